Background: an optimization exercise with open tools, aiming at small area, a short achievable clock period and few clock cycles per item. Do not read the settings as production practice. RTL that was checked went through simulation tests only; none was proved equivalent to the original. Runs are listed by start time; runs that overlapped did not see each other's results, and the first one shown may already differ from the original design. Some runs may be left out. An edit can pass the tests and still lose a function that they never use. Only the layout flow was run in runs 11, 12, 17 and 28 to 32; the RTL was not checked for function there. The flow treats the clock pin as an ideal source, which a real chip does not have. Power and IR drop assume default switching activity.

<file path="flow/design.v">
`timescale 1ns/100ps
package mpeg_pkg;
	typedef logic [8-1:0] byte_t;
	typedef logic [16-1:0] key_t;
	typedef enum logic {
		run_misc  = 1'b0,
		run_video = 1'b1
	} run_class_e;
	typedef logic [7:0] run_len_t;
	typedef enum logic [1:0] {
		sc_idle,
		sc_zero,
		sc_zero_zero,
		sc_prefix
	} scan_state_e;
	typedef enum logic {
		join_idle,
		join_copy
	} join_state_e;
endpackage
`timescale 1ns/100ps
module mpeg_scrambler_top (
	input  logic            clk,
	input  logic            rst_n,
	input  mpeg_pkg::byte_t mpeg_in,
	input  logic            mpeg_in_en,
	input  logic            stream_end,
	input  mpeg_pkg::key_t  key_in,
	input  logic            key_en,
	output mpeg_pkg::byte_t mpeg_out,
	output logic            mpeg_out_en,
	output logic            mpeg_prog_full
);
	mpeg_pkg::key_t lfsr;
	mpeg_pkg::scan_state_e state;
	mpeg_pkg::scan_state_e state_nx;
	mpeg_pkg::run_class_e section;
	mpeg_pkg::run_class_e section_nx;
	logic carries_sign;
	logic step;
	assign carries_sign = |mpeg_in[7:1];
	assign step = mpeg_in_en & (section == mpeg_pkg::run_video) & carries_sign;
	assign mpeg_prog_full = 1'b0;
	always_comb begin
		state_nx = state;
		section_nx = section;
		case (state)
			mpeg_pkg::sc_idle: begin
				if (mpeg_in == 8'h00)
					state_nx = mpeg_pkg::sc_zero;
			end
			mpeg_pkg::sc_zero: begin
				state_nx = (mpeg_in == 8'h00) ? mpeg_pkg::sc_zero_zero : mpeg_pkg::sc_idle;
			end
			mpeg_pkg::sc_zero_zero: begin
				if (mpeg_in == 8'h01)
					state_nx = mpeg_pkg::sc_prefix;
				else if (mpeg_in != 8'h00)
					state_nx = mpeg_pkg::sc_idle;
			end
			default: begin
				state_nx = mpeg_pkg::sc_idle;
				if (mpeg_in >= 8'h01 && mpeg_in <= 8'hAF)
					section_nx = mpeg_pkg::run_video;
				else
					section_nx = mpeg_pkg::run_misc;
			end
		endcase
		if (stream_end) begin
			state_nx = mpeg_pkg::sc_idle;
			section_nx = mpeg_pkg::run_misc;
		end
	end
	always_ff @(posedge clk) begin
		mpeg_out <= {mpeg_in[7:1], mpeg_in[0] ^ ((section == mpeg_pkg::run_video) & carries_sign & lfsr[15])};
		mpeg_out_en <= mpeg_in_en & rst_n;
	end
	always_ff @(posedge clk) begin
		if (!rst_n) begin
			lfsr <= 16'hACE1;
			state <= mpeg_pkg::sc_idle;
			section <= mpeg_pkg::run_misc;
		end else begin
			if (key_en)
				lfsr <= (key_in == '0) ? mpeg_pkg::key_t'(16'hACE1) : key_in;
			else if (step)
				lfsr <= {lfsr[14:0], lfsr[15] ^ lfsr[13] ^ lfsr[12] ^ lfsr[10]};
			if (mpeg_in_en) begin
				state <= state_nx;
				section <= section_nx;
			end
		end
	end
endmodule
</file>
<file path="flow/run.sh">
#!/bin/bash
# synth_recipe.tcl (not shown) runs the flow's synth.tcl, then flattens the netlist and writes it again
# the make line also repeats each setting of config.mk as NAME=value (left out here)
make -C /OpenROAD-flow-scripts/flow DESIGN_CONFIG=/design/flow/config.mk WORK_HOME=/design/flow/orfs CLKGATE_MAP_FILE= SYNTH_SCRIPT=/design/flow/synth_recipe.tcl finish
</file>
<file path="flow/config.mk">
export PLATFORM = sky130hd
export DESIGN_NAME = mpeg_scrambler_top
export DESIGN_NICKNAME = mpeg_scrambler_top
export VERILOG_FILES = /design/flow/design.v
export SDC_FILE = /design/flow/constraint.sdc
export NUM_CORES = 4
export LEC_CHECK = 0
export CAP_MARGIN = 20
export CORE_MARGIN = 2
export CORE_UTILIZATION = 40
export CTS_BUF_LIST = sky130_fd_sc_hd__clkbuf_8 sky130_fd_sc_hd__clkbuf_16
export SLEW_MARGIN = 20
</file>
<file path="flow/constraint.sdc">
create_clock -name core_clock -period 5.0 [get_ports {clk}]
set_input_delay 1.0000 -clock core_clock [delete_from_list [all_inputs] [get_ports {clk}]]
set_output_delay 1.0000 -clock core_clock [all_outputs]
set_load 0.01 [all_outputs]
</file>
==> flow_summary.toml, run 1 <==
[critical_path]
regToRegStartpoint = "section$_SDFFE_PN0P_"
cp-start-kind = "primary input"
r2r_cells = 4
cp.required_ns = 5.12
path_depth = 5
r2r_end = "lfsr[5]$_SDFFE_PN1P_"
crit_path_max_fanout = 17
setup.worst_path.class = "primary input to flip-flop"
critical_path.cell_chain = "clkdlybuf4s50_1 > inv_1 > a41o_1 > nor2_1 > o221ai_1"
critical-path-top-delay-family = "buffers and inverters"
crit_arrival_ns = 2.83
worst-r2r-setup-slack_ns = 3.42
timing.critical_path.slowest_cell_delay_ns = 0.89
end_kind = "flip-flop"
cpMaxStageDelayCell = "sky130_fd_sc_hd__clkdlybuf4s50_1"
worst-path-buf-inv = 2

[cts]
cts_sinks = 28
cts_resized = 0
cts-hold-fix-buffers = 0
tritoncts = "built"
cts_inserted_buffers = 3
cts.reportedPaths.clkPinSlew_ns = 0.09
postCtsSetupBuffers = 0
cts.path.max_buffers = 2
clock_insertion_delay_at_the_later_pin_of_the_skew_report_ns = 0.27
cts_root_buf = "sky130_fd_sc_hd__clkbuf_8"
clock_tree.htree_level_count = 1

[routing]
wl_per_cell_um = 13.2
post_drt_via_cell_ratio = 5.30
drt.antenna.violating_nets = 0
drt_wl_total_um = 2700
drc = 0
drt_first_iter_violations = 30
dr_total_vias = 1081
first_pass_iters = 4

[timing]
slew_viol_final = 0
setup_tns_ns = 0
report.final.hold_viol_count = 0
timing.final.crit_period_ns = 2.71
achievable-frequency_mhz = 369
rsz0062_at_grt = "no"
timing.final.setup_violations = 0
worst_tran_pin_value_ns = 0.757
min_period_over_period = 0.542
fin_skew_ns = 0.00208
fin_hold_ws_ns = 0.459
headroom_to_the_max_slew_limit = 0.492

[hold_path]
hp-class = "flip-flop to flip-flop"
hold-path-endpoint = "lfsr[8]$_SDFFE_PN0P_"
min_from = "lfsr[8]$_SDFFE_PN0P_"
whs_path_depth = 2

[global_routing]
grt_pass1_wl_um = 4400
grt_start_max_net_pins = 21
globalRouteTotalUtil = 0.165
first_global_vias = 1016
grt_overflow_total = 0
grt_antenna_before_repair = 0

[synth]
synth.top_cell.area_share = 0.459
top_cell_type_by_total_area_after_synthesis = "sky130_fd_sc_hd__dfxtp_1"
share_of_synthesized_cell_area_in_full_adder_half_adder_and_majority_cells = 0
synthesis.yosys.warnings = 1
post-synth-top-count-cell = "sky130_fd_sc_hd__dfxtp_1"
synth_compound_area_frac = 0.269
synth.cell_area_um2 = 1220
synthesis.nets = 166
post_synth_mux_area_share = 0.00819
synth_comb_area_leader = "compound AO/OA/AOI/OAI gates"
synth_seq_area_share = 0.459
postSynth.topFlopCell = "sky130_fd_sc_hd__dfxtp_1"
async_reset_ff_frac = 0
syn-instance-count = 137
avgSynthCellArea_um2 = 8.92
fraction_of_synthesized_cell_area_in_xor_and_xnor_cells = 0.0358
synth-edff-count = 0
synth_top_cells_by_count = "sky130_fd_sc_hd__dfxtp_1, sky130_fd_sc_hd__a21oi_1, sky130_fd_sc_hd__inv_1"
synthTopCellsByArea = "sky130_fd_sc_hd__dfxtp_1, sky130_fd_sc_hd__a21oi_1, sky130_fd_sc_hd__o221ai_1"
synth_cell_type_count = 35
synth.ff_latch_count = 28
synth-simple-area-share = 0.153

[place]
buffer_ports.inserted = 37
finalWeightedCongestion = 0.782
dp_hpwl_um = 2070

[finish]
flow.area_growth_from_synthesis_pct = 34.3
seq_area_um2 = 561
final_nets = 201
fraction_of_layout_cells_with_a_size_suffix_above_1 = 0.0702
multi_input_comb_area_um2 = 573
n_fill_cell = 273
antenna_cells = 0

[floorplanning]
chipWidth_um = 59.3
die_area_um2 = 3510
placement_rows = 20
floorplan.initialDensity = 0.411
io-pin-count = 39
core-area_um2 = 2980
die_h_um = 59.3

[pwr]
comb_power_share = 0.156
sequentialPowerShare = 0.540
p_switching_uw = 103
share_clk_of_total_power = 0.305
vdd_drop_max_mv = 0.126
switching_share = 0.229
power.internal_uw = 345
power.leakage_uw = 0.000664
cell_area_power_density_nw_per_um2 = 273

[run]
cap_violations = 0

[outcome]
status = "no timing/DRC/antenna violations"
==> sequential cells by signal, summed over array words and instances (netlist names) <==
signal and count:
section 1, mpeg_out_en 1, mpeg_out 8, state 2
lfsr 16
==> per-stage QoR <==
step | power, µW | util | setup slack [ns] | area, µm² | instances
6_report | 448 | 0.551 | 2.29 | 1640 | 204
5_1_grt | 471 | 0.551 | 2.16 | 1640 | 204
4_1_cts | 453 | 0.551 | 2.29 | 1640 | 204
3_5_place_dp | 317 | 0.533 | 2.00 | 1590 | 200
3_3_place_gp | 316 | 0.533 | 2.04 | 1590 | 200
2_1_floorplan | 277 | - | 3.01 | 1220 | 137
==> layout make-up <==
type,instances,share of cell area
Multi-Input combinational cell,91,0.349
Sequential cell,28,0.341
Timing Repair Buffer,37,0.226
Clock buffer,4,0.0335
Inverter,11,0.0252
Tap cell,33,0.0252
==> cell families after synthesis <==
family | after synthesis
other cells | 1
compound gates | 51
xor+xnor | 5
flops | 28
mux | 1
simple gates | 33
buf+inv | 18
==> cells in the final DEF (no fill, tap or decap) <==
cell type,n
sky130_fd_sc_hd__a211oi_1,1
sky130_fd_sc_hd__a21bo_1,1
sky130_fd_sc_hd__a21boi_0,1
sky130_fd_sc_hd__a21boi_2,1
sky130_fd_sc_hd__a21o_1,1
sky130_fd_sc_hd__a21oi_1,23
sky130_fd_sc_hd__a21oi_2,2
sky130_fd_sc_hd__a41o_1,1
sky130_fd_sc_hd__and2_1,2
sky130_fd_sc_hd__and2_2,1
sky130_fd_sc_hd__and2b_2,1
sky130_fd_sc_hd__and3_1,1
sky130_fd_sc_hd__clkbuf_8,4
sky130_fd_sc_hd__clkdlybuf4s50_1,37
sky130_fd_sc_hd__conb_1,1
sky130_fd_sc_hd__dfxtp_1,28
sky130_fd_sc_hd__inv_1,11
sky130_fd_sc_hd__mux2i_1,1
sky130_fd_sc_hd__nand2_1,10
sky130_fd_sc_hd__nand2_4,1
sky130_fd_sc_hd__nor2_1,8
sky130_fd_sc_hd__nor3_1,1
sky130_fd_sc_hd__nor3b_1,1
sky130_fd_sc_hd__nor4_1,5
sky130_fd_sc_hd__nor4_4,1
sky130_fd_sc_hd__o21a_1,1
sky130_fd_sc_hd__o21ai_0,10
sky130_fd_sc_hd__o221ai_1,7
sky130_fd_sc_hd__o221ai_2,1
sky130_fd_sc_hd__o32ai_1,1
sky130_fd_sc_hd__or2b_1,1
sky130_fd_sc_hd__xnor2_1,2
sky130_fd_sc_hd__xor2_1,3
==> metal layers <==
metal  share of wire  global-route usage
met1            0.48               0.214
met2            0.46               0.272
met3           0.056              0.0306
met4          0.0071              0.0584
met5               0                   0
==> tightest hold or removal path, cell delays in order, from the launching register on <==
cell	delay, ns
sky130_fd_sc_hd__dfxtp_1	0.32
sky130_fd_sc_hd__nand2_1	0.05
sky130_fd_sc_hd__a21oi_1	0.05
==> how the worst max path moves through the flow <==
stage / startpoint / endpoint / slack, ns
finish: key_en / lfsr[10]$_SDFFE_PN1P_ / 2.29
global route: key_en / lfsr[10]$_SDFFE_PN1P_ / 2.16
CTS: key_en / lfsr[10]$_SDFFE_PN1P_ / 2.29
detailed placement: key_en / lfsr[10]$_SDFFE_PN1P_ / 2.00
global placement: key_en / lfsr[13]$_SDFFE_PN1P_ / 2.04
floorplan: mpeg_in[7] / lfsr[13]$_SDFFE_PN1P_ / 3.01
==> power by group through the flow <==
stage / clock network (µW) / registers (µW) / logic, µW
finish: 136 / 242 / 69.8
global route: 151 / 243 / 76.9
CTS: 141 / 242 / 70.2
detailed placement: 0 / 247 / 69.8
global placement: 0 / 247 / 69.7
floorplan: 0 / 248 / 29.1
Testbench counts, summed over its fixed seeds: cycles 173,216, bytes 173,208.
==> inputs of run 2 (changes only) <==
--- a/flow/config.mk
+++ b/flow/config.mk
@@ -9,4 +9,5 @@
 export CORE_MARGIN = 2
 export CORE_UTILIZATION = 40
 export CTS_BUF_LIST = sky130_fd_sc_hd__clkbuf_8 sky130_fd_sc_hd__clkbuf_16
+export SETUP_SLACK_MARGIN = 3.3
 export SLEW_MARGIN = 20
==> run 2 against run 1 <==
  * Combinational power grew 23%
  * Non-clock buffer count grew 13
  * Total power grew 0.90%
  * Clock skew grew 0.0084 ns
  * Global-route usage grew 3.5 points
  * Sequential share of layout area shrank 6.3 points
  * Register-to-register slack gained 0.42 ns
  * Worst hold slack gained 0.018 ns
  * Utilization grew 13 points
  * Via count grew 10%
  * Cell count grew 6.4%
  * Largest cell class unchanged
  * Largest power group unchanged
==> flow_summary.toml, run 2 <==
[critical_path]
setup.worst_path.class = "primary input to flip-flop"
crit_path_max_fanout = 4
cp-start-kind = "primary input"
crit_arrival_ns = 2.04
setup.worst_path.start = "mpeg_in[4]"
cp.required_ns = 5.16
regToRegStartpoint = "section$_SDFFE_PN0P_"
end_kind = "flip-flop"
worst-r2r-setup-slack_ns = 3.84

[finish]
reg_top3 = "lfsr: 16 flops, mpeg_out: 8 flops, state: 2 flops"
most-common-layout-cells = "sky130_fd_sc_hd__dfxtp_1, sky130_fd_sc_hd__buf_2, sky130_fd_sc_hd__buf_6, sky130_fd_sc_hd__a21oi_2, sky130_fd_sc_hd__inv_1"
largest_register = "lfsr"
flip_flop_count_of_the_largest_register_all_copies_and_words_added = 16
flow.area_growth_from_synthesis_pct = 64.8
layout.core_utilization = 0.676
final_nets = 215
layout_commonest_cell = "sky130_fd_sc_hd__dfxtp_1"
n_fill_cell = 246
antenna_cells = 0
fraction_of_layout_cells_with_a_size_suffix_above_1 = 0.571

[synth]
synth-edff-count = 0
post-synth-top-count-cell = "sky130_fd_sc_hd__dfxtp_1"
synthesis.nets = 166
synth_top_cells_by_count = "sky130_fd_sc_hd__dfxtp_1, sky130_fd_sc_hd__a21oi_1, sky130_fd_sc_hd__inv_1"
synth_cell_type_count = 35
avgSynthCellArea_um2 = 8.92
synth_seq_area_share = 0.459
synth.ff_latch_count = 28
postSynth.topFlopCell = "sky130_fd_sc_hd__dfxtp_1"
synth.top_cell.area_share = 0.459
async_reset_ff_frac = 0
synthTopCellsByArea = "sky130_fd_sc_hd__dfxtp_1, sky130_fd_sc_hd__a21oi_1, sky130_fd_sc_hd__o221ai_1"
synth.cell_area_um2 = 1220
top_cell_type_by_total_area_after_synthesis = "sky130_fd_sc_hd__dfxtp_1"
synthesis.yosys.warnings = 1
syn-instance-count = 137

[pwr]
total_power_uw = 452
vdd_drop_max_mv = 0.148
power.leakage_uw = 0.000809
cell_area_power_density_nw_per_um2 = 224

[floorplanning]
floorplan.initialDensity = 0.411
io-pin-count = 39
placement_rows = 20
chipWidth_um = 59.3
die_h_um = 59.3
core-area_um2 = 2980
die_area_um2 = 3510

[cts]
cts.path.max_buffers = 2
clock_insertion_delay_at_the_later_pin_of_the_skew_report_ns = 0.27
clock_tree.htree_level_count = 1
cts.reportedPaths.clkPinSlew_ns = 0.10
cts_inserted_buffers = 3
cts_root_buf = "sky130_fd_sc_hd__clkbuf_8"
cts-hold-fix-buffers = 0
tritoncts = "built"
cts_sinks = 28

[global_routing]
grt_overflow_total = 0
first_global_vias = 1192
grt_antenna_before_repair = 0
grt_start_max_net_pins = 21
globalRouteTotalUtil = 0.200
grt_pass1_wl_um = 5330

[place]
buffer_ports.inserted = 37
place_worst_setup_slack_ns = 1.98
finalWeightedCongestion = 0.832
dp_hpwl_um = 2040

[routing]
drc = 0
drt_wl_total_um = 3400
drt_first_iter_violations = 26
drt.antenna.violating_nets = 0
wl_per_cell_um = 15.7
post_drt_via_cell_ratio = 5.50
dr_total_vias = 1193
first_pass_iters = 4

[timing]
timing.final.ws_setup_ns = 3.12
timing.final.crit_period_ns = 1.88
slew_viol_final = 0
setup_tns_ns = 0
timing.final.setup_violations = 0
rsz0062_at_grt = "yes"
report.final.hold_viol_count = 0
achievable-frequency_mhz = 532
fin_skew_ns = 0.0105
min_period_over_period = 0.376

[hold_path]
hp-class = "flip-flop to flip-flop"
min_from = "lfsr[8]$_SDFFE_PN0P_"

[run]
cap_violations = 0

[outcome]
status = "no timing/DRC/antenna violations"
run 2: cell counts after synthesis:
Identical to the previous run, type by type.
run 2: final timing paths:
kind | to | depth (start not counted)
setup / recovery | lfsr[1]$_SDFFE_PN0P_ | 8
hold / removal | lfsr[8]$_SDFFE_PN0P_ | 2
setup reg to reg | lfsr[1]$_SDFFE_PN0P_ | 5
hold reg to reg | lfsr[8]$_SDFFE_PN0P_ | 2
run 2: area by class of cell:
cell class | count | area (µm²) | share of cell area
repair buffers | 50 | 409 | 0.203
flip-flops and latches | 28 | 562 | 0.279
well taps | 33 | 41.3 | 0.0205
clock buffers | 3 | 41.3 | 0.0205
multi-input cells | 92 | 916 | 0.455
inverters | 11 | 45.0 | 0.0224
run 2: logic make-up after synthesis:
kind of cell,after synthesis,share of synthesized area
buffers and inverters,18,0.0727
other,1,0.00307
multiplexers,1,0.00819
flip-flops,28,0.459
AO/OA/AOI/OAI,51,0.269
AND/OR/NAND/NOR,33,0.153
XOR/XNOR,5,0.0358
run 2: metrics by stage:
stage / cell area (µm²) / hold WS [ns] / instances
global route: 2010 / 0.496 / 217
finish: 2010 / 0.476 / 217
global placement: 1590 / 0.442 / 200
floorplan: 1230 / 0.430 / 137
detailed placement: 1590 / 0.449 / 200
CTS: 1950 / 0.471 / 217
run 2: critical path, cell delays in order:
cell and delay [ns]:
sky130_fd_sc_hd__buf_8 0.10, sky130_fd_sc_hd__nor4_4 0.28, sky130_fd_sc_hd__buf_6 0.17, sky130_fd_sc_hd__buf_6 0.11
sky130_fd_sc_hd__a21boi_4 0.06, sky130_fd_sc_hd__buf_6 0.13, sky130_fd_sc_hd__a21oi_4 0.12, sky130_fd_sc_hd__a21oi_2 0.07
run 2: report_power, final:
part	switching [µW]	leakage [µW]	internal, µW
Combinational	46.1	0.000555	39.7
Sequential	9.45	0.000233	236
Clock	66.8	0.0000216	54.0
Total	122	0.000809	329
run 2: what timing repair did:
action,4_1_cts,5_1_grt
cloned,1,0
pin swaps,41,13
setup buffers,13,0
endpoints found under the setup margin,30,29
gates resized for setup,198,20
run 2: per-layer routing:
metal | part of all wire | global-route usage
met4 | 0.014 | 0.0682
met2 | 0.52 | 0.359
met3 | 0.052 | 0.0306
met5 | 0 | 0
met1 | 0.41 | 0.240
==> inputs of run 3 (changes only) <==
==> flow/flow/run.sh (new file) <==
#!/bin/bash
# Standard ORFS layout, with plain buf_1 cells as the port buffers instead of the delay buffer
# that buffer_ports picks on its own. Make's full output goes to flow_make.log here.
set -euo pipefail
bash standard.sh "BUFFER_PORTS_ARGS=-buffer_cell sky130_fd_sc_hd__buf_1" finish > flow_make.log 2>&1
==> flow/standard.sh (new file) <==
#!/bin/bash
# synth_recipe.tcl (not shown) runs the flow's synth.tcl, then flattens the netlist and writes it again
# the make line also repeats each setting of config.mk as NAME=value (left out here)
make -C /OpenROAD-flow-scripts/flow DESIGN_CONFIG=/design/flow/config.mk WORK_HOME=/design/flow/orfs CLKGATE_MAP_FILE= SYNTH_SCRIPT=/design/flow/synth_recipe.tcl "${@:-finish}"
removed: flow/run.sh
==> run 3 against run 2 <==
  * Still clean
  * Utilization decreased by 11 points
  * Clock skew decreased by 0.0056 ns
  * Sequential cell count unchanged
  * Register-to-register slack got worse by 0.08 ns
  * Cell area decreased by 16%
  * Total power decreased by 0.71%
  * Die area unchanged
  * Critical path type unchanged
==> flow_summary.toml, run 3 <==
[outcome]
status = "no timing/DRC/antenna violations"

[finish]
fraction_of_layout_cells_with_a_size_suffix_above_1 = 0.371
reg_top3 = "lfsr: 16 flops, mpeg_out: 8 flops, state: 2 flops"
largest_register = "lfsr"
final_nets = 208
seq_area_um2 = 562
multi_input_comb_area_um2 = 749
layout_commonest_cell = "sky130_fd_sc_hd__dfxtp_1"
flow.area_growth_from_synthesis_pct = 39.1
n_fill_cell = 292
flip_flop_count_of_the_largest_register_all_copies_and_words_added = 16
antenna_cells = 0
most-common-layout-cells = "sky130_fd_sc_hd__dfxtp_1, sky130_fd_sc_hd__buf_1, sky130_fd_sc_hd__a21oi_2, sky130_fd_sc_hd__buf_2"

[routing]
drt_first_iter_violations = 20
first_pass_iters = 4
drt_wl_total_um = 3020
drt.antenna.violating_nets = 0
dr_total_vias = 1161
post_drt_via_cell_ratio = 5.50
drc = 0
wl_per_cell_um = 14.3

[cts]
cts.path.max_buffers = 2
cts_root_buf = "sky130_fd_sc_hd__clkbuf_8"
clock_tree.htree_level_count = 1
cts.reportedPaths.clkPinSlew_ns = 0.09
cts_inserted_buffers = 3
cts_sinks = 28
clock_insertion_delay_at_the_later_pin_of_the_skew_report_ns = 0.27
tritoncts = "built"

[run]
cap_violations = 0

[global_routing]
globalRouteTotalUtil = 0.181
grt_pass1_wl_um = 4860
grt_start_max_net_pins = 21
first_global_vias = 1090
grt_antenna_before_repair = 0
grt_overflow_total = 0

[floorplanning]
placement_rows = 20
chipWidth_um = 59.3
io-pin-count = 39
core-area_um2 = 2980
die_area_um2 = 3510
floorplan.initialDensity = 0.411
die_h_um = 59.3

[timing]
fin_hold_ws_ns = 0.469
rsz0062_at_grt = "yes"
fin_skew_ns = 0.00496
report.final.hold_viol_count = 0
min_period_over_period = 0.363
timing.final.ws_setup_ns = 3.19
slew_viol_final = 0
setup_tns_ns = 0
achievable-frequency_mhz = 552
timing.final.setup_violations = 0
timing.final.crit_period_ns = 1.81

[synth]
synth.ff_latch_count = 28
syn-instance-count = 137
synth.cell_area_um2 = 1220
async_reset_ff_frac = 0
synth_top_cells_by_count = "sky130_fd_sc_hd__dfxtp_1, sky130_fd_sc_hd__a21oi_1, sky130_fd_sc_hd__inv_1"
post-synth-top-count-cell = "sky130_fd_sc_hd__dfxtp_1"
top_cell_type_by_total_area_after_synthesis = "sky130_fd_sc_hd__dfxtp_1"
synth_seq_area_share = 0.459
synthesis.yosys.warnings = 1
synthTopCellsByArea = "sky130_fd_sc_hd__dfxtp_1, sky130_fd_sc_hd__a21oi_1, sky130_fd_sc_hd__o221ai_1"
synthesis.nets = 166
postSynth.topFlopCell = "sky130_fd_sc_hd__dfxtp_1"
synth_cell_type_count = 35
synth-edff-count = 0
synth.top_cell.area_share = 0.459
avgSynthCellArea_um2 = 8.92

[critical_path]
timing.critical_path.slowest_cell_delay_ns = 0.26
crit_arrival_ns = 2.03
cpMaxStageDelayCell = "sky130_fd_sc_hd__nor4_4"
critical_path.cell_chain = "buf_8 > nor4_4 > buf_6 > a21bo_4 > buf_12 > nand2_2 > a21oi_2"
setup.worst_path.class = "primary input to flip-flop"
cp-start-kind = "primary input"
cp.required_ns = 5.21
end_kind = "flip-flop"
crit_path_max_fanout = 7

[pwr]
switching_share = 0.252
vdd_drop_max_mv = 0.126
comb_power_share = 0.151
power.leakage_uw = 0.000667
power.internal_uw = 336
share_clk_of_total_power = 0.304
total_power_uw = 448
sequentialPowerShare = 0.545
p_switching_uw = 113
cell_area_power_density_nw_per_um2 = 264

[place]
dp_hpwl_um = 2000
buffer_ports.inserted = 37
place_worst_setup_slack_ns = 2.28
finalWeightedCongestion = 0.855

[hold_path]
hp-class = "flip-flop to flip-flop"
## run 3: cell counts after synthesis
No cell type changed its count.
## run 3: logic make-up (layout without fill, tap and decap cells)
group                  Yosys count  count (layout)  share of synthesized area
other                            1               1                    0.00307
AO/OA/AOI/OAI                   51              52                      0.269
flip-flops                      28              28                      0.459
XOR/XNOR                         5               5                     0.0358
AND/OR/NAND/NOR                 33              33                      0.153
multiplexers                     1               1                    0.00819
buffers and inverters           18              58                     0.0727
## run 3: worst max-delay path, delay by kind of cell
| family | cells | cell delay [ns] |
|---|---|---|
| buffers and inverters | 3 | 0.42 |
| AO/OA/AOI/OAI | 2 | 0.28 |
| AND/OR/NAND/NOR | 2 | 0.32 |
## run 3: final cells by class
cell class | instances | share of cell area
inverter | 11 | 0.0265
sequential | 28 | 0.330
multi-input combinational | 92 | 0.441
tap | 33 | 0.0243
clock buffer | 4 | 0.0324
timing repair buffer | 43 | 0.146
## run 3: power by group through the flow
stage | registers, µW | logic (µW) | clock network, µW
floorplan | 248 | 29.2 | 0
global placement | 247 | 50.0 | 0
detailed placement | 247 | 51.0 | 0
CTS | 243 | 63.3 | 139
global route | 245 | 74.9 | 148
finish | 244 | 67.8 | 136
## run 3: repair_timing
item                       in CTS  in global routing
setup buffers                   5                  1
hold buffers                    0                  0
gates cloned                    1                  0
setup endpoints to repair      29                 29
resized for setup              50                 13
pin swaps                      17                  8
## run 3: final timing paths
kind / startpoint / to / slack [ns] / cells after the start
worst max-delay path: mpeg_in[4] / lfsr[4]$_SDFFE_PN0P_ / 3.19 / 7
worst min-delay path: lfsr[2]$_SDFFE_PN0P_ / lfsr[2]$_SDFFE_PN0P_ / 0.47 / 2
worst max register to register: section$_SDFFE_PN0P_ / lfsr[6]$_SDFFE_PN1P_ / 3.76 / 4
worst min register to register: lfsr[2]$_SDFFE_PN0P_ / lfsr[2]$_SDFFE_PN0P_ / 0.47 / 2
## run 3: stage by stage
step                cells  cell area (µm²)  utilization
floorplan             137             1230            -
finish                211             1700        0.571
global route          211             1700        0.571
global placement      200             1360        0.457
CTS                   210             1640        0.550
detailed placement    200             1360        0.457
## run 3: metal layers
metal	global-route usage	routed length (µm)	up-vias
met5	0	0	-
met4	0.0682	40	0
met3	0.0262	149	5
met2	0.320	1500	34
met1	0.220	1330	556
li1	-	-	566
==> inputs of run 4 (changes only) <==
--- a/flow/config.mk
+++ b/flow/config.mk
@@ -9,5 +9,5 @@
 export CORE_MARGIN = 2
 export CORE_UTILIZATION = 40
 export CTS_BUF_LIST = sky130_fd_sc_hd__clkbuf_8 sky130_fd_sc_hd__clkbuf_16
-export SETUP_SLACK_MARGIN = 3.3
+export SETUP_SLACK_MARGIN = 3.0
 export SLEW_MARGIN = 20
==> run 4 against run 3 <==
  * Sequential power hardly changed
  * Routed wire length fell by 9.2%
  * Sequential cell count did not move
  * Largest power group unchanged
  * Critical path depth unchanged
  * Clock power up 29%
  * Setup slack got worse by 0.12 ns
  * Synthesized cell count unchanged
  * Critical endpoint is now lfsr[9]$_SDFFE_PN0P_
  * Global-route usage shrank 2.2 points
==> flow_summary.toml, run 4 <==
[timing]
fin_skew_ns = 0.00261
timing.final.ws_setup_ns = 3.07
achievable-frequency_mhz = 519
worst_tran_pin_value_ns = 0.777
timing.final.setup_violations = 0
slew_viol_final = 0
timing.final.crit_period_ns = 1.93
setup_tns_ns = 0
report.final.hold_viol_count = 0
headroom_to_the_max_slew_limit = 0.482
min_period_over_period = 0.386
rsz0062_at_grt = "yes"

[place]
dp_hpwl_um = 1930
place_worst_setup_slack_ns = 2.32
finalWeightedCongestion = 0.780
buffer_ports.inserted = 37
postPlaceCellArea_um2 = 1360

[routing]
first_pass_iters = 4
post_drt_via_cell_ratio = 5.44
dr_total_vias = 1148
drt_wl_total_um = 2750
wl_per_cell_um = 13.0
drt.antenna.violating_nets = 0
drt_first_iter_violations = 47
drc = 0

[finish]
most-common-layout-cells = "sky130_fd_sc_hd__buf_1, sky130_fd_sc_hd__dfxtp_1, sky130_fd_sc_hd__a21oi_1"
flip_flop_count_of_the_largest_register_all_copies_and_words_added = 16
largest_register = "lfsr"
n_fill_cell = 289
flow.area_growth_from_synthesis_pct = 24.1
reg_top3 = "lfsr: 16 flops, mpeg_out: 8 flops, state: 2 flops"
final_nets = 208
fraction_of_layout_cells_with_a_size_suffix_above_1 = 0.135
antenna_cells = 0
design_area_final_um2 = 1520
layout_commonest_cell = "sky130_fd_sc_hd__buf_1"

[global_routing]
grt_start_max_net_pins = 21
globalRouteTotalUtil = 0.159
grt_antenna_before_repair = 0
grt_overflow_total = 0
grt_pass1_wl_um = 4260
first_global_vias = 963

[synth]
synth.ff_latch_count = 28
synth_seq_area_share = 0.459
synth.top_cell.area_share = 0.459
avgSynthCellArea_um2 = 8.92
synth.cell_area_um2 = 1220
async_reset_ff_frac = 0
post-synth-top-count-cell = "sky130_fd_sc_hd__dfxtp_1"
share_of_synthesized_cell_area_in_full_adder_half_adder_and_majority_cells = 0
fraction_of_synthesized_cell_area_in_xor_and_xnor_cells = 0.0358
synth_cell_type_count = 35
synth-edff-count = 0
postSynth.topFlopCell = "sky130_fd_sc_hd__dfxtp_1"
synth_compound_area_frac = 0.269
synth_top_cells_by_count = "sky130_fd_sc_hd__dfxtp_1, sky130_fd_sc_hd__a21oi_1, sky130_fd_sc_hd__inv_1"
synthesis.nets = 166
synth_comb_area_leader = "compound AO/OA/AOI/OAI gates"
synth-simple-area-share = 0.153
post_synth_mux_area_share = 0.00819
synthTopCellsByArea = "sky130_fd_sc_hd__dfxtp_1, sky130_fd_sc_hd__a21oi_1, sky130_fd_sc_hd__o221ai_1"
syn-instance-count = 137
top_cell_type_by_total_area_after_synthesis = "sky130_fd_sc_hd__dfxtp_1"
synthesis.yosys.warnings = 1

[run]
cap_violations = 0

[pwr]
power.internal_uw = 365
cell_area_power_density_nw_per_um2 = 311
comb_power_share = 0.117
sequentialPowerShare = 0.512
vdd_drop_max_mv = 0.162
share_clk_of_total_power = 0.371
switching_share = 0.227
p_switching_uw = 107
power.leakage_uw = 0.000608

[outcome]
status = "no timing/DRC/antenna violations"

[cts]
clock_insertion_delay_at_the_later_pin_of_the_skew_report_ns = 0.27
tritoncts = "built"
cts_inserted_buffers = 3
cts_sinks = 28
cts.reportedPaths.clkPinSlew_ns = 0.09
cts_root_buf = "sky130_fd_sc_hd__clkbuf_8"
cts.path.max_buffers = 2
clock_tree.htree_level_count = 1

[floorplanning]
floorplan.initialDensity = 0.411
die_area_um2 = 3510
die_h_um = 59.3
io-pin-count = 39
core-area_um2 = 2980
placement_rows = 20
chipWidth_um = 59.3

[critical_path]
setup.worst_path.class = "primary input to flip-flop"
crit_path_max_fanout = 8
end_kind = "flip-flop"
cp-start-kind = "primary input"
crit_arrival_ns = 2.13
cp.required_ns = 5.20

[hold_path]
hp-class = "flip-flop to flip-flop"
run 4: cell counts after synthesis:
Identical to the previous run, type by type.
run 4: logic make-up (layout without fill, tap and decap cells):
group | Yosys count | in the layout
AOI/OAI and AO/OA | 51 | 52
xor gates and xnor gates | 5 | 5
buffers and inverters | 18 | 58
DFF | 28 | 28
muxes | 1 | 1
other | 1 | 1
and+or+nand+nor | 33 | 33
run 4: worst paths after layout:
path         slack (ns)                     to                 start  cells past startpoint
min                0.46   lfsr[2]$_SDFFE_PN0P_  lfsr[2]$_SDFFE_PN0P_                      2
max reg2reg        3.71  lfsr[13]$_SDFFE_PN1P_  section$_SDFFE_PN0P_                      5
min reg2reg        0.46   lfsr[2]$_SDFFE_PN0P_  lfsr[2]$_SDFFE_PN0P_                      2
max                3.07   lfsr[9]$_SDFFE_PN0P_            mpeg_in[1]                      7
run 4: power by group through the flow:
| stage | clock network [µW] | registers [µW] | logic [µW] |
|---|---|---|---|
| 4_1_cts | 179 | 242 | 51.0 |
| 6_report | 175 | 242 | 55.4 |
| 3_3_place_gp | 0 | 247 | 49.5 |
| 3_5_place_dp | 0 | 247 | 50.4 |
| 2_1_floorplan | 0 | 248 | 29.1 |
| 5_1_grt | 189 | 243 | 61.9 |
run 4: repair_timing:
item,in CTS,in global routing
pin swaps,0,2
endpoints found under the setup margin,16,14
setup buffers,0,6
hold buffers,0,0
cloned,0,1
gates resized for setup,4,5
run 4: cell type report:
type / count / area, µm² / area share
flip-flops and latches: 28 / 561 / 0.370
repair buffers: 43 / 188 / 0.124
multi-input cells: 92 / 611 / 0.403
inverters: 11 / 45.0 / 0.0297
clock buffers: 3 / 41.3 / 0.0272
well taps: 33 / 41.3 / 0.0272
clock inverters: 1 / 30.0 / 0.0198
run 4: worst max-delay path: stages:
cell and delay (ns):
sky130_fd_sc_hd__buf_1 0.15, sky130_fd_sc_hd__nor4_4 0.07, sky130_fd_sc_hd__buf_4 0.16, sky130_fd_sc_hd__buf_4 0.13, sky130_fd_sc_hd__a21boi_2 0.32, sky130_fd_sc_hd__a21oi_1 0.13, sky130_fd_sc_hd__a21oi_1 0.17
run 4: through the flow:
stage | power [µW] | util | instances | hold WS, ns
floorplan | 277 | - | 137 | 0.430
global route | 494 | 0.509 | 211 | 0.474
finish | 472 | 0.509 | 211 | 0.455
detailed placement | 297 | 0.455 | 200 | 0.445
CTS | 472 | 0.484 | 204 | 0.458
global placement | 296 | 0.455 | 200 | 0.443
run 4: per-layer routing:
layer	up-vias	GRT usage	part of all wire
li1	567	-	-
met2	44	0.246	0.47
met1	533	0.216	0.45
met5	-	0	0
met3	4	0.0262	0.060
met4	0	0.0747	0.015
==> inputs of run 5 (changes only) <==
--- a/flow/config.mk
+++ b/flow/config.mk
@@ -9,5 +9,4 @@
 export CORE_MARGIN = 2
 export CORE_UTILIZATION = 40
 export CTS_BUF_LIST = sky130_fd_sc_hd__clkbuf_8 sky130_fd_sc_hd__clkbuf_16
-export SETUP_SLACK_MARGIN = 3.0
 export SLEW_MARGIN = 20
==> run 5 against run 4 <==
  * Still clean on timing, DRC and antenna
  * Clock skew up 0.0020 ns
  * Global-route usage barely moved
  * Clock-buffer cell count unchanged
  * Sequential power hardly changed
  * Maximum frequency down 20%
  * Register-to-register slack got worse by 0.27 ns
  * Routed wire length decreased by 6.0%
  * Total power shrank 0.91%
  * Non-clock buffer count down 6
  * Worst hold slack improved by 0.0017 ns
  * Utilization down 3.0 points
  * Setup slack got worse by 0.50 ns
  * Critical path type unchanged
  * Largest cell class unchanged
  * Highest routed layer unchanged
==> flow_summary.toml, run 5 <==
[finish]
antenna_cells = 0
largest_register = "lfsr"
reg_top3 = "lfsr: 16 flops, mpeg_out: 8 flops, state: 2 flops"
layout.core_utilization = 0.479
layout_commonest_cell = "sky130_fd_sc_hd__buf_1"
flow.area_growth_from_synthesis_pct = 16.7
final_nets = 201
flip_flop_count_of_the_largest_register_all_copies_and_words_added = 16
fraction_of_layout_cells_with_a_size_suffix_above_1 = 0.0702
most-common-layout-cells = "sky130_fd_sc_hd__buf_1, sky130_fd_sc_hd__dfxtp_1, sky130_fd_sc_hd__a21oi_1, sky130_fd_sc_hd__inv_1"

[routing]
drc = 0
first_pass_iters = 4
drt_first_iter_violations = 34
post_drt_via_cell_ratio = 5.31
dr_total_vias = 1083
drt.antenna.violating_nets = 0
wl_per_cell_um = 12.6
drt_wl_total_um = 2580

[place]
dp_hpwl_um = 1930
finalWeightedCongestion = 0.780
buffer_ports.inserted = 37

[pwr]
cell_area_power_density_nw_per_um2 = 328
power.leakage_uw = 0.000570
vdd_drop_max_mv = 0.158

[timing]
fin_hold_ws_ns = 0.457
timing.final.crit_period_ns = 2.42
report.final.hold_viol_count = 0
headroom_to_the_max_slew_limit = 0.484
worst_tran_pin_value_ns = 0.774
achievable-frequency_mhz = 412
slew_viol_final = 0
min_period_over_period = 0.485
setup_tns_ns = 0
fin_skew_ns = 0.00460
timing.final.setup_violations = 0
rsz0062_at_grt = "no"

[synth]
async_reset_ff_frac = 0
avgSynthCellArea_um2 = 8.92
synthesis.yosys.warnings = 1
syn-instance-count = 137
synthTopCellsByArea = "sky130_fd_sc_hd__dfxtp_1, sky130_fd_sc_hd__a21oi_1, sky130_fd_sc_hd__o221ai_1"
synth-edff-count = 0
post-synth-top-count-cell = "sky130_fd_sc_hd__dfxtp_1"
synth.ff_latch_count = 28
synth.top_cell.area_share = 0.459
synthesis.nets = 166
top_cell_type_by_total_area_after_synthesis = "sky130_fd_sc_hd__dfxtp_1"
synth_seq_area_share = 0.459
synth_cell_type_count = 35
synth.cell_area_um2 = 1220
postSynth.topFlopCell = "sky130_fd_sc_hd__dfxtp_1"
synth_top_cells_by_count = "sky130_fd_sc_hd__dfxtp_1, sky130_fd_sc_hd__a21oi_1, sky130_fd_sc_hd__inv_1"

[critical_path]
crit_path_max_fanout = 17
cp.required_ns = 5.11
end_kind = "flip-flop"
setup.worst_path.class = "primary input to flip-flop"
cp-start-kind = "primary input"
crit_arrival_ns = 2.54

[floorplanning]
io-pin-count = 39
chipWidth_um = 59.3
core-area_um2 = 2980
floorplan.initialDensity = 0.411
placement_rows = 20
die_h_um = 59.3
die_area_um2 = 3510

[cts]
cts_resized = 0
cts_root_buf = "sky130_fd_sc_hd__clkbuf_8"
cts-hold-fix-buffers = 0
postCtsSetupBuffers = 0
clock_tree.htree_level_count = 1
tritoncts = "built"
clock_insertion_delay_at_the_later_pin_of_the_skew_report_ns = 0.27
cts.reportedPaths.clkPinSlew_ns = 0.10
cts.path.max_buffers = 2
cts_inserted_buffers = 3
cts_sinks = 28

[global_routing]
globalRouteTotalUtil = 0.159
grt_pass1_wl_um = 4240
grt_overflow_total = 0
first_global_vias = 959
grt_antenna_before_repair = 0
grt_start_max_net_pins = 21

[outcome]
status = "no timing/DRC/antenna violations"

[hold_path]
hp-class = "flip-flop to flip-flop"

[run]
cap_violations = 0
## run 5: layout make-up
type                       count  area, µm²
fill                         297       1550
multi-input combinational     91        573
sequential                    28        561
timing repair buffer          37        139
clock buffer                   3       41.3
inverter                      11       41.3
tap                           33       41.3
clock inverter                 1       30.0
## run 5: final timing paths
| check | from | end | slack [ns] | cells after the start |
|---|---|---|---|---|
| max | key_en | lfsr[15]$_SDFFE_PN1P_ | 2.58 | 5 |
| min reg2reg | lfsr[2]$_SDFFE_PN0P_ | lfsr[2]$_SDFFE_PN0P_ | 0.46 | 2 |
| min | lfsr[2]$_SDFFE_PN0P_ | lfsr[2]$_SDFFE_PN0P_ | 0.46 | 2 |
| max reg2reg | section$_SDFFE_PN0P_ | lfsr[5]$_SDFFE_PN1P_ | 3.44 | 4 |
## run 5: power by group
part / total (µW) / internal (µW) / switching, µW / leakage, µW
Clock: 176 / 107 / 68.6 / 0.0000357
Combinational: 50.6 / 20.0 / 30.6 / 0.000301
Sequential: 242 / 235 / 6.20 / 0.000233
Total: 468 / 363 / 105 / 0.000570
## run 5: kinds of logic (layout without fill, tap and decap cells)
family,after synthesis,after routing,share of synthesized area
compound gates,51,51,0.269
xor+xnor,5,5,0.0358
buf+inv,18,52,0.0727
flops,28,28,0.459
mux,1,1,0.00819
other cells,1,1,0.00307
simple gates,33,33,0.153
## run 5: metal layers
layer,wire length (µm),up-vias,global-route usage,share of wire
met3,154,4,0.0262,0.060
li1,-,548,-,-
met4,42,0,0.0747,0.016
met2,1200,38,0.245,0.47
met5,0,-,0,0
met1,1180,493,0.216,0.46
## run 5: metrics by stage
stage / cell area, µm² / total power (µW) / setup WS [ns] / std cells
after global placement: 1360 / 296 / 2.36 / 200
after CTS: 1430 / 471 / 2.62 / 204
after global routing: 1430 / 489 / 2.43 / 204
final: 1430 / 468 / 2.58 / 204
after floorplan: 1220 / 277 / 3.01 / 137
after detailed placement: 1360 / 297 / 2.32 / 200
## run 5: worst max-delay path, cell delays in order
cell and delay (ns):
sky130_fd_sc_hd__buf_1 0.55, sky130_fd_sc_hd__inv_1 0.34, sky130_fd_sc_hd__a41o_1 0.39, sky130_fd_sc_hd__nor2_1 0.13, sky130_fd_sc_hd__o221ai_1 0.11
==> inputs of run 6 (changes only) <==
==> flow/design.v (replaced) <==
`timescale 1ns/100ps
package mpeg_pkg;
	typedef logic [8-1:0] byte_t;
	typedef logic [16-1:0] key_t;
	typedef enum logic {
		run_misc  = 1'b0,
		run_video = 1'b1
	} run_class_e;
	typedef logic [7:0] run_len_t;
	typedef enum logic [1:0] {
		sc_idle,
		sc_zero,
		sc_zero_zero,
		sc_prefix
	} scan_state_e;
	typedef enum logic {
		join_idle,
		join_copy
	} join_state_e;
endpackage
`timescale 1ns/100ps
module mpeg_scrambler_top (
	input  logic            clk,
	input  logic            rst_n,
	input  mpeg_pkg::byte_t mpeg_in,
	input  logic            mpeg_in_en,
	input  logic            stream_end,
	input  mpeg_pkg::key_t  key_in,
	input  logic            key_en,
	output mpeg_pkg::byte_t mpeg_out,
	output logic            mpeg_out_en,
	output logic            mpeg_prog_full
);
	localparam logic [1:0] SC_IDLE = 2'b00;
	localparam logic [1:0] SC_ZERO = 2'b01;
	localparam logic [1:0] SC_ZERO_ZERO = 2'b11;
	localparam logic [1:0] SC_PREFIX = 2'b10;
	mpeg_pkg::key_t lfsr;
	logic step_d;
	logic key_bit;
	logic [1:0] state;
	logic [1:0] state_nx;
	logic video;
	logic video_nx;
	logic carries_sign;
	logic is_zero;
	logic is_one;
	logic is_slice;
	logic step;
	assign carries_sign = |mpeg_in[7:1];
	assign is_zero = ~carries_sign & ~mpeg_in[0];
	assign is_one = ~carries_sign & mpeg_in[0];
	assign is_slice = (mpeg_in >= 8'h01) && (mpeg_in <= 8'hAF);
	assign key_bit = step_d ? lfsr[14] : lfsr[15];
	assign step = mpeg_in_en & video & carries_sign;
	assign mpeg_prog_full = 1'b0;
	always_comb begin
		state_nx = state;
		video_nx = video;
		case (state)
			SC_IDLE: state_nx = is_zero ? SC_ZERO : SC_IDLE;
			SC_ZERO: state_nx = is_zero ? SC_ZERO_ZERO : SC_IDLE;
			SC_ZERO_ZERO: state_nx = is_one ? SC_PREFIX : (is_zero ? SC_ZERO_ZERO : SC_IDLE);
			default: begin
				state_nx = SC_IDLE;
				video_nx = is_slice;
			end
		endcase
		if (stream_end) begin
			state_nx = SC_IDLE;
			video_nx = 1'b0;
		end
	end
	always_ff @(posedge clk) begin
		mpeg_out <= {mpeg_in[7:1], mpeg_in[0] ^ (video & carries_sign & key_bit)};
		mpeg_out_en <= mpeg_in_en & rst_n;
	end
	always_ff @(posedge clk) begin
		if (!rst_n) begin
			lfsr <= 16'hACE1;
			step_d <= 1'b0;
			state <= SC_IDLE;
			video <= 1'b0;
		end else begin
			if (key_en)
				lfsr <= (key_in == '0) ? mpeg_pkg::key_t'(16'hACE1) : key_in;
			else if (step_d)
				lfsr <= {lfsr[14:0], lfsr[15] ^ lfsr[13] ^ lfsr[12] ^ lfsr[10]};
			step_d <= step & ~key_en;
			if (mpeg_in_en) begin
				state <= state_nx;
				video <= video_nx;
			end
		end
	end
endmodule
==> run 6 against run 5 <==
  * Sequential share of layout area up 1.2 points
  * Clock skew about the same
  * Via count down 8.9%
  * Still clean
  * Die area down 2.5%
  * Clock-buffer cell count up 4
  * Synthesized area down 2.7%
  * Critical endpoint is now video$_SDFFE_PN0P_
  * Combinational power up 0.8%
  * Setup slack better by 0.23 ns
  * Critical path type unchanged
  * Cell area up 0.44%
  * Routed wire length down 4.9%
  * Non-clock buffer count unchanged
  * First-iteration DRC count down 15%
==> flow_summary.toml, run 6 <==
[routing]
post_drt_via_cell_ratio = 5.31
drt_first_iter_violations = 29
drt_wl_total_um = 2450
dr_total_vias = 987
wl_per_cell_um = 13.2
drc = 0
first_pass_iters = 4
drt.antenna.violating_nets = 0

[timing]
slew_viol_final = 0
rsz0062_at_grt = "no"
fin_hold_ws_ns = 0.462
achievable-frequency_mhz = 456
min_period_over_period = 0.439
setup_tns_ns = 0
timing.final.setup_violations = 0
report.final.hold_viol_count = 0
fin_skew_ns = 0.00493
timing.final.crit_period_ns = 2.19
headroom_to_the_max_slew_limit = 0.438
worst_tran_pin_value_ns = 0.844

[pwr]
vdd_drop_max_mv = 0.299
sequentialPowerShare = 0.490
cell_area_power_density_nw_per_um2 = 357
share_clk_of_total_power = 0.410
p_switching_uw = 120
switching_share = 0.234
total_power_uw = 512
power.leakage_uw = 0.000561
power.internal_uw = 392
comb_power_share = 0.100

[cts]
clock_insertion_delay_at_the_later_pin_of_the_skew_report_ns = 0.28
clock_tree.htree_level_count = 2
cts_inserted_buffers = 5
cts_resized = 0
cts.reportedPaths.clkPinSlew_ns = 0.06
tritoncts = "built"
cts_root_buf = "sky130_fd_sc_hd__clkbuf_8"
cts.path.max_buffers = 2
cts-hold-fix-buffers = 0
cts_sinks = 29
postCtsSetupBuffers = 0

[hold_path]
hp-class = "flip-flop to flip-flop"

[finish]
flow.area_growth_from_synthesis_pct = 20.4
fraction_of_layout_cells_with_a_size_suffix_above_1 = 0.123
post_layout_nonfiller_instances = 186
layout_commonest_cell = "sky130_fd_sc_hd__buf_1"
antenna_cells = 0
flip_flop_count_of_the_largest_register_all_copies_and_words_added = 16
largest_register = "lfsr"
reg_top3 = "lfsr: 16 flops, mpeg_out: 8 flops, state: 2 flops"
final_nets = 183
most-common-layout-cells = "sky130_fd_sc_hd__buf_1, sky130_fd_sc_hd__dfxtp_1, sky130_fd_sc_hd__nand2_1, sky130_fd_sc_hd__mux2i_1, sky130_fd_sc_hd__o211a_1"

[synth]
synth-edff-count = 0
synth_cell_type_count = 32
post-synth-top-count-cell = "sky130_fd_sc_hd__dfxtp_1"
top_cell_type_by_total_area_after_synthesis = "sky130_fd_sc_hd__dfxtp_1"
synth.ff_latch_count = 29
avgSynthCellArea_um2 = 10.2
synthesis.yosys.warnings = 1
synth.cell_area_um2 = 1190
synth_seq_area_share = 0.488
async_reset_ff_frac = 0
synthesis.nets = 146
synth_top_cells_by_count = "sky130_fd_sc_hd__dfxtp_1, sky130_fd_sc_hd__nand2_1, sky130_fd_sc_hd__mux2i_1"
synth.top_cell.area_share = 0.488
syn-instance-count = 117
postSynth.topFlopCell = "sky130_fd_sc_hd__dfxtp_1"
synthTopCellsByArea = "sky130_fd_sc_hd__dfxtp_1, sky130_fd_sc_hd__mux2i_1, sky130_fd_sc_hd__o211a_1"

[global_routing]
grt_start_max_net_pins = 22
first_global_vias = 885
grt_overflow_total = 0
grt_antenna_before_repair = 0
globalRouteTotalUtil = 0.157
grt_pass1_wl_um = 3940

[critical_path]
crit_arrival_ns = 2.41
worst-r2r-setup-slack_ns = 3.35
cp.required_ns = 5.22
crit_path_max_fanout = 21
cp-start-kind = "primary input"
end_kind = "flip-flop"
setup.worst_path.class = "primary input to flip-flop"

[floorplanning]
die_area_um2 = 3430
io-pin-count = 39
core-area_um2 = 2780
floorplan.initialDensity = 0.428
placement_rows = 19
die_h_um = 58.5
chipWidth_um = 58.5

[place]
dp_hpwl_um = 1810
placedCellCount = 178
finalWeightedCongestion = 0.758
buffer_ports.inserted = 37

[outcome]
status = "no timing/DRC/antenna violations"

[run]
cap_violations = 0
==> run 6: cell families after synthesis <==
family,count (synthesis),share of synthesized area
and+or+nand+nor,33,0.137
muxes,16,0.142
DFF,29,0.488
xor gates and xnor gates,4,0.0294
buffers and inverters,10,0.0400
AOI/OAI and AO/OA,24,0.161
other,1,0.00315
==> run 6: area by class of cell <==
type | instances | area (µm²)
inverters | 3 | 11.3
clock inverters | 1 | 5.00
clock buffers | 7 | 96.3
multi-input cells | 78 | 562
well taps | 31 | 38.8
flip-flops and latches | 29 | 581
repair buffers | 37 | 139
fillers | 274 | 1350
==> run 6: routing by layer <==
layer | routed length [µm] | GRT usage | vias up
met3 | 150 | 0.0527 | 5
li1 | - | - | 497
met4 | 55 | 0.110 | 0
met5 | 0 | 0 | -
met1 | 1140 | 0.204 | 456
met2 | 1110 | 0.217 | 29
==> run 6: power by group through the flow <==
stage | Clock, µW | Sequential [µW] | Combinational (µW)
floorplan | 0 | 256 | 30.6
global placement | 0 | 255 | 50.3
detailed placement | 0 | 256 | 50.8
CTS | 215 | 251 | 51.2
global route | 227 | 252 | 56.7
finish | 210 | 251 | 51.0
==> run 6: path summary, 6_finish.rpt <==
check | from | endpoint | depth (start not counted)
min reg2reg | video$_SDFFE_PN0P_ | step_d$_SDFF_PN0_ | 2
max reg2reg | step_d$_SDFF_PN0_ | lfsr[15]$_SDFFE_PN1P_ | 3
max | rst_n | video$_SDFFE_PN0P_ | 4
min | video$_SDFFE_PN0P_ | step_d$_SDFF_PN0_ | 2
==> run 6: critical path, cell delays in order <==
cell and delay (ns):
sky130_fd_sc_hd__buf_1 0.62, sky130_fd_sc_hd__nand2_1 0.20, sky130_fd_sc_hd__a2111oi_0 0.41, sky130_fd_sc_hd__a32o_1 0.18
==> run 6: per-stage QoR <==
step,area [µm²],worst slack (ns),util
2_1_floorplan,1190,3.12,-
3_3_place_gp,1330,2.63,0.479
3_5_place_dp,1330,2.52,0.479
4_1_cts,1430,2.79,0.515
5_1_grt,1430,2.65,0.515
6_report,1430,2.81,0.515
Testbench counts for the RTL of run 6, summed over its fixed seeds: cycles 173,216, bytes 173,208.
==> inputs of run 7 (changes only) <==
--- a/flow/config.mk
+++ b/flow/config.mk
@@ -9,4 +9,5 @@
 export CORE_MARGIN = 2
 export CORE_UTILIZATION = 40
 export CTS_BUF_LIST = sky130_fd_sc_hd__clkbuf_8 sky130_fd_sc_hd__clkbuf_16
+export SETUP_SLACK_MARGIN = 3.2
 export SLEW_MARGIN = 20
==> run 7 against run 6 <==
  * Still clean
  * Via count rose by 0.51%
  * Global-route usage rose by 1.9 points
  * First-iteration DRC count is the same
  * Register-to-register slack improved by 0.03 ns
  * Highest routed layer unchanged
==> flow_summary.toml, run 7 <==
[outcome]
status = "no timing/DRC/antenna violations"

[timing]
rsz0062_at_grt = "no"
achievable-frequency_mhz = 570
report.final.hold_viol_count = 0
timing.final.crit_period_ns = 1.75
worst_tran_pin_value_ns = 0.823
timing.final.setup_violations = 0
fin_hold_ws_ns = 0.461
min_period_over_period = 0.351
slew_viol_final = 0
headroom_to_the_max_slew_limit = 0.451
setup_tns_ns = 0
fin_skew_ns = 0.00274

[critical_path]
timing.critical_path.slowest_cell_delay_ns = 0.26
cpMaxStageDelayCell = "sky130_fd_sc_hd__nor4_4"
cp.required_ns = 5.17
worst-r2r-setup-slack_ns = 3.38
setup.worst_path.class = "primary input to flip-flop"
r2r_end = "lfsr[15]$_SDFFE_PN1P_"
worst-path-buf-inv = 1
cp-start-kind = "primary input"
critical-path-top-delay-family = "simple AND/OR/NAND/NOR gates"
regToRegStartpoint = "step_d$_SDFF_PN0_"
r2r_cells = 3
end_kind = "flip-flop"
crit_arrival_ns = 1.92
critical_path.cell_chain = "clkbuf_2 > nor4_4 > nand2_2 > or2_0 > a32o_1"
crit_path_max_fanout = 5

[place]
placedCellCount = 178
buffer_ports.inserted = 37
postPlaceCellArea_um2 = 1350
dp_hpwl_um = 1810
finalWeightedCongestion = 0.740

[floorplanning]
floorplan.initialDensity = 0.428
core-area_um2 = 2780
die_area_um2 = 3430
die_h_um = 58.5
placement_rows = 19
io-pin-count = 39
chipWidth_um = 58.5

[pwr]
vdd_drop_max_mv = 0.301
power.leakage_uw = 0.000591
total_power_uw = 521
cell_area_power_density_nw_per_um2 = 343

[synth]
synth_seq_area_share = 0.488
synthesis.nets = 146
synth-edff-count = 0
synthTopCellsByArea = "sky130_fd_sc_hd__dfxtp_1, sky130_fd_sc_hd__mux2i_1, sky130_fd_sc_hd__o211a_1"
synthesis.yosys.warnings = 1
synth.cell_area_um2 = 1190
post-synth-top-count-cell = "sky130_fd_sc_hd__dfxtp_1"
synth_cell_type_count = 32
top_cell_type_by_total_area_after_synthesis = "sky130_fd_sc_hd__dfxtp_1"
synth_top_cells_by_count = "sky130_fd_sc_hd__dfxtp_1, sky130_fd_sc_hd__nand2_1, sky130_fd_sc_hd__mux2i_1"
synth.top_cell.area_share = 0.488
async_reset_ff_frac = 0
syn-instance-count = 117
avgSynthCellArea_um2 = 10.2
synth.ff_latch_count = 29
postSynth.topFlopCell = "sky130_fd_sc_hd__dfxtp_1"

[hold_path]
min_from = "video$_SDFFE_PN0P_"
hp-class = "flip-flop to flip-flop"
hold-path-endpoint = "step_d$_SDFF_PN0_"
whs_path_depth = 2

[cts]
cts.reportedPaths.clkPinSlew_ns = 0.06
clock_tree.htree_level_count = 2
cts_sinks = 29
cts.path.max_buffers = 2
tritoncts = "built"
cts_inserted_buffers = 5
clock_insertion_delay_at_the_later_pin_of_the_skew_report_ns = 0.28
cts-hold-fix-buffers = 0
cts_root_buf = "sky130_fd_sc_hd__clkbuf_8"

[finish]
fraction_of_layout_cells_with_a_size_suffix_above_1 = 0.205
n_fill_cell = 268
layout_commonest_cell = "sky130_fd_sc_hd__buf_1"
reg_top3 = "lfsr: 16 flops, mpeg_out: 8 flops, state: 2 flops"
largest_register = "lfsr"
flip_flop_count_of_the_largest_register_all_copies_and_words_added = 16
most-common-layout-cells = "sky130_fd_sc_hd__buf_1, sky130_fd_sc_hd__dfxtp_1, sky130_fd_sc_hd__nand2_1, sky130_fd_sc_hd__mux2i_1, sky130_fd_sc_hd__o211a_1"
antenna_cells = 0
design_area_final_um2 = 1520
final_nets = 184
post_layout_nonfiller_instances = 187
flow.area_growth_from_synthesis_pct = 27.6

[run]
cap_violations = 0

[routing]
drt_first_iter_violations = 29
drt_wl_total_um = 2630
post_drt_via_cell_ratio = 5.30
wl_per_cell_um = 14.1
first_pass_iters = 4
drc = 0
dr_total_vias = 992
drt.antenna.violating_nets = 0

[global_routing]
grt_antenna_before_repair = 0
grt_overflow_total = 0
grt_pass1_wl_um = 4370
grt_start_max_net_pins = 22
globalRouteTotalUtil = 0.176
first_global_vias = 949
run 7: changes by cell type in the layout (fill, tap and decap cells not counted), moves of 2 or more:
cell and delta:
sky130_fd_sc_hd__clkbuf_4 +2, sky130_fd_sc_hd__nor4_4 +2, sky130_fd_sc_hd__clkbuf_2 +2, sky130_fd_sc_hd__nor4_2 +3, sky130_fd_sc_hd__buf_1 -5, sky130_fd_sc_hd__nor4_1 -5
run 7: area by class of cell:
class                           instances  area, µm²  area share
Multi-Input combinational cell         78        619       0.408
Sequential cell                        29        581       0.383
Timing Repair Buffer                   38        164       0.108
Clock buffer                            7       96.3      0.0635
Tap cell                               31       38.8      0.0256
Inverter                                3       13.8     0.00907
Clock inverter                          1       5.00     0.00330
run 7: tightest hold or removal path, stage by stage, from the launching register on:
cell and delay (ns):
sky130_fd_sc_hd__dfxtp_1 0.33, sky130_fd_sc_hd__nand2_1 0.06, sky130_fd_sc_hd__nor3_1 0.04
run 7: timing repair:
item / 4_1_cts / 5_1_grt
setup endpoints to repair: 10 / 11
hold endpoints to repair: 0 / 0
setup buffers: 0 / 1
gates resized for setup: 2 / 18
pin swaps: 0 / 6
run 7: cells by family (layout without fill, tap and decap cells):
kind of cell	after synthesis	after routing	synth area share
XOR/XNOR	4	4	0.0294
AND/OR/NAND/NOR	33	33	0.137
AO/OA/AOI/OAI	24	24	0.161
other	1	1	0.00315
buffers and inverters	10	49	0.0400
flip-flops	29	29	0.488
multiplexers	16	16	0.142
run 7: power breakdown:
part / switching (µW) / internal (µW)
Sequential: 6.72 / 244
Clock: 89.0 / 124
Combinational: 30.8 / 26.0
run 7: worst max-delay path by stage:
| stage | from | endpoint | slack (ns) | cells past startpoint |
|---|---|---|---|---|
| after global placement | rst_n | video$_SDFFE_PN0P_ | 2.60 | 4 |
| after global routing | key_in[11] | lfsr[0]$_SDFFE_PN1P_ | 3.20 | 5 |
| final | mpeg_in[7] | video$_SDFFE_PN0P_ | 3.25 | 5 |
| after detailed placement | rst_n | video$_SDFFE_PN0P_ | 2.52 | 4 |
| after floorplan | mpeg_in[5] | video$_SDFFE_PN0P_ | 3.14 | 4 |
| after CTS | key_in[11] | lfsr[0]$_SDFFE_PN1P_ | 3.20 | 5 |
run 7: stage by stage:
step / setup WS (ns) / util
floorplan: 3.14 / -
global placement: 2.60 / 0.484
detailed placement: 2.52 / 0.484
CTS: 3.20 / 0.521
global route: 3.20 / 0.546
finish: 3.25 / 0.546
run 7: per-layer routing:
layer,global-route usage,vias to the layer above,wire length (µm),part of all wire
li1,-,501,-,-
met1,0.219,452,1270,0.48
met3,0.0747,5,194,0.074
met4,0.0897,0,63,0.024
met2,0.258,34,1100,0.42
met5,0,-,0,0
==> inputs of run 8 (changes only) <==
==> flow/flow/run.sh (replaced) <==
#!/bin/bash
# Standard ORFS layout with plain buf_1 cells as the port buffers (buffer_ports otherwise picks a
# delay buffer) and a leaner clock tree. Make's full output goes to flow_make.log here.
set -euo pipefail
bash standard.sh "BUFFER_PORTS_ARGS=-buffer_cell sky130_fd_sc_hd__buf_1" \
	"CTS_ARGS=-sink_clustering_enable -repair_clock_nets -dont_use_dummy_load -buf_list sky130_fd_sc_hd__clkbuf_16 -root_buf sky130_fd_sc_hd__clkbuf_16 -sink_clustering_size 40 -sink_clustering_max_diameter 200" finish > flow_make.log 2>&1
==> run 8 against run 7 <==
  * Still clean
  * Setup slack got worse by 0.0082 ns
  * Combinational power grew 6.3%
  * Maximum frequency shrank 0.47%
  * Worst hold slack gained 0.029 ns
  * Cell area increased by 4.4%
  * Largest cell class unchanged
  * Highest routed layer unchanged
==> flow_summary.toml, run 8 <==
[outcome]
status = "no timing/DRC/antenna violations"

[floorplanning]
core-area_um2 = 2780
placement_rows = 19
floorplan.initialDensity = 0.428
die_h_um = 58.5
io-pin-count = 39
chipWidth_um = 58.5
die_area_um2 = 3430

[routing]
drt_wl_total_um = 2650
dr_total_vias = 982
drt-met1-wl_um = 1210
post_drt_via_cell_ratio = 5.34
met3WireLength_um = 183
drt_first_iter_violations = 25
top_layer = "met4"
wl_per_cell_um = 14.4
first_pass_iters = 4
route.met2.wl_um = 1190
drc = 0
drt.antenna.violating_nets = 0

[timing]
min_period_over_period = 0.352
headroom_to_the_max_slew_limit = 0.464
worst_tran_pin_value_ns = 0.803
rsz0062_at_grt = "no"
achievable-frequency_mhz = 568
timing.final.setup_violations = 0
slew_viol_final = 0
setup_tns_ns = 0
timing.final.crit_period_ns = 1.76
fin_hold_ws_ns = 0.490
fin_skew_ns = 0.00771
report.final.hold_viol_count = 0

[place]
buffer_ports.inserted = 37
dp_hpwl_um = 1810
finalWeightedCongestion = 0.740
placedCellCount = 178

[synth]
synth-edff-count = 0
synthTopCellsByArea = "sky130_fd_sc_hd__dfxtp_1, sky130_fd_sc_hd__mux2i_1, sky130_fd_sc_hd__o211a_1"
async_reset_ff_frac = 0
synth_cell_type_count = 32
avgSynthCellArea_um2 = 10.2
syn-instance-count = 117
synth.cell_area_um2 = 1190
post-synth-top-count-cell = "sky130_fd_sc_hd__dfxtp_1"
synth_seq_area_share = 0.488
synth.top_cell.area_share = 0.488
top_cell_type_by_total_area_after_synthesis = "sky130_fd_sc_hd__dfxtp_1"
synthesis.nets = 146
postSynth.topFlopCell = "sky130_fd_sc_hd__dfxtp_1"
synth_top_cells_by_count = "sky130_fd_sc_hd__dfxtp_1, sky130_fd_sc_hd__nand2_1, sky130_fd_sc_hd__mux2i_1"
synthesis.yosys.warnings = 1
synth.ff_latch_count = 29

[cts]
cts_root_buf = "sky130_fd_sc_hd__clkbuf_16"
clock_insertion_delay_at_the_later_pin_of_the_skew_report_ns = 0.27
clock_tree.htree_level_count = 2
cts_inserted_buffers = 5
cts.reportedPaths.clkPinSlew_ns = 0.05
tritoncts = "built"
cts.path.max_buffers = 2
cts_sinks = 29

[finish]
post_layout_nonfiller_instances = 184
final_nets = 184
antenna_cells = 0
seq_area_um2 = 581
layout_commonest_cell = "sky130_fd_sc_hd__buf_1"
reg_top3 = "lfsr: 16 flops, mpeg_out: 8 flops, state: 2 flops"
fraction_of_layout_cells_with_a_size_suffix_above_1 = 0.203
flip_flop_count_of_the_largest_register_all_copies_and_words_added = 16
flow.area_growth_from_synthesis_pct = 33.1
largest_register = "lfsr"
layout.core_utilization = 0.570
most-common-layout-cells = "sky130_fd_sc_hd__buf_1, sky130_fd_sc_hd__dfxtp_1, sky130_fd_sc_hd__nand2_1, sky130_fd_sc_hd__mux2i_1, sky130_fd_sc_hd__o211a_1"
multi_input_comb_area_um2 = 647
n_fill_cell = 260

[pwr]
power.leakage_uw = 0.000612
cell_area_power_density_nw_per_um2 = 363
vdd_drop_max_mv = 0.345

[global_routing]
grt_overflow_total = 0
grt_start_max_net_pins = 22
globalRouteTotalUtil = 0.174
grt_pass1_wl_um = 4400
grt_antenna_before_repair = 0
first_global_vias = 956

[critical_path]
critical_path.cell_chain = "buf_6 > nor4_4 > nand2_2 > or2_0 > a32o_1"
cpMaxStageDelayCell = "sky130_fd_sc_hd__nor4_4"
worst-path-buf-inv = 1
timing.critical_path.slowest_cell_delay_ns = 0.27
critical-path-top-delay-family = "simple AND/OR/NAND/NOR gates"
cp-start-kind = "primary input"
cp.required_ns = 5.16
crit_path_max_fanout = 5
crit_arrival_ns = 1.92
setup.worst_path.class = "primary input to flip-flop"
end_kind = "flip-flop"

[hold_path]
hp-class = "flip-flop to flip-flop"

[run]
cap_violations = 0
[run 8: cell counts after synthesis]
No cell type changed its count.
[run 8: what timing repair did]
action                                  4_1_cts  5_1_grt
pin swaps                                     1        8
resized for setup                             5       25
endpoints found under the setup margin       11       11
setup buffers                                 0        1
cloned                                        0        0
hold buffers                                  0        0
[run 8: worst register-to-register path: stages, from the launching register on]
cell                      delay [ns]
sky130_fd_sc_hd__dfxtp_1        0.84
sky130_fd_sc_hd__mux2_2         0.43
sky130_fd_sc_hd__o22ai_1        0.15
sky130_fd_sc_hd__nand2_1        0.07
[run 8: cell type report]
class                   instances  area share
clock buffers                   5      0.0790
inverters                       3     0.00869
multi-input cells              78       0.408
flip-flops and latches         29       0.367
well taps                      31      0.0245
repair buffers                 38       0.113
[run 8: cell families after synthesis]
family	share of synthesized area
AND/OR/NAND/NOR	0.137
buffers and inverters	0.0400
other	0.00315
XOR/XNOR	0.0294
AO/OA/AOI/OAI	0.161
multiplexers	0.142
flip-flops	0.488
[run 8: report_power, final]
part | leakage [µW] | switching, µW | internal, µW
Combinational | 0.000309 | 32.4 | 28.0
Sequential | 0.000241 | 6.76 | 245
Clock | 0.0000616 | 88.3 | 174
Total | 0.000612 | 127 | 447
[run 8: routing by layer]
metal  GRT usage  up-vias
met5           0        -
met4      0.0897        0
met3      0.0549        8
met2       0.260       36
met1       0.225      438
li1            -      500
[run 8: metrics by stage]
stage               area, µm²  power, µW  worst slack (ns)
floorplan                1210        288              3.14
global placement         1350        307              2.60
detailed placement       1350        308              2.52
CTS                      1490        573              3.20
global route             1580        600              3.20
finish                   1580        575              3.24
[run 8: worst paths after layout]
kind / end / from / cells past startpoint / slack (ns)
worst min register to register: step_d$_SDFF_PN0_ / video$_SDFFE_PN0P_ / 2 / 0.49
worst max-delay path: video$_SDFFE_PN0P_ / mpeg_in[3] / 5 / 3.24
worst max register to register: lfsr[15]$_SDFFE_PN1P_ / step_d$_SDFF_PN0_ / 3 / 3.40
worst min-delay path: step_d$_SDFF_PN0_ / video$_SDFFE_PN0P_ / 2 / 0.49
==> inputs of run 9 (changes only) <==
--- a/flow/config.mk
+++ b/flow/config.mk
@@ -9,5 +9,5 @@
 export CORE_MARGIN = 2
 export CORE_UTILIZATION = 40
 export CTS_BUF_LIST = sky130_fd_sc_hd__clkbuf_8 sky130_fd_sc_hd__clkbuf_16
-export SETUP_SLACK_MARGIN = 3.2
+export SETUP_SLACK_MARGIN = 3.3
 export SLEW_MARGIN = 20
==> run 9 against run 8 <==
  * Sequential cell count stayed put
  * Utilization increased by 4.0 points
  * Sequential share of layout area shrank 2.3 points
  * Clock-buffer cell count is the same
  * Via count up 1.3%
  * Worst hold slack got worse by 0.041 ns
  * Routed wire length grew 2.2%
  * Total power rose by 1.6%
  * Register-to-register slack hardly changed
  * First-iteration DRC count is 92% lower
  * Setup slack better by 0.016 ns
  * Largest cell class unchanged
==> flow_summary.toml, run 9 <==
[routing]
drt_wl_total_um = 2710
wl_per_cell_um = 14.7
dr_total_vias = 995
post_drt_via_cell_ratio = 5.41
drt_first_iter_violations = 2
drc = 0
drt.antenna.violating_nets = 0
first_pass_iters = 4

[finish]
layout_commonest_cell = "sky130_fd_sc_hd__dfxtp_1"
layout.core_utilization = 0.610
design_area_final_um2 = 1700
final_nets = 184
antenna_cells = 0
flow.area_growth_from_synthesis_pct = 42.5
largest_register = "lfsr"
most-common-layout-cells = "sky130_fd_sc_hd__dfxtp_1, sky130_fd_sc_hd__nand2_1, sky130_fd_sc_hd__buf_1, sky130_fd_sc_hd__mux2i_1"
flip_flop_count_of_the_largest_register_all_copies_and_words_added = 16
reg_top3 = "lfsr: 16 flops, mpeg_out: 8 flops, state: 2 flops"
fraction_of_layout_cells_with_a_size_suffix_above_1 = 0.327

[timing]
timing.final.setup_violations = 0
timing.final.crit_period_ns = 1.74
fin_hold_ws_ns = 0.449
slew_viol_final = 0
report.final.hold_viol_count = 0
headroom_to_the_max_slew_limit = 0.444
worst_tran_pin_value_ns = 0.832
fin_skew_ns = 0.00888
min_period_over_period = 0.349
achievable-frequency_mhz = 573
rsz0062_at_grt = "yes"
setup_tns_ns = 0

[place]
dp_hpwl_um = 1840
postPlaceCellArea_um2 = 1420
buffer_ports.inserted = 37
finalWeightedCongestion = 0.727

[hold_path]
whs_path_depth = 2
hp-class = "flip-flop to flip-flop"
min_from = "video$_SDFFE_PN0P_"

[run]
cap_violations = 0

[global_routing]
first_global_vias = 946
grt_overflow_total = 0
grt_antenna_before_repair = 0
grt_start_max_net_pins = 22
grt_pass1_wl_um = 4200
globalRouteTotalUtil = 0.168

[critical_path]
critical_path.cell_chain = "buf_6 > nor4_4 > a41o_4 > nor3b_2 > a31oi_1"
worst-r2r-setup-slack_ns = 3.39
regToRegStartpoint = "step_d$_SDFF_PN0_"
crit_path_max_fanout = 8
cp.required_ns = 5.19
setup.worst_path.class = "primary input to flip-flop"
setup.worst_path.start = "key_in[6]"
r2r_cells = 3
end_kind = "flip-flop"
crit_arrival_ns = 1.93
cp-start-kind = "primary input"
timing.critical_path.slowest_cell_delay_ns = 0.34
cpMaxStageDelayCell = "sky130_fd_sc_hd__a41o_4"

[cts]
clock_tree.htree_level_count = 2
cts-hold-fix-buffers = 0
cts.path.max_buffers = 2
cts.reportedPaths.clkPinSlew_ns = 0.05
clock_insertion_delay_at_the_later_pin_of_the_skew_report_ns = 0.27
cts_root_buf = "sky130_fd_sc_hd__clkbuf_16"
tritoncts = "built"
cts_sinks = 29
cts_inserted_buffers = 5

[pwr]
cell_area_power_density_nw_per_um2 = 345
vdd_drop_max_mv = 0.276
power.leakage_uw = 0.000678
total_power_uw = 584

[synth]
synth_top_cells_by_count = "sky130_fd_sc_hd__dfxtp_1, sky130_fd_sc_hd__nand2_1, sky130_fd_sc_hd__mux2i_1"
synth-edff-count = 0
postSynth.topFlopCell = "sky130_fd_sc_hd__dfxtp_1"
synth_seq_area_share = 0.488
avgSynthCellArea_um2 = 10.2
synth.ff_latch_count = 29
synth.cell_area_um2 = 1190
synthesis.nets = 146
synthTopCellsByArea = "sky130_fd_sc_hd__dfxtp_1, sky130_fd_sc_hd__mux2i_1, sky130_fd_sc_hd__o211a_1"
synth_cell_type_count = 32
async_reset_ff_frac = 0
syn-instance-count = 117
top_cell_type_by_total_area_after_synthesis = "sky130_fd_sc_hd__dfxtp_1"
synthesis.yosys.warnings = 1
post-synth-top-count-cell = "sky130_fd_sc_hd__dfxtp_1"
synth.top_cell.area_share = 0.488

[floorplanning]
core-area_um2 = 2780
die_h_um = 58.5
chipWidth_um = 58.5
floorplan.initialDensity = 0.428
placement_rows = 19
io-pin-count = 39
die_area_um2 = 3430

[outcome]
status = "no timing/DRC/antenna violations"
## run 9: cell counts after synthesis
Identical to the previous run, type by type.
## run 9: layout make-up
class                           count  area [µm²]
Clock buffer                        5         125
Tap cell                           31        38.8
Inverter                            3        16.3
Multi-Input combinational cell     78         672
Fill cell                         248        1090
Sequential cell                    29         583
Timing Repair Buffer               38         260
## run 9: worst max-delay path, delay by kind of cell
family	cells	cell delay [ns]
buffers and inverters	1	0.10
AOI/OAI and AO/OA	2	0.48
and+or+nand+nor	2	0.36
## run 9: logic make-up after synthesis
family / share of synthesized area
buf+inv: 0.0400
flops: 0.488
simple gates: 0.137
compound gates: 0.161
mux: 0.142
other cells: 0.00315
xor+xnor: 0.0294
## run 9: metal layers
| metal | global-route usage | share of wire | vias to the layer above |
|---|---|---|---|
| met5 | 0 | 0 | - |
| met4 | 0.0797 | 0.013 | 0 |
| met3 | 0.0747 | 0.068 | 4 |
| met2 | 0.271 | 0.47 | 35 |
| met1 | 0.190 | 0.45 | 460 |
| li1 | - | - | 496 |
## run 9: power breakdown
part           switching (µW)  leakage [µW]  total [µW]  internal (µW)
Combinational            34.5      0.000376        70.2           35.7
Sequential               6.54      0.000241         252            245
Clock                    88.1     0.0000616         262            174
## run 9: metrics by stage
step                worst slack (ns)  std cells
floorplan                       3.14        117
global placement                2.58        178
detailed placement              2.47        178
CTS                             3.26        184
global route                    3.18        184
finish                          3.26        184
## run 9: repair_timing
action	in CTS	in global routing
hold endpoints to repair	0	0
setup buffers	1	0
pin swaps	9	8
setup endpoints to repair	28	18
gates resized for setup	42	14
cloned	0	0
## run 9: path summary, 6_finish.rpt
kind                           end
max           lfsr[0]$_SDFFE_PN1P_
max reg2reg  lfsr[15]$_SDFFE_PN1P_
min reg2reg      step_d$_SDFF_PN0_
min              step_d$_SDFF_PN0_
==> inputs of run 10 (changes only) <==
==> flow/flow/run.sh (replaced) <==
#!/bin/bash
# Standard ORFS layout with plain buf_1 cells as the port buffers (buffer_ports otherwise picks a
# delay buffer) and a single clock buffer (flow/pre_cts.tcl) in place of the clock tree.
# Make's full output goes to flow_make.log here.
set -euo pipefail
bash standard.sh "BUFFER_PORTS_ARGS=-buffer_cell sky130_fd_sc_hd__buf_1" \
	"PRE_CTS_TCL=$(pwd)/flow/pre_cts.tcl" finish > flow_make.log 2>&1
==> flow/flow/pre_cts.tcl (new file) <==
# One clock buffer, placed at the centre of the registers, drives every register: the design is
# small enough for a single clkbuf_16, and clock_tree_synthesis then leaves the buffered net as is.
set sx 0
set sy 0
set n 0
foreach inst [[ord::get_db_block] getInsts] {
  if { [[$inst getMaster] isSequential] } {
    lassign [$inst getLocation] x y
    set sx [expr { $sx + $x }]
    set sy [expr { $sy + $y }]
    incr n
  }
}
set cx [ord::dbu_to_microns [expr { $sx / $n }]]
set cy [ord::dbu_to_microns [expr { $sy / $n }]]
insert_buffer -buffer_cell sky130_fd_sc_hd__clkbuf_16 -net clk -buffer_name clkbuf_root \
  -location [list $cx $cy]
--- a/flow/config.mk
+++ b/flow/config.mk
@@ -8,6 +8,5 @@
 export CAP_MARGIN = 20
 export CORE_MARGIN = 2
 export CORE_UTILIZATION = 40
-export CTS_BUF_LIST = sky130_fd_sc_hd__clkbuf_8 sky130_fd_sc_hd__clkbuf_16
-export SETUP_SLACK_MARGIN = 3.3
+export SETUP_SLACK_MARGIN = 3.2
 export SLEW_MARGIN = 20
==> run 10 against run 9 <==
  * Die area unchanged
  * Sequential share of layout area increased by 1.4 points
  * Utilization decreased by 2.6 points
  * Combinational power about the same
  * Synthesized area unchanged
==> flow_summary.toml, run 10 <==
[timing]
timing.final.crit_period_ns = 1.82
setup_tns_ns = 0
timing.final.ws_setup_ns = 3.18
report.final.hold_viol_count = 0
min_period_over_period = 0.365
slew_viol_final = 0
fin_skew_ns = 0.00381
achievable-frequency_mhz = 548
rsz0062_at_grt = "yes"
headroom_to_the_max_slew_limit = 0.441
worst_tran_pin_value_ns = 0.838
timing.final.setup_violations = 0

[synth]
synth_cell_type_count = 32
synthesis.nets = 146
syn-instance-count = 117
synth.ff_latch_count = 29
synthTopCellsByArea = "sky130_fd_sc_hd__dfxtp_1, sky130_fd_sc_hd__mux2i_1, sky130_fd_sc_hd__o211a_1"
synth.cell_area_um2 = 1190
avgSynthCellArea_um2 = 10.2
synth.top_cell.area_share = 0.488
synth_seq_area_share = 0.488
post-synth-top-count-cell = "sky130_fd_sc_hd__dfxtp_1"
synth-edff-count = 0
top_cell_type_by_total_area_after_synthesis = "sky130_fd_sc_hd__dfxtp_1"
postSynth.topFlopCell = "sky130_fd_sc_hd__dfxtp_1"
synthesis.yosys.warnings = 1
synth_top_cells_by_count = "sky130_fd_sc_hd__dfxtp_1, sky130_fd_sc_hd__nand2_1, sky130_fd_sc_hd__mux2i_1"
async_reset_ff_frac = 0

[place]
place_worst_setup_slack_ns = 2.52
buffer_ports.inserted = 37
dp_hpwl_um = 1810
finalWeightedCongestion = 0.740
postPlaceCellArea_um2 = 1350

[finish]
flip_flop_count_of_the_largest_register_all_copies_and_words_added = 16
layout_commonest_cell = "sky130_fd_sc_hd__dfxtp_1"
reg_top3 = "lfsr: 16 flops, mpeg_out: 8 flops, state: 2 flops"
seq_area_um2 = 581
final_nets = 183
antenna_cells = 0
design_area_final_um2 = 1620
flow.area_growth_from_synthesis_pct = 36.4
multi_input_comb_area_um2 = 694
n_fill_cell = 259
fraction_of_layout_cells_with_a_size_suffix_above_1 = 0.276
largest_register = "lfsr"
most-common-layout-cells = "sky130_fd_sc_hd__dfxtp_1, sky130_fd_sc_hd__buf_1, sky130_fd_sc_hd__nand2_1, sky130_fd_sc_hd__mux2i_1, sky130_fd_sc_hd__buf_6"
layout.core_utilization = 0.583

[critical_path]
setup.worst_path.class = "primary input to flip-flop"
cp.required_ns = 5.11
critical_path.cell_chain = "buf_6 > nor4_4 > nand2_2 > or3_1 > a21oi_2"
crit_arrival_ns = 1.93
critical-path-top-delay-family = "simple AND/OR/NAND/NOR gates"
regToRegStartpoint = "step_d$_SDFF_PN0_"
setup.worst_path.start = "mpeg_in[3]"
path_depth = 5
worst-path-buf-inv = 1
timing.critical_path.slowest_cell_delay_ns = 0.33
end_kind = "flip-flop"
crit_path_max_fanout = 4
cpMaxStageDelayCell = "sky130_fd_sc_hd__or3_1"
r2r_cells = 3
cp-start-kind = "primary input"

[global_routing]
first_global_vias = 944
grt_start_max_net_pins = 30
grt_overflow_total = 0
grt_pass1_wl_um = 4370
globalRouteTotalUtil = 0.158
grt_antenna_before_repair = 0

[routing]
drt_first_iter_violations = 14
wl_per_cell_um = 13.9
drc = 0
post_drt_via_cell_ratio = 5.27
first_pass_iters = 4
drt.antenna.violating_nets = 0
dr_total_vias = 964
drt_wl_total_um = 2540

[floorplanning]
chipWidth_um = 58.5
core-area_um2 = 2780
floorplan.initialDensity = 0.428
die_area_um2 = 3430
die_h_um = 58.5
placement_rows = 19
io-pin-count = 39

[hold_path]
whs_path_depth = 2
min_from = "video$_SDFFE_PN0P_"
hp-class = "flip-flop to flip-flop"

[pwr]
cell_area_power_density_nw_per_um2 = 256
power.leakage_uw = 0.000622
vdd_drop_max_mv = 0.261

[cts]
clock_insertion_delay_at_the_later_pin_of_the_skew_report_ns = 0.17
cts.reportedPaths.clkPinSlew_ns = 0.11
cts-hold-fix-buffers = 0

[run]
cap_violations = 0

[outcome]
status = "no timing/DRC/antenna violations"
==> run 10: kinds of logic (layout without fill, tap and decap cells) <==
group | count (synthesis) | after routing | synth area share
buffers and inverters | 10 | 45 | 0.0400
AOI/OAI and AO/OA | 24 | 24 | 0.161
xor gates and xnor gates | 4 | 4 | 0.0294
other | 1 | 1 | 0.00315
DFF | 29 | 29 | 0.488
muxes | 16 | 16 | 0.142
and+or+nand+nor | 33 | 33 | 0.137
==> run 10: final cells by class, without the clock buffers <==
cell class / instances / area share
Timing Repair Buffer: 41 / 0.165
Tap cell: 31 / 0.0239
Inverter: 3 / 0.0100
Sequential cell: 29 / 0.358
Multi-Input combinational cell: 78 / 0.428
==> run 10: tightest hold or removal path, delay by kind of cell, from the launching register on <==
kind,cells,cell delay (ns)
flops,1,0.35
simple gates,2,0.11
==> run 10: per-stage QoR <==
| stage | std cells | hold WS, ns | total power [µW] |
|---|---|---|---|
| after floorplan | 117 | 0.428 | 288 |
| after global placement | 178 | 0.447 | 307 |
| after detailed placement | 178 | 0.450 | 308 |
| after CTS | 183 | 0.469 | 396 |
| after global routing | 183 | 0.508 | 439 |
| final | 183 | 0.485 | 416 |
==> run 10: path summary, 6_finish.rpt <==
check,to,slack [ns]
setup / recovery,state[1]$_SDFFE_PN0P_,3.18
hold / removal,step_d$_SDFF_PN0_,0.48
setup reg to reg,lfsr[15]$_SDFFE_PN1P_,3.36
hold reg to reg,step_d$_SDFF_PN0_,0.48
==> run 10: power breakdown <==
group          internal, µW  switching (µW)
Combinational          35.5            34.9
Sequential              244            6.75
Clock                  37.1            57.5
Total                   317            99.1
==> run 10: repair_timing <==
item,CTS,global route
setup buffers,4,0
pin swaps,10,5
setup endpoints to repair,22,11
gates resized for setup,48,11
hold endpoints to repair,0,0
==> run 10: per-layer routing <==
metal  global-route usage  vias to the layer above  share of wire
met5                    0                        -              0
li1                     -                      500              -
met3              0.00879                        2          0.050
met2                0.274                       23           0.47
met4               0.0133                        0          0.011
met1                0.227                      439           0.47
==> inputs of run 11 (changes only) <==
--- a/flow/design.v
+++ b/flow/design.v
@@ -37,6 +37,7 @@
 	localparam logic [1:0] SC_PREFIX = 2'b10;
 	mpeg_pkg::key_t lfsr;
 	logic step_d;
+	logic key_zero_d;
 	logic key_bit;
 	logic [1:0] state;
 	logic [1:0] state_nx;
@@ -51,7 +52,7 @@
 	assign is_zero = ~carries_sign & ~mpeg_in[0];
 	assign is_one = ~carries_sign & mpeg_in[0];
 	assign is_slice = (mpeg_in >= 8'h01) && (mpeg_in <= 8'hAF);
-	assign key_bit = step_d ? lfsr[14] : lfsr[15];
+	assign key_bit = key_zero_d ? 16'hACE1 >> (16 - 1) : (step_d ? lfsr[14] : lfsr[15]);
 	assign step = mpeg_in_en & video & carries_sign;
 	assign mpeg_prog_full = 1'b0;
 	always_comb begin
@@ -79,14 +80,18 @@
 		if (!rst_n) begin
 			lfsr <= 16'hACE1;
 			step_d <= 1'b0;
+			key_zero_d <= 1'b0;
 			state <= SC_IDLE;
 			video <= 1'b0;
 		end else begin
 			if (key_en)
-				lfsr <= (key_in == '0) ? mpeg_pkg::key_t'(16'hACE1) : key_in;
+				lfsr <= key_in;
+			else if (key_zero_d)
+				lfsr <= 16'hACE1;
 			else if (step_d)
 				lfsr <= {lfsr[14:0], lfsr[15] ^ lfsr[13] ^ lfsr[12] ^ lfsr[10]};
 			step_d <= step & ~key_en;
+			key_zero_d <= key_en & (key_in == '0);
 			if (mpeg_in_en) begin
 				state <= state_nx;
 				video <= video_nx;
==> run 11 against run 10 <==
  * Die area grew 5.0%
  * Sequential power up 3%
  * Utilization fell by 3.8 points
  * Highest routed layer unchanged
  * Global-route usage up 0.59 points
  * Worst hold slack improved by 0.00058 ns
  * Critical path type unchanged
  * Clock skew down 0.00066 ns
  * Routed wire length rose by 12%
  * Still clean on timing, DRC and antenna
==> flow_summary.toml, run 11 <==
[routing]
wl_per_cell_um = 12.7
drt_wl_total_um = 2860
first_pass_iters = 4
drt.antenna.violating_nets = 0
drc = 0
post_drt_via_cell_ratio = 4.89
dr_total_vias = 1105
drt_first_iter_violations = 20

[synth]
synth_seq_area_share = 0.479
post-synth-top-count-cell = "sky130_fd_sc_hd__dfxtp_1"
post_synth_mux_area_share = 0.0529
top_cell_type_by_total_area_after_synthesis = "sky130_fd_sc_hd__dfxtp_1"
synthesis.yosys.warnings = 1
synthTopCellsByArea = "sky130_fd_sc_hd__dfxtp_1, sky130_fd_sc_hd__nor2b_1, sky130_fd_sc_hd__a21oi_1"
async_reset_ff_frac = 0
synth_comb_area_leader = "simple AND/OR/NAND/NOR gates"
synth-simple-area-share = 0.225
fraction_of_synthesized_cell_area_in_xor_and_xnor_cells = 0.0279
synth-edff-count = 0
syn-instance-count = 140
synth_top_cells_by_count = "sky130_fd_sc_hd__dfxtp_1, sky130_fd_sc_hd__nand2_1, sky130_fd_sc_hd__a21oi_1"
synth.cell_area_um2 = 1250
avgSynthCellArea_um2 = 8.96
synth_cell_type_count = 35
synthesis.nets = 169
synth.top_cell.area_share = 0.479
postSynth.topFlopCell = "sky130_fd_sc_hd__dfxtp_1"
synth.ff_latch_count = 30
synth_compound_area_frac = 0.175
share_of_synthesized_cell_area_in_full_adder_half_adder_and_majority_cells = 0

[pwr]
power.leakage_uw = 0.000614
vdd_drop_max_mv = 0.179
comb_power_share = 0.169
sequentialPowerShare = 0.605
switching_share = 0.238
cell_area_power_density_nw_per_um2 = 260
power.internal_uw = 327
share_clk_of_total_power = 0.226
p_switching_uw = 102

[cts]
clock_insertion_delay_at_the_later_pin_of_the_skew_report_ns = 0.17
cts-hold-fix-buffers = 0
cts.reportedPaths.clkPinSlew_ns = 0.11

[outcome]
status = "no timing/DRC/antenna violations"

[finish]
multi_input_comb_area_um2 = 669
antenna_cells = 0
most-common-layout-cells = "sky130_fd_sc_hd__buf_1, sky130_fd_sc_hd__dfxtp_1, sky130_fd_sc_hd__nand2_1, sky130_fd_sc_hd__a21oi_1, sky130_fd_sc_hd__nor2b_1"
seq_area_um2 = 601
design_area_final_um2 = 1650
layout_commonest_cell = "sky130_fd_sc_hd__buf_1"
flip_flop_count_of_the_largest_register_all_copies_and_words_added = 16
largest_register = "lfsr"
post_layout_nonfiller_instances = 226
fraction_of_layout_cells_with_a_size_suffix_above_1 = 0.176
reg_top3 = "lfsr: 16 flops, mpeg_out: 8 flops, state: 2 flops"
flow.area_growth_from_synthesis_pct = 31.7
layout.core_utilization = 0.545
final_nets = 213
n_fill_cell = 286

[global_routing]
grt_antenna_before_repair = 0
grt_pass1_wl_um = 4760
grt_start_max_net_pins = 31
first_global_vias = 1095
grt_overflow_total = 0
globalRouteTotalUtil = 0.164

[critical_path]
cp.required_ns = 5.11
worst-r2r-setup-slack_ns = 3.46
crit_path_max_fanout = 2
cp-start-kind = "primary input"
end_kind = "flip-flop"
setup.worst_path.class = "primary input to flip-flop"
crit_arrival_ns = 1.93

[timing]
report.final.hold_viol_count = 0
rsz0062_at_grt = "yes"
timing.final.setup_violations = 0
achievable-frequency_mhz = 550
slew_viol_final = 0
min_period_over_period = 0.364
fin_skew_ns = 0.00315
setup_tns_ns = 0
headroom_to_the_max_slew_limit = 0.526
worst_tran_pin_value_ns = 0.710
timing.final.crit_period_ns = 1.82

[floorplanning]
io-pin-count = 39
floorplan.initialDensity = 0.414
die_area_um2 = 3600
core-area_um2 = 3030
placement_rows = 20
die_h_um = 60.0
chipWidth_um = 60.0

[place]
finalWeightedCongestion = 0.789
dp_hpwl_um = 1950
placedCellCount = 213
buffer_ports.inserted = 37
postPlaceCellArea_um2 = 1420

[run]
cap_violations = 0

[hold_path]
hp-class = "flip-flop to flip-flop"
-- run 11: cell types whose count changed after synthesis, moves of 3 or more --
cell                      previous run  this run
sky130_fd_sc_hd__a22oi_1             0         5
sky130_fd_sc_hd__mux2i_1             9         1
sky130_fd_sc_hd__o22ai_1             7         1
sky130_fd_sc_hd__mux2_2              7         0
sky130_fd_sc_hd__o21ai_1             0         3
sky130_fd_sc_hd__mux2_1              0         5
sky130_fd_sc_hd__buf_2               2         5
sky130_fd_sc_hd__o211a_1             8         0
sky130_fd_sc_hd__nor2b_1             1        15
sky130_fd_sc_hd__o21ai_0             1         6
sky130_fd_sc_hd__a21oi_1             2        18
-- run 11: power by group through the flow --
stage                     Clock [µW]  Combinational [µW]  Sequential, µW
after global placement             0                55.4             264
final                           97.0                72.4             259
after global routing             109                79.4             261
after CTS                       72.7                71.6             265
after floorplan                    0                35.1             265
after detailed placement           0                56.0             265
-- run 11: worst max-delay path, cell delays in order --
cell,delay (ns)
sky130_fd_sc_hd__buf_6,0.10
sky130_fd_sc_hd__nor4_4,0.26
sky130_fd_sc_hd__nand2_2,0.11
sky130_fd_sc_hd__or3_4,0.34
sky130_fd_sc_hd__a21oi_2,0.12
-- run 11: worst paths after layout --
| path | cells after the start | startpoint | to |
|---|---|---|---|
| max | 5 | mpeg_in[3] | state[1]$_SDFFE_PN0P_ |
| min | 2 | lfsr[6]$_SDFFE_PN1P_ | lfsr[6]$_SDFFE_PN1P_ |
| max reg2reg | 3 | step_d$_SDFF_PN0_ | lfsr[9]$_SDFFE_PN0P_ |
| min reg2reg | 2 | lfsr[6]$_SDFFE_PN1P_ | lfsr[6]$_SDFFE_PN1P_ |
-- run 11: cell type report, without the clock buffers --
class	instances	share of cell area
well taps	44	0.0333
repair buffers	49	0.178
flip-flops and latches	30	0.364
multi-input cells	100	0.405
inverters	2	0.00455
-- run 11: logic make-up (layout without fill, tap and decap cells) --
kind of cell,count (synthesis),after routing
AOI/OAI and AO/OA,38,38
DFF,30,30
other,1,1
buffers and inverters,10,52
xor gates and xnor gates,4,4
muxes,6,6
and+or+nand+nor,51,51
-- run 11: repair_timing --
action / 4_1_cts / 5_1_grt
setup buffers: 12 / 0
pin swaps: 7 / 0
resized for setup: 33 / 1
setup endpoints to repair: 23 / 1
-- run 11: stage by stage --
step           setup WS (ns)  total power [µW]  hold slack (ns)
6_report                3.18               429            0.485
5_1_grt                 3.13               449            0.509
4_1_cts                 2.99               409            0.457
3_5_place_dp            2.71               321            0.457
3_3_place_gp            2.74               320            0.452
2_1_floorplan           3.16               300            0.432
-- run 11: routing by layer --
layer | track usage | up-vias | share of wire
met3 | 0.0152 | 2 | 0.039
met1 | 0.219 | 515 | 0.44
met4 | 0.0159 | 0 | 0.0063
met2 | 0.297 | 23 | 0.52
li1 | - | 565 | -
met5 | 0 | - | 0
==> inputs of run 12 (changes only) <==
--- a/flow/config.mk
+++ b/flow/config.mk
@@ -8,5 +8,5 @@
 export CAP_MARGIN = 20
 export CORE_MARGIN = 2
 export CORE_UTILIZATION = 40
-export SETUP_SLACK_MARGIN = 3.2
+export SETUP_SLACK_MARGIN = 3.35
 export SLEW_MARGIN = 20
==> run 12 against run 11 <==
  * Still clean
  * Critical path depth stayed put
  * First-iteration DRC count increased by 5.0%
  * Synthesized cell count unchanged
  * Combinational power up 18%
  * Sequential share of layout area decreased by 2.5 points
  * Via count decreased by 0.36%
  * Worst hold slack better by 0.0028 ns
  * Critical path type unchanged
  * Critical endpoint unchanged
==> flow_summary.toml, run 12 <==
[outcome]
status = "no timing/DRC/antenna violations"

[routing]
first_pass_iters = 4
drc = 0
drt_wl_total_um = 2830
drt.antenna.violating_nets = 0
drt_first_iter_violations = 21
dr_total_vias = 1101
wl_per_cell_um = 12.8
post_drt_via_cell_ratio = 4.96

[cts]
cts-hold-fix-buffers = 0
clock_insertion_delay_at_the_later_pin_of_the_skew_report_ns = 0.17
cts.reportedPaths.clkPinSlew_ns = 0.11

[finish]
antenna_cells = 0
largest_register = "lfsr"
fraction_of_layout_cells_with_a_size_suffix_above_1 = 0.331
most-common-layout-cells = "sky130_fd_sc_hd__dfxtp_1, sky130_fd_sc_hd__buf_1, sky130_fd_sc_hd__nand2_1, sky130_fd_sc_hd__nor2b_1, sky130_fd_sc_hd__a21oi_1"
flip_flop_count_of_the_largest_register_all_copies_and_words_added = 16
reg_top3 = "lfsr: 16 flops, mpeg_out: 8 flops, state: 2 flops"
layout_commonest_cell = "sky130_fd_sc_hd__dfxtp_1"
flow.area_growth_from_synthesis_pct = 42.8
post_layout_nonfiller_instances = 222
final_nets = 209

[synth]
synth.top_cell.area_share = 0.479
fraction_of_synthesized_cell_area_in_xor_and_xnor_cells = 0.0279
synth_seq_area_share = 0.479
syn-instance-count = 140
share_of_synthesized_cell_area_in_full_adder_half_adder_and_majority_cells = 0
synth_cell_type_count = 35
synth_top_cells_by_count = "sky130_fd_sc_hd__dfxtp_1, sky130_fd_sc_hd__nand2_1, sky130_fd_sc_hd__a21oi_1"
avgSynthCellArea_um2 = 8.96
synth.cell_area_um2 = 1250
top_cell_type_by_total_area_after_synthesis = "sky130_fd_sc_hd__dfxtp_1"
synthesis.yosys.warnings = 1
synth-edff-count = 0
post_synth_mux_area_share = 0.0529
post-synth-top-count-cell = "sky130_fd_sc_hd__dfxtp_1"
postSynth.topFlopCell = "sky130_fd_sc_hd__dfxtp_1"
synth.ff_latch_count = 30
synth_comb_area_leader = "simple AND/OR/NAND/NOR gates"
synthesis.nets = 169
synth_compound_area_frac = 0.175
async_reset_ff_frac = 0
synthTopCellsByArea = "sky130_fd_sc_hd__dfxtp_1, sky130_fd_sc_hd__nor2b_1, sky130_fd_sc_hd__a21oi_1"
synth-simple-area-share = 0.225

[timing]
rsz0062_at_grt = "yes"
achievable-frequency_mhz = 556
timing.final.crit_period_ns = 1.80
timing.final.setup_violations = 0
min_period_over_period = 0.360
slew_viol_final = 0
setup_tns_ns = 0
worst_tran_pin_value_ns = 0.644
headroom_to_the_max_slew_limit = 0.570
report.final.hold_viol_count = 0
timing.final.ws_setup_ns = 3.20
fin_skew_ns = 0.00726

[place]
finalWeightedCongestion = 0.736
dp_hpwl_um = 1950
buffer_ports.inserted = 37
place_worst_setup_slack_ns = 2.69
placedCellCount = 213

[global_routing]
grt_pass1_wl_um = 4800
grt_start_max_net_pins = 31
grt_antenna_before_repair = 0
globalRouteTotalUtil = 0.167
grt_overflow_total = 0
first_global_vias = 1088

[critical_path]
crit_arrival_ns = 1.91
setup.worst_path.class = "primary input to flip-flop"
cp-start-kind = "primary input"
critical_path.cell_chain = "buf_8 > nor4_4 > nand2_2 > or3_1 > a21oi_2"
timing.critical_path.slowest_cell_delay_ns = 0.33
cpMaxStageDelayCell = "sky130_fd_sc_hd__or3_1"
critical-path-top-delay-family = "simple AND/OR/NAND/NOR gates"
crit_path_max_fanout = 2
worst-path-buf-inv = 1
cp.required_ns = 5.11
end_kind = "flip-flop"

[pwr]
vdd_drop_max_mv = 0.155
power.leakage_uw = 0.000663
cell_area_power_density_nw_per_um2 = 247

[floorplanning]
chipWidth_um = 60.0
die_area_um2 = 3600
io-pin-count = 39
die_h_um = 60.0
placement_rows = 20
floorplan.initialDensity = 0.414
core-area_um2 = 3030

[hold_path]
hp-class = "flip-flop to flip-flop"

[run]
cap_violations = 0
run 12: cell counts after synthesis:
Identical to the previous run, type by type.
run 12: per-stage QoR:
stage	cell area, µm²	power (µW)	util	hold WS, ns
global route	1790	465	0.591	0.518
floorplan	1310	303	-	0.430
finish	1790	442	0.591	0.488
detailed placement	1450	323	0.478	0.457
CTS	1760	420	0.580	0.461
global placement	1450	322	0.478	0.443
run 12: final timing paths:
| kind | from | to | slack, ns | depth (start not counted) |
|---|---|---|---|---|
| max | mpeg_in[3] | state[1]$_SDFFE_PN0P_ | 3.20 | 5 |
| min | lfsr[6]$_SDFFE_PN1P_ | lfsr[6]$_SDFFE_PN1P_ | 0.49 | 2 |
| max reg2reg | step_d$_SDFF_PN0_ | lfsr[12]$_SDFFE_PN0P_ | 3.53 | 3 |
| min reg2reg | lfsr[6]$_SDFFE_PN1P_ | lfsr[6]$_SDFFE_PN1P_ | 0.49 | 2 |
run 12: routing by layer:
layer,share of wire,global-route usage,up-vias
met5,0,0,-
met1,0.47,0.229,514
li1,-,-,564
met2,0.49,0.301,21
met3,0.030,0.00866,2
met4,0.0053,0.00635,0
run 12: power breakdown:
part	switching [µW]	total (µW)	internal (µW)
clock	59.3	96.6	37.2
combinational	40.2	85.3	45.1
sequential	7.14	260	253
run 12: timing repair:
item                                    4_1_cts  5_1_grt
endpoints found under the hold margin         0        0
pin swaps                                    14        4
endpoints found under the setup margin       23       17
setup buffers                                 7        0
resized for setup                            47       24
gates cloned                                  1        0
run 12: area by class of cell, without the clock buffers:
class	instances	area [µm²]
fillers	269	1240
inverters	2	7.51
multi-input cells	100	754
flip-flops and latches	30	607
well taps	44	55.1
repair buffers	45	342
run 12: logic make-up (layout without fill, tap and decap cells):
kind of cell | Yosys count | after routing
other | 1 | 1
DFF | 30 | 30
and+or+nand+nor | 51 | 51
buffers and inverters | 10 | 48
AOI/OAI and AO/OA | 38 | 38
muxes | 6 | 6
xor gates and xnor gates | 4 | 4
run 12: worst register-to-register path: stages (launching register included):
cell and delay (ns):
sky130_fd_sc_hd__dfxtp_1 0.75, sky130_fd_sc_hd__mux2_1 0.40, sky130_fd_sc_hd__a22oi_2 0.15, sky130_fd_sc_hd__nor2b_1 0.06
==> inputs of run 13 (changes only) <==
--- a/flow/design.v
+++ b/flow/design.v
@@ -37,7 +37,6 @@
 	localparam logic [1:0] SC_PREFIX = 2'b10;
 	mpeg_pkg::key_t lfsr;
 	logic step_d;
-	logic key_zero_d;
 	logic key_bit;
 	logic [1:0] state;
 	logic [1:0] state_nx;
@@ -52,7 +51,7 @@
 	assign is_zero = ~carries_sign & ~mpeg_in[0];
 	assign is_one = ~carries_sign & mpeg_in[0];
 	assign is_slice = (mpeg_in >= 8'h01) && (mpeg_in <= 8'hAF);
-	assign key_bit = key_zero_d ? 16'hACE1 >> (16 - 1) : (step_d ? lfsr[14] : lfsr[15]);
+	assign key_bit = step_d ? lfsr[14] : lfsr[15];
 	assign step = mpeg_in_en & video & carries_sign;
 	assign mpeg_prog_full = 1'b0;
 	always_comb begin
@@ -80,18 +79,14 @@
 		if (!rst_n) begin
 			lfsr <= 16'hACE1;
 			step_d <= 1'b0;
-			key_zero_d <= 1'b0;
 			state <= SC_IDLE;
 			video <= 1'b0;
 		end else begin
 			if (key_en)
-				lfsr <= key_in;
-			else if (key_zero_d)
-				lfsr <= 16'hACE1;
+				lfsr <= (key_in == '0) ? mpeg_pkg::key_t'(16'hACE1) : key_in;
 			else if (step_d)
 				lfsr <= {lfsr[14:0], lfsr[15] ^ lfsr[13] ^ lfsr[12] ^ lfsr[10]};
 			step_d <= step & ~key_en;
-			key_zero_d <= key_en & (key_in == '0);
 			if (mpeg_in_en) begin
 				state <= state_nx;
 				video <= video_nx;
==> flow/flow/run.sh (replaced) <==
#!/bin/bash
# Standard ORFS layout with plain buf_1 cells as the port buffers (buffer_ports otherwise picks a
# delay buffer) and a leaner clock tree. Make's full output goes to flow_make.log here.
set -euo pipefail
bash standard.sh "BUFFER_PORTS_ARGS=-buffer_cell sky130_fd_sc_hd__buf_1" \
	"CTS_ARGS=-sink_clustering_enable -repair_clock_nets -dont_use_dummy_load -buf_list {sky130_fd_sc_hd__clkbuf_8 sky130_fd_sc_hd__clkbuf_16}" finish > flow_make.log 2>&1
--- a/flow/config.mk
+++ b/flow/config.mk
@@ -6,7 +6,8 @@
 export NUM_CORES = 4
 export LEC_CHECK = 0
 export CAP_MARGIN = 20
-export CORE_MARGIN = 2
-export CORE_UTILIZATION = 40
-export SETUP_SLACK_MARGIN = 3.35
+export CORE_AREA = 2.5 2.5 58.5 58.5
+export CTS_BUF_LIST = sky130_fd_sc_hd__clkbuf_8 sky130_fd_sc_hd__clkbuf_16
+export DIE_AREA = 0 0 61 61
+export SETUP_SLACK_MARGIN = 3.2
 export SLEW_MARGIN = 20
removed: flow/flow/pre_cts.tcl
==> run 13 against run 12 <==
  * Still clean
  * First-iteration DRC count up 33%
  * Clock power rose by 69%
  * Maximum frequency increased by 2.5%
  * Setup slack better by 0.043 ns
  * Routed wire length decreased by 6.8%
  * Worst hold slack got worse by 0.019 ns
==> flow_summary.toml, run 13 <==
[outcome]
status = "no timing/DRC/antenna violations"

[critical_path]
worst-r2r-setup-slack_ns = 3.39
crit_path_max_fanout = 5
cp.required_ns = 5.19
cp-start-kind = "primary input"
end_kind = "flip-flop"
crit_arrival_ns = 1.95
setup.worst_path.class = "primary input to flip-flop"

[run]
cap_violations = 0

[finish]
flow.area_growth_from_synthesis_pct = 25.4
layout_commonest_cell = "sky130_fd_sc_hd__buf_1"
flip_flop_count_of_the_largest_register_all_copies_and_words_added = 16
reg_top3 = "lfsr: 16 flops, mpeg_out: 8 flops, state: 2 flops"
fraction_of_layout_cells_with_a_size_suffix_above_1 = 0.184
antenna_cells = 0
post_layout_nonfiller_instances = 196
largest_register = "lfsr"
most-common-layout-cells = "sky130_fd_sc_hd__buf_1, sky130_fd_sc_hd__dfxtp_1, sky130_fd_sc_hd__nand2_1, sky130_fd_sc_hd__mux2i_1, sky130_fd_sc_hd__o211a_1"
final_nets = 183

[routing]
drc = 0
first_pass_iters = 5
dr_total_vias = 1005
drt.antenna.violating_nets = 0
drt_first_iter_violations = 28
drt_wl_total_um = 2640
wl_per_cell_um = 13.5
post_drt_via_cell_ratio = 5.13

[floorplanning]
core-area_um2 = 3030
floorplan.initialDensity = 0.393
placement_rows = 20
die_area_um2 = 3720
io-pin-count = 39
chipWidth_um = 61
die_h_um = 61

[timing]
achievable-frequency_mhz = 569
rsz0062_at_grt = "no"
slew_viol_final = 0
timing.final.ws_setup_ns = 3.24
worst_tran_pin_value_ns = 0.804
report.final.hold_viol_count = 0
timing.final.setup_violations = 0
min_period_over_period = 0.351
timing.final.crit_period_ns = 1.76
fin_skew_ns = 0.0130
headroom_to_the_max_slew_limit = 0.463
setup_tns_ns = 0

[synth]
synth.cell_area_um2 = 1190
synth.ff_latch_count = 29
synthesis.yosys.warnings = 1
syn-instance-count = 117
top_cell_type_by_total_area_after_synthesis = "sky130_fd_sc_hd__dfxtp_1"
synth-edff-count = 0
avgSynthCellArea_um2 = 10.2
post-synth-top-count-cell = "sky130_fd_sc_hd__dfxtp_1"
synth_cell_type_count = 32
synth_top_cells_by_count = "sky130_fd_sc_hd__dfxtp_1, sky130_fd_sc_hd__nand2_1, sky130_fd_sc_hd__mux2i_1"
synthTopCellsByArea = "sky130_fd_sc_hd__dfxtp_1, sky130_fd_sc_hd__mux2i_1, sky130_fd_sc_hd__o211a_1"
synth.top_cell.area_share = 0.488
postSynth.topFlopCell = "sky130_fd_sc_hd__dfxtp_1"
synth_seq_area_share = 0.488
async_reset_ff_frac = 0
synthesis.nets = 146

[cts]
clock_insertion_delay_at_the_later_pin_of_the_skew_report_ns = 0.27
cts_sinks = 29
cts.path.max_buffers = 2
postCtsSetupBuffers = 0
cts_inserted_buffers = 5
clock_tree.htree_level_count = 2
tritoncts = "built"
cts.reportedPaths.clkPinSlew_ns = 0.06
cts_root_buf = "sky130_fd_sc_hd__clkbuf_8"

[pwr]
cell_area_power_density_nw_per_um2 = 316
vdd_drop_max_mv = 0.193
total_power_uw = 471
power.leakage_uw = 0.000565

[global_routing]
globalRouteTotalUtil = 0.159
grt_pass1_wl_um = 4220
grt_overflow_total = 0
first_global_vias = 953
grt_start_max_net_pins = 22
grt_antenna_before_repair = 0

[place]
buffer_ports.inserted = 37
place_worst_setup_slack_ns = 2.53
dp_hpwl_um = 1950
placedCellCount = 191
finalWeightedCongestion = 0.698

[hold_path]
hp-class = "flip-flop to flip-flop"
[run 13: changes by cell type after synthesis, sizes merged, moves of 5 or more]
cell   delta
mux2i     +8
o211a     +8
o21ai     -8
a22oi     -5
nor2b    -14
a21oi    -16
o22ai     +6
[run 13: final timing paths]
check,from,to,cells after the start
worst max register to register,step_d$_SDFF_PN0_,lfsr[15]$_SDFFE_PN1P_,3
worst max-delay path,mpeg_in[3],state[1]$_SDFFE_PN0P_,5
worst min-delay path,video$_SDFFE_PN0P_,step_d$_SDFF_PN0_,2
worst min register to register,video$_SDFFE_PN0P_,step_d$_SDFF_PN0_,2
[run 13: cells by family after synthesis]
group | Yosys count | synth area share
mux | 16 | 0.142
buf+inv | 10 | 0.0400
xor+xnor | 4 | 0.0294
compound gates | 24 | 0.161
simple gates | 33 | 0.137
flops | 29 | 0.488
other cells | 1 | 0.00315
[run 13: repair_timing]
action,4_1_cts,5_1_grt
setup endpoints to repair,11,4
hold buffers,0,0
pin swaps,0,4
gates resized for setup,8,15
[run 13: per-layer routing]
layer | share of wire | track usage | up-vias
met5 | 0 | 0 | -
met4 | 0.0057 | 0.0652 | 0
met3 | 0.048 | 0.0597 | 2
met2 | 0.49 | 0.257 | 23
met1 | 0.46 | 0.191 | 482
li1 | - | - | 498
[run 13: cell type report]
type                            instances  area, µm²
Multi-Input combinational cell         78        613
Tap cell                               44       55.1
Inverter                                3       13.8
Clock buffer                            5       68.8
Fill cell                             295       1540
Sequential cell                        29        581
Timing Repair Buffer                   37        161
[run 13: through the flow]
| stage | hold slack [ns] | area [µm²] | util |
|---|---|---|---|
| after floorplan | 0.428 | 1210 | - |
| after global placement | 0.444 | 1360 | 0.450 |
| after detailed placement | 0.453 | 1360 | 0.450 |
| after CTS | 0.469 | 1440 | 0.476 |
| after global routing | 0.492 | 1490 | 0.493 |
| final | 0.469 | 1490 | 0.493 |
[run 13: power breakdown]
part | internal [µW] | switching [µW]
logic | 26.1 | 30.5
clock network | 89.0 | 74.3
registers | 245 | 6.71
total | 360 | 112
[run 13: worst max-delay path, stage by stage]
cell	delay, ns
sky130_fd_sc_hd__buf_6	0.10
sky130_fd_sc_hd__nor4_4	0.26
sky130_fd_sc_hd__nand2_2	0.12
sky130_fd_sc_hd__or3_4	0.34
sky130_fd_sc_hd__a21oi_2	0.12
Testbench counts for the RTL of run 13, summed over its fixed seeds: cycles 173,216, bytes 173,208.
==> inputs of run 14 (changes only) <==
==> flow/flow/run.sh (replaced) <==
#!/bin/bash
# Standard ORFS layout with plain buf_1 cells as the port buffers (buffer_ports otherwise picks a
# delay buffer) and a clock tree without dummy loads. Make's full output goes to flow_make.log here.
set -euo pipefail
bash standard.sh "BUFFER_PORTS_ARGS=-buffer_cell sky130_fd_sc_hd__buf_1" \
	"CTS_ARGS=-sink_clustering_enable -repair_clock_nets -dont_use_dummy_load -buf_list {sky130_fd_sc_hd__clkbuf_8 sky130_fd_sc_hd__clkbuf_16}" \
	finish > flow_make.log 2>&1
--- a/flow/config.mk
+++ b/flow/config.mk
@@ -7,7 +7,6 @@
 export LEC_CHECK = 0
 export CAP_MARGIN = 20
 export CORE_AREA = 2.5 2.5 58.5 58.5
-export CTS_BUF_LIST = sky130_fd_sc_hd__clkbuf_8 sky130_fd_sc_hd__clkbuf_16
 export DIE_AREA = 0 0 61 61
-export SETUP_SLACK_MARGIN = 3.2
+export SETUP_SLACK_MARGIN = 3.25
 export SLEW_MARGIN = 20
==> run 14 against run 13 <==
  * Combinational power up 13%
  * Cell count rose by 0.51%
  * Setup slack improved by 0.0063 ns
  * Largest power group unchanged
  * Cell area is 6.5% higher
  * Worst hold slack hardly changed
  * Sequential share of layout area is 2.4 points lower
  * Critical endpoint is now video$_SDFFE_PN0P_
  * Utilization grew 3.2 points
  * Clock-buffer cell count stayed put
  * Largest cell class unchanged
  * Still clean on timing, DRC and antenna
==> flow_summary.toml, run 14 <==
[synth]
synthesis.yosys.warnings = 1
synth.cell_area_um2 = 1190
synth_seq_area_share = 0.488
synthesis.nets = 146
post-synth-top-count-cell = "sky130_fd_sc_hd__dfxtp_1"
synth.ff_latch_count = 29
synth-edff-count = 0
synth.top_cell.area_share = 0.488
syn-instance-count = 117
async_reset_ff_frac = 0
avgSynthCellArea_um2 = 10.2
top_cell_type_by_total_area_after_synthesis = "sky130_fd_sc_hd__dfxtp_1"
synthTopCellsByArea = "sky130_fd_sc_hd__dfxtp_1, sky130_fd_sc_hd__mux2i_1, sky130_fd_sc_hd__o211a_1"
synth_top_cells_by_count = "sky130_fd_sc_hd__dfxtp_1, sky130_fd_sc_hd__nand2_1, sky130_fd_sc_hd__mux2i_1"
synth_cell_type_count = 32
postSynth.topFlopCell = "sky130_fd_sc_hd__dfxtp_1"

[cts]
clock_insertion_delay_at_the_later_pin_of_the_skew_report_ns = 0.27
cts_inserted_buffers = 5
cts.path.max_buffers = 2
cts-hold-fix-buffers = 0
clock_tree.htree_level_count = 2
cts_root_buf = "sky130_fd_sc_hd__clkbuf_8"
cts.reportedPaths.clkPinSlew_ns = 0.06
tritoncts = "built"
cts_sinks = 29

[finish]
largest_register = "lfsr"
final_nets = 184
post_layout_nonfiller_instances = 197
reg_top3 = "lfsr: 16 flops, mpeg_out: 8 flops, state: 2 flops"
layout.core_utilization = 0.525
flow.area_growth_from_synthesis_pct = 33.5
flip_flop_count_of_the_largest_register_all_copies_and_words_added = 16
fraction_of_layout_cells_with_a_size_suffix_above_1 = 0.281
antenna_cells = 0
layout_commonest_cell = "sky130_fd_sc_hd__dfxtp_1"
most-common-layout-cells = "sky130_fd_sc_hd__dfxtp_1, sky130_fd_sc_hd__buf_1, sky130_fd_sc_hd__nand2_1, sky130_fd_sc_hd__mux2i_1, sky130_fd_sc_hd__clkbuf_2"

[global_routing]
grt_start_max_net_pins = 22
first_global_vias = 1048
globalRouteTotalUtil = 0.166
grt_antenna_before_repair = 0
grt_overflow_total = 0
grt_pass1_wl_um = 4400

[routing]
post_drt_via_cell_ratio = 5.08
wl_per_cell_um = 13.4
drt_wl_total_um = 2640
drt.antenna.violating_nets = 0
drc = 0
drt_first_iter_violations = 25
dr_total_vias = 1001
first_pass_iters = 4

[timing]
setup_tns_ns = 0
min_period_over_period = 0.350
fin_skew_ns = 0.00710
timing.final.setup_violations = 0
worst_tran_pin_value_ns = 0.859
rsz0062_at_grt = "yes"
headroom_to_the_max_slew_limit = 0.426
timing.final.crit_period_ns = 1.75
report.final.hold_viol_count = 0
achievable-frequency_mhz = 571
slew_viol_final = 0

[critical_path]
critical_path.cell_chain = "buf_8 > nor4_4 > nand2_2 > or2_0 > a32o_1"
worst-path-buf-inv = 1
r2r_end = "lfsr[15]$_SDFFE_PN1P_"
cp.required_ns = 5.16
r2r_cells = 3
regToRegStartpoint = "step_d$_SDFF_PN0_"
crit_path_max_fanout = 4
cpMaxStageDelayCell = "sky130_fd_sc_hd__nor4_4"
setup.worst_path.class = "primary input to flip-flop"
path_depth = 5
critical-path-top-delay-family = "simple AND/OR/NAND/NOR gates"
end_kind = "flip-flop"
crit_arrival_ns = 1.91
worst-r2r-setup-slack_ns = 3.35
timing.critical_path.slowest_cell_delay_ns = 0.27
cp-start-kind = "primary input"

[hold_path]
min_from = "video$_SDFFE_PN0P_"
whs_path_depth = 2
hp-class = "flip-flop to flip-flop"
hold-path-endpoint = "step_d$_SDFF_PN0_"

[place]
finalWeightedCongestion = 0.746
dp_hpwl_um = 1820
buffer_ports.inserted = 37
placedCellCount = 191

[floorplanning]
die_h_um = 61
chipWidth_um = 61
die_area_um2 = 3720
placement_rows = 20
floorplan.initialDensity = 0.393
io-pin-count = 39
core-area_um2 = 3030

[pwr]
cell_area_power_density_nw_per_um2 = 301
vdd_drop_max_mv = 0.161
power.leakage_uw = 0.000621

[outcome]
status = "no timing/DRC/antenna violations"

[run]
cap_violations = 0
[run 14: cell counts after synthesis]
No cell type changed its count.
[run 14: what timing repair did]
item / CTS / global route
setup buffers: 1 / 0
cloned: 0 / 0
gates resized for setup: 16 / 25
pin swaps: 6 / 8
endpoints found under the setup margin: 12 / 17
[run 14: power by group]
part	leakage (µW)	total (µW)	internal [µW]	switching, µW
Sequential	0.000241	251	245	6.49
Clock	0.0000359	163	89.1	73.9
Combinational	0.000344	63.8	30.6	33.3
[run 14: stage by stage]
step           total power (µW)  setup WS (ns)  instance area (µm²)  hold slack [ns]
2_1_floorplan               289           3.14                 1250            0.428
3_5_place_dp                310           2.50                 1400            0.456
5_1_grt                     505           3.18                 1590            0.512
4_1_cts                     479           3.26                 1510            0.467
3_3_place_gp                309           2.60                 1400            0.441
6_report                    478           3.25                 1590            0.469
[run 14: layout make-up]
type                    count  area, µm²
clock buffers               5       68.8
fillers                   296       1440
inverters                   3       13.8
multi-input cells          78        671
flip-flops and latches     29        581
well taps                  44       55.1
repair buffers             38        200
[run 14: worst min-delay path, stage by stage (launching register included)]
cell and delay [ns]:
sky130_fd_sc_hd__dfxtp_1 0.32, sky130_fd_sc_hd__nand2_1 0.07, sky130_fd_sc_hd__nor3_1 0.04
[run 14: logic make-up after synthesis]
kind of cell    Yosys count  synth area share
compound gates           24             0.161
xor+xnor                  4            0.0294
buf+inv                  10            0.0400
flops                    29             0.488
mux                      16             0.142
other cells               1           0.00315
simple gates             33             0.137
[run 14: per-layer routing]
layer,share of wire,vias to the layer above,GRT usage,wire [µm]
met5,0,-,0,0
met4,0.020,0,0.0901,53
met3,0.066,6,0.0725,174
met2,0.49,34,0.284,1300
met1,0.42,463,0.171,1110
li1,-,498,-,-
[run 14: worst max-delay path by stage]
stage | from | end
6_report | mpeg_in[4] | video$_SDFFE_PN0P_
2_1_floorplan | mpeg_in[5] | video$_SDFFE_PN0P_
3_5_place_dp | rst_n | video$_SDFFE_PN0P_
5_1_grt | mpeg_in[4] | video$_SDFFE_PN0P_
4_1_cts | key_in[3] | lfsr[0]$_SDFFE_PN1P_
3_3_place_gp | rst_n | video$_SDFFE_PN0P_
==> inputs of run 15 (changes only) <==
==> flow/flow/run.sh (replaced) <==
#!/bin/bash
# Standard ORFS layout with plain buf_1 cells as the port buffers (buffer_ports otherwise picks a
# delay buffer) and a clock tree without dummy loads. Make's full output goes to flow_make.log here.
set -euo pipefail
bash standard.sh "BUFFER_PORTS_ARGS=-buffer_cell sky130_fd_sc_hd__buf_1" \
	"CTS_ARGS=-sink_clustering_enable -repair_clock_nets -dont_use_dummy_load -buf_list {sky130_fd_sc_hd__clkbuf_8 sky130_fd_sc_hd__clkbuf_16} -sink_clustering_size 16 -sink_clustering_max_diameter 100" \
	finish > flow_make.log 2>&1
--- a/flow/config.mk
+++ b/flow/config.mk
@@ -8,5 +8,5 @@
 export CAP_MARGIN = 20
 export CORE_AREA = 2.5 2.5 58.5 58.5
 export DIE_AREA = 0 0 61 61
-export SETUP_SLACK_MARGIN = 3.25
+export SETUP_SLACK_MARGIN = 3.2
 export SLEW_MARGIN = 20
==> run 15 against run 14 <==
  * Sequential power is essentially flat
  * Global-route usage shrank 0.74 points
  * Synthesized area is the same
  * Maximum frequency shrank 0.36%
  * Critical path depth is the same
  * Critical path type unchanged
  * Critical endpoint is now state[1]$_SDFFE_PN0P_
  * Largest power group unchanged
==> flow_summary.toml, run 15 <==
[synth]
synth_seq_area_share = 0.488
synth_top_cells_by_count = "sky130_fd_sc_hd__dfxtp_1, sky130_fd_sc_hd__nand2_1, sky130_fd_sc_hd__mux2i_1"
synth.cell_area_um2 = 1190
synthesis.nets = 146
synth.ff_latch_count = 29
synthesis.yosys.warnings = 1
syn-instance-count = 117
synth_cell_type_count = 32
synth.top_cell.area_share = 0.488
avgSynthCellArea_um2 = 10.2
async_reset_ff_frac = 0
synth-edff-count = 0
synthTopCellsByArea = "sky130_fd_sc_hd__dfxtp_1, sky130_fd_sc_hd__mux2i_1, sky130_fd_sc_hd__o211a_1"
post-synth-top-count-cell = "sky130_fd_sc_hd__dfxtp_1"
postSynth.topFlopCell = "sky130_fd_sc_hd__dfxtp_1"
top_cell_type_by_total_area_after_synthesis = "sky130_fd_sc_hd__dfxtp_1"

[critical_path]
r2r_end = "lfsr[15]$_SDFFE_PN1P_"
cp.required_ns = 5.19
r2r_cells = 3
cp-start-kind = "primary input"
crit_arrival_ns = 1.95
end_kind = "flip-flop"
crit_path_max_fanout = 5
regToRegStartpoint = "step_d$_SDFF_PN0_"
setup.worst_path.class = "primary input to flip-flop"
worst-r2r-setup-slack_ns = 3.39

[floorplanning]
die_area_um2 = 3720
die_h_um = 61
core-area_um2 = 3030
floorplan.initialDensity = 0.393
chipWidth_um = 61
placement_rows = 20
io-pin-count = 39

[timing]
timing.final.crit_period_ns = 1.76
timing.final.setup_violations = 0
fin_skew_ns = 0.0130
rsz0062_at_grt = "no"
achievable-frequency_mhz = 569
headroom_to_the_max_slew_limit = 0.463
slew_viol_final = 0
setup_tns_ns = 0
report.final.hold_viol_count = 0
worst_tran_pin_value_ns = 0.804
min_period_over_period = 0.351

[pwr]
total_power_uw = 471
power.leakage_uw = 0.000565
cell_area_power_density_nw_per_um2 = 316
vdd_drop_max_mv = 0.193

[routing]
dr_total_vias = 1005
drc = 0
wl_per_cell_um = 13.5
drt.antenna.violating_nets = 0
drt_wl_total_um = 2640
first_pass_iters = 5
drt_first_iter_violations = 28
post_drt_via_cell_ratio = 5.13

[cts]
tritoncts = "built"
postCtsSetupBuffers = 0
cts_sinks = 29
clock_insertion_delay_at_the_later_pin_of_the_skew_report_ns = 0.27
cts.path.max_buffers = 2
cts_root_buf = "sky130_fd_sc_hd__clkbuf_8"
clock_tree.htree_level_count = 2
cts.reportedPaths.clkPinSlew_ns = 0.06
cts_inserted_buffers = 5

[place]
dp_hpwl_um = 1950
buffer_ports.inserted = 37
postPlaceCellArea_um2 = 1360
finalWeightedCongestion = 0.698

[global_routing]
grt_start_max_net_pins = 22
grt_antenna_before_repair = 0
grt_pass1_wl_um = 4220
globalRouteTotalUtil = 0.159
grt_overflow_total = 0
first_global_vias = 953

[finish]
most-common-layout-cells = "sky130_fd_sc_hd__buf_1, sky130_fd_sc_hd__dfxtp_1, sky130_fd_sc_hd__nand2_1, sky130_fd_sc_hd__mux2i_1, sky130_fd_sc_hd__o211a_1"
design_area_final_um2 = 1490
flow.area_growth_from_synthesis_pct = 25.4
reg_top3 = "lfsr: 16 flops, mpeg_out: 8 flops, state: 2 flops"
fraction_of_layout_cells_with_a_size_suffix_above_1 = 0.184
layout_commonest_cell = "sky130_fd_sc_hd__buf_1"
seq_area_um2 = 581
flip_flop_count_of_the_largest_register_all_copies_and_words_added = 16
n_fill_cell = 295
antenna_cells = 0
largest_register = "lfsr"
multi_input_comb_area_um2 = 613
final_nets = 183

[run]
cap_violations = 0

[hold_path]
min_from = "video$_SDFFE_PN0P_"
hold-path-endpoint = "step_d$_SDFF_PN0_"
hp-class = "flip-flop to flip-flop"
whs_path_depth = 2

[outcome]
status = "no timing/DRC/antenna violations"
run 15: cell counts after synthesis:
Identical to the previous run, type by type.
run 15: per-layer routing:
layer	track usage	share of wire	wire, µm	up-vias
met1	0.191	0.46	1200	482
li1	-	-	-	498
met5	0	0	0	-
met2	0.257	0.49	1300	23
met3	0.0597	0.048	126	2
met4	0.0652	0.0057	15	0
run 15: timing repair:
item / 4_1_cts / 5_1_grt
hold buffers: 0 / 0
gates resized for setup: 8 / 15
pin swaps: 0 / 4
setup endpoints to repair: 11 / 4
endpoints found under the hold margin: 0 / 0
run 15: cell families after synthesis:
logic type                synth area share
and+or+nand+nor                      0.137
DFF                                  0.488
other                              0.00315
xor gates and xnor gates            0.0294
AOI/OAI and AO/OA                    0.161
muxes                                0.142
buffers and inverters               0.0400
run 15: worst max path at each step:
stage | start | endpoint
2_1_floorplan | mpeg_in[5] | video$_SDFFE_PN0P_
3_3_place_gp | rst_n | video$_SDFFE_PN0P_
3_5_place_dp | rst_n | video$_SDFFE_PN0P_
4_1_cts | mpeg_in[5] | state[1]$_SDFFE_PN0P_
5_1_grt | mpeg_in[3] | video$_SDFFE_PN0P_
6_report | mpeg_in[3] | state[1]$_SDFFE_PN0P_
run 15: critical path, cell delays in order:
cell                      delay (ns)
sky130_fd_sc_hd__buf_6          0.10
sky130_fd_sc_hd__nor4_4         0.26
sky130_fd_sc_hd__nand2_2        0.12
sky130_fd_sc_hd__or3_4          0.34
sky130_fd_sc_hd__a21oi_2        0.12
run 15: final cells by class:
type / instances / share of cell area
flip-flops and latches: 29 / 0.389
repair buffers: 37 / 0.108
well taps: 44 / 0.0369
multi-input cells: 78 / 0.411
inverters: 3 / 0.00922
clock buffers: 5 / 0.0461
run 15: where the power goes:
part           internal (µW)  switching (µW)  leakage (µW)
clock                   89.0            74.3     0.0000359
combinational           26.1            30.5      0.000288
sequential               245            6.71      0.000241
total                    360             112      0.000565
run 15: metrics by stage:
step / hold WS (ns) / utilization / cells / setup slack, ns
2_1_floorplan: 0.428 / - / 117 / 3.14
3_3_place_gp: 0.444 / 0.450 / 191 / 2.63
3_5_place_dp: 0.453 / 0.450 / 191 / 2.53
4_1_cts: 0.469 / 0.476 / 196 / 3.20
5_1_grt: 0.492 / 0.493 / 196 / 3.20
6_report: 0.469 / 0.493 / 196 / 3.24
==> inputs of run 16 (changes only) <==
==> flow/flow/run.sh (replaced) <==
#!/bin/bash
# Standard ORFS layout with plain buf_1 cells as the port buffers (buffer_ports otherwise picks a
# delay buffer) and a clock tree without dummy loads. Make's full output goes to flow_make.log here.
set -euo pipefail
bash standard.sh "BUFFER_PORTS_ARGS=-buffer_cell sky130_fd_sc_hd__buf_1" \
	"CTS_ARGS=-sink_clustering_enable -repair_clock_nets -dont_use_dummy_load -buf_list sky130_fd_sc_hd__clkbuf_8 -sink_clustering_size 30 -sink_clustering_max_diameter 200" \
	finish > flow_make.log 2>&1
==> run 16 against run 15 <==
  * Still clean
  * Register-to-register slack about the same
  * Cell count unchanged
  * Synthesized area unchanged
  * Global-route usage unchanged
  * First-iteration DRC count unchanged
  * Via count unchanged
  * Sequential share of layout area unchanged
  * Routed wire length unchanged
  * Critical path type unchanged
  * Critical endpoint unchanged
  * Highest routed layer unchanged
==> flow_summary.toml, run 16 <==
[cts]
clock_tree.htree_level_count = 2
cts.reportedPaths.clkPinSlew_ns = 0.06
cts_sinks = 29
tritoncts = "built"
cts_inserted_buffers = 5
cts.path.max_buffers = 2
postCtsSetupBuffers = 0
clock_insertion_delay_at_the_later_pin_of_the_skew_report_ns = 0.27
cts_root_buf = "sky130_fd_sc_hd__clkbuf_8"

[critical_path]
cpMaxStageDelayCell = "sky130_fd_sc_hd__or3_4"
critical-path-top-delay-family = "simple AND/OR/NAND/NOR gates"
cp.required_ns = 5.19
crit_path_max_fanout = 5
critical_path.cell_chain = "buf_6 > nor4_4 > nand2_2 > or3_4 > a21oi_2"
timing.critical_path.slowest_cell_delay_ns = 0.34
cp-start-kind = "primary input"
crit_arrival_ns = 1.95
worst-path-buf-inv = 1
end_kind = "flip-flop"
setup.worst_path.class = "primary input to flip-flop"

[place]
postPlaceCellArea_um2 = 1360
finalWeightedCongestion = 0.698
buffer_ports.inserted = 37
dp_hpwl_um = 1950

[synth]
post-synth-top-count-cell = "sky130_fd_sc_hd__dfxtp_1"
postSynth.topFlopCell = "sky130_fd_sc_hd__dfxtp_1"
synth.ff_latch_count = 29
synth_seq_area_share = 0.488
synth_top_cells_by_count = "sky130_fd_sc_hd__dfxtp_1, sky130_fd_sc_hd__nand2_1, sky130_fd_sc_hd__mux2i_1"
avgSynthCellArea_um2 = 10.2
synth.cell_area_um2 = 1190
synth-edff-count = 0
async_reset_ff_frac = 0
synth.top_cell.area_share = 0.488
synthTopCellsByArea = "sky130_fd_sc_hd__dfxtp_1, sky130_fd_sc_hd__mux2i_1, sky130_fd_sc_hd__o211a_1"
synth_cell_type_count = 32
synthesis.nets = 146
syn-instance-count = 117
top_cell_type_by_total_area_after_synthesis = "sky130_fd_sc_hd__dfxtp_1"
synthesis.yosys.warnings = 1

[global_routing]
grt_overflow_total = 0
globalRouteTotalUtil = 0.159
groute.layer.met3.usage = 0.0597
first_global_vias = 953
grt_pass1_wl_um = 4220
gr-max-usage-layer = "met2"
grt.met1_usage = 0.191
grt_start_max_net_pins = 22
grt_use_met2 = 0.257
grt_antenna_before_repair = 0

[pwr]
power.internal_uw = 360
power.leakage_uw = 0.000565
vdd_drop_max_mv = 0.193
switching_share = 0.237
p_switching_uw = 112
share_clk_of_total_power = 0.347
cell_area_power_density_nw_per_um2 = 316
sequentialPowerShare = 0.533
comb_power_share = 0.120

[finish]
layout_commonest_cell = "sky130_fd_sc_hd__buf_1"
flow.area_growth_from_synthesis_pct = 25.4
largest_register = "lfsr"
flip_flop_count_of_the_largest_register_all_copies_and_words_added = 16
antenna_cells = 0
design_area_final_um2 = 1490
reg_top3 = "lfsr: 16 flops, mpeg_out: 8 flops, state: 2 flops"
fraction_of_layout_cells_with_a_size_suffix_above_1 = 0.184
most-common-layout-cells = "sky130_fd_sc_hd__buf_1, sky130_fd_sc_hd__dfxtp_1, sky130_fd_sc_hd__nand2_1, sky130_fd_sc_hd__mux2i_1, sky130_fd_sc_hd__o211a_1"
final_nets = 183

[timing]
headroom_to_the_max_slew_limit = 0.463
achievable-frequency_mhz = 569
fin_hold_ws_ns = 0.469
slew_viol_final = 0
timing.final.setup_violations = 0
report.final.hold_viol_count = 0
timing.final.crit_period_ns = 1.76
rsz0062_at_grt = "no"
fin_skew_ns = 0.0130
min_period_over_period = 0.351
setup_tns_ns = 0
worst_tran_pin_value_ns = 0.804

[routing]
dr_total_vias = 1005
drc = 0
drt.antenna.violating_nets = 0
drt_first_iter_violations = 28
drt_wl_total_um = 2640
post_drt_via_cell_ratio = 5.13
wl_per_cell_um = 13.5
first_pass_iters = 5

[floorplanning]
die_h_um = 61
die_area_um2 = 3720
floorplan.initialDensity = 0.393
chipWidth_um = 61
io-pin-count = 39
core-area_um2 = 3030
placement_rows = 20

[hold_path]
hp-class = "flip-flop to flip-flop"

[run]
cap_violations = 0

[outcome]
status = "no timing/DRC/antenna violations"
## run 16: cell counts in the layout (fill, tap and decap cells not counted)
Identical to the previous run, type by type.
## run 16: kinds of logic (layout without fill, tap and decap cells)
family / Yosys count / after routing / share of synthesized area
muxes: 16 / 16 / 0.142
other: 1 / 1 / 0.00315
DFF: 29 / 29 / 0.488
and+or+nand+nor: 33 / 33 / 0.137
xor gates and xnor gates: 4 / 4 / 0.0294
AOI/OAI and AO/OA: 24 / 24 / 0.161
buffers and inverters: 10 / 45 / 0.0400
## run 16: repair_timing
item                       4_1_cts  5_1_grt
hold buffers                     0        0
pin swaps                        0        4
setup endpoints to repair       11        4
gates resized for setup          8       15
## run 16: worst paths after layout
path,to,start,slack [ns],cells past startpoint
setup / recovery,state[1]$_SDFFE_PN0P_,mpeg_in[3],3.24,5
hold / removal,step_d$_SDFF_PN0_,video$_SDFFE_PN0P_,0.47,2
setup reg to reg,lfsr[15]$_SDFFE_PN1P_,step_d$_SDFF_PN0_,3.39,3
hold reg to reg,step_d$_SDFF_PN0_,video$_SDFFE_PN0P_,0.47,2
## run 16: per-stage QoR
step           cells   util  power [µW]  setup WS, ns
2_1_floorplan    117      -         288          3.14
3_3_place_gp     191  0.450         306          2.63
3_5_place_dp     191  0.450         309          2.53
4_1_cts          196  0.476         476          3.20
5_1_grt          196  0.493         494          3.20
6_report         196  0.493         471          3.24
## run 16: layer usage
layer,vias up,wire [µm]
met1,482,1200
met5,-,0
met2,23,1300
met4,0,15
li1,498,-
met3,2,126
## run 16: worst reg2reg max path, stage by stage, from the launching register on
cell and delay [ns]:
sky130_fd_sc_hd__dfxtp_1 0.84, sky130_fd_sc_hd__mux2_2 0.44, sky130_fd_sc_hd__o22ai_1 0.15, sky130_fd_sc_hd__nand2_1 0.06
## run 16: power groups by stage
| stage | logic (µW) | registers (µW) | clock network, µW |
|---|---|---|---|
| final | 56.6 | 251 | 163 |
| after floorplan | 31.3 | 256 | 0 |
| after global placement | 50.6 | 255 | 0 |
| after global routing | 63.2 | 252 | 178 |
| after detailed placement | 52.7 | 256 | 0 |
| after CTS | 54.0 | 251 | 171 |
## run 16: area by class of cell
class / instances / area [µm²]
clock buffers: 5 / 68.8
fillers: 295 / 1540
inverters: 3 / 13.8
multi-input cells: 78 / 613
flip-flops and latches: 29 / 581
well taps: 44 / 55.1
repair buffers: 37 / 161
==> inputs of run 17 (changes only) <==
--- a/flow/design.v
+++ b/flow/design.v
@@ -18,6 +18,23 @@
 		join_copy
 	} join_state_e;
 endpackage
+`timescale 1ns/100ps
+module byte_class (
+	input  mpeg_pkg::byte_t b,
+	output logic            carries_sign,
+	output logic            is_zero,
+	output logic            is_one,
+	output logic            is_slice
+);
+	logic none_hi;
+	logic none_lo;
+	assign none_hi = ~|b[7:4];
+	assign none_lo = ~|b[3:1];
+	assign carries_sign = ~(none_hi & none_lo);
+	assign is_zero = none_hi & none_lo & ~b[0];
+	assign is_one = none_hi & none_lo & b[0];
+	assign is_slice = (b >= 8'h01) && (b <= 8'hAF);
+endmodule
 `timescale 1ns/100ps
 module mpeg_scrambler_top (
 	input  logic            clk,
@@ -47,10 +64,13 @@
 	logic is_one;
 	logic is_slice;
 	logic step;
-	assign carries_sign = |mpeg_in[7:1];
-	assign is_zero = ~carries_sign & ~mpeg_in[0];
-	assign is_one = ~carries_sign & mpeg_in[0];
-	assign is_slice = (mpeg_in >= 8'h01) && (mpeg_in <= 8'hAF);
+	byte_class classify (
+		.b(mpeg_in),
+		.carries_sign(carries_sign),
+		.is_zero(is_zero),
+		.is_one(is_one),
+		.is_slice(is_slice)
+	);
 	assign key_bit = step_d ? lfsr[14] : lfsr[15];
 	assign step = mpeg_in_en & video & carries_sign;
 	assign mpeg_prog_full = 1'b0;
==> flow/flow/run.sh (replaced) <==
#!/bin/bash
# Standard ORFS layout with plain buf_1 cells as the port buffers (buffer_ports otherwise picks a
# delay buffer) and a clock tree without dummy loads. Make's full output goes to flow_make.log here.
set -euo pipefail
bash standard.sh "BUFFER_PORTS_ARGS=-buffer_cell sky130_fd_sc_hd__buf_1" \
	"CTS_ARGS=-sink_clustering_enable -repair_clock_nets -dont_use_dummy_load -buf_list {sky130_fd_sc_hd__clkbuf_8 sky130_fd_sc_hd__clkbuf_16}" \
	finish > flow_make.log 2>&1
--- a/flow/config.mk
+++ b/flow/config.mk
@@ -10,3 +10,4 @@
 export DIE_AREA = 0 0 61 61
 export SETUP_SLACK_MARGIN = 3.2
 export SLEW_MARGIN = 20
+export SYNTH_HIERARCHICAL = 1
==> run 17 against run 16 <==
  * Routed wire length fell by 0.30%
  * Highest routed layer unchanged
  * Largest cell class unchanged
  * Clock power barely moved
  * Synthesized area rose by 7.4%
  * Total power fell by 0.33%
  * Cell count rose by 4.6%
  * Critical path type unchanged
==> flow_summary.toml, run 17 <==
[critical_path]
r2r_end = "lfsr[5]$_SDFFE_PN1P_"
setup.worst_path.start = "mpeg_in[7]"
critical-path-top-delay-family = "simple AND/OR/NAND/NOR gates"
worst-path-buf-inv = 1
crit_arrival_ns = 2.36
cp-start-kind = "primary input"
timing.critical_path.slowest_cell_delay_ns = 0.56
critical_path.cell_chain = "buf_6 > or4_4 > or4_4 > nand2_4 > nor2_2 > xor2_1"
cp.required_ns = 5.16
regToRegStartpoint = "step_d$_SDFF_PN0_"
crit_path_max_fanout = 4
cpMaxStageDelayCell = "sky130_fd_sc_hd__or4_4"
critPathCapture = "mpeg_out[0]$_DFF_P_"
setup.worst_path.class = "primary input to flip-flop"
worst-r2r-setup-slack_ns = 3.37
path_common_cell = "sky130_fd_sc_hd__or4_4"
end_kind = "flip-flop"
path_depth = 6
r2r_cells = 3

[global_routing]
grt_overflow_total = 0
grt_start_max_net_pins = 22
first_global_vias = 959
groute.layer.met3.usage = 0.0768
grt.met1_usage = 0.175
grt_antenna_before_repair = 0
grt_use_met2 = 0.261
globalRouteTotalUtil = 0.159
gr-max-usage-layer = "met2"
grt_pass1_wl_um = 4220

[floorplanning]
core-area_um2 = 3030
floorplan.initialDensity = 0.422
die_area_um2 = 3720
die_h_um = 61
chipWidth_um = 61
placement_rows = 20
io-pin-count = 39

[timing]
report.final.hold_viol_count = 0
headroom_to_the_max_slew_limit = 0.419
min_period_over_period = 0.440
slew_viol_final = 0
setup_tns_ns = 0
achievable-frequency_mhz = 454
rsz0062_at_grt = "yes"
worst_tran_pin_value_ns = 0.870
timing.final.setup_violations = 0
fin_skew_ns = 0.0103
timing.final.crit_period_ns = 2.20

[synth]
synth_top_cells_by_count = "sky130_fd_sc_hd__dfxtp_1, sky130_fd_sc_hd__nand2_1, sky130_fd_sc_hd__mux2i_1"
synth.cell_area_um2 = 1280
post_synth_mux_area_share = 0.134
synth_seq_area_share = 0.454
top_cell_type_by_total_area_after_synthesis = "sky130_fd_sc_hd__dfxtp_1"
fraction_of_synthesized_cell_area_in_xor_and_xnor_cells = 0.0274
synth-edff-count = 0
synth.top_cell.area_share = 0.454
synth_comb_area_leader = "simple AND/OR/NAND/NOR gates"
synth_cell_type_count = 33
synth.ff_latch_count = 29
synthesis.nets = 151
avgSynthCellArea_um2 = 10.5
share_of_synthesized_cell_area_in_full_adder_half_adder_and_majority_cells = 0
synth_compound_area_frac = 0.153
postSynth.topFlopCell = "sky130_fd_sc_hd__dfxtp_1"
syn-instance-count = 122
synthesis.yosys.warnings = 7
synth-simple-area-share = 0.183
async_reset_ff_frac = 0
synthTopCellsByArea = "sky130_fd_sc_hd__dfxtp_1, sky130_fd_sc_hd__mux2i_1, sky130_fd_sc_hd__o211a_1"
post-synth-top-count-cell = "sky130_fd_sc_hd__dfxtp_1"

[routing]
drt_wl_total_um = 2630
dr_total_vias = 1040
first_pass_iters = 4
wl_per_cell_um = 12.8
drt_first_iter_violations = 39
drc = 0
drt.antenna.violating_nets = 0
post_drt_via_cell_ratio = 5.07

[place]
dp_hpwl_um = 1840
buffer_ports.inserted = 37
finalWeightedCongestion = 0.754

[finish]
antenna_cells = 0
layout_commonest_cell = "sky130_fd_sc_hd__buf_1"
flip_flop_count_of_the_largest_register_all_copies_and_words_added = 16
most-common-layout-cells = "sky130_fd_sc_hd__buf_1, sky130_fd_sc_hd__dfxtp_1, sky130_fd_sc_hd__nand2_1, sky130_fd_sc_hd__mux2i_1, sky130_fd_sc_hd__o211a_1"
layout.core_utilization = 0.535
largest_register = "lfsr"
final_nets = 192
fraction_of_layout_cells_with_a_size_suffix_above_1 = 0.248
reg_top3 = "lfsr: 16 flops, mpeg_out: 8 flops, state: 2 flops"
flow.area_growth_from_synthesis_pct = 26.7

[cts]
cts_root_buf = "sky130_fd_sc_hd__clkbuf_8"
tritoncts = "built"
cts.path.max_buffers = 2
cts_sinks = 29
cts_inserted_buffers = 5
cts.reportedPaths.clkPinSlew_ns = 0.05
cts-hold-fix-buffers = 0
clock_tree.htree_level_count = 2
clock_insertion_delay_at_the_later_pin_of_the_skew_report_ns = 0.27

[pwr]
power.leakage_uw = 0.000618
vdd_drop_max_mv = 0.176
cell_area_power_density_nw_per_um2 = 290

[hold_path]
hp-class = "flip-flop to flip-flop"
whs_path_depth = 2

[outcome]
status = "no timing/DRC/antenna violations"

[run]
cap_violations = 0
-- run 17: changes by cell type after synthesis, moves of 2 or more --
cell,before,now
sky130_fd_sc_hd__or4_1,0,2
sky130_fd_sc_hd__a2bb2oi_1,0,2
sky130_fd_sc_hd__nor2b_1,1,5
sky130_fd_sc_hd__a21oi_1,2,0
sky130_fd_sc_hd__nor4_1,5,0
sky130_fd_sc_hd__and2_1,0,2
sky130_fd_sc_hd__mux2_2,7,5
sky130_fd_sc_hd__nor3_1,2,0
sky130_fd_sc_hd__buf_6,0,2
sky130_fd_sc_hd__nor2_1,1,4
sky130_fd_sc_hd__nor4_2,0,4
sky130_fd_sc_hd__a32oi_1,0,2
-- run 17: worst register-to-register path: stages, from the launching register on --
cell and delay, ns:
sky130_fd_sc_hd__dfxtp_1 0.89, sky130_fd_sc_hd__mux2_2 0.42, sky130_fd_sc_hd__o22ai_1 0.12, sky130_fd_sc_hd__nand2_1 0.07
-- run 17: cell families after synthesis --
family / after synthesis
other: 1
AND/OR/NAND/NOR: 39
buffers and inverters: 9
AO/OA/AOI/OAI: 24
flip-flops: 29
XOR/XNOR: 4
multiplexers: 16
-- run 17: final cells by class --
cell class / count / area [µm²]
timing repair buffer: 41 / 203
sequential: 29 / 581
tap: 44 / 55.1
multi-input combinational: 84 / 702
fill: 297 / 1410
clock buffer: 5 / 68.8
inverter: 2 / 10.0
-- run 17: report_power, final --
part	switching (µW)	total, µW	internal [µW]
logic	30.3	58.3	28.0
clock network	73.5	162	88.9
registers	5.49	249	243
total	109	470	360
-- run 17: through the flow --
stage          hold WS (ns)  cell area, µm²  power (µW)  instances  worst slack [ns]
5_1_grt               0.594            1620         493        205              2.78
3_5_place_dp          0.475            1440         306        196              2.53
4_1_cts               0.544            1560         472        203              2.83
2_1_floorplan         0.453            1290         285        122              2.70
6_report              0.555            1620         470        205              2.80
3_3_place_gp          0.480            1440         304        196              2.55
-- run 17: repair_timing --
item                                   in CTS  in global routing
setup endpoints to repair                  13                 10
endpoints found under the hold margin       0                  0
setup buffers                               2                  2
resized for setup                          11                 13
pin swaps                                   1                  7
-- run 17: how the worst min path moves through the flow --
stage                               start               endpoint  slack, ns
floorplan              video$_SDFFE_PN0P_      step_d$_SDFF_PN0_       0.45
global placement       video$_SDFFE_PN0P_      step_d$_SDFF_PN0_       0.48
detailed placement     video$_SDFFE_PN0P_      step_d$_SDFF_PN0_       0.48
CTS                    video$_SDFFE_PN0P_     video$_SDFFE_PN0P_       0.54
global route           video$_SDFFE_PN0P_      step_d$_SDFF_PN0_       0.59
finish              state[1]$_SDFFE_PN0P_  state[1]$_SDFFE_PN0P_       0.56
-- run 17: routing by layer --
layer  share of wire  vias up
li1                -      518
met1            0.44      485
met2            0.47       33
met3           0.072        4
met4           0.010        0
met5               0        -
-- run 17: per-module statistics from Yosys (local to each module, per instance) --
module	cells	flops+latches	copies in the design	area (µm²)
byte_class	8	0	1	62.6
mpeg_scrambler_top	114	29	1	1210
==> inputs of run 18 (changes only) <==
--- a/flow/design.v
+++ b/flow/design.v
@@ -18,23 +18,6 @@
 		join_copy
 	} join_state_e;
 endpackage
-`timescale 1ns/100ps
-module byte_class (
-	input  mpeg_pkg::byte_t b,
-	output logic            carries_sign,
-	output logic            is_zero,
-	output logic            is_one,
-	output logic            is_slice
-);
-	logic none_hi;
-	logic none_lo;
-	assign none_hi = ~|b[7:4];
-	assign none_lo = ~|b[3:1];
-	assign carries_sign = ~(none_hi & none_lo);
-	assign is_zero = none_hi & none_lo & ~b[0];
-	assign is_one = none_hi & none_lo & b[0];
-	assign is_slice = (b >= 8'h01) && (b <= 8'hAF);
-endmodule
 `timescale 1ns/100ps
 module mpeg_scrambler_top (
 	input  logic            clk,
@@ -64,13 +47,10 @@
 	logic is_one;
 	logic is_slice;
 	logic step;
-	byte_class classify (
-		.b(mpeg_in),
-		.carries_sign(carries_sign),
-		.is_zero(is_zero),
-		.is_one(is_one),
-		.is_slice(is_slice)
-	);
+	assign carries_sign = |mpeg_in[7:1];
+	assign is_zero = ~carries_sign & ~mpeg_in[0];
+	assign is_one = ~carries_sign & mpeg_in[0];
+	assign is_slice = (mpeg_in >= 8'h01) && (mpeg_in <= 8'hAF);
 	assign key_bit = step_d ? lfsr[14] : lfsr[15];
 	assign step = mpeg_in_en & video & carries_sign;
 	assign mpeg_prog_full = 1'b0;
--- a/flow/config.mk
+++ b/flow/config.mk
@@ -8,6 +8,5 @@
 export CAP_MARGIN = 20
 export CORE_AREA = 2.5 2.5 58.5 58.5
 export DIE_AREA = 0 0 61 61
-export SETUP_SLACK_MARGIN = 3.2
+export SETUP_SLACK_MARGIN = 3.0
 export SLEW_MARGIN = 20
-export SYNTH_HIERARCHICAL = 1
==> run 18 against run 17 <==
  * Still clean on timing, DRC and antenna
  * Clock power barely moved
  * Synthesized area decreased by 6.9%
  * Register-to-register slack improved by 0.02 ns
  * Maximum frequency rose by 18%
  * Clock skew fell by 0.0037 ns
  * Die area stayed put
  * Clock-buffer cell count did not move
  * Total power down 1.5%
  * Critical path type unchanged
  * Largest cell class is now sequential cells
  * Largest power group unchanged
  * Highest routed layer unchanged
==> flow_summary.toml, run 18 <==
[outcome]
status = "no timing/DRC/antenna violations"

[synth]
synth_seq_area_share = 0.488
post-synth-top-count-cell = "sky130_fd_sc_hd__dfxtp_1"
synth.top_cell.area_share = 0.488
postSynth.topFlopCell = "sky130_fd_sc_hd__dfxtp_1"
syn-instance-count = 117
synth.ff_latch_count = 29
synthesis.yosys.warnings = 1
avgSynthCellArea_um2 = 10.2
synth_cell_type_count = 32
async_reset_ff_frac = 0
synth-edff-count = 0
synth_top_cells_by_count = "sky130_fd_sc_hd__dfxtp_1, sky130_fd_sc_hd__nand2_1, sky130_fd_sc_hd__mux2i_1"
synthesis.nets = 146
synthTopCellsByArea = "sky130_fd_sc_hd__dfxtp_1, sky130_fd_sc_hd__mux2i_1, sky130_fd_sc_hd__o211a_1"
synth.cell_area_um2 = 1190
top_cell_type_by_total_area_after_synthesis = "sky130_fd_sc_hd__dfxtp_1"

[critical_path]
cp.required_ns = 5.14
crit_arrival_ns = 2.01
crit_path_max_fanout = 18
end_kind = "flip-flop"
setup.worst_path.class = "primary input to flip-flop"
cp-start-kind = "primary input"

[run]
cap_violations = 0

[finish]
flip_flop_count_of_the_largest_register_all_copies_and_words_added = 16
fraction_of_layout_cells_with_a_size_suffix_above_1 = 0.118
antenna_cells = 0
most-common-layout-cells = "sky130_fd_sc_hd__buf_1, sky130_fd_sc_hd__dfxtp_1, sky130_fd_sc_hd__nand2_1, sky130_fd_sc_hd__mux2i_1, sky130_fd_sc_hd__o211a_1"
post_layout_nonfiller_instances = 196
reg_top3 = "lfsr: 16 flops, mpeg_out: 8 flops, state: 2 flops"
flow.area_growth_from_synthesis_pct = 19.2
layout_commonest_cell = "sky130_fd_sc_hd__buf_1"
largest_register = "lfsr"
final_nets = 183

[routing]
drt_first_iter_violations = 35
drt.antenna.violating_nets = 0
post_drt_via_cell_ratio = 4.89
dr_total_vias = 958
wl_per_cell_um = 12.2
drt_wl_total_um = 2390
drc = 0
first_pass_iters = 4

[timing]
timing.final.ws_setup_ns = 3.13
report.final.hold_viol_count = 0
timing.final.setup_violations = 0
fin_hold_ws_ns = 0.459
timing.final.crit_period_ns = 1.87
achievable-frequency_mhz = 535
fin_skew_ns = 0.00664
headroom_to_the_max_slew_limit = 0.468
slew_viol_final = 0
setup_tns_ns = 0
min_period_over_period = 0.374
rsz0062_at_grt = "no"
worst_tran_pin_value_ns = 0.797

[floorplanning]
placement_rows = 20
io-pin-count = 39
die_h_um = 61
floorplan.initialDensity = 0.393
chipWidth_um = 61
die_area_um2 = 3720
core-area_um2 = 3030

[cts]
clock_tree.htree_level_count = 2
cts.path.max_buffers = 2
cts.reportedPaths.clkPinSlew_ns = 0.05
postCtsSetupBuffers = 0
tritoncts = "built"
cts_inserted_buffers = 5
cts-hold-fix-buffers = 0
clock_insertion_delay_at_the_later_pin_of_the_skew_report_ns = 0.27
cts_sinks = 29
cts_root_buf = "sky130_fd_sc_hd__clkbuf_8"

[global_routing]
grt_start_max_net_pins = 22
grt_antenna_before_repair = 0
grt_overflow_total = 0
first_global_vias = 881
globalRouteTotalUtil = 0.145
grt_pass1_wl_um = 3820

[place]
place_worst_setup_slack_ns = 2.53
finalWeightedCongestion = 0.729
placedCellCount = 191
dp_hpwl_um = 1800
buffer_ports.inserted = 37

[pwr]
cell_area_power_density_nw_per_um2 = 326
total_power_uw = 463
power.leakage_uw = 0.000548
vdd_drop_max_mv = 0.139

[hold_path]
hp-class = "flip-flop to flip-flop"
-- run 18: logic make-up after synthesis --
logic type / Yosys count / synth area share
multiplexers: 16 / 0.142
other: 1 / 0.00315
flip-flops: 29 / 0.488
XOR/XNOR: 4 / 0.0294
AO/OA/AOI/OAI: 24 / 0.161
buffers and inverters: 10 / 0.0400
AND/OR/NAND/NOR: 33 / 0.137
-- run 18: per-stage QoR --
| stage | utilization | cell area [µm²] |
|---|---|---|
| finish | 0.469 | 1420 |
| global route | 0.469 | 1420 |
| CTS | 0.471 | 1430 |
| detailed placement | 0.445 | 1350 |
| global placement | 0.445 | 1350 |
| floorplan | - | 1190 |
-- run 18: final cells by class --
type | instances | area [µm²]
clock buffer | 5 | 68.8
fill | 297 | 1610
inverter | 3 | 11.3
multi-input combinational | 78 | 562
sequential | 29 | 581
tap | 44 | 55.1
timing repair buffer | 37 | 141
-- run 18: worst max-delay path: stages --
cell and delay [ns]:
sky130_fd_sc_hd__buf_2 0.19, sky130_fd_sc_hd__inv_2 0.17, sky130_fd_sc_hd__a41o_2 0.33, sky130_fd_sc_hd__nor3b_1 0.25
sky130_fd_sc_hd__a31oi_1 0.06
-- run 18: what timing repair did --
item | in CTS | in global routing
gates cloned | 0 | 0
setup endpoints to repair | 8 | 1
pin swaps | 0 | 0
hold endpoints to repair | 0 | 0
gates resized for setup | 3 | 2
-- run 18: final timing paths --
path                            slack, ns  cells after the start               start               endpoint
worst max-delay path                 3.13                      5              key_en   lfsr[0]$_SDFFE_PN1P_
worst min-delay path                 0.46                      2  video$_SDFFE_PN0P_      step_d$_SDFF_PN0_
worst min register to register       0.46                      2  video$_SDFFE_PN0P_      step_d$_SDFF_PN0_
worst max register to register       3.39                      3   step_d$_SDFF_PN0_  lfsr[15]$_SDFFE_PN1P_
-- run 18: layer usage --
layer | global-route usage | wire, µm
met1 | 0.172 | 1100
met2 | 0.227 | 1200
met3 | 0.0554 | 48
met4 | 0.0745 | 40
met5 | 0 | 0
-- run 18: report_power, final --
group / internal [µW] / total (µW) / switching (µW)
Combinational: 23.6 / 51.1 / 27.5
Sequential: 245 / 251 / 6.28
Clock: 89.0 / 161 / 71.6
Testbench counts for the RTL of run 18, summed over its fixed seeds: cycles 173,216, bytes 173,208.
==> inputs of run 19 (changes only) <==
--- a/flow/config.mk
+++ b/flow/config.mk
@@ -8,5 +8,5 @@
 export CAP_MARGIN = 20
 export CORE_AREA = 2.5 2.5 58.5 58.5
 export DIE_AREA = 0 0 61 61
-export SETUP_SLACK_MARGIN = 3.0
+export SETUP_SLACK_MARGIN = 3.15
 export SLEW_MARGIN = 20
==> run 19 against run 18 <==
  * Synthesized area stayed put
  * Highest routed layer unchanged
  * Setup slack better by 0.087 ns
  * Global-route usage increased by 0.33 points
  * First-iteration DRC count increased by 43%
  * Still clean on timing, DRC and antenna
==> flow_summary.toml, run 19 <==
[floorplanning]
die_area_um2 = 3720
floorplan.initialDensity = 0.393
placement_rows = 20
die_h_um = 61
core-area_um2 = 3030
chipWidth_um = 61
io-pin-count = 39

[timing]
report.final.hold_viol_count = 0
headroom_to_the_max_slew_limit = 0.469
slew_viol_final = 0
timing.final.setup_violations = 0
worst_tran_pin_value_ns = 0.796
fin_hold_ws_ns = 0.456
setup_tns_ns = 0
min_period_over_period = 0.357
achievable-frequency_mhz = 561
rsz0062_at_grt = "yes"
fin_skew_ns = 0.0142
timing.final.crit_period_ns = 1.78

[routing]
first_pass_iters = 4
post_drt_via_cell_ratio = 4.98
wl_per_cell_um = 12.6
drc = 0
met3WireLength_um = 180
drt_wl_total_um = 2490
drt-met1-wl_um = 1000
dr_total_vias = 981
top_layer = "met4"
route.met2.wl_um = 1270
drt.antenna.violating_nets = 0
drt_first_iter_violations = 50

[critical_path]
r2r_cells = 3
regToRegStartpoint = "step_d$_SDFF_PN0_"
cp.required_ns = 5.21
r2r_end = "lfsr[15]$_SDFFE_PN1P_"
cp-start-kind = "primary input"
crit_arrival_ns = 1.99
end_kind = "flip-flop"
worst-r2r-setup-slack_ns = 3.39
setup.worst_path.class = "primary input to flip-flop"
setup.worst_path.start = "mpeg_in[5]"
crit_path_max_fanout = 4

[synth]
post-synth-top-count-cell = "sky130_fd_sc_hd__dfxtp_1"
synth.ff_latch_count = 29
avgSynthCellArea_um2 = 10.2
synthesis.nets = 146
synth_cell_type_count = 32
synthTopCellsByArea = "sky130_fd_sc_hd__dfxtp_1, sky130_fd_sc_hd__mux2i_1, sky130_fd_sc_hd__o211a_1"
synthesis.yosys.warnings = 1
postSynth.topFlopCell = "sky130_fd_sc_hd__dfxtp_1"
synth_seq_area_share = 0.488
synth.cell_area_um2 = 1190
synth.top_cell.area_share = 0.488
syn-instance-count = 117
synth_top_cells_by_count = "sky130_fd_sc_hd__dfxtp_1, sky130_fd_sc_hd__nand2_1, sky130_fd_sc_hd__mux2i_1"
synth-edff-count = 0
top_cell_type_by_total_area_after_synthesis = "sky130_fd_sc_hd__dfxtp_1"
async_reset_ff_frac = 0

[hold_path]
hold-path-endpoint = "step_d$_SDFF_PN0_"
min_from = "video$_SDFFE_PN0P_"
hp-class = "flip-flop to flip-flop"
whs_path_depth = 2

[pwr]
sequentialPowerShare = 0.538
vdd_drop_max_mv = 0.176
switching_share = 0.233
p_switching_uw = 109
power.internal_uw = 358
power.leakage_uw = 0.000556
cell_area_power_density_nw_per_um2 = 322
share_clk_of_total_power = 0.349
comb_power_share = 0.113

[global_routing]
grt_antenna_before_repair = 0
globalRouteTotalUtil = 0.148
grt_overflow_total = 0
first_global_vias = 948
grt_start_max_net_pins = 22
grt_pass1_wl_um = 3840

[cts]
cts.path.max_buffers = 2
clock_insertion_delay_at_the_later_pin_of_the_skew_report_ns = 0.28
cts_sinks = 29
clock_tree.htree_level_count = 2
cts.reportedPaths.clkPinSlew_ns = 0.06
cts_inserted_buffers = 5
cts_root_buf = "sky130_fd_sc_hd__clkbuf_8"
tritoncts = "built"

[finish]
most-common-layout-cells = "sky130_fd_sc_hd__buf_1, sky130_fd_sc_hd__dfxtp_1, sky130_fd_sc_hd__nand2_1, sky130_fd_sc_hd__mux2i_1, sky130_fd_sc_hd__o211a_1"
flip_flop_count_of_the_largest_register_all_copies_and_words_added = 16
post_layout_nonfiller_instances = 197
reg_top3 = "lfsr: 16 flops, mpeg_out: 8 flops, state: 2 flops"
antenna_cells = 0
final_nets = 184
multi_input_comb_area_um2 = 578
n_fill_cell = 315
layout_commonest_cell = "sky130_fd_sc_hd__buf_1"
flow.area_growth_from_synthesis_pct = 21.9
fraction_of_layout_cells_with_a_size_suffix_above_1 = 0.144
seq_area_um2 = 581
largest_register = "lfsr"

[place]
buffer_ports.inserted = 37
finalWeightedCongestion = 0.781
placedCellCount = 191
dp_hpwl_um = 1850

[outcome]
status = "no timing/DRC/antenna violations"

[run]
cap_violations = 0
## run 19: cell counts after synthesis
Identical to the previous run, type by type.
## run 19: kinds of logic (layout without fill, tap and decap cells)
logic type	Yosys count	count (layout)	synth area share
simple gates	33	33	0.137
flops	29	29	0.488
mux	16	16	0.142
compound gates	24	24	0.161
other cells	1	1	0.00315
buf+inv	10	46	0.0400
xor+xnor	4	4	0.0294
## run 19: what timing repair did
| action | in CTS | in global routing |
|---|---|---|
| endpoints found under the setup margin | 9 | 9 |
| hold buffers | 0 | 0 |
| cloned | 0 | 0 |
| pin swaps | 0 | 3 |
| setup buffers | 0 | 1 |
| gates resized for setup | 3 | 9 |
## run 19: layer usage
layer,vias to the layer above,GRT usage
met5,-,0
met4,0,0.0745
met3,5,0.0725
met2,25,0.240
met1,453,0.161
li1,498,-
## run 19: through the flow
stage	setup slack, ns	area [µm²]	utilization	power (µW)
floorplan	3.14	1200	-	287
global placement	2.63	1350	0.447	306
detailed placement	2.48	1350	0.447	308
CTS	3.04	1430	0.473	473
global route	3.13	1450	0.479	493
finish	3.22	1450	0.479	466
## run 19: power by group through the flow
stage               clock network [µW]  registers, µW  logic, µW
floorplan                            0            256       31.0
global route                       182            252       59.1
CTS                                169            251       52.6
detailed placement                   0            256       51.8
finish                             163            251       52.9
global placement                     0            255       50.8
## run 19: worst max-delay path by stage
stage	endpoint	slack (ns)
after global routing	state[1]$_SDFFE_PN0P_	3.13
after global placement	video$_SDFFE_PN0P_	2.63
after floorplan	video$_SDFFE_PN0P_	3.14
final	state[1]$_SDFFE_PN0P_	3.22
after CTS	video$_SDFFE_PN0P_	3.04
after detailed placement	video$_SDFFE_PN0P_	2.48
## run 19: area by class of cell
cell class	count	area share
flip-flops and latches	29	0.400
multi-input cells	78	0.399
repair buffers	38	0.106
clock buffers	5	0.0475
well taps	44	0.0380
inverters	3	0.00949
## run 19: critical path, cell delays in order
cell and delay, ns:
sky130_fd_sc_hd__buf_1 0.11, sky130_fd_sc_hd__nor4_2 0.26, sky130_fd_sc_hd__nand2_1 0.15, sky130_fd_sc_hd__or3_4 0.35
sky130_fd_sc_hd__a21oi_2 0.12
==> inputs of run 20 (changes only) <==
--- a/flow/config.mk
+++ b/flow/config.mk
@@ -8,5 +8,6 @@
 export CAP_MARGIN = 20
 export CORE_AREA = 2.5 2.5 58.5 58.5
 export DIE_AREA = 0 0 61 61
-export SETUP_SLACK_MARGIN = 3.15
+export PLACE_DENSITY = 0.7
+export SETUP_SLACK_MARGIN = 3.1
 export SLEW_MARGIN = 20
==> run 20 against run 19 <==
  * Synthesized cell count unchanged
  * Sequential power about the same
  * Setup slack worse by 0.0076 ns
  * Still clean on timing, DRC and antenna
  * Sequential share of layout area rose by 0.38 points
  * First-iteration DRC count shrank 38%
  * Die area did not move
  * Routed wire length decreased by 1.4%
==> flow_summary.toml, run 20 <==
[global_routing]
first_global_vias = 945
grt_antenna_before_repair = 0
grt_overflow_total = 0
globalRouteTotalUtil = 0.149
grt_start_max_net_pins = 22
grt_pass1_wl_um = 3980

[finish]
final_nets = 183
largest_register = "lfsr"
flip_flop_count_of_the_largest_register_all_copies_and_words_added = 16
layout_commonest_cell = "sky130_fd_sc_hd__buf_1"
n_fill_cell = 304
design_area_final_um2 = 1440
reg_top3 = "lfsr: 16 flops, mpeg_out: 8 flops, state: 2 flops"
fraction_of_layout_cells_with_a_size_suffix_above_1 = 0.132
flow.area_growth_from_synthesis_pct = 20.7
antenna_cells = 0
layout.core_utilization = 0.474
most-common-layout-cells = "sky130_fd_sc_hd__buf_1, sky130_fd_sc_hd__dfxtp_1, sky130_fd_sc_hd__nand2_1, sky130_fd_sc_hd__mux2i_1, sky130_fd_sc_hd__o211a_1"

[timing]
slew_viol_final = 0
setup_tns_ns = 0
timing.final.ws_setup_ns = 3.21
timing.final.crit_period_ns = 1.79
worst_tran_pin_value_ns = 0.785
fin_skew_ns = 0.0174
rsz0062_at_grt = "no"
timing.final.setup_violations = 0
headroom_to_the_max_slew_limit = 0.476
achievable-frequency_mhz = 558
report.final.hold_viol_count = 0
min_period_over_period = 0.358

[run]
cap_violations = 0

[routing]
drc = 0
drt.antenna.violating_nets = 0
wl_per_cell_um = 12.5
dr_total_vias = 982
first_pass_iters = 4
drt_first_iter_violations = 31
drt_wl_total_um = 2450
post_drt_via_cell_ratio = 5.01

[synth]
syn-instance-count = 117
post-synth-top-count-cell = "sky130_fd_sc_hd__dfxtp_1"
synthTopCellsByArea = "sky130_fd_sc_hd__dfxtp_1, sky130_fd_sc_hd__mux2i_1, sky130_fd_sc_hd__o211a_1"
synth.cell_area_um2 = 1190
top_cell_type_by_total_area_after_synthesis = "sky130_fd_sc_hd__dfxtp_1"
synthesis.nets = 146
avgSynthCellArea_um2 = 10.2
async_reset_ff_frac = 0
synth_top_cells_by_count = "sky130_fd_sc_hd__dfxtp_1, sky130_fd_sc_hd__nand2_1, sky130_fd_sc_hd__mux2i_1"
synthesis.yosys.warnings = 1
synth.top_cell.area_share = 0.488
synth-edff-count = 0
synth_seq_area_share = 0.488
synth_cell_type_count = 32
postSynth.topFlopCell = "sky130_fd_sc_hd__dfxtp_1"
synth.ff_latch_count = 29

[critical_path]
critical_path.cell_chain = "buf_1 > nor4_1 > nand2_1 > or3_1 > a21oi_1"
crit_arrival_ns = 1.99
crit_path_max_fanout = 5
worst-r2r-setup-slack_ns = 3.41
cpMaxStageDelayCell = "sky130_fd_sc_hd__or3_1"
worst-path-buf-inv = 1
end_kind = "flip-flop"
cp-start-kind = "primary input"
setup.worst_path.class = "primary input to flip-flop"
r2r_end = "lfsr[6]$_SDFFE_PN1P_"
cp.required_ns = 5.20
critical-path-top-delay-family = "simple AND/OR/NAND/NOR gates"
regToRegStartpoint = "step_d$_SDFF_PN0_"
timing.critical_path.slowest_cell_delay_ns = 0.33
r2r_cells = 3

[cts]
cts_sinks = 29
cts_root_buf = "sky130_fd_sc_hd__clkbuf_8"
cts.path.max_buffers = 2
clock_tree.htree_level_count = 2
clock_insertion_delay_at_the_later_pin_of_the_skew_report_ns = 0.27
postCtsSetupBuffers = 0
cts.reportedPaths.clkPinSlew_ns = 0.06
tritoncts = "built"
cts_inserted_buffers = 5
cts-hold-fix-buffers = 0

[pwr]
comb_power_share = 0.113
power.leakage_uw = 0.000551
cell_area_power_density_nw_per_um2 = 322
power.internal_uw = 357
vdd_drop_max_mv = 0.127
total_power_uw = 463
share_clk_of_total_power = 0.344
sequentialPowerShare = 0.542
switching_share = 0.228
p_switching_uw = 106

[hold_path]
whs_path_depth = 2
hp-class = "flip-flop to flip-flop"
min_from = "video$_SDFFE_PN0P_"
hold-path-endpoint = "step_d$_SDFF_PN0_"

[outcome]
status = "no timing/DRC/antenna violations"

[place]
buffer_ports.inserted = 37
postPlaceCellArea_um2 = 1350
finalWeightedCongestion = 0.735
place_worst_setup_slack_ns = 2.40
dp_hpwl_um = 1860

[floorplanning]
io-pin-count = 39
chipWidth_um = 61
die_h_um = 61
core-area_um2 = 3030
placement_rows = 20
floorplan.initialDensity = 0.393
die_area_um2 = 3720
run 20: cell counts after synthesis:
No cell type changed its count.
run 20: worst max path at each step:
stage | startpoint | to | slack (ns) | cells after the start
2_1_floorplan | key_en | lfsr[0]$_SDFFE_PN1P_ | 3.12 | 5
3_3_place_gp | rst_n | video$_SDFFE_PN0P_ | 2.61 | 4
3_5_place_dp | rst_n | video$_SDFFE_PN0P_ | 2.40 | 4
4_1_cts | rst_n | video$_SDFFE_PN0P_ | 3.08 | 4
5_1_grt | mpeg_in[7] | state[1]$_SDFFE_PN0P_ | 3.11 | 5
6_report | mpeg_in[7] | state[1]$_SDFFE_PN0P_ | 3.21 | 5
run 20: final cells by class:
class / instances / area [µm²] / area share
repair buffers: 37 / 144 / 0.100
flip-flops and latches: 29 / 581 / 0.404
clock buffers: 5 / 68.8 / 0.0479
multi-input cells: 78 / 574 / 0.400
inverters: 3 / 13.8 / 0.00958
well taps: 44 / 55.1 / 0.0383
run 20: stage by stage:
step                cells  hold slack [ns]
floorplan             117            0.428
global placement      191            0.446
detailed placement    191            0.458
CTS                   196            0.466
global route          196            0.495
finish                196            0.461
run 20: layer usage:
metal,part of all wire,track usage,routed length [µm]
met5,0,0,0
met4,0.026,0.0932,65
met3,0.050,0.0469,123
met2,0.50,0.240,1230
met1,0.42,0.173,1040
run 20: logic make-up after synthesis:
logic type,count (synthesis),share of synthesized area
compound gates,24,0.161
mux,16,0.142
simple gates,33,0.137
flops,29,0.488
buf+inv,10,0.0400
other cells,1,0.00315
xor+xnor,4,0.0294
run 20: timing repair:
action | in CTS | in global routing
hold endpoints to repair | 0 | 0
resized for setup | 2 | 6
cloned | 0 | 0
endpoints found under the setup margin | 9 | 2
run 20: worst min-delay path, cell delays in order, from the launching register on:
cell,delay [ns]
sky130_fd_sc_hd__dfxtp_1,0.32
sky130_fd_sc_hd__nand2_1,0.06
sky130_fd_sc_hd__nor3_1,0.04
run 20: power by group through the flow:
stage                     Combinational [µW]  Sequential [µW]  Clock [µW]
after floorplan                         30.6              256           0
after global placement                  49.4              255           0
after detailed placement                50.9              256           0
after CTS                               51.4              251         165
after global routing                    58.7              252         174
final                                   52.5              251         159
==> inputs of run 21 (changes only) <==
==> flow/flow/run.sh (replaced) <==
#!/bin/bash
# Standard ORFS layout with plain buf_1 cells as the port buffers (buffer_ports otherwise picks a
# delay buffer), a clock tree without dummy loads, and the slow wide OR cells added to the
# platform's don't-use list (flow/dont_use.txt holds the platform's list and these), so that
# synthesis builds wide ORs from NOR and NAND gates. Make's full output goes to flow_make.log here.
set -euo pipefail
bash standard.sh "BUFFER_PORTS_ARGS=-buffer_cell sky130_fd_sc_hd__buf_1" \
	"CTS_ARGS=-sink_clustering_enable -repair_clock_nets -dont_use_dummy_load -buf_list {sky130_fd_sc_hd__clkbuf_8 sky130_fd_sc_hd__clkbuf_16}" \
	"DONT_USE_CELLS=$(cat flow/dont_use.txt)" \
	finish > flow_make.log 2>&1
==> flow/flow/dont_use.txt (new file) <==
sky130_fd_sc_hd__probe_p_8 sky130_fd_sc_hd__probec_p_8 sky130_fd_sc_hd__lpflow_bleeder_1 sky130_fd_sc_hd__lpflow_clkbufkapwr_1 sky130_fd_sc_hd__lpflow_clkbufkapwr_16 sky130_fd_sc_hd__lpflow_clkbufkapwr_2 sky130_fd_sc_hd__lpflow_clkbufkapwr_4 sky130_fd_sc_hd__lpflow_clkbufkapwr_8 sky130_fd_sc_hd__lpflow_clkinvkapwr_1 sky130_fd_sc_hd__lpflow_clkinvkapwr_16 sky130_fd_sc_hd__lpflow_clkinvkapwr_2 sky130_fd_sc_hd__lpflow_clkinvkapwr_4 sky130_fd_sc_hd__lpflow_clkinvkapwr_8 sky130_fd_sc_hd__lpflow_decapkapwr_12 sky130_fd_sc_hd__lpflow_decapkapwr_3 sky130_fd_sc_hd__lpflow_decapkapwr_4 sky130_fd_sc_hd__lpflow_decapkapwr_6 sky130_fd_sc_hd__lpflow_decapkapwr_8 sky130_fd_sc_hd__lpflow_inputiso0n_1 sky130_fd_sc_hd__lpflow_inputiso0p_1 sky130_fd_sc_hd__lpflow_inputiso1n_1 sky130_fd_sc_hd__lpflow_inputiso1p_1 sky130_fd_sc_hd__lpflow_inputisolatch_1 sky130_fd_sc_hd__lpflow_isobufsrc_1 sky130_fd_sc_hd__lpflow_isobufsrc_16 sky130_fd_sc_hd__lpflow_isobufsrc_2 sky130_fd_sc_hd__lpflow_isobufsrc_4 sky130_fd_sc_hd__lpflow_isobufsrc_8 sky130_fd_sc_hd__lpflow_isobufsrckapwr_16 sky130_fd_sc_hd__lpflow_lsbuf_lh_hl_isowell_tap_1 sky130_fd_sc_hd__lpflow_lsbuf_lh_hl_isowell_tap_2 sky130_fd_sc_hd__lpflow_lsbuf_lh_hl_isowell_tap_4 sky130_fd_sc_hd__lpflow_lsbuf_lh_isowell_4 sky130_fd_sc_hd__lpflow_lsbuf_lh_isowell_tap_1 sky130_fd_sc_hd__lpflow_lsbuf_lh_isowell_tap_2 sky130_fd_sc_hd__lpflow_lsbuf_lh_isowell_tap_4 sky130_fd_sc_hd__or4_1 sky130_fd_sc_hd__or4_2 sky130_fd_sc_hd__or4_4 sky130_fd_sc_hd__or4b_1 sky130_fd_sc_hd__or4b_2 sky130_fd_sc_hd__or4b_4 sky130_fd_sc_hd__or4bb_1 sky130_fd_sc_hd__or4bb_2 sky130_fd_sc_hd__or4bb_4 sky130_fd_sc_hd__or3_1 sky130_fd_sc_hd__or3_2 sky130_fd_sc_hd__or3_4 sky130_fd_sc_hd__or3b_1 sky130_fd_sc_hd__or3b_2 sky130_fd_sc_hd__or3b_4
--- a/flow/config.mk
+++ b/flow/config.mk
@@ -8,6 +8,5 @@
 export CAP_MARGIN = 20
 export CORE_AREA = 2.5 2.5 58.5 58.5
 export DIE_AREA = 0 0 61 61
-export PLACE_DENSITY = 0.7
-export SETUP_SLACK_MARGIN = 3.1
+export SETUP_SLACK_MARGIN = 3.2
 export SLEW_MARGIN = 20
==> run 21 against run 20 <==
  * Sequential power about the same
  * Non-clock buffer count is 1 higher
  * Die area did not move
  * Register-to-register slack about the same
  * Synthesized cell count did not move
  * Via count is 0.10% higher
  * Combinational power is 7.8% higher
  * Largest cell class is now multi-input gates
==> flow_summary.toml, run 21 <==
[outcome]
status = "no timing/DRC/antenna violations"

[timing]
timing.final.crit_period_ns = 1.76
min_period_over_period = 0.353
worst_tran_pin_value_ns = 0.814
achievable-frequency_mhz = 567
timing.final.setup_violations = 0
slew_viol_final = 0
timing.final.ws_setup_ns = 3.24
setup_tns_ns = 0
headroom_to_the_max_slew_limit = 0.457
report.final.hold_viol_count = 0
fin_skew_ns = 0.00566
rsz0062_at_grt = "yes"

[finish]
flip_flop_count_of_the_largest_register_all_copies_and_words_added = 16
post_layout_nonfiller_instances = 197
flow.area_growth_from_synthesis_pct = 25.3
fraction_of_layout_cells_with_a_size_suffix_above_1 = 0.176
most-common-layout-cells = "sky130_fd_sc_hd__buf_1, sky130_fd_sc_hd__dfxtp_1, sky130_fd_sc_hd__nand2_1, sky130_fd_sc_hd__mux2i_1, sky130_fd_sc_hd__o211a_1"
largest_register = "lfsr"
layout_commonest_cell = "sky130_fd_sc_hd__buf_1"
reg_top3 = "lfsr: 16 flops, mpeg_out: 8 flops, state: 2 flops"
antenna_cells = 0
final_nets = 184

[synth]
synth-edff-count = 0
synth_cell_type_count = 33
synth.top_cell.area_share = 0.484
synth.cell_area_um2 = 1200
async_reset_ff_frac = 0
synthTopCellsByArea = "sky130_fd_sc_hd__dfxtp_1, sky130_fd_sc_hd__mux2i_1, sky130_fd_sc_hd__o211a_1"
post-synth-top-count-cell = "sky130_fd_sc_hd__dfxtp_1"
avgSynthCellArea_um2 = 10.3
top_cell_type_by_total_area_after_synthesis = "sky130_fd_sc_hd__dfxtp_1"
synth.ff_latch_count = 29
synthesis.nets = 146
postSynth.topFlopCell = "sky130_fd_sc_hd__dfxtp_1"
syn-instance-count = 117
synth_top_cells_by_count = "sky130_fd_sc_hd__dfxtp_1, sky130_fd_sc_hd__nand2_1, sky130_fd_sc_hd__mux2i_1"
synthesis.yosys.warnings = 1
synth_seq_area_share = 0.484

[critical_path]
setup.worst_path.class = "primary input to flip-flop"
cp.required_ns = 5.16
cp-start-kind = "primary input"
setup.worst_path.start = "mpeg_in[3]"
crit_arrival_ns = 1.93
regToRegStartpoint = "step_d$_SDFF_PN0_"
end_kind = "flip-flop"
crit_path_max_fanout = 4

[routing]
drt_first_iter_violations = 15
drc = 0
post_drt_via_cell_ratio = 4.99
dr_total_vias = 983
wl_per_cell_um = 12.7
drt_wl_total_um = 2500
first_pass_iters = 4
drt.antenna.violating_nets = 0

[cts]
cts_root_buf = "sky130_fd_sc_hd__clkbuf_8"
clock_insertion_delay_at_the_later_pin_of_the_skew_report_ns = 0.27
clock_tree.htree_level_count = 2
cts_sinks = 29
cts_inserted_buffers = 5
cts.path.max_buffers = 2
cts.reportedPaths.clkPinSlew_ns = 0.06
tritoncts = "built"

[pwr]
cell_area_power_density_nw_per_um2 = 313
power.leakage_uw = 0.000565
vdd_drop_max_mv = 0.131

[floorplanning]
chipWidth_um = 61
placement_rows = 20
die_h_um = 61
io-pin-count = 39
floorplan.initialDensity = 0.396
die_area_um2 = 3720
core-area_um2 = 3030

[hold_path]
hp-class = "flip-flop to flip-flop"
min_from = "video$_SDFFE_PN0P_"

[place]
dp_hpwl_um = 1840
place_worst_setup_slack_ns = 2.48
buffer_ports.inserted = 37
finalWeightedCongestion = 0.759
placedCellCount = 191

[global_routing]
grt_overflow_total = 0
first_global_vias = 993
globalRouteTotalUtil = 0.156
grt_pass1_wl_um = 4170
grt_start_max_net_pins = 22
grt_antenna_before_repair = 0

[run]
cap_violations = 0
-- run 21: through the flow --
step,total power (µW),hold slack (ns),utilization,instance area [µm²]
after floorplan,289,0.428,-,1260
after global placement,309,0.439,0.465,1410
after detailed placement,311,0.451,0.465,1410
after CTS,475,0.463,0.490,1490
after global routing,494,0.494,0.497,1500
final,470,0.469,0.497,1500
-- run 21: area by class of cell --
class	count	area, µm²
fillers	305	1520
inverters	3	13.8
clock buffers	5	68.8
flip-flops and latches	29	581
well taps	44	55.1
repair buffers	38	154
multi-input cells	78	632
-- run 21: timing repair --
action	CTS	global route
gates cloned	0	0
endpoints found under the setup margin	10	11
setup buffers	0	1
gates resized for setup	3	7
hold buffers	0	0
pin swaps	0	2
-- run 21: worst paths after layout --
kind	end	slack, ns	depth (start not counted)
min reg2reg	step_d$_SDFF_PN0_	0.47	2
max reg2reg	lfsr[15]$_SDFFE_PN1P_	3.40	3
max	video$_SDFFE_PN0P_	3.24	5
min	step_d$_SDFF_PN0_	0.47	2
-- run 21: metal layers --
metal	track usage	wire length, µm	vias up
li1	-	-	492
met1	0.156	1020	446
met2	0.283	1270	42
met3	0.0640	196	3
met4	0.0652	19	0
met5	0	0	-
-- run 21: worst max-delay path, cell delays in order --
cell and delay, ns:
sky130_fd_sc_hd__buf_1 0.11, sky130_fd_sc_hd__nor4_4 0.28, sky130_fd_sc_hd__nand2_2 0.11, sky130_fd_sc_hd__or2_0 0.22, sky130_fd_sc_hd__a32o_1 0.21
-- run 21: kinds of logic (layout without fill, tap and decap cells) --
family | Yosys count | count (layout) | synth area share
AND/OR/NAND/NOR | 33 | 33 | 0.133
flip-flops | 29 | 29 | 0.484
AO/OA/AOI/OAI | 24 | 24 | 0.164
multiplexers | 16 | 16 | 0.141
buffers and inverters | 10 | 46 | 0.0459
XOR/XNOR | 4 | 4 | 0.0292
other | 1 | 1 | 0.00313
-- run 21: where the power goes --
group / switching, µW / internal, µW / leakage [µW]
clock: 73.7 / 89.1 / 0.0000359
sequential: 6.27 / 245 / 0.000241
combinational: 30.7 / 25.9 / 0.000288
==> inputs of run 22 (changes only) <==
==> flow/flow/run.sh (replaced) <==
#!/bin/bash
# Standard ORFS layout with plain buf_1 cells as the port buffers (buffer_ports otherwise picks a
# delay buffer) and a clock tree without dummy loads. Make's full output goes to flow_make.log here.
set -euo pipefail
bash standard.sh "BUFFER_PORTS_ARGS=-buffer_cell sky130_fd_sc_hd__buf_1" \
	"CTS_ARGS=-sink_clustering_enable -repair_clock_nets -dont_use_dummy_load -buf_list {sky130_fd_sc_hd__clkbuf_8 sky130_fd_sc_hd__clkbuf_16}" \
	finish > flow_make.log 2>&1
--- a/flow/config.mk
+++ b/flow/config.mk
@@ -8,5 +8,5 @@
 export CAP_MARGIN = 20
 export CORE_AREA = 2.5 2.5 58.5 58.5
 export DIE_AREA = 0 0 61 61
-export SETUP_SLACK_MARGIN = 3.2
+export SETUP_SLACK_MARGIN = 3.1
 export SLEW_MARGIN = 20
removed: flow/flow/dont_use.txt
==> run 22 against run 21 <==
  * Largest power group unchanged
  * Synthesized area shrank 0.83%
  * Setup slack lost 0.026 ns
  * Still clean
  * Register-to-register slack is essentially flat
==> flow_summary.toml, run 22 <==
[outcome]
status = "no timing/DRC/antenna violations"

[finish]
design_area_final_um2 = 1430
flow.area_growth_from_synthesis_pct = 20.4
n_fill_cell = 299
layout_commonest_cell = "sky130_fd_sc_hd__buf_1"
most-common-layout-cells = "sky130_fd_sc_hd__buf_1, sky130_fd_sc_hd__dfxtp_1, sky130_fd_sc_hd__nand2_1, sky130_fd_sc_hd__mux2i_1, sky130_fd_sc_hd__o211a_1"
final_nets = 183
fraction_of_layout_cells_with_a_size_suffix_above_1 = 0.132
post_layout_nonfiller_instances = 196
flip_flop_count_of_the_largest_register_all_copies_and_words_added = 16
antenna_cells = 0
layout.core_utilization = 0.473
reg_top3 = "lfsr: 16 flops, mpeg_out: 8 flops, state: 2 flops"
seq_area_um2 = 581
largest_register = "lfsr"
multi_input_comb_area_um2 = 573

[routing]
drt_first_iter_violations = 42
drt_wl_total_um = 2400
drc = 0
first_pass_iters = 4
drt.antenna.violating_nets = 0
wl_per_cell_um = 12.3
dr_total_vias = 963
post_drt_via_cell_ratio = 4.91

[floorplanning]
die_h_um = 61
chipWidth_um = 61
die_area_um2 = 3720
core-area_um2 = 3030
placement_rows = 20
io-pin-count = 39
floorplan.initialDensity = 0.393

[critical_path]
crit_path_max_fanout = 21
critical-path-top-delay-family = "compound AO/OA/AOI/OAI gates"
regToRegStartpoint = "step_d$_SDFF_PN0_"
cp.required_ns = 5.21
end_kind = "flip-flop"
worst-path-buf-inv = 1
crit_arrival_ns = 2.00
worst-r2r-setup-slack_ns = 3.39
cpMaxStageDelayCell = "sky130_fd_sc_hd__a2111oi_0"
critical_path.cell_chain = "buf_2 > nand2_1 > a2111oi_0 > a32o_1"
r2r_cells = 3
r2r_end = "lfsr[15]$_SDFFE_PN1P_"
setup.worst_path.class = "primary input to flip-flop"
cp-start-kind = "primary input"
timing.critical_path.slowest_cell_delay_ns = 0.36

[place]
dp_hpwl_um = 1800
placedCellCount = 191
finalWeightedCongestion = 0.729
buffer_ports.inserted = 37
postPlaceCellArea_um2 = 1350

[run]
cap_violations = 0

[timing]
min_period_over_period = 0.358
fin_skew_ns = 0.00623
headroom_to_the_max_slew_limit = 0.467
rsz0062_at_grt = "yes"
timing.final.crit_period_ns = 1.79
worst_tran_pin_value_ns = 0.798
timing.final.setup_violations = 0
slew_viol_final = 0
report.final.hold_viol_count = 0
setup_tns_ns = 0
achievable-frequency_mhz = 559

[cts]
tritoncts = "built"
cts_inserted_buffers = 5
cts_root_buf = "sky130_fd_sc_hd__clkbuf_8"
postCtsSetupBuffers = 0
cts.path.max_buffers = 2
cts_sinks = 29
clock_insertion_delay_at_the_later_pin_of_the_skew_report_ns = 0.27
cts.reportedPaths.clkPinSlew_ns = 0.05
clock_tree.htree_level_count = 2
cts-hold-fix-buffers = 0

[hold_path]
whs_path_depth = 2
hold-path-endpoint = "step_d$_SDFF_PN0_"
min_from = "video$_SDFFE_PN0P_"
hp-class = "flip-flop to flip-flop"

[global_routing]
grt_pass1_wl_um = 3820
grt_start_max_net_pins = 22
first_global_vias = 881
globalRouteTotalUtil = 0.145
grt_antenna_before_repair = 0
grt_overflow_total = 0

[synth]
async_reset_ff_frac = 0
post-synth-top-count-cell = "sky130_fd_sc_hd__dfxtp_1"
synthTopCellsByArea = "sky130_fd_sc_hd__dfxtp_1, sky130_fd_sc_hd__mux2i_1, sky130_fd_sc_hd__o211a_1"
synth.cell_area_um2 = 1190
synth_cell_type_count = 32
synth-edff-count = 0
synth_seq_area_share = 0.488
synthesis.yosys.warnings = 1
syn-instance-count = 117
synth.ff_latch_count = 29
synth.top_cell.area_share = 0.488
synth_top_cells_by_count = "sky130_fd_sc_hd__dfxtp_1, sky130_fd_sc_hd__nand2_1, sky130_fd_sc_hd__mux2i_1"
synthesis.nets = 146
top_cell_type_by_total_area_after_synthesis = "sky130_fd_sc_hd__dfxtp_1"
postSynth.topFlopCell = "sky130_fd_sc_hd__dfxtp_1"
avgSynthCellArea_um2 = 10.2

[pwr]
power.leakage_uw = 0.000551
cell_area_power_density_nw_per_um2 = 324
vdd_drop_max_mv = 0.139
## run 22: worst max-delay path by stage
stage                            to  cells past startpoint  slack [ns]  startpoint
2_1_floorplan  lfsr[0]$_SDFFE_PN1P_                      5        3.12      key_en
3_3_place_gp     video$_SDFFE_PN0P_                      4        2.59       rst_n
3_5_place_dp     video$_SDFFE_PN0P_                      4        2.53       rst_n
4_1_cts          video$_SDFFE_PN0P_                      4        3.09       rst_n
5_1_grt          video$_SDFFE_PN0P_                      4        3.09       rst_n
6_report         video$_SDFFE_PN0P_                      4        3.21       rst_n
## run 22: logic make-up (layout without fill, tap and decap cells)
kind of cell	count (synthesis)	in the layout	share of synthesized area
XOR/XNOR	4	4	0.0294
other	1	1	0.00315
buffers and inverters	10	45	0.0400
AO/OA/AOI/OAI	24	24	0.161
AND/OR/NAND/NOR	33	33	0.137
multiplexers	16	16	0.142
flip-flops	29	29	0.488
## run 22: worst register-to-register path, cell delays in order (launching register included)
cell,delay [ns]
sky130_fd_sc_hd__dfxtp_1,0.84
sky130_fd_sc_hd__mux2_2,0.43
sky130_fd_sc_hd__o22ai_1,0.15
sky130_fd_sc_hd__nand2_1,0.07
## run 22: power breakdown
part / leakage [µW] / switching (µW) / internal (µW)
Sequential: 0.000241 / 6.23 / 245
Clock: 0.0000359 / 71.9 / 89.0
Combinational: 0.000274 / 28.3 / 23.9
Total: 0.000551 / 106 / 358
## run 22: per-layer routing
layer / up-vias / wire length [µm] / global-route usage
met3: 5 / 51 / 0.0554
li1: 495 / - / -
met1: 451 / 1110 / 0.172
met2: 12 / 1190 / 0.227
met5: - / 0 / 0
met4: 0 / 43 / 0.0745
## run 22: layout make-up
class,instances,share of cell area
Sequential cell,29,0.405
Inverter,3,0.00961
Tap cell,44,0.0384
Timing Repair Buffer,37,0.0987
Multi-Input combinational cell,78,0.400
Clock buffer,5,0.0480
## run 22: timing repair
item / 4_1_cts / 5_1_grt
pin swaps: 0 / 1
setup endpoints to repair: 9 / 3
gates resized for setup: 3 / 6
## run 22: per-stage QoR
| stage | hold slack [ns] | worst slack [ns] | total power [µW] |
|---|---|---|---|
| 2_1_floorplan | 0.428 | 3.12 | 287 |
| 3_3_place_gp | 0.444 | 2.59 | 305 |
| 3_5_place_dp | 0.452 | 2.53 | 307 |
| 4_1_cts | 0.462 | 3.09 | 473 |
| 5_1_grt | 0.485 | 3.09 | 491 |
| 6_report | 0.458 | 3.21 | 464 |
==> inputs of run 23 (changes only) <==
==> flow/flow/run.sh (replaced) <==
#!/bin/bash
# Standard ORFS layout with plain buf_1 cells as the port buffers (buffer_ports otherwise picks a
# delay buffer) and a clock tree without dummy loads. Make's full output goes to flow_make.log here.
set -euo pipefail
bash standard.sh "BUFFER_PORTS_ARGS=-buffer_cell sky130_fd_sc_hd__buf_1" \
	"CTS_ARGS=-sink_clustering_enable -repair_clock_nets -dont_use_dummy_load -buf_list sky130_fd_sc_hd__clkbuf_4" \
	finish > flow_make.log 2>&1
==> run 23 against run 22 <==
  * Still clean
  * Cell count stayed put
  * Sequential share of layout area grew 1.2 points
  * Combinational power decreased by 2%
  * Register-to-register slack lost 0.02 ns
  * Critical path type unchanged
  * Critical endpoint is now lfsr[0]$_SDFFE_PN1P_
  * Largest power group unchanged
  * Highest routed layer unchanged
==> flow_summary.toml, run 23 <==
[hold_path]
whs_path_depth = 2
hold-path-endpoint = "step_d$_SDFF_PN0_"
min_from = "video$_SDFFE_PN0P_"
hp-class = "flip-flop to flip-flop"

[place]
buffer_ports.inserted = 37
dp_hpwl_um = 1800
place_worst_setup_slack_ns = 2.53
finalWeightedCongestion = 0.729

[routing]
post_drt_via_cell_ratio = 4.96
wl_per_cell_um = 12.3
met3WireLength_um = 87
first_pass_iters = 4
drt_wl_total_um = 2420
drt_first_iter_violations = 29
top_layer = "met4"
drt.antenna.violating_nets = 0
drt-met1-wl_um = 1080
drc = 0
dr_total_vias = 972
route.met2.wl_um = 1200

[cts]
clock_insertion_delay_at_the_later_pin_of_the_skew_report_ns = 0.32
clock_tree.htree_level_count = 2
cts_root_buf = "sky130_fd_sc_hd__clkbuf_4"
tritoncts = "built"
cts.path.max_buffers = 2
cts_inserted_buffers = 5
cts.reportedPaths.clkPinSlew_ns = 0.08
cts_sinks = 29
cts-hold-fix-buffers = 0

[pwr]
cell_area_power_density_nw_per_um2 = 301
power.internal_uw = 314
power.leakage_uw = 0.000535
p_switching_uw = 104
share_clk_of_total_power = 0.279
switching_share = 0.248
vdd_drop_max_mv = 0.116
total_power_uw = 418
sequentialPowerShare = 0.598
comb_power_share = 0.123

[timing]
achievable-frequency_mhz = 560
timing.final.setup_violations = 0
slew_viol_final = 0
fin_skew_ns = 0.0101
report.final.hold_viol_count = 0
setup_tns_ns = 0
timing.final.ws_setup_ns = 3.21
fin_hold_ws_ns = 0.462
headroom_to_the_max_slew_limit = 0.462
rsz0062_at_grt = "no"
min_period_over_period = 0.357
timing.final.crit_period_ns = 1.79
worst_tran_pin_value_ns = 0.806

[global_routing]
grt_pass1_wl_um = 3820
globalRouteTotalUtil = 0.146
first_global_vias = 879
grt_antenna_before_repair = 0
grt_start_max_net_pins = 22
grt_overflow_total = 0

[finish]
flow.area_growth_from_synthesis_pct = 16.8
flip_flop_count_of_the_largest_register_all_copies_and_words_added = 16
largest_register = "lfsr"
final_nets = 183
reg_top3 = "lfsr: 16 flops, mpeg_out: 8 flops, state: 2 flops"
n_fill_cell = 297
antenna_cells = 0
most-common-layout-cells = "sky130_fd_sc_hd__buf_1, sky130_fd_sc_hd__dfxtp_1, sky130_fd_sc_hd__nand2_1, sky130_fd_sc_hd__mux2i_1, sky130_fd_sc_hd__o211a_1"
fraction_of_layout_cells_with_a_size_suffix_above_1 = 0.118
layout_commonest_cell = "sky130_fd_sc_hd__buf_1"

[run]
cap_violations = 0

[floorplanning]
die_h_um = 61
io-pin-count = 39
placement_rows = 20
core-area_um2 = 3030
die_area_um2 = 3720
chipWidth_um = 61
floorplan.initialDensity = 0.393

[critical_path]
crit_arrival_ns = 1.98
r2r_cells = 3
cp-start-kind = "primary input"
crit_path_max_fanout = 18
cp.required_ns = 5.19
setup.worst_path.class = "primary input to flip-flop"
regToRegStartpoint = "step_d$_SDFF_PN0_"
end_kind = "flip-flop"
r2r_end = "lfsr[15]$_SDFFE_PN1P_"
setup.worst_path.start = "key_en"
worst-r2r-setup-slack_ns = 3.37

[outcome]
status = "no timing/DRC/antenna violations"

[synth]
avgSynthCellArea_um2 = 10.2
synth.cell_area_um2 = 1190
synth.top_cell.area_share = 0.488
synthesis.nets = 146
async_reset_ff_frac = 0
synth_cell_type_count = 32
share_of_synthesized_cell_area_in_full_adder_half_adder_and_majority_cells = 0
top_cell_type_by_total_area_after_synthesis = "sky130_fd_sc_hd__dfxtp_1"
synth-simple-area-share = 0.137
post_synth_mux_area_share = 0.142
synthesis.yosys.warnings = 1
post-synth-top-count-cell = "sky130_fd_sc_hd__dfxtp_1"
synth-edff-count = 0
synth_compound_area_frac = 0.161
fraction_of_synthesized_cell_area_in_xor_and_xnor_cells = 0.0294
syn-instance-count = 117
synthTopCellsByArea = "sky130_fd_sc_hd__dfxtp_1, sky130_fd_sc_hd__mux2i_1, sky130_fd_sc_hd__o211a_1"
synth.ff_latch_count = 29
synth_comb_area_leader = "compound AO/OA/AOI/OAI gates"
postSynth.topFlopCell = "sky130_fd_sc_hd__dfxtp_1"
synth_seq_area_share = 0.488
synth_top_cells_by_count = "sky130_fd_sc_hd__dfxtp_1, sky130_fd_sc_hd__nand2_1, sky130_fd_sc_hd__mux2i_1"
[run 23: power groups by stage]
stage	combinational, µW	sequential (µW)	clock, µW
finish	51.4	250	117
global route	58.2	252	131
CTS	52.0	250	122
detailed placement	51.2	256	0
global placement	50.1	255	0
floorplan	30.6	256	0
[run 23: cell families (layout without fill, tap and decap cells)]
kind of cell | after synthesis | in the layout
compound gates | 24 | 24
buf+inv | 10 | 45
other cells | 1 | 1
mux | 16 | 16
flops | 29 | 29
simple gates | 33 | 33
xor+xnor | 4 | 4
[run 23: what timing repair did]
item                       4_1_cts  5_1_grt
setup endpoints to repair        9        2
hold endpoints to repair         0        0
setup buffers                    0        0
resized for setup                3        4
[run 23: worst max-delay path by stage]
| stage | to | cells past startpoint |
|---|---|---|
| final | lfsr[0]$_SDFFE_PN1P_ | 5 |
| after CTS | video$_SDFFE_PN0P_ | 4 |
| after floorplan | lfsr[0]$_SDFFE_PN1P_ | 5 |
| after detailed placement | video$_SDFFE_PN0P_ | 4 |
| after global placement | video$_SDFFE_PN0P_ | 4 |
| after global routing | lfsr[0]$_SDFFE_PN1P_ | 5 |
[run 23: final cells by class]
class / instances / area (µm²) / area share
inverter: 3 / 13.8 / 0.00990
clock buffer: 5 / 37.5 / 0.0270
timing repair buffer: 37 / 141 / 0.102
tap: 44 / 55.1 / 0.0396
multi-input combinational: 78 / 562 / 0.404
sequential: 29 / 581 / 0.418
[run 23: worst max-delay path: stages]
cell and delay, ns:
sky130_fd_sc_hd__buf_2 0.21, sky130_fd_sc_hd__inv_4 0.12, sky130_fd_sc_hd__a41o_2 0.32, sky130_fd_sc_hd__nor3b_1 0.26, sky130_fd_sc_hd__a31oi_1 0.07
[run 23: per-stage QoR]
| step | std cells | area [µm²] | util |
|---|---|---|---|
| after global routing | 196 | 1390 | 0.459 |
| final | 196 | 1390 | 0.459 |
| after detailed placement | 191 | 1350 | 0.445 |
| after floorplan | 117 | 1190 | - |
| after CTS | 196 | 1390 | 0.460 |
| after global placement | 191 | 1350 | 0.445 |
[run 23: layer usage]
| layer | track usage | vias up |
|---|---|---|
| met5 | 0 | - |
| met4 | 0.112 | 0 |
| met3 | 0.0362 | 6 |
| met2 | 0.226 | 14 |
| met1 | 0.173 | 458 |
| li1 | - | 494 |
==> inputs of run 24 (changes only) <==
==> flow/flow/run.sh (replaced) <==
#!/bin/bash
# Standard ORFS layout with plain buf_1 cells as the port buffers (buffer_ports otherwise picks a
# delay buffer) and a clock tree without dummy loads. Make's full output goes to flow_make.log here.
set -euo pipefail
bash standard.sh "BUFFER_PORTS_ARGS=-buffer_cell sky130_fd_sc_hd__buf_1" \
	"CTS_ARGS=-sink_clustering_enable -repair_clock_nets -dont_use_dummy_load -buf_list {sky130_fd_sc_hd__clkbuf_4 sky130_fd_sc_hd__clkbuf_8}" \
	finish > flow_make.log 2>&1
==> run 24 against run 23 <==
  * Sequential power hardly changed
  * Clock-buffer cell count stayed put
  * Utilization stayed put
  * Sequential share of layout area stayed put
  * Synthesized area stayed put
  * Largest cell class unchanged
==> flow_summary.toml, run 24 <==
[outcome]
status = "no timing/DRC/antenna violations"

[routing]
drt.antenna.violating_nets = 0
drc = 0
wl_per_cell_um = 12.3
post_drt_via_cell_ratio = 4.96
drt_wl_total_um = 2420
dr_total_vias = 972
first_pass_iters = 4
drt_first_iter_violations = 29

[synth]
synthTopCellsByArea = "sky130_fd_sc_hd__dfxtp_1, sky130_fd_sc_hd__mux2i_1, sky130_fd_sc_hd__o211a_1"
synth.cell_area_um2 = 1190
post-synth-top-count-cell = "sky130_fd_sc_hd__dfxtp_1"
synth_top_cells_by_count = "sky130_fd_sc_hd__dfxtp_1, sky130_fd_sc_hd__nand2_1, sky130_fd_sc_hd__mux2i_1"
synth.ff_latch_count = 29
synth.top_cell.area_share = 0.488
synthesis.yosys.warnings = 1
synth_seq_area_share = 0.488
postSynth.topFlopCell = "sky130_fd_sc_hd__dfxtp_1"
syn-instance-count = 117
avgSynthCellArea_um2 = 10.2
synth-edff-count = 0
async_reset_ff_frac = 0
synth_cell_type_count = 32
top_cell_type_by_total_area_after_synthesis = "sky130_fd_sc_hd__dfxtp_1"
synthesis.nets = 146

[global_routing]
grt_overflow_total = 0
grt_antenna_before_repair = 0
globalRouteTotalUtil = 0.146
grt_pass1_wl_um = 3820
grt_start_max_net_pins = 22
first_global_vias = 879

[critical_path]
regToRegStartpoint = "step_d$_SDFF_PN0_"
worst-r2r-setup-slack_ns = 3.37
cp.required_ns = 5.19
setup.worst_path.class = "primary input to flip-flop"
r2r_end = "lfsr[15]$_SDFFE_PN1P_"
end_kind = "flip-flop"
crit_path_max_fanout = 18
cp-start-kind = "primary input"
r2r_cells = 3
crit_arrival_ns = 1.98

[floorplanning]
die_area_um2 = 3720
placement_rows = 20
chipWidth_um = 61
die_h_um = 61
floorplan.initialDensity = 0.393
io-pin-count = 39
core-area_um2 = 3030

[pwr]
share_clk_of_total_power = 0.279
comb_power_share = 0.123
power.leakage_uw = 0.000535
switching_share = 0.248
p_switching_uw = 104
sequentialPowerShare = 0.598
vdd_drop_max_mv = 0.116
cell_area_power_density_nw_per_um2 = 301
power.internal_uw = 314

[timing]
setup_tns_ns = 0
achievable-frequency_mhz = 560
slew_viol_final = 0
fin_skew_ns = 0.0101
report.final.hold_viol_count = 0
timing.final.ws_setup_ns = 3.21
min_period_over_period = 0.357
rsz0062_at_grt = "no"
timing.final.crit_period_ns = 1.79
fin_hold_ws_ns = 0.462
worst_tran_pin_value_ns = 0.806
timing.final.setup_violations = 0
headroom_to_the_max_slew_limit = 0.462

[finish]
reg_top3 = "lfsr: 16 flops, mpeg_out: 8 flops, state: 2 flops"
flip_flop_count_of_the_largest_register_all_copies_and_words_added = 16
layout_commonest_cell = "sky130_fd_sc_hd__buf_1"
multi_input_comb_area_um2 = 562
largest_register = "lfsr"
post_layout_nonfiller_instances = 196
seq_area_um2 = 581
fraction_of_layout_cells_with_a_size_suffix_above_1 = 0.118
most-common-layout-cells = "sky130_fd_sc_hd__buf_1, sky130_fd_sc_hd__dfxtp_1, sky130_fd_sc_hd__nand2_1, sky130_fd_sc_hd__mux2i_1, sky130_fd_sc_hd__o211a_1"
flow.area_growth_from_synthesis_pct = 16.8
design_area_final_um2 = 1390
final_nets = 183
n_fill_cell = 297
antenna_cells = 0

[cts]
cts.reportedPaths.clkPinSlew_ns = 0.08
postCtsSetupBuffers = 0
cts.path.max_buffers = 2
clock_tree.htree_level_count = 2
cts_sinks = 29
cts_root_buf = "sky130_fd_sc_hd__clkbuf_4"
tritoncts = "built"
cts_inserted_buffers = 5
clock_insertion_delay_at_the_later_pin_of_the_skew_report_ns = 0.32

[place]
place_worst_setup_slack_ns = 2.53
placedCellCount = 191
dp_hpwl_um = 1800
buffer_ports.inserted = 37
finalWeightedCongestion = 0.729
postPlaceCellArea_um2 = 1350

[hold_path]
min_from = "video$_SDFFE_PN0P_"
whs_path_depth = 2
hold-path-endpoint = "step_d$_SDFF_PN0_"
hp-class = "flip-flop to flip-flop"

[run]
cap_violations = 0
-- run 24: metrics by stage --
step / utilization / total power (µW)
2_1_floorplan: - / 287
3_3_place_gp: 0.445 / 305
3_5_place_dp: 0.445 / 307
4_1_cts: 0.460 / 425
5_1_grt: 0.459 / 441
6_report: 0.459 / 418
-- run 24: final cells by class --
type	count	area share
Timing Repair Buffer	37	0.102
Clock buffer	5	0.0270
Multi-Input combinational cell	78	0.404
Tap cell	44	0.0396
Inverter	3	0.00990
Sequential cell	29	0.418
-- run 24: cells by family (layout without fill, tap and decap cells) --
family,count (synthesis),count (layout),share of synthesized area
buffers and inverters,10,45,0.0400
flip-flops,29,29,0.488
multiplexers,16,16,0.142
other,1,1,0.00315
XOR/XNOR,4,4,0.0294
AND/OR/NAND/NOR,33,33,0.137
AO/OA/AOI/OAI,24,24,0.161
-- run 24: worst max path at each step --
stage / startpoint / endpoint / slack (ns) / cells past startpoint
finish: key_en / lfsr[0]$_SDFFE_PN1P_ / 3.21 / 5
floorplan: key_en / lfsr[0]$_SDFFE_PN1P_ / 3.12 / 5
CTS: rst_n / video$_SDFFE_PN0P_ / 3.14 / 4
detailed placement: rst_n / video$_SDFFE_PN0P_ / 2.53 / 4
global route: key_in[11] / lfsr[0]$_SDFFE_PN1P_ / 3.10 / 5
global placement: rst_n / video$_SDFFE_PN0P_ / 2.59 / 4
-- run 24: power groups by stage --
| stage | Clock (µW) | Sequential (µW) | Combinational, µW |
|---|---|---|---|
| 6_report | 117 | 250 | 51.4 |
| 5_1_grt | 131 | 252 | 58.2 |
| 4_1_cts | 122 | 250 | 52.0 |
| 3_5_place_dp | 0 | 256 | 51.2 |
| 3_3_place_gp | 0 | 255 | 50.1 |
| 2_1_floorplan | 0 | 256 | 30.6 |
-- run 24: metal layers --
metal	part of all wire	track usage	routed length (µm)
met1	0.44	0.173	1080
met2	0.50	0.226	1200
met5	0	0	0
met3	0.036	0.0362	87
met4	0.022	0.112	53
-- run 24: worst max-delay path, cell delays in order --
cell and delay [ns]:
sky130_fd_sc_hd__buf_2 0.21, sky130_fd_sc_hd__inv_4 0.12, sky130_fd_sc_hd__a41o_2 0.32, sky130_fd_sc_hd__nor3b_1 0.26, sky130_fd_sc_hd__a31oi_1 0.07
-- run 24: what timing repair did --
action,CTS,global route
gates resized for setup,3,4
hold buffers,0,0
endpoints found under the setup margin,9,2
==> inputs of run 25 (changes only) <==
==> flow/flow/run.sh (replaced) <==
#!/bin/bash
# Standard ORFS layout with plain buf_1 cells as the port buffers (buffer_ports otherwise picks a
# delay buffer) and a clock tree without dummy loads. Make's full output goes to flow_make.log here.
set -euo pipefail
bash standard.sh "BUFFER_PORTS_ARGS=-buffer_cell sky130_fd_sc_hd__buf_1" \
	"CTS_ARGS=-sink_clustering_enable -repair_clock_nets -dont_use_dummy_load -buf_list sky130_fd_sc_hd__clkbuf_4" \
	finish > flow_make.log 2>&1
--- a/flow/config.mk
+++ b/flow/config.mk
@@ -8,5 +8,5 @@
 export CAP_MARGIN = 20
 export CORE_AREA = 2.5 2.5 58.5 58.5
 export DIE_AREA = 0 0 61 61
-export SETUP_SLACK_MARGIN = 3.1
+export SETUP_SLACK_MARGIN = 3.15
 export SLEW_MARGIN = 20
==> run 25 against run 24 <==
  * Worst hold slack worse by 0.0041 ns
  * Still clean on timing, DRC and antenna
  * Register-to-register slack about the same
  * Combinational power grew 2%
  * Largest cell class unchanged
==> flow_summary.toml, run 25 <==
[outcome]
status = "no timing/DRC/antenna violations"

[synth]
top_cell_type_by_total_area_after_synthesis = "sky130_fd_sc_hd__dfxtp_1"
async_reset_ff_frac = 0
synth_cell_type_count = 32
synthTopCellsByArea = "sky130_fd_sc_hd__dfxtp_1, sky130_fd_sc_hd__mux2i_1, sky130_fd_sc_hd__o211a_1"
synth.cell_area_um2 = 1190
synthesis.yosys.warnings = 1
synth_seq_area_share = 0.488
avgSynthCellArea_um2 = 10.2
synth-edff-count = 0
syn-instance-count = 117
synthesis.nets = 146
synth.ff_latch_count = 29
synth.top_cell.area_share = 0.488
synth_top_cells_by_count = "sky130_fd_sc_hd__dfxtp_1, sky130_fd_sc_hd__nand2_1, sky130_fd_sc_hd__mux2i_1"
postSynth.topFlopCell = "sky130_fd_sc_hd__dfxtp_1"
post-synth-top-count-cell = "sky130_fd_sc_hd__dfxtp_1"

[run]
cap_violations = 0

[hold_path]
hp-class = "flip-flop to flip-flop"

[finish]
antenna_cells = 0
layout_commonest_cell = "sky130_fd_sc_hd__buf_1"
largest_register = "lfsr"
reg_top3 = "lfsr: 16 flops, mpeg_out: 8 flops, state: 2 flops"
fraction_of_layout_cells_with_a_size_suffix_above_1 = 0.158
flow.area_growth_from_synthesis_pct = 18.0
final_nets = 183
flip_flop_count_of_the_largest_register_all_copies_and_words_added = 16
most-common-layout-cells = "sky130_fd_sc_hd__buf_1, sky130_fd_sc_hd__dfxtp_1, sky130_fd_sc_hd__nand2_1, sky130_fd_sc_hd__mux2i_1, sky130_fd_sc_hd__o211a_1"
n_fill_cell = 315

[routing]
first_pass_iters = 4
wl_per_cell_um = 12.5
drt_first_iter_violations = 51
post_drt_via_cell_ratio = 4.91
drt.antenna.violating_nets = 0
drc = 0
drt_wl_total_um = 2450
dr_total_vias = 963

[timing]
slew_viol_final = 0
min_period_over_period = 0.358
headroom_to_the_max_slew_limit = 0.467
timing.final.crit_period_ns = 1.79
rsz0062_at_grt = "no"
fin_skew_ns = 0.0193
worst_tran_pin_value_ns = 0.799
setup_tns_ns = 0
timing.final.setup_violations = 0
report.final.hold_viol_count = 0
achievable-frequency_mhz = 559

[critical_path]
cpMaxStageDelayCell = "sky130_fd_sc_hd__dfxtp_1"
crit_path_max_fanout = 1
cp.required_ns = 4.00
worst-path-buf-inv = 1
timing.critical_path.slowest_cell_delay_ns = 0.32
end_kind = "output pin"
setup.worst_path.class = "flip-flop to output pin"
crit_arrival_ns = 0.79
critical-path-top-delay-family = "flip-flops"
cp-start-kind = "flip-flop"
critical_path.cell_chain = "buf_1"

[floorplanning]
chipWidth_um = 61
io-pin-count = 39
die_area_um2 = 3720
die_h_um = 61
floorplan.initialDensity = 0.393
placement_rows = 20
core-area_um2 = 3030

[cts]
cts_sinks = 29
cts-hold-fix-buffers = 0
clock_insertion_delay_at_the_later_pin_of_the_skew_report_ns = 0.32
cts.path.max_buffers = 2
cts_root_buf = "sky130_fd_sc_hd__clkbuf_4"
clock_tree.htree_level_count = 2
cts.reportedPaths.clkPinSlew_ns = 0.08
postCtsSetupBuffers = 0
cts_inserted_buffers = 5
tritoncts = "built"

[place]
buffer_ports.inserted = 37
dp_hpwl_um = 1850
finalWeightedCongestion = 0.781

[global_routing]
globalRouteTotalUtil = 0.148
grt_overflow_total = 0
grt_start_max_net_pins = 22
grt_pass1_wl_um = 3860
grt_antenna_before_repair = 0
first_global_vias = 947

[pwr]
power.leakage_uw = 0.000551
vdd_drop_max_mv = 0.158
cell_area_power_density_nw_per_um2 = 298
total_power_uw = 418
[run 25: metrics by stage]
step	cell area (µm²)	utilization	cells	hold slack (ns)	worst slack (ns)
2_1_floorplan	1200	-	117	0.428	3.14
3_3_place_gp	1350	0.447	191	0.440	2.63
3_5_place_dp	1350	0.447	191	0.444	2.48
4_1_cts	1400	0.462	196	0.459	3.10
5_1_grt	1400	0.464	196	0.475	3.15
6_report	1400	0.464	196	0.458	3.21
[run 25: path summary, 6_finish.rpt]
kind | start | endpoint | slack (ns) | depth (start not counted)
worst min register to register | video$_SDFFE_PN0P_ | step_d$_SDFF_PN0_ | 0.46 | 2
worst max-delay path | mpeg_out[2]$_DFF_P_ | mpeg_out[2] | 3.21 | 1
worst max register to register | step_d$_SDFF_PN0_ | lfsr[15]$_SDFFE_PN1P_ | 3.38 | 3
worst min-delay path | video$_SDFFE_PN0P_ | step_d$_SDFF_PN0_ | 0.46 | 2
[run 25: layer usage]
layer	vias up	wire length (µm)	GRT usage
met5	-	0	0
met4	0	51	0.0839
met3	6	166	0.0661
met2	23	1230	0.240
met1	439	999	0.161
li1	495	-	-
[run 25: where the power goes]
part           internal, µW  switching [µW]
sequential              244            6.19
combinational          24.5            28.1
clock                  46.7            68.3
[run 25: cell families after synthesis]
kind of cell / count (synthesis) / share of synthesized area
AO/OA/AOI/OAI: 24 / 0.161
XOR/XNOR: 4 / 0.0294
buffers and inverters: 10 / 0.0400
flip-flops: 29 / 0.488
multiplexers: 16 / 0.142
other: 1 / 0.00315
AND/OR/NAND/NOR: 33 / 0.137
[run 25: final cells by class]
cell class	instances	area (µm²)	share of cell area
multi-input combinational	78	569	0.406
timing repair buffer	37	148	0.105
clock buffer	5	37.5	0.0267
inverter	3	13.8	0.00980
sequential	29	581	0.414
tap	44	55.1	0.0392
[run 25: worst min-delay path, stage by stage, from the launching register on]
cell                      delay (ns)
sky130_fd_sc_hd__dfxtp_1        0.33
sky130_fd_sc_hd__nand2_1        0.06
sky130_fd_sc_hd__nor3_1         0.03
[run 25: repair_timing]
| item | 4_1_cts | 5_1_grt |
|---|---|---|
| endpoints found under the hold margin | 0 | 0 |
| endpoints found under the setup margin | 9 | 7 |
| resized for setup | 3 | 10 |
==> inputs of run 26 (changes only) <==
--- a/flow/config.mk
+++ b/flow/config.mk
@@ -8,5 +8,5 @@
 export CAP_MARGIN = 20
 export CORE_AREA = 2.5 2.5 58.5 58.5
 export DIE_AREA = 0 0 61 61
-export SETUP_SLACK_MARGIN = 3.15
+export SETUP_SLACK_MARGIN = 3.05
 export SLEW_MARGIN = 20
==> run 26 against run 25 <==
  * Still clean on timing, DRC and antenna
  * Die area stayed put
  * Global-route usage shrank 0.20 points
  * Routed wire length is 1.3% lower
  * Via count rose by 1.0%
  * Clock-buffer cell count is the same
  * Worst hold slack improved by 0.0041 ns
  * Synthesized cell count stayed put
  * Critical path type is now primary input to flip-flop
  * Highest routed layer unchanged
==> flow_summary.toml, run 26 <==
[pwr]
sequentialPowerShare = 0.598
switching_share = 0.248
comb_power_share = 0.122
cell_area_power_density_nw_per_um2 = 301
vdd_drop_max_mv = 0.116
share_clk_of_total_power = 0.279
power.leakage_uw = 0.000535
power.internal_uw = 314
p_switching_uw = 104
total_power_uw = 418

[cts]
clock_tree.htree_level_count = 2
tritoncts = "built"
cts.reportedPaths.clkPinSlew_ns = 0.08
cts_inserted_buffers = 5
cts.path.max_buffers = 2
clock_insertion_delay_at_the_later_pin_of_the_skew_report_ns = 0.32
cts_root_buf = "sky130_fd_sc_hd__clkbuf_4"
cts_sinks = 29

[timing]
timing.final.setup_violations = 0
headroom_to_the_max_slew_limit = 0.462
timing.final.ws_setup_ns = 3.17
timing.final.crit_period_ns = 1.83
report.final.hold_viol_count = 0
fin_skew_ns = 0.0101
worst_tran_pin_value_ns = 0.806
setup_tns_ns = 0
achievable-frequency_mhz = 547
slew_viol_final = 0
rsz0062_at_grt = "no"
min_period_over_period = 0.365

[synth]
synth_top_cells_by_count = "sky130_fd_sc_hd__dfxtp_1, sky130_fd_sc_hd__nand2_1, sky130_fd_sc_hd__mux2i_1"
synth.ff_latch_count = 29
synth.cell_area_um2 = 1190
synth.top_cell.area_share = 0.488
avgSynthCellArea_um2 = 10.2
synthesis.yosys.warnings = 1
post-synth-top-count-cell = "sky130_fd_sc_hd__dfxtp_1"
synthesis.nets = 146
syn-instance-count = 117
synthTopCellsByArea = "sky130_fd_sc_hd__dfxtp_1, sky130_fd_sc_hd__mux2i_1, sky130_fd_sc_hd__o211a_1"
async_reset_ff_frac = 0
postSynth.topFlopCell = "sky130_fd_sc_hd__dfxtp_1"
synth_seq_area_share = 0.488
synth-edff-count = 0
synth_cell_type_count = 32
top_cell_type_by_total_area_after_synthesis = "sky130_fd_sc_hd__dfxtp_1"

[critical_path]
r2r_cells = 3
crit_path_max_fanout = 18
r2r_end = "lfsr[15]$_SDFFE_PN1P_"
worst-path-buf-inv = 2
regToRegStartpoint = "step_d$_SDFF_PN0_"
setup.worst_path.class = "primary input to flip-flop"
cpMaxStageDelayCell = "sky130_fd_sc_hd__a41o_2"
end_kind = "flip-flop"
cp.required_ns = 5.19
critical-path-top-delay-family = "compound AO/OA/AOI/OAI gates"
crit_arrival_ns = 2.02
setup.worst_path.start = "key_en"
critical_path.cell_chain = "buf_2 > inv_2 > a41o_2 > nor3b_1 > a31oi_1"
timing.critical_path.slowest_cell_delay_ns = 0.33
worst-r2r-setup-slack_ns = 3.37
cp-start-kind = "primary input"
path_depth = 5

[finish]
most-common-layout-cells = "sky130_fd_sc_hd__buf_1, sky130_fd_sc_hd__dfxtp_1, sky130_fd_sc_hd__nand2_1, sky130_fd_sc_hd__mux2i_1, sky130_fd_sc_hd__o211a_1"
antenna_cells = 0
fraction_of_layout_cells_with_a_size_suffix_above_1 = 0.118
post_layout_nonfiller_instances = 196
final_nets = 183
flip_flop_count_of_the_largest_register_all_copies_and_words_added = 16
largest_register = "lfsr"
flow.area_growth_from_synthesis_pct = 16.6
reg_top3 = "lfsr: 16 flops, mpeg_out: 8 flops, state: 2 flops"
layout_commonest_cell = "sky130_fd_sc_hd__buf_1"

[floorplanning]
die_area_um2 = 3720
die_h_um = 61
floorplan.initialDensity = 0.393
chipWidth_um = 61
placement_rows = 20
core-area_um2 = 3030
io-pin-count = 39

[hold_path]
hp-class = "flip-flop to flip-flop"
whs_path_depth = 2
hold-path-endpoint = "step_d$_SDFF_PN0_"
min_from = "video$_SDFFE_PN0P_"

[global_routing]
grt_overflow_total = 0
grt_start_max_net_pins = 22
first_global_vias = 879
grt_pass1_wl_um = 3820
grt_antenna_before_repair = 0
globalRouteTotalUtil = 0.146

[routing]
drc = 0
drt_first_iter_violations = 29
drt.antenna.violating_nets = 0
drt_wl_total_um = 2420
dr_total_vias = 973
wl_per_cell_um = 12.3
post_drt_via_cell_ratio = 4.96
first_pass_iters = 4

[place]
buffer_ports.inserted = 37
place_worst_setup_slack_ns = 2.53
dp_hpwl_um = 1800
placedCellCount = 191
finalWeightedCongestion = 0.729

[outcome]
status = "no timing/DRC/antenna violations"

[run]
cap_violations = 0
## run 26: cell count changes in the layout (fill, tap and decap cells not counted), sizes merged
cell / delta
buf: +5
clkbuf: -5
## run 26: power groups by stage
stage / Combinational [µW] / Sequential (µW) / Clock, µW
5_1_grt: 57.9 / 252 / 131
3_5_place_dp: 51.2 / 256 / 0
2_1_floorplan: 30.6 / 256 / 0
4_1_cts: 52.0 / 250 / 122
6_report: 51.2 / 250 / 117
3_3_place_gp: 50.1 / 255 / 0
## run 26: what timing repair did
item                                    CTS  global route
endpoints found under the setup margin    7             1
setup buffers                             0             0
pin swaps                                 0             0
hold buffers                              0             0
gates resized for setup                   3             2
gates cloned                              0             0
## run 26: per-layer routing
layer / wire, µm / up-vias / track usage
met5: 0 / - / 0
met4: 53 / 0 / 0.112
li1: - / 494 / -
met3: 87 / 6 / 0.0362
met1: 1080 / 459 / 0.173
met2: 1200 / 14 / 0.226
## run 26: metrics by stage
stage / hold slack [ns] / area, µm² / utilization
after global placement: 0.444 / 1350 / 0.445
after global routing: 0.490 / 1390 / 0.458
final: 0.462 / 1390 / 0.458
after detailed placement: 0.452 / 1350 / 0.445
after CTS: 0.466 / 1390 / 0.460
after floorplan: 0.428 / 1190 / -
## run 26: worst max path at each step
| stage | endpoint | slack (ns) |
|---|---|---|
| 2_1_floorplan | lfsr[0]$_SDFFE_PN1P_ | 3.12 |
| 3_3_place_gp | video$_SDFFE_PN0P_ | 2.59 |
| 3_5_place_dp | video$_SDFFE_PN0P_ | 2.53 |
| 4_1_cts | video$_SDFFE_PN0P_ | 3.14 |
| 5_1_grt | lfsr[0]$_SDFFE_PN1P_ | 3.09 |
| 6_report | lfsr[0]$_SDFFE_PN1P_ | 3.17 |
## run 26: final cells by class
| class | count | area, µm² |
|---|---|---|
| Tap cell | 44 | 55.1 |
| Multi-Input combinational cell | 78 | 562 |
| Timing Repair Buffer | 37 | 141 |
| Fill cell | 298 | 1640 |
| Sequential cell | 29 | 581 |
| Inverter | 3 | 11.3 |
| Clock buffer | 5 | 37.5 |
## run 26: kinds of logic after synthesis
kind of cell	share of synthesized area
flops	0.488
compound gates	0.161
xor+xnor	0.0294
simple gates	0.137
other cells	0.00315
buf+inv	0.0400
mux	0.142
## run 26: worst min-delay path, stage by stage, from the launching register on
cell	delay, ns
sky130_fd_sc_hd__dfxtp_1	0.33
sky130_fd_sc_hd__nand2_1	0.06
sky130_fd_sc_hd__nor3_1	0.04
==> inputs of run 27 (changes only) <==
==> flow/flow/run.sh (replaced) <==
#!/bin/bash
# Standard ORFS layout with plain buf_1 cells as the port buffers (buffer_ports otherwise picks a
# delay buffer), a clock tree of clkbuf_4 cells without dummy loads, and the slow wide OR cells
# added to the platform's don't-use list (flow/dont_use.txt holds the platform's list and these),
# so that synthesis builds wide ORs from NOR and NAND gates. Make's full output goes to
# flow_make.log here.
set -euo pipefail
bash standard.sh "BUFFER_PORTS_ARGS=-buffer_cell sky130_fd_sc_hd__buf_1" \
	"CTS_ARGS=-sink_clustering_enable -repair_clock_nets -dont_use_dummy_load -buf_list sky130_fd_sc_hd__clkbuf_4" \
	"DONT_USE_CELLS=$(cat flow/dont_use.txt)" \
	finish > flow_make.log 2>&1
==> flow/flow/dont_use.txt (new file) <==
sky130_fd_sc_hd__probe_p_8 sky130_fd_sc_hd__probec_p_8 sky130_fd_sc_hd__lpflow_bleeder_1 sky130_fd_sc_hd__lpflow_clkbufkapwr_1 sky130_fd_sc_hd__lpflow_clkbufkapwr_16 sky130_fd_sc_hd__lpflow_clkbufkapwr_2 sky130_fd_sc_hd__lpflow_clkbufkapwr_4 sky130_fd_sc_hd__lpflow_clkbufkapwr_8 sky130_fd_sc_hd__lpflow_clkinvkapwr_1 sky130_fd_sc_hd__lpflow_clkinvkapwr_16 sky130_fd_sc_hd__lpflow_clkinvkapwr_2 sky130_fd_sc_hd__lpflow_clkinvkapwr_4 sky130_fd_sc_hd__lpflow_clkinvkapwr_8 sky130_fd_sc_hd__lpflow_decapkapwr_12 sky130_fd_sc_hd__lpflow_decapkapwr_3 sky130_fd_sc_hd__lpflow_decapkapwr_4 sky130_fd_sc_hd__lpflow_decapkapwr_6 sky130_fd_sc_hd__lpflow_decapkapwr_8 sky130_fd_sc_hd__lpflow_inputiso0n_1 sky130_fd_sc_hd__lpflow_inputiso0p_1 sky130_fd_sc_hd__lpflow_inputiso1n_1 sky130_fd_sc_hd__lpflow_inputiso1p_1 sky130_fd_sc_hd__lpflow_inputisolatch_1 sky130_fd_sc_hd__lpflow_isobufsrc_1 sky130_fd_sc_hd__lpflow_isobufsrc_16 sky130_fd_sc_hd__lpflow_isobufsrc_2 sky130_fd_sc_hd__lpflow_isobufsrc_4 sky130_fd_sc_hd__lpflow_isobufsrc_8 sky130_fd_sc_hd__lpflow_isobufsrckapwr_16 sky130_fd_sc_hd__lpflow_lsbuf_lh_hl_isowell_tap_1 sky130_fd_sc_hd__lpflow_lsbuf_lh_hl_isowell_tap_2 sky130_fd_sc_hd__lpflow_lsbuf_lh_hl_isowell_tap_4 sky130_fd_sc_hd__lpflow_lsbuf_lh_isowell_4 sky130_fd_sc_hd__lpflow_lsbuf_lh_isowell_tap_1 sky130_fd_sc_hd__lpflow_lsbuf_lh_isowell_tap_2 sky130_fd_sc_hd__lpflow_lsbuf_lh_isowell_tap_4 sky130_fd_sc_hd__or4_1 sky130_fd_sc_hd__or4_2 sky130_fd_sc_hd__or4_4 sky130_fd_sc_hd__or4b_1 sky130_fd_sc_hd__or4b_2 sky130_fd_sc_hd__or4b_4 sky130_fd_sc_hd__or4bb_1 sky130_fd_sc_hd__or4bb_2 sky130_fd_sc_hd__or4bb_4 sky130_fd_sc_hd__or3_1 sky130_fd_sc_hd__or3_2 sky130_fd_sc_hd__or3_4 sky130_fd_sc_hd__or3b_1 sky130_fd_sc_hd__or3b_2 sky130_fd_sc_hd__or3b_4
--- a/flow/config.mk
+++ b/flow/config.mk
@@ -8,5 +8,5 @@
 export CAP_MARGIN = 20
 export CORE_AREA = 2.5 2.5 58.5 58.5
 export DIE_AREA = 0 0 61 61
-export SETUP_SLACK_MARGIN = 3.05
+export SETUP_SLACK_MARGIN = 3.1
 export SLEW_MARGIN = 20
==> run 27 against run 26 <==
  * Clock power barely moved
  * Synthesized area grew 0.84%
  * Combinational power hardly changed
  * Clock skew fell by 0.0051 ns
  * Cell count stayed put
==> flow_summary.toml, run 27 <==
[outcome]
status = "no timing/DRC/antenna violations"

[pwr]
cell_area_power_density_nw_per_um2 = 301
power.internal_uw = 315
comb_power_share = 0.122
share_clk_of_total_power = 0.281
p_switching_uw = 105
switching_share = 0.250
sequentialPowerShare = 0.597
vdd_drop_max_mv = 0.158
power.leakage_uw = 0.000538

[critical_path]
worst-path-buf-inv = 1
cpMaxStageDelayCell = "sky130_fd_sc_hd__nor4_1"
critical_path.cell_chain = "buf_1 > nor4_1 > a41o_2 > nor3b_1 > a31oi_1"
setup.worst_path.start = "key_in[11]"
regToRegStartpoint = "step_d$_SDFF_PN0_"
cp.required_ns = 5.25
timing.critical_path.slowest_cell_delay_ns = 0.39
setup.worst_path.class = "primary input to flip-flop"
critical-path-top-delay-family = "compound AO/OA/AOI/OAI gates"
end_kind = "flip-flop"
cp-start-kind = "primary input"
crit_path_max_fanout = 8
crit_arrival_ns = 2.04

[run]
cap_violations = 0

[hold_path]
hp-class = "flip-flop to flip-flop"
min_from = "video$_SDFFE_PN0P_"

[finish]
fraction_of_layout_cells_with_a_size_suffix_above_1 = 0.125
flow.area_growth_from_synthesis_pct = 16.1
final_nets = 183
largest_register = "lfsr"
most-common-layout-cells = "sky130_fd_sc_hd__buf_1, sky130_fd_sc_hd__dfxtp_1, sky130_fd_sc_hd__nand2_1, sky130_fd_sc_hd__mux2i_1, sky130_fd_sc_hd__o211a_1"
reg_top3 = "lfsr: 16 flops, mpeg_out: 8 flops, state: 2 flops"
n_fill_cell = 301
flip_flop_count_of_the_largest_register_all_copies_and_words_added = 16
seq_area_um2 = 581
antenna_cells = 0
layout_commonest_cell = "sky130_fd_sc_hd__buf_1"
multi_input_comb_area_um2 = 564

[timing]
timing.final.setup_violations = 0
achievable-frequency_mhz = 558
worst_tran_pin_value_ns = 0.809
slew_viol_final = 0
report.final.hold_viol_count = 0
fin_skew_ns = 0.00506
headroom_to_the_max_slew_limit = 0.460
setup_tns_ns = 0
timing.final.crit_period_ns = 1.79
fin_hold_ws_ns = 0.461
min_period_over_period = 0.358
rsz0062_at_grt = "no"

[routing]
drc = 0
first_pass_iters = 4
post_drt_via_cell_ratio = 4.87
drt_wl_total_um = 2450
dr_total_vias = 955
wl_per_cell_um = 12.5
drt.antenna.violating_nets = 0
drt_first_iter_violations = 54

[cts]
cts_inserted_buffers = 5
clock_insertion_delay_at_the_later_pin_of_the_skew_report_ns = 0.32
cts-hold-fix-buffers = 0
cts.reportedPaths.clkPinSlew_ns = 0.08
cts_root_buf = "sky130_fd_sc_hd__clkbuf_4"
cts.path.max_buffers = 2
clock_tree.htree_level_count = 2
postCtsSetupBuffers = 0
cts_sinks = 29
tritoncts = "built"

[synth]
synth_seq_area_share = 0.484
synth_top_cells_by_count = "sky130_fd_sc_hd__dfxtp_1, sky130_fd_sc_hd__nand2_1, sky130_fd_sc_hd__mux2i_1"
top_cell_type_by_total_area_after_synthesis = "sky130_fd_sc_hd__dfxtp_1"
synth_cell_type_count = 33
synthTopCellsByArea = "sky130_fd_sc_hd__dfxtp_1, sky130_fd_sc_hd__mux2i_1, sky130_fd_sc_hd__o211a_1"
syn-instance-count = 117
async_reset_ff_frac = 0
post-synth-top-count-cell = "sky130_fd_sc_hd__dfxtp_1"
postSynth.topFlopCell = "sky130_fd_sc_hd__dfxtp_1"
synth.top_cell.area_share = 0.484
synthesis.yosys.warnings = 1
avgSynthCellArea_um2 = 10.3
synthesis.nets = 146
synth-edff-count = 0
synth.ff_latch_count = 29
synth.cell_area_um2 = 1200

[floorplanning]
floorplan.initialDensity = 0.396
placement_rows = 20
die_h_um = 61
chipWidth_um = 61
io-pin-count = 39
die_area_um2 = 3720
core-area_um2 = 3030

[global_routing]
grt_start_max_net_pins = 22
grt_antenna_before_repair = 0
grt_overflow_total = 0
first_global_vias = 906
globalRouteTotalUtil = 0.145
grt_pass1_wl_um = 3800

[place]
buffer_ports.inserted = 37
dp_hpwl_um = 1790
finalWeightedCongestion = 0.784
[run 27: layout make-up]
type	instances	share of cell area
inverters	3	0.00809
clock buffers	5	0.0270
well taps	44	0.0395
multi-input cells	78	0.405
flip-flops and latches	29	0.417
repair buffers	37	0.103
[run 27: final timing paths]
kind / end / slack [ns] / cells past startpoint
worst max register to register: lfsr[15]$_SDFFE_PN1P_ / 3.40 / 3
worst min register to register: step_d$_SDFF_PN0_ / 0.46 / 2
worst min-delay path: step_d$_SDFF_PN0_ / 0.46 / 2
worst max-delay path: lfsr[0]$_SDFFE_PN1P_ / 3.21 / 5
[run 27: logic make-up (layout without fill, tap and decap cells)]
| family | after synthesis | after routing | share of synthesized area |
|---|---|---|---|
| compound gates | 24 | 24 | 0.164 |
| flops | 29 | 29 | 0.484 |
| mux | 16 | 16 | 0.141 |
| xor+xnor | 4 | 4 | 0.0292 |
| buf+inv | 10 | 45 | 0.0459 |
| other cells | 1 | 1 | 0.00313 |
| simple gates | 33 | 33 | 0.133 |
[run 27: power groups by stage]
| stage | clock network, µW | registers, µW | logic (µW) |
|---|---|---|---|
| 2_1_floorplan | 0 | 256 | 31.5 |
| 3_3_place_gp | 0 | 256 | 49.9 |
| 3_5_place_dp | 0 | 256 | 51.0 |
| 4_1_cts | 122 | 251 | 51.9 |
| 5_1_grt | 131 | 252 | 57.6 |
| 6_report | 118 | 250 | 51.2 |
[run 27: worst register-to-register path: cells and delay by family, from the launching register on]
| family | cells | cell delay (ns) |
|---|---|---|
| compound gates | 1 | 0.15 |
| flops | 1 | 0.85 |
| mux | 1 | 0.43 |
| simple gates | 1 | 0.07 |
[run 27: per-stage QoR]
stage               total power, µW   util  worst slack (ns)  cells  area (µm²)
floorplan                       288      -              3.11    117        1200
global placement                306  0.446              2.60    191        1350
detailed placement              307  0.446              2.48    191        1350
CTS                             425  0.461              3.09    196        1400
global route                    440  0.460              3.14    196        1390
finish                          420  0.460              3.21    196        1390
[run 27: layer usage]
layer  routed length, µm  track usage
met2                1200        0.235
met1                1080        0.164
met3                 120       0.0576
met5                   0            0
met4                  53       0.0745
[run 27: timing repair]
| item | CTS | global route |
|---|---|---|
| setup endpoints to repair | 9 | 1 |
| cloned | 0 | 0 |
| gates resized for setup | 3 | 3 |
==> inputs of run 28 (changes only) <==
--- a/flow/design.v
+++ b/flow/design.v
@@ -18,6 +18,26 @@
 		join_copy
 	} join_state_e;
 endpackage
+`timescale 1ns/100ps
+module lfsr_next #(
+	parameter bit DEFAULT = 1'b0
+) (
+	input  logic cur,
+	input  logic shifted,
+	input  logic key,
+	input  logic sel_key,
+	input  logic sel_shift,
+	input  logic sel_hold,
+	input  logic force_one,
+	output logic nx
+);
+	logic kept;
+	assign kept = (sel_key & key) | (sel_shift & shifted) | (sel_hold & cur);
+	if (DEFAULT)
+		assign nx = kept | force_one;
+	else
+		assign nx = kept;
+endmodule
 `timescale 1ns/100ps
 module mpeg_scrambler_top (
 	input  logic            clk,
@@ -75,17 +95,37 @@
 		mpeg_out <= {mpeg_in[7:1], mpeg_in[0] ^ (video & carries_sign & key_bit)};
 		mpeg_out_en <= mpeg_in_en & rst_n;
 	end
+	logic sel_key;
+	logic sel_shift;
+	logic sel_hold;
+	logic force_one;
+	mpeg_pkg::key_t lfsr_shifted;
+	mpeg_pkg::key_t lfsr_nx;
+	assign sel_key = rst_n & key_en & (key_in != '0);
+	assign sel_shift = rst_n & ~key_en & step_d;
+	assign sel_hold = rst_n & ~key_en & ~step_d;
+	assign force_one = ~rst_n | (key_en & (key_in == '0));
+	assign lfsr_shifted = {lfsr[14:0], lfsr[15] ^ lfsr[13] ^ lfsr[12] ^ lfsr[10]};
+	for (genvar i = 0; i < 16; i++) begin : g_lfsr
+		lfsr_next #(.DEFAULT(16'hACE1 >> i & 1)) next (
+			.cur(lfsr[i]),
+			.shifted(lfsr_shifted[i]),
+			.key(key_in[i]),
+			.sel_key(sel_key),
+			.sel_shift(sel_shift),
+			.sel_hold(sel_hold),
+			.force_one(force_one),
+			.nx(lfsr_nx[i])
+		);
+	end
+	always_ff @(posedge clk)
+		lfsr <= lfsr_nx;
 	always_ff @(posedge clk) begin
 		if (!rst_n) begin
-			lfsr <= 16'hACE1;
 			step_d <= 1'b0;
 			state <= SC_IDLE;
 			video <= 1'b0;
 		end else begin
-			if (key_en)
-				lfsr <= (key_in == '0) ? mpeg_pkg::key_t'(16'hACE1) : key_in;
-			else if (step_d)
-				lfsr <= {lfsr[14:0], lfsr[15] ^ lfsr[13] ^ lfsr[12] ^ lfsr[10]};
 			step_d <= step & ~key_en;
 			if (mpeg_in_en) begin
 				state <= state_nx;
--- a/flow/config.mk
+++ b/flow/config.mk
@@ -10,3 +10,4 @@
 export DIE_AREA = 0 0 61 61
 export SETUP_SLACK_MARGIN = 3.1
 export SLEW_MARGIN = 20
+export SYNTH_HIERARCHICAL = 1
==> run 28 against run 27 <==
  * Non-clock buffer count rose by 9
  * Worst hold slack gained 0.0046 ns
  * Die area unchanged
  * Critical path type unchanged
  * Critical endpoint is now lfsr[14]$_DFF_P_
==> flow_summary.toml, run 28 <==
[pwr]
p_switching_uw = 111
vdd_drop_max_mv = 0.180
switching_share = 0.255
power.leakage_uw = 0.000625
power.internal_uw = 325
sequentialPowerShare = 0.576
cell_area_power_density_nw_per_um2 = 276
share_clk_of_total_power = 0.268
comb_power_share = 0.157
total_power_uw = 436

[cts]
cts_sinks = 29
cts.path.max_buffers = 2
clock_insertion_delay_at_the_later_pin_of_the_skew_report_ns = 0.32
tritoncts = "built"
cts_inserted_buffers = 5
clock_tree.htree_level_count = 2
cts_root_buf = "sky130_fd_sc_hd__clkbuf_4"
cts.reportedPaths.clkPinSlew_ns = 0.09

[floorplanning]
io-pin-count = 39
die_area_um2 = 3720
placement_rows = 20
floorplan.initialDensity = 0.362
die_h_um = 61
chipWidth_um = 61
core-area_um2 = 3030

[critical_path]
worst-path-buf-inv = 2
timing.critical_path.slowest_cell_delay_ns = 0.33
critical-path-top-delay-family = "simple AND/OR/NAND/NOR gates"
end_kind = "flip-flop"
cp-start-kind = "primary input"
critical_path.cell_chain = "buf_8 > nor4_4 > nand4_1 > and3_4 > a222oi_1 > inv_1"
crit_arrival_ns = 2.16
crit_path_max_fanout = 7
cpMaxStageDelayCell = "sky130_fd_sc_hd__a222oi_1"
cp.required_ns = 5.19
setup.worst_path.class = "primary input to flip-flop"

[timing]
setup_tns_ns = 0
achievable-frequency_mhz = 508
rsz0062_at_grt = "yes"
fin_skew_ns = 0.0199
slew_viol_final = 0
report.final.hold_viol_count = 0
timing.final.setup_violations = 0
min_period_over_period = 0.394
timing.final.crit_period_ns = 1.97

[global_routing]
grt_overflow_total = 0
globalRouteTotalUtil = 0.165
grt_pass1_wl_um = 4450
grt_antenna_before_repair = 0
first_global_vias = 986
grt_start_max_net_pins = 17

[synth]
synthTopCellsByArea = "sky130_fd_sc_hd__dfxtp_1, sky130_fd_sc_hd__a222oi_1, sky130_fd_sc_hd__a22oi_1"
synth.ff_latch_count = 29
synthesis.nets = 137
async_reset_ff_frac = 0
synthesis.yosys.warnings = 7
avgSynthCellArea_um2 = 10.1
top_cell_type_by_total_area_after_synthesis = "sky130_fd_sc_hd__dfxtp_1"
synth-edff-count = 0
postSynth.topFlopCell = "sky130_fd_sc_hd__dfxtp_1"
post-synth-top-count-cell = "sky130_fd_sc_hd__dfxtp_1"
synth.cell_area_um2 = 1090
synth.top_cell.area_share = 0.530
synth_top_cells_by_count = "sky130_fd_sc_hd__dfxtp_1, sky130_fd_sc_hd__a21oi_1, sky130_fd_sc_hd__nand2_1"
synth_cell_type_count = 27
synth_seq_area_share = 0.530
syn-instance-count = 108

[finish]
flow.area_growth_from_synthesis_pct = 44.6
n_fill_cell = 291
most-common-layout-cells = "sky130_fd_sc_hd__buf_1, sky130_fd_sc_hd__dfxtp_1, sky130_fd_sc_hd__nand2_1, sky130_fd_sc_hd__inv_1"
flip_flop_count_of_the_largest_register_all_copies_and_words_added = 16
fraction_of_layout_cells_with_a_size_suffix_above_1 = 0.270
layout.core_utilization = 0.523
reg_top3 = "lfsr: 16 flops, mpeg_out: 8 flops, state: 2 flops"
final_nets = 190
largest_register = "lfsr"
antenna_cells = 0

[outcome]
status = "no timing/DRC/antenna violations"

[place]
finalWeightedCongestion = 0.880
buffer_ports.inserted = 37
dp_hpwl_um = 1820

[routing]
drt.antenna.violating_nets = 0
drt_wl_total_um = 2710
drt_first_iter_violations = 115
dr_total_vias = 1069
wl_per_cell_um = 13.4
drc = 0
first_pass_iters = 5
post_drt_via_cell_ratio = 5.27

[run]
cap_violations = 0

[hold_path]
hp-class = "flip-flop to flip-flop"
## run 28: cell types whose count changed after synthesis, sizes merged, moves of 3 or more
| cell | delta |
|---|---|
| a222oi | +8 |
| o22ai | -7 |
| o211a | -8 |
| a22oi | +8 |
| nor2b | +3 |
| mux2 | -6 |
| inv | +6 |
| nand2 | -7 |
| a21oi | +9 |
| buf | -4 |
| mux2i | -9 |
## run 28: cell type report
class                   count  area [µm²]  share of cell area
clock buffers               5        37.5              0.0237
inverters                   9        33.8              0.0213
flip-flops and latches     29         581               0.367
multi-input cells          70         592               0.374
repair buffers             46         284               0.179
well taps                  44        55.1              0.0348
## run 28: kinds of logic (layout without fill, tap and decap cells)
group / count (synthesis) / count (layout) / synth area share
AOI/OAI and AO/OA: 32 / 32 / 0.210
and+or+nand+nor: 31 / 32 / 0.176
DFF: 29 / 29 / 0.530
buffers and inverters: 10 / 60 / 0.0377
xor gates and xnor gates: 4 / 4 / 0.0320
other: 1 / 1 / 0.00343
muxes: 1 / 1 / 0.0103
## run 28: power groups by stage
stage	Combinational (µW)	Clock (µW)	Sequential, µW
finish	68.3	117	251
global route	75.4	135	253
CTS	61.8	122	251
detailed placement	50.8	0	256
global placement	49.6	0	256
floorplan	25.9	0	257
## run 28: repair_timing
action | 4_1_cts | 5_1_grt
setup buffers | 7 | 2
gates cloned | 1 | 0
pin swaps | 2 | 8
setup endpoints to repair | 16 | 17
gates resized for setup | 25 | 11
hold buffers | 0 | 0
## run 28: metrics by stage
step	hold WS (ns)	worst slack (ns)	cell area, µm²	cells
CTS	0.462	3.05	1520	201
floorplan	0.433	2.95	1150	108
global route	0.498	2.94	1580	203
detailed placement	0.448	2.54	1330	188
global placement	0.443	2.59	1330	188
finish	0.465	3.03	1580	203
## run 28: tightest hold or removal path: cells and delay by family, from the launching register on
kind | cells | cell delay (ns)
compound gates | 1 | 0.07
flops | 1 | 0.34
buf+inv | 1 | 0.05
## run 28: routing by layer
layer / track usage / part of all wire / up-vias
met5: 0 / 0 / -
met2: 0.273 / 0.49 / 44
met1: 0.195 / 0.44 / 509
met3: 0.0725 / 0.071 / 2
li1: - / - / 514
met4: 0.0466 / 0.0063 / 0
## run 28: worst paths after layout
kind | start | to | slack (ns) | cells past startpoint
max | key_in[9] | lfsr[14]$_DFF_P_ | 3.03 | 6
min reg2reg | lfsr[3]$_DFF_P_ | lfsr[4]$_DFF_P_ | 0.47 | 2
min | lfsr[3]$_DFF_P_ | lfsr[4]$_DFF_P_ | 0.47 | 2
max reg2reg | step_d$_SDFF_PN0_ | lfsr[14]$_DFF_P_ | 3.82 | 3
==> inputs of run 29 (changes only) <==
--- a/flow/config.mk
+++ b/flow/config.mk
@@ -8,6 +8,6 @@
 export CAP_MARGIN = 20
 export CORE_AREA = 2.5 2.5 58.5 58.5
 export DIE_AREA = 0 0 61 61
-export SETUP_SLACK_MARGIN = 3.1
+export SETUP_SLACK_MARGIN = 3.2
 export SLEW_MARGIN = 20
 export SYNTH_HIERARCHICAL = 1
==> run 29 against run 28 <==
  * Still clean on timing, DRC and antenna
  * Sequential power is essentially flat
  * Clock power about the same
  * Clock skew down 0.0050 ns
  * Sequential share of layout area grew 0.29 points
  * Sequential cell count did not move
  * Cell area fell by 0.79%
  * Setup slack got worse by 0.055 ns
  * Synthesized cell count is the same
  * Global-route usage down 1.2 points
  * Maximum frequency shrank 2.7%
  * Register-to-register slack got worse by 0.02 ns
  * Combinational power decreased by 3%
  * Critical path type unchanged
  * Largest power group unchanged
==> flow_summary.toml, run 29 <==
[outcome]
status = "no timing/DRC/antenna violations"

[synth]
synth_top_cells_by_count = "sky130_fd_sc_hd__dfxtp_1, sky130_fd_sc_hd__a21oi_1, sky130_fd_sc_hd__nand2_1"
synthesis.yosys.warnings = 7
avgSynthCellArea_um2 = 10.1
postSynth.topFlopCell = "sky130_fd_sc_hd__dfxtp_1"
syn-instance-count = 108
synthTopCellsByArea = "sky130_fd_sc_hd__dfxtp_1, sky130_fd_sc_hd__a222oi_1, sky130_fd_sc_hd__a22oi_1"
synth.top_cell.area_share = 0.530
async_reset_ff_frac = 0
synth.cell_area_um2 = 1090
synth.ff_latch_count = 29
top_cell_type_by_total_area_after_synthesis = "sky130_fd_sc_hd__dfxtp_1"
post-synth-top-count-cell = "sky130_fd_sc_hd__dfxtp_1"
synthesis.nets = 137
synth_cell_type_count = 27
synth_seq_area_share = 0.530
synth-edff-count = 0

[cts]
clock_insertion_delay_at_the_later_pin_of_the_skew_report_ns = 0.32
tritoncts = "built"
cts.path.max_buffers = 2
cts_root_buf = "sky130_fd_sc_hd__clkbuf_4"
cts_inserted_buffers = 5
cts-hold-fix-buffers = 0
cts.reportedPaths.clkPinSlew_ns = 0.09
clock_tree.htree_level_count = 2
cts_sinks = 29

[routing]
drt_wl_total_um = 2690
post_drt_via_cell_ratio = 5.16
drt_first_iter_violations = 60
dr_total_vias = 1048
wl_per_cell_um = 13.3
drt.antenna.violating_nets = 0
drc = 0
first_pass_iters = 5

[critical_path]
crit_arrival_ns = 2.22
r2r_end = "lfsr[2]$_DFF_P_"
regToRegStartpoint = "step_d$_SDFF_PN0_"
setup.worst_path.class = "primary input to flip-flop"
crit_path_max_fanout = 6
worst-r2r-setup-slack_ns = 3.80
r2r_cells = 3
end_kind = "flip-flop"
cp.required_ns = 5.19
cp-start-kind = "primary input"

[timing]
report.final.hold_viol_count = 0
timing.final.crit_period_ns = 2.02
min_period_over_period = 0.405
timing.final.setup_violations = 0
fin_hold_ws_ns = 0.471
setup_tns_ns = 0
slew_viol_final = 0
achievable-frequency_mhz = 494
rsz0062_at_grt = "yes"
fin_skew_ns = 0.0148

[finish]
reg_top3 = "lfsr: 16 flops, mpeg_out: 8 flops, state: 2 flops"
most-common-layout-cells = "sky130_fd_sc_hd__dfxtp_1, sky130_fd_sc_hd__buf_1, sky130_fd_sc_hd__nand2_1, sky130_fd_sc_hd__inv_1"
fraction_of_layout_cells_with_a_size_suffix_above_1 = 0.308
flow.area_growth_from_synthesis_pct = 43.4
layout_commonest_cell = "sky130_fd_sc_hd__dfxtp_1"
n_fill_cell = 287
flip_flop_count_of_the_largest_register_all_copies_and_words_added = 16
antenna_cells = 0
multi_input_comb_area_um2 = 599
post_layout_nonfiller_instances = 203
largest_register = "lfsr"
final_nets = 190
seq_area_um2 = 581

[global_routing]
grt_antenna_before_repair = 0
grt_overflow_total = 0
grt_start_max_net_pins = 17
globalRouteTotalUtil = 0.153
first_global_vias = 944
grt_pass1_wl_um = 4020

[hold_path]
hp-class = "flip-flop to flip-flop"
hold-path-endpoint = "lfsr[7]$_DFF_P_"
whs_path_depth = 2
min_from = "lfsr[6]$_DFF_P_"

[run]
cap_violations = 0

[floorplanning]
floorplan.initialDensity = 0.362
chipWidth_um = 61
die_h_um = 61
io-pin-count = 39
placement_rows = 20
core-area_um2 = 3030
die_area_um2 = 3720

[pwr]
power.leakage_uw = 0.000629
vdd_drop_max_mv = 0.165
cell_area_power_density_nw_per_um2 = 277

[place]
placedCellCount = 188
dp_hpwl_um = 1800
finalWeightedCongestion = 0.780
buffer_ports.inserted = 37
==> run 29: cell families (layout without fill, tap and decap cells) <==
logic type      count (synthesis)  after routing  synth area share
compound gates                 32             32             0.210
xor+xnor                        4              4            0.0320
buf+inv                        10             60            0.0377
flops                          29             29             0.530
mux                             1              1            0.0103
other cells                     1              1           0.00343
simple gates                   31             32             0.176
==> run 29: final cells by class <==
cell class / count / share of cell area
inverter: 9 / 0.0215
multi-input combinational: 70 / 0.382
clock buffer: 5 / 0.0239
sequential: 29 / 0.370
timing repair buffer: 46 / 0.168
tap: 44 / 0.0351
==> run 29: per-layer routing <==
layer | wire [µm] | GRT usage
met4 | 21 | 0.0683
met5 | 0 | 0
met3 | 194 | 0.0746
met1 | 1160 | 0.175
met2 | 1310 | 0.243
==> run 29: how the worst max path moves through the flow <==
| stage | slack (ns) | startpoint | cells past startpoint | to |
|---|---|---|---|---|
| 5_1_grt | 2.93 | key_in[5] | 6 | lfsr[2]$_DFF_P_ |
| 3_3_place_gp | 2.62 | rst_n | 4 | lfsr[3]$_DFF_P_ |
| 2_1_floorplan | 2.95 | key_in[1] | 5 | lfsr[12]$_DFF_P_ |
| 4_1_cts | 2.99 | key_in[14] | 6 | lfsr[2]$_DFF_P_ |
| 3_5_place_dp | 2.58 | rst_n | 4 | lfsr[2]$_DFF_P_ |
| 6_report | 2.98 | key_in[14] | 6 | lfsr[2]$_DFF_P_ |
==> run 29: power breakdown <==
part	total [µW]	internal (µW)	switching (µW)
registers	251	244	6.97
logic	66.5	32.3	34.2
clock network	117	46.8	69.9
==> run 29: worst max-delay path, cell delays in order <==
cell and delay (ns):
sky130_fd_sc_hd__buf_6 0.10, sky130_fd_sc_hd__nor4_4 0.28, sky130_fd_sc_hd__nand4_1 0.19, sky130_fd_sc_hd__and3_4 0.22, sky130_fd_sc_hd__a222oi_1 0.35, sky130_fd_sc_hd__inv_1 0.06
==> run 29: repair_timing <==
| action | CTS | global route |
|---|---|---|
| endpoints found under the setup margin | 17 | 25 |
| gates resized for setup | 15 | 25 |
| pin swaps | 8 | 10 |
| cloned | 1 | 0 |
| setup buffers | 6 | 3 |
| endpoints found under the hold margin | 0 | 0 |
==> run 29: through the flow <==
| step | utilization | area (µm²) | setup WS [ns] | total power [µW] |
|---|---|---|---|---|
| 6_report | 0.519 | 1570 | 2.98 | 434 |
| 5_1_grt | 0.519 | 1570 | 2.93 | 458 |
| 4_1_cts | 0.490 | 1480 | 2.99 | 431 |
| 3_5_place_dp | 0.442 | 1340 | 2.58 | 307 |
| 3_3_place_gp | 0.442 | 1340 | 2.62 | 306 |
| 2_1_floorplan | - | 1150 | 2.95 | 283 |
==> inputs of run 30 (changes only) <==
--- a/flow/config.mk
+++ b/flow/config.mk
@@ -8,6 +8,6 @@
 export CAP_MARGIN = 20
 export CORE_AREA = 2.5 2.5 58.5 58.5
 export DIE_AREA = 0 0 61 61
-export SETUP_SLACK_MARGIN = 3.2
+export SETUP_SLACK_MARGIN = 3.15
 export SLEW_MARGIN = 20
 export SYNTH_HIERARCHICAL = 1
==> run 30 against run 29 <==
  * First-iteration DRC count rose by 67%
  * Still clean on timing, DRC and antenna
  * Cell count up 0.99%
  * Utilization grew 1.7 points
  * Critical path depth unchanged
  * Synthesized cell count unchanged
  * Largest power group unchanged
  * Sequential share of layout area is 1.1 points lower
==> flow_summary.toml, run 30 <==
[run]
cap_violations = 0

[synth]
synth.ff_latch_count = 29
synth-edff-count = 0
synthesis.yosys.warnings = 7
synth_seq_area_share = 0.530
synth.cell_area_um2 = 1090
post-synth-top-count-cell = "sky130_fd_sc_hd__dfxtp_1"
syn-instance-count = 108
synthesis.nets = 137
async_reset_ff_frac = 0
synth_cell_type_count = 27
postSynth.topFlopCell = "sky130_fd_sc_hd__dfxtp_1"
synthTopCellsByArea = "sky130_fd_sc_hd__dfxtp_1, sky130_fd_sc_hd__a222oi_1, sky130_fd_sc_hd__a22oi_1"
top_cell_type_by_total_area_after_synthesis = "sky130_fd_sc_hd__dfxtp_1"
synth.top_cell.area_share = 0.530
avgSynthCellArea_um2 = 10.1
synth_top_cells_by_count = "sky130_fd_sc_hd__dfxtp_1, sky130_fd_sc_hd__a21oi_1, sky130_fd_sc_hd__nand2_1"

[routing]
dr_total_vias = 1093
drt_first_iter_violations = 100
wl_per_cell_um = 14.0
post_drt_via_cell_ratio = 5.33
drc = 0
first_pass_iters = 6
drt.antenna.violating_nets = 0
drt_wl_total_um = 2870

[critical_path]
crit_arrival_ns = 2.17
worst-r2r-setup-slack_ns = 3.80
setup.worst_path.class = "primary input to flip-flop"
cp.required_ns = 5.20
regToRegStartpoint = "step_d$_SDFF_PN0_"
r2r_end = "lfsr[14]$_DFF_P_"
end_kind = "flip-flop"
cp-start-kind = "primary input"
crit_path_max_fanout = 7
critical_path.cell_chain = "buf_6 > nor4_4 > nand4_1 > and3_4 > a222oi_1 > inv_1"
timing.critical_path.slowest_cell_delay_ns = 0.34
r2r_cells = 3
cpMaxStageDelayCell = "sky130_fd_sc_hd__a222oi_1"

[global_routing]
grt_pass1_wl_um = 4460
grt_start_max_net_pins = 17
grt_antenna_before_repair = 0
globalRouteTotalUtil = 0.166
first_global_vias = 991
grt_overflow_total = 0

[finish]
fraction_of_layout_cells_with_a_size_suffix_above_1 = 0.311
layout_commonest_cell = "sky130_fd_sc_hd__dfxtp_1"
flow.area_growth_from_synthesis_pct = 48.0
most-common-layout-cells = "sky130_fd_sc_hd__dfxtp_1, sky130_fd_sc_hd__buf_1, sky130_fd_sc_hd__buf_6, sky130_fd_sc_hd__nand2_1, sky130_fd_sc_hd__inv_1"
antenna_cells = 0
largest_register = "lfsr"
final_nets = 192
flip_flop_count_of_the_largest_register_all_copies_and_words_added = 16
reg_top3 = "lfsr: 16 flops, mpeg_out: 8 flops, state: 2 flops"
layout.core_utilization = 0.535
n_fill_cell = 279

[cts]
cts.reportedPaths.clkPinSlew_ns = 0.07
cts_sinks = 29
clock_tree.htree_level_count = 2
cts_inserted_buffers = 5
clock_insertion_delay_at_the_later_pin_of_the_skew_report_ns = 0.33
cts.path.max_buffers = 2
cts_root_buf = "sky130_fd_sc_hd__clkbuf_4"
tritoncts = "built"

[floorplanning]
placement_rows = 20
die_area_um2 = 3720
chipWidth_um = 61
io-pin-count = 39
floorplan.initialDensity = 0.362
core-area_um2 = 3030
die_h_um = 61

[pwr]
power.leakage_uw = 0.000650
cell_area_power_density_nw_per_um2 = 272
vdd_drop_max_mv = 0.186
total_power_uw = 441

[timing]
timing.final.setup_violations = 0
setup_tns_ns = 0
fin_skew_ns = 0.0168
min_period_over_period = 0.395
timing.final.crit_period_ns = 1.98
report.final.hold_viol_count = 0
achievable-frequency_mhz = 506
worst_tran_pin_value_ns = 0.512
slew_viol_final = 0
rsz0062_at_grt = "yes"
headroom_to_the_max_slew_limit = 0.659

[hold_path]
whs_path_depth = 2
hp-class = "flip-flop to flip-flop"
hold-path-endpoint = "lfsr[2]$_DFF_P_"
min_from = "lfsr[1]$_DFF_P_"

[place]
finalWeightedCongestion = 0.880
buffer_ports.inserted = 37
dp_hpwl_um = 1820

[outcome]
status = "no timing/DRC/antenna violations"
[run 30: cell counts after synthesis]
Identical to the previous run, type by type.
[run 30: worst max path at each step]
stage                                   to  startpoint  cells after the start  slack (ns)
after floorplan           lfsr[12]$_DFF_P_   key_in[1]                      5        2.95
after global placement    lfsr[15]$_DFF_P_       rst_n                      4        2.59
after detailed placement   lfsr[7]$_DFF_P_       rst_n                      4        2.54
after CTS                 lfsr[14]$_DFF_P_   key_in[9]                      6        3.05
after global routing       lfsr[2]$_DFF_P_   key_in[9]                      6        2.92
final                     lfsr[14]$_DFF_P_   key_in[5]                      6        3.02
[run 30: logic make-up (layout without fill, tap and decap cells)]
group | count (synthesis) | after routing | synth area share
simple gates | 31 | 32 | 0.176
xor+xnor | 4 | 4 | 0.0320
compound gates | 32 | 32 | 0.210
flops | 29 | 29 | 0.530
buf+inv | 10 | 62 | 0.0377
other cells | 1 | 1 | 0.00343
mux | 1 | 1 | 0.0103
[run 30: layout make-up]
class	count	area (µm²)	area share
Inverter	9	33.8	0.0208
Tap cell	44	55.1	0.0340
Sequential cell	29	581	0.358
Multi-Input combinational cell	70	604	0.373
Timing Repair Buffer	48	309	0.191
Clock buffer	5	37.5	0.0232
[run 30: timing repair]
action,4_1_cts,5_1_grt
endpoints found under the hold margin,0,0
setup endpoints to repair,16,21
cloned,1,0
setup buffers,7,4
hold buffers,0,0
gates resized for setup,28,20
pin swaps,3,10
[run 30: per-layer routing]
layer	vias to the layer above	track usage	wire, µm
met2	52	0.272	1380
li1	521	-	-
met5	-	0	0
met4	0	0.0466	81
met3	9	0.0725	233
met1	511	0.197	1180
[run 30: per-stage QoR]
step,cells,hold WS [ns],setup slack (ns),instance area [µm²]
6_report,205,0.468,3.02,1620
5_1_grt,205,0.498,2.92,1620
4_1_cts,201,0.462,3.05,1530
3_5_place_dp,188,0.448,2.54,1330
3_3_place_gp,188,0.443,2.59,1330
2_1_floorplan,108,0.433,2.95,1150
[run 30: power by group]
part / switching, µW / total (µW) / internal [µW]
combinational: 36.0 / 71.8 / 35.8
clock: 70.8 / 118 / 46.8
sequential: 7.09 / 251 / 244
[run 30: critical path, delay by kind of cell]
kind	cells	cell delay, ns
AOI/OAI and AO/OA	1	0.34
buffers and inverters	2	0.16
and+or+nand+nor	3	0.66
==> inputs of run 31 (changes only) <==
--- a/flow/design.v
+++ b/flow/design.v
@@ -101,7 +101,7 @@
 	logic force_one;
 	mpeg_pkg::key_t lfsr_shifted;
 	mpeg_pkg::key_t lfsr_nx;
-	assign sel_key = rst_n & key_en & (key_in != '0);
+	assign sel_key = rst_n & key_en;
 	assign sel_shift = rst_n & ~key_en & step_d;
 	assign sel_hold = rst_n & ~key_en & ~step_d;
 	assign force_one = ~rst_n | (key_en & (key_in == '0));
==> run 31 against run 30 <==
  * Still clean
  * Maximum frequency grew 8.1%
  * Combinational power is 13% lower
  * Cell count shrank 4.4%
  * Critical path type unchanged
  * Critical endpoint is now lfsr[6]$_DFF_P_
  * Highest routed layer unchanged
==> flow_summary.toml, run 31 <==
[outcome]
status = "no timing/DRC/antenna violations"

[finish]
seq_area_um2 = 581
antenna_cells = 0
fraction_of_layout_cells_with_a_size_suffix_above_1 = 0.224
largest_register = "lfsr"
layout.core_utilization = 0.498
layout_commonest_cell = "sky130_fd_sc_hd__dfxtp_1"
final_nets = 183
n_fill_cell = 297
flip_flop_count_of_the_largest_register_all_copies_and_words_added = 16
reg_top3 = "lfsr: 16 flops, mpeg_out: 8 flops, state: 2 flops"
design_area_final_um2 = 1510
most-common-layout-cells = "sky130_fd_sc_hd__dfxtp_1, sky130_fd_sc_hd__buf_1, sky130_fd_sc_hd__nand2_1"
multi_input_comb_area_um2 = 576
flow.area_growth_from_synthesis_pct = 37.1

[synth]
synthesis.yosys.warnings = 7
avgSynthCellArea_um2 = 10.3
synth_top_cells_by_count = "sky130_fd_sc_hd__dfxtp_1, sky130_fd_sc_hd__a21oi_1, sky130_fd_sc_hd__nand2_1"
postSynth.topFlopCell = "sky130_fd_sc_hd__dfxtp_1"
share_of_synthesized_cell_area_in_full_adder_half_adder_and_majority_cells = 0
synth_compound_area_frac = 0.213
synth.top_cell.area_share = 0.528
synth_seq_area_share = 0.528
synth_comb_area_leader = "compound AO/OA/AOI/OAI gates"
synthesis.nets = 136
post-synth-top-count-cell = "sky130_fd_sc_hd__dfxtp_1"
async_reset_ff_frac = 0
synth-simple-area-share = 0.180
synth.ff_latch_count = 29
fraction_of_synthesized_cell_area_in_xor_and_xnor_cells = 0.0319
top_cell_type_by_total_area_after_synthesis = "sky130_fd_sc_hd__dfxtp_1"
synth-edff-count = 0
syn-instance-count = 107
synth_cell_type_count = 30
post_synth_mux_area_share = 0.0102
synth.cell_area_um2 = 1100
synthTopCellsByArea = "sky130_fd_sc_hd__dfxtp_1, sky130_fd_sc_hd__a222oi_1, sky130_fd_sc_hd__a22oi_1"

[cts]
cts_sinks = 29
clock_tree.htree_level_count = 2
cts.reportedPaths.clkPinSlew_ns = 0.07
cts_inserted_buffers = 5
cts_root_buf = "sky130_fd_sc_hd__clkbuf_4"
tritoncts = "built"
clock_insertion_delay_at_the_later_pin_of_the_skew_report_ns = 0.32
cts-hold-fix-buffers = 0
cts.path.max_buffers = 2

[timing]
fin_skew_ns = 0.0173
timing.final.setup_violations = 0
achievable-frequency_mhz = 547
rsz0062_at_grt = "yes"
timing.final.ws_setup_ns = 3.17
setup_tns_ns = 0
timing.final.crit_period_ns = 1.83
report.final.hold_viol_count = 0
slew_viol_final = 0
min_period_over_period = 0.365

[critical_path]
crit_arrival_ns = 2.08
cp-start-kind = "primary input"
end_kind = "flip-flop"
cp.required_ns = 5.25
crit_path_max_fanout = 8
setup.worst_path.class = "primary input to flip-flop"

[global_routing]
globalRouteTotalUtil = 0.147
grt_overflow_total = 0
grt_pass1_wl_um = 3840
first_global_vias = 898
grt_antenna_before_repair = 0
grt_start_max_net_pins = 17

[routing]
wl_per_cell_um = 12.8
drt.antenna.violating_nets = 0
dr_total_vias = 997
post_drt_via_cell_ratio = 5.09
drc = 0
drt_wl_total_um = 2500
first_pass_iters = 4
drt_first_iter_violations = 59

[floorplanning]
die_h_um = 61
core-area_um2 = 3030
floorplan.initialDensity = 0.363
die_area_um2 = 3720
chipWidth_um = 61
io-pin-count = 39
placement_rows = 20

[place]
buffer_ports.inserted = 37
postPlaceCellArea_um2 = 1360
dp_hpwl_um = 1860
place_worst_setup_slack_ns = 2.61
finalWeightedCongestion = 0.765

[hold_path]
hp-class = "flip-flop to flip-flop"

[pwr]
power.leakage_uw = 0.000601
vdd_drop_max_mv = 0.142
cell_area_power_density_nw_per_um2 = 285

[run]
cap_violations = 0
run 31: routing by layer:
metal  part of all wire  GRT usage  vias up
met5                  0          0        -
met4              0.018     0.0745        0
met3              0.053     0.0512        6
met1               0.44      0.174      470
li1                   -          -      493
met2               0.48      0.235       28
run 31: area by class of cell:
cell class	instances	share of cell area
well taps	44	0.0365
inverters	8	0.0199
flip-flops and latches	29	0.385
clock buffers	5	0.0249
repair buffers	41	0.152
multi-input cells	69	0.382
run 31: power breakdown:
| group | switching, µW | total [µW] | internal [µW] |
|---|---|---|---|
| clock network | 69.0 | 116 | 46.8 |
| logic | 32.4 | 62.6 | 30.2 |
| registers | 6.78 | 251 | 244 |
run 31: path summary, 6_finish.rpt:
kind	start	to	slack, ns	cells past startpoint
hold / removal	lfsr[1]$_DFF_P_	lfsr[2]$_DFF_P_	0.48	2
setup / recovery	key_in[14]	lfsr[6]$_DFF_P_	3.17	7
hold reg to reg	lfsr[1]$_DFF_P_	lfsr[2]$_DFF_P_	0.48	2
setup reg to reg	step_d$_SDFF_PN0_	lfsr[1]$_DFF_P_	3.86	3
run 31: metrics by stage:
| step | total power [µW] | std cells | hold WS [ns] |
|---|---|---|---|
| finish | 429 | 196 | 0.475 |
| global route | 453 | 196 | 0.495 |
| CTS | 434 | 196 | 0.475 |
| detailed placement | 310 | 187 | 0.455 |
| global placement | 308 | 187 | 0.446 |
| floorplan | 284 | 107 | 0.433 |
run 31: what timing repair did:
action                                  CTS  global route
resized for setup                        25             5
pin swaps                                13             4
setup buffers                             4             0
endpoints found under the setup margin   16            17
run 31: critical path, cell delays in order:
cell	delay [ns]
sky130_fd_sc_hd__buf_6	0.11
sky130_fd_sc_hd__nor4_4	0.25
sky130_fd_sc_hd__nand4_1	0.18
sky130_fd_sc_hd__o41ai_4	0.26
sky130_fd_sc_hd__buf_6	0.19
sky130_fd_sc_hd__a21oi_2	0.04
sky130_fd_sc_hd__nand2_1	0.06
run 31: cell families (layout without fill, tap and decap cells):
family | Yosys count | count (layout)
buffers and inverters | 9 | 54
XOR/XNOR | 4 | 4
flip-flops | 29 | 29
other | 1 | 1
AO/OA/AOI/OAI | 32 | 32
AND/OR/NAND/NOR | 31 | 31
multiplexers | 1 | 1
==> inputs of run 32 (changes only) <==
--- a/flow/config.mk
+++ b/flow/config.mk
@@ -8,6 +8,6 @@
 export CAP_MARGIN = 20
 export CORE_AREA = 2.5 2.5 58.5 58.5
 export DIE_AREA = 0 0 61 61
-export SETUP_SLACK_MARGIN = 3.15
+export SETUP_SLACK_MARGIN = 3.2
 export SLEW_MARGIN = 20
 export SYNTH_HIERARCHICAL = 1
==> run 32 against run 31 <==
  * Cell area grew 3.5%
  * Sequential power is essentially flat
  * Synthesized cell count is the same
  * Die area is the same
  * Global-route usage grew 1.2 points
  * Sequential cell count is the same
  * Largest power group unchanged
  * Still clean
==> flow_summary.toml, run 32 <==
[outcome]
status = "no timing/DRC/antenna violations"

[finish]
antenna_cells = 0
flow.area_growth_from_synthesis_pct = 41.9
reg_top3 = "lfsr: 16 flops, mpeg_out: 8 flops, state: 2 flops"
layout_commonest_cell = "sky130_fd_sc_hd__dfxtp_1"
layout.core_utilization = 0.515
largest_register = "lfsr"
final_nets = 183
design_area_final_um2 = 1560
flip_flop_count_of_the_largest_register_all_copies_and_words_added = 16
fraction_of_layout_cells_with_a_size_suffix_above_1 = 0.329
most-common-layout-cells = "sky130_fd_sc_hd__dfxtp_1, sky130_fd_sc_hd__buf_1, sky130_fd_sc_hd__nand2_1"

[synth]
synth.top_cell.area_share = 0.528
synthesis.yosys.warnings = 7
top_cell_type_by_total_area_after_synthesis = "sky130_fd_sc_hd__dfxtp_1"
synth_cell_type_count = 30
synth.cell_area_um2 = 1100
synth_top_cells_by_count = "sky130_fd_sc_hd__dfxtp_1, sky130_fd_sc_hd__a21oi_1, sky130_fd_sc_hd__nand2_1"
synth_seq_area_share = 0.528
post-synth-top-count-cell = "sky130_fd_sc_hd__dfxtp_1"
syn-instance-count = 107
postSynth.topFlopCell = "sky130_fd_sc_hd__dfxtp_1"
synth-edff-count = 0
avgSynthCellArea_um2 = 10.3
async_reset_ff_frac = 0
synthTopCellsByArea = "sky130_fd_sc_hd__dfxtp_1, sky130_fd_sc_hd__a222oi_1, sky130_fd_sc_hd__a22oi_1"
synth.ff_latch_count = 29
synthesis.nets = 136

[routing]
met3WireLength_um = 151
drt-met1-wl_um = 1120
drc = 0
top_layer = "met4"
post_drt_via_cell_ratio = 5.11
dr_total_vias = 1002
drt.antenna.violating_nets = 0
drt_wl_total_um = 2630
drt_first_iter_violations = 48
route.met2.wl_um = 1310
first_pass_iters = 5
wl_per_cell_um = 13.4

[timing]
timing.final.crit_period_ns = 1.81
rsz0062_at_grt = "yes"
timing.final.setup_violations = 0
fin_hold_ws_ns = 0.451
achievable-frequency_mhz = 554
timing.final.ws_setup_ns = 3.19
slew_viol_final = 0
min_period_over_period = 0.361
setup_tns_ns = 0
report.final.hold_viol_count = 0
fin_skew_ns = 0.0188

[place]
finalWeightedCongestion = 0.804
dp_hpwl_um = 1880
place_worst_setup_slack_ns = 2.70
postPlaceCellArea_um2 = 1370
buffer_ports.inserted = 37

[floorplanning]
floorplan.initialDensity = 0.363
die_area_um2 = 3720
core-area_um2 = 3030
io-pin-count = 39
die_h_um = 61
placement_rows = 20
chipWidth_um = 61

[cts]
cts_inserted_buffers = 5
cts.path.max_buffers = 2
cts.reportedPaths.clkPinSlew_ns = 0.09
cts-hold-fix-buffers = 0
cts_sinks = 29
clock_tree.htree_level_count = 2
clock_insertion_delay_at_the_later_pin_of_the_skew_report_ns = 0.33
cts_root_buf = "sky130_fd_sc_hd__clkbuf_4"
tritoncts = "built"

[critical_path]
cpMaxStageDelayCell = "sky130_fd_sc_hd__nor4_4"
r2r_cells = 3
setup.worst_path.class = "primary input to flip-flop"
end_kind = "flip-flop"
setup.worst_path.start = "key_in[4]"
r2r_end = "lfsr[14]$_DFF_P_"
critical_path.cell_chain = "buf_8 > nor4_4 > nand4_1 > o41ai_4 > buf_6 > a21oi_2 > nand2_1"
cp-start-kind = "primary input"
regToRegStartpoint = "step_d$_SDFF_PN0_"
crit_path_max_fanout = 8
cp.required_ns = 5.25
timing.critical_path.slowest_cell_delay_ns = 0.24
critPathCapture = "lfsr[5]$_DFF_P_"
crit_arrival_ns = 2.06
worst-r2r-setup-slack_ns = 3.85
worst-path-buf-inv = 2
path_depth = 7
critical-path-top-delay-family = "simple AND/OR/NAND/NOR gates"

[global_routing]
globalRouteTotalUtil = 0.158
grt_overflow_total = 0
grt_start_max_net_pins = 17
first_global_vias = 974
grt_antenna_before_repair = 0
grt_pass1_wl_um = 4140

[pwr]
share_clk_of_total_power = 0.272
power.internal_uw = 324
p_switching_uw = 113
switching_share = 0.258
sequentialPowerShare = 0.576
comb_power_share = 0.153
power.leakage_uw = 0.000631
cell_area_power_density_nw_per_um2 = 280
vdd_drop_max_mv = 0.122

[hold_path]
hp-class = "flip-flop to flip-flop"

[run]
cap_violations = 0
run 32: layout make-up:
type / count / area (µm²)
clock buffers: 5 / 37.5
inverters: 8 / 30.0
well taps: 44 / 55.1
fillers: 285 / 1470
repair buffers: 41 / 258
multi-input cells: 69 / 596
flip-flops and latches: 29 / 584
run 32: kinds of logic (layout without fill, tap and decap cells):
family                    after synthesis  in the layout  synth area share
AOI/OAI and AO/OA                      32             32             0.213
buffers and inverters                   9             54            0.0341
muxes                                   1              1            0.0102
and+or+nand+nor                        31             31             0.180
xor gates and xnor gates                4              4            0.0319
DFF                                    29             29             0.528
other                                   1              1           0.00341
run 32: timing repair:
action | CTS | global route
setup buffers | 4 | 0
endpoints found under the setup margin | 21 | 23
resized for setup | 35 | 16
pin swaps | 13 | 3
run 32: power by group through the flow:
stage          Clock [µW]  Combinational [µW]  Sequential [µW]
2_1_floorplan           0                27.1              257
3_3_place_gp            0                52.7              256
3_5_place_dp            0                53.5              256
4_1_cts               124                63.3              251
5_1_grt               135                72.9              253
6_report              119                66.7              252
run 32: worst register-to-register path, stage by stage (launching register included):
cell,delay [ns]
sky130_fd_sc_hd__dfxtp_1,0.35
sky130_fd_sc_hd__and3b_2,0.34
sky130_fd_sc_hd__a222oi_1,0.29
sky130_fd_sc_hd__inv_1,0.08
run 32: layer usage:
| metal | global-route usage | up-vias |
|---|---|---|
| met1 | 0.176 | 472 |
| met2 | 0.264 | 31 |
| met5 | 0 | - |
| met3 | 0.0512 | 6 |
| met4 | 0.0932 | 0 |
| li1 | - | 493 |
run 32: stage by stage:
step / power, µW / instances
3_5_place_dp: 310 / 187
3_3_place_gp: 309 / 187
2_1_floorplan: 284 / 107
6_report: 437 / 196
5_1_grt: 461 / 196
4_1_cts: 438 / 196
run 32: worst min path at each step:
| stage | start | endpoint | slack (ns) | depth (start not counted) |
|---|---|---|---|---|
| after floorplan | lfsr[1]$_DFF_P_ | lfsr[2]$_DFF_P_ | 0.43 | 2 |
| after global placement | lfsr[7]$_DFF_P_ | lfsr[8]$_DFF_P_ | 0.45 | 2 |
| after detailed placement | lfsr[3]$_DFF_P_ | lfsr[4]$_DFF_P_ | 0.45 | 2 |
| after CTS | lfsr[7]$_DFF_P_ | lfsr[8]$_DFF_P_ | 0.46 | 2 |
| after global routing | lfsr[1]$_DFF_P_ | lfsr[2]$_DFF_P_ | 0.50 | 2 |
| final | lfsr[7]$_DFF_P_ | lfsr[8]$_DFF_P_ | 0.45 | 2 |
==> inputs of run 33 (changes only) <==
--- a/flow/design.v
+++ b/flow/design.v
@@ -57,6 +57,7 @@
 	localparam logic [1:0] SC_PREFIX = 2'b10;
 	mpeg_pkg::key_t lfsr;
 	logic step_d;
+	logic load_default;
 	logic key_bit;
 	logic [1:0] state;
 	logic [1:0] state_nx;
@@ -71,7 +72,7 @@
 	assign is_zero = ~carries_sign & ~mpeg_in[0];
 	assign is_one = ~carries_sign & mpeg_in[0];
 	assign is_slice = (mpeg_in >= 8'h01) && (mpeg_in <= 8'hAF);
-	assign key_bit = step_d ? lfsr[14] : lfsr[15];
+	assign key_bit = load_default ? 16'hACE1 >> (16 - 1) : (step_d ? lfsr[14] : lfsr[15]);
 	assign step = mpeg_in_en & video & carries_sign;
 	assign mpeg_prog_full = 1'b0;
 	always_comb begin
@@ -101,10 +102,10 @@
 	logic force_one;
 	mpeg_pkg::key_t lfsr_shifted;
 	mpeg_pkg::key_t lfsr_nx;
-	assign sel_key = rst_n & key_en;
-	assign sel_shift = rst_n & ~key_en & step_d;
-	assign sel_hold = rst_n & ~key_en & ~step_d;
-	assign force_one = ~rst_n | (key_en & (key_in == '0));
+	assign sel_key = key_en;
+	assign sel_shift = ~key_en & ~load_default & step_d;
+	assign sel_hold = ~key_en & ~load_default & ~step_d;
+	assign force_one = ~key_en & load_default;
 	assign lfsr_shifted = {lfsr[14:0], lfsr[15] ^ lfsr[13] ^ lfsr[12] ^ lfsr[10]};
 	for (genvar i = 0; i < 16; i++) begin : g_lfsr
 		lfsr_next #(.DEFAULT(16'hACE1 >> i & 1)) next (
@@ -123,10 +124,12 @@
 	always_ff @(posedge clk) begin
 		if (!rst_n) begin
 			step_d <= 1'b0;
+			load_default <= 1'b1;
 			state <= SC_IDLE;
 			video <= 1'b0;
 		end else begin
 			step_d <= step & ~key_en;
+			load_default <= key_en & (key_in == '0);
 			if (mpeg_in_en) begin
 				state <= state_nx;
 				video <= video_nx;
==> run 33 against run 32 <==
  * Synthesized area is 1.1% higher
  * Worst hold slack better by 0.0012 ns
  * Utilization is 4.5 points lower
  * Global-route usage is 1.9 points lower
  * Sequential cell count is 1 higher
  * Setup slack better by 0.045 ns
  * Synthesized cell count is 1.9% higher
  * Sequential share of layout area is 4.9 points higher
  * Critical path type is now flip-flop to output pin
  * Critical endpoint is now mpeg_out[3]
  * Largest power group unchanged
==> flow_summary.toml, run 33 <==
[finish]
layout_commonest_cell = "sky130_fd_sc_hd__dfxtp_1"
largest_register = "lfsr"
final_nets = 185
antenna_cells = 0
flow.area_growth_from_synthesis_pct = 28.1
flip_flop_count_of_the_largest_register_all_copies_and_words_added = 16
fraction_of_layout_cells_with_a_size_suffix_above_1 = 0.182
most-common-layout-cells = "sky130_fd_sc_hd__dfxtp_1, sky130_fd_sc_hd__buf_1, sky130_fd_sc_hd__nand2_1, sky130_fd_sc_hd__inv_1, sky130_fd_sc_hd__a21oi_1"
reg_top3 = "lfsr: 16 flops, mpeg_out: 8 flops, state: 2 flops"

[pwr]
cell_area_power_density_nw_per_um2 = 305
p_switching_uw = 107
vdd_drop_max_mv = 0.127
sequentialPowerShare = 0.608
switching_share = 0.246
comb_power_share = 0.124
power.internal_uw = 328
share_clk_of_total_power = 0.267
power.leakage_uw = 0.000576

[synth]
top_cell_type_by_total_area_after_synthesis = "sky130_fd_sc_hd__dfxtp_1"
synth-edff-count = 0
synth.top_cell.area_share = 0.540
postSynth.topFlopCell = "sky130_fd_sc_hd__dfxtp_1"
synthesis.nets = 138
synth_cell_type_count = 28
synth_top_cells_by_count = "sky130_fd_sc_hd__dfxtp_1, sky130_fd_sc_hd__nand2_1, sky130_fd_sc_hd__a21oi_1, sky130_fd_sc_hd__inv_1"
post-synth-top-count-cell = "sky130_fd_sc_hd__dfxtp_1"
synth_seq_area_share = 0.540
synthTopCellsByArea = "sky130_fd_sc_hd__dfxtp_1, sky130_fd_sc_hd__a222oi_1, sky130_fd_sc_hd__a22oi_1"
synth.ff_latch_count = 30
synth.cell_area_um2 = 1110
synthesis.yosys.warnings = 7
syn-instance-count = 109
async_reset_ff_frac = 0
avgSynthCellArea_um2 = 10.2

[cts]
cts.path.max_buffers = 2
cts-hold-fix-buffers = 0
clock_tree.htree_level_count = 2
cts.reportedPaths.clkPinSlew_ns = 0.09
clock_insertion_delay_at_the_later_pin_of_the_skew_report_ns = 0.31
cts_sinks = 30
tritoncts = "built"
cts_inserted_buffers = 5
cts_root_buf = "sky130_fd_sc_hd__clkbuf_4"

[routing]
drt.antenna.violating_nets = 0
wl_per_cell_um = 11.9
dr_total_vias = 993
drt_first_iter_violations = 146
drc = 0
post_drt_via_cell_ratio = 5.02
first_pass_iters = 4
drt_wl_total_um = 2350

[timing]
timing.final.crit_period_ns = 1.76
timing.final.setup_violations = 0
fin_skew_ns = 0.0168
min_period_over_period = 0.352
slew_viol_final = 0
headroom_to_the_max_slew_limit = 0.591
setup_tns_ns = 0
rsz0062_at_grt = "yes"
timing.final.ws_setup_ns = 3.24
achievable-frequency_mhz = 568
report.final.hold_viol_count = 0
worst_tran_pin_value_ns = 0.612

[floorplanning]
die_area_um2 = 3720
core-area_um2 = 3030
chipWidth_um = 61
die_h_um = 61
placement_rows = 20
io-pin-count = 39
floorplan.initialDensity = 0.367

[global_routing]
grt_antenna_before_repair = 0
globalRouteTotalUtil = 0.140
grt_overflow_total = 0
first_global_vias = 864
grt_start_max_net_pins = 22
grt_pass1_wl_um = 3680

[place]
buffer_ports.inserted = 37
place_worst_setup_slack_ns = 2.46
dp_hpwl_um = 1730
finalWeightedCongestion = 0.741

[critical_path]
critical-path-top-delay-family = "flip-flops"
crit_arrival_ns = 0.76
setup.worst_path.class = "flip-flop to output pin"
end_kind = "output pin"
critical_path.cell_chain = "buf_6"
timing.critical_path.slowest_cell_delay_ns = 0.33
cp-start-kind = "flip-flop"
cpMaxStageDelayCell = "sky130_fd_sc_hd__dfxtp_2"
worst-r2r-setup-slack_ns = 3.72
worst-path-buf-inv = 1
cp.required_ns = 4.00
crit_path_max_fanout = 1

[hold_path]
hp-class = "flip-flop to flip-flop"

[outcome]
status = "no timing/DRC/antenna violations"

[run]
cap_violations = 0
run 33: cell type report:
type / instances / area [µm²]
clock buffers: 5 / 37.5
fillers: 309 / 1600
inverters: 10 / 37.5
multi-input cells: 68 / 495
flip-flops and latches: 30 / 603
well taps: 44 / 55.1
repair buffers: 41 / 196
run 33: metal layers:
layer  vias up  global-route usage  share of wire
met1       456               0.158           0.44
li1        502                   -              -
met4         0              0.0745          0.022
met5         -                   0              0
met2        30               0.224           0.48
met3         5              0.0576          0.054
run 33: stage by stage:
stage,hold slack [ns],std cells,util,area (µm²),total power [µW]
finish,0.452,198,0.471,1430,435
global route,0.477,198,0.471,1430,463
global placement,0.441,189,0.436,1320,319
CTS,0.455,198,0.462,1400,440
detailed placement,0.442,189,0.436,1320,320
floorplan,0.428,109,-,1130,296
run 33: worst paths after layout:
path                                              start                to  cells after the start
worst max-delay path                mpeg_out[3]$_DFF_P_       mpeg_out[3]                      1
worst min-delay path                    lfsr[0]$_DFF_P_   lfsr[1]$_DFF_P_                      2
worst max register to register  load_default$_SDFF_PN1_  lfsr[11]$_DFF_P_                      3
worst min register to register          lfsr[0]$_DFF_P_   lfsr[1]$_DFF_P_                      2
run 33: timing repair:
action | CTS | global route
setup buffers | 4 | 0
gates resized for setup | 9 | 13
pin swaps | 2 | 0
endpoints found under the hold margin | 0 | 0
endpoints found under the setup margin | 21 | 9
run 33: cells by family (layout without fill, tap and decap cells):
kind of cell / count (synthesis) / after routing / synth area share
flip-flops: 30 / 30 / 0.540
multiplexers: 1 / 1 / 0.0101
XOR/XNOR: 4 / 4 / 0.0315
AND/OR/NAND/NOR: 30 / 30 / 0.165
buffers and inverters: 11 / 56 / 0.0405
AO/OA/AOI/OAI: 32 / 32 / 0.209
other: 1 / 1 / 0.00337
run 33: power by group through the flow:
stage / sequential, µW / combinational [µW] / clock, µW
detailed placement: 270 / 50.3 / 0
floorplan: 270 / 26.6 / 0
CTS: 264 / 52.5 / 123
global route: 266 / 60.4 / 137
finish: 265 / 54.1 / 116
global placement: 269 / 49.6 / 0
Testbench counts for the RTL of run 33, summed over its fixed seeds: cycles 173,216, bytes 173,208.
==> inputs of run 34 (changes only) <==
--- a/flow/config.mk
+++ b/flow/config.mk
@@ -8,6 +8,6 @@
 export CAP_MARGIN = 20
 export CORE_AREA = 2.5 2.5 58.5 58.5
 export DIE_AREA = 0 0 61 61
-export SETUP_SLACK_MARGIN = 3.2
+export SETUP_SLACK_MARGIN = 3.25
 export SLEW_MARGIN = 20
 export SYNTH_HIERARCHICAL = 1
==> run 34 against run 33 <==
  * Still clean on timing, DRC and antenna
  * Sequential power is essentially flat
  * Via count rose by 0.10%
  * Global-route usage grew 0.082 points
  * Combinational power decreased by 0.7%
  * Utilization rose by 0.17 points
  * Die area unchanged
  * Worst hold slack better by 0.0051 ns
  * First-iteration DRC count is 20% lower
  * Critical path depth did not move
  * Clock power barely moved
  * Critical endpoint is now mpeg_out[5]
  * Largest power group unchanged
==> flow_summary.toml, run 34 <==
[floorplanning]
floorplan.initialDensity = 0.367
placement_rows = 20
io-pin-count = 39
die_area_um2 = 3720
die_h_um = 61
chipWidth_um = 61
core-area_um2 = 3030

[critical_path]
worst-path-buf-inv = 1
critical_path.cell_chain = "buf_2"
crit_arrival_ns = 0.76
end_kind = "output pin"
critical-path-top-delay-family = "flip-flops"
setup.worst_path.class = "flip-flop to output pin"
cpMaxStageDelayCell = "sky130_fd_sc_hd__dfxtp_1"
crit_path_max_fanout = 1
cp-start-kind = "flip-flop"
timing.critical_path.slowest_cell_delay_ns = 0.32
cp.required_ns = 4.00

[routing]
wl_per_cell_um = 11.9
drt_wl_total_um = 2340
drt-met1-wl_um = 1040
dr_total_vias = 994
top_layer = "met4"
first_pass_iters = 4
route.met2.wl_um = 1130
drc = 0
post_drt_via_cell_ratio = 5.05
met3WireLength_um = 121
drt_first_iter_violations = 117
drt.antenna.violating_nets = 0

[synth]
synthesis.nets = 138
syn-instance-count = 109
synth_top_cells_by_count = "sky130_fd_sc_hd__dfxtp_1, sky130_fd_sc_hd__nand2_1, sky130_fd_sc_hd__a21oi_1, sky130_fd_sc_hd__inv_1"
postSynth.topFlopCell = "sky130_fd_sc_hd__dfxtp_1"
top_cell_type_by_total_area_after_synthesis = "sky130_fd_sc_hd__dfxtp_1"
synth-edff-count = 0
async_reset_ff_frac = 0
post-synth-top-count-cell = "sky130_fd_sc_hd__dfxtp_1"
synth_seq_area_share = 0.540
avgSynthCellArea_um2 = 10.2
synthTopCellsByArea = "sky130_fd_sc_hd__dfxtp_1, sky130_fd_sc_hd__a222oi_1, sky130_fd_sc_hd__a22oi_1"
synth.cell_area_um2 = 1110
synthesis.yosys.warnings = 7
synth.top_cell.area_share = 0.540
synth.ff_latch_count = 30
synth_cell_type_count = 28

[finish]
flip_flop_count_of_the_largest_register_all_copies_and_words_added = 16
largest_register = "lfsr"
fraction_of_layout_cells_with_a_size_suffix_above_1 = 0.176
post_layout_nonfiller_instances = 197
multi_input_comb_area_um2 = 495
layout.core_utilization = 0.472
flow.area_growth_from_synthesis_pct = 28.6
final_nets = 184
seq_area_um2 = 603
layout_commonest_cell = "sky130_fd_sc_hd__dfxtp_1"
most-common-layout-cells = "sky130_fd_sc_hd__dfxtp_1, sky130_fd_sc_hd__buf_1, sky130_fd_sc_hd__nand2_1, sky130_fd_sc_hd__inv_1, sky130_fd_sc_hd__a21oi_1"
n_fill_cell = 313
antenna_cells = 0
reg_top3 = "lfsr: 16 flops, mpeg_out: 8 flops, state: 2 flops"

[cts]
cts_root_buf = "sky130_fd_sc_hd__clkbuf_4"
cts_sinks = 30
clock_tree.htree_level_count = 2
cts.path.max_buffers = 2
cts.reportedPaths.clkPinSlew_ns = 0.09
clock_insertion_delay_at_the_later_pin_of_the_skew_report_ns = 0.32
tritoncts = "built"
cts_inserted_buffers = 5
cts-hold-fix-buffers = 0

[timing]
achievable-frequency_mhz = 568
worst_tran_pin_value_ns = 0.555
report.final.hold_viol_count = 0
rsz0062_at_grt = "yes"
timing.final.setup_violations = 0
slew_viol_final = 0
fin_skew_ns = 0.0256
timing.final.ws_setup_ns = 3.24
fin_hold_ws_ns = 0.458
headroom_to_the_max_slew_limit = 0.629
timing.final.crit_period_ns = 1.76
min_period_over_period = 0.352
setup_tns_ns = 0

[global_routing]
grt_start_max_net_pins = 22
grt_antenna_before_repair = 0
globalRouteTotalUtil = 0.140
grt_pass1_wl_um = 3680
grt_overflow_total = 0
first_global_vias = 886

[place]
dp_hpwl_um = 1760
finalWeightedCongestion = 0.741
place_worst_setup_slack_ns = 2.41
placedCellCount = 189
buffer_ports.inserted = 37

[pwr]
power.leakage_uw = 0.000573
vdd_drop_max_mv = 0.0904
cell_area_power_density_nw_per_um2 = 303

[hold_path]
hp-class = "flip-flop to flip-flop"

[run]
cap_violations = 0

[outcome]
status = "no timing/DRC/antenna violations"
-- run 34: per-stage QoR --
stage               area [µm²]  power [µW]
CTS                       1410         441
floorplan                 1130         296
finish                    1430         434
global route              1430         462
global placement          1320         319
detailed placement        1320         320
-- run 34: layout make-up --
class	instances	share of cell area
sequential	30	0.422
multi-input combinational	68	0.346
timing repair buffer	40	0.141
tap	44	0.0385
clock buffer	5	0.0262
inverter	10	0.0262
-- run 34: kinds of logic after synthesis --
kind of cell / synth area share
muxes: 0.0101
other: 0.00337
DFF: 0.540
xor gates and xnor gates: 0.0315
AOI/OAI and AO/OA: 0.209
buffers and inverters: 0.0405
and+or+nand+nor: 0.165
-- run 34: metal layers --
layer | vias to the layer above | global-route usage
met5 | - | 0
met4 | 0 | 0.0745
met3 | 4 | 0.0640
met2 | 25 | 0.220
met1 | 464 | 0.160
li1 | 501 | -
-- run 34: where the power goes --
group,leakage [µW],switching (µW),internal [µW]
registers,0.000251,9.34,255
logic,0.000299,27.8,25.9
clock network,0.0000230,68.9,46.8
total,0.000573,106,328
-- run 34: what timing repair did --
action,in CTS,in global routing
setup buffers,3,0
resized for setup,14,5
setup endpoints to repair,26,11
pin swaps,2,1
-- run 34: path summary, 6_finish.rpt --
check | from | endpoint | slack (ns) | cells past startpoint
max | mpeg_out[5]$_DFF_P_ | mpeg_out[5] | 3.24 | 1
min | video$_SDFFE_PN0P_ | step_d$_SDFF_PN0_ | 0.46 | 2
max reg2reg | load_default$_SDFF_PN1_ | lfsr[10]$_DFF_P_ | 3.80 | 3
min reg2reg | video$_SDFFE_PN0P_ | step_d$_SDFF_PN0_ | 0.46 | 2
==> inputs of run 35 (changes only) <==
==> flow/flow/run.sh (replaced) <==
#!/bin/bash
# Standard ORFS layout with plain buf_1 cells as the port buffers (buffer_ports otherwise picks a
# delay buffer), a clock tree without dummy loads, and the slow wide OR cells added to the
# platform's don't-use list (flow/dont_use.txt holds the platform's list and these), so that
# synthesis builds wide ORs from NOR and NAND gates. Make's full output goes to flow_make.log here.
set -euo pipefail
bash standard.sh "BUFFER_PORTS_ARGS=-buffer_cell sky130_fd_sc_hd__buf_1" \
	"CTS_ARGS=-sink_clustering_enable -repair_clock_nets -dont_use_dummy_load -buf_list {sky130_fd_sc_hd__clkbuf_8 sky130_fd_sc_hd__clkbuf_16}" \
	"DONT_USE_CELLS=$(cat flow/dont_use.txt)" \
	finish > flow_make.log 2>&1
==> run 35 against run 34 <==
  * Combinational power increased by 3%
  * Via count increased by 0.40%
  * Sequential share of layout area decreased by 1.9 points
  * Largest power group unchanged
  * Utilization increased by 2.0 points
  * Critical endpoint is now state[0]$_SDFFE_PN0P_
  * Routed wire length increased by 1.6%
  * Clock power increased by about 40%
  * Still clean
  * Critical path depth increased by 4
  * Synthesized area unchanged
  * First-iteration DRC count decreased by 10%
==> flow_summary.toml, run 35 <==
[outcome]
status = "no timing/DRC/antenna violations"

[synth]
top_cell_type_by_total_area_after_synthesis = "sky130_fd_sc_hd__dfxtp_1"
post-synth-top-count-cell = "sky130_fd_sc_hd__dfxtp_1"
syn-instance-count = 109
synth_top_cells_by_count = "sky130_fd_sc_hd__dfxtp_1, sky130_fd_sc_hd__nand2_1, sky130_fd_sc_hd__a21oi_1, sky130_fd_sc_hd__inv_1"
synthesis.yosys.warnings = 7
avgSynthCellArea_um2 = 10.2
postSynth.topFlopCell = "sky130_fd_sc_hd__dfxtp_1"
synth_cell_type_count = 28
async_reset_ff_frac = 0
synth.ff_latch_count = 30
synth.top_cell.area_share = 0.540
synthesis.nets = 138
synthTopCellsByArea = "sky130_fd_sc_hd__dfxtp_1, sky130_fd_sc_hd__a222oi_1, sky130_fd_sc_hd__a22oi_1"
synth-edff-count = 0
synth_seq_area_share = 0.540
synth.cell_area_um2 = 1110

[timing]
slew_viol_final = 0
timing.final.setup_violations = 0
worst_tran_pin_value_ns = 0.548
timing.final.crit_period_ns = 1.74
setup_tns_ns = 0
achievable-frequency_mhz = 574
report.final.hold_viol_count = 0
fin_skew_ns = 0.0188
rsz0062_at_grt = "yes"
headroom_to_the_max_slew_limit = 0.634
min_period_over_period = 0.348

[run]
cap_violations = 0

[finish]
reg_top3 = "lfsr: 16 flops, mpeg_out: 8 flops, state: 2 flops"
design_area_final_um2 = 1490
fraction_of_layout_cells_with_a_size_suffix_above_1 = 0.194
final_nets = 186
layout_commonest_cell = "sky130_fd_sc_hd__dfxtp_1"
flip_flop_count_of_the_largest_register_all_copies_and_words_added = 16
antenna_cells = 0
largest_register = "lfsr"
most-common-layout-cells = "sky130_fd_sc_hd__dfxtp_1, sky130_fd_sc_hd__buf_1, sky130_fd_sc_hd__nand2_1, sky130_fd_sc_hd__inv_1, sky130_fd_sc_hd__a21oi_1"
layout.core_utilization = 0.492
flow.area_growth_from_synthesis_pct = 34.0
n_fill_cell = 305
post_layout_nonfiller_instances = 199

[critical_path]
timing.critical_path.slowest_cell_delay_ns = 0.31
critPathCapture = "state[0]$_SDFFE_PN0P_"
setup.worst_path.class = "primary input to flip-flop"
critical-path-top-delay-family = "simple AND/OR/NAND/NOR gates"
setup.worst_path.start = "mpeg_in[4]"
r2r_cells = 3
r2r_end = "lfsr[13]$_DFF_P_"
crit_arrival_ns = 1.96
cpMaxStageDelayCell = "sky130_fd_sc_hd__nor4_4"
path_depth = 5
end_kind = "flip-flop"
crit_path_max_fanout = 3
worst-r2r-setup-slack_ns = 3.80
critical_path.cell_chain = "buf_8 > nor4_4 > nand2_2 > nor4b_2 > o21a_1"
cp.required_ns = 5.22
regToRegStartpoint = "load_default$_SDFF_PN1_"
worst-path-buf-inv = 1
cp-start-kind = "primary input"

[place]
placedCellCount = 189
dp_hpwl_um = 1760
finalWeightedCongestion = 0.741
postPlaceCellArea_um2 = 1320
buffer_ports.inserted = 37

[routing]
wl_per_cell_um = 11.9
drt_wl_total_um = 2380
drt.antenna.violating_nets = 0
post_drt_via_cell_ratio = 5.02
drt_first_iter_violations = 105
drc = 0
dr_total_vias = 998
first_pass_iters = 4

[cts]
cts.path.max_buffers = 2
tritoncts = "built"
clock_tree.htree_level_count = 2
cts_sinks = 30
cts_root_buf = "sky130_fd_sc_hd__clkbuf_8"
cts.reportedPaths.clkPinSlew_ns = 0.06
clock_insertion_delay_at_the_later_pin_of_the_skew_report_ns = 0.27
cts_inserted_buffers = 5

[floorplanning]
floorplan.initialDensity = 0.367
placement_rows = 20
chipWidth_um = 61
io-pin-count = 39
die_area_um2 = 3720
die_h_um = 61
core-area_um2 = 3030

[hold_path]
hp-class = "flip-flop to flip-flop"

[global_routing]
grt_start_max_net_pins = 22
grt_antenna_before_repair = 0
first_global_vias = 900
grt_pass1_wl_um = 3750
grt_overflow_total = 0
globalRouteTotalUtil = 0.142

[pwr]
total_power_uw = 482
switching_share = 0.230
power.leakage_uw = 0.000606
cell_area_power_density_nw_per_um2 = 324
comb_power_share = 0.115
sequentialPowerShare = 0.550
share_clk_of_total_power = 0.335
p_switching_uw = 111
power.internal_uw = 372
vdd_drop_max_mv = 0.105
[run 35: changes by cell type in the layout (fill, tap and decap cells not counted), sizes merged]
| cell | before | now |
|---|---|---|
| clkbuf | 5 | 13 |
| buf | 40 | 34 |
[run 35: cell families after synthesis]
logic type                after synthesis  share of synthesized area
buffers and inverters                  11                     0.0405
other                                   1                    0.00337
xor gates and xnor gates                4                     0.0315
and+or+nand+nor                        30                      0.165
muxes                                   1                     0.0101
AOI/OAI and AO/OA                      32                      0.209
DFF                                    30                      0.540
[run 35: how the worst min path moves through the flow]
| stage | from | endpoint | slack [ns] | cells after the start |
|---|---|---|---|---|
| global route | video$_SDFFE_PN0P_ | step_d$_SDFF_PN0_ | 0.47 | 2 |
| finish | video$_SDFFE_PN0P_ | step_d$_SDFF_PN0_ | 0.45 | 2 |
| floorplan | video$_SDFFE_PN0P_ | step_d$_SDFF_PN0_ | 0.43 | 2 |
| CTS | video$_SDFFE_PN0P_ | step_d$_SDFF_PN0_ | 0.46 | 2 |
| global placement | video$_SDFFE_PN0P_ | step_d$_SDFF_PN0_ | 0.44 | 2 |
| detailed placement | video$_SDFFE_PN0P_ | step_d$_SDFF_PN0_ | 0.45 | 2 |
[run 35: power by group through the flow]
stage / registers [µW] / logic, µW / clock network (µW)
2_1_floorplan: 270 / 26.6 / 0
6_report: 265 / 55.5 / 162
4_1_cts: 265 / 52.8 / 169
3_5_place_dp: 270 / 50.3 / 0
5_1_grt: 266 / 62.4 / 181
3_3_place_gp: 269 / 49.6 / 0
[run 35: worst register-to-register path: cells and delay by family (launching register included)]
family | cells | cell delay [ns]
and+or+nand+nor | 2 | 0.60
DFF | 1 | 0.45
AOI/OAI and AO/OA | 1 | 0.09
[run 35: what timing repair did]
item                       4_1_cts  5_1_grt
setup endpoints to repair       19       10
pin swaps                        3        3
resized for setup                7       19
hold buffers                     0        0
cloned                           0        0
setup buffers                    4        1
hold endpoints to repair         0        0
[run 35: final cells by class]
type	instances	area [µm²]	share of cell area
sequential	30	601	0.403
multi-input combinational	68	502	0.337
timing repair buffer	42	226	0.152
clock buffer	5	68.8	0.0462
tap	44	55.1	0.0369
inverter	10	37.5	0.0252
[run 35: through the flow]
step	hold slack (ns)	setup slack, ns
5_1_grt	0.472	3.21
3_3_place_gp	0.441	2.55
6_report	0.453	3.26
3_5_place_dp	0.445	2.41
4_1_cts	0.455	3.25
2_1_floorplan	0.428	3.20
[run 35: per-layer routing]
layer  part of all wire  track usage  vias to the layer above
li1                   -            -                      502
met1               0.45        0.163                      468
met2               0.48        0.226                       22
met3              0.048       0.0576                        6
met4              0.020       0.0745                        0
met5                  0            0                        -
==> inputs of run 36 (changes only) <==
==> flow/flow/run.sh (replaced) <==
#!/bin/bash
# Standard ORFS layout with plain buf_1 cells as the port buffers (buffer_ports otherwise picks a
# delay buffer), a single clock buffer (flow/pre_cts.tcl) in place of the clock tree, and the slow
# wide OR cells added to the platform's don't-use list (flow/dont_use.txt holds the platform's
# list and these), so that synthesis builds wide ORs from NOR and NAND gates.
# Make's full output goes to flow_make.log here.
set -euo pipefail
bash standard.sh "BUFFER_PORTS_ARGS=-buffer_cell sky130_fd_sc_hd__buf_1" \
	"PRE_CTS_TCL=$(pwd)/flow/pre_cts.tcl" \
	"DONT_USE_CELLS=$(cat flow/dont_use.txt)" \
	finish > flow_make.log 2>&1
==> flow/flow/pre_cts.tcl (new file) <==
# One clock buffer, placed at the centre of the registers, drives every register: the design is
# small enough for a single clkbuf_16, and clock_tree_synthesis then leaves the buffered net as is.
set sx 0
set sy 0
set n 0
foreach inst [[ord::get_db_block] getInsts] {
  if { [[$inst getMaster] isSequential] } {
    lassign [$inst getLocation] x y
    set sx [expr { $sx + $x }]
    set sy [expr { $sy + $y }]
    incr n
  }
}
set cx [ord::dbu_to_microns [expr { $sx / $n }]]
set cy [ord::dbu_to_microns [expr { $sy / $n }]]
insert_buffer -buffer_cell sky130_fd_sc_hd__clkbuf_16 -net clk -buffer_name clkbuf_root \
  -location [list $cx $cy]
--- a/flow/config.mk
+++ b/flow/config.mk
@@ -8,6 +8,6 @@
 export CAP_MARGIN = 20
 export CORE_AREA = 2.5 2.5 58.5 58.5
 export DIE_AREA = 0 0 61 61
-export SETUP_SLACK_MARGIN = 3.25
+export SETUP_SLACK_MARGIN = 3.3
 export SLEW_MARGIN = 20
 export SYNTH_HIERARCHICAL = 1
==> run 36 against run 35 <==
  * Still clean on timing, DRC and antenna
  * Routed wire length grew 13%
  * Sequential share of layout area shrank 2.4 points
  * Cell area grew 6.4%
  * Combinational power grew 23%
  * Cell count is the same
  * Utilization grew 3.1 points
  * Via count grew 1.8%
  * Clock skew shrank 0.017 ns
==> flow_summary.toml, run 36 <==
[synth]
postSynth.topFlopCell = "sky130_fd_sc_hd__dfxtp_1"
synth-edff-count = 0
synth_seq_area_share = 0.540
syn-instance-count = 109
synth.ff_latch_count = 30
synth_top_cells_by_count = "sky130_fd_sc_hd__dfxtp_1, sky130_fd_sc_hd__nand2_1, sky130_fd_sc_hd__a21oi_1, sky130_fd_sc_hd__inv_1"
synthesis.nets = 138
synth.top_cell.area_share = 0.540
synthesis.yosys.warnings = 7
top_cell_type_by_total_area_after_synthesis = "sky130_fd_sc_hd__dfxtp_1"
async_reset_ff_frac = 0
synthTopCellsByArea = "sky130_fd_sc_hd__dfxtp_1, sky130_fd_sc_hd__a222oi_1, sky130_fd_sc_hd__a22oi_1"
post-synth-top-count-cell = "sky130_fd_sc_hd__dfxtp_1"
synth.cell_area_um2 = 1110
avgSynthCellArea_um2 = 10.2
synth_cell_type_count = 28

[outcome]
status = "no timing/DRC/antenna violations"

[critical_path]
crit_path_max_fanout = 3
cp.required_ns = 5.11
setup.worst_path.class = "primary input to flip-flop"
cp-start-kind = "primary input"
crit_arrival_ns = 1.90
end_kind = "flip-flop"

[timing]
report.final.hold_viol_count = 0
rsz0062_at_grt = "yes"
slew_viol_final = 0
min_period_over_period = 0.359
setup_tns_ns = 0
timing.final.setup_violations = 0
achievable-frequency_mhz = 558
timing.final.crit_period_ns = 1.79
fin_skew_ns = 0.00156

[finish]
post_layout_nonfiller_instances = 199
flip_flop_count_of_the_largest_register_all_copies_and_words_added = 16
flow.area_growth_from_synthesis_pct = 42.5
layout.core_utilization = 0.524
reg_top3 = "lfsr: 16 flops, mpeg_out: 8 flops, state: 2 flops"
fraction_of_layout_cells_with_a_size_suffix_above_1 = 0.213
layout_commonest_cell = "sky130_fd_sc_hd__buf_1"
most-common-layout-cells = "sky130_fd_sc_hd__buf_1, sky130_fd_sc_hd__dfxtp_1, sky130_fd_sc_hd__nand2_1, sky130_fd_sc_hd__inv_1, sky130_fd_sc_hd__a21oi_1"
largest_register = "lfsr"
final_nets = 186
antenna_cells = 0
n_fill_cell = 277

[floorplanning]
core-area_um2 = 3030
floorplan.initialDensity = 0.367
chipWidth_um = 61
die_area_um2 = 3720
io-pin-count = 39
placement_rows = 20
die_h_um = 61

[global_routing]
grt_start_max_net_pins = 31
groute.layer.met3.usage = 0.00853
grt_pass1_wl_um = 4040
grt_use_met2 = 0.247
gr-max-usage-layer = "met2"
globalRouteTotalUtil = 0.139
grt_antenna_before_repair = 0
grt_overflow_total = 0
first_global_vias = 883
grt.met1_usage = 0.193

[routing]
drt_wl_total_um = 2680
drt_first_iter_violations = 111
dr_total_vias = 1016
post_drt_via_cell_ratio = 5.11
first_pass_iters = 4
drc = 0
drt.antenna.violating_nets = 0
wl_per_cell_um = 13.5

[run]
cap_violations = 0

[pwr]
cell_area_power_density_nw_per_um2 = 273
vdd_drop_max_mv = 0.160
power.leakage_uw = 0.000607

[cts]
clock_insertion_delay_at_the_later_pin_of_the_skew_report_ns = 0.17
cts-hold-fix-buffers = 0
cts.reportedPaths.clkPinSlew_ns = 0.11

[hold_path]
hp-class = "flip-flop to flip-flop"

[place]
finalWeightedCongestion = 0.741
placedCellCount = 189
buffer_ports.inserted = 37
dp_hpwl_um = 1740
run 36: power by group:
group	total, µW	internal, µW	leakage, µW	switching [µW]
sequential	266	255	0.000251	11.3
clock	97.7	37.3	0.0000123	60.4
combinational	68.4	35.7	0.000344	32.7
run 36: cells by family (layout without fill, tap and decap cells):
family	Yosys count	after routing	share of synthesized area
other	1	1	0.00337
buffers and inverters	11	57	0.0405
flip-flops	30	30	0.540
XOR/XNOR	4	4	0.0315
multiplexers	1	1	0.0101
AND/OR/NAND/NOR	30	30	0.165
AO/OA/AOI/OAI	32	32	0.209
run 36: routing by layer:
metal	vias up	part of all wire
met5	-	0
met4	0	0.010
met3	2	0.037
met2	22	0.51
met1	490	0.45
li1	502	-
run 36: through the flow:
| step | power, µW | worst slack, ns | hold slack [ns] | area [µm²] |
|---|---|---|---|---|
| floorplan | 296 | 3.20 | 0.428 | 1130 |
| global placement | 319 | 2.55 | 0.441 | 1320 |
| detailed placement | 320 | 2.40 | 0.441 | 1320 |
| CTS | 410 | 2.98 | 0.443 | 1560 |
| global route | 449 | 3.14 | 0.475 | 1590 |
| finish | 432 | 3.21 | 0.456 | 1590 |
run 36: area by class of cell, without the clock buffers:
type                            count  area (µm²)  area share
Inverter                           10        37.5      0.0237
Multi-Input combinational cell     68         562       0.354
Sequential cell                    30         601       0.379
Tap cell                           44        55.1      0.0347
Timing Repair Buffer               46         305       0.193
run 36: critical path: stages:
cell and delay (ns):
sky130_fd_sc_hd__buf_8 0.10, sky130_fd_sc_hd__nor4_4 0.31, sky130_fd_sc_hd__nand2_2 0.11, sky130_fd_sc_hd__buf_4 0.15, sky130_fd_sc_hd__o211ai_1 0.10, sky130_fd_sc_hd__xnor2_1 0.13
run 36: worst paths after layout:
check	from	endpoint	slack, ns	cells after the start
worst max register to register	load_default$_SDFF_PN1_	lfsr[8]$_DFF_P_	3.82	4
worst min-delay path	video$_SDFFE_PN0P_	step_d$_SDFF_PN0_	0.46	2
worst min register to register	video$_SDFFE_PN0P_	step_d$_SDFF_PN0_	0.46	2
worst max-delay path	mpeg_in[3]	mpeg_out[0]$_DFF_P_	3.21	6
run 36: timing repair:
item	CTS	global route
setup buffers	7	0
setup endpoints to repair	22	6
resized for setup	27	5
pin swaps	28	7
cloned	2	0
==> inputs of run 37 (changes only) <==
==> flow/flow/run.sh (replaced) <==
#!/bin/bash
# Standard ORFS layout with plain buf_1 cells as the port buffers (buffer_ports otherwise picks a
# delay buffer), a clock tree of clkbuf_4 cells without dummy loads, and the slow wide OR cells
# added to the platform's don't-use list (flow/dont_use.txt holds the platform's list and these),
# so that synthesis builds wide ORs from NOR and NAND gates. Make's full output goes to
# flow_make.log here.
set -euo pipefail
bash standard.sh "BUFFER_PORTS_ARGS=-buffer_cell sky130_fd_sc_hd__buf_1" \
	"CTS_ARGS=-sink_clustering_enable -repair_clock_nets -dont_use_dummy_load -buf_list sky130_fd_sc_hd__clkbuf_4" \
	"DONT_USE_CELLS=$(cat flow/dont_use.txt)" \
	finish > flow_make.log 2>&1
--- a/flow/config.mk
+++ b/flow/config.mk
@@ -8,6 +8,6 @@
 export CAP_MARGIN = 20
 export CORE_AREA = 2.5 2.5 58.5 58.5
 export DIE_AREA = 0 0 61 61
-export SETUP_SLACK_MARGIN = 3.3
+export SETUP_SLACK_MARGIN = 3.15
 export SLEW_MARGIN = 20
 export SYNTH_HIERARCHICAL = 1
removed: flow/flow/pre_cts.tcl
==> run 37 against run 36 <==
  * Still clean on timing, DRC and antenna
  * Global-route usage up 0.89 points
  * Maximum frequency up 0.53%
  * Cell area down 12%
  * Sequential power about the same
  * Via count down 2.8%
  * Cell count down 0.50%
  * Register-to-register slack worse by 0.09 ns
  * Highest routed layer unchanged
==> flow_summary.toml, run 37 <==
[finish]
final_nets = 185
layout_commonest_cell = "sky130_fd_sc_hd__buf_1"
flow.area_growth_from_synthesis_pct = 25.2
layout.core_utilization = 0.460
antenna_cells = 0
reg_top3 = "lfsr: 16 flops, mpeg_out: 8 flops, state: 2 flops"
multi_input_comb_area_um2 = 489
most-common-layout-cells = "sky130_fd_sc_hd__buf_1, sky130_fd_sc_hd__dfxtp_1, sky130_fd_sc_hd__nand2_1, sky130_fd_sc_hd__inv_1, sky130_fd_sc_hd__a21oi_1"
flip_flop_count_of_the_largest_register_all_copies_and_words_added = 16
largest_register = "lfsr"
seq_area_um2 = 601
n_fill_cell = 325
fraction_of_layout_cells_with_a_size_suffix_above_1 = 0.104
design_area_final_um2 = 1390

[synth]
synth_seq_area_share = 0.540
postSynth.topFlopCell = "sky130_fd_sc_hd__dfxtp_1"
synthTopCellsByArea = "sky130_fd_sc_hd__dfxtp_1, sky130_fd_sc_hd__a222oi_1, sky130_fd_sc_hd__a22oi_1"
synth.cell_area_um2 = 1110
syn-instance-count = 109
synthesis.yosys.warnings = 7
async_reset_ff_frac = 0
synthesis.nets = 138
synth_top_cells_by_count = "sky130_fd_sc_hd__dfxtp_1, sky130_fd_sc_hd__nand2_1, sky130_fd_sc_hd__a21oi_1, sky130_fd_sc_hd__inv_1"
synth_cell_type_count = 28
synth-edff-count = 0
avgSynthCellArea_um2 = 10.2
synth.top_cell.area_share = 0.540
top_cell_type_by_total_area_after_synthesis = "sky130_fd_sc_hd__dfxtp_1"
synth.ff_latch_count = 30
post-synth-top-count-cell = "sky130_fd_sc_hd__dfxtp_1"

[floorplanning]
die_area_um2 = 3720
core-area_um2 = 3030
die_h_um = 61
floorplan.initialDensity = 0.367
chipWidth_um = 61
io-pin-count = 39
placement_rows = 20

[critical_path]
crit_arrival_ns = 0.78
setup.worst_path.class = "flip-flop to output pin"
timing.critical_path.slowest_cell_delay_ns = 0.32
worst-path-buf-inv = 1
critical-path-top-delay-family = "flip-flops"
path_depth = 1
end_kind = "output pin"
critical_path.cell_chain = "buf_1"
cp-start-kind = "flip-flop"
r2r_cells = 3
cpMaxStageDelayCell = "sky130_fd_sc_hd__dfxtp_1"
crit_path_max_fanout = 1
cp.required_ns = 4.00

[cts]
cts-hold-fix-buffers = 0
cts_sinks = 30
tritoncts = "built"
cts_root_buf = "sky130_fd_sc_hd__clkbuf_4"
clock_tree.htree_level_count = 2
cts.reportedPaths.clkPinSlew_ns = 0.09
cts_inserted_buffers = 5
cts.path.max_buffers = 2
clock_insertion_delay_at_the_later_pin_of_the_skew_report_ns = 0.32

[timing]
headroom_to_the_max_slew_limit = 0.594
timing.final.crit_period_ns = 1.78
min_period_over_period = 0.357
rsz0062_at_grt = "no"
fin_skew_ns = 0.0145
timing.final.setup_violations = 0
worst_tran_pin_value_ns = 0.608
achievable-frequency_mhz = 561
slew_viol_final = 0
fin_hold_ws_ns = 0.460
timing.final.ws_setup_ns = 3.22
report.final.hold_viol_count = 0
setup_tns_ns = 0

[outcome]
status = "no timing/DRC/antenna violations"

[pwr]
share_clk_of_total_power = 0.270
power.leakage_uw = 0.000545
cell_area_power_density_nw_per_um2 = 311
switching_share = 0.247
p_switching_uw = 107
sequentialPowerShare = 0.612
vdd_drop_max_mv = 0.104
power.internal_uw = 326
comb_power_share = 0.118

[routing]
drc = 0
first_pass_iters = 5
post_drt_via_cell_ratio = 4.99
wl_per_cell_um = 12.4
drt.antenna.violating_nets = 0
dr_total_vias = 988
drt_first_iter_violations = 73
drt_wl_total_um = 2460

[global_routing]
grt_antenna_before_repair = 0
first_global_vias = 886
grt_overflow_total = 0
grt_pass1_wl_um = 3890
globalRouteTotalUtil = 0.148
grt_start_max_net_pins = 22

[place]
finalWeightedCongestion = 0.752
postPlaceCellArea_um2 = 1320
place_worst_setup_slack_ns = 2.37
buffer_ports.inserted = 37
dp_hpwl_um = 1800

[hold_path]
hp-class = "flip-flop to flip-flop"
whs_path_depth = 2

[run]
cap_violations = 0
==> run 37: cell count changes in the layout (fill, tap and decap cells not counted), moves of 3 or more <==
| cell | previous run | this run |
|---|---|---|
| sky130_fd_sc_hd__a22oi_1 | 0 | 8 |
| sky130_fd_sc_hd__a22oi_2 | 8 | 0 |
| sky130_fd_sc_hd__clkbuf_4 | 0 | 5 |
| sky130_fd_sc_hd__buf_16 | 3 | 0 |
==> run 37: stage by stage <==
stage	std cells	power (µW)
after detailed placement	189	320
after global placement	189	318
final	198	432
after global routing	198	459
after CTS	198	441
after floorplan	109	296
==> run 37: metal layers <==
layer / wire (µm) / up-vias / global-route usage
met5: 0 / - / 0
met3: 124 / 6 / 0.0490
met4: 51 / 0 / 0.0932
li1: - / 501 / -
met1: 1070 / 462 / 0.179
met2: 1220 / 19 / 0.226
==> run 37: logic make-up (layout without fill, tap and decap cells) <==
logic type	count (synthesis)	after routing	share of synthesized area
compound gates	32	32	0.209
xor+xnor	4	4	0.0315
buf+inv	11	56	0.0405
flops	30	30	0.540
mux	1	1	0.0101
other cells	1	1	0.00337
simple gates	30	30	0.165
==> run 37: cell type report <==
cell class	instances	area share
Multi-Input combinational cell	68	0.351
Tap cell	44	0.0395
Clock buffer	5	0.0270
Inverter	10	0.0270
Timing Repair Buffer	41	0.124
Sequential cell	30	0.431
==> run 37: power by group through the flow <==
stage / Combinational (µW) / Sequential [µW] / Clock [µW]
floorplan: 26.6 / 270 / 0
global placement: 48.5 / 270 / 0
detailed placement: 49.8 / 270 / 0
CTS: 51.5 / 265 / 125
global route: 57.5 / 267 / 135
finish: 51.1 / 265 / 117
==> run 37: path summary, 6_finish.rpt <==
path,end,slack [ns],start
worst max-delay path,mpeg_out[2],3.22,mpeg_out[2]$_DFF_P_
worst min register to register,step_d$_SDFF_PN0_,0.46,video$_SDFFE_PN0P_
worst max register to register,lfsr[15]$_DFF_P_,3.73,load_default$_SDFF_PN1_
worst min-delay path,step_d$_SDFF_PN0_,0.46,video$_SDFFE_PN0P_
==> run 37: what timing repair did <==
action	4_1_cts	5_1_grt
resized for setup	6	0
endpoints found under the setup margin	17	0
setup buffers	4	0
==> inputs of run 38 (changes only) <==
--- a/flow/config.mk
+++ b/flow/config.mk
@@ -8,6 +8,6 @@
 export CAP_MARGIN = 20
 export CORE_AREA = 2.5 2.5 58.5 58.5
 export DIE_AREA = 0 0 61 61
-export SETUP_SLACK_MARGIN = 3.15
+export SETUP_SLACK_MARGIN = 3.18
 export SLEW_MARGIN = 20
 export SYNTH_HIERARCHICAL = 1
==> run 38 against run 37 <==
  * Register-to-register slack is essentially flat
  * Cell area is 0.36% higher
  * Sequential cell count did not move
  * Total power increased by 0.11%
  * Still clean
  * Routed wire length shrank 0.12%
  * Clock power barely moved
  * Synthesized area stayed put
  * Via count unchanged
  * Non-clock buffer count unchanged
  * Worst hold slack is essentially flat
  * Maximum frequency up 0.49%
==> flow_summary.toml, run 38 <==
[outcome]
status = "no timing/DRC/antenna violations"

[critical_path]
critical_path.cell_chain = "buf_1"
crit_path_max_fanout = 1
cpMaxStageDelayCell = "sky130_fd_sc_hd__dfxtp_1"
setup.worst_path.class = "flip-flop to output pin"
crit_arrival_ns = 0.77
critical-path-top-delay-family = "flip-flops"
timing.critical_path.slowest_cell_delay_ns = 0.32
cp-start-kind = "flip-flop"
end_kind = "output pin"
worst-path-buf-inv = 1
cp.required_ns = 4.00

[hold_path]
hp-class = "flip-flop to flip-flop"

[synth]
share_of_synthesized_cell_area_in_full_adder_half_adder_and_majority_cells = 0
post_synth_mux_area_share = 0.0101
synth.ff_latch_count = 30
top_cell_type_by_total_area_after_synthesis = "sky130_fd_sc_hd__dfxtp_1"
synth-edff-count = 0
syn-instance-count = 109
synthTopCellsByArea = "sky130_fd_sc_hd__dfxtp_1, sky130_fd_sc_hd__a222oi_1, sky130_fd_sc_hd__a22oi_1"
synthesis.nets = 138
synth.top_cell.area_share = 0.540
fraction_of_synthesized_cell_area_in_xor_and_xnor_cells = 0.0315
postSynth.topFlopCell = "sky130_fd_sc_hd__dfxtp_1"
async_reset_ff_frac = 0
synth_top_cells_by_count = "sky130_fd_sc_hd__dfxtp_1, sky130_fd_sc_hd__nand2_1, sky130_fd_sc_hd__a21oi_1, sky130_fd_sc_hd__inv_1"
synth_comb_area_leader = "compound AO/OA/AOI/OAI gates"
synth_seq_area_share = 0.540
synth_cell_type_count = 28
post-synth-top-count-cell = "sky130_fd_sc_hd__dfxtp_1"
synth_compound_area_frac = 0.209
synth.cell_area_um2 = 1110
synthesis.yosys.warnings = 7
synth-simple-area-share = 0.165
avgSynthCellArea_um2 = 10.2

[finish]
final_nets = 185
fraction_of_layout_cells_with_a_size_suffix_above_1 = 0.130
post_layout_nonfiller_instances = 198
n_fill_cell = 327
flow.area_growth_from_synthesis_pct = 25.6
multi_input_comb_area_um2 = 489
flip_flop_count_of_the_largest_register_all_copies_and_words_added = 16
layout_commonest_cell = "sky130_fd_sc_hd__buf_1"
antenna_cells = 0
reg_top3 = "lfsr: 16 flops, mpeg_out: 8 flops, state: 2 flops"
most-common-layout-cells = "sky130_fd_sc_hd__buf_1, sky130_fd_sc_hd__dfxtp_1, sky130_fd_sc_hd__nand2_1, sky130_fd_sc_hd__inv_1, sky130_fd_sc_hd__a21oi_1"
design_area_final_um2 = 1400
largest_register = "lfsr"
seq_area_um2 = 601

[cts]
cts_root_buf = "sky130_fd_sc_hd__clkbuf_4"
cts_inserted_buffers = 5
tritoncts = "built"
cts-hold-fix-buffers = 0
cts_sinks = 30
cts.reportedPaths.clkPinSlew_ns = 0.09
cts.path.max_buffers = 2
clock_insertion_delay_at_the_later_pin_of_the_skew_report_ns = 0.32
clock_tree.htree_level_count = 2

[pwr]
power.internal_uw = 326
power.leakage_uw = 0.000557
p_switching_uw = 107
switching_share = 0.247
cell_area_power_density_nw_per_um2 = 310
total_power_uw = 433
vdd_drop_max_mv = 0.104
comb_power_share = 0.119
share_clk_of_total_power = 0.269
sequentialPowerShare = 0.612

[floorplanning]
die_h_um = 61
io-pin-count = 39
chipWidth_um = 61
floorplan.initialDensity = 0.367
placement_rows = 20
die_area_um2 = 3720
core-area_um2 = 3030

[timing]
rsz0062_at_grt = "no"
min_period_over_period = 0.355
setup_tns_ns = 0
report.final.hold_viol_count = 0
timing.final.ws_setup_ns = 3.23
timing.final.setup_violations = 0
worst_tran_pin_value_ns = 0.608
timing.final.crit_period_ns = 1.77
achievable-frequency_mhz = 563
fin_skew_ns = 0.0146
headroom_to_the_max_slew_limit = 0.594
slew_viol_final = 0

[global_routing]
grt_pass1_wl_um = 3890
first_global_vias = 886
globalRouteTotalUtil = 0.148
grt_start_max_net_pins = 22
grt_overflow_total = 0
grt_antenna_before_repair = 0

[routing]
drt_wl_total_um = 2460
drc = 0
wl_per_cell_um = 12.4
dr_total_vias = 988
drt_first_iter_violations = 73
drt.antenna.violating_nets = 0
post_drt_via_cell_ratio = 4.99
first_pass_iters = 5

[place]
finalWeightedCongestion = 0.752
postPlaceCellArea_um2 = 1320
dp_hpwl_um = 1800
place_worst_setup_slack_ns = 2.37
placedCellCount = 189
buffer_ports.inserted = 37

[run]
cap_violations = 0
run 38: cell types whose count changed in the layout (fill, tap and decap cells not counted):
cell                       before  now
sky130_fd_sc_hd__clkbuf_2       0    4
sky130_fd_sc_hd__buf_1         36   32
run 38: final timing paths:
check                           from           endpoint  slack [ns]  depth (start not counted)
min               video$_SDFFE_PN0P_  step_d$_SDFF_PN0_        0.46                          2
max reg2reg  load_default$_SDFF_PN1_   lfsr[15]$_DFF_P_        3.73                          3
min reg2reg       video$_SDFFE_PN0P_  step_d$_SDFF_PN0_        0.46                          2
max              mpeg_out[5]$_DFF_P_        mpeg_out[5]        3.23                          1
run 38: power by group through the flow:
stage	clock (µW)	sequential [µW]	combinational, µW
3_3_place_gp	0	270	48.5
4_1_cts	125	265	51.5
2_1_floorplan	0	270	26.6
5_1_grt	135	267	58.0
6_report	117	265	51.5
3_5_place_dp	0	270	49.8
run 38: logic make-up after synthesis:
family	after synthesis
AO/OA/AOI/OAI	32
XOR/XNOR	4
flip-flops	30
multiplexers	1
buffers and inverters	11
AND/OR/NAND/NOR	30
other	1
run 38: area by class of cell:
cell class | instances | share of cell area
Clock buffer | 5 | 0.0269
Timing Repair Buffer | 41 | 0.127
Inverter | 10 | 0.0269
Tap cell | 44 | 0.0394
Sequential cell | 30 | 0.430
Multi-Input combinational cell | 68 | 0.350
run 38: per-stage QoR:
| step | util | hold slack [ns] |
|---|---|---|
| CTS | 0.460 | 0.458 |
| finish | 0.462 | 0.460 |
| detailed placement | 0.434 | 0.446 |
| global placement | 0.434 | 0.448 |
| global route | 0.462 | 0.480 |
| floorplan | - | 0.428 |
run 38: layer usage:
layer | track usage | vias to the layer above | routed length, µm
met4 | 0.0932 | 0 | 51
met2 | 0.226 | 19 | 1210
met5 | 0 | - | 0
met1 | 0.179 | 462 | 1070
met3 | 0.0490 | 6 | 123
li1 | - | 501 | -
run 38: worst min-delay path: stages, from the launching register on:
cell                      delay (ns)
sky130_fd_sc_hd__dfxtp_1        0.33
sky130_fd_sc_hd__nand2_1        0.06
sky130_fd_sc_hd__nor3_1         0.03
run 38: repair_timing:
item,CTS,global route
setup endpoints to repair,17,4
pin swaps,2,0
resized for setup,6,4
setup buffers,4,0
==> inputs of run 39 (changes only) <==
--- a/flow/config.mk
+++ b/flow/config.mk
@@ -8,6 +8,7 @@
 export CAP_MARGIN = 20
 export CORE_AREA = 2.5 2.5 58.5 58.5
 export DIE_AREA = 0 0 61 61
-export SETUP_SLACK_MARGIN = 3.18
+export PLACE_DENSITY = 0.6
+export SETUP_SLACK_MARGIN = 3.15
 export SLEW_MARGIN = 20
 export SYNTH_HIERARCHICAL = 1
==> run 39 against run 38 <==
  * Via count unchanged
  * Critical path depth unchanged
  * Cell count unchanged
==> flow_summary.toml, run 39 <==
[outcome]
status = "no timing/DRC/antenna violations"

[pwr]
vdd_drop_max_mv = 0.104
share_clk_of_total_power = 0.270
switching_share = 0.247
cell_area_power_density_nw_per_um2 = 311
sequentialPowerShare = 0.612
p_switching_uw = 107
comb_power_share = 0.118
power.leakage_uw = 0.000545
power.internal_uw = 326

[floorplanning]
core-area_um2 = 3030
io-pin-count = 39
floorplan.initialDensity = 0.367
placement_rows = 20
die_h_um = 61
die_area_um2 = 3720
chipWidth_um = 61

[finish]
reg_top3 = "lfsr: 16 flops, mpeg_out: 8 flops, state: 2 flops"
layout_commonest_cell = "sky130_fd_sc_hd__buf_1"
post_layout_nonfiller_instances = 198
largest_register = "lfsr"
flip_flop_count_of_the_largest_register_all_copies_and_words_added = 16
fraction_of_layout_cells_with_a_size_suffix_above_1 = 0.104
final_nets = 185
layout.core_utilization = 0.460
antenna_cells = 0
n_fill_cell = 325
flow.area_growth_from_synthesis_pct = 25.2
most-common-layout-cells = "sky130_fd_sc_hd__buf_1, sky130_fd_sc_hd__dfxtp_1, sky130_fd_sc_hd__nand2_1, sky130_fd_sc_hd__inv_1, sky130_fd_sc_hd__a21oi_1"

[routing]
top_layer = "met4"
met3WireLength_um = 124
drt.antenna.violating_nets = 0
dr_total_vias = 988
drt_first_iter_violations = 73
wl_per_cell_um = 12.4
drt-met1-wl_um = 1070
drc = 0
post_drt_via_cell_ratio = 4.99
drt_wl_total_um = 2460
route.met2.wl_um = 1220
first_pass_iters = 5

[timing]
timing.final.setup_violations = 0
slew_viol_final = 0
report.final.hold_viol_count = 0
worst_tran_pin_value_ns = 0.608
timing.final.crit_period_ns = 1.78
fin_skew_ns = 0.0145
min_period_over_period = 0.357
achievable-frequency_mhz = 561
rsz0062_at_grt = "no"
setup_tns_ns = 0
headroom_to_the_max_slew_limit = 0.594

[cts]
tritoncts = "built"
cts.path.max_buffers = 2
cts_sinks = 30
clock_tree.htree_level_count = 2
clock_insertion_delay_at_the_later_pin_of_the_skew_report_ns = 0.32
cts-hold-fix-buffers = 0
cts_root_buf = "sky130_fd_sc_hd__clkbuf_4"
cts.reportedPaths.clkPinSlew_ns = 0.09
cts_inserted_buffers = 5

[critical_path]
cp.required_ns = 4.00
setup.worst_path.start = "mpeg_out[2]$_DFF_P_"
crit_path_max_fanout = 1
setup.worst_path.class = "flip-flop to output pin"
crit_arrival_ns = 0.78
critical-path-top-delay-family = "flip-flops"
cp-start-kind = "flip-flop"
cpMaxStageDelayCell = "sky130_fd_sc_hd__dfxtp_1"
timing.critical_path.slowest_cell_delay_ns = 0.32
worst-path-buf-inv = 1
critical_path.cell_chain = "buf_1"
end_kind = "output pin"
regToRegStartpoint = "load_default$_SDFF_PN1_"

[run]
cap_violations = 0

[global_routing]
first_global_vias = 886
grt_antenna_before_repair = 0
globalRouteTotalUtil = 0.148
grt_overflow_total = 0
grt_pass1_wl_um = 3890
grt_start_max_net_pins = 22

[synth]
synthesis.nets = 138
synth_cell_type_count = 28
synthTopCellsByArea = "sky130_fd_sc_hd__dfxtp_1, sky130_fd_sc_hd__a222oi_1, sky130_fd_sc_hd__a22oi_1"
postSynth.topFlopCell = "sky130_fd_sc_hd__dfxtp_1"
synth.ff_latch_count = 30
synth_seq_area_share = 0.540
top_cell_type_by_total_area_after_synthesis = "sky130_fd_sc_hd__dfxtp_1"
synthesis.yosys.warnings = 7
synth.cell_area_um2 = 1110
synth-edff-count = 0
synth_top_cells_by_count = "sky130_fd_sc_hd__dfxtp_1, sky130_fd_sc_hd__nand2_1, sky130_fd_sc_hd__a21oi_1, sky130_fd_sc_hd__inv_1"
post-synth-top-count-cell = "sky130_fd_sc_hd__dfxtp_1"
syn-instance-count = 109
avgSynthCellArea_um2 = 10.2
async_reset_ff_frac = 0
synth.top_cell.area_share = 0.540

[place]
finalWeightedCongestion = 0.752
buffer_ports.inserted = 37
placedCellCount = 189
dp_hpwl_um = 1800

[hold_path]
hp-class = "flip-flop to flip-flop"
min_from = "video$_SDFFE_PN0P_"
run 39: cell counts after synthesis:
No cell type changed its count.
run 39: final cells by class:
cell class              instances  area (µm²)  area share
well taps                      44        55.1      0.0395
repair buffers                 41         173       0.124
flip-flops and latches         30         601       0.431
multi-input cells              68         489       0.351
inverters                      10        37.5      0.0270
clock buffers                   5        37.5      0.0270
run 39: cell families (layout without fill, tap and decap cells):
family	Yosys count	after routing	share of synthesized area
AOI/OAI and AO/OA	32	32	0.209
xor gates and xnor gates	4	4	0.0315
buffers and inverters	11	56	0.0405
DFF	30	30	0.540
muxes	1	1	0.0101
other	1	1	0.00337
and+or+nand+nor	30	30	0.165
run 39: metrics by stage:
step                hold slack, ns  total power (µW)  setup WS (ns)  instance area, µm²
floorplan                    0.428               296           3.19                1130
global placement             0.448               318           2.49                1320
detailed placement           0.446               320           2.37                1320
CTS                          0.458               441           3.19                1390
global route                 0.480               459           3.16                1390
finish                       0.460               432           3.22                1390
run 39: worst paths after layout:
path                                          end  slack, ns  cells past startpoint
worst max-delay path                  mpeg_out[2]       3.22                      1
worst min-delay path            step_d$_SDFF_PN0_       0.46                      2
worst max register to register   lfsr[15]$_DFF_P_       3.73                      3
worst min register to register  step_d$_SDFF_PN0_       0.46                      2
run 39: what timing repair did:
action,in CTS,in global routing
gates resized for setup,6,0
endpoints found under the setup margin,17,0
setup buffers,4,0
run 39: metal layers:
layer / GRT usage / up-vias
li1: - / 501
met1: 0.179 / 462
met2: 0.226 / 19
met3: 0.0490 / 6
met4: 0.0932 / 0
met5: 0 / -
run 39: power by group through the flow:
stage                     registers (µW)  logic (µW)  clock network [µW]
after floorplan                      270        26.6                   0
after global placement               270        48.5                   0
after detailed placement             270        49.8                   0
after CTS                            265        51.5                 125
after global routing                 267        57.5                 135
final                                265        51.1                 117
==> inputs of run 40 (changes only) <==
--- a/flow/config.mk
+++ b/flow/config.mk
@@ -8,7 +8,7 @@
 export CAP_MARGIN = 20
 export CORE_AREA = 2.5 2.5 58.5 58.5
 export DIE_AREA = 0 0 61 61
-export PLACE_DENSITY = 0.6
+export GPL_TIMING_DRIVEN = 0
 export SETUP_SLACK_MARGIN = 3.15
 export SLEW_MARGIN = 20
 export SYNTH_HIERARCHICAL = 1
==> run 40 against run 39 <==
  * Still clean on timing, DRC and antenna
  * Utilization increased by 0.25 points
  * Clock-buffer cell count stayed put
  * Non-clock buffer count grew 1
  * Total power grew 0.76%
  * Setup slack worse by 0.0056 ns
  * Combinational power is 1% higher
  * Cell count grew 0.51%
==> flow_summary.toml, run 40 <==
[outcome]
status = "no timing/DRC/antenna violations"

[synth]
synthTopCellsByArea = "sky130_fd_sc_hd__dfxtp_1, sky130_fd_sc_hd__a222oi_1, sky130_fd_sc_hd__a22oi_1"
synth.top_cell.area_share = 0.540
synth_cell_type_count = 28
synth.ff_latch_count = 30
synth.cell_area_um2 = 1110
avgSynthCellArea_um2 = 10.2
top_cell_type_by_total_area_after_synthesis = "sky130_fd_sc_hd__dfxtp_1"
post-synth-top-count-cell = "sky130_fd_sc_hd__dfxtp_1"
synthesis.nets = 138
synthesis.yosys.warnings = 7
syn-instance-count = 109
async_reset_ff_frac = 0
synth_seq_area_share = 0.540
synth-edff-count = 0
postSynth.topFlopCell = "sky130_fd_sc_hd__dfxtp_1"
synth_top_cells_by_count = "sky130_fd_sc_hd__dfxtp_1, sky130_fd_sc_hd__nand2_1, sky130_fd_sc_hd__a21oi_1, sky130_fd_sc_hd__inv_1"

[floorplanning]
floorplan.initialDensity = 0.367
placement_rows = 20
core-area_um2 = 3030
die_h_um = 61
io-pin-count = 39
die_area_um2 = 3720
chipWidth_um = 61

[finish]
fraction_of_layout_cells_with_a_size_suffix_above_1 = 0.110
multi_input_comb_area_um2 = 489
reg_top3 = "lfsr: 16 flops, mpeg_out: 8 flops, state: 2 flops"
antenna_cells = 0
layout_commonest_cell = "sky130_fd_sc_hd__buf_1"
seq_area_um2 = 601
design_area_final_um2 = 1400
flip_flop_count_of_the_largest_register_all_copies_and_words_added = 16
layout.core_utilization = 0.462
n_fill_cell = 311
largest_register = "lfsr"
final_nets = 186
most-common-layout-cells = "sky130_fd_sc_hd__buf_1, sky130_fd_sc_hd__dfxtp_1, sky130_fd_sc_hd__nand2_1, sky130_fd_sc_hd__inv_1, sky130_fd_sc_hd__a21oi_1"
flow.area_growth_from_synthesis_pct = 25.9

[critical_path]
timing.critical_path.slowest_cell_delay_ns = 0.32
setup.worst_path.start = "mpeg_out[2]$_DFF_P_"
worst-path-buf-inv = 1
setup.worst_path.class = "flip-flop to output pin"
crit_path_max_fanout = 1
cp.required_ns = 4.00
critical-path-top-delay-family = "flip-flops"
critical_path.cell_chain = "buf_1"
end_kind = "output pin"
cp-start-kind = "flip-flop"
crit_arrival_ns = 0.79
regToRegStartpoint = "load_default$_SDFF_PN1_"
cpMaxStageDelayCell = "sky130_fd_sc_hd__dfxtp_1"

[hold_path]
min_from = "video$_SDFFE_PN0P_"
hp-class = "flip-flop to flip-flop"

[cts]
tritoncts = "built"
cts_root_buf = "sky130_fd_sc_hd__clkbuf_4"
cts.reportedPaths.clkPinSlew_ns = 0.09
cts_inserted_buffers = 5
cts_sinks = 30
clock_insertion_delay_at_the_later_pin_of_the_skew_report_ns = 0.33
cts.path.max_buffers = 2
cts-hold-fix-buffers = 0
clock_tree.htree_level_count = 2

[pwr]
total_power_uw = 436
power.leakage_uw = 0.000551
vdd_drop_max_mv = 0.113
cell_area_power_density_nw_per_um2 = 311

[timing]
worst_tran_pin_value_ns = 0.590
timing.final.crit_period_ns = 1.79
rsz0062_at_grt = "no"
achievable-frequency_mhz = 559
headroom_to_the_max_slew_limit = 0.606
timing.final.setup_violations = 0
slew_viol_final = 0
timing.final.ws_setup_ns = 3.21
report.final.hold_viol_count = 0
min_period_over_period = 0.358
setup_tns_ns = 0
fin_skew_ns = 0.0200

[global_routing]
grt_antenna_before_repair = 0
first_global_vias = 923
grt_pass1_wl_um = 3910
globalRouteTotalUtil = 0.149
grt_overflow_total = 0
grt_start_max_net_pins = 22

[place]
finalWeightedCongestion = 0.733
dp_hpwl_um = 1750
buffer_ports.inserted = 37
postPlaceCellArea_um2 = 1320
place_worst_setup_slack_ns = 2.42

[routing]
drc = 0
post_drt_via_cell_ratio = 4.99
drt_wl_total_um = 2390
first_pass_iters = 5
drt_first_iter_violations = 82
drt.antenna.violating_nets = 0
wl_per_cell_um = 12.0
dr_total_vias = 994

[run]
cap_violations = 0
[run 40: cell counts after synthesis]
No cell type changed its count.
[run 40: area by class of cell]
type | instances | area share
buffer | 1 | 0.00536
timing repair buffer | 41 | 0.123
clock buffer | 5 | 0.0268
sequential | 30 | 0.429
tap | 44 | 0.0393
multi-input combinational | 68 | 0.349
inverter | 10 | 0.0268
[run 40: path summary, 6_finish.rpt]
kind                                           to  slack (ns)  cells after the start
worst min register to register  step_d$_SDFF_PN0_        0.46                      2
worst max-delay path                  mpeg_out[2]        3.21                      1
worst min-delay path            step_d$_SDFF_PN0_        0.46                      2
worst max register to register   lfsr[11]$_DFF_P_        3.75                      3
[run 40: metal layers]
metal | wire, µm | share of wire | vias up | global-route usage
met5 | 0 | 0 | - | 0
met2 | 1150 | 0.48 | 25 | 0.221
met4 | 51 | 0.021 | 0 | 0.102
met1 | 1050 | 0.44 | 461 | 0.184
li1 | - | - | 503 | -
met3 | 132 | 0.055 | 5 | 0.0448
[run 40: what timing repair did]
item	CTS	global route
endpoints found under the setup margin	17	2
pin swaps	2	0
setup buffers	4	0
gates resized for setup	5	1
[run 40: stage by stage]
stage | cells | hold slack, ns
floorplan | 109 | 0.428
global route | 199 | 0.487
CTS | 199 | 0.463
finish | 199 | 0.465
detailed placement | 190 | 0.449
global placement | 190 | 0.442
[run 40: logic make-up after synthesis]
| group | share of synthesized area |
|---|---|
| XOR/XNOR | 0.0315 |
| AND/OR/NAND/NOR | 0.165 |
| buffers and inverters | 0.0405 |
| AO/OA/AOI/OAI | 0.209 |
| multiplexers | 0.0101 |
| other | 0.00337 |
| flip-flops | 0.540 |
[run 40: report_power, final]
part | internal (µW) | switching [µW] | leakage [µW]
Combinational | 24.2 | 27.6 | 0.000276
Clock | 46.8 | 72.8 | 0.0000230
Sequential | 255 | 9.34 | 0.000251
Total | 326 | 110 | 0.000551
==> inputs of run 41 (changes only) <==
--- a/flow/flow/run.sh
+++ b/flow/flow/run.sh
@@ -6,6 +6,6 @@
 # flow_make.log here.
 set -euo pipefail
 bash standard.sh "BUFFER_PORTS_ARGS=-buffer_cell sky130_fd_sc_hd__buf_1" \
-	"CTS_ARGS=-sink_clustering_enable -repair_clock_nets -dont_use_dummy_load -buf_list sky130_fd_sc_hd__clkbuf_4" \
+	"CTS_ARGS=-repair_clock_nets -dont_use_dummy_load -buf_list sky130_fd_sc_hd__clkbuf_4" \
 	"DONT_USE_CELLS=$(cat flow/dont_use.txt)" \
 	finish > flow_make.log 2>&1
--- a/flow/config.mk
+++ b/flow/config.mk
@@ -8,7 +8,6 @@
 export CAP_MARGIN = 20
 export CORE_AREA = 2.5 2.5 58.5 58.5
 export DIE_AREA = 0 0 61 61
-export GPL_TIMING_DRIVEN = 0
 export SETUP_SLACK_MARGIN = 3.15
 export SLEW_MARGIN = 20
 export SYNTH_HIERARCHICAL = 1
==> run 41 against run 40 <==
  * Still clean
  * Cell area shrank 0.54%
  * Critical path depth unchanged
  * Clock power barely moved
  * Routed wire length up 2.9%
  * Sequential share of layout area increased by 0.23 points
  * Synthesized cell count is the same
  * First-iteration DRC count fell by 11%
  * Critical path type unchanged
  * Critical endpoint unchanged
  * Largest power group unchanged
  * Highest routed layer unchanged
==> flow_summary.toml, run 41 <==
[routing]
wl_per_cell_um = 12.4
dr_total_vias = 988
drt.antenna.violating_nets = 0
first_pass_iters = 5
drc = 0
post_drt_via_cell_ratio = 4.99
drt_wl_total_um = 2460
drt_first_iter_violations = 73

[run]
cap_violations = 0

[finish]
final_nets = 185
largest_register = "lfsr"
post_layout_nonfiller_instances = 198
flip_flop_count_of_the_largest_register_all_copies_and_words_added = 16
n_fill_cell = 325
reg_top3 = "lfsr: 16 flops, mpeg_out: 8 flops, state: 2 flops"
layout_commonest_cell = "sky130_fd_sc_hd__buf_1"
flow.area_growth_from_synthesis_pct = 25.2
multi_input_comb_area_um2 = 489
most-common-layout-cells = "sky130_fd_sc_hd__buf_1, sky130_fd_sc_hd__dfxtp_1, sky130_fd_sc_hd__nand2_1, sky130_fd_sc_hd__inv_1, sky130_fd_sc_hd__a21oi_1"
antenna_cells = 0
fraction_of_layout_cells_with_a_size_suffix_above_1 = 0.104
seq_area_um2 = 601

[synth]
postSynth.topFlopCell = "sky130_fd_sc_hd__dfxtp_1"
synth_seq_area_share = 0.540
synthTopCellsByArea = "sky130_fd_sc_hd__dfxtp_1, sky130_fd_sc_hd__a222oi_1, sky130_fd_sc_hd__a22oi_1"
top_cell_type_by_total_area_after_synthesis = "sky130_fd_sc_hd__dfxtp_1"
syn-instance-count = 109
synth-edff-count = 0
synthesis.yosys.warnings = 7
synth.top_cell.area_share = 0.540
synth_cell_type_count = 28
synth_top_cells_by_count = "sky130_fd_sc_hd__dfxtp_1, sky130_fd_sc_hd__nand2_1, sky130_fd_sc_hd__a21oi_1, sky130_fd_sc_hd__inv_1"
post-synth-top-count-cell = "sky130_fd_sc_hd__dfxtp_1"
avgSynthCellArea_um2 = 10.2
synth.ff_latch_count = 30
synth.cell_area_um2 = 1110
synthesis.nets = 138
async_reset_ff_frac = 0

[place]
dp_hpwl_um = 1800
finalWeightedCongestion = 0.752
placedCellCount = 189
buffer_ports.inserted = 37

[timing]
rsz0062_at_grt = "no"
worst_tran_pin_value_ns = 0.608
achievable-frequency_mhz = 561
min_period_over_period = 0.357
headroom_to_the_max_slew_limit = 0.594
timing.final.setup_violations = 0
report.final.hold_viol_count = 0
timing.final.crit_period_ns = 1.78
slew_viol_final = 0
fin_skew_ns = 0.0145
setup_tns_ns = 0

[cts]
cts_sinks = 30
clock_insertion_delay_at_the_later_pin_of_the_skew_report_ns = 0.32
tritoncts = "built"
cts.reportedPaths.clkPinSlew_ns = 0.09
cts_root_buf = "sky130_fd_sc_hd__clkbuf_4"
cts_inserted_buffers = 5
clock_tree.htree_level_count = 2
cts-hold-fix-buffers = 0
cts.path.max_buffers = 2

[pwr]
vdd_drop_max_mv = 0.104
cell_area_power_density_nw_per_um2 = 311
power.leakage_uw = 0.000545

[critical_path]
cp-start-kind = "flip-flop"
timing.critical_path.slowest_cell_delay_ns = 0.32
end_kind = "output pin"
critical-path-top-delay-family = "flip-flops"
setup.worst_path.class = "flip-flop to output pin"
worst-path-buf-inv = 1
crit_path_max_fanout = 1
cp.required_ns = 4.00
critical_path.cell_chain = "buf_1"
cpMaxStageDelayCell = "sky130_fd_sc_hd__dfxtp_1"
crit_arrival_ns = 0.78

[floorplanning]
floorplan.initialDensity = 0.367
die_h_um = 61
core-area_um2 = 3030
io-pin-count = 39
placement_rows = 20
die_area_um2 = 3720
chipWidth_um = 61

[hold_path]
hp-class = "flip-flop to flip-flop"

[global_routing]
first_global_vias = 886
grt_pass1_wl_um = 3890
grt_antenna_before_repair = 0
globalRouteTotalUtil = 0.148
grt_start_max_net_pins = 22
grt_overflow_total = 0

[outcome]
status = "no timing/DRC/antenna violations"
[run 41: cell types whose count changed in the layout (fill, tap and decap cells not counted)]
| cell | delta |
|---|---|
| sky130_fd_sc_hd__clkbuf_4 | -1 |
[run 41: worst paths after layout]
path | start | end | slack [ns] | cells past startpoint
hold reg to reg | video$_SDFFE_PN0P_ | step_d$_SDFF_PN0_ | 0.46 | 2
hold / removal | video$_SDFFE_PN0P_ | step_d$_SDFF_PN0_ | 0.46 | 2
setup reg to reg | load_default$_SDFF_PN1_ | lfsr[15]$_DFF_P_ | 3.73 | 3
setup / recovery | mpeg_out[2]$_DFF_P_ | mpeg_out[2] | 3.22 | 1
[run 41: cells by family after synthesis]
logic type / share of synthesized area
muxes: 0.0101
xor gates and xnor gates: 0.0315
buffers and inverters: 0.0405
DFF: 0.540
AOI/OAI and AO/OA: 0.209
other: 0.00337
and+or+nand+nor: 0.165
[run 41: cell type report]
cell class / instances / share of cell area
flip-flops and latches: 30 / 0.431
well taps: 44 / 0.0395
inverters: 10 / 0.0270
multi-input cells: 68 / 0.351
clock buffers: 5 / 0.0270
repair buffers: 41 / 0.124
[run 41: per-stage QoR]
| stage | utilization | setup WS, ns | instance area [µm²] | total power [µW] | hold slack, ns |
|---|---|---|---|---|---|
| floorplan | - | 3.19 | 1130 | 296 | 0.428 |
| global placement | 0.434 | 2.49 | 1320 | 318 | 0.448 |
| detailed placement | 0.434 | 2.37 | 1320 | 320 | 0.446 |
| CTS | 0.460 | 3.19 | 1390 | 441 | 0.458 |
| global route | 0.460 | 3.16 | 1390 | 459 | 0.480 |
| finish | 0.460 | 3.22 | 1390 | 432 | 0.460 |
[run 41: routing by layer]
metal / up-vias / GRT usage / share of wire
met2: 19 / 0.226 / 0.49
met3: 6 / 0.0490 / 0.050
met4: 0 / 0.0932 / 0.021
li1: 501 / - / -
met5: - / 0 / 0
met1: 462 / 0.179 / 0.43
[run 41: power by group]
part           total, µW  internal, µW  switching (µW)
Clock                117          46.8            69.7
Sequential           265           255            9.89
Combinational       51.1          23.8            27.3
[run 41: repair_timing]
| item | CTS | global route |
|---|---|---|
| setup endpoints to repair | 17 | 0 |
| resized for setup | 6 | 0 |
| endpoints found under the hold margin | 0 | 0 |
| setup buffers | 4 | 0 |
==> inputs of run 42 (changes only) <==
==> flow/flow/run.sh (replaced) <==
#!/bin/bash
# Standard ORFS layout with plain buf_1 cells as the port buffers (buffer_ports otherwise picks a
# delay buffer) and a clock tree without dummy loads. Make's full output goes to flow_make.log here.
set -euo pipefail
bash standard.sh "BUFFER_PORTS_ARGS=-buffer_cell sky130_fd_sc_hd__buf_1" \
	"CTS_ARGS=-sink_clustering_enable -repair_clock_nets -dont_use_dummy_load -buf_list sky130_fd_sc_hd__clkbuf_4" \
	finish > flow_make.log 2>&1
removed: flow/flow/dont_use.txt
==> run 42 against run 41 <==
  * Register-to-register slack is essentially flat
  * Clock power about the same
  * Total power stayed put
  * Worst hold slack unchanged
  * Combinational power hardly changed
  * Die area unchanged
  * Sequential cell count stayed put
  * Largest cell class unchanged
  * Highest routed layer unchanged
==> flow_summary.toml, run 42 <==
[synth]
synth.cell_area_um2 = 1110
postSynth.topFlopCell = "sky130_fd_sc_hd__dfxtp_1"
synth_seq_area_share = 0.540
async_reset_ff_frac = 0
synth_cell_type_count = 28
synthesis.nets = 138
synth.top_cell.area_share = 0.540
avgSynthCellArea_um2 = 10.2
synth_top_cells_by_count = "sky130_fd_sc_hd__dfxtp_1, sky130_fd_sc_hd__nand2_1, sky130_fd_sc_hd__a21oi_1, sky130_fd_sc_hd__inv_1"
top_cell_type_by_total_area_after_synthesis = "sky130_fd_sc_hd__dfxtp_1"
post-synth-top-count-cell = "sky130_fd_sc_hd__dfxtp_1"
synthesis.yosys.warnings = 7
syn-instance-count = 109
synth-edff-count = 0
synth.ff_latch_count = 30
synthTopCellsByArea = "sky130_fd_sc_hd__dfxtp_1, sky130_fd_sc_hd__a222oi_1, sky130_fd_sc_hd__a22oi_1"

[critical_path]
crit_path_max_fanout = 1
cp.required_ns = 4.00
critical-path-top-delay-family = "flip-flops"
crit_arrival_ns = 0.78
cp-start-kind = "flip-flop"
cpMaxStageDelayCell = "sky130_fd_sc_hd__dfxtp_1"
setup.worst_path.class = "flip-flop to output pin"
worst-path-buf-inv = 1
timing.critical_path.slowest_cell_delay_ns = 0.32
end_kind = "output pin"
critical_path.cell_chain = "buf_1"

[floorplanning]
io-pin-count = 39
die_h_um = 61
core-area_um2 = 3030
die_area_um2 = 3720
placement_rows = 20
floorplan.initialDensity = 0.367
chipWidth_um = 61

[finish]
antenna_cells = 0
final_nets = 185
fraction_of_layout_cells_with_a_size_suffix_above_1 = 0.104
flow.area_growth_from_synthesis_pct = 25.2
layout_commonest_cell = "sky130_fd_sc_hd__buf_1"
post_layout_nonfiller_instances = 198
most-common-layout-cells = "sky130_fd_sc_hd__buf_1, sky130_fd_sc_hd__dfxtp_1, sky130_fd_sc_hd__nand2_1, sky130_fd_sc_hd__inv_1, sky130_fd_sc_hd__a21oi_1"
multi_input_comb_area_um2 = 489
reg_top3 = "lfsr: 16 flops, mpeg_out: 8 flops, state: 2 flops"
flip_flop_count_of_the_largest_register_all_copies_and_words_added = 16
n_fill_cell = 325
largest_register = "lfsr"
seq_area_um2 = 601

[cts]
cts_root_buf = "sky130_fd_sc_hd__clkbuf_4"
cts_sinks = 30
clock_insertion_delay_at_the_later_pin_of_the_skew_report_ns = 0.32
tritoncts = "built"
cts_inserted_buffers = 5
clock_tree.htree_level_count = 2
cts.path.max_buffers = 2
cts.reportedPaths.clkPinSlew_ns = 0.09
cts-hold-fix-buffers = 0

[routing]
dr_total_vias = 988
drt_first_iter_violations = 73
drt.antenna.violating_nets = 0
wl_per_cell_um = 12.4
post_drt_via_cell_ratio = 4.99
drc = 0
drt_wl_total_um = 2460
first_pass_iters = 5

[place]
dp_hpwl_um = 1800
buffer_ports.inserted = 37
placedCellCount = 189
finalWeightedCongestion = 0.752

[global_routing]
grt_overflow_total = 0
grt_pass1_wl_um = 3890
globalRouteTotalUtil = 0.148
grt_start_max_net_pins = 22
first_global_vias = 886
grt_antenna_before_repair = 0

[timing]
achievable-frequency_mhz = 561
slew_viol_final = 0
timing.final.setup_violations = 0
setup_tns_ns = 0
report.final.hold_viol_count = 0
headroom_to_the_max_slew_limit = 0.594
min_period_over_period = 0.357
rsz0062_at_grt = "no"
fin_skew_ns = 0.0145
worst_tran_pin_value_ns = 0.608
timing.final.crit_period_ns = 1.78

[hold_path]
hp-class = "flip-flop to flip-flop"

[pwr]
power.leakage_uw = 0.000545
cell_area_power_density_nw_per_um2 = 311
vdd_drop_max_mv = 0.104

[outcome]
status = "no timing/DRC/antenna violations"

[run]
cap_violations = 0
==> run 42: area by class of cell <==
class | instances | area share
Timing Repair Buffer | 41 | 0.124
Clock buffer | 5 | 0.0270
Tap cell | 44 | 0.0395
Inverter | 10 | 0.0270
Multi-Input combinational cell | 68 | 0.351
Sequential cell | 30 | 0.431
==> run 42: path summary, 6_finish.rpt <==
kind | start | cells past startpoint | slack [ns] | to
setup / recovery | mpeg_out[2]$_DFF_P_ | 1 | 3.22 | mpeg_out[2]
hold / removal | video$_SDFFE_PN0P_ | 2 | 0.46 | step_d$_SDFF_PN0_
setup reg to reg | load_default$_SDFF_PN1_ | 3 | 3.73 | lfsr[15]$_DFF_P_
hold reg to reg | video$_SDFFE_PN0P_ | 2 | 0.46 | step_d$_SDFF_PN0_
==> run 42: what timing repair did <==
action,CTS,global route
endpoints found under the setup margin,17,0
resized for setup,6,0
setup buffers,4,0
==> run 42: where the power goes <==
group          switching [µW]  internal, µW  leakage, µW
clock                    69.7          46.8    0.0000230
combinational            27.3          23.8     0.000271
sequential               9.89           255     0.000251
==> run 42: kinds of logic (layout without fill, tap and decap cells) <==
| family | count (synthesis) | in the layout | share of synthesized area |
|---|---|---|---|
| AO/OA/AOI/OAI | 32 | 32 | 0.209 |
| XOR/XNOR | 4 | 4 | 0.0315 |
| buffers and inverters | 11 | 56 | 0.0405 |
| flip-flops | 30 | 30 | 0.540 |
| multiplexers | 1 | 1 | 0.0101 |
| other | 1 | 1 | 0.00337 |
| AND/OR/NAND/NOR | 30 | 30 | 0.165 |
==> run 42: through the flow <==
step	util	area [µm²]	setup WS, ns	power [µW]	hold slack (ns)
finish	0.460	1390	3.22	432	0.460
CTS	0.460	1390	3.19	441	0.458
floorplan	-	1130	3.19	296	0.428
global route	0.460	1390	3.16	459	0.480
detailed placement	0.434	1320	2.37	320	0.446
global placement	0.434	1320	2.49	318	0.448
==> run 42: layer usage <==
metal	wire length, µm	GRT usage
met1	1070	0.179
met4	51	0.0932
met2	1220	0.226
met5	0	0
met3	124	0.0490

==> separate check: timing with driven ports <==
Ports are ideal in the flow. The routed layouts listed here were re-timed in OpenROAD.
Step 1 sets driving cells, clkbuf_16 on the clock port and buf_2 on the other inputs (assumed; they add their load-dependent delay and slew).
Step 2, shift: input delay + t, output delay - t, t = (earliest + latest rising clock arrival at the registers) / 2. This alone moves slack from input paths to output paths.
a / b / c = ideal ports / drivers / drivers and shift; a / b = the first two.
| run | t (ns) | setup WS [ns] | pins driven straight from the clock port |
|---|---|---|---|
| run 1 | 0.289 | 2.288 / 2.288 / 1.999 | 1 |
| run 2 | 0.290 | 3.122 / 3.105 / 2.814 | 1 |
| run 3 | 0.294 | 3.187 / 3.174 / 2.880 | 1 |
| run 4 | 0.294 | 3.072 / 3.075 / 2.780 | 1 |
| run 5 | 0.295 | 2.575 / 2.578 / 2.282 | 1 |
| run 6 | 0.300 | 2.806 / 2.808 / 2.508 | 1 |
| run 7 | 0.304 | 3.247 / 3.238 / 2.947 | 1 |
| run 8 | 0.296 | 3.239 / 3.238 / 2.941 | 1 |
| run 9 | 0.295 | 3.255 / 3.246 / 2.951 | 1 |
| run 10 | 0.195 | 3.177 / 3.170 / 2.975 | 1 |
| run 11 | 0.198 | 3.182 / 3.175 / 2.978 | 1 |
| run 12 | 0.196 | 3.201 / 3.187 / 2.991 | 1 |
| run 13 | 0.289 | 3.244 / 3.238 / 2.948 | 1 |
| run 14 | 0.290 | 3.250 / 3.230 / 2.939 | 1 |
| run 15 | 0.289 | 3.244 / 3.238 / 2.948 | 1 |
| run 16 | 0.289 | 3.244 / 3.238 / 2.948 | 1 |
| run 17 | 0.291 | 2.799 / 2.787 / 2.496 | 1 |
| run 18 | 0.286 | 3.130 / 3.125 / 2.838 | 1 |
| run 19 | 0.294 | 3.216 / 3.219 / 2.924 | 1 |
| run 20 | 0.293 | 3.209 / 3.215 / 2.922 | 1 |
| run 21 | 0.290 | 3.237 / 3.239 / 2.949 | 1 |
| run 22 | 0.286 | 3.211 / 3.211 / 2.924 | 1 |
| run 23 | 0.336 | 3.215 / 3.194 / 2.873 | 1 |
| run 24 | 0.336 | 3.215 / 3.194 / 2.873 | 1 |
| run 25 | 0.336 | 3.210 / 3.189 / 2.906 | 1 |
| run 26 | 0.336 | 3.173 / 3.168 / 2.832 | 1 |
| run 27 | 0.338 | 3.209 / 3.196 / 2.874 | 1 |
| run 28 | 0.329 | 3.031 / 3.010 / 2.681 | 1 |
| run 29 | 0.334 | 2.976 / 2.964 / 2.631 | 1 |
| run 30 | 0.337 | 3.024 / 3.008 / 2.671 | 1 |
| run 31 | 0.336 | 3.173 / 3.163 / 2.827 | 1 |
| run 32 | 0.340 | 3.194 / 3.178 / 2.838 | 1 |
| run 33 | 0.328 | 3.239 / 3.217 / 2.962 | 1 |
| run 34 | 0.328 | 3.239 / 3.219 / 2.959 | 1 |
| run 35 | 0.287 | 3.259 / 3.245 / 2.957 | 1 |
| run 36 | 0.197 | 3.207 / 3.194 / 2.997 | 1 |
| run 37 | 0.331 | 3.216 / 3.195 / 2.940 | 1 |
| run 38 | 0.331 | 3.225 / 3.203 / 2.940 | 1 |
| run 39 | 0.331 | 3.216 / 3.195 / 2.940 | 1 |
| run 40 | 0.338 | 3.211 / 3.189 / 2.951 | 1 |
| run 41 | 0.331 | 3.216 / 3.195 / 2.940 | 1 |
| run 42 | 0.331 | 3.216 / 3.195 / 2.940 | 1 |
After both steps setup and hold are still met in every run listed. The setup slack of run 32, which loses most, moves by -0.016 ns with the drivers and by -0.356 ns with both steps.
